Background: an optimization exercise with open tools, aiming at small area, a short achievable clock period and few clock cycles per item. Do not read the settings as production practice. At most, simulation tests tie the RTL to the original design; equivalence was not proved. The runs stand in the order in which they began. Some may have run side by side, so a run need not build on the results above it, and the first need not be the original design. Not every run is shown, and edits may drop behaviour that the tests do not exercise. No functional check of the RTL was part of runs 7, 15 to 20, 25 to 27, 30, 32, 35, 38, 43 and 44.

==> design/flow/design.v <==
`default_nettype none
package macc_pkg;
  typedef logic signed [16-1:0] data_t;  
  typedef logic signed [(2*16 + 4)-1:0] acc_t;  
  typedef logic [4-1:0] len_t;  
  typedef logic [4-1:0] filt_t;  
  typedef enum logic [2:0] {
    IDLE = 3'b000,
    MUL_RUN = 3'b001,  
    MUL_END = 3'b011,  
    ACC_RUN = 3'b101,  
    ACC_END = 3'b100
  } seq_state_t;
endpackage
`default_nettype wire
`timescale 1ns/1ps
`default_nettype none
module psum_sequencer (
  input logic clk,
  input logic rst_n,
  input logic mac_begin,
  input logic acc_begin,
  input macc_pkg::len_t conv_len,
  input macc_pkg::filt_t filter_num,
  output logic issue,
  output logic issue_first,
  output logic issue_last,
  output logic issue_acc,
  output logic issue_end,
  output logic mul_enable,
  output logic acc_enable,
  output macc_pkg::len_t cnt_a,
  output macc_pkg::filt_t cnt_b
);
  macc_pkg::seq_state_t state_q;
  macc_pkg::seq_state_t state_d;
  macc_pkg::len_t len_last;
  macc_pkg::filt_t filt_last;
  logic a_at_len;  
  logic b_at_filt;  
  logic a_at_filt;  
  assign len_last = conv_len - 1'b1;
  assign filt_last = filter_num - 1'b1;
  assign a_at_len = (cnt_a == len_last);
  assign b_at_filt = (cnt_b == filt_last);
  assign a_at_filt = (cnt_a == filt_last);
  always_ff @(posedge clk or negedge rst_n) begin
    if (!rst_n) begin
      state_q <= macc_pkg::IDLE;
    end else begin
      state_q <= state_d;
    end
  end
  always_comb begin
    state_d = state_q;
    case (state_q)
      macc_pkg::IDLE: begin
        if (mac_begin && !acc_begin) begin
          state_d = macc_pkg::MUL_RUN;
        end else if (acc_begin && !mac_begin) begin
          state_d = macc_pkg::ACC_RUN;
        end
      end
      macc_pkg::MUL_RUN: begin
        if (a_at_len) begin
          state_d = macc_pkg::MUL_END;
        end
      end
      macc_pkg::MUL_END: begin
        state_d = b_at_filt ? macc_pkg::IDLE : macc_pkg::MUL_RUN;
      end
      macc_pkg::ACC_RUN: begin
        if (a_at_filt) begin
          state_d = macc_pkg::ACC_END;
        end
      end
      macc_pkg::ACC_END: state_d = macc_pkg::IDLE;
      default: state_d = macc_pkg::IDLE;
    endcase
  end
  always_ff @(posedge clk or negedge rst_n) begin
    if (!rst_n) begin
      cnt_a <= '0;
      cnt_b <= '0;
    end else begin
      case (state_q)
        macc_pkg::MUL_RUN: cnt_a <= a_at_len ? '0 : cnt_a + 1'b1;  
        macc_pkg::MUL_END: cnt_b <= b_at_filt ? '0 : cnt_b + 1'b1;  
        macc_pkg::ACC_RUN: cnt_a <= a_at_filt ? '0 : cnt_a + 1'b1;  
        default: begin
          cnt_a <= '0;
          cnt_b <= '0;
        end
      endcase
    end
  end
  assign mul_enable = (state_q == macc_pkg::MUL_RUN);
  assign acc_enable = (state_q == macc_pkg::ACC_RUN);
  assign issue = mul_enable | acc_enable;
  assign issue_acc = acc_enable;
  assign issue_first = mul_enable ? (cnt_a == '0) : acc_enable;
  assign issue_last = mul_enable ? a_at_len : acc_enable;
  assign issue_end = (mul_enable & a_at_len & b_at_filt) | (acc_enable & a_at_filt);
endmodule
`default_nettype wire
`timescale 1ns/1ps
`default_nettype none
module operand_stage (
  input logic clk,
  input logic rst_n,
  input logic issue,
  input logic issue_first,
  input logic issue_last,
  input logic issue_acc,
  input logic issue_end,
  input macc_pkg::data_t weight_in,
  input macc_pkg::data_t ifmap_in,
  input macc_pkg::data_t external_psum,
  input macc_pkg::acc_t internal_psum,
  output logic op_valid,
  output logic op_first,
  output logic op_last,
  output logic op_acc,
  output logic op_end,
  output macc_pkg::data_t op_weight,
  output macc_pkg::data_t op_ifmap,
  output macc_pkg::data_t op_ext_psum,
  output macc_pkg::acc_t op_int_psum
);
  logic [4:0] tag_pipe [2];
  logic [4:0] tag_out;
  logic mul_hit;  
  logic acc_hit;  
  always_ff @(posedge clk or negedge rst_n) begin
    if (!rst_n) begin
      for (int i = 0; i < 2; i++) begin
        tag_pipe[i] <= '0;
      end
    end else begin
      tag_pipe[0] <= {issue, issue_first, issue_last, issue_acc, issue_end};
      for (int i = 1; i < 2; i++) begin
        tag_pipe[i] <= tag_pipe[i-1];
      end
    end
  end
  assign tag_out = tag_pipe[2-1];
  assign mul_hit = tag_out[4] & ~tag_out[1];
  assign acc_hit = tag_out[4] & tag_out[1];
  always_ff @(posedge clk or negedge rst_n) begin
    if (!rst_n) begin
      {op_valid, op_first, op_last, op_acc, op_end} <= '0;
    end else begin
      {op_valid, op_first, op_last, op_acc, op_end} <= tag_out;
    end
  end
  always_ff @(posedge clk) begin
    if (mul_hit) begin
      op_weight <= weight_in;
      op_ifmap <= ifmap_in;
    end
    if (acc_hit) begin
      op_ext_psum <= external_psum;  
      op_int_psum <= internal_psum;
    end
  end
endmodule
`default_nettype wire
`timescale 1ns/1ps
`default_nettype none
module macc_unit (
  input logic clk,
  input logic rst_n,
  input logic op_valid,
  input logic op_first,
  input logic op_last,
  input logic op_acc,
  input logic op_end,
  input macc_pkg::data_t op_weight,
  input macc_pkg::data_t op_ifmap,
  input macc_pkg::data_t op_ext_psum,
  input macc_pkg::acc_t op_int_psum,
  output macc_pkg::acc_t accum_out,
  output logic psum_store,
  output logic mac_finish,
  output logic acc_finish
);
  logic signed [2*16-1:0] prod_q;  
  logic mul_valid;
  logic mul_first;
  logic mul_last;
  logic mul_end;
  logic add_hit;  
  logic store_end;  
  logic store_acc;  
  assign add_hit = op_valid & op_acc;
  always_ff @(posedge clk) begin
    if (op_valid && !op_acc) begin
      prod_q <= op_weight * op_ifmap;  
    end
  end
  always_ff @(posedge clk or negedge rst_n) begin
    if (!rst_n) begin
      {mul_valid, mul_first, mul_last, mul_end} <= '0;
    end else begin
      mul_valid <= op_valid & ~op_acc;
      mul_first <= op_first;
      mul_last <= op_last;
      mul_end <= op_end;
    end
  end
  always_ff @(posedge clk or negedge rst_n) begin
    if (!rst_n) begin
      accum_out <= '0;
    end else if (add_hit) begin
      accum_out <= macc_pkg::acc_t'(op_ext_psum) + op_int_psum;  
    end else if (mul_valid) begin
      if (mul_first) begin
        accum_out <= macc_pkg::acc_t'(prod_q);  
      end else begin
        accum_out <= accum_out + macc_pkg::acc_t'(prod_q);
      end
    end
  end
  always_ff @(posedge clk or negedge rst_n) begin
    if (!rst_n) begin
      psum_store <= 1'b0;
      store_end <= 1'b0;
      store_acc <= 1'b0;
      mac_finish <= 1'b0;
      acc_finish <= 1'b0;
    end else begin
      psum_store <= add_hit | (mul_valid & mul_last);
      store_end <= (add_hit & op_end) | (mul_valid & mul_last & mul_end);
      store_acc <= add_hit;
      mac_finish <= psum_store & store_end & ~store_acc;
      acc_finish <= psum_store & store_end & store_acc;
    end
  end
endmodule
`default_nettype wire
`timescale 1ns/1ps
`default_nettype none
module macc_control_top (
  input logic clk,
  input logic rst_n,
  input logic mac_begin,
  input logic acc_begin,
  input macc_pkg::len_t conv_len,
  input macc_pkg::filt_t filter_num,
  input macc_pkg::data_t weight_in,
  input macc_pkg::data_t ifmap_in,
  input macc_pkg::data_t external_psum,
  input macc_pkg::acc_t internal_psum,
  output logic mul_enable,
  output logic acc_enable,
  output macc_pkg::len_t cnt_a,
  output macc_pkg::filt_t cnt_b,
  output macc_pkg::acc_t accum_out,
  output logic psum_store,
  output logic mac_finish,
  output logic acc_finish
);
  logic issue;
  logic issue_first;
  logic issue_last;
  logic issue_acc;
  logic issue_end;
  logic op_valid;
  logic op_first;
  logic op_last;
  logic op_acc;
  logic op_end;
  macc_pkg::data_t op_weight;
  macc_pkg::data_t op_ifmap;
  macc_pkg::data_t op_ext_psum;
  macc_pkg::acc_t op_int_psum;
  psum_sequencer u_seq (
    .clk (clk),
    .rst_n (rst_n),
    .mac_begin (mac_begin),
    .acc_begin (acc_begin),
    .conv_len (conv_len),
    .filter_num (filter_num),
    .issue (issue),
    .issue_first (issue_first),
    .issue_last (issue_last),
    .issue_acc (issue_acc),
    .issue_end (issue_end),
    .mul_enable (mul_enable),
    .acc_enable (acc_enable),
    .cnt_a (cnt_a),
    .cnt_b (cnt_b)
  );
  operand_stage u_ops (
    .clk (clk),
    .rst_n (rst_n),
    .issue (issue),
    .issue_first (issue_first),
    .issue_last (issue_last),
    .issue_acc (issue_acc),
    .issue_end (issue_end),
    .weight_in (weight_in),
    .ifmap_in (ifmap_in),
    .external_psum (external_psum),
    .internal_psum (internal_psum),
    .op_valid (op_valid),
    .op_first (op_first),
    .op_last (op_last),
    .op_acc (op_acc),
    .op_end (op_end),
    .op_weight (op_weight),
    .op_ifmap (op_ifmap),
    .op_ext_psum (op_ext_psum),
    .op_int_psum (op_int_psum)
  );
  macc_unit u_mac (
    .clk (clk),
    .rst_n (rst_n),
    .op_valid (op_valid),
    .op_first (op_first),
    .op_last (op_last),
    .op_acc (op_acc),
    .op_end (op_end),
    .op_weight (op_weight),
    .op_ifmap (op_ifmap),
    .op_ext_psum (op_ext_psum),
    .op_int_psum (op_int_psum),
    .accum_out (accum_out),
    .psum_store (psum_store),
    .mac_finish (mac_finish),
    .acc_finish (acc_finish)
  );
endmodule
`default_nettype wire
==> design/flow/run.sh <==
#!/bin/bash
# synth_recipe.tcl (not shown) runs the flow's synth.tcl, then flattens the netlist and writes it again
# the make line also repeats each setting of config.mk as NAME=value (left out here)
make -C /OpenROAD-flow-scripts/flow DESIGN_CONFIG=/design/flow/config.mk WORK_HOME=/design/flow/orfs CLKGATE_MAP_FILE= SYNTH_SCRIPT=/design/flow/synth_recipe.tcl finish
==> design/flow/config.mk <==
export PLATFORM = sky130hd
export DESIGN_NAME = macc_control_top
export DESIGN_NICKNAME = macc_control_top
export VERILOG_FILES = /design/flow/design.v
export SDC_FILE = /design/flow/constraint.sdc
export NUM_CORES = 4
export LEC_CHECK = 0
export CAP_MARGIN = 20
export CORE_MARGIN = 2
export CORE_UTILIZATION = 40
export SLEW_MARGIN = 20
==> design/flow/constraint.sdc <==
create_clock -name core_clock -period 7.0 [get_ports {clk}]
set_input_delay 1.4000 -clock core_clock [delete_from_list [all_inputs] [get_ports {clk}]]
set_output_delay 1.4000 -clock core_clock [all_outputs]
set_load 0.01 [all_outputs]
==> results of run 1 <==
[area by class of cell]
cell class | count | area (um2)
multi-input combinational | 1441 | 13410
inverter | 316 | 1186
tap | 672 | 840.8
clock buffer | 17 | 425.4
fill | 4753 | 27040
timing repair buffer | 155 | 1521
sequential | 187 | 5261
clock inverter | 15 | 177.7
[metal layers]
metal	up-vias	track usage (%)	routed length, um
met3	46	3.762	2155
li1	6900	-	-
met4	0	5.556	840
met2	292	30.03	21320
met1	7049	27.28	23260
met5	-	0	0
[through the flow]
step	instance area, um2	hold slack [ps]
floorplan	20080	331.2
global placement	22220	333.4
detailed placement	22220	334.7
CTS	22830	349.2
global route	22830	359.3
finish	22830	348.3
[flip-flops by register name (all words and copies together) (netlist names), 10 cells and up]
| name | flops |
|---|---|
| u_ops.op_ifmap | 16 |
| u_ops.op_weight | 16 |
| u_mac.accum_out | 36 |
| u_mac.prod_q | 32 |
| u_ops.tag_pipe | 10 |
| u_ops.op_int_psum | 36 |
| u_ops.op_ext_psum | 16 |
[placed cells by master, fill, tap and decap left out, types with 17 or more instances in the layout]
cell             instances
a21o_1                  49
a21oi_1                 82
and2_1                 133
and3_1                  19
clkbuf_16               17
clkdlybuf4s50_1        143
dfrtp_1                 70
edfxtp_1               116
fa_1                   264
ha_1                   157
inv_1                  316
nand2_1                193
nand3_1                 18
nand4_1                 17
nor2_1                  74
nor3_1                  20
o211ai_1                35
o21ai_0                 50
o21ai_1                 32
xnor2_1                 59
xor2_1                  47
[path summary, 6_finish.rpt]
check / startpoint / to / slack (ps) / depth (start not counted)
min in group asynchronous: rst_n / u_seq.cnt_b[0] / 1030 / 1
worst min-delay path: u_ops.tag_pipe[1][0] / u_ops.op_end / 350 / 0
worst max register to register: u_ops.op_ifmap[1] / u_mac.prod_q[30] / 440 / 20
worst max-delay path: u_ops.op_ifmap[1] / u_mac.prod_q[30] / 440 / 20
max in group asynchronous: rst_n / u_mac.mul_valid / 5240 / 1
worst min register to register: u_ops.tag_pipe[1][0] / u_ops.op_end / 350 / 0
[cell families (layout without fill, tap and decap cells)]
family                     Yosys count  count (layout)  share of synthesized area [%]
AOI/OAI and AO/OA                  373             373                          12.36
xor gates and xnor gates           106             106                          4.623
adders and majority gates          421             421                          36.10
buffers and inverters              378             503                          7.065
DFF                                187             187                          26.19
muxes                                6               6                         0.3053
and+or+nand+nor                    535             535                          13.36
==> flow_metrics.tcl, run 1 <==
set metrics [dict create \
    yosysTopAreaCell "fa_1" \
    skew_ps 15.33 \
    area_delta_synth_final_pct 13.66 \
    crit_type "reg -> reg" \
    ys_ff_latch 187 \
    initial_core_util_pct 40.28 \
    hp-class "reg -> reg" \
    first_global_vias 15016 \
    worst_path_most_repeated_cell "fa_1" \
    synthCells 2006 \
    crit_family "adder cells" \
    io_pins 145 \
    end_kind "flip-flop" \
    drt_pass1_iterations 5 \
    die_w_um 228.1 \
    fin_setup_tns_ps 0 \
    rows 82 \
    critPathLaunchType "flip-flop" \
    drive_above_1_share_pct 2.909 \
    cts.htree.levels 4 \
    clockRootBuffer "clkbuf_16" \
    numCtsBuffers 17 \
    synth_area_leaders "fa_1, edfxtp_1, ha_1, dfrtp_1, inv_1" \
    setup_violations 0 \
    cp_data_arrival_time_ps 6790 \
    antenna_cells 0 \
    fin_cells 2803 \
    die_h_um 228.1 \
    yosysSeqAreaShare_pct 26.19 \
    slew_viol_final 0 \
    clkLatencyLatePin_ps 480 \
    drtAntennaViolNets 0 \
    cp.buffers_inverters 3 \
    rsz0062_at_grt "false" \
    ys_warn_count 4 \
    finalHoldViolations 0 \
    synth_edf_count 116 \
    cpPeakStageDelay_ps 710 \
    final_core_utilization_pct 45.78 \
    post-route-period-util_pct 93.76 \
    cts_resized 0 \
    yosysMostFrequentCell "inv_1" \
    first_iter_violations 610 \
    post-place-ws_ps 406.3 \
    crit_chain "nand2_1 -> fa_1 -> fa_1 -> fa_1 -> inv_1 -> fa_1 -> fa_1 -> inv_1 -> fa_1 -> inv_1 -> ha_1 -> nand4_1 -> a211oi_1 -> a221oi_2 -> o311ai_1 -> a31oi_1 -> o21ai_1 -> a21o_1 -> a21oi_1 -> xnor2_1" \
    maxCapViolCount 0 \
    track_usage_pct 19.25 \
    cp_max_fo 16 \
    portBuffers 144 \
    vias 14287 \
    finalWirelength_mm 47.57 \
    relSlewSlack_pct 35.49 \
    synth_cell_types 76 \
    post-route-drc-count 0 \
    grt_pass1_wl_mm 79.99 \
    netlist.area_leader.share_pct 26.32 \
    grt_max_degree 72 \
    syn_avg_cell_area_um2 10.01 \
    path_clk_slew_ps 80 \
    hpwl_mm 38.10 \
    fmax_mhz 152.4 \
    gp_congestion 0.8697 \
    tightest_slew_ps 967.6 \
    worst_slack_ps 436.5 \
    post-cts-setup-buffer-count 0 \
    nNetsFinal 2635 \
    synth_top_flop_cell "edfxtp_1" \
    wl_per_cell_um 16.97 \
    ctsHoldBuffers 0 \
    grt_overflow_total 0 \
    ys_top_cells_by_count "inv_1, fa_1, nand2_1, ha_1, and2_1" \
    clock_path_buffers 2 \
    antenna_found_initial 0 \
    netlist_area_um2 20080 \
    cp.required_ps 7230 \
    place_inst 2771 \
    dieArea_um2 52020 \
    core_um2 49860 \
    cp_slowest_cell "edfxtp_1" \
    period_minus_slack_ps 6564 \
    clock_sinks 187 \
    async_flop_share_pct 37.97 \
    viasPerCell 5.097 \
    cts_tree "done" \
    status "complete, no violations" \
]
Testbench counts, summed over its fixed seeds: cycles 26,793, items 22,427.
Power of run 1 is not shown: default switching activity piles up to over one toggle a cycle in this logic, so the estimate is an artifact.
==> run 2: too many edits to list; what changed since run 1 <==
design/flow/design.v: 334 -> 1066 lines; modules unchanged: 0
  psum_sequencer: edited, 87 -> 61 lines, not shown
  operand_stage: edited, 59 -> 45 lines
  macc_unit: edited, 70 -> 56 lines, not shown
  macc_tree: new, 801 lines, shown in part
  macc_control_top: edited, 91 -> 83 lines, not shown
  code outside the modules changed too, not shown
==> module operand_stage as of run 2 <==
module operand_stage (
  input logic clk,
  input logic rst_n,
  input logic acc_enable,
  input logic issue_first,
  input logic issue_last,
  input logic issue_end,
  input macc_pkg::data_t weight_in,
  input macc_pkg::data_t ifmap_in,
  input macc_pkg::data_t external_psum,
  output logic pad_acc,  
  output logic op_first,  
  output logic op_acc,  
  output logic op_last,
  output logic op_end,
  output macc_pkg::data_t op_w,
  output macc_pkg::data_t op_x
);
  logic [1:0] acc_pipe;
  logic [1:0] first_pipe;
  logic [2:0] last_pipe;
  logic [2:0] end_pipe;
  always_ff @(posedge clk or negedge rst_n) begin
    if (!rst_n) begin
      last_pipe <= '0;
      end_pipe <= '0;
    end else begin
      last_pipe <= {last_pipe[1:0], issue_last};
      end_pipe <= {end_pipe[1:0], issue_end};
    end
  end
  always_ff @(posedge clk) begin
    acc_pipe <= {acc_pipe[0], acc_enable};
    first_pipe <= {first_pipe[0], issue_first};
    op_acc <= acc_pipe[1];
    op_first <= first_pipe[1];
  end
  assign pad_acc = acc_pipe[1];
  assign op_last = last_pipe[2];
  assign op_end = end_pipe[2];
  always_ff @(posedge clk) begin
    op_w <= pad_acc ? external_psum : weight_in;
    op_x <= pad_acc ? macc_pkg::data_t'(1) : ifmap_in;
  end
endmodule
==> module macc_tree as of run 2, first 39 of 801 lines <==
module macc_tree (
  input  logic [15:0] w,
  input  logic [15:0] x,
  input  logic [35:0] sfb,
  input  logic [35:0] cfb,
  output logic [35:0] s_o,
  output logic [35:0] c_o
);
  wire one0 = x[0] ^ 1'b0;
  wire two0 = (x[1] & ~x[0] & ~1'b0) | (~x[1] & x[0] & 1'b0);
  wire neg0 = x[1];
  wire pp0_0 = ((one0 & w[0]) | (two0 & 1'b0)) ^ neg0;
  wire pp0_1 = ((one0 & w[1]) | (two0 & w[0])) ^ neg0;
  wire pp0_2 = ((one0 & w[2]) | (two0 & w[1])) ^ neg0;
  wire pp0_3 = ((one0 & w[3]) | (two0 & w[2])) ^ neg0;
  wire pp0_4 = ((one0 & w[4]) | (two0 & w[3])) ^ neg0;
  wire pp0_5 = ((one0 & w[5]) | (two0 & w[4])) ^ neg0;
  wire pp0_6 = ((one0 & w[6]) | (two0 & w[5])) ^ neg0;
  wire pp0_7 = ((one0 & w[7]) | (two0 & w[6])) ^ neg0;
  wire pp0_8 = ((one0 & w[8]) | (two0 & w[7])) ^ neg0;
  wire pp0_9 = ((one0 & w[9]) | (two0 & w[8])) ^ neg0;
  wire pp0_10 = ((one0 & w[10]) | (two0 & w[9])) ^ neg0;
  wire pp0_11 = ((one0 & w[11]) | (two0 & w[10])) ^ neg0;
  wire pp0_12 = ((one0 & w[12]) | (two0 & w[11])) ^ neg0;
  wire pp0_13 = ((one0 & w[13]) | (two0 & w[12])) ^ neg0;
  wire pp0_14 = ((one0 & w[14]) | (two0 & w[13])) ^ neg0;
  wire pp0_15 = ((one0 & w[15]) | (two0 & w[14])) ^ neg0;
  wire pp0_16 = ((one0 & w[15]) | (two0 & w[15])) ^ neg0;
  wire npp0_16 = ~pp0_16;
  wire one1 = x[2] ^ x[1];
  wire two1 = (x[3] & ~x[2] & ~x[1]) | (~x[3] & x[2] & x[1]);
  wire neg1 = x[3];
  wire pp1_0 = ((one1 & w[0]) | (two1 & 1'b0)) ^ neg1;
  wire pp1_1 = ((one1 & w[1]) | (two1 & w[0])) ^ neg1;
  wire pp1_2 = ((one1 & w[2]) | (two1 & w[1])) ^ neg1;
  wire pp1_3 = ((one1 & w[3]) | (two1 & w[2])) ^ neg1;
  wire pp1_4 = ((one1 & w[4]) | (two1 & w[3])) ^ neg1;
  wire pp1_5 = ((one1 & w[5]) | (two1 & w[4])) ^ neg1;
  wire pp1_6 = ((one1 & w[6]) | (two1 & w[5])) ^ neg1;
==> run 2 against run 1 <==
Against the previous run: still clean on timing, DRC and antenna; via count decreased by 11%; wire length shrank 11%; sequential share of layout area is 3.3 points lower; cell area shrank 23%; synthesized area is 24% lower; fmax increased by 52%; die area decreased by 24%.
==> flow_metrics.tcl, run 2 <==
set metrics [dict create \
    die_h_um 199.1 \
    io_pins 145 \
    ys_top_cells_by_count "nand2_1, dfxtp_1, fa_1, inv_1, a21oi_1" \
    skew_ps 16.38 \
    synth_area_leaders "dfxtp_1, fa_1, ha_1, nand2_1, a21oi_1" \
    ys_warn_count 3 \
    top_regs "u_mac.accum_out (36), u_mac.c_q (36), u_mac.s_q (36)" \
    post-route-period-util_pct 61.65 \
    fin_cells 2353 \
    clkLatencyLatePin_ps 450 \
    initial_core_util_pct 40.53 \
    viasPerCell 5.404 \
    relSlewSlack_pct 31.62 \
    numCtsBuffers 17 \
    yosysMostFrequentCell "nand2_1" \
    clockRootBuffer "clkbuf_16" \
    first_iter_violations 915 \
    cts.htree.levels 4 \
    cp.required_ps 7350 \
    fill_cells 3675 \
    fin_setup_tns_ps 0 \
    hpwl_mm 31.05 \
    rows 71 \
    clock_sinks 169 \
    setup_violations 0 \
    dieArea_um2 39650 \
    syn_avg_cell_area_um2 8.474 \
    grt_pass1_wl_mm 68.25 \
    clock_path_buffers 2 \
    yosysTopAreaCell "dfxtp_1" \
    hp-class "reg -> reg" \
    maxCapViolCount 0 \
    antenna_cells 0 \
    drive_above_1_share_pct 7.275 \
    first_global_vias 12476 \
    async_flop_share_pct 8.284 \
    portBuffers 144 \
    antenna_found_initial 0 \
    wl_per_cell_um 17.93 \
    end_kind "flip-flop" \
    rsz0062_at_grt "false" \
    status "complete, no violations" \
    grt_max_degree 71 \
    nNetsFinal 2139 \
    critPathLaunchType "flip-flop" \
    layout_common_cells "nand2_1, inv_1, fa_1" \
    slew_viol_final 0 \
    crit_type "reg -> reg" \
    netlist_area_um2 15230 \
    path_clk_slew_ps 80 \
    synth_edf_count 1 \
    yosysSeqAreaShare_pct 22.74 \
    period_minus_slack_ps 4316 \
    core_um2 37580 \
    vias 12716 \
    synthCells 1797 \
    post-cts-setup-buffer-count 0 \
    drtAntennaViolNets 0 \
    place_inst 2321 \
    netlist.area_leader.share_pct 20.24 \
    synth_top_flop_cell "dfxtp_1" \
    ys_ff_latch 169 \
    ctsHoldBuffers 0 \
    gp_congestion 0.8952 \
    cp_max_fo 19 \
    cts_resized 0 \
    grt_overflow_total 0 \
    drt_pass1_iterations 5 \
    post-route-drc-count 0 \
    die_w_um 199.1 \
    layout_commonest_cell "nand2_1" \
    cts_tree "done" \
    area_delta_synth_final_pct 15.33 \
    finalHoldViolations 0 \
    finalWirelength_mm 42.19 \
    tightest_slew_ps 1022 \
    synth_cell_types 61 \
    fmax_mhz 231.7 \
    track_usage_pct 22.16 \
    cp_data_arrival_time_ps 4660 \
]
-- run 2: cell count changes in the layout (fill, tap and decap cells not counted), sizes merged, moves of 49 or more --
cell	previous run	this run
dfxtp	0	154
inv	322	159
ha	157	64
a22oi	1	50
a21oi	83	147
edfxtp	116	1
mux2	1	52
dfrtp	71	14
fa	264	150
and2	134	36
-- run 2: cell type report --
class	count	area [um2]	area share, %
clock inverter	15	176.4	1.004
inverter	151	566.8	3.227
sequential	169	3472	19.77
timing repair buffer	179	1704	9.703
multi-input combinational	1311	10580	60.23
clock buffer	17	425.4	2.422
tap	511	639.4	3.640
-- run 2: layer usage --
metal / global-route usage (%) / part of all wire (%) / up-vias
met5: 0 / 0 / -
met4: 5.998 / 1.7 / 0
met3: 4.304 / 7.3 / 36
met2: 34.24 / 45 / 458
met1: 31.61 / 46 / 6109
li1: - / - / 6113
-- run 2: stage by stage --
stage          worst slack [ps]  area (um2)  util, %  hold WS [ps]
2_1_floorplan              3038       15230        -         309.6
3_3_place_gp               2713       16960    45.12         312.4
3_5_place_dp               2647       16960    45.12         316.5
4_1_cts                    2639       17560    46.72         332.9
5_1_grt                    2519       17560    46.74         334.1
6_report                   2684       17560    46.74         329.7
-- run 2: worst max-delay path, stage by stage, from the launching register on --
cell,delay (ps)
dfxtp_1,430
nand2b_1,770
buf_4,380
nand2_1,90
ha_1,350
fa_1,510
fa_1,510
inv_1,60
fa_1,470
fa_1,360
mux2_2,270
-- run 2: kinds of logic after synthesis --
kind of cell | after synthesis | synth area share (%)
XOR/XNOR | 67 | 3.853
AND/OR/NAND/NOR | 466 | 13.94
buffers and inverters | 317 | 7.830
flip-flops | 169 | 22.74
AO/OA/AOI/OAI | 457 | 19.19
multiplexers | 74 | 5.291
adder cells (fa/ha/maj) | 247 | 27.15
-- run 2: worst paths after layout --
path | slack, ps | start | endpoint | cells past startpoint
min reg2reg | 330 | u_ops.acc_pipe[0] | u_ops.acc_pipe[1] | 0
max | 2680 | u_ops.op_acc | u_mac.s_q[17] | 10
min in group asynchronous | 1340 | rst_n | u_seq.acc_run | 1
min | 330 | u_ops.acc_pipe[0] | u_ops.acc_pipe[1] | 0
max reg2reg | 2680 | u_ops.op_acc | u_mac.s_q[17] | 10
max in group asynchronous | 5260 | rst_n | u_ops.last_pipe[2] | 1
Testbench counts for the RTL of run 2, summed over its fixed seeds: cycles 24,960, items 22,427.
Power of run 2 is left out for the same reason.
==> inputs of run 3 (changes only) <==
--- a/design/flow/config.mk
+++ b/design/flow/config.mk
@@ -5,7 +5,9 @@
 export SDC_FILE = /design/flow/constraint.sdc
 export NUM_CORES = 4
 export LEC_CHECK = 0
+export ABC_CLOCK_PERIOD_IN_PS = 3000
 export CAP_MARGIN = 20
 export CORE_MARGIN = 2
 export CORE_UTILIZATION = 40
+export SETUP_SLACK_MARGIN = 3.5
 export SLEW_MARGIN = 20
==> run 3 against run 2 <==
Against the previous run: still clean; first-iteration DRC count increased by 33%; utilization increased by 4.5 points; wire length increased by 11%; non-clock buffer count increased by 83; fmax increased by 19%; global-route usage increased by 1.4 points; critical path depth increased by 2; worst hold slack got worse by 4.4 ps; synthesized cell count unchanged; synthesized area unchanged; clock skew decreased by 4.6 ps; critical path type unchanged; critical endpoint is now u_mac.s_q[18]; largest cell class unchanged.
==> flow_metrics.tcl, run 3 <==
set metrics [dict create \
    yosysMostFrequentCell "nand2_1" \
    synth_top_flop_cell "dfxtp_1" \
    layout_commonest_cell "nand2_1" \
    rows 71 \
    slew_viol_final 0 \
    antenna_found_initial 1 \
    finalHoldViolations 0 \
    grt_max_degree 71 \
    portBuffers 144 \
    crit_family "adder cells" \
    synthCells 1797 \
    grt_pass1_wl_mm 71.54 \
    dieArea_um2 39650 \
    vias 13483 \
    yosysSeqAreaShare_pct 22.74 \
    netlist.area_leader.share_pct 20.24 \
    fin_cells 2441 \
    period_minus_slack_ps 3626 \
    clockRootBuffer "clkbuf_16" \
    fill_cells 3476 \
    hp-class "reg -> reg" \
    yosysTopAreaCell "dfxtp_1" \
    nNetsFinal 2227 \
    wl_per_cell_um 19.24 \
    skew_ps 11.82 \
    drtAntennaViolNets 0 \
    hpwl_mm 30.86 \
    netlist_area_um2 15230 \
    clock_sinks 169 \
    viasPerCell 5.524 \
    die_w_um 199.1 \
    cp.buffers_inverters 5 \
    place_inst 2313 \
    setup_violations 0 \
    cpPeakStageDelay_ps 540 \
    top_regs "u_mac.accum_out (36), u_mac.c_q (36), u_mac.s_q (36)" \
    synth_area_leaders "dfxtp_1, fa_1, ha_1, nand2_1, a21oi_1" \
    ys_top_cells_by_count "nand2_1, dfxtp_1, fa_1, inv_1, a21oi_1" \
    synth_cell_types 61 \
    ctsHoldBuffers 0 \
    grt_overflow_total 0 \
    initial_core_util_pct 40.53 \
    area_delta_synth_final_pct 26.55 \
    antenna_cells 0 \
    numCtsBuffers 17 \
    io_pins 145 \
    crit_chain "buf_4 -> buf_6 -> mux2_2 -> fa_1 -> inv_1 -> fa_1 -> inv_1 -> fa_2 -> inv_2 -> fa_1 -> fa_2 -> mux2_2" \
    finalWirelength_mm 46.98 \
    path_clk_slew_ps 70 \
    crit_type "reg -> reg" \
    syn_avg_cell_area_um2 8.474 \
    fin_setup_tns_ps 0 \
    first_iter_violations 1220 \
    clock_path_buffers 2 \
    cts_tree "done" \
    fmax_mhz 275.8 \
    ys_ff_latch 169 \
    relSlewSlack_pct 32.11 \
    tightest_slew_ps 1004 \
    drt_pass1_iterations 8 \
    first_global_vias 12970 \
    maxCapViolCount 0 \
    die_h_um 199.1 \
    critPathLaunchType "flip-flop" \
    design_area_um2 19270 \
    end_kind "flip-flop" \
    gp_congestion 0.8773 \
    track_usage_pct 23.58 \
    cp_max_fo 9 \
    worst_slack_ps 3374 \
    core_um2 37580 \
    placed_area_um2 16900 \
    cp_slowest_cell "fa_1" \
    post-route-drc-count 0 \
    cts.htree.levels 4 \
    drive_above_1_share_pct 18.55 \
    ys_warn_count 3 \
    worst_path_most_repeated_cell "fa_1" \
    synth_edf_count 1 \
    cp_data_arrival_time_ps 3970 \
    cp.required_ps 7340 \
    async_flop_share_pct 8.284 \
    layout_common_cells "nand2_1, clkdlybuf4s50_1, a21oi_1" \
    clkLatencyLatePin_ps 460 \
    rsz0062_at_grt "true" \
    post-route-period-util_pct 51.80 \
    status "complete, no violations" \
    post-place-ws_ps 2236 \
]
## run 3: cell counts after synthesis
Identical to the previous run, type by type.
## run 3: final timing paths
check                                  start           endpoint  slack, ps  cells past startpoint
max in group asynchronous              rst_n   u_mac.psum_store       5300                      1
hold / removal             u_ops.acc_pipe[0]  u_ops.acc_pipe[1]        330                      0
setup / recovery               u_ops.op_x[1]      u_mac.s_q[18]       3370                     12
min in group asynchronous              rst_n      u_seq.acc_run       1310                      1
hold reg to reg            u_ops.acc_pipe[0]  u_ops.acc_pipe[1]        330                      0
setup reg to reg               u_ops.op_x[1]      u_mac.s_q[18]       3370                     12
## run 3: cell type report
type	count	area [um2]	area share [%]
inverters	151	579.3	3.006
clock inverters	15	163.9	0.8505
clock buffers	17	425.4	2.208
well taps	511	639.4	3.318
multi-input cells	1316	11210	58.17
flip-flops and latches	169	3527	18.30
repair buffers	262	2725	14.14
## run 3: per-stage QoR
step           hold WS, ps  utilization (%)
2_1_floorplan        309.6                -
3_3_place_gp         310.8            44.98
3_5_place_dp         312.5            44.98
4_1_cts              326.5            49.41
5_1_grt              327.5            51.28
6_report             325.3            51.28
## run 3: repair_timing
item | in CTS | in global routing
pin swaps | 13 | 35
setup buffers | 56 | 27
cloned | 6 | 7
resized for setup | 148 | 114
endpoints found under the setup margin | 52 | 30
## run 3: cells by family (layout without fill, tap and decap cells)
family | after synthesis | in the layout | synth area share [%]
AO/OA/AOI/OAI | 457 | 457 | 19.19
XOR/XNOR | 67 | 67 | 3.853
buffers and inverters | 317 | 445 | 7.830
AND/OR/NAND/NOR | 466 | 471 | 13.94
multiplexers | 74 | 74 | 5.291
adder cells (fa/ha/maj) | 247 | 247 | 27.15
flip-flops | 169 | 169 | 22.74
## run 3: layer usage
layer  GRT usage, %  up-vias  wire length (um)
li1               -     6323                 -
met1          32.47     6460             20850
met2          36.24      612             20680
met3          4.827       88              3767
met4          9.287        0              1679
met5              0        -                 0
Power of run 3 is left out for the same reason.
==> inputs of run 4 (changes only) <==
--- a/design/flow/config.mk
+++ b/design/flow/config.mk
@@ -5,9 +5,8 @@
 export SDC_FILE = /design/flow/constraint.sdc
 export NUM_CORES = 4
 export LEC_CHECK = 0
-export ABC_CLOCK_PERIOD_IN_PS = 3000
 export CAP_MARGIN = 20
 export CORE_MARGIN = 2
 export CORE_UTILIZATION = 40
-export SETUP_SLACK_MARGIN = 3.5
+export SETUP_SLACK_MARGIN = 3.0
 export SLEW_MARGIN = 20
==> run 4 against run 3 <==
Against the previous run: clock-buffer cell count unchanged; worst hold slack better by 4.4 ps; still clean on timing, DRC and antenna; register-to-register slack worse by 280 ps; sequential share of layout area up 1.4 points; critical path type unchanged; wire length down 9.9%; non-clock buffer count down 78.
==> flow_metrics.tcl, run 4 <==
set metrics [dict create \
    clkLatencyLatePin_ps 460 \
    clockRootBuffer "clkbuf_16" \
    status "complete, no violations" \
    first_iter_violations 967 \
    syn_avg_cell_area_um2 8.474 \
    synth_top_flop_cell "dfxtp_1" \
    netlist_area_um2 15230 \
    cts_tree "done" \
    clock_path_buffers 2 \
    critPathLaunchType "flip-flop" \
    initial_core_util_pct 40.53 \
    maxCapViolCount 0 \
    wl_met3_mm 3.010 \
    highest_layer "met4" \
    finalWirelength_mm 42.30 \
    cp.required_ps 7350 \
    crit_type "reg -> reg" \
    yosysTopAreaCell "dfxtp_1" \
    fmax_mhz 255.8 \
    crit_chain "buf_12 -> xor2_1 -> and2_2 -> a22oi_1 -> o21ai_0 -> fa_1 -> inv_1 -> fa_1 -> inv_1 -> fa_1 -> inv_1 -> fa_1 -> fa_1 -> mux2_2" \
    dieArea_um2 39650 \
    grt_overflow_total 0 \
    yosysSeqAreaShare_pct 22.74 \
    wl_met2_mm 18.89 \
    relSlewSlack_pct 34.58 \
    layout_commonest_cell "nand2_1" \
    synth_cell_types 61 \
    post-route-period-util_pct 55.84 \
    fill_cells 3651 \
    skew_ps 15.79 \
    finalHoldViolations 0 \
    synth_area_leaders "dfxtp_1, fa_1, ha_1, nand2_1, a21oi_1" \
    area_delta_synth_final_pct 16.33 \
    path_clk_slew_ps 80 \
    slew_viol_final 0 \
    hpwl_mm 31.05 \
    core_um2 37580 \
    cp_data_arrival_time_ps 4260 \
    cpPeakStageDelay_ps 500 \
    ys_top_cells_by_count "nand2_1, dfxtp_1, fa_1, inv_1, a21oi_1" \
    numCtsBuffers 17 \
    async_flop_share_pct 8.284 \
    rows 71 \
    drtAntennaViolNets 0 \
    post-route-drc-count 0 \
    nNetsFinal 2144 \
    wl_per_cell_um 17.94 \
    viasPerCell 5.415 \
    cts.htree.levels 4 \
    met1_length_mm 19.70 \
    multi_input_area_um2 10630 \
    antenna_cells 0 \
    track_usage_pct 22.18 \
    setup_violations 0 \
    ys_warn_count 3 \
    end_kind "flip-flop" \
    portBuffers 144 \
    clock_sinks 169 \
    drt_pass1_iterations 5 \
    ys_ff_latch 169 \
    gp_congestion 0.8952 \
    grt_max_degree 71 \
    grt_pass1_wl_mm 68.34 \
    hp-class "reg -> reg" \
    yosysMostFrequentCell "nand2_1" \
    die_h_um 199.1 \
    io_pins 145 \
    antenna_found_initial 0 \
    ctsHoldBuffers 0 \
    fin_setup_tns_ps 0 \
    cp_max_fo 34 \
    synth_edf_count 1 \
    worst_path_most_repeated_cell "fa_1" \
    period_minus_slack_ps 3909 \
    ff_latch_area_um2 3483 \
    tightest_slew_ps 981.3 \
    netlist.area_leader.share_pct 20.24 \
    cp_slowest_cell "fa_1" \
    vias 12769 \
    layout_common_cells "nand2_1, fa_1, inv_1" \
    synthCells 1797 \
    drive_above_1_share_pct 8.933 \
    first_global_vias 12494 \
    die_w_um 199.1 \
    r2r_slack_ps 3090 \
    rsz0062_at_grt "true" \
    top_regs "u_mac.accum_out (36), u_mac.c_q (36), u_mac.s_q (36)" \
]
## run 4: cell counts after synthesis
No cell type changed its count.
## run 4: through the flow
stage | hold slack, ps | cell area (um2) | setup slack, ps | std cells | utilization, %
final | 329.7 | 17710 | 3091 | 2358 | 47.14
after global routing | 334.1 | 17710 | 2904 | 2358 | 47.14
after CTS | 332.9 | 17600 | 3003 | 2353 | 46.85
after detailed placement | 316.5 | 16960 | 2647 | 2321 | 45.12
after global placement | 312.4 | 16960 | 2713 | 2321 | 45.12
after floorplan | 309.6 | 15230 | 3038 | 1797 | -
## run 4: worst paths after layout
| check | startpoint | endpoint | cells after the start |
|---|---|---|---|
| max | u_ops.op_x[3] | u_mac.s_q[18] | 14 |
| min | u_ops.acc_pipe[0] | u_ops.acc_pipe[1] | 0 |
| max reg2reg | u_ops.op_x[3] | u_mac.s_q[18] | 14 |
| min reg2reg | u_ops.acc_pipe[0] | u_ops.acc_pipe[1] | 0 |
| max in group asynchronous | rst_n | u_ops.last_pipe[2] | 1 |
| min in group asynchronous | rst_n | u_seq.acc_run | 1 |
## run 4: cells by family after synthesis
kind of cell | count (synthesis) | synth area share [%]
AOI/OAI and AO/OA | 457 | 19.19
adders and majority gates | 247 | 27.15
muxes | 74 | 5.291
buffers and inverters | 317 | 7.830
and+or+nand+nor | 466 | 13.94
DFF | 169 | 22.74
xor gates and xnor gates | 67 | 3.853
## run 4: cell type report
class | instances | share of cell area, %
Timing Repair Buffer | 184 | 10.08
Inverter | 151 | 3.242
Multi-Input combinational cell | 1311 | 60.01
Tap cell | 511 | 3.609
Sequential cell | 169 | 19.66
Clock buffer | 17 | 2.401
Clock inverter | 15 | 0.9959
## run 4: routing by layer
layer  up-vias  track usage, %
li1       6126               -
met1      6152           31.59
met2       457           34.31
met3        34           4.321
met4         0           5.998
met5         -               0
## run 4: worst max-delay path, delay by kind of cell (launching register included)
kind	cells	cell delay [ps]
multiplexers	1	260
XOR/XNOR	1	100
adder cells (fa/ha/maj)	5	2120
buffers and inverters	4	370
flip-flops	1	360
AND/OR/NAND/NOR	1	320
AO/OA/AOI/OAI	2	280
## run 4: repair_timing
action,CTS,global route
gates resized for setup,20,24
setup buffers,0,5
endpoints found under the setup margin,15,21
Power of run 4 is left out for the same reason.
## Run 5: large edit since run 4, in outline
design/flow/design.v: 1066 -> 1011 lines; modules unchanged: 0
  psum_sequencer: edited, 61 -> 58 lines, not shown
  operand_stage: edited, 45 -> 58 lines, not shown
  macc_unit: edited, 56 -> 60 lines, not shown
  macc_tree: edited, 801 -> 723 lines, not shown
  macc_control_top: edited, 83 -> 92 lines
==> module macc_control_top, changes in run 5 <==
@@ -22,13 +22,16 @@
   logic issue_last;
   logic issue_end;
   logic run_acc;
-  logic pad_acc;
-  logic op_first;
-  logic op_acc;
+  logic op_keep_s;
+  logic op_keep_c;
+  logic op_use_i;
   logic op_last;
   logic op_end;
   macc_pkg::data_t op_w;
-  macc_pkg::data_t op_x;
+  logic [7:0] op_one;
+  logic [7:0] op_two;
+  logic [7:0] op_neg;
+  macc_pkg::acc_t op_i;
   psum_sequencer u_seq (
     .clk (clk),
     .rst_n (rst_n),
@@ -55,26 +58,32 @@
     .weight_in (weight_in),
     .ifmap_in (ifmap_in),
     .external_psum (external_psum),
-    .pad_acc (pad_acc),
-    .op_first (op_first),
-    .op_acc (op_acc),
+    .internal_psum (internal_psum),
+    .op_keep_s (op_keep_s),
+    .op_keep_c (op_keep_c),
+    .op_use_i (op_use_i),
     .op_last (op_last),
     .op_end (op_end),
     .op_w (op_w),
-    .op_x (op_x)
+    .op_one (op_one),
+    .op_two (op_two),
+    .op_neg (op_neg),
+    .op_i (op_i)
   );
   macc_unit u_mac (
     .clk (clk),
     .rst_n (rst_n),
-    .pad_acc (pad_acc),
-    .op_first (op_first),
-    .op_acc (op_acc),
+    .op_keep_s (op_keep_s),
+    .op_keep_c (op_keep_c),
+    .op_use_i (op_use_i),
     .op_last (op_last),
     .op_end (op_end),
     .run_acc (run_acc),
     .op_w (op_w),
-    .op_x (op_x),
-    .internal_psum (internal_psum),
+    .op_one (op_one),
+    .op_two (op_two),
+    .op_neg (op_neg),
+    .op_i (op_i),
     .accum_out (accum_out),
     .psum_store (psum_store),
     .mac_finish (mac_finish),
--- a/design/flow/config.mk
+++ b/design/flow/config.mk
@@ -8,5 +8,5 @@
 export CAP_MARGIN = 20
 export CORE_MARGIN = 2
 export CORE_UTILIZATION = 40
-export SETUP_SLACK_MARGIN = 3.0
+export SETUP_SLACK_MARGIN = 4.0
 export SLEW_MARGIN = 20
==> run 5 against run 4 <==
Against the previous run: utilization grew 6.5 points; clock-buffer cell count grew 16; global-route usage shrank 2.0 points; largest cell class unchanged; non-clock buffer count grew 79; synthesized area shrank 10%; via count shrank 19%; first-iteration DRC count grew 3.9%; sequential share of layout area grew 5.1 points.
==> flow_metrics.tcl, run 5 <==
set metrics [dict create \
    status "complete, no violations" \
    placed_area_um2 15400 \
    wl_per_cell_um 18.21 \
    hpwl_mm 24.41 \
    portBuffers 144 \
    finalHoldViolations 0 \
    cp.buffers_inverters 2 \
    die_w_um 188.7 \
    netlist_area_um2 13640 \
    antenna_cells 0 \
    cp.required_ps 7420 \
    dieArea_um2 35590 \
    synth_top_flop_cell "dfxtp_1" \
    fmax_mhz 306.2 \
    antenna_found_initial 1 \
    cpPeakStageDelay_ps 520 \
    worst_path_most_repeated_cell "fa_1" \
    area_delta_synth_final_pct 31.88 \
    layout_common_cells "dfxtp_1, clkdlybuf4s50_1, inv_1" \
    skew_ps 18.44 \
    grt_pass1_wl_mm 56.77 \
    maxCapViolCount 0 \
    core_um2 33530 \
    track_usage_pct 20.19 \
    finalWirelength_mm 36.45 \
    crit_chain "a22oi_2 -> xnor2_1 -> fa_1 -> inv_2 -> fa_1 -> inv_1 -> fa_1 -> fa_1 -> fa_1" \
    yosysSeqAreaShare_pct 31.67 \
    path_clk_slew_ps 60 \
    async_flop_share_pct 6.132 \
    ys_warn_count 3 \
    synth_area_leaders "dfxtp_1, fa_1, xnor2_1, a22oi_1, ha_1" \
    cp_data_arrival_time_ps 3680 \
    post-route-drc-count 0 \
    nNetsFinal 1835 \
    cts.htree.levels 1 \
    crit_type "reg -> reg" \
    die_h_um 188.7 \
    rows 67 \
    grt_overflow_total 0 \
    initial_core_util_pct 40.68 \
    numCtsBuffers 25 \
    drt_pass1_iterations 6 \
    clockRootBuffer "clkbuf_16" \
    gp_congestion 0.8934 \
    synth_mux_area_share_pct 1.688 \
    drive_above_1_share_pct 23.12 \
    cp_max_fo 16 \
    cp_slowest_cell "fa_1" \
    layout_commonest_cell "dfxtp_1" \
    yosysMostFrequentCell "dfxtp_1" \
    drtAntennaViolNets 0 \
    period_minus_slack_ps 3266 \
    clock_path_buffers 3 \
    relSlewSlack_pct 33.74 \
    grt_max_degree 51 \
    r2r_slack_ps 3730 \
    syn_avg_cell_area_um2 10.21 \
    cts_tree "done" \
    rsz0062_at_grt "true" \
    io_pins 145 \
    synth_fa_ha_area_share_pct 26.68 \
    synthSimpleGateAreaFrac_pct 6.082 \
    rr_worst_depth 9 \
    end_kind "flip-flop" \
    cp.depth 9 \
    synthCells 1336 \
    yosys.area_share.xor_xnor_pct 12.33 \
    critPathLaunchType "flip-flop" \
    clkLatencyLatePin_ps 550 \
    first_iter_violations 1005 \
    ys_top_cells_by_count "dfxtp_1, inv_1, a22oi_1, fa_1, xnor2_1" \
    netlist.area_leader.share_pct 29.06 \
    crit_family "adder cells" \
    ys_ff_latch 212 \
    tightest_slew_ps 980.1 \
    yosysTopAreaCell "dfxtp_1" \
    first_global_vias 10565 \
    hp-class "reg -> reg" \
    synth_comb_area_leader "adder cells" \
    holdPathStages 0 \
    post-route-period-util_pct 46.66 \
    synth_edf_count 1 \
    viasPerCell 5.167 \
    clock_sinks 212 \
    fin_setup_tns_ps 0 \
    slew_viol_final 0 \
    synth_cell_types 55 \
    synth_compound_area_share_pct 14.53 \
    design_area_um2 17990 \
    setup_violations 0 \
    vias 10339 \
]
==> run 5: cell types whose count changed after synthesis, sizes merged, moves of 33 or more <==
cell and change:
nor2 -60, a21oi -108, xnor2 +97, a221oi -37, o21ai -57, maj3 -33, a22oi +94, o22ai -47
nand2 -140, mux2 -36, nor2b -47, clkbuf -53, dfxtp +44
==> run 5: worst paths after layout <==
| path | from | end |
|---|---|---|
| min in group asynchronous | rst_n | u_mac.acc_finish |
| setup reg to reg | u_ops.op_w[5] | u_mac.c_q[18] |
| hold reg to reg | u_ops.acc_pipe[0] | u_ops.acc_pipe[1] |
| setup / recovery | u_ops.op_w[5] | u_mac.c_q[18] |
| hold / removal | u_ops.acc_pipe[0] | u_ops.acc_pipe[1] |
| max in group asynchronous | rst_n | u_seq.mul_enable |
==> run 5: routing by layer <==
layer  part of all wire, %  vias up  GRT usage [%]
met5                     0        -              0
li1                      -     4785              -
met1                    42     4944          27.21
met3                   9.9      123          5.644
met4                   3.8        0          6.581
met2                    44      487          31.36
==> run 5: stage by stage <==
step / hold WS, ps / util [%] / setup slack (ps) / instances
2_1_floorplan: 309.6 / - / 3679 / 1336
3_3_place_gp: 312.2 / 45.94 / 3200 / 1846
3_5_place_dp: 312.1 / 45.94 / 3218 / 1846
4_1_cts: 329.0 / 52.18 / 3772 / 1979
5_1_grt: 343.9 / 53.64 / 3669 / 2001
6_report: 325.2 / 53.64 / 3734 / 2001
==> run 5: final cells by class <==
| type | count | area (um2) |
|---|---|---|
| fillers | 2915 | 15540 |
| flip-flops and latches | 212 | 4459 |
| repair buffers | 263 | 2495 |
| multi-input cells | 869 | 8902 |
| clock buffers | 33 | 737.0 |
| inverters | 163 | 636.9 |
| well taps | 448 | 560.5 |
| clock inverters | 13 | 196.4 |
==> run 5: cells by family after synthesis <==
kind of cell,Yosys count
AOI/OAI and AO/OA,276
buffers and inverters,255
DFF,212
adders and majority gates,205
xor gates and xnor gates,192
and+or+nand+nor,175
muxes,21
==> run 5: repair_timing <==
item,CTS,global route
pin swaps,31,43
gates cloned,1,0
setup buffers,86,22
endpoints found under the setup margin,58,39
resized for setup,149,88
hold buffers,0,0
Testbench counts for the RTL of run 5, summed over its fixed seeds: cycles 24,347, items 22,427.
Power of run 5 is left out for the same reason.
==> inputs of run 6 (changes only) <==
--- a/design/flow/config.mk
+++ b/design/flow/config.mk
@@ -8,5 +8,5 @@
 export CAP_MARGIN = 20
 export CORE_MARGIN = 2
 export CORE_UTILIZATION = 40
-export SETUP_SLACK_MARGIN = 4.0
+export SETUP_SLACK_MARGIN = 3.5
 export SLEW_MARGIN = 20
==> run 6 against run 5 <==
Against the previous run: cell area fell by 8.5%; die area did not move; clock skew rose by 9.9 ps; worst hold slack improved by 2.7 ps; sequential cell count did not move; critical path depth rose by 1; non-clock buffer count fell by 99; synthesized cell count did not move; synthesized area did not move; fmax fell by 3.9%; utilization fell by 4.5 points; cell count fell by 4.9%; critical path type unchanged.
==> flow_metrics.tcl, run 6 <==
set metrics [dict create \
    netlist_area_um2 13640 \
    period_minus_slack_ps 3400 \
    end_kind "flip-flop" \
    antenna_cells 0 \
    worst_path_most_repeated_cell "fa_1" \
    yosysTopAreaCell "dfxtp_1" \
    crit_type "reg -> reg" \
    hp-class "reg -> reg" \
    ys_ff_latch 212 \
    critPathLaunchType "flip-flop" \
    grt_pass1_wl_mm 53.32 \
    hp-start "u_ops.acc_pipe[0]" \
    dieArea_um2 35590 \
    placed_area_um2 15360 \
    numCtsBuffers 26 \
    async_flop_share_pct 6.132 \
    first_iter_violations 816 \
    portBuffers 144 \
    synth_cell_types 55 \
    initial_core_util_pct 40.68 \
    core_um2 33530 \
    finalHoldViolations 0 \
    whs_endpoint "u_ops.acc_pipe[1]" \
    vias 9610 \
    first_global_vias 9881 \
    cts_tree "done" \
    nNetsFinal 1737 \
    clkLatencyLatePin_ps 550 \
    final_core_utilization_pct 49.10 \
    design_area_um2 16460 \
    rr_worst_depth 10 \
    antenna_found_initial 1 \
    viasPerCell 5.050 \
    io_pins 145 \
    drtAntennaViolNets 0 \
    r2r_end "u_mac.c_q[18]" \
    cp_max_fo 16 \
    yosysMostFrequentCell "dfxtp_1" \
    fin_setup_tns_ps 0 \
    synth_edf_count 1 \
    rsz0062_at_grt "true" \
    track_usage_pct 18.74 \
    cp_slowest_cell "dfxtp_2" \
    clockRootBuffer "clkbuf_16" \
    status "complete, no violations" \
    synth_area_leaders "dfxtp_1, fa_1, xnor2_1, a22oi_1, ha_1" \
    whs_ps 327.9 \
    tightest_slew_ps 700.2 \
    skew_ps 28.30 \
    synthCells 1336 \
    drt_pass1_iterations 6 \
    area_delta_synth_final_pct 20.71 \
    post-route-drc-count 0 \
    wl_per_cell_um 17.06 \
    r2r-start "u_ops.op_w[10]" \
    ys_warn_count 3 \
    die_h_um 188.7 \
    hpwl_mm 24.26 \
    setup_violations 0 \
    gp_congestion 0.8758 \
    grt_overflow_total 0 \
    path_clk_slew_ps 60 \
    relSlewSlack_pct 53.25 \
    clock_path_buffers 3 \
    grt_max_degree 41 \
    layout_common_cells "dfxtp_1, inv_1, a22oi_1, clkdlybuf4s50_1, fa_1" \
    synth_top_flop_cell "dfxtp_1" \
    cts.htree.levels 1 \
    clock_sinks 212 \
    fmax_mhz 294.1 \
    r2r_slack_ps 3600 \
    cpPeakStageDelay_ps 600 \
    maxCapViolCount 0 \
    ys_top_cells_by_count "dfxtp_1, inv_1, a22oi_1, fa_1, xnor2_1" \
    netlist.area_leader.share_pct 29.06 \
    finalWirelength_mm 32.47 \
    holdPathStages 0 \
    post-route-period-util_pct 48.57 \
    slew_viol_final 0 \
    drive_above_1_share_pct 9.141 \
    cp.required_ps 7430 \
    die_w_um 188.7 \
    layout_commonest_cell "dfxtp_1" \
    syn_avg_cell_area_um2 10.21 \
    ctsHoldBuffers 0 \
    crit_chain "a22oi_1 -> xnor2_1 -> fa_1 -> inv_1 -> fa_1 -> inv_1 -> fa_1 -> fa_1 -> inv_1 -> fa_1" \
    yosysSeqAreaShare_pct 31.67 \
    cp_data_arrival_time_ps 3830 \
    rows 67 \
]
==> run 6: metal layers <==
metal / GRT usage, % / vias up / part of all wire (%)
met2: 29.55 / 304 / 45
met3: 4.004 / 46 / 7.1
met5: 0 / - / 0
li1: - / 4588 / -
met4: 4.838 / 0 / 1.8
met1: 26.19 / 4672 / 46
==> run 6: worst max-delay path by stage <==
stage | startpoint | to | slack, ps | cells after the start
finish | u_ops.op_w[10] | u_mac.c_q[18] | 3600 | 10
global route | u_ops.op_one[3] | u_mac.c_q[20] | 3480 | 8
CTS | u_mac.s_q[0] | u_mac.accum_out[34] | 3490 | 11
detailed placement | u_ops.op_neg[4] | u_mac.c_q[18] | 3050 | 10
global placement | u_ops.op_neg[4] | u_mac.c_q[18] | 3130 | 10
floorplan | u_ops.op_keep_s | u_mac.c_q[18] | 3500 | 12
==> run 6: timing repair <==
action                     in CTS  in global routing
resized for setup              38                 17
pin swaps                       0                  2
setup endpoints to repair      26                 14
cloned                          0                  0
setup buffers                   4                  7
==> run 6: cells by family after synthesis <==
group	Yosys count	synth area share (%)
adders and majority gates	205	26.68
and+or+nand+nor	175	6.082
muxes	21	1.688
AOI/OAI and AO/OA	276	14.53
buffers and inverters	255	7.027
DFF	212	31.67
xor gates and xnor gates	192	12.33
==> run 6: cell type report <==
cell class,instances,area [um2]
clock buffer,33,706.9
clock inverter,14,195.2
fill,3104,17070
inverter,163,629.4
multi-input combinational,869,8376
sequential,212,4377
tap,448,560.5
timing repair buffer,164,1620
==> run 6: stage by stage <==
stage / std cells / setup slack [ps]
after detailed placement: 1845 / 3048
final: 1903 / 3600
after global routing: 1903 / 3477
after global placement: 1845 / 3128
after floorplan: 1336 / 3500
after CTS: 1896 / 3487
==> run 6: critical path, delay by kind of cell, from the launching register on <==
family / cells / cell delay, ps
flip-flops: 1 / 600
XOR/XNOR: 1 / 190
buffers and inverters: 3 / 190
AO/OA/AOI/OAI: 1 / 190
adder cells (fa/ha/maj): 5 / 2110
Power of run 6 is left out for the same reason.
--- run 7: outline of the changes from run 6 ---
design/flow/design.v: 1011 -> 851 lines; modules unchanged: 4
  macc_tree: edited, 723 -> 555 lines, shown in part
  macc_fa: new, 4 lines
  macc_ha: new, 4 lines
==> module macc_tree, changes in run 7, first 37 of 678 lines <==
@@ -145,509 +145,341 @@
   wire pp7_15 = ((one[7] & w[15]) | (two[7] & w[14])) ^ neg[7];
   wire pp7_16 = ~(((one[7] & w[15]) | (two[7] & w[15])) ^ neg[7]);
   wire s1, s1c;
-  assign s1 = neg[0] ^ sfb[0] ^ cfb[0];
-  assign s1c = (neg[0] & sfb[0]) | (neg[0] & cfb[0]) | (sfb[0] & cfb[0]);
+  macc_fa u_s1 (.a(neg[0]), .b(sfb[0]), .c(cfb[0]), .s(s1), .co(s1c));
   wire s2, s2c;
-  assign s2 = sfb[1] ^ cfb[1] ^ pp0_1;
-  assign s2c = (sfb[1] & cfb[1]) | (sfb[1] & pp0_1) | (cfb[1] & pp0_1);
+  macc_fa u_s2 (.a(sfb[1]), .b(cfb[1]), .c(pp0_1), .s(s2), .co(s2c));
   wire s3, s3c;
-  assign s3 = neg[1] ^ sfb[2] ^ cfb[2];
-  assign s3c = (neg[1] & sfb[2]) | (neg[1] & cfb[2]) | (sfb[2] & cfb[2]);
+  macc_fa u_s3 (.a(neg[1]), .b(sfb[2]), .c(cfb[2]), .s(s3), .co(s3c));
   wire s4, s4c;
-  assign s4 = pp0_2 ^ pp1_0 ^ s3;
-  assign s4c = (pp0_2 & pp1_0) | (pp0_2 & s3) | (pp1_0 & s3);
+  macc_fa u_s4 (.a(pp0_2), .b(pp1_0), .c(s3), .s(s4), .co(s4c));
   wire s5, s5c;
-  assign s5 = sfb[3] ^ cfb[3] ^ pp0_3;
-  assign s5c = (sfb[3] & cfb[3]) | (sfb[3] & pp0_3) | (cfb[3] & pp0_3);
+  macc_fa u_s5 (.a(sfb[3]), .b(cfb[3]), .c(pp0_3), .s(s5), .co(s5c));
   wire s6, s6c;
-  assign s6 = pp1_1 ^ s3c ^ s5;
-  assign s6c = (pp1_1 & s3c) | (pp1_1 & s5) | (s3c & s5);
+  macc_fa u_s6 (.a(pp1_1), .b(s3c), .c(s5), .s(s6), .co(s6c));
   wire s7, s7c;
-  assign s7 = neg[2] ^ sfb[4] ^ cfb[4];
-  assign s7c = (neg[2] & sfb[4]) | (neg[2] & cfb[4]) | (sfb[4] & cfb[4]);
+  macc_fa u_s7 (.a(neg[2]), .b(sfb[4]), .c(cfb[4]), .s(s7), .co(s7c));
   wire s8, s8c;
-  assign s8 = pp0_4 ^ pp1_2 ^ pp2_0;
-  assign s8c = (pp0_4 & pp1_2) | (pp0_4 & pp2_0) | (pp1_2 & pp2_0);
+  macc_fa u_s8 (.a(pp0_4), .b(pp1_2), .c(pp2_0), .s(s8), .co(s8c));
   wire s9, s9c;
-  assign s9 = s7 ^ s5c ^ s8;
==> module macc_fa as of run 7 <==
module macc_fa (input logic a, input logic b, input logic c, output logic s, output logic co);
  assign s = a ^ b ^ c;
  assign co = (a & b) | (a & c) | (b & c);
endmodule
==> module macc_ha as of run 7 <==
module macc_ha (input logic a, input logic b, output logic s, output logic co);
  assign s = a ^ b;
  assign co = a & b;
endmodule
--- a/design/flow/config.mk
+++ b/design/flow/config.mk
@@ -10,3 +10,5 @@
 export CORE_UTILIZATION = 40
 export SETUP_SLACK_MARGIN = 3.5
 export SLEW_MARGIN = 20
+export SYNTH_HIERARCHICAL = 1
+export SYNTH_MINIMUM_KEEP_SIZE = 0
==> run 7 against run 6 <==
Against the previous run: first-iteration DRC count down 12%; non-clock buffer count down 5; worst hold slack about the same; die area up 6.6%; sequential share of layout area up 0.17 points; global-route usage is 0.50 points lower; setup slack got worse by 30 ps; clock-buffer cell count rose by 1; wire length rose by 6.3%; critical path depth shrank 2; critical endpoint unchanged; largest cell class unchanged; highest routed layer unchanged.
==> flow_metrics.tcl, run 7 <==
set metrics [dict create \
    status "complete, no violations" \
    syn_avg_cell_area_um2 11.29 \
    finalHoldViolations 0 \
    drtAntennaViolNets 0 \
    clock_sinks 212 \
    rows 69 \
    critPathLaunchType "flip-flop" \
    layout_common_cells "xnor2_1, dfxtp_1, fa_1" \
    drive_above_1_share_pct 10.79 \
    setup_violations 0 \
    clock_path_buffers 3 \
    yosysMostFrequentCell "dfxtp_1" \
    hp-class "reg -> reg" \
    portBuffers 144 \
    ys_ff_latch 212 \
    netlist.area_leader.share_pct 27.23 \
    first_global_vias 9716 \
    crit_type "reg -> reg" \
    synth_top_flop_cell "dfxtp_1" \
    synth_edf_count 1 \
    antenna_found_initial 0 \
    relSlewSlack_pct 37.06 \
    ys_top_cells_by_count "dfxtp_1, xnor2_1, fa_1, a22oi_1, buf_4" \
    grt_max_degree 41 \
    synth_cell_types 72 \
    ys_warn_count 9 \
    clkLatencyLatePin_ps 530 \
    post-route-drc-count 0 \
    synthCells 1289 \
    cp_max_fo 7 \
    async_flop_share_pct 6.132 \
    die_w_um 194.8 \
    netlist_area_um2 14560 \
    ctsHoldBuffers 0 \
    gp_congestion 0.8486 \
    grt_overflow_total 0 \
    slew_viol_final 0 \
    dieArea_um2 37930 \
    skew_ps 15.39 \
    track_usage_pct 18.24 \
    initial_core_util_pct 40.72 \
    viasPerCell 5.222 \
    cp.required_ps 7400 \
    cp_data_arrival_time_ps 3830 \
    vias 9379 \
    period_minus_slack_ps 3430 \
    yosysTopAreaCell "dfxtp_1" \
    nNetsFinal 1624 \
    maxCapViolCount 0 \
    tightest_slew_ps 944.1 \
    clockRootBuffer "clkbuf_16" \
    drt_pass1_iterations 5 \
    yosysSeqAreaShare_pct 29.67 \
    rsz0062_at_grt "true" \
    grt_pass1_wl_mm 54.89 \
    cts.htree.levels 1 \
    end_kind "flip-flop" \
    io_pins 145 \
    fmax_mhz 291.5 \
    first_iter_violations 715 \
    hpwl_mm 25.82 \
    wl_per_cell_um 19.22 \
    fin_setup_tns_ps 0 \
    synth_area_leaders "dfxtp_1, fa_1, xnor2_1, a22oi_1, buf_4" \
    post-route-period-util_pct 49.00 \
    area_delta_synth_final_pct 13.25 \
    fill_cells 3328 \
    core_um2 35740 \
    numCtsBuffers 25 \
    die_h_um 194.8 \
    cts_tree "done" \
    layout_commonest_cell "xnor2_1" \
    antenna_cells 0 \
    finalWirelength_mm 34.51 \
    path_clk_slew_ps 60 \
]
==> run 7: changes by cell type after synthesis, sizes merged, moves of 23 or more <==
cell | previous run | this run
xnor2 | 137 | 160
clkbuf | 85 | 16
and2 | 13 | 40
inv | 161 | 14
buf | 7 | 150
xor2 | 55 | 25
a22oi | 144 | 120
a22o | 11 | 36
nand2 | 64 | 41
==> run 7: routing by layer <==
layer / vias to the layer above / share of wire (%) / GRT usage [%]
met2: 320 / 42 / 26.79
met3: 39 / 7.5 / 4.286
li1: 4408 / - / -
met5: - / 0 / 0
met4: 0 / 1.6 / 4.269
met1: 4612 / 49 / 27.08
==> run 7: path summary, 6_finish.rpt <==
path,start,end,slack (ps),cells past startpoint
max,u_ops.op_keep_c,u_mac.c_q[18],3570,8
min,u_ops.acc_pipe[0],u_ops.acc_pipe[1],330,0
max reg2reg,u_ops.op_keep_c,u_mac.c_q[18],3570,8
min reg2reg,u_ops.acc_pipe[0],u_ops.acc_pipe[1],330,0
max in group asynchronous,rst_n,u_ops.last_pipe[2],5400,1
min in group asynchronous,rst_n,u_mac.mac_finish,1230,1
==> run 7: layout make-up <==
cell class,instances,area [um2],share of cell area (%)
clock inverters,7,87.58,0.5313
repair buffers,159,1639,9.944
multi-input cells,909,8986,54.52
flip-flops and latches,212,4410,26.76
inverters,14,52.55,0.3188
well taps,461,576.8,3.499
clock buffers,34,730.7,4.433
==> run 7: cell families after synthesis <==
group,Yosys count,synth area share [%]
fa+ha+maj,207,25.84
flops,212,29.67
buf+inv,180,8.949
compound gates,279,14.85
simple gates,201,7.659
other cells,1,0.02576
mux,23,1.719
xor+xnor,186,11.29
==> run 7: timing repair <==
item	CTS	global route
setup buffers	1	6
pin swaps	0	3
gates cloned	1	2
setup endpoints to repair	20	7
gates resized for setup	41	19
==> run 7: modules after synthesis, one instance, submodules excluded, a selection <==
module	cells inside	area, um2
macc_fa	1	20.02
psum_sequencer	72	674.4
macc_tree	416	3416
macc_unit	477	4861
operand_stage	156	2338
macc_ha	1	12.51
==> run 7: per-stage QoR <==
step	instances	util [%]	worst slack, ps	hold slack, ps	instance area, um2
floorplan	1301	-	3450	309.6	14620
global placement	1745	43.13	2911	311.0	15420
detailed placement	1745	43.13	2875	314.9	15420
CTS	1788	45.72	3493	327.7	16340
global route	1796	46.12	3475	332.1	16480
finish	1796	46.12	3570	327.4	16480
==> run 7: worst max-delay path, stage by stage, from the launching register on <==
cell and delay, ps:
dfxtp_4 350, buf_12 130, a22o_1 240, fa_1 490, fa_1 520, fa_2 350, fa_1 460, fa_2 350
fa_1 420
Power of run 7 is left out for the same reason.
==> inputs of run 8 (changes only) <==
==> design/flow/design.v: back to that of run 5 <==
==> design/flow/flow/run.sh (new file) <==
#!/bin/bash
# standard layout, with the port buffers made from the smallest plain buffer
set -euo pipefail
export BUFFER_PORTS_ARGS="-buffer_cell sky130_fd_sc_hd__buf_1"
bash standard.sh > standard_flow.log 2>&1
==> design/flow/standard.sh (new file) <==
#!/bin/bash
# synth_recipe.tcl (not shown) runs the flow's synth.tcl, then flattens the netlist and writes it again
# the make line also repeats each setting of config.mk as NAME=value (left out here)
make -C /OpenROAD-flow-scripts/flow DESIGN_CONFIG=/design/flow/config.mk WORK_HOME=/design/flow/orfs CLKGATE_MAP_FILE= SYNTH_SCRIPT=/design/flow/synth_recipe.tcl "${@:-finish}"
--- a/design/flow/config.mk
+++ b/design/flow/config.mk
@@ -10,5 +10,3 @@
 export CORE_UTILIZATION = 40
 export SETUP_SLACK_MARGIN = 3.5
 export SLEW_MARGIN = 20
-export SYNTH_HIERARCHICAL = 1
-export SYNTH_MINIMUM_KEEP_SIZE = 0
removed: design/flow/run.sh
==> run 8 against run 7 <==
Against the previous run: still clean; setup slack worse by 2.1 ps; synthesized area down 6.3%; critical path depth up 1; fmax hardly changed.
==> flow_metrics.tcl, run 8 <==
set metrics [dict create \
    post-route-period-util_pct 49.03 \
    skew_ps 12.94 \
    synthCells 1336 \
    vias 9577 \
    track_usage_pct 18.50 \
    synth_cell_types 55 \
    grt_util_met2_pct 29.06 \
    worst_slack_ps 3568 \
    whs_ps 323.9 \
    relSlewSlack_pct 31.05 \
    gp_congestion 0.8699 \
    synth_comb_area_leader "adder cells" \
    grt_overflow_total 0 \
    setup_violations 0 \
    synth_fa_ha_area_share_pct 26.68 \
    nNetsFinal 1734 \
    initial_core_util_pct 40.68 \
    clkLatencyLatePin_ps 530 \
    clockRootBuffer "clkbuf_16" \
    numCtsBuffers 24 \
    async_flop_share_pct 6.132 \
    critPathLaunchType "flip-flop" \
    clock_path_buffers 3 \
    post-place-ws_ps 3056 \
    synthSimpleGateAreaFrac_pct 6.082 \
    antenna_cells 0 \
    synth_compound_area_share_pct 14.53 \
    grt_pass1_wl_mm 52.60 \
    layout_commonest_cell "dfxtp_1" \
    ys_ff_latch 212 \
    cts_tree "done" \
    io_pins 145 \
    period_minus_slack_ps 3432 \
    netlist_area_um2 13640 \
    met3_usage_pct 3.762 \
    clock_sinks 212 \
    hpwl_mm 23.88 \
    status "complete, no violations" \
    synth_edf_count 1 \
    cp.required_ps 7420 \
    die_h_um 188.7 \
    netlist.area_leader.share_pct 29.06 \
    finalWirelength_mm 32.26 \
    portBuffers 144 \
    synth_top_flop_cell "dfxtp_1" \
    busiest_layer "met2" \
    globalRouteMet1Util_pct 26.09 \
    rows 67 \
    ctsHoldBuffers 0 \
    first_global_vias 9877 \
    maxCapViolCount 0 \
    layout_common_cells "dfxtp_1, inv_1, buf_1" \
    yosysMostFrequentCell "dfxtp_1" \
    wl_per_cell_um 16.99 \
    slew_viol_final 0 \
    r2r_slack_ps 3570 \
    drtAntennaViolNets 0 \
    grt_max_degree 41 \
    end_kind "flip-flop" \
    viasPerCell 5.043 \
    cts.htree.levels 1 \
    path_clk_slew_ps 70 \
    core_um2 33530 \
    yosysTopAreaCell "dfxtp_1" \
    ys_warn_count 3 \
    first_iter_violations 871 \
    cp_max_fo 16 \
    die_w_um 188.7 \
    antenna_found_initial 0 \
    crit_type "reg -> reg" \
    yosysSeqAreaShare_pct 31.67 \
    finalHoldViolations 0 \
    fin_setup_tns_ps 0 \
    syn_avg_cell_area_um2 10.21 \
    ys_top_cells_by_count "dfxtp_1, inv_1, a22oi_1, fa_1, xnor2_1" \
    synth_mux_area_share_pct 1.688 \
    tightest_slew_ps 1020 \
    post-route-drc-count 0 \
    synth_area_leaders "dfxtp_1, fa_1, xnor2_1, a22oi_1, ha_1" \
    hp-class "reg -> reg" \
    yosys.area_share.xor_xnor_pct 12.33 \
    area_delta_synth_final_pct 14.22 \
    dieArea_um2 35590 \
    rsz0062_at_grt "true" \
    drive_above_1_share_pct 9.235 \
    fmax_mhz 291.4 \
    cp_data_arrival_time_ps 3850 \
    drt_pass1_iterations 5 \
]
[run 8: timing repair]
action | 4_1_cts | 5_1_grt
pin swaps | 0 | 1
endpoints found under the setup margin | 26 | 14
setup buffers | 5 | 4
resized for setup | 40 | 23
gates cloned | 0 | 1
[run 8: kinds of logic (layout without fill, tap and decap cells)]
kind of cell	after synthesis	in the layout
compound gates	276	276
buf+inv	255	370
flops	212	212
fa+ha+maj	205	205
xor+xnor	192	192
simple gates	175	175
mux	21	21
[run 8: worst paths after layout]
check | start | depth (start not counted) | to
setup reg to reg | u_ops.op_w[9] | 9 | u_mac.c_q[18]
max in group asynchronous | rst_n | 1 | u_mac.sum_end
hold reg to reg | u_ops.first_pipe[0] | 0 | u_ops.first_pipe[1]
setup / recovery | u_ops.op_w[9] | 9 | u_mac.c_q[18]
min in group asynchronous | rst_n | 1 | u_mac.acc_finish
hold / removal | u_ops.first_pipe[0] | 0 | u_ops.first_pipe[1]
[run 8: routing by layer]
metal / up-vias / wire [um]
met2: 314 / 14340
met4: 0 / 673
met3: 45 / 2266
met1: 4634 / 14980
met5: - / 0
li1: 4584 / -
[run 8: worst max-delay path: stages, from the launching register on]
cell and delay (ps):
dfxtp_2 570, a22oi_1 170, xnor2_1 190, fa_1 440
inv_1 100, fa_1 420, inv_1 80, fa_1 420
fa_1 520, fa_1 410
[run 8: through the flow]
step / std cells / util, % / cell area [um2]
finish: 1899 / 46.46 / 15580
CTS: 1894 / 46.12 / 15460
floorplan: 1336 / - / 13660
detailed placement: 1845 / 43.13 / 14460
global route: 1899 / 46.46 / 15580
global placement: 1845 / 43.13 / 14460
[run 8: layout make-up]
type / instances / area, um2
multi-input combinational: 869 / 8374
inverter: 163 / 629.4
clock inverter: 15 / 217.7
timing repair buffer: 163 / 729.5
tap: 448 / 560.5
fill: 3187 / 17950
sequential: 212 / 4397
clock buffer: 29 / 670.6
Testbench counts for the RTL of run 8, summed over its fixed seeds: cycles 24,347, items 22,427.
Power of run 8 is left out for the same reason.
==> inputs of run 9 (changes only) <==
==> design/flow/run.sh (new file) <==
#!/bin/bash
# synth_recipe.tcl (not shown) runs the flow's synth.tcl, then flattens the netlist and writes it again
# the make line also repeats each setting of config.mk as NAME=value (left out here)
make -C /OpenROAD-flow-scripts/flow DESIGN_CONFIG=/design/flow/config.mk WORK_HOME=/design/flow/orfs CLKGATE_MAP_FILE= SYNTH_SCRIPT=/design/flow/synth_recipe.tcl finish
--- a/design/flow/config.mk
+++ b/design/flow/config.mk
@@ -8,5 +8,6 @@
 export CAP_MARGIN = 20
 export CORE_MARGIN = 2
 export CORE_UTILIZATION = 40
+export CTS_BUF_LIST = sky130_fd_sc_hd__clkbuf_4
 export SETUP_SLACK_MARGIN = 3.5
 export SLEW_MARGIN = 20
removed: design/flow/flow/run.sh
removed: design/flow/standard.sh
==> run 9 against run 8 <==
Against the previous run: die area did not move; setup slack improved by 61 ps; cell area rose by 4.8%; critical path type unchanged; via count rose by 1.4%; non-clock buffer count fell by 6; fmax rose by 1.8%; synthesized area did not move.
==> flow_metrics.tcl, run 9 <==
set metrics [dict create \
    yosysSeqAreaShare_pct 31.67 \
    layout_commonest_cell "dfxtp_1" \
    cp.buffers_inverters 4 \
    whs_ps 331.4 \
    grt_pass1_wl_mm 53.42 \
    syn_avg_cell_area_um2 10.21 \
    final_core_utilization_pct 48.70 \
    area_delta_synth_final_pct 19.73 \
    cts_tree "done" \
    synth_cell_types 55 \
    cts.htree.levels 2 \
    netlist.area_leader.share_pct 29.06 \
    cp_data_arrival_time_ps 4020 \
    synth_top_flop_cell "dfxtp_1" \
    rows 67 \
    r2r_slack_ps 3630 \
    synth_mux_area_share_pct 1.688 \
    whs_endpoint "u_ops.first_pipe[1]" \
    clock_path_buffers 3 \
    period_minus_slack_ps 3371 \
    async_flop_share_pct 6.132 \
    synth_edf_count 1 \
    crit_family "adder cells" \
    vias 9710 \
    antenna_found_initial 2 \
    slew_viol_final 0 \
    die_h_um 188.7 \
    clkLatencyLatePin_ps 760 \
    ys_warn_count 3 \
    layout_common_cells "dfxtp_1, inv_1, a22oi_1, clkdlybuf4s50_1, fa_1" \
    cp_slowest_cell "fa_1" \
    yosysMostFrequentCell "dfxtp_1" \
    synthSimpleGateAreaFrac_pct 6.082 \
    path_clk_slew_ps 80 \
    fmax_mhz 296.6 \
    fin_setup_tns_ps 0 \
    crit_type "reg -> reg" \
    ys_ff_latch 212 \
    skew_ps 66.65 \
    hp-class "reg -> reg" \
    drive_above_1_share_pct 11.90 \
    portBuffers 144 \
    drtAntennaViolNets 0 \
    rsz0062_at_grt "true" \
    synth_area_leaders "dfxtp_1, fa_1, xnor2_1, a22oi_1, ha_1" \
    hp-start "u_ops.first_pipe[0]" \
    clockRootBuffer "clkbuf_4" \
    synth_compound_area_share_pct 14.53 \
    first_iter_violations 732 \
    clock_sinks 212 \
    hpwl_mm 24.26 \
    synth_comb_area_leader "adder cells" \
    io_pins 145 \
    initial_core_util_pct 40.68 \
    cpPeakStageDelay_ps 480 \
    post-route-period-util_pct 48.16 \
    gp_congestion 0.8758 \
    rr_worst_depth 11 \
    post-route-drc-count 0 \
    first_global_vias 10218 \
    end_kind "flip-flop" \
    r2r_end "u_mac.c_q[18]" \
    finalWirelength_mm 32.39 \
    synth_fa_ha_area_share_pct 26.68 \
    viasPerCell 4.952 \
    finalHoldViolations 0 \
    grt_overflow_total 0 \
    netlist_area_um2 13640 \
    grt_max_degree 41 \
    critPathLaunchType "flip-flop" \
    yosys.area_share.xor_xnor_pct 12.33 \
    relSlewSlack_pct 53.22 \
    wl_per_cell_um 16.52 \
    yosysTopAreaCell "dfxtp_1" \
    tightest_slew_ps 700.7 \
    numCtsBuffers 59 \
    crit_chain "buf_8 -> a22oi_1 -> ha_1 -> fa_1 -> inv_1 -> fa_1 -> inv_1 -> fa_1 -> fa_1 -> inv_1 -> fa_1" \
    cp_max_fo 36 \
    holdPathStages 0 \
    track_usage_pct 18.95 \
    die_w_um 188.7 \
    dieArea_um2 35590 \
    synthCells 1336 \
    drt_pass1_iterations 6 \
    nNetsFinal 1763 \
    r2r-start "u_ops.op_use_i" \
    ys_top_cells_by_count "dfxtp_1, inv_1, a22oi_1, fa_1, xnor2_1" \
    maxCapViolCount 0 \
    cp.required_ps 7650 \
    core_um2 33530 \
    status "complete, no violations" \
    worst_path_most_repeated_cell "fa_1" \
    setup_violations 0 \
]
==> run 9: changes by cell type in the layout (fill, tap and decap cells not counted), sizes merged, moves of 3 or more <==
cell | before | now
clkbuf | 30 | 88
buf | 162 | 13
clkdlybuf4s50 | 0 | 144
clkinv | 6 | 22
clkinvlp | 6 | 2
bufinv | 5 | 2
==> run 9: repair_timing <==
action                                  CTS  global route
pin swaps                                 0             2
resized for setup                        36            22
setup buffers                             4             0
hold buffers                              0             0
endpoints found under the setup margin   25            27
cloned                                    0             0
==> run 9: cells by family (layout without fill, tap and decap cells) <==
logic type / Yosys count / in the layout
compound gates: 276 / 276
buf+inv: 255 / 431
flops: 212 / 212
fa+ha+maj: 205 / 205
xor+xnor: 192 / 192
simple gates: 175 / 175
mux: 21 / 21
other cells: 0 / 1
==> run 9: layout make-up <==
type	count	area, um2
well taps	448	560.5
clock inverters	23	147.6
clock buffers	88	660.6
flip-flops and latches	212	4382
inverters	163	629.4
repair buffers	157	1563
diodes	1	2.502
fillers	3162	17200
multi-input cells	869	8386
==> run 9: worst max path at each step <==
stage | from | end | slack (ps) | depth (start not counted)
2_1_floorplan | u_ops.op_keep_s | u_mac.c_q[18] | 3500 | 12
3_3_place_gp | u_ops.op_neg[4] | u_mac.c_q[18] | 3130 | 10
3_5_place_dp | u_ops.op_neg[4] | u_mac.c_q[18] | 3050 | 10
4_1_cts | u_ops.op_neg[5] | u_mac.c_q[20] | 3500 | 8
5_1_grt | u_ops.op_one[3] | u_mac.c_q[20] | 3490 | 8
6_report | u_ops.op_use_i | u_mac.c_q[18] | 3630 | 11
==> run 9: per-layer routing <==
layer  part of all wire [%]  GRT usage (%)  wire (um)  vias to the layer above
met1                     46          25.50      14840                     4676
met3                    7.5          4.861       2414                       52
li1                       -              -          -                     4674
met5                      0              0          0                        -
met4                    2.2          7.031        723                        0
met2                     44          29.41      14410                      308
==> run 9: metrics by stage <==
step           cell area, um2  std cells  setup WS (ps)
2_1_floorplan           13660       1336           3500
4_1_cts                 16270       1960           3504
3_3_place_gp            15360       1845           3128
5_1_grt                 16330       1961           3487
6_report                16330       1961           3629
3_5_place_dp            15360       1845           3048
Power of run 9 is left out for the same reason.
==> inputs of run 10 (changes only) <==
--- a/design/flow/config.mk
+++ b/design/flow/config.mk
@@ -8,6 +8,7 @@
 export CAP_MARGIN = 20
 export CORE_MARGIN = 2
 export CORE_UTILIZATION = 40
-export CTS_BUF_LIST = sky130_fd_sc_hd__clkbuf_4
+export CTS_BUF_LIST = sky130_fd_sc_hd__clkbuf_8
+export CTS_CLUSTER_SIZE = 30
 export SETUP_SLACK_MARGIN = 3.5
 export SLEW_MARGIN = 20
==> run 10 against run 9 <==
Against the previous run: fmax is 0.90% lower; non-clock buffer count is 1 higher; worst hold slack worse by 2.3 ps; cell count is 2.0% lower; register-to-register slack worse by 30 ps; synthesized cell count stayed put; clock skew is 55 ps lower; clock-buffer cell count is 36 lower; critical path type unchanged.
==> flow_metrics.tcl, run 10 <==
set metrics [dict create \
    antenna_cells 0 \
    maxCapViolCount 0 \
    period_minus_slack_ps 3402 \
    clock_path_buffers 3 \
    syn_avg_cell_area_um2 10.21 \
    holdPathStages 0 \
    post-route-drc-count 0 \
    worst_path_most_repeated_cell "fa_1" \
    tightest_slew_ps 674.9 \
    crit_family "adder cells" \
    drive_above_1_share_pct 10.12 \
    die_h_um 188.7 \
    crit_chain "a22oi_1 -> xnor2_1 -> fa_1 -> inv_1 -> fa_1 -> inv_1 -> fa_1 -> fa_1 -> fa_1" \
    async_flop_share_pct 6.132 \
    grt_max_degree 41 \
    wl_met2_mm 14.44 \
    cts_tree "done" \
    wl_met3_mm 2.357 \
    cp.buffers_inverters 2 \
    r2r_end "u_mac.c_q[18]" \
    critPathLaunchType "flip-flop" \
    finalWirelength_mm 32.37 \
    fmax_mhz 294.0 \
    status "complete, no violations" \
    fin_setup_tns_ps 0 \
    hp-class "reg -> reg" \
    rsz0062_at_grt "true" \
    io_pins 145 \
    first_global_vias 10031 \
    synth_area_leaders "dfxtp_1, fa_1, xnor2_1, a22oi_1, ha_1" \
    post-route-period-util_pct 48.60 \
    rows 67 \
    end_kind "flip-flop" \
    track_usage_pct 18.82 \
    r2r-start "u_ops.op_w[7]" \
    cts.htree.levels 2 \
    ys_ff_latch 212 \
    layout_common_cells "inv_1, dfxtp_1, a22oi_1, clkdlybuf4s50_1, fa_1" \
    cp_data_arrival_time_ps 3830 \
    die_w_um 188.7 \
    crit_type "reg -> reg" \
    nNetsFinal 1744 \
    hp-start "u_ops.first_pipe[0]" \
    core_um2 33530 \
    numCtsBuffers 39 \
    grt_pass1_wl_mm 53.28 \
    netlist_area_um2 13640 \
    r2r_slack_ps 3600 \
    synth_edf_count 1 \
    path_clk_slew_ps 60 \
    met1_length_mm 14.88 \
    slew_viol_final 0 \
    vias 9618 \
    layout_commonest_cell "inv_1" \
    antenna_found_initial 1 \
    cpPeakStageDelay_ps 570 \
    drt_pass1_iterations 6 \
    first_iter_violations 826 \
    clockRootBuffer "clkbuf_8" \
    gp_congestion 0.8758 \
    highest_layer "met4" \
    yosysTopAreaCell "dfxtp_1" \
    dieArea_um2 35590 \
    whs_endpoint "u_ops.first_pipe[1]" \
    ys_warn_count 3 \
    synth_cell_types 55 \
    netlist.area_leader.share_pct 29.06 \
    relSlewSlack_pct 54.95 \
    viasPerCell 5.007 \
    wl_per_cell_um 16.85 \
    synth_top_flop_cell "dfxtp_1" \
    grt_overflow_total 0 \
    ys_top_cells_by_count "dfxtp_1, inv_1, a22oi_1, fa_1, xnor2_1" \
    yosysSeqAreaShare_pct 31.67 \
    area_delta_synth_final_pct 20.29 \
    portBuffers 144 \
    drtAntennaViolNets 0 \
    skew_ps 11.86 \
    clkLatencyLatePin_ps 560 \
    setup_violations 0 \
    initial_core_util_pct 40.68 \
    synthCells 1336 \
    clock_sinks 212 \
    rr_worst_depth 9 \
    hpwl_mm 24.26 \
    finalHoldViolations 0 \
    cp_slowest_cell "dfxtp_2" \
    yosysMostFrequentCell "dfxtp_1" \
    cp_max_fo 16 \
    cp.required_ps 7430 \
]
[run 10: worst max path at each step]
stage | from | endpoint | slack (ps) | cells past startpoint
6_report | u_ops.op_w[7] | u_mac.c_q[18] | 3600 | 9
5_1_grt | u_ops.op_keep_s | u_mac.c_q[18] | 3490 | 11
2_1_floorplan | u_ops.op_keep_s | u_mac.c_q[18] | 3500 | 12
4_1_cts | u_ops.op_two[5] | u_mac.c_q[18] | 3440 | 9
3_5_place_dp | u_ops.op_neg[4] | u_mac.c_q[18] | 3050 | 10
3_3_place_gp | u_ops.op_neg[4] | u_mac.c_q[18] | 3130 | 10
[run 10: layer usage]
| metal | vias up | GRT usage [%] |
|---|---|---|
| li1 | 4600 | - |
| met1 | 4655 | 26.00 |
| met2 | 310 | 29.43 |
| met3 | 53 | 4.470 |
| met4 | 0 | 5.439 |
| met5 | - | 0 |
[run 10: logic make-up (layout without fill, tap and decap cells)]
kind of cell | count (synthesis) | in the layout | synth area share, %
flip-flops | 212 | 212 | 31.67
AO/OA/AOI/OAI | 276 | 276 | 14.53
adder cells (fa/ha/maj) | 205 | 205 | 26.68
buffers and inverters | 255 | 392 | 7.027
XOR/XNOR | 192 | 192 | 12.33
multiplexers | 21 | 21 | 1.688
AND/OR/NAND/NOR | 175 | 175 | 6.082
[run 10: area by class of cell]
type                    count  area, um2
multi-input cells         869       8383
repair buffers            158       1575
clock inverters            19      152.6
clock buffers              52      715.7
fillers                  3122      17130
well taps                 448      560.5
flip-flops and latches    212       4390
inverters                 163      629.4
[run 10: stage by stage]
step	hold slack, ps	setup WS (ps)	cell area (um2)	utilization, %	cells
after floorplan	309.6	3500	13660	-	1336
after global placement	310.7	3128	15360	45.82	1845
after detailed placement	315.7	3048	15360	45.82	1845
after CTS	328.9	3441	16340	48.72	1921
after global routing	340.9	3488	16410	48.93	1921
final	329.1	3598	16410	48.93	1921
[run 10: what timing repair did]
| item | CTS | global route |
|---|---|---|
| setup buffers | 5 | 0 |
| setup endpoints to repair | 26 | 17 |
| resized for setup | 36 | 26 |
| pin swaps | 0 | 1 |
| hold buffers | 0 | 0 |
Power of run 10 is left out for the same reason.
## Run 11: large edit since run 10, in outline
design/flow/design.v: 1011 -> 1084 lines; modules unchanged: 3
  macc_unit: edited, 60 -> 66 lines, not shown
  macc_tree: edited, 723 -> 568 lines, not shown
  macc_fa: new, 4 lines
  macc_ha: new, 4 lines
  macc_fx: new, 8 lines
  macc_hx: new, 4 lines
  macc_xor2: new, 3 lines
  macc_xnor2: new, 3 lines
  macc_or2: new, 3 lines
  macc_and2: new, 3 lines
  macc_ao21: new, 3 lines
  macc_cpa: new, 187 lines, not shown
==> module macc_fa as of run 11 <==
module macc_fa (input logic a, input logic b, input logic c, output logic s, output logic co);
  assign s = a ^ b ^ c;
  assign co = (a & b) | (a & c) | (b & c);
endmodule
==> module macc_ha as of run 11 <==
module macc_ha (input logic a, input logic b, output logic s, output logic co);
  assign s = a ^ b;
  assign co = a & b;
endmodule
==> module macc_fx as of run 11 <==
module macc_fx (input logic a, input logic b, input logic c, output logic s, output logic co);
  logic ab;
  logic g;
  macc_xor2 u_ab (.a(a), .b(b), .y(ab));
  macc_xor2 u_s (.a(ab), .b(c), .y(s));
  macc_and2 u_g (.a(a), .b(b), .y(g));
  macc_ao21 u_co (.a(c), .b(ab), .c(g), .y(co));
endmodule
==> module macc_hx as of run 11 <==
module macc_hx (input logic a, input logic b, output logic s, output logic co);
  macc_xor2 u_s (.a(a), .b(b), .y(s));
  assign co = a & b;
endmodule
==> module macc_xor2 as of run 11 <==
module macc_xor2 (input logic a, input logic b, output logic y);
  assign y = a ^ b;
endmodule
==> module macc_xnor2 as of run 11 <==
module macc_xnor2 (input logic a, input logic b, output logic y);
  assign y = ~(a ^ b);
endmodule
==> module macc_or2 as of run 11 <==
module macc_or2 (input logic a, input logic b, output logic y);
  assign y = a | b;
endmodule
==> module macc_and2 as of run 11 <==
module macc_and2 (input logic a, input logic b, output logic y);
  assign y = a & b;
endmodule
==> module macc_ao21 as of run 11 <==
module macc_ao21 (input logic a, input logic b, input logic c, output logic y);
  assign y = (a & b) | c;
endmodule
--- a/design/flow/config.mk
+++ b/design/flow/config.mk
@@ -8,7 +8,7 @@
 export CAP_MARGIN = 20
 export CORE_MARGIN = 2
 export CORE_UTILIZATION = 40
-export CTS_BUF_LIST = sky130_fd_sc_hd__clkbuf_8
-export CTS_CLUSTER_SIZE = 30
-export SETUP_SLACK_MARGIN = 3.5
+export SETUP_SLACK_MARGIN = 4.0
 export SLEW_MARGIN = 20
+export SYNTH_HIERARCHICAL = 1
+export SYNTH_MINIMUM_KEEP_SIZE = 0
==> run 11 against run 10 <==
Against the previous run: cell count up 3.1%; worst hold slack got worse by 8.2 ps; clock-buffer cell count fell by 20; utilization fell by 0.45 points; fmax increased by 16%; critical endpoint is now cnt_b[3].
==> flow_metrics.tcl, run 11 <==
set metrics [dict create \
    crit_chain "clkdlybuf4s50_1" \
    area_delta_synth_final_pct 20.09 \
    cp_slowest_cell "clkdlybuf4s50_1" \
    drive_above_1_share_pct 18.32 \
    netlist.area_leader.share_pct 26.95 \
    status "complete, no violations" \
    post-route-period-util_pct 41.85 \
    slew_viol_final 0 \
    whs_ps 321.0 \
    setup_violations 0 \
    core_um2 36430 \
    cp_data_arrival_time_ps 1530 \
    end_kind "primary output" \
    fill_cells 3367 \
    io_pins 145 \
    first_global_vias 9763 \
    crit_type "reg -> out" \
    vias 9823 \
    layout_common_cells "xnor2_1, dfxtp_1, clkdlybuf4s50_1" \
    numCtsBuffers 26 \
    ys_top_cells_by_count "dfxtp_1, xnor2_1, xor2_1, a22oi_1, fa_1" \
    async_flop_share_pct 6.132 \
    crit_family "buffers and inverters" \
    hp-class "reg -> reg" \
    yosysTopAreaCell "dfxtp_1" \
    first_iter_violations 421 \
    relSlewSlack_pct 37.31 \
    cpPeakStageDelay_ps 580 \
    ys_ff_latch 212 \
    yosysSeqAreaShare_pct 29.36 \
    syn_avg_cell_area_um2 10.70 \
    drt_pass1_iterations 5 \
    viasPerCell 4.961 \
    gp_congestion 0.8285 \
    synth_cell_types 69 \
    layout_commonest_cell "xnor2_1" \
    clockRootBuffer "clkbuf_16" \
    clkLatencyLatePin_ps 550 \
    cts_tree "done" \
    portBuffers 144 \
    fin_setup_tns_ps 0 \
    ys_warn_count 9 \
    grt_pass1_wl_mm 52.87 \
    die_h_um 195.8 \
    r2r-start "u_ops.op_two[2]" \
    maxCapViolCount 0 \
    cp.required_ps 5600 \
    antenna_found_initial 1 \
    finalWirelength_mm 33.66 \
    post-route-drc-count 0 \
    cts.htree.levels 1 \
    cp.buffers_inverters 1 \
    period_minus_slack_ps 2929 \
    die_w_um 195.8 \
    ff_latch_area_um2 4454 \
    fmax_mhz 341.4 \
    rows 70 \
    synth_area_leaders "dfxtp_1, fa_1, xnor2_1, xor2_1, a22oi_1" \
    grt_max_degree 41 \
    cp_max_fo 4 \
    r2r_slack_ps 4090 \
    critPathLaunchType "flip-flop" \
    tightest_slew_ps 940.3 \
    drtAntennaViolNets 0 \
    synthCells 1375 \
    wl_per_cell_um 17.00 \
    path_clk_slew_ps 60 \
    yosysMostFrequentCell "dfxtp_1" \
    ctsHoldBuffers 0 \
    grt_overflow_total 0 \
    antenna_cells 0 \
    skew_ps 9.919 \
    rsz0062_at_grt "true" \
    synth_edf_count 1 \
    hpwl_mm 23.66 \
    netlist_area_um2 14710 \
    clock_path_buffers 3 \
    dieArea_um2 38320 \
    hp-start "u_ops.acc_pipe[0]" \
    cp-startpoint "u_seq.cnt_b[3]" \
    track_usage_pct 17.07 \
    nNetsFinal 1733 \
    clock_sinks 212 \
    multi_input_area_um2 9218 \
    synth_top_flop_cell "dfxtp_1" \
    initial_core_util_pct 40.37 \
    finalHoldViolations 0 \
]
run 11: layout make-up:
type                       count  area share, %
sequential                   212          25.22
clock inverter                15          1.062
inverter                      33         0.7012
tap                          468          3.315
timing repair buffer         251          13.54
multi-input combinational    969          52.18
clock buffer                  32          3.981
run 11: stage by stage:
stage          instance area, um2  setup slack [ps]  cells  utilization [%]
4_1_cts                     16540              3985   1885            45.41
3_3_place_gp                15520              3570   1835            42.59
2_1_floorplan               14710              4005   1375                -
5_1_grt                     17660              3900   1980            48.48
6_report                    17660              4071   1980            48.48
3_5_place_dp                15520              3502   1835            42.59
run 11: what timing repair did:
item / in CTS / in global routing
gates cloned: 0 / 1
gates resized for setup: 58 / 72
pin swaps: 0 / 55
endpoints found under the setup margin: 38 / 25
setup buffers: 3 / 94
run 11: routing by layer:
| layer | up-vias | wire length [um] | global-route usage (%) |
|---|---|---|---|
| li1 | 4796 | - | - |
| met1 | 4753 | 15830 | 24.08 |
| met2 | 225 | 15210 | 26.81 |
| met3 | 47 | 1899 | 3.198 |
| met4 | 2 | 705 | 4.686 |
| met5 | - | 12 | 0 |
run 11: cells by family (layout without fill, tap and decap cells):
| kind of cell | after synthesis | count (layout) | share of synthesized area, % |
|---|---|---|---|
| and+or+nand+nor | 217 | 217 | 8.711 |
| buffers and inverters | 194 | 331 | 9.595 |
| adders and majority gates | 144 | 144 | 17.20 |
| DFF | 212 | 212 | 29.36 |
| AOI/OAI and AO/OA | 286 | 286 | 15.53 |
| muxes | 23 | 23 | 1.701 |
| xor gates and xnor gates | 299 | 299 | 17.90 |
run 11: worst paths after layout:
path | end | cells past startpoint
worst max-delay path | cnt_b[3] | 1
worst min-delay path | u_ops.acc_pipe[1] | 0
worst max register to register | u_mac.s_q[19] | 11
worst min register to register | u_ops.acc_pipe[1] | 0
max in group asynchronous | u_seq.acc_enable | 1
min in group asynchronous | u_mac.psum_store | 1
run 11: modules after synthesis (local to each module, per instance), a selection:
| module | flops+latches | cells inside | cell area (um2) |
|---|---|---|---|
| macc_or2 | 0 | 1 | 6.256 |
| operand_stage | 88 | 156 | 2338 |
| macc_xnor2 | 0 | 1 | 8.758 |
| macc_unit | 113 | 198 | 2953 |
| macc_tree | 0 | 415 | 3412 |
| macc_hx | 0 | 1 | 6.256 |
| macc_fa | 0 | 1 | 20.02 |
Testbench counts for the RTL of run 11, summed over its fixed seeds: cycles 24,347, items 22,427.
Power of run 11 is left out for the same reason.
==> inputs of run 12 (changes only) <==
==> design/flow/flow/run.sh (new file) <==
#!/bin/bash
# standard layout, with the port buffers made from the smallest plain buffer
set -euo pipefail
export BUFFER_PORTS_ARGS="-buffer_cell sky130_fd_sc_hd__buf_1"
bash standard.sh > standard_flow.log 2>&1
==> design/flow/standard.sh (new file) <==
#!/bin/bash
# synth_recipe.tcl (not shown) runs the flow's synth.tcl, then flattens the netlist and writes it again
# the make line also repeats each setting of config.mk as NAME=value (left out here)
make -C /OpenROAD-flow-scripts/flow DESIGN_CONFIG=/design/flow/config.mk WORK_HOME=/design/flow/orfs CLKGATE_MAP_FILE= SYNTH_SCRIPT=/design/flow/synth_recipe.tcl "${@:-finish}"
--- a/design/flow/config.mk
+++ b/design/flow/config.mk
@@ -8,7 +8,7 @@
 export CAP_MARGIN = 20
 export CORE_MARGIN = 2
 export CORE_UTILIZATION = 40
-export SETUP_SLACK_MARGIN = 4.0
+export SETUP_SLACK_MARGIN = 4.3
 export SLEW_MARGIN = 20
 export SYNTH_HIERARCHICAL = 1
 export SYNTH_MINIMUM_KEEP_SIZE = 0
removed: design/flow/run.sh
==> run 12 against run 11 <==
Against the previous run: cell count grew 1.4%; fmax fell by 1.6%; sequential share of layout area fell by 0.12 points; synthesized cell count did not move; critical path type is now reg -> reg.
==> flow_metrics.tcl, run 12 <==
set metrics [dict create \
    post-route-period-util_pct 42.51 \
    first_global_vias 10194 \
    r2r-start "u_ops.op_keep_c" \
    dieArea_um2 38320 \
    clock_path_buffers 3 \
    ys_ff_latch 212 \
    holdPathStages 0 \
    clock_sinks 212 \
    status "complete, no violations" \
    numCtsBuffers 27 \
    first_iter_violations 581 \
    r2r_end "u_mac.c_q[8]" \
    fin_setup_tns_ps 0 \
    async_flop_share_pct 6.132 \
    fmax_mhz 336.1 \
    netlist.area_leader.share_pct 26.95 \
    multi_input_area_um2 9711 \
    skew_ps 11.07 \
    cts_tree "done" \
    grt_overflow_total 0 \
    clockRootBuffer "clkbuf_16" \
    drive_above_1_share_pct 25.13 \
    syn_avg_cell_area_um2 10.70 \
    rsz0062_at_grt "true" \
    cp_data_arrival_time_ps 3410 \
    hp-class "reg -> reg" \
    finalWirelength_mm 37.05 \
    wl_per_cell_um 18.45 \
    clkLatencyLatePin_ps 560 \
    grt_max_degree 41 \
    hp-start "u_ops.acc_pipe[0]" \
    hpwl_mm 23.85 \
    netlist_area_um2 14710 \
    io_pins 145 \
    finalHoldViolations 0 \
    setup_violations 0 \
    track_usage_pct 18.36 \
    viasPerCell 5.095 \
    ys_warn_count 9 \
    yosysMostFrequentCell "dfxtp_1" \
    cp_max_fo 6 \
    rr_worst_depth 7 \
    die_w_um 195.8 \
    whs_endpoint "u_ops.acc_pipe[1]" \
    nNetsFinal 1759 \
    yosysSeqAreaShare_pct 29.36 \
    path_clk_slew_ps 60 \
    maxCapViolCount 0 \
    slew_viol_final 0 \
    r2r_slack_ps 4020 \
    ff_latch_area_um2 4454 \
    synth_cell_types 69 \
    area_delta_synth_final_pct 20.65 \
    critPathLaunchType "flip-flop" \
    drt_pass1_iterations 5 \
    synth_top_flop_cell "dfxtp_1" \
    post-route-drc-count 0 \
    die_h_um 195.8 \
    synthCells 1375 \
    antenna_cells 0 \
    gp_congestion 0.8428 \
    ys_top_cells_by_count "dfxtp_1, xnor2_1, xor2_1, a22oi_1, fa_1" \
    yosysTopAreaCell "dfxtp_1" \
    end_kind "flip-flop" \
    layout_common_cells "dfxtp_1, xnor2_1, buf_1" \
    cts.htree.levels 1 \
    antenna_found_initial 1 \
    synth_area_leaders "dfxtp_1, fa_1, xnor2_1, xor2_1, a22oi_1" \
    ctsHoldBuffers 0 \
    grt_pass1_wl_mm 55.39 \
    portBuffers 144 \
    period_minus_slack_ps 2976 \
    rows 70 \
    vias 10230 \
    crit_type "reg -> reg" \
    fill_cells 3334 \
    synth_edf_count 1 \
    core_um2 36430 \
    relSlewSlack_pct 36.14 \
    drtAntennaViolNets 0 \
    cp.required_ps 7430 \
    initial_core_util_pct 40.37 \
    tightest_slew_ps 957.8 \
    layout_commonest_cell "dfxtp_1" \
]
[run 12: cell counts after synthesis]
Identical to the previous run, type by type.
[run 12: per-layer routing]
metal  vias to the layer above  wire [um]  GRT usage [%]
met4                         0       1405          6.453
met2                       311      16800          29.05
li1                       4854          -              -
met5                         -          0              0
met1                      4991      16510          25.29
met3                        74       2329          3.301
[run 12: worst max-delay path by stage]
stage | depth (start not counted) | endpoint | slack (ps) | from
floorplan | 9 | u_mac.c_q[8] | 4010 | u_ops.op_keep_c
global placement | 10 | u_mac.c_q[18] | 3720 | u_ops.op_neg[5]
detailed placement | 8 | u_mac.s_q[19] | 3660 | u_ops.op_neg[5]
CTS | 11 | u_mac.s_q[19] | 4170 | u_ops.op_use_i
global route | 11 | u_mac.c_q[18] | 3810 | u_ops.op_w[8]
finish | 7 | u_mac.c_q[8] | 4020 | u_ops.op_keep_c
[run 12: metrics by stage]
stage          util, %  area [um2]  worst slack [ps]  hold WS [ps]  instances
3_5_place_dp     40.27       14670              3663         313.5       1835
4_1_cts          45.68       16640              4172         328.8       1954
5_1_grt          48.71       17750              3813         333.2       2008
3_3_place_gp     40.27       14670              3715         309.8       1835
2_1_floorplan        -       14780              4011         309.6       1375
6_report         48.71       17750              4024         328.3       2008
[run 12: kinds of logic after synthesis]
group,synth area share (%)
AOI/OAI and AO/OA,15.53
xor gates and xnor gates,17.90
adders and majority gates,17.20
buffers and inverters,9.595
DFF,29.36
muxes,1.701
and+or+nand+nor,8.711
[run 12: worst max-delay path, stage by stage, from the launching register on]
cell and delay (ps):
dfxtp_4 400, buf_8 160, buf_12 130, a22o_1 220
fa_1 510, fa_2 450, fa_2 570, fa_2 430
[run 12: timing repair]
item | CTS | global route
setup buffers | 68 | 49
gates cloned | 1 | 5
resized for setup | 112 | 115
setup endpoints to repair | 59 | 49
pin swaps | 47 | 113
[run 12: modules after synthesis (local to each module, per instance), a selection]
| module | copies in the design | cell area (um2) |
|---|---|---|
| operand_stage | 1 | 2338 |
| macc_fa | 91 | 20.02 |
| macc_cpa | 1 | 1555 |
| macc_or2 | 12 | 6.256 |
| macc_xnor2 | 13 | 8.758 |
| macc_tree | 1 | 3412 |
| macc_hx | 3 | 6.256 |
| macc_xor2 | 105 | 8.758 |
[run 12: area by class of cell]
cell class | instances | share of cell area (%)
Multi-Input combinational cell | 969 | 54.72
Clock inverter | 10 | 0.6768
Tap cell | 468 | 3.299
Inverter | 33 | 0.6980
Timing Repair Buffer | 276 | 10.98
Sequential cell | 212 | 25.10
Clock buffer | 40 | 4.533
Power of run 12 is left out for the same reason.
==> inputs of run 13 (changes only) <==
--- a/design/flow/config.mk
+++ b/design/flow/config.mk
@@ -8,6 +8,7 @@
 export CAP_MARGIN = 20
 export CORE_MARGIN = 2
 export CORE_UTILIZATION = 40
+export CTS_BUF_LIST = sky130_fd_sc_hd__clkbuf_4
 export SETUP_SLACK_MARGIN = 4.3
 export SLEW_MARGIN = 20
 export SYNTH_HIERARCHICAL = 1
==> run 13 against run 12 <==
Against the previous run: setup slack worse by 47 ps; fmax is 1.5% lower; cell count up 4.0%; clock skew up 64 ps; die area unchanged; cell area is 0.37% lower; global-route usage increased by 0.59 points; via count is 2.4% higher.
==> flow_metrics.tcl, run 13 <==
set metrics [dict create \
    status "complete, no violations" \
    skew_ps 75.45 \
    yosysTopAreaCell "dfxtp_1" \
    rows 70 \
    cp_slowest_cell "dfxtp_4" \
    clock_sinks 212 \
    grt_max_degree 41 \
    rsz0062_at_grt "true" \
    layout_common_cells "xnor2_1, dfxtp_1, buf_4" \
    yosysMostFrequentCell "dfxtp_1" \
    place_inst 1835 \
    crit_chain "a22oi_1 -> xnor2_1 -> xor2_1 -> xor2_1 -> xor2_1 -> xor2_1 -> xor2_1 -> xor2_1 -> xor2_1 -> a21o_1 -> xor2_1" \
    clock_path_buffers 3 \
    core_um2 36430 \
    relSlewSlack_pct 35.79 \
    portBuffers 144 \
    cts.htree.levels 2 \
    first_global_vias 10746 \
    ys_ff_latch 212 \
    antenna_found_initial 2 \
    io_pins 145 \
    setup_violations 0 \
    ys_top_cells_by_count "dfxtp_1, xnor2_1, xor2_1, a22oi_1, fa_1" \
    hp-class "reg -> reg" \
    wl_per_cell_um 17.66 \
    grt_overflow_total 0 \
    endpoint "u_mac.c_q[18]" \
    ys_warn_count 9 \
    synthCells 1375 \
    maxCapViolCount 0 \
    clkLatencyLatePin_ps 790 \
    cp-startpoint "u_ops.op_w[8]" \
    fmax_mhz 330.9 \
    cp.required_ps 7680 \
    rr_worst_depth 11 \
    clockRootBuffer "clkbuf_4" \
    r2r_slack_ps 3980 \
    initial_core_util_pct 40.37 \
    hpwl_mm 23.85 \
    cp_data_arrival_time_ps 3700 \
    fin_cells 2088 \
    tightest_slew_ps 963.2 \
    drive_above_1_share_pct 30.64 \
    r2r-start "u_ops.op_w[8]" \
    die_h_um 195.8 \
    synth_edf_count 1 \
    r2r_end "u_mac.c_q[18]" \
    path_clk_slew_ps 70 \
    end_kind "flip-flop" \
    netlist_area_um2 14710 \
    cp.depth 11 \
    netlist.area_leader.share_pct 26.95 \
    final_core_utilization_pct 48.53 \
    layout_commonest_cell "xnor2_1" \
    post-route-period-util_pct 43.17 \
    yosysSeqAreaShare_pct 29.36 \
    dieArea_um2 38320 \
    slew_viol_final 0 \
    finalWirelength_mm 36.87 \
    synth_top_flop_cell "dfxtp_1" \
    vias 10480 \
    crit_family "XOR/XNOR gates" \
    die_w_um 195.8 \
    area_delta_synth_final_pct 20.21 \
    drt_pass1_iterations 5 \
    synth_cell_types 69 \
    fin_setup_tns_ps 0 \
    worst_path_most_repeated_cell "xor2_1" \
    numCtsBuffers 60 \
    gp_congestion 0.8428 \
    cp.buffers_inverters 0 \
    crit_type "reg -> reg" \
    grt_pass1_wl_mm 56.52 \
    cp_max_fo 7 \
    drtAntennaViolNets 0 \
    cts_tree "done" \
    viasPerCell 5.019 \
    finalHoldViolations 0 \
    post-route-drc-count 0 \
    track_usage_pct 18.95 \
    first_iter_violations 493 \
    syn_avg_cell_area_um2 10.70 \
    critPathLaunchType "flip-flop" \
    ctsHoldBuffers 0 \
    whs_ps 329.3 \
    period_minus_slack_ps 3022 \
    async_flop_share_pct 6.132 \
    nNetsFinal 1812 \
    cpPeakStageDelay_ps 390 \
    synth_area_leaders "dfxtp_1, fa_1, xnor2_1, xor2_1, a22oi_1" \
]
run 13: cell type report:
class | count | area (um2)
clock inverters | 28 | 125.1
multi-input cells | 969 | 9638
well taps | 468 | 585.6
repair buffers | 296 | 2122
diodes | 1 | 2.502
clock buffers | 81 | 608.1
flip-flops and latches | 212 | 4477
fillers | 3419 | 18750
inverters | 33 | 123.9
run 13: metrics by stage:
| stage | area (um2) | worst slack (ps) |
|---|---|---|
| 2_1_floorplan | 14780 | 4011 |
| 3_3_place_gp | 14670 | 3715 |
| 3_5_place_dp | 14670 | 3663 |
| 4_1_cts | 16810 | 4145 |
| 5_1_grt | 17680 | 3739 |
| 6_report | 17680 | 3978 |
run 13: worst min path at each step:
stage,slack [ps],end,startpoint,cells past startpoint
6_report,330,u_ops.first_pipe[1],u_ops.first_pipe[0],0
5_1_grt,340,u_ops.acc_pipe[1],u_ops.acc_pipe[0],0
4_1_cts,330,u_ops.acc_pipe[1],u_ops.acc_pipe[0],0
3_5_place_dp,310,u_ops.first_pipe[1],u_ops.first_pipe[0],0
3_3_place_gp,310,u_ops.first_pipe[1],u_ops.first_pipe[0],0
2_1_floorplan,310,u_ops.acc_pipe[1],u_ops.acc_pipe[0],0
run 13: timing repair:
item                                    in CTS  in global routing
endpoints found under the setup margin     102                 67
gates resized for setup                    180                101
hold endpoints to repair                     0                  0
setup buffers                              100                 40
pin swaps                                   54                100
gates cloned                                 1                  2
run 13: layer usage:
layer  up-vias  global-route usage (%)  part of all wire, %  wire length [um]
met5         -                       0                    0                 0
met4         0                   8.642                  3.2              1188
li1       5011                       -                    -                 -
met1      5035                   25.43                   45             16630
met3        75                   3.816                  6.8              2495
met2       359                   29.55                   45             16550
run 13: Yosys stat by module, one instance, submodules excluded, a selection:
module          times used  cells inside
macc_tree                1           415
macc_unit                1           198
operand_stage            1           156
macc_cpa                 1           198
psum_sequencer           1            72
macc_fa                 91             1
macc_ha                 10             1
macc_xnor2              13             1
macc_xor2              105             1
macc_ao21               51             1
macc_and2               51             1
macc_hx                  3             1
macc_or2                12             1
run 13: cell families after synthesis:
logic type	synth area share (%)
xor gates and xnor gates	17.90
AOI/OAI and AO/OA	15.53
and+or+nand+nor	8.711
DFF	29.36
buffers and inverters	9.595
adders and majority gates	17.20
muxes	1.701
Power of run 13 is left out for the same reason.
==> inputs of run 14 (changes only) <==
--- a/design/flow/config.mk
+++ b/design/flow/config.mk
@@ -8,8 +8,7 @@
 export CAP_MARGIN = 20
 export CORE_MARGIN = 2
 export CORE_UTILIZATION = 40
-export CTS_BUF_LIST = sky130_fd_sc_hd__clkbuf_4
-export SETUP_SLACK_MARGIN = 4.3
+export SETUP_SLACK_MARGIN = 4.0
 export SLEW_MARGIN = 20
 export SYNTH_HIERARCHICAL = 1
 export SYNTH_MINIMUM_KEEP_SIZE = 0
==> run 14 against run 13 <==
Against the previous run: utilization decreased by 2.8 points; non-clock buffer count down 46; sequential cell count stayed put; global-route usage shrank 2.4 points; cell area fell by 5.8%; critical path type unchanged.
==> flow_metrics.tcl, run 14 <==
set metrics [dict create \
    post-route-drc-count 0 \
    end_kind "flip-flop" \
    setup_violations 0 \
    portBuffers 144 \
    worst_path_most_repeated_cell "buf_4" \
    syn_avg_cell_area_um2 10.70 \
    synth_compound_area_share_pct 15.53 \
    period_minus_slack_ps 2886 \
    fmax_mhz 346.5 \
    crit_type "reg -> reg" \
    fin_cells 1980 \
    relSlewSlack_pct 36.11 \
    netlist.area_leader.share_pct 26.95 \
    status "complete, no violations" \
    layout_common_cells "xnor2_1, dfxtp_1, buf_1" \
    track_usage_pct 16.55 \
    cts_tree "done" \
    rows 70 \
    place_inst 1833 \
    ys_warn_count 9 \
    first_global_vias 9554 \
    synth_area_leaders "dfxtp_1, fa_1, xnor2_1, xor2_1, a22oi_1" \
    cp_max_fo 16 \
    yosys.area_share.xor_xnor_pct 17.90 \
    hpwl_mm 23.48 \
    critPathLaunchType "flip-flop" \
    synth_fa_ha_area_share_pct 17.20 \
    io_pins 145 \
    fill_cells 3397 \
    drive_above_1_share_pct 17.39 \
    cp_slowest_cell "fa_2" \
    first_iter_violations 473 \
    layout_commonest_cell "xnor2_1" \
    core_um2 36430 \
    tightest_slew_ps 958.4 \
    clock_sinks 212 \
    crit_chain "buf_4 -> buf_4 -> buf_4 -> a22o_1 -> fa_2 -> fa_2 -> fa_1 -> a21o_1" \
    cp.required_ps 7440 \
    ys_top_cells_by_count "dfxtp_1, xnor2_1, xor2_1, a22oi_1, fa_1" \
    yosysMostFrequentCell "dfxtp_1" \
    viasPerCell 5.008 \
    rsz0062_at_grt "true" \
    gp_congestion 0.8658 \
    wl_per_cell_um 16.81 \
    clkLatencyLatePin_ps 550 \
    synth_comb_area_leader "XOR/XNOR gates" \
    grt_pass1_wl_mm 50.85 \
    ctsHoldBuffers 0 \
    finalHoldViolations 0 \
    synthCells 1375 \
    cts.htree.levels 1 \
    synth_top_flop_cell "dfxtp_1" \
    synth_cell_types 69 \
    synth_mux_area_share_pct 1.701 \
    yosysTopAreaCell "dfxtp_1" \
    cpPeakStageDelay_ps 550 \
    yosysSeqAreaShare_pct 29.36 \
    cp_data_arrival_time_ps 3320 \
    post-route-period-util_pct 41.23 \
    vias 9915 \
    initial_core_util_pct 40.37 \
    die_h_um 195.8 \
    synthSimpleGateAreaFrac_pct 8.710 \
    maxCapViolCount 0 \
    slew_viol_final 0 \
    area_delta_synth_final_pct 13.19 \
    die_w_um 195.8 \
    hp-class "reg -> reg" \
    async_flop_share_pct 6.132 \
    crit_family "adder cells" \
    netlist_area_um2 14710 \
    synth_edf_count 1 \
    finalWirelength_mm 33.29 \
    ys_ff_latch 212 \
    dieArea_um2 38320 \
    antenna_cells 0 \
    grt_overflow_total 0 \
    numCtsBuffers 26 \
    whs_ps 324.4 \
    cp.buffers_inverters 3 \
    path_clk_slew_ps 60 \
    drtAntennaViolNets 0 \
    grt_max_degree 41 \
    skew_ps 6.730 \
    clockRootBuffer "clkbuf_16" \
    drt_pass1_iterations 5 \
    antenna_found_initial 0 \
    clock_path_buffers 3 \
    fin_setup_tns_ps 0 \
    nNetsFinal 1732 \
]
[run 14: cell counts after synthesis]
Identical to the previous run, type by type.
[run 14: Yosys stat by module, one instance, submodules excluded, a selection]
module          copies in the design  cells inside  area, um2
macc_or2                          12             1      6.256
macc_ao21                         51             1      7.507
macc_tree                          1           415       3412
macc_unit                          1           198       2953
macc_cpa                           1           198       1555
macc_xnor2                        13             1      8.758
macc_fa                           91             1      20.02
macc_and2                         51             1      6.256
psum_sequencer                     1            72      674.4
macc_xor2                        105             1      8.758
operand_stage                      1           156       2338
[run 14: kinds of logic (layout without fill, tap and decap cells)]
logic type	count (synthesis)	count (layout)
compound gates	286	286
buf+inv	194	331
xor+xnor	299	299
flops	212	212
fa+ha+maj	144	144
mux	23	23
simple gates	217	217
[run 14: repair_timing]
| action | 4_1_cts | 5_1_grt |
|---|---|---|
| setup endpoints to repair | 38 | 26 |
| pin swaps | 0 | 51 |
| resized for setup | 58 | 58 |
| setup buffers | 1 | 96 |
| hold endpoints to repair | 0 | 0 |
| gates cloned | 0 | 2 |
[run 14: cell type report]
type | instances | area [um2] | area share (%)
clock buffer | 38 | 745.7 | 4.479
sequential | 212 | 4448 | 26.72
tap | 468 | 585.6 | 3.517
clock inverter | 10 | 117.6 | 0.7064
inverter | 33 | 123.9 | 0.7440
multi-input combinational | 969 | 9155 | 54.99
timing repair buffer | 250 | 1474 | 8.852
[run 14: path summary, 6_finish.rpt]
kind / start / end / slack (ps) / cells after the start
setup / recovery: u_ops.op_keep_c / u_mac.s_q[13] / 4110 / 8
hold / removal: u_ops.first_pipe[0] / u_ops.first_pipe[1] / 320 / 0
setup reg to reg: u_ops.op_keep_c / u_mac.s_q[13] / 4110 / 8
hold reg to reg: u_ops.first_pipe[0] / u_ops.first_pipe[1] / 320 / 0
max in group asynchronous: rst_n / u_ops.end_pipe[2] / 5720 / 1
min in group asynchronous: rst_n / u_ops.end_pipe[1] / 860 / 1
[run 14: metrics by stage]
step / util, % / setup slack, ps / area (um2)
detailed placement: 40.08 / 3548 / 14600
global placement: 40.08 / 3580 / 14600
finish: 45.70 / 4114 / 16650
floorplan: - / 4005 / 14710
CTS: 42.80 / 3980 / 15590
global route: 45.70 / 3887 / 16650
[run 14: routing by layer]
| metal | routed length, um | global-route usage, % | vias up |
|---|---|---|---|
| met5 | 0 | 0 | - |
| met2 | 15300 | 26.30 | 224 |
| met4 | 551 | 4.574 | 0 |
| li1 | - | - | 4808 |
| met3 | 1569 | 2.716 | 31 |
| met1 | 15880 | 23.35 | 4852 |
Power of run 14 is left out for the same reason.
==> run 15: too many edits to list; what changed since run 14 <==
design/flow/design.v: 1084 -> 1296 lines; modules unchanged: 10
  operand_stage: edited, 58 -> 56 lines, not shown
  macc_unit: edited, 66 -> 83 lines, not shown
  macc_fbgate: new, 19 lines
  macc_tree: edited, 568 -> 568 lines, shown in part
  macc_cpa: edited, 187 -> 358 lines, not shown
  macc_pgen: new, 4 lines
  macc_gcell: new, 3 lines
  macc_pcell: new, 3 lines
  macc_control_top: edited, 92 -> 89 lines, not shown
==> module macc_fbgate as of run 15 <==
module macc_fbgate (
  input logic clk,
  input logic keep_d,
  input logic use_i_d,
  input logic [17:0] s_q,
  input logic [17:0] c_q,
  input logic [17:0] op_i,
  output logic [17:0] s_fb,
  output logic [17:0] c_fb
);
  logic keep;
  logic use_i;
  always_ff @(posedge clk) begin
    keep <= keep_d;
    use_i <= use_i_d;
  end
  assign s_fb = (s_q & {18{keep}}) | (op_i & {18{use_i}});
  assign c_fb = c_q & {18{keep}};
endmodule
==> module macc_tree, changes in run 15, first 34 of 584 lines <==
@@ -145,359 +145,359 @@
   wire pp7_15 = (((one[7] & w[15]) | (two[7] & w[14])) ^ neg[7]);
   wire pp7_16 = ~(((one[7] & w[15]) | (two[7] & w[15])) ^ neg[7]);
   wire t1s, t1c;
-  macc_fa u_t1s (.a(neg[0]), .b(sfb[0]), .c(cfb[0]), .s(t1s), .co(t1c));
+  macc_fa u_t1s (.a(neg[0]), .b(pp0_0), .c(sfb[0]), .s(t1s), .co(t1c));
   wire t2s, t2c;
-  macc_fa u_t2s (.a(sfb[1]), .b(cfb[1]), .c(pp0_1), .s(t2s), .co(t2c));
+  macc_fa u_t2s (.a(pp0_1), .b(sfb[1]), .c(cfb[1]), .s(t2s), .co(t2c));
   wire t3s, t3c;
-  macc_fa u_t3s (.a(neg[1]), .b(sfb[2]), .c(cfb[2]), .s(t3s), .co(t3c));
+  macc_fa u_t3s (.a(neg[1]), .b(pp0_2), .c(pp1_0), .s(t3s), .co(t3c));
   wire t4s, t4c;
-  macc_fa u_t4s (.a(pp0_2), .b(pp1_0), .c(t3s), .s(t4s), .co(t4c));
+  macc_fa u_t4s (.a(sfb[2]), .b(cfb[2]), .c(t2c), .s(t4s), .co(t4c));
   wire t5s, t5c;
-  macc_fa u_t5s (.a(sfb[3]), .b(cfb[3]), .c(pp0_3), .s(t5s), .co(t5c));
+  macc_fa u_t5s (.a(pp0_3), .b(pp1_1), .c(sfb[3]), .s(t5s), .co(t5c));
   wire t6s, t6c;
-  macc_fa u_t6s (.a(pp1_1), .b(t3c), .c(t5s), .s(t6s), .co(t6c));
+  macc_fa u_t6s (.a(cfb[3]), .b(t3c), .c(t5s), .s(t6s), .co(t6c));
   wire t7s, t7c;
-  macc_fa u_t7s (.a(neg[2]), .b(sfb[4]), .c(cfb[4]), .s(t7s), .co(t7c));
+  macc_fa u_t7s (.a(neg[2]), .b(pp0_4), .c(pp1_2), .s(t7s), .co(t7c));
   wire t8s, t8c;
-  macc_fa u_t8s (.a(pp0_4), .b(pp1_2), .c(pp2_0), .s(t8s), .co(t8c));
+  macc_fa u_t8s (.a(pp2_0), .b(sfb[4]), .c(cfb[4]), .s(t8s), .co(t8c));
   wire t9s, t9c;
-  macc_fa u_t9s (.a(t7s), .b(t5c), .c(t8s), .s(t9s), .co(t9c));
+  macc_fa u_t9s (.a(t5c), .b(t7s), .c(t8s), .s(t9s), .co(t9c));
   wire t10s, t10c;
-  macc_fa u_t10s (.a(sfb[5]), .b(cfb[5]), .c(pp0_5), .s(t10s), .co(t10c));
+  macc_fa u_t10s (.a(pp0_5), .b(pp1_3), .c(pp2_1), .s(t10s), .co(t10c));
   wire t11s, t11c;
==> module macc_pgen as of run 15 <==
module macc_pgen (input logic a, input logic b, output logic p, output logic g);
  assign p = a ^ b;
  assign g = a & b;
endmodule
==> module macc_gcell as of run 15 <==
module macc_gcell (input logic gh, input logic ph, input logic gl, output logic g);
  assign g = gh | (ph & gl);
endmodule
==> module macc_pcell as of run 15 <==
module macc_pcell (input logic ph, input logic pl, output logic p);
  assign p = ph & pl;
endmodule
==> run 15 against run 14 <==
Against the previous run: still clean; global-route usage is 0.49 points lower; utilization decreased by 0.81 points; setup slack worse by 83 ps; wire length fell by 5.7%; non-clock buffer count down 46; die area fell by 0.74%; clock-buffer cell count fell by 4; worst hold slack better by 1.0 ps; cell count decreased by 6.6%; critical path depth is the same; sequential share of layout area up 1.4 points; cell area fell by 3.6%; highest routed layer unchanged.
==> flow_metrics.tcl, run 15 <==
set metrics [dict create \
    drive_above_1_share_pct 15.27 \
    holdPathStages 0 \
    synth_compound_area_share_pct 15.49 \
    grt_max_degree 42 \
    path_clk_slew_ps 60 \
    area_delta_synth_final_pct 9.900 \
    post-place-ws_ps 3573 \
    yosysTopAreaCell "dfxtp_1" \
    clock_sinks 214 \
    cp_max_fo 9 \
    nNetsFinal 1635 \
    track_usage_pct 16.06 \
    antenna_cells 0 \
    synth_mux_area_share_pct 1.714 \
    synth_edf_count 1 \
    synth_cell_types 43 \
    cp.required_ps 7420 \
    grt_pass1_wl_mm 49.55 \
    wl_per_cell_um 16.99 \
    gp_congestion 0.8261 \
    ctsHoldBuffers 0 \
    layout_commonest_cell "dfxtp_1" \
    fill_cells 3416 \
    netlist_area_um2 14600 \
    die_w_um 195.0 \
    hp-class "reg -> reg" \
    r2r_end "u_mac.c_q[11]" \
    clkLatencyLatePin_ps 570 \
    crit_family "adder cells" \
    tightest_slew_ps 712.6 \
    layout_common_cells "dfxtp_1, xnor2_1, buf_1" \
    drt_pass1_iterations 7 \
    end_kind "flip-flop" \
    status "complete, no violations" \
    yosysSeqAreaShare_pct 29.86 \
    cpPeakStageDelay_ps 510 \
    post-route-drc-count 0 \
    finalHoldViolations 0 \
    maxCapViolCount 0 \
    grt_overflow_total 0 \
    crit_chain "buf_4 -> buf_4 -> a22oi_2 -> xnor2_1 -> fa_2 -> fa_2 -> fa_1 -> fa_1" \
    slew_viol_final 0 \
    ys_warn_count 10 \
    relSlewSlack_pct 52.49 \
    dieArea_um2 38040 \
    hpwl_mm 22.61 \
    cts_tree "done" \
    crit_type "reg -> reg" \
    synthCells 1298 \
    first_global_vias 9270 \
    core_um2 35740 \
    yosys.area_share.xor_xnor_pct 14.97 \
    cp_slowest_cell "fa_1" \
    fmax_mhz 336.8 \
    rr_worst_depth 8 \
    vias 9222 \
    period_minus_slack_ps 2969 \
    async_flop_share_pct 6.075 \
    io_pins 145 \
    whs_ps 325.4 \
    clockRootBuffer "clkbuf_16" \
    ys_top_cells_by_count "dfxtp_1, xnor2_1, fa_1, and2_1, a21o_1" \
    hp-start "u_ops.acc_pipe[0]" \
    critPathLaunchType "flip-flop" \
    whs_endpoint "u_ops.acc_pipe[1]" \
    first_iter_violations 532 \
    cp.buffers_inverters 2 \
    r2r-start "u_ops.op_w[9]" \
    synth_top_flop_cell "dfxtp_1" \
    finalWirelength_mm 31.41 \
    yosysMostFrequentCell "dfxtp_1" \
    ys_ff_latch 214 \
    cp_data_arrival_time_ps 3390 \
    synth_area_leaders "dfxtp_1, fa_1, xnor2_1, a21o_1, xor2_1" \
    synth_comb_area_leader "adder cells" \
    drtAntennaViolNets 0 \
    rows 69 \
    antenna_found_initial 0 \
    rsz0062_at_grt "true" \
    viasPerCell 4.988 \
    cts.htree.levels 1 \
    portBuffers 144 \
    numCtsBuffers 26 \
    synthSimpleGateAreaFrac_pct 7.963 \
    setup_violations 0 \
    fin_setup_tns_ps 0 \
    initial_core_util_pct 40.84 \
    post-route-period-util_pct 42.42 \
    synth_fa_ha_area_share_pct 20.83 \
    clock_path_buffers 3 \
    syn_avg_cell_area_um2 11.25 \
    fin_cells 1849 \
    worst_slack_ps 4031 \
    skew_ps 29.04 \
    netlist.area_leader.share_pct 27.43 \
    r2r_slack_ps 4030 \
    place_inst 1746 \
    die_h_um 195.0 \
]
run 15: cell types whose count changed after synthesis, moves of 6 or more:
cell | previous run | this run
inv_1 | 33 | 7
o21ai_0 | 15 | 9
xnor2_1 | 173 | 156
and2_1 | 96 | 110
a22o_1 | 30 | 36
nor2_1 | 25 | 16
a21o_1 | 57 | 108
a21oi_1 | 18 | 3
fa_1 | 97 | 120
xor2_1 | 125 | 91
nand2_1 | 25 | 15
a22o_2 | 7 | 0
run 15: worst max-delay path by stage:
stage	slack (ps)	from	cells past startpoint	endpoint
finish	4030	u_ops.op_w[9]	8	u_mac.c_q[11]
global route	3950	u_ops.op_w[9]	8	u_mac.c_q[11]
CTS	3990	u_ops.op_neg[6]	8	u_mac.c_q[17]
detailed placement	3570	u_ops.op_neg[5]	6	u_mac.c_q[24]
global placement	3630	u_ops.op_neg[0]	6	u_mac.s_q[19]
floorplan	4030	u_ops.op_w[10]	9	u_mac.c_q[14]
run 15: layer usage:
| metal | track usage [%] | share of wire, % | vias to the layer above |
|---|---|---|---|
| met3 | 3.230 | 5.8 | 43 |
| li1 | - | - | 4449 |
| met1 | 21.60 | 44 | 4485 |
| met5 | 0 | 0 | - |
| met2 | 26.68 | 48 | 245 |
| met4 | 3.647 | 2.1 | 0 |
run 15: Yosys stat by module, one instance, submodules excluded, excerpt:
module	cell area, um2	cells inside	times used	flops+latches
macc_fbgate	375.4	44	2	2
macc_unit	2303	115	1	113
macc_or2	6.256	1	12	0
macc_pcell	6.256	1	51	0
macc_pgen	12.51	1	36	0
macc_ha	12.51	1	12	0
macc_fa	20.02	1	120	0
macc_xnor2	8.758	1	13	0
macc_xor2	8.758	1	80	0
macc_ao21	7.507	1	22	0
psum_sequencer	674.4	72	1	11
macc_and2	6.256	1	22	0
operand_stage	2291	153	1	86
macc_cpa	7.507	1	1	0
macc_hx	6.256	1	1	0
macc_tree	3412	415	1	0
run 15: cell type report:
class	instances	area (um2)	area share, %
clock buffers	34	720.7	4.492
clock inverters	14	137.6	0.8579
inverters	7	26.28	0.1638
multi-input cells	915	9050	56.41
flip-flops and latches	214	4509	28.11
well taps	461	576.8	3.595
repair buffers	204	1022	6.372
run 15: kinds of logic after synthesis:
kind of cell    Yosys count
flops                   214
simple gates            189
fa+ha+maj               171
compound gates          284
buf+inv                 169
xor+xnor                248
mux                      23
run 15: what timing repair did:
item / 4_1_cts / 5_1_grt
resized for setup: 63 / 54
setup endpoints to repair: 42 / 21
setup buffers: 0 / 55
pin swaps: 0 / 16
run 15: through the flow:
stage,utilization (%),area (um2)
4_1_cts,43.11,15410
2_1_floorplan,-,14600
3_3_place_gp,40.41,14440
5_1_grt,44.89,16040
6_report,44.89,16040
3_5_place_dp,40.41,14440
Power of run 15 is left out for the same reason.
==> inputs of run 16 (changes only) <==
--- a/design/flow/config.mk
+++ b/design/flow/config.mk
@@ -8,7 +8,7 @@
 export CAP_MARGIN = 20
 export CORE_MARGIN = 2
 export CORE_UTILIZATION = 40
-export SETUP_SLACK_MARGIN = 4.0
+export SETUP_SLACK_MARGIN = 3.8
 export SLEW_MARGIN = 20
 export SYNTH_HIERARCHICAL = 1
 export SYNTH_MINIMUM_KEEP_SIZE = 0
==> run 16 against run 15 <==
Against the previous run: synthesized area unchanged; via count decreased by 1.3%; utilization down 1.7 points; wire length shrank 1.9%; clock skew decreased by 11 ps; global-route usage increased by 0.16 points; worst hold slack barely moved; setup slack lost 120 ps; register-to-register slack got worse by 120 ps; sequential share of layout area grew 0.75 points; critical path depth is the same.
==> flow_metrics.tcl, run 16 <==
set metrics [dict create \
    relSlewSlack_pct 46.17 \
    cp_data_arrival_time_ps 3510 \
    finalWirelength_mm 30.80 \
    ys_top_cells_by_count "dfxtp_1, xnor2_1, fa_1, and2_1, a21o_1" \
    path_clk_slew_ps 60 \
    clkLatencyLatePin_ps 560 \
    setup_violations 0 \
    period_minus_slack_ps 3088 \
    synthCells 1298 \
    die_h_um 195.0 \
    skew_ps 18.19 \
    ctsHoldBuffers 0 \
    end_kind "flip-flop" \
    syn_avg_cell_area_um2 11.25 \
    track_usage_pct 16.22 \
    clockRootBuffer "clkbuf_16" \
    drt_pass1_iterations 6 \
    cp.required_ps 7430 \
    design_area_um2 15440 \
    grt_pass1_wl_mm 50.00 \
    grt_max_degree 42 \
    post-route-period-util_pct 44.11 \
    initial_core_util_pct 40.84 \
    cts_tree "done" \
    dieArea_um2 38040 \
    status "complete, no violations" \
    ys_ff_latch 214 \
    first_iter_violations 486 \
    rsz0062_at_grt "true" \
    numCtsBuffers 25 \
    cts.htree.levels 1 \
    post-cts-setup-buffer-count 0 \
    die_w_um 195.0 \
    clock_path_buffers 3 \
    gp_congestion 0.8356 \
    fin_setup_tns_ps 0 \
    io_pins 145 \
    finalHoldViolations 0 \
    hp-class "reg -> reg" \
    fmax_mhz 323.9 \
    grt_overflow_total 0 \
    hpwl_mm 22.85 \
    core_um2 35740 \
    area_delta_synth_final_pct 5.785 \
    drtAntennaViolNets 0 \
    netlist.area_leader.share_pct 27.43 \
    rows 69 \
    viasPerCell 5.086 \
    yosysMostFrequentCell "dfxtp_1" \
    clock_sinks 214 \
    layout_commonest_cell "dfxtp_1" \
    yosysTopAreaCell "dfxtp_1" \
    final_core_utilization_pct 43.21 \
    drive_above_1_share_pct 9.631 \
    fill_cells 3441 \
    portBuffers 144 \
    place_inst 1744 \
    layout_common_cells "dfxtp_1, xnor2_1, buf_1" \
    fin_cells 1790 \
    wl_per_cell_um 17.21 \
    tightest_slew_ps 806.4 \
    ys_warn_count 10 \
    cp_max_fo 16 \
    synth_area_leaders "dfxtp_1, fa_1, xnor2_1, a21o_1, xor2_1" \
    antenna_found_initial 0 \
    placed_area_um2 14430 \
    slew_viol_final 0 \
    async_flop_share_pct 6.075 \
    first_global_vias 9533 \
    nNetsFinal 1577 \
    yosysSeqAreaShare_pct 29.86 \
    netlist_area_um2 14600 \
    vias 9104 \
    post-route-drc-count 0 \
    critPathLaunchType "flip-flop" \
    antenna_cells 0 \
    synth_edf_count 1 \
    crit_type "reg -> reg" \
    synth_cell_types 43 \
    synth_top_flop_cell "dfxtp_1" \
    maxCapViolCount 0 \
]
## run 16: stage by stage
stage | setup WS [ps] | hold WS (ps)
floorplan | 3977 | 309.6
global placement | 3522 | 310.5
detailed placement | 3460 | 313.8
CTS | 3862 | 327.5
global route | 3783 | 328.9
finish | 3912 | 325.4
## run 16: layer usage
metal	global-route usage [%]	part of all wire [%]	wire, um
met1	21.23	44	13550
met2	27.10	48	14660
met3	3.454	5.5	1699
met4	4.439	2.9	884
met5	0.5109	0	0
## run 16: cell type report
cell class | count | area (um2) | share of cell area (%)
clock buffer | 35 | 764.5 | 4.951
clock inverter | 11 | 155.1 | 1.005
inverter | 7 | 26.28 | 0.1702
multi-input combinational | 915 | 8900 | 57.63
sequential | 214 | 4457 | 28.86
tap | 461 | 576.8 | 3.735
timing repair buffer | 147 | 563.0 | 3.646
## run 16: cell families after synthesis
logic type      share of synthesized area [%]
compound gates                          15.49
xor+xnor                                14.97
fa+ha+maj                               20.83
buf+inv                                 9.171
flops                                   29.86
mux                                     1.714
simple gates                            7.963
## run 16: timing repair
| action | in CTS | in global routing |
|---|---|---|
| pin swaps | 0 | 0 |
| gates cloned | 0 | 0 |
| resized for setup | 39 | 19 |
| endpoints found under the setup margin | 32 | 8 |
## run 16: worst paths after layout
kind                                    from            endpoint  slack (ps)  cells past startpoint
max                            u_ops.op_w[3]       u_mac.c_q[18]        3910                      8
min                        u_ops.acc_pipe[0]   u_ops.acc_pipe[1]         330                      0
max reg2reg                    u_ops.op_w[3]       u_mac.c_q[18]        3910                      8
min reg2reg                u_ops.acc_pipe[0]   u_ops.acc_pipe[1]         330                      0
max in group asynchronous              rst_n    u_mac.mac_finish        5710                      1
min in group asynchronous              rst_n  u_ops.last_pipe[1]         860                      1
## run 16: per-module statistics from Yosys, one instance, submodules excluded, a selection
module	cells	copies in the design
macc_tree	415	1
operand_stage	153	1
macc_fbgate	44	2
macc_fa	1	120
macc_ha	1	12
macc_xor2	1	80
macc_xnor2	1	13
macc_gcell	1	85
macc_cpa	1	1
macc_ao21	1	22
macc_hx	1	1
macc_pcell	1	51
macc_and2	1	22
## run 16: worst max-delay path: stages (launching register included)
cell	delay (ps)
dfxtp_2	580
a22oi_1	180
xnor2_1	270
fa_1	480
xor2_1	190
a21o_1	180
fa_1	490
fa_1	410
xor2_1	170
Power of run 16 is left out for the same reason.
==> inputs of run 17 (changes only) <==
--- a/design/flow/config.mk
+++ b/design/flow/config.mk
@@ -7,8 +7,8 @@
 export LEC_CHECK = 0
 export CAP_MARGIN = 20
 export CORE_MARGIN = 2
-export CORE_UTILIZATION = 40
-export SETUP_SLACK_MARGIN = 3.8
+export CORE_UTILIZATION = 60
+export SETUP_SLACK_MARGIN = 4.0
 export SLEW_MARGIN = 20
 export SYNTH_HIERARCHICAL = 1
 export SYNTH_MINIMUM_KEEP_SIZE = 0
==> run 17 against run 16 <==
Against the previous run: clock-buffer cell count up 2; via count increased by 1.5%; largest cell class unchanged; global-route usage increased by 7.6 points; critical path depth down 1.
==> flow_metrics.tcl, run 17 <==
set metrics [dict create \
    setup_violations 0 \
    ctsHoldBuffers 0 \
    syn_avg_cell_area_um2 11.25 \
    maxCapViolCount 0 \
    initial_core_util_pct 60.56 \
    wl_per_cell_um 17.69 \
    ys_top_cells_by_count "dfxtp_1, xnor2_1, fa_1, and2_1, a21o_1" \
    yosysSeqAreaShare_pct 29.86 \
    yosysMostFrequentCell "dfxtp_1" \
    netlist_area_um2 14600 \
    synth_top_flop_cell "dfxtp_1" \
    status "complete, no violations" \
    skew_ps 10.58 \
    numCtsBuffers 24 \
    crit_type "reg -> reg" \
    cp.required_ps 7400 \
    core_um2 24110 \
    vias 9239 \
    area_delta_synth_final_pct 7.740 \
    synth_area_leaders "dfxtp_1, fa_1, xnor2_1, a21o_1, xor2_1" \
    viasPerCell 5.419 \
    synth_edf_count 1 \
    antenna_cells 0 \
    hpwl_mm 21.33 \
    r2r_slack_ps 4050 \
    crit_chain "buf_6 -> a22oi_1 -> xnor2_1 -> fa_2 -> fa_1 -> fa_1 -> fa_1" \
    die_w_um 160.0 \
    drt_pass1_iterations 6 \
    cts.htree.levels 1 \
    die_h_um 160.0 \
    grt_max_degree 42 \
    grt_pass1_wl_mm 49.29 \
    clockRootBuffer "clkbuf_16" \
    cts_tree "done" \
    post-route-period-util_pct 42.09 \
    ys_ff_latch 214 \
    rows 57 \
    path_clk_slew_ps 60 \
    ys_warn_count 10 \
    finalWirelength_mm 30.16 \
    period_minus_slack_ps 2946 \
    fin_setup_tns_ps 0 \
    drtAntennaViolNets 0 \
    portBuffers 144 \
    cp_slowest_cell "fa_1" \
    rsz0062_at_grt "true" \
    layout_commonest_cell "dfxtp_1" \
    tightest_slew_ps 937.5 \
    synth_cell_types 43 \
    track_usage_pct 23.77 \
    synthCells 1298 \
    hp-class "reg -> reg" \
    cpPeakStageDelay_ps 530 \
    slew_viol_final 0 \
    async_flop_share_pct 6.075 \
    first_global_vias 9608 \
    clkLatencyLatePin_ps 530 \
    critPathLaunchType "flip-flop" \
    first_iter_violations 541 \
    clock_path_buffers 3 \
    finalHoldViolations 0 \
    grt_overflow_total 0 \
    cp_max_fo 9 \
    nNetsFinal 1630 \
    antenna_found_initial 0 \
    post-route-drc-count 0 \
    fmax_mhz 339.4 \
    yosysTopAreaCell "dfxtp_1" \
    cp_data_arrival_time_ps 3350 \
    gp_congestion 0.8453 \
    layout_common_cells "dfxtp_1, xnor2_1, buf_1" \
    clock_sinks 214 \
    drive_above_1_share_pct 13.98 \
    io_pins 145 \
    netlist.area_leader.share_pct 27.43 \
    dieArea_um2 25590 \
    relSlewSlack_pct 37.50 \
    worst_path_most_repeated_cell "fa_1" \
    end_kind "flip-flop" \
]
[run 17: cells by family (layout without fill, tap and decap cells)]
logic type	Yosys count	after routing	synth area share, %
AOI/OAI and AO/OA	284	284	15.49
xor gates and xnor gates	248	248	14.97
adders and majority gates	171	171	20.83
buffers and inverters	169	252	9.171
DFF	214	214	29.86
muxes	23	23	1.714
and+or+nand+nor	189	189	7.963
[run 17: through the flow]
step	instances	cell area [um2]	setup slack [ps]	hold slack, ps	util [%]
after floorplan	1298	14600	4027	309.6	-
after global placement	1608	14260	3531	310.5	59.18
after detailed placement	1608	14270	3471	312.0	59.18
after CTS	1652	15160	3982	325.8	62.88
after global routing	1705	15730	3968	335.9	65.24
final	1705	15730	4054	325.9	65.24
[run 17: layout make-up]
| cell class | instances | area, um2 |
|---|---|---|
| Sequential cell | 214 | 4508 |
| Inverter | 7 | 26.28 |
| Clock buffer | 37 | 679.4 |
| Fill cell | 2031 | 8378 |
| Multi-Input combinational cell | 915 | 9037 |
| Timing Repair Buffer | 201 | 972.2 |
| Clock inverter | 7 | 98.84 |
| Tap cell | 324 | 405.4 |
[run 17: what timing repair did]
item | CTS | global route
gates resized for setup | 63 | 40
setup endpoints to repair | 42 | 22
setup buffers | 0 | 53
pin swaps | 0 | 11
[run 17: critical path: cells and delay by family, from the launching register on]
kind	cells	cell delay, ps
buf+inv	1	170
flops	1	400
fa+ha+maj	4	1810
compound gates	1	230
xor+xnor	1	190
[run 17: modules after synthesis, one instance, submodules excluded, excerpt]
module,cells inside,flops+latches
macc_cpa,1,0
macc_fa,1,0
macc_fbgate,44,2
macc_pcell,1,0
operand_stage,153,86
psum_sequencer,72,11
[run 17: worst paths after layout]
check                                   from                 end  cells past startpoint
max reg2reg                   u_ops.op_w[10]       u_mac.c_q[12]                      7
min                        u_ops.acc_pipe[0]   u_ops.acc_pipe[1]                      0
max                           u_ops.op_w[10]       u_mac.c_q[12]                      7
min reg2reg                u_ops.acc_pipe[0]   u_ops.acc_pipe[1]                      0
min in group asynchronous              rst_n  u_ops.last_pipe[0]                      1
max in group asynchronous              rst_n    u_mac.acc_finish                      1
[run 17: layer usage]
metal | track usage (%) | routed length, um | up-vias
met2 | 43.27 | 15470 | 253
met1 | 29.20 | 12320 | 4482
met4 | 7.658 | 954 | 0
met3 | 3.195 | 1418 | 66
li1 | - | - | 4438
met5 | 0 | 0 | -
Power of run 17 is left out for the same reason.
==> inputs of run 18 (changes only) <==
--- a/design/flow/design.v
+++ b/design/flow/design.v
@@ -840,6 +840,9 @@
 );
   logic [35:0] p;
   logic [35:0] g;
+  logic [35:0] c;  
+  logic [8:0] gg;
+  logic [8:0] gp;
   macc_pgen u_pg0 (.a(a[0]), .b(b[0]), .p(p[0]), .g(g[0]));
   macc_pgen u_pg1 (.a(a[1]), .b(b[1]), .p(p[1]), .g(g[1]));
   macc_pgen u_pg2 (.a(a[2]), .b(b[2]), .p(p[2]), .g(g[2]));
@@ -876,325 +879,119 @@
   macc_pgen u_pg33 (.a(a[33]), .b(b[33]), .p(p[33]), .g(g[33]));
   macc_pgen u_pg34 (.a(a[34]), .b(b[34]), .p(p[34]), .g(g[34]));
   macc_pgen u_pg35 (.a(a[35]), .b(b[35]), .p(p[35]), .g(g[35]));
-  logic gg1;
-  macc_gcell u_g1 (.gh(g[1]), .ph(p[1]), .gl(g[0]), .g(gg1));
-  logic gg2;
-  macc_gcell u_g2 (.gh(g[3]), .ph(p[3]), .gl(g[2]), .g(gg2));
-  logic pp2;
-  macc_pcell u_p2 (.ph(p[3]), .pl(p[2]), .p(pp2));
-  logic gg3;
-  macc_gcell u_g3 (.gh(g[5]), .ph(p[5]), .gl(g[4]), .g(gg3));
-  logic pp3;
-  macc_pcell u_p3 (.ph(p[5]), .pl(p[4]), .p(pp3));
-  logic gg4;
-  macc_gcell u_g4 (.gh(g[7]), .ph(p[7]), .gl(g[6]), .g(gg4));
-  logic pp4;
-  macc_pcell u_p4 (.ph(p[7]), .pl(p[6]), .p(pp4));
-  logic gg5;
-  macc_gcell u_g5 (.gh(g[9]), .ph(p[9]), .gl(g[8]), .g(gg5));
-  logic pp5;
-  macc_pcell u_p5 (.ph(p[9]), .pl(p[8]), .p(pp5));
-  logic gg6;
-  macc_gcell u_g6 (.gh(g[11]), .ph(p[11]), .gl(g[10]), .g(gg6));
-  logic pp6;
-  macc_pcell u_p6 (.ph(p[11]), .pl(p[10]), .p(pp6));
-  logic gg7;
-  macc_gcell u_g7 (.gh(g[13]), .ph(p[13]), .gl(g[12]), .g(gg7));
-  logic pp7;
-  macc_pcell u_p7 (.ph(p[13]), .pl(p[12]), .p(pp7));
-  logic gg8;
-  macc_gcell u_g8 (.gh(g[15]), .ph(p[15]), .gl(g[14]), .g(gg8));
-  logic pp8;
-  macc_pcell u_p8 (.ph(p[15]), .pl(p[14]), .p(pp8));
-  logic gg9;
-  macc_gcell u_g9 (.gh(g[17]), .ph(p[17]), .gl(g[16]), .g(gg9));
-  logic pp9;
-  macc_pcell u_p9 (.ph(p[17]), .pl(p[16]), .p(pp9));
-  logic gg10;
-  macc_gcell u_g10 (.gh(g[19]), .ph(p[19]), .gl(g[18]), .g(gg10));
-  logic pp10;
-  macc_pcell u_p10 (.ph(p[19]), .pl(p[18]), .p(pp10));
-  logic gg11;
-  macc_gcell u_g11 (.gh(g[21]), .ph(p[21]), .gl(g[20]), .g(gg11));
-  logic pp11;
-  macc_pcell u_p11 (.ph(p[21]), .pl(p[20]), .p(pp11));
-  logic gg12;
-  macc_gcell u_g12 (.gh(g[23]), .ph(p[23]), .gl(g[22]), .g(gg12));
-  logic pp12;
-  macc_pcell u_p12 (.ph(p[23]), .pl(p[22]), .p(pp12));
-  logic gg13;
-  macc_gcell u_g13 (.gh(g[25]), .ph(p[25]), .gl(g[24]), .g(gg13));
-  logic pp13;
-  macc_pcell u_p13 (.ph(p[25]), .pl(p[24]), .p(pp13));
-  logic gg14;
-  macc_gcell u_g14 (.gh(g[27]), .ph(p[27]), .gl(g[26]), .g(gg14));
-  logic pp14;
-  macc_pcell u_p14 (.ph(p[27]), .pl(p[26]), .p(pp14));
-  logic gg15;
-  macc_gcell u_g15 (.gh(g[29]), .ph(p[29]), .gl(g[28]), .g(gg15));
-  logic pp15;
-  macc_pcell u_p15 (.ph(p[29]), .pl(p[28]), .p(pp15));
-  logic gg16;
-  macc_gcell u_g16 (.gh(g[31]), .ph(p[31]), .gl(g[30]), .g(gg16));
-  logic pp16;
-  macc_pcell u_p16 (.ph(p[31]), .pl(p[30]), .p(pp16));
-  logic gg17;
-  macc_gcell u_g17 (.gh(g[33]), .ph(p[33]), .gl(g[32]), .g(gg17));
-  logic pp17;
-  macc_pcell u_p17 (.ph(p[33]), .pl(p[32]), .p(pp17));
-  logic gg18;
-  macc_gcell u_g18 (.gh(g[35]), .ph(p[35]), .gl(g[34]), .g(gg18));
-  logic gg19;
-  macc_gcell u_g19 (.gh(g[2]), .ph(p[2]), .gl(gg1), .g(gg19));
-  logic gg20;
-  macc_gcell u_g20 (.gh(gg2), .ph(pp2), .gl(gg1), .g(gg20));
-  logic gg21;
-  macc_gcell u_g21 (.gh(g[6]), .ph(p[6]), .gl(gg3), .g(gg21));
-  logic pp21;
-  macc_pcell u_p21 (.ph(p[6]), .pl(pp3), .p(pp21));
-  logic gg22;
-  macc_gcell u_g22 (.gh(gg4), .ph(pp4), .gl(gg3), .g(gg22));
-  logic pp22;
-  macc_pcell u_p22 (.ph(pp4), .pl(pp3), .p(pp22));
-  logic gg23;
-  macc_gcell u_g23 (.gh(g[10]), .ph(p[10]), .gl(gg5), .g(gg23));
-  logic pp23;
-  macc_pcell u_p23 (.ph(p[10]), .pl(pp5), .p(pp23));
-  logic gg24;
-  macc_gcell u_g24 (.gh(gg6), .ph(pp6), .gl(gg5), .g(gg24));
-  logic pp24;
-  macc_pcell u_p24 (.ph(pp6), .pl(pp5), .p(pp24));
-  logic gg25;
-  macc_gcell u_g25 (.gh(g[14]), .ph(p[14]), .gl(gg7), .g(gg25));
-  logic pp25;
-  macc_pcell u_p25 (.ph(p[14]), .pl(pp7), .p(pp25));
-  logic gg26;
-  macc_gcell u_g26 (.gh(gg8), .ph(pp8), .gl(gg7), .g(gg26));
-  logic pp26;
-  macc_pcell u_p26 (.ph(pp8), .pl(pp7), .p(pp26));
-  logic gg27;
-  macc_gcell u_g27 (.gh(g[18]), .ph(p[18]), .gl(gg9), .g(gg27));
-  logic pp27;
-  macc_pcell u_p27 (.ph(p[18]), .pl(pp9), .p(pp27));
-  logic gg28;
-  macc_gcell u_g28 (.gh(gg10), .ph(pp10), .gl(gg9), .g(gg28));
-  logic pp28;
-  macc_pcell u_p28 (.ph(pp10), .pl(pp9), .p(pp28));
-  logic gg29;
-  macc_gcell u_g29 (.gh(g[22]), .ph(p[22]), .gl(gg11), .g(gg29));
-  logic pp29;
-  macc_pcell u_p29 (.ph(p[22]), .pl(pp11), .p(pp29));
-  logic gg30;
-  macc_gcell u_g30 (.gh(gg12), .ph(pp12), .gl(gg11), .g(gg30));
-  logic pp30;
-  macc_pcell u_p30 (.ph(pp12), .pl(pp11), .p(pp30));
-  logic gg31;
-  macc_gcell u_g31 (.gh(g[26]), .ph(p[26]), .gl(gg13), .g(gg31));
-  logic pp31;
-  macc_pcell u_p31 (.ph(p[26]), .pl(pp13), .p(pp31));
-  logic gg32;
-  macc_gcell u_g32 (.gh(gg14), .ph(pp14), .gl(gg13), .g(gg32));
-  logic pp32;
-  macc_pcell u_p32 (.ph(pp14), .pl(pp13), .p(pp32));
-  logic gg33;
-  macc_gcell u_g33 (.gh(g[30]), .ph(p[30]), .gl(gg15), .g(gg33));
-  logic pp33;
-  macc_pcell u_p33 (.ph(p[30]), .pl(pp15), .p(pp33));
-  logic gg34;
-  macc_gcell u_g34 (.gh(gg16), .ph(pp16), .gl(gg15), .g(gg34));
-  logic pp34;
-  macc_pcell u_p34 (.ph(pp16), .pl(pp15), .p(pp34));
-  logic gg35;
-  macc_gcell u_g35 (.gh(g[34]), .ph(p[34]), .gl(gg17), .g(gg35));
-  logic pp35;
-  macc_pcell u_p35 (.ph(p[34]), .pl(pp17), .p(pp35));
-  logic gg36;
-  macc_gcell u_g36 (.gh(gg18), .ph(p[35]), .gl(gg17), .g(gg36));
-  logic gg37;
-  macc_gcell u_g37 (.gh(g[4]), .ph(p[4]), .gl(gg20), .g(gg37));
-  logic gg38;
-  macc_gcell u_g38 (.gh(gg3), .ph(pp3), .gl(gg20), .g(gg38));
-  logic gg39;
-  macc_gcell u_g39 (.gh(gg21), .ph(pp21), .gl(gg20), .g(gg39));
-  logic gg40;
-  macc_gcell u_g40 (.gh(gg22), .ph(pp22), .gl(gg20), .g(gg40));
-  logic gg41;
-  macc_gcell u_g41 (.gh(g[12]), .ph(p[12]), .gl(gg24), .g(gg41));
-  logic pp41;
-  macc_pcell u_p41 (.ph(p[12]), .pl(pp24), .p(pp41));
-  logic gg42;
-  macc_gcell u_g42 (.gh(gg7), .ph(pp7), .gl(gg24), .g(gg42));
-  logic pp42;
-  macc_pcell u_p42 (.ph(pp7), .pl(pp24), .p(pp42));
-  logic gg43;
-  macc_gcell u_g43 (.gh(gg25), .ph(pp25), .gl(gg24), .g(gg43));
-  logic pp43;
-  macc_pcell u_p43 (.ph(pp25), .pl(pp24), .p(pp43));
-  logic gg44;
-  macc_gcell u_g44 (.gh(gg26), .ph(pp26), .gl(gg24), .g(gg44));
-  logic pp44;
-  macc_pcell u_p44 (.ph(pp26), .pl(pp24), .p(pp44));
-  logic gg45;
-  macc_gcell u_g45 (.gh(g[20]), .ph(p[20]), .gl(gg28), .g(gg45));
-  logic pp45;
-  macc_pcell u_p45 (.ph(p[20]), .pl(pp28), .p(pp45));
-  logic gg46;
-  macc_gcell u_g46 (.gh(gg11), .ph(pp11), .gl(gg28), .g(gg46));
-  logic pp46;
-  macc_pcell u_p46 (.ph(pp11), .pl(pp28), .p(pp46));
-  logic gg47;
-  macc_gcell u_g47 (.gh(gg29), .ph(pp29), .gl(gg28), .g(gg47));
-  logic pp47;
-  macc_pcell u_p47 (.ph(pp29), .pl(pp28), .p(pp47));
-  logic gg48;
-  macc_gcell u_g48 (.gh(gg30), .ph(pp30), .gl(gg28), .g(gg48));
-  logic pp48;
-  macc_pcell u_p48 (.ph(pp30), .pl(pp28), .p(pp48));
-  logic gg49;
-  macc_gcell u_g49 (.gh(g[28]), .ph(p[28]), .gl(gg32), .g(gg49));
-  logic pp49;
-  macc_pcell u_p49 (.ph(p[28]), .pl(pp32), .p(pp49));
-  logic gg50;
-  macc_gcell u_g50 (.gh(gg15), .ph(pp15), .gl(gg32), .g(gg50));
-  logic pp50;
-  macc_pcell u_p50 (.ph(pp15), .pl(pp32), .p(pp50));
-  logic gg51;
-  macc_gcell u_g51 (.gh(gg33), .ph(pp33), .gl(gg32), .g(gg51));
-  logic pp51;
-  macc_pcell u_p51 (.ph(pp33), .pl(pp32), .p(pp51));
-  logic gg52;
-  macc_gcell u_g52 (.gh(gg34), .ph(pp34), .gl(gg32), .g(gg52));
-  logic pp52;
-  macc_pcell u_p52 (.ph(pp34), .pl(pp32), .p(pp52));
-  logic gg53;
-  macc_gcell u_g53 (.gh(g[8]), .ph(p[8]), .gl(gg40), .g(gg53));
-  logic gg54;
-  macc_gcell u_g54 (.gh(gg5), .ph(pp5), .gl(gg40), .g(gg54));
-  logic gg55;
-  macc_gcell u_g55 (.gh(gg23), .ph(pp23), .gl(gg40), .g(gg55));
-  logic gg56;
-  macc_gcell u_g56 (.gh(gg24), .ph(pp24), .gl(gg40), .g(gg56));
-  logic gg57;
-  macc_gcell u_g57 (.gh(gg41), .ph(pp41), .gl(gg40), .g(gg57));
-  logic gg58;
-  macc_gcell u_g58 (.gh(gg42), .ph(pp42), .gl(gg40), .g(gg58));
-  logic gg59;
-  macc_gcell u_g59 (.gh(gg43), .ph(pp43), .gl(gg40), .g(gg59));
-  logic gg60;
-  macc_gcell u_g60 (.gh(gg44), .ph(pp44), .gl(gg40), .g(gg60));
-  logic gg61;
-  macc_gcell u_g61 (.gh(g[24]), .ph(p[24]), .gl(gg48), .g(gg61));
-  logic pp61;
-  macc_pcell u_p61 (.ph(p[24]), .pl(pp48), .p(pp61));
-  logic gg62;
-  macc_gcell u_g62 (.gh(gg13), .ph(pp13), .gl(gg48), .g(gg62));
-  logic pp62;
-  macc_pcell u_p62 (.ph(pp13), .pl(pp48), .p(pp62));
-  logic gg63;
-  macc_gcell u_g63 (.gh(gg31), .ph(pp31), .gl(gg48), .g(gg63));
-  logic pp63;
-  macc_pcell u_p63 (.ph(pp31), .pl(pp48), .p(pp63));
-  logic gg64;
-  macc_gcell u_g64 (.gh(gg32), .ph(pp32), .gl(gg48), .g(gg64));
-  logic pp64;
-  macc_pcell u_p64 (.ph(pp32), .pl(pp48), .p(pp64));
-  logic gg65;
-  macc_gcell u_g65 (.gh(gg49), .ph(pp49), .gl(gg48), .g(gg65));
-  logic pp65;
-  macc_pcell u_p65 (.ph(pp49), .pl(pp48), .p(pp65));
-  logic gg66;
-  macc_gcell u_g66 (.gh(gg50), .ph(pp50), .gl(gg48), .g(gg66));
-  logic pp66;
-  macc_pcell u_p66 (.ph(pp50), .pl(pp48), .p(pp66));
-  logic gg67;
-  macc_gcell u_g67 (.gh(gg51), .ph(pp51), .gl(gg48), .g(gg67));
-  logic pp67;
-  macc_pcell u_p67 (.ph(pp51), .pl(pp48), .p(pp67));
-  logic gg68;
-  macc_gcell u_g68 (.gh(gg52), .ph(pp52), .gl(gg48), .g(gg68));
-  logic pp68;
-  macc_pcell u_p68 (.ph(pp52), .pl(pp48), .p(pp68));
-  logic gg69;
-  macc_gcell u_g69 (.gh(g[16]), .ph(p[16]), .gl(gg60), .g(gg69));
-  logic gg70;
-  macc_gcell u_g70 (.gh(gg9), .ph(pp9), .gl(gg60), .g(gg70));
-  logic gg71;
-  macc_gcell u_g71 (.gh(gg27), .ph(pp27), .gl(gg60), .g(gg71));
-  logic gg72;
-  macc_gcell u_g72 (.gh(gg28), .ph(pp28), .gl(gg60), .g(gg72));
-  logic gg73;
-  macc_gcell u_g73 (.gh(gg45), .ph(pp45), .gl(gg60), .g(gg73));
-  logic gg74;
-  macc_gcell u_g74 (.gh(gg46), .ph(pp46), .gl(gg60), .g(gg74));
-  logic gg75;
-  macc_gcell u_g75 (.gh(gg47), .ph(pp47), .gl(gg60), .g(gg75));
-  logic gg76;
-  macc_gcell u_g76 (.gh(gg48), .ph(pp48), .gl(gg60), .g(gg76));
-  logic gg77;
-  macc_gcell u_g77 (.gh(gg61), .ph(pp61), .gl(gg60), .g(gg77));
-  logic gg78;
-  macc_gcell u_g78 (.gh(gg62), .ph(pp62), .gl(gg60), .g(gg78));
-  logic gg79;
-  macc_gcell u_g79 (.gh(gg63), .ph(pp63), .gl(gg60), .g(gg79));
-  logic gg80;
-  macc_gcell u_g80 (.gh(gg64), .ph(pp64), .gl(gg60), .g(gg80));
-  logic gg81;
-  macc_gcell u_g81 (.gh(gg65), .ph(pp65), .gl(gg60), .g(gg81));
-  logic gg82;
-  macc_gcell u_g82 (.gh(gg66), .ph(pp66), .gl(gg60), .g(gg82));
-  logic gg83;
-  macc_gcell u_g83 (.gh(gg67), .ph(pp67), .gl(gg60), .g(gg83));
-  logic gg84;
-  macc_gcell u_g84 (.gh(gg68), .ph(pp68), .gl(gg60), .g(gg84));
-  logic gg85;
-  macc_gcell u_g85 (.gh(g[32]), .ph(p[32]), .gl(gg84), .g(gg85));
-  logic gg86;
-  macc_gcell u_g86 (.gh(gg17), .ph(pp17), .gl(gg84), .g(gg86));
-  logic gg87;
-  macc_gcell u_g87 (.gh(gg35), .ph(pp35), .gl(gg84), .g(gg87));
-  logic gg88;
-  macc_gcell u_g88 (.gh(gg36), .ph(p[35]), .gl(gg84), .g(gg88));
+  macc_gp4 u_gp0 (.g(g[3:0]), .p(p[3:0]), .gg(gg[0]), .gp(gp[0]));
+  macc_gp4 u_gp1 (.g(g[7:4]), .p(p[7:4]), .gg(gg[1]), .gp(gp[1]));
+  macc_gp4 u_gp2 (.g(g[11:8]), .p(p[11:8]), .gg(gg[2]), .gp(gp[2]));
+  macc_gp4 u_gp3 (.g(g[15:12]), .p(p[15:12]), .gg(gg[3]), .gp(gp[3]));
+  macc_gp4 u_gp4 (.g(g[19:16]), .p(p[19:16]), .gg(gg[4]), .gp(gp[4]));
+  macc_gp4 u_gp5 (.g(g[23:20]), .p(p[23:20]), .gg(gg[5]), .gp(gp[5]));
+  macc_gp4 u_gp6 (.g(g[27:24]), .p(p[27:24]), .gg(gg[6]), .gp(gp[6]));
+  macc_gp4 u_gp7 (.g(g[31:28]), .p(p[31:28]), .gg(gg[7]), .gp(gp[7]));
+  macc_gp4 u_gp8 (.g(g[35:32]), .p(p[35:32]), .gg(gg[8]), .gp(gp[8]));
+  logic xg1;
+  macc_gcell u_g1 (.gh(gg[1]), .ph(gp[1]), .gl(gg[0]), .g(xg1));
+  logic xg2;
+  macc_gcell u_g2 (.gh(gg[3]), .ph(gp[3]), .gl(gg[2]), .g(xg2));
+  logic xp2;
+  macc_pcell u_p2 (.ph(gp[3]), .pl(gp[2]), .p(xp2));
+  logic xg3;
+  macc_gcell u_g3 (.gh(gg[5]), .ph(gp[5]), .gl(gg[4]), .g(xg3));
+  logic xp3;
+  macc_pcell u_p3 (.ph(gp[5]), .pl(gp[4]), .p(xp3));
+  logic xg4;
+  macc_gcell u_g4 (.gh(gg[7]), .ph(gp[7]), .gl(gg[6]), .g(xg4));
+  logic xp4;
+  macc_pcell u_p4 (.ph(gp[7]), .pl(gp[6]), .p(xp4));
+  logic xg5;
+  macc_gcell u_g5 (.gh(gg[2]), .ph(gp[2]), .gl(xg1), .g(xg5));
+  logic xg6;
+  macc_gcell u_g6 (.gh(xg2), .ph(xp2), .gl(xg1), .g(xg6));
+  logic xg7;
+  macc_gcell u_g7 (.gh(gg[6]), .ph(gp[6]), .gl(xg3), .g(xg7));
+  logic xp7;
+  macc_pcell u_p7 (.ph(gp[6]), .pl(xp3), .p(xp7));
+  logic xg8;
+  macc_gcell u_g8 (.gh(xg4), .ph(xp4), .gl(xg3), .g(xg8));
+  logic xp8;
+  macc_pcell u_p8 (.ph(xp4), .pl(xp3), .p(xp8));
+  logic xg9;
+  macc_gcell u_g9 (.gh(gg[4]), .ph(gp[4]), .gl(xg6), .g(xg9));
+  logic xg10;
+  macc_gcell u_g10 (.gh(xg3), .ph(xp3), .gl(xg6), .g(xg10));
+  logic xg11;
+  macc_gcell u_g11 (.gh(xg7), .ph(xp7), .gl(xg6), .g(xg11));
+  logic xg12;
+  macc_gcell u_g12 (.gh(xg8), .ph(xp8), .gl(xg6), .g(xg12));
+  logic xg13;
+  macc_gcell u_g13 (.gh(gg[8]), .ph(gp[8]), .gl(xg12), .g(xg13));
+  assign c[0] = 1'b0;
+  macc_cg4 u_cg0 (.cin(1'b0), .g(g[2:0]), .p(p[2:0]), .c(c[3:1]));
+  assign c[4] = gg[0];
+  macc_cg4 u_cg1 (.cin(gg[0]), .g(g[6:4]), .p(p[6:4]), .c(c[7:5]));
+  assign c[8] = xg1;
+  macc_cg4 u_cg2 (.cin(xg1), .g(g[10:8]), .p(p[10:8]), .c(c[11:9]));
+  assign c[12] = xg5;
+  macc_cg4 u_cg3 (.cin(xg5), .g(g[14:12]), .p(p[14:12]), .c(c[15:13]));
+  assign c[16] = xg6;
+  macc_cg4 u_cg4 (.cin(xg6), .g(g[18:16]), .p(p[18:16]), .c(c[19:17]));
+  assign c[20] = xg9;
+  macc_cg4 u_cg5 (.cin(xg9), .g(g[22:20]), .p(p[22:20]), .c(c[23:21]));
+  assign c[24] = xg10;
+  macc_cg4 u_cg6 (.cin(xg10), .g(g[26:24]), .p(p[26:24]), .c(c[27:25]));
+  assign c[28] = xg11;
+  macc_cg4 u_cg7 (.cin(xg11), .g(g[30:28]), .p(p[30:28]), .c(c[31:29]));
+  assign c[32] = xg12;
+  macc_cg4 u_cg8 (.cin(xg12), .g(g[34:32]), .p(p[34:32]), .c(c[35:33]));
   assign y[0] = p[0];
-  macc_xor2 u_y1 (.a(p[1]), .b(g[0]), .y(y[1]));
-  macc_xor2 u_y2 (.a(p[2]), .b(gg1), .y(y[2]));
-  macc_xor2 u_y3 (.a(p[3]), .b(gg19), .y(y[3]));
-  macc_xor2 u_y4 (.a(p[4]), .b(gg20), .y(y[4]));
-  macc_xor2 u_y5 (.a(p[5]), .b(gg37), .y(y[5]));
-  macc_xor2 u_y6 (.a(p[6]), .b(gg38), .y(y[6]));
-  macc_xor2 u_y7 (.a(p[7]), .b(gg39), .y(y[7]));
-  macc_xor2 u_y8 (.a(p[8]), .b(gg40), .y(y[8]));
-  macc_xor2 u_y9 (.a(p[9]), .b(gg53), .y(y[9]));
-  macc_xor2 u_y10 (.a(p[10]), .b(gg54), .y(y[10]));
-  macc_xor2 u_y11 (.a(p[11]), .b(gg55), .y(y[11]));
-  macc_xor2 u_y12 (.a(p[12]), .b(gg56), .y(y[12]));
-  macc_xor2 u_y13 (.a(p[13]), .b(gg57), .y(y[13]));
-  macc_xor2 u_y14 (.a(p[14]), .b(gg58), .y(y[14]));
-  macc_xor2 u_y15 (.a(p[15]), .b(gg59), .y(y[15]));
-  macc_xor2 u_y16 (.a(p[16]), .b(gg60), .y(y[16]));
-  macc_xor2 u_y17 (.a(p[17]), .b(gg69), .y(y[17]));
-  macc_xor2 u_y18 (.a(p[18]), .b(gg70), .y(y[18]));
-  macc_xor2 u_y19 (.a(p[19]), .b(gg71), .y(y[19]));
-  macc_xor2 u_y20 (.a(p[20]), .b(gg72), .y(y[20]));
-  macc_xor2 u_y21 (.a(p[21]), .b(gg73), .y(y[21]));
-  macc_xor2 u_y22 (.a(p[22]), .b(gg74), .y(y[22]));
-  macc_xor2 u_y23 (.a(p[23]), .b(gg75), .y(y[23]));
-  macc_xor2 u_y24 (.a(p[24]), .b(gg76), .y(y[24]));
-  macc_xor2 u_y25 (.a(p[25]), .b(gg77), .y(y[25]));
-  macc_xor2 u_y26 (.a(p[26]), .b(gg78), .y(y[26]));
-  macc_xor2 u_y27 (.a(p[27]), .b(gg79), .y(y[27]));
-  macc_xor2 u_y28 (.a(p[28]), .b(gg80), .y(y[28]));
-  macc_xor2 u_y29 (.a(p[29]), .b(gg81), .y(y[29]));
-  macc_xor2 u_y30 (.a(p[30]), .b(gg82), .y(y[30]));
-  macc_xor2 u_y31 (.a(p[31]), .b(gg83), .y(y[31]));
-  macc_xor2 u_y32 (.a(p[32]), .b(gg84), .y(y[32]));
-  macc_xor2 u_y33 (.a(p[33]), .b(gg85), .y(y[33]));
-  macc_xor2 u_y34 (.a(p[34]), .b(gg86), .y(y[34]));
-  macc_xor2 u_y35 (.a(p[35]), .b(gg87), .y(y[35]));
+  macc_xor2 u_y1 (.a(p[1]), .b(c[1]), .y(y[1]));
+  macc_xor2 u_y2 (.a(p[2]), .b(c[2]), .y(y[2]));
+  macc_xor2 u_y3 (.a(p[3]), .b(c[3]), .y(y[3]));
+  macc_xor2 u_y4 (.a(p[4]), .b(c[4]), .y(y[4]));
+  macc_xor2 u_y5 (.a(p[5]), .b(c[5]), .y(y[5]));
+  macc_xor2 u_y6 (.a(p[6]), .b(c[6]), .y(y[6]));
+  macc_xor2 u_y7 (.a(p[7]), .b(c[7]), .y(y[7]));
+  macc_xor2 u_y8 (.a(p[8]), .b(c[8]), .y(y[8]));
+  macc_xor2 u_y9 (.a(p[9]), .b(c[9]), .y(y[9]));
+  macc_xor2 u_y10 (.a(p[10]), .b(c[10]), .y(y[10]));
+  macc_xor2 u_y11 (.a(p[11]), .b(c[11]), .y(y[11]));
+  macc_xor2 u_y12 (.a(p[12]), .b(c[12]), .y(y[12]));
+  macc_xor2 u_y13 (.a(p[13]), .b(c[13]), .y(y[13]));
+  macc_xor2 u_y14 (.a(p[14]), .b(c[14]), .y(y[14]));
+  macc_xor2 u_y15 (.a(p[15]), .b(c[15]), .y(y[15]));
+  macc_xor2 u_y16 (.a(p[16]), .b(c[16]), .y(y[16]));
+  macc_xor2 u_y17 (.a(p[17]), .b(c[17]), .y(y[17]));
+  macc_xor2 u_y18 (.a(p[18]), .b(c[18]), .y(y[18]));
+  macc_xor2 u_y19 (.a(p[19]), .b(c[19]), .y(y[19]));
+  macc_xor2 u_y20 (.a(p[20]), .b(c[20]), .y(y[20]));
+  macc_xor2 u_y21 (.a(p[21]), .b(c[21]), .y(y[21]));
+  macc_xor2 u_y22 (.a(p[22]), .b(c[22]), .y(y[22]));
+  macc_xor2 u_y23 (.a(p[23]), .b(c[23]), .y(y[23]));
+  macc_xor2 u_y24 (.a(p[24]), .b(c[24]), .y(y[24]));
+  macc_xor2 u_y25 (.a(p[25]), .b(c[25]), .y(y[25]));
+  macc_xor2 u_y26 (.a(p[26]), .b(c[26]), .y(y[26]));
+  macc_xor2 u_y27 (.a(p[27]), .b(c[27]), .y(y[27]));
+  macc_xor2 u_y28 (.a(p[28]), .b(c[28]), .y(y[28]));
+  macc_xor2 u_y29 (.a(p[29]), .b(c[29]), .y(y[29]));
+  macc_xor2 u_y30 (.a(p[30]), .b(c[30]), .y(y[30]));
+  macc_xor2 u_y31 (.a(p[31]), .b(c[31]), .y(y[31]));
+  macc_xor2 u_y32 (.a(p[32]), .b(c[32]), .y(y[32]));
+  macc_xor2 u_y33 (.a(p[33]), .b(c[33]), .y(y[33]));
+  macc_xor2 u_y34 (.a(p[34]), .b(c[34]), .y(y[34]));
+  macc_xor2 u_y35 (.a(p[35]), .b(c[35]), .y(y[35]));
 endmodule
 module macc_pgen (input logic a, input logic b, output logic p, output logic g);
   assign p = a ^ b;
   assign g = a & b;
 endmodule
+module macc_gp4 (input logic [3:0] g, input logic [3:0] p, output logic gg, output logic gp);
+  assign gg = g[3] | (p[3] & g[2]) | (p[3] & p[2] & g[1]) | (p[3] & p[2] & p[1] & g[0]);
+  assign gp = &p;
+endmodule
+module macc_cg4 (input logic cin, input logic [2:0] g, input logic [2:0] p, output logic [3:1] c);
+  assign c[1] = g[0] | (p[0] & cin);
+  assign c[2] = g[1] | (p[1] & g[0]) | (p[1] & p[0] & cin);
+  assign c[3] = g[2] | (p[2] & g[1]) | (p[2] & p[1] & g[0]) | (p[2] & p[1] & p[0] & cin);
+endmodule
 module macc_gcell (input logic gh, input logic ph, input logic gl, output logic g);
   assign g = gh | (ph & gl);
 endmodule
--- a/design/flow/config.mk
+++ b/design/flow/config.mk
@@ -7,7 +7,7 @@
 export LEC_CHECK = 0
 export CAP_MARGIN = 20
 export CORE_MARGIN = 2
-export CORE_UTILIZATION = 60
+export CORE_UTILIZATION = 40
 export SETUP_SLACK_MARGIN = 4.0
 export SLEW_MARGIN = 20
 export SYNTH_HIERARCHICAL = 1
==> run 18 against run 17 <==
Against the previous run: die area is 45% higher; worst hold slack better by 1.3 ps; cell area is 0.49% lower; critical endpoint is now u_mac.c_q[17]; sequential share of layout area is 0.17 points higher; highest routed layer unchanged; clock-buffer cell count is 2 higher; largest cell class unchanged; utilization is 21 points lower; non-clock buffer count stayed put; still clean on timing, DRC and antenna.
==> flow_metrics.tcl, run 18 <==
set metrics [dict create \
    critPathLaunchType "flip-flop" \
    clockRootBuffer "clkbuf_16" \
    post-route-drc-count 0 \
    layout_commonest_cell "dfxtp_1" \
    core_um2 35310 \
    worst_slack_ps 4038 \
    first_iter_violations 502 \
    track_usage_pct 16.39 \
    portBuffers 144 \
    drive_above_1_share_pct 14.61 \
    area_delta_synth_final_pct 9.825 \
    io_pins 145 \
    highest_layer "met4" \
    tightest_slew_ps 675.2 \
    die_h_um 192.7 \
    hp-class "reg -> reg" \
    clock_sinks 214 \
    nNetsFinal 1596 \
    finalHoldViolations 0 \
    fin_setup_tns_ps 0 \
    synthCells 1262 \
    drtAntennaViolNets 0 \
    drt_pass1_iterations 7 \
    vias 9109 \
    cp_data_arrival_time_ps 3380 \
    maxCapViolCount 0 \
    grt_overflow_total 0 \
    post-route-period-util_pct 42.32 \
    clkLatencyLatePin_ps 540 \
    rr_worst_depth 9 \
    gp_congestion 0.8245 \
    slew_viol_final 0 \
    setup_violations 0 \
    finalWirelength_mm 30.55 \
    crit_type "reg -> reg" \
    hpwl_mm 21.84 \
    fill_cells 3351 \
    clock_path_buffers 3 \
    die_w_um 192.7 \
    grt_max_degree 42 \
    viasPerCell 5.035 \
    rsz0062_at_grt "true" \
    numCtsBuffers 26 \
    wl_per_cell_um 16.89 \
    period_minus_slack_ps 2962 \
    relSlewSlack_pct 54.57 \
    path_clk_slew_ps 60 \
    first_global_vias 9284 \
    holdPathStages 0 \
    post-place-ws_ps 3511 \
    end_kind "flip-flop" \
    final_core_utilization_pct 44.32 \
    ys_warn_count 10 \
    layout_common_cells "dfxtp_1, xnor2_1, buf_1" \
    r2r_slack_ps 4040 \
    wl_met2_mm 14.80 \
    antenna_cells 0 \
    cp.required_ps 7420 \
    whs_ps 327.2 \
    syn_avg_cell_area_um2 11.29 \
    skew_ps 9.607 \
    grt_pass1_wl_mm 48.31 \
    cts_tree "done" \
    status "complete, no violations" \
    met1_length_mm 13.23 \
    dieArea_um2 37150 \
    wl_met3_mm 1.800 \
    cts.htree.levels 1 \
    initial_core_util_pct 40.36 \
    netlist_area_um2 14250 \
    cp_max_fo 16 \
    fmax_mhz 337.6 \
    rows 69 \
    antenna_found_initial 0 \
]
-- run 18: per-layer routing --
layer / global-route usage (%) / vias to the layer above
li1: - / 4342
met1: 21.50 / 4451
met2: 27.60 / 267
met3: 2.710 / 49
met4: 5.021 / 0
met5: 0 / -
-- run 18: timing repair --
action	in CTS	in global routing
endpoints found under the setup margin	42	21
pin swaps	0	15
resized for setup	65	38
setup buffers	0	54
hold buffers	0	0
-- run 18: layout make-up --
cell class                 count  area (um2)  share of cell area [%]
timing repair buffer         201       984.7                   6.292
multi-input combinational    879        8665                   55.36
sequential                   214        4513                   28.84
clock buffer                  39       760.7                   4.861
tap                          461       576.8                   3.686
clock inverter                 8       123.9                  0.7915
inverter                       7       26.28                  0.1679
-- run 18: worst max-delay path, cell delays in order, from the launching register on --
cell and delay, ps:
dfxtp_4 490, a22oi_2 130, xnor2_1 240, fa_1 500, fa_1 430, a21o_1 230
xor2_2 190, xor2_1 160, ha_1 190, ha_1 260
-- run 18: path summary, 6_finish.rpt --
check,from,end
min in group asynchronous,rst_n,u_seq.acc_enable
max reg2reg,u_ops.op_w[11],u_mac.c_q[17]
min,u_ops.first_pipe[0],u_ops.first_pipe[1]
min reg2reg,u_ops.first_pipe[0],u_ops.first_pipe[1]
max,u_ops.op_w[11],u_mac.c_q[17]
max in group asynchronous,rst_n,u_mac.acc_finish
-- run 18: through the flow --
stage,cell area (um2),instances
2_1_floorplan,14250,1262
3_3_place_gp,14080,1708
3_5_place_dp,14080,1708
4_1_cts,15080,1755
5_1_grt,15650,1809
6_report,15650,1809
Power of run 18 is left out for the same reason.
==> inputs of run 19 (changes only) <==
--- a/design/flow/config.mk
+++ b/design/flow/config.mk
@@ -7,8 +7,9 @@
 export LEC_CHECK = 0
 export CAP_MARGIN = 20
 export CORE_MARGIN = 2
-export CORE_UTILIZATION = 40
+export CORE_UTILIZATION = 60
 export SETUP_SLACK_MARGIN = 4.0
 export SLEW_MARGIN = 20
 export SYNTH_HIERARCHICAL = 1
 export SYNTH_MINIMUM_KEEP_SIZE = 0
+export TNS_END_PERCENT = 10
==> run 19 against run 18 <==
Against the previous run: still clean on timing, DRC and antenna; first-iteration DRC count is 17% higher; utilization rose by 22 points; clock skew grew 6.2 ps; register-to-register slack lost 20 ps; critical path type unchanged; critical endpoint is now u_mac.c_q[14]; largest cell class unchanged.
==> flow_metrics.tcl, run 19 <==
set metrics [dict create \
    area_delta_synth_final_pct 8.324 \
    drive_above_1_share_pct 14.97 \
    core_um2 23400 \
    clockRootBuffer "clkbuf_16" \
    skew_ps 15.83 \
    wl_per_cell_um 18.21 \
    first_iter_violations 589 \
    portBuffers 144 \
    post-route-drc-count 0 \
    nNetsFinal 1594 \
    initial_core_util_pct 60.89 \
    hp-class "reg -> reg" \
    drtAntennaViolNets 0 \
    cp_slowest_cell "fa_1" \
    crit_family "adder cells" \
    cp.buffers_inverters 1 \
    numCtsBuffers 24 \
    finalHoldViolations 0 \
    die_w_um 158.1 \
    setup_violations 0 \
    fmax_mhz 335.6 \
    cts_tree "done" \
    tightest_slew_ps 948.2 \
    highest_layer "met4" \
    io_pins 145 \
    ctsHoldBuffers 0 \
    die_h_um 158.1 \
    cts.htree.levels 1 \
    netlist_area_um2 14250 \
    grt_max_degree 42 \
    final_core_utilization_pct 65.96 \
    post-route-period-util_pct 42.57 \
    cp_data_arrival_time_ps 3390 \
    synthCells 1262 \
    first_global_vias 9200 \
    ys_warn_count 10 \
    clock_path_buffers 3 \
    finalWirelength_mm 30.27 \
    cp.required_ps 7410 \
    viasPerCell 5.513 \
    period_minus_slack_ps 2980 \
    vias 9162 \
    crit_type "reg -> reg" \
    rows 56 \
    maxCapViolCount 0 \
    antenna_cells 0 \
    cpPeakStageDelay_ps 530 \
    track_usage_pct 24.54 \
    critPathLaunchType "flip-flop" \
    status "complete, no violations" \
    grt_pass1_wl_mm 48.23 \
    path_clk_slew_ps 60 \
    wl_met2_mm 14.63 \
    grt_overflow_total 0 \
    layout_commonest_cell "dfxtp_1" \
    layout_common_cells "dfxtp_1, xnor2_1, buf_1" \
    cp_max_fo 9 \
    clkLatencyLatePin_ps 540 \
    end_kind "flip-flop" \
    rsz0062_at_grt "true" \
    drt_pass1_iterations 6 \
    syn_avg_cell_area_um2 11.29 \
    met1_length_mm 12.78 \
    crit_chain "buf_4 -> a22oi_2 -> xnor2_2 -> fa_2 -> fa_2 -> fa_1 -> fa_1" \
    clock_sinks 214 \
    wl_met3_mm 1.904 \
    fin_setup_tns_ps 0 \
    relSlewSlack_pct 36.78 \
    gp_congestion 0.8436 \
    dieArea_um2 25000 \
    antenna_found_initial 0 \
    hpwl_mm 21.33 \
    slew_viol_final 0 \
]
run 19: changes by cell type in the layout (fill, tap and decap cells not counted), moves of 2 or more:
cell,previous run,this run
dfxtp_1,157,159
fa_2,4,10
clkbuf_16,27,24
buf_4,53,51
clkbuf_4,2,0
fa_1,116,110
bufinv_16,3,0
buf_12,1,3
xnor2_2,1,4
xnor2_1,155,152
run 19: worst reg2reg max path: cells and delay by family, from the launching register on:
kind                       cells  cell delay (ps)
AOI/OAI and AO/OA              1              250
xor gates and xnor gates       1              170
adders and majority gates      4             1860
buffers and inverters          1              190
DFF                            1              390
run 19: cell type report:
type / instances / area [um2]
inverters: 7 / 26.28
clock buffers: 36 / 695.7
fillers: 1940 / 7966
repair buffers: 201 / 1033
well taps: 319 / 399.1
multi-input cells: 879 / 8710
clock inverters: 6 / 63.81
flip-flops and latches: 214 / 4508
run 19: layer usage:
metal	vias to the layer above	GRT usage [%]
met3	70	3.586
met5	-	0
li1	4318	-
met2	315	42.57
met1	4459	32.18
met4	0	6.564
run 19: what timing repair did:
action | 4_1_cts | 5_1_grt
pin swaps | 0 | 18
resized for setup | 63 | 49
setup buffers | 0 | 52
setup endpoints to repair | 42 | 23
run 19: metrics by stage:
stage                     hold WS, ps  setup slack [ps]  cells  area (um2)
after floorplan                 309.6              4027   1262       14250
after global placement          311.4              3535   1567       13910
after detailed placement        313.8              3545   1568       13940
after CTS                       324.7              4003   1610       14810
after global routing            335.6              3911   1662       15440
final                           320.0              4020   1662       15440
run 19: worst paths after layout:
check                                      end  depth (start not counted)                 from  slack [ps]
max                              u_mac.c_q[14]                          7        u_ops.op_w[8]        4020
min                        u_ops.first_pipe[1]                          0  u_ops.first_pipe[0]         320
max reg2reg                      u_mac.c_q[14]                          7        u_ops.op_w[8]        4020
min reg2reg                u_ops.first_pipe[1]                          0  u_ops.first_pipe[0]         320
max in group asynchronous     u_mac.mac_finish                          1                rst_n        5700
min in group asynchronous   u_ops.last_pipe[0]                          1                rst_n         870
Power of run 19 is left out for the same reason.
==> inputs of run 20 (changes only) <==
--- a/design/flow/config.mk
+++ b/design/flow/config.mk
@@ -8,8 +8,9 @@
 export CAP_MARGIN = 20
 export CORE_MARGIN = 2
 export CORE_UTILIZATION = 60
+export CTS_CLUSTER_DIAMETER = 100
+export CTS_CLUSTER_SIZE = 25
 export SETUP_SLACK_MARGIN = 4.0
 export SLEW_MARGIN = 20
 export SYNTH_HIERARCHICAL = 1
 export SYNTH_MINIMUM_KEEP_SIZE = 0
-export TNS_END_PERCENT = 10
==> run 20 against run 19 <==
Against the previous run: die area stayed put; global-route usage is 0.34 points lower; via count is 0.48% higher; synthesized area stayed put; synthesized cell count stayed put; non-clock buffer count is 37 higher; clock skew is 4.4 ps lower; cell area is 0.29% lower; clock-buffer cell count is 20 lower; worst hold slack better by 11 ps; critical path depth stayed put; cell count is 0.72% higher; critical path type unchanged; highest routed layer unchanged.
==> flow_metrics.tcl, run 20 <==
set metrics [dict create \
    status "complete, no violations" \
    fin_setup_tns_ps 0 \
    grt_overflow_total 0 \
    hpwl_mm 21.33 \
    clock_path_buffers 3 \
    die_h_um 158.1 \
    finalWirelength_mm 30.64 \
    slew_viol_final 0 \
    fill_cells 1928 \
    gp_congestion 0.8436 \
    drive_above_1_share_pct 17.12 \
    antenna_cells 0 \
    design_area_um2 15390 \
    cp_slowest_cell "fa_1" \
    area_delta_synth_final_pct 8.008 \
    drt_pass1_iterations 6 \
    tightest_slew_ps 934.8 \
    clkLatencyLatePin_ps 470 \
    post-route-period-util_pct 42.32 \
    cp_max_fo 8 \
    track_usage_pct 24.20 \
    cp.required_ps 7360 \
    ys_warn_count 10 \
    crit_chain "buf_6 -> a22oi_1 -> xnor2_1 -> fa_2 -> fa_1 -> fa_1 -> fa_1" \
    hp-class "reg -> reg" \
    period_minus_slack_ps 2962 \
    layout_common_cells "dfxtp_1, xnor2_1, buf_1" \
    skew_ps 11.41 \
    cp_data_arrival_time_ps 3320 \
    numCtsBuffers 12 \
    die_w_um 158.1 \
    path_clk_slew_ps 90 \
    vias 9206 \
    synthCells 1262 \
    maxCapViolCount 0 \
    core_um2 23400 \
    rows 56 \
    drtAntennaViolNets 0 \
    crit_type "reg -> reg" \
    layout_commonest_cell "dfxtp_1" \
    post-route-drc-count 0 \
    ctsHoldBuffers 0 \
    placed_area_um2 13940 \
    netlist_area_um2 14250 \
    finalHoldViolations 0 \
    portBuffers 144 \
    relSlewSlack_pct 37.68 \
    first_iter_violations 741 \
    setup_violations 0 \
    antenna_found_initial 0 \
    viasPerCell 5.499 \
    cts.htree.levels 1 \
    dieArea_um2 25000 \
    first_global_vias 9062 \
    syn_avg_cell_area_um2 11.29 \
    rsz0062_at_grt "true" \
    io_pins 145 \
    end_kind "flip-flop" \
    clock_sinks 214 \
    worst_path_most_repeated_cell "fa_1" \
    cts_tree "done" \
    initial_core_util_pct 60.89 \
    rr_worst_depth 7 \
    holdPathStages 0 \
    critPathLaunchType "flip-flop" \
    fin_cells 1674 \
    final_core_utilization_pct 65.77 \
    clockRootBuffer "clkbuf_16" \
    place_inst 1568 \
    wl_per_cell_um 18.30 \
    cpPeakStageDelay_ps 540 \
    grt_max_degree 42 \
    nNetsFinal 1619 \
    fmax_mhz 337.6 \
    grt_pass1_wl_mm 47.62 \
]
run 20: worst max-delay path: cells and delay by family (launching register included):
| kind | cells | cell delay [ps] |
|---|---|---|
| XOR/XNOR | 1 | 180 |
| adder cells (fa/ha/maj) | 4 | 1850 |
| AO/OA/AOI/OAI | 1 | 250 |
| buffers and inverters | 1 | 160 |
| flip-flops | 1 | 400 |
run 20: final timing paths:
kind                                    from            endpoint  slack [ps]
min reg2reg                u_ops.acc_pipe[0]   u_ops.acc_pipe[1]         330
max reg2reg                   u_ops.op_w[10]       u_mac.c_q[12]        4040
max                           u_ops.op_w[10]       u_mac.c_q[12]        4040
min in group asynchronous              rst_n  u_ops.last_pipe[0]         940
min                        u_ops.acc_pipe[0]   u_ops.acc_pipe[1]         330
max in group asynchronous              rst_n   u_ops.end_pipe[2]        5630
run 20: timing repair:
action                                  CTS  global route
pin swaps                                 0            26
endpoints found under the setup margin   42            24
setup buffers                             0            89
gates resized for setup                  61            67
run 20: area by class of cell:
cell class,instances,area (um2),share of cell area (%)
Multi-Input combinational cell,879,8762,56.93
Sequential cell,214,4508,29.29
Timing Repair Buffer,238,1297,8.430
Tap cell,319,399.1,2.593
Clock buffer,16,367.9,2.390
Clock inverter,1,30.03,0.1951
Inverter,7,26.28,0.1707
run 20: per-stage QoR:
step	setup slack, ps	hold WS, ps
final	4038	330.9
after detailed placement	3545	313.8
after CTS	3997	331.9
after floorplan	4027	309.6
after global placement	3535	311.4
after global routing	3946	341.3
run 20: per-layer routing:
layer | up-vias | wire [um] | GRT usage (%)
met5 | - | 0 | 0
met4 | 0 | 1032 | 6.521
met3 | 74 | 1666 | 3.148
met2 | 300 | 14710 | 41.78
met1 | 4483 | 13230 | 32.15
li1 | 4349 | - | -
Power of run 20 is left out for the same reason.
==> inputs of run 21 (changes only) <==
--- a/design/flow/design.v
+++ b/design/flow/design.v
@@ -451,9 +451,9 @@
   wire t37s, t37c;
   macc_fa u_t37s (.a(pp0_11), .b(pp1_9), .c(pp2_7), .s(t37s), .co(t37c));
   wire t38s, t38c;
-  macc_fa u_t38s (.a(pp3_5), .b(pp4_3), .c(pp5_1), .s(t38s), .co(t38c));
+  macc_fa u_t38s (.a(pp3_5), .b(pp4_3), .c(sfb[11]), .s(t38s), .co(t38c));
   wire t39s, t39c;
-  macc_fa u_t39s (.a(sfb[11]), .b(cfb[11]), .c(t31c), .s(t39s), .co(t39c));
+  macc_fa u_t39s (.a(pp5_1), .b(cfb[11]), .c(t31c), .s(t39s), .co(t39c));
   wire t40s, t40c;
   macc_fa u_t40s (.a(t32c), .b(t33c), .c(t37s), .s(t40s), .co(t40c));
   wire t41s, t41c;
@@ -491,9 +491,9 @@
   wire t57s, t57c;
   macc_fa u_t57s (.a(neg[7]), .b(pp0_14), .c(pp1_12), .s(t57s), .co(t57c));
   wire t58s, t58c;
-  macc_fx u_t58s (.a(pp2_10), .b(pp3_8), .c(pp4_6), .s(t58s), .co(t58c));
+  macc_fa u_t58s (.a(pp2_10), .b(pp3_8), .c(pp4_6), .s(t58s), .co(t58c));
   wire t59s, t59c;
-  macc_fx u_t59s (.a(pp5_4), .b(pp6_2), .c(pp7_0), .s(t59s), .co(t59c));
+  macc_fa u_t59s (.a(pp5_4), .b(pp6_2), .c(pp7_0), .s(t59s), .co(t59c));
   wire t60s, t60c;
   macc_fx u_t60s (.a(sfb[14]), .b(cfb[14]), .c(t50c), .s(t60s), .co(t60c));
   wire t61s, t61c;
@@ -511,7 +511,7 @@
   wire t67s, t67c;
   macc_fa u_t67s (.a(pp6_3), .b(pp7_1), .c(sfb[15]), .s(t67s), .co(t67c));
   wire t68s, t68c;
-  macc_fx u_t68s (.a(cfb[15]), .b(t57c), .c(t58c), .s(t68s), .co(t68c));
+  macc_fa u_t68s (.a(cfb[15]), .b(t57c), .c(t58c), .s(t68s), .co(t68c));
   wire t69s, t69c;
   macc_fa u_t69s (.a(t59c), .b(t65s), .c(t66s), .s(t69s), .co(t69c));
   wire t70s, t70c;
@@ -530,34 +530,33 @@
   wire t76s, t76c;
   macc_fx u_t76s (.a(sfb[16]), .b(cfb[16]), .c(t65c), .s(t76s), .co(t76c));
   wire t77s, t77c;
-  macc_fa u_t77s (.a(t66c), .b(t67c), .c(t73s), .s(t77s), .co(t77c));
+  macc_fx u_t77s (.a(t66c), .b(t67c), .c(t73s), .s(t77s), .co(t77c));
   wire t78s, t78c;
-  macc_fx u_t78s (.a(t74s), .b(t75s), .c(t76s), .s(t78s), .co(t78c));
+  macc_fa u_t78s (.a(t74s), .b(t75s), .c(t76s), .s(t78s), .co(t78c));
   wire t79s, t79c;
   macc_fa u_t79s (.a(t68c), .b(t69c), .c(t77s), .s(t79s), .co(t79c));
   wire t80s, t80c;
   macc_fx u_t80s (.a(t78s), .b(t70c), .c(t71c), .s(t80s), .co(t80c));
   wire t81s, t81c;
   macc_ha u_t81s (.a(t79s), .b(t80s), .s(t81s), .co(t81c));
-  wire t82s, t82c;
-  macc_xnor2 u_t82s (.a(pp1_15), .b(pp2_13), .y(t82s));
-  macc_or2 u_t82c (.a(pp1_15), .b(pp2_13), .y(t82c));
+  wire t82s = ~pp1_15;
+  wire t82c = pp1_15;
   wire t83s, t83c;
-  macc_fa u_t83s (.a(pp3_11), .b(pp4_9), .c(pp5_7), .s(t83s), .co(t83c));
+  macc_fa u_t83s (.a(pp2_13), .b(pp3_11), .c(pp4_9), .s(t83s), .co(t83c));
   wire t84s, t84c;
-  macc_fa u_t84s (.a(pp6_5), .b(pp7_3), .c(sfb[17]), .s(t84s), .co(t84c));
+  macc_fa u_t84s (.a(pp5_7), .b(pp6_5), .c(pp7_3), .s(t84s), .co(t84c));
   wire t85s, t85c;
-  macc_fa u_t85s (.a(cfb[17]), .b(t73c), .c(t74c), .s(t85s), .co(t85c));
+  macc_fx u_t85s (.a(sfb[17]), .b(cfb[17]), .c(t82s), .s(t85s), .co(t85c));
   wire t86s, t86c;
-  macc_fx u_t86s (.a(t75c), .b(t82s), .c(t83s), .s(t86s), .co(t86c));
+  macc_fa u_t86s (.a(t73c), .b(t74c), .c(t75c), .s(t86s), .co(t86c));
   wire t87s, t87c;
-  macc_fx u_t87s (.a(t84s), .b(t76c), .c(t77c), .s(t87s), .co(t87c));
+  macc_fa u_t87s (.a(t83s), .b(t84s), .c(t85s), .s(t87s), .co(t87c));
   wire t88s, t88c;
-  macc_fa u_t88s (.a(t78c), .b(t85s), .c(t86s), .s(t88s), .co(t88c));
+  macc_fx u_t88s (.a(t76c), .b(t77c), .c(t78c), .s(t88s), .co(t88c));
   wire t89s, t89c;
-  macc_fa u_t89s (.a(t87s), .b(t79c), .c(t88s), .s(t89s), .co(t89c));
+  macc_fx u_t89s (.a(t86s), .b(t87s), .c(t79c), .s(t89s), .co(t89c));
   wire t90s, t90c;
-  macc_ha u_t90s (.a(t80c), .b(t81c), .s(t90s), .co(t90c));
+  macc_fx u_t90s (.a(t88s), .b(t80c), .c(t89s), .s(t90s), .co(t90c));
   wire t91s, t91c;
   macc_fa u_t91s (.a(pp1_16), .b(pp2_14), .c(pp3_12), .s(t91s), .co(t91c));
   wire t92s, t92c;
@@ -567,13 +566,13 @@
   wire t94s, t94c;
   macc_fa u_t94s (.a(t82c), .b(t83c), .c(t84c), .s(t94s), .co(t94c));
   wire t95s, t95c;
-  macc_fa u_t95s (.a(t91s), .b(t92s), .c(t93s), .s(t95s), .co(t95c));
+  macc_fa u_t95s (.a(t85c), .b(t91s), .c(t92s), .s(t95s), .co(t95c));
   wire t96s, t96c;
-  macc_fa u_t96s (.a(t85c), .b(t86c), .c(t94s), .s(t96s), .co(t96c));
+  macc_fx u_t96s (.a(t93s), .b(t86c), .c(t87c), .s(t96s), .co(t96c));
   wire t97s, t97c;
-  macc_fx u_t97s (.a(t95s), .b(t87c), .c(t88c), .s(t97s), .co(t97c));
+  macc_fx u_t97s (.a(t94s), .b(t95s), .c(t88c), .s(t97s), .co(t97c));
   wire t98s, t98c;
-  macc_fx u_t98s (.a(t96s), .b(t97s), .c(t89c), .s(t98s), .co(t98c));
+  macc_fa u_t98s (.a(t96s), .b(t97s), .c(t89c), .s(t98s), .co(t98c));
   wire t99s, t99c;
   macc_xnor2 u_t99s (.a(pp2_15), .b(pp3_13), .y(t99s));
   macc_or2 u_t99c (.a(pp2_15), .b(pp3_13), .y(t99c));
@@ -759,7 +758,7 @@
   assign c_o[15] = t72s;
   assign s_o[16] = t72c;
   assign c_o[16] = t81s;
-  assign s_o[17] = t89s;
+  assign s_o[17] = t81c;
   assign c_o[17] = t90s;
   assign s_o[18] = t90c;
   assign c_o[18] = t98s;
--- a/design/flow/config.mk
+++ b/design/flow/config.mk
@@ -8,8 +8,6 @@
 export CAP_MARGIN = 20
 export CORE_MARGIN = 2
 export CORE_UTILIZATION = 60
-export CTS_CLUSTER_DIAMETER = 100
-export CTS_CLUSTER_SIZE = 25
 export SETUP_SLACK_MARGIN = 4.0
 export SLEW_MARGIN = 20
 export SYNTH_HIERARCHICAL = 1
==> run 21 against run 20 <==
Against the previous run: largest cell class unchanged; die area about the same; critical path type unchanged; non-clock buffer count down 65; clock skew up 13 ps; highest routed layer unchanged; still clean on timing, DRC and antenna; cell count down 2.5%; utilization down 0.66 points; clock-buffer cell count up 19; fmax up 0.29%; critical endpoint is now u_mac.c_q[14]; cell area down 1.0%.
==> flow_metrics.tcl, run 21 <==
set metrics [dict create \
    status "complete, no violations" \
    clockRootBuffer "clkbuf_16" \
    clock_path_buffers 3 \
    r2r_end "u_mac.c_q[14]" \
    first_iter_violations 662 \
    ys_warn_count 10 \
    dieArea_um2 24980 \
    numCtsBuffers 24 \
    die_w_um 158.1 \
    post-route-drc-count 0 \
    grt_pass1_wl_mm 46.91 \
    slew_viol_final 0 \
    hp-class "reg -> reg" \
    antenna_found_initial 0 \
    cts.htree.levels 1 \
    grt_max_degree 42 \
    synthCells 1258 \
    viasPerCell 5.429 \
    crit_type "reg -> reg" \
    syn_avg_cell_area_um2 11.32 \
    ctsHoldBuffers 0 \
    rsz0062_at_grt "true" \
    antenna_cells 0 \
    fin_cells 1632 \
    rows 56 \
    netlist_area_um2 14240 \
    io_pins 145 \
    gp_congestion 0.8693 \
    first_global_vias 8926 \
    tightest_slew_ps 914.8 \
    fmax_mhz 338.6 \
    post-route-period-util_pct 42.19 \
    layout_commonest_cell "dfxtp_1" \
    area_delta_synth_final_pct 6.985 \
    die_h_um 158.1 \
    fin_setup_tns_ps 0 \
    clock_sinks 214 \
    cp_max_fo 12 \
    cts_tree "done" \
    layout_common_cells "dfxtp_1, xnor2_1, buf_1" \
    maxCapViolCount 0 \
    drtAntennaViolNets 0 \
    drt_pass1_iterations 6 \
    setup_violations 0 \
    rr_worst_depth 7 \
    period_minus_slack_ps 2954 \
    drive_above_1_share_pct 12.19 \
    path_clk_slew_ps 60 \
    vias 8860 \
    nNetsFinal 1563 \
    endpoint "u_mac.c_q[14]" \
    hpwl_mm 21.04 \
    critPathLaunchType "flip-flop" \
    finalHoldViolations 0 \
    cp.required_ps 7400 \
    relSlewSlack_pct 39.01 \
    cp-startpoint "u_ops.op_two[4]" \
    r2r_slack_ps 4050 \
    grt_overflow_total 0 \
    r2r-start "u_ops.op_two[4]" \
    core_um2 23400 \
    track_usage_pct 23.83 \
    whs_ps 332.3 \
    skew_ps 24.66 \
    place_inst 1562 \
    portBuffers 144 \
    clkLatencyLatePin_ps 520 \
    finalWirelength_mm 29.25 \
    wl_per_cell_um 17.93 \
    end_kind "flip-flop" \
    initial_core_util_pct 60.85 \
    cp_data_arrival_time_ps 3360 \
]
run 21: layout make-up:
cell class,count,area (um2)
repair buffers,173,824.5
fillers,1923,8167
multi-input cells,875,8597
inverters,7,26.28
well taps,319,399.1
clock buffers,35,732.0
clock inverters,9,145.1
flip-flops and latches,214,4512
run 21: through the flow:
stage,setup WS (ps),utilization (%),instance area (um2)
finish,4046,65.10,15240
global route,3955,65.10,15240
CTS,3998,63.61,14890
detailed placement,3480,59.22,13860
global placement,3530,59.22,13860
floorplan,4017,-,14250
run 21: critical path, cell delays in order, from the launching register on:
cell and delay, ps:
dfxtp_4 410, buf_12 150, a22oi_1 200, xnor2_1 200, fa_2 490, fa_1 430, fa_2 550, fa_1 400
run 21: what timing repair did:
| action | 4_1_cts | 5_1_grt |
|---|---|---|
| setup buffers | 0 | 26 |
| endpoints found under the setup margin | 43 | 18 |
| resized for setup | 77 | 22 |
| pin swaps | 0 | 7 |
run 21: per-layer routing:
layer	wire (um)	track usage (%)
met1	13370	34.02
met2	13760	38.84
met3	1576	3.093
met4	546	5.491
met5	0	0
run 21: worst min-delay path by stage:
stage	cells past startpoint	startpoint	end	slack, ps
after detailed placement	0	u_ops.acc_pipe[0]	u_ops.acc_pipe[1]	320
after global routing	0	u_ops.acc_pipe[0]	u_ops.acc_pipe[1]	340
after global placement	0	u_ops.acc_pipe[0]	u_ops.acc_pipe[1]	310
after floorplan	0	u_ops.acc_pipe[0]	u_ops.acc_pipe[1]	310
final	0	u_ops.first_pipe[0]	u_ops.first_pipe[1]	330
after CTS	0	u_ops.first_pipe[0]	u_ops.first_pipe[1]	330
Testbench counts for the RTL of run 21, summed over its fixed seeds: cycles 24,347, items 22,427.
Power of run 21 is left out for the same reason.
==> inputs of run 22 (changes only) <==
--- a/design/flow/config.mk
+++ b/design/flow/config.mk
@@ -8,7 +8,7 @@
 export CAP_MARGIN = 20
 export CORE_MARGIN = 2
 export CORE_UTILIZATION = 60
-export SETUP_SLACK_MARGIN = 4.0
+export SETUP_SLACK_MARGIN = 4.1
 export SLEW_MARGIN = 20
 export SYNTH_HIERARCHICAL = 1
 export SYNTH_MINIMUM_KEEP_SIZE = 0
==> run 22 against run 21 <==
Against the previous run: register-to-register slack improved by 30 ps; via count is 2.0% higher; still clean on timing, DRC and antenna; critical endpoint is now u_mac.c_q[24]; cell count grew 1.9%; synthesized area unchanged; critical path type unchanged.
==> flow_metrics.tcl, run 22 <==
set metrics [dict create \
    status "complete, no violations" \
    worst_slack_ps 4074 \
    portBuffers 144 \
    syn_avg_cell_area_um2 11.32 \
    nNetsFinal 1597 \
    post-place-ws_ps 3558 \
    finalHoldViolations 0 \
    ff_latch_area_um2 4511 \
    skew_ps 13.91 \
    wl_per_cell_um 17.85 \
    die_h_um 158.1 \
    netlist_area_um2 14240 \
    core_um2 23400 \
    gp_congestion 0.8542 \
    vias 9039 \
    synthCells 1258 \
    track_usage_pct 23.60 \
    fill_cells 1896 \
    cts_tree "done" \
    multi_input_area_um2 8837 \
    maxCapViolCount 0 \
    dieArea_um2 24980 \
    post-route-period-util_pct 41.79 \
    grt_pass1_wl_mm 46.30 \
    die_w_um 158.1 \
    cts.htree.levels 1 \
    fmax_mhz 341.8 \
    layout_common_cells "dfxtp_1, xnor2_1, buf_1" \
    drive_above_1_share_pct 18.15 \
    numCtsBuffers 23 \
    end_kind "flip-flop" \
    whs_ps 331.4 \
    layout_commonest_cell "dfxtp_1" \
    cp.required_ps 7390 \
    drt_pass1_iterations 5 \
    setup_violations 0 \
    period_minus_slack_ps 2926 \
    rsz0062_at_grt "true" \
    grt_overflow_total 0 \
    hp-class "reg -> reg" \
    ys_warn_count 10 \
    fin_setup_tns_ps 0 \
    critPathLaunchType "flip-flop" \
    first_iter_violations 522 \
    path_clk_slew_ps 60 \
    cp_data_arrival_time_ps 3310 \
    viasPerCell 5.435 \
    hpwl_mm 20.80 \
    first_global_vias 8977 \
    r2r_slack_ps 4070 \
    clockRootBuffer "clkbuf_16" \
    grt_max_degree 42 \
    slew_viol_final 0 \
    rows 56 \
    clock_sinks 214 \
    initial_core_util_pct 60.85 \
    io_pins 145 \
    post-route-drc-count 0 \
    ctsHoldBuffers 0 \
    finalWirelength_mm 29.68 \
    tightest_slew_ps 914.5 \
    relSlewSlack_pct 39.04 \
    antenna_cells 0 \
    clkLatencyLatePin_ps 520 \
    drtAntennaViolNets 0 \
    area_delta_synth_final_pct 9.963 \
    crit_type "reg -> reg" \
    antenna_found_initial 0 \
    cp_max_fo 16 \
    clock_path_buffers 3 \
]
## run 22: critical path, cell delays in order (launching register included)
cell	delay, ps
dfxtp_4	480
buf_4	160
a22oi_2	50
xnor2_1	160
fa_2	410
fa_2	350
fa_1	510
a21o_1	220
fa_1	450
## run 22: worst paths after layout
| kind | from | to | cells after the start |
|---|---|---|---|
| worst max-delay path | u_ops.op_w[11] | u_mac.c_q[24] | 8 |
| worst min register to register | u_ops.first_pipe[0] | u_ops.first_pipe[1] | 0 |
| min in group asynchronous | rst_n | u_ops.last_pipe[0] | 1 |
| max in group asynchronous | rst_n | u_seq.acc_enable | 1 |
| worst min-delay path | u_ops.first_pipe[0] | u_ops.first_pipe[1] | 0 |
| worst max register to register | u_ops.op_w[11] | u_mac.c_q[24] | 8 |
## run 22: layout make-up
type | instances | area share (%)
Clock inverter | 6 | 0.5353
Inverter | 7 | 0.1678
Sequential cell | 214 | 28.80
Timing Repair Buffer | 208 | 7.127
Multi-Input combinational cell | 875 | 56.43
Clock buffer | 34 | 4.386
Tap cell | 319 | 2.549
## run 22: repair_timing
action                                  4_1_cts  5_1_grt
resized for setup                            77       55
endpoints found under the setup margin       44       21
pin swaps                                     0       18
setup buffers                                 2       56
cloned                                        0        1
## run 22: metal layers
metal  global-route usage (%)  part of all wire, %
met1                    32.43                   45
met2                    39.65                   47
met3                    3.997                  5.9
met4                    4.547                  1.6
met5                        0                    0
## run 22: per-stage QoR
step                      util (%)  instances  area (um2)
final                        66.92       1663       15660
after global routing         66.92       1663       15660
after CTS                    63.68       1606       14900
after detailed placement     59.62       1564       13950
after global placement       59.62       1564       13950
after floorplan                  -       1258       14350
Power of run 22 is left out for the same reason.
==> inputs of run 23 (changes only) <==
--- a/design/flow/config.mk
+++ b/design/flow/config.mk
@@ -8,7 +8,9 @@
 export CAP_MARGIN = 20
 export CORE_MARGIN = 2
 export CORE_UTILIZATION = 60
-export SETUP_SLACK_MARGIN = 4.1
+export CTS_CLUSTER_DIAMETER = 100
+export CTS_CLUSTER_SIZE = 25
+export SETUP_SLACK_MARGIN = 4.0
 export SLEW_MARGIN = 20
 export SYNTH_HIERARCHICAL = 1
 export SYNTH_MINIMUM_KEEP_SIZE = 0
==> run 23 against run 22 <==
Against the previous run: synthesized cell count unchanged; die area stayed put; critical path depth decreased by 1; setup slack lost 24 ps; wire length down 1.8%; via count decreased by 2.5%; synthesized area unchanged; cell area decreased by 5.2%; critical endpoint is now u_mac.c_q[14]; largest cell class unchanged; highest routed layer unchanged.
==> flow_metrics.tcl, run 23 <==
set metrics [dict create \
    hpwl_mm 21.04 \
    whs_ps 319.2 \
    antenna_cells 0 \
    critPathLaunchType "flip-flop" \
    maxCapViolCount 0 \
    track_usage_pct 23.55 \
    fin_cells 1620 \
    r2r_slack_ps 4050 \
    netlist_area_um2 14240 \
    clock_path_buffers 3 \
    cp-startpoint "u_ops.op_two[4]" \
    wl_per_cell_um 18.00 \
    die_h_um 158.1 \
    numCtsBuffers 12 \
    viasPerCell 5.438 \
    io_pins 145 \
    grt_pass1_wl_mm 46.28 \
    tightest_slew_ps 914.6 \
    antenna_found_initial 0 \
    skew_ps 34.99 \
    design_area_um2 14850 \
    cp_max_fo 12 \
    cts.htree.levels 1 \
    place_inst 1562 \
    globalRouteMet1Util_pct 33.86 \
    hp-start "u_ops.acc_pipe[0]" \
    met3_usage_pct 3.504 \
    path_clk_slew_ps 90 \
    rows 56 \
    vias 8810 \
    drive_above_1_share_pct 11.76 \
    clkLatencyLatePin_ps 500 \
    layout_common_cells "dfxtp_1, xnor2_1, buf_1" \
    portBuffers 144 \
    crit_chain "buf_12 -> a22oi_1 -> xnor2_1 -> fa_1 -> fa_1 -> fa_2 -> fa_1" \
    status "complete, no violations" \
    cts_tree "done" \
    setup_violations 0 \
    grt_overflow_total 0 \
    placed_area_um2 13860 \
    ctsHoldBuffers 0 \
    cp.buffers_inverters 1 \
    busiest_layer "met2" \
    r2r-start "u_ops.op_two[4]" \
    grt_max_degree 42 \
    gp_congestion 0.8693 \
    dieArea_um2 24980 \
    grt_util_met2_pct 38.28 \
    syn_avg_cell_area_um2 11.32 \
    die_w_um 158.1 \
    crit_type "reg -> reg" \
    fill_cells 1967 \
    post-route-period-util_pct 42.13 \
    post-route-drc-count 0 \
    cp_slowest_cell "fa_2" \
    clock_sinks 214 \
    finalWirelength_mm 29.16 \
    crit_family "adder cells" \
    cp.required_ps 7390 \
    initial_core_util_pct 60.85 \
    slew_viol_final 0 \
    drt_pass1_iterations 6 \
    drtAntennaViolNets 0 \
    rsz0062_at_grt "true" \
    end_kind "flip-flop" \
    synthCells 1258 \
    core_um2 23400 \
    fmax_mhz 339.1 \
    area_delta_synth_final_pct 4.252 \
    ys_warn_count 10 \
    layout_commonest_cell "dfxtp_1" \
    fin_setup_tns_ps 0 \
    period_minus_slack_ps 2949 \
    relSlewSlack_pct 39.03 \
    finalHoldViolations 0 \
    cpPeakStageDelay_ps 550 \
    first_global_vias 8710 \
    first_iter_violations 589 \
    hp-class "reg -> reg" \
    cp_data_arrival_time_ps 3340 \
    worst_path_most_repeated_cell "fa_1" \
    nNetsFinal 1568 \
    clockRootBuffer "clkbuf_16" \
]
## run 23: layout make-up
cell class / count / area (um2) / share of cell area [%]
Tap cell: 319 / 399.1 / 2.688
Inverter: 7 / 26.28 / 0.1770
Clock inverter: 2 / 32.53 / 0.2191
Clock buffer: 13 / 304.0 / 2.048
Multi-Input combinational cell: 875 / 8620 / 58.06
Timing Repair Buffer: 190 / 953.4 / 6.422
Sequential cell: 214 / 4512 / 30.39
## run 23: layer usage
layer | vias to the layer above | routed length (um)
li1 | 4255 | -
met1 | 4253 | 13400
met2 | 270 | 13640
met3 | 32 | 1682
met4 | 0 | 438
met5 | - | 0
## run 23: what timing repair did
action                     in CTS  in global routing
pin swaps                       1                 10
setup endpoints to repair      43                 20
resized for setup              79                 25
setup buffers                   2                 41
hold endpoints to repair        0                  0
## run 23: worst paths after layout
| path | end | cells after the start |
|---|---|---|
| worst min register to register | u_ops.acc_pipe[1] | 0 |
| worst max register to register | u_mac.c_q[14] | 7 |
| worst min-delay path | u_ops.acc_pipe[1] | 0 |
| worst max-delay path | u_mac.c_q[14] | 7 |
| max in group asynchronous | u_mac.mac_finish | 1 |
| min in group asynchronous | u_mac.acc_finish | 1 |
## run 23: stage by stage
step,worst slack [ps],utilization (%)
2_1_floorplan,4017,-
3_3_place_gp,3530,59.22
3_5_place_dp,3480,59.22
4_1_cts,4001,61.39
5_1_grt,3963,63.44
6_report,4051,63.44
Power of run 23 is left out for the same reason.
==> inputs of run 24 (changes only) <==
--- a/design/flow/config.mk
+++ b/design/flow/config.mk
@@ -8,8 +8,8 @@
 export CAP_MARGIN = 20
 export CORE_MARGIN = 2
 export CORE_UTILIZATION = 60
-export CTS_CLUSTER_DIAMETER = 100
-export CTS_CLUSTER_SIZE = 25
+export CTS_CLUSTER_DIAMETER = 120
+export CTS_CLUSTER_SIZE = 32
 export SETUP_SLACK_MARGIN = 4.0
 export SLEW_MARGIN = 20
 export SYNTH_HIERARCHICAL = 1
==> run 24 against run 23 <==
Against the previous run: cell area shrank 0.52%; die area is the same; first-iteration DRC count shrank 14%; still clean on timing, DRC and antenna; global-route usage is essentially flat; critical endpoint is now u_mac.c_q[24]; utilization shrank 0.33 points; highest routed layer unchanged; non-clock buffer count shrank 5; cell count shrank 0.37%; register-to-register slack is essentially flat.
==> flow_metrics.tcl, run 24 <==
set metrics [dict create \
    viasPerCell 5.431 \
    multi_input_area_um2 8627 \
    maxCapViolCount 0 \
    relSlewSlack_pct 38.77 \
    ctsHoldBuffers 0 \
    antenna_found_initial 0 \
    core_um2 23400 \
    vias 8766 \
    cp_data_arrival_time_ps 3320 \
    antenna_cells 0 \
    grt_max_degree 42 \
    fill_cells 1977 \
    end_kind "flip-flop" \
    cts_tree "done" \
    finalHoldViolations 0 \
    drive_above_1_share_pct 11.43 \
    critPathLaunchType "flip-flop" \
    netlist_area_um2 14240 \
    layout_commonest_cell "dfxtp_1" \
    clock_path_buffers 3 \
    die_h_um 158.1 \
    crit_type "reg -> reg" \
    hpwl_mm 21.04 \
    io_pins 145 \
    numCtsBuffers 10 \
    portBuffers 144 \
    setup_violations 0 \
    initial_core_util_pct 60.85 \
    syn_avg_cell_area_um2 11.32 \
    cp_max_fo 15 \
    post-route-drc-count 0 \
    cp.required_ps 7380 \
    grt_pass1_wl_mm 46.27 \
    drtAntennaViolNets 0 \
    slew_viol_final 0 \
    finalWirelength_mm 29.01 \
    placed_area_um2 13860 \
    cts.htree.levels 1 \
    status "complete, no violations" \
    first_iter_violations 507 \
    hp-class "reg -> reg" \
    tightest_slew_ps 918.5 \
    area_delta_synth_final_pct 3.708 \
    period_minus_slack_ps 2938 \
    post-route-period-util_pct 41.97 \
    wl_per_cell_um 17.98 \
    ys_warn_count 10 \
    first_global_vias 8689 \
    synthCells 1258 \
    clockRootBuffer "clkbuf_16" \
    drt_pass1_iterations 6 \
    clock_sinks 214 \
    track_usage_pct 23.51 \
    gp_congestion 0.8693 \
    rows 56 \
    dieArea_um2 24980 \
    design_area_um2 14770 \
    fin_setup_tns_ps 0 \
    path_clk_slew_ps 120 \
    nNetsFinal 1561 \
    fmax_mhz 340.4 \
    skew_ps 15.39 \
    grt_overflow_total 0 \
    rsz0062_at_grt "true" \
    clkLatencyLatePin_ps 490 \
    ff_latch_area_um2 4512 \
    layout_common_cells "dfxtp_1, xnor2_1, buf_1" \
    die_w_um 158.1 \
]
## run 24: changes by cell type in the layout (fill, tap and decap cells not counted), sizes merged
cell	previous run	this run
buf	188	184
clkbuf	15	13
clkinv	2	1
inv	7	8
## run 24: metal layers
layer	vias to the layer above	track usage, %	routed length (um)
met4	0	4.333	450
met1	4273	34.11	13390
met3	30	2.847	1521
li1	4232	-	-
met2	231	38.36	13650
met5	-	0	0
## run 24: through the flow
stage	utilization [%]	std cells	setup WS, ps	hold slack (ps)
after floorplan	-	1258	4017	309.6
after detailed placement	59.22	1562	3480	316.8
final	63.11	1614	4062	330.0
after CTS	61.06	1576	4000	339.5
after global routing	63.11	1614	3976	336.7
after global placement	59.22	1562	3530	309.9
## run 24: layout make-up
class                      instances  share of cell area (%)
inverter                           7                  0.1779
timing repair buffer             185                   6.176
sequential                       214                   30.55
clock inverter                     2                 0.09319
multi-input combinational        875                   58.41
tap                              319                   2.702
clock buffer                      12                   1.889
## run 24: path summary, 6_finish.rpt
path	from	endpoint	slack [ps]	depth (start not counted)
hold reg to reg	u_ops.acc_pipe[0]	u_ops.acc_pipe[1]	330	0
setup / recovery	u_ops.op_w[8]	u_mac.c_q[24]	4060	8
min in group asynchronous	rst_n	u_mac.psum_store	900	1
setup reg to reg	u_ops.op_w[8]	u_mac.c_q[24]	4060	8
max in group asynchronous	rst_n	u_mac.acc_finish	5690	1
hold / removal	u_ops.acc_pipe[0]	u_ops.acc_pipe[1]	330	0
## run 24: worst max-delay path: stages (launching register included)
cell	delay, ps
dfxtp_4	510
buf_4	170
a22oi_2	70
xnor2_1	150
fa_1	420
fa_1	380
fa_1	480
a21o_1	210
fa_1	430
## run 24: timing repair
item,4_1_cts,5_1_grt
setup endpoints to repair,43,21
setup buffers,0,38
pin swaps,0,7
gates resized for setup,74,29
Power of run 24 is left out for the same reason.
## Run 25: large edit since run 24, in outline
design/flow/design.v: 1092 -> 1100 lines; modules unchanged: 17
  operand_stage: edited, 56 -> 74 lines, not shown
  macc_unit: edited, 83 -> 85 lines
  macc_tree: edited, 567 -> 552 lines, not shown
  macc_control_top: edited, 89 -> 92 lines
==> module macc_unit, changes in run 25 <==
@@ -7,6 +7,7 @@
   input logic op_end,
   input logic run_acc,
   input macc_pkg::data_t op_w,
+  input logic [16:0] op_pp0,
   input logic [7:0] op_one,
   input logic [7:0] op_two,
   input logic [7:0] op_neg,
@@ -47,6 +48,7 @@
   );
   macc_tree u_tree (
     .w (op_w),
+    .pp0 (op_pp0),
     .one (op_one),
     .two (op_two),
     .neg (op_neg),
==> module macc_control_top, changes in run 25 <==
@@ -27,6 +27,7 @@
   logic op_last;
   logic op_end;
   macc_pkg::data_t op_w;
+  logic [16:0] op_pp0;
   logic [7:0] op_one;
   logic [7:0] op_two;
   logic [7:0] op_neg;
@@ -63,6 +64,7 @@
     .op_last (op_last),
     .op_end (op_end),
     .op_w (op_w),
+    .op_pp0 (op_pp0),
     .op_one (op_one),
     .op_two (op_two),
     .op_neg (op_neg),
@@ -77,6 +79,7 @@
     .op_end (op_end),
     .run_acc (run_acc),
     .op_w (op_w),
+    .op_pp0 (op_pp0),
     .op_one (op_one),
     .op_two (op_two),
     .op_neg (op_neg),
--- a/design/flow/config.mk
+++ b/design/flow/config.mk
@@ -8,8 +8,8 @@
 export CAP_MARGIN = 20
 export CORE_MARGIN = 2
 export CORE_UTILIZATION = 60
-export CTS_CLUSTER_DIAMETER = 120
-export CTS_CLUSTER_SIZE = 32
+export CTS_CLUSTER_DIAMETER = 100
+export CTS_CLUSTER_SIZE = 25
 export SETUP_SLACK_MARGIN = 4.0
 export SLEW_MARGIN = 20
 export SYNTH_HIERARCHICAL = 1
==> run 25 against run 24 <==
Against the previous run: wire length grew 0.72%; setup slack gained 37 ps; non-clock buffer count shrank 37; sequential share of layout area grew 1.4 points; cell count grew 4.6%.
==> flow_metrics.tcl, run 25 <==
set metrics [dict create \
    status "complete, no violations" \
    setup_violations 0 \
    drive_above_1_share_pct 6.897 \
    numCtsBuffers 13 \
    cts.htree.levels 1 \
    clock_path_buffers 3 \
    crit_chain "a22oi_2 -> xnor2_1 -> fa_1 -> fa_1 -> fa_1 -> fa_1" \
    hpwl_mm 22.36 \
    ys_warn_count 10 \
    critPathLaunchType "flip-flop" \
    wl_per_cell_um 17.30 \
    io_pins 145 \
    cp.buffers_inverters 0 \
    grt_overflow_total 0 \
    post-cts-setup-buffer-count 0 \
    post-route-drc-count 0 \
    clock_sinks 229 \
    portBuffers 144 \
    endpoint "u_mac.c_q[9]" \
    r2r_end "u_mac.c_q[9]" \
    crit_family "adder cells" \
    cpPeakStageDelay_ps 580 \
    antenna_found_initial 2 \
    rsz0062_at_grt "true" \
    fin_setup_tns_ps 0 \
    post-route-period-util_pct 41.45 \
    cp.depth 6 \
    grt_max_degree 64 \
    dieArea_um2 25790 \
    worst_path_most_repeated_cell "fa_1" \
    drt_pass1_iterations 5 \
    track_usage_pct 23.28 \
    clkLatencyLatePin_ps 490 \
    fill_cells 2100 \
    viasPerCell 5.446 \
    cp.required_ps 7370 \
    layout_common_cells "dfxtp_1, xnor2_1, buf_1" \
    cp_slowest_cell "dfxtp_2" \
    layout_commonest_cell "dfxtp_1" \
    syn_avg_cell_area_um2 10.91 \
    cp_data_arrival_time_ps 3270 \
    period_minus_slack_ps 2901 \
    finalHoldViolations 0 \
    skew_ps 20.38 \
    first_global_vias 9381 \
    area_delta_synth_final_pct 1.412 \
    grt_pass1_wl_mm 48.58 \
    netlist_area_um2 14710 \
    hp-class "reg -> reg" \
    path_clk_slew_ps 90 \
    synthCells 1348 \
    tightest_slew_ps 1053 \
    rows 57 \
    cp_max_fo 14 \
    cts_tree "done" \
    first_iter_violations 478 \
    drtAntennaViolNets 0 \
    r2r-start "u_ops.op_w[6]" \
    r2r_slack_ps 4100 \
    clockRootBuffer "clkbuf_16" \
    fmax_mhz 344.7 \
    slew_viol_final 0 \
    die_w_um 160.6 \
    gp_congestion 0.8619 \
    relSlewSlack_pct 29.80 \
    crit_type "reg -> reg" \
    rr_worst_depth 6 \
    core_um2 24180 \
    initial_core_util_pct 60.85 \
    nNetsFinal 1618 \
    cp-startpoint "u_ops.op_w[6]" \
    maxCapViolCount 0 \
    vias 9199 \
    die_h_um 160.6 \
    end_kind "flip-flop" \
    finalWirelength_mm 29.22 \
]
==> run 25: metal layers <==
layer / track usage [%] / vias up / wire (um)
met3: 3.409 / 37 / 1456
met5: 0 / - / 0
met1: 32.20 / 4459 / 13340
met2: 39.07 / 208 / 13830
li1: - / 4495 / -
met4: 5.078 / 0 / 596
==> run 25: area by class of cell <==
type | instances | area [um2] | area share, %
timing repair buffer | 148 | 570.5 | 3.824
clock buffer | 14 | 329.1 | 2.205
multi-input combinational | 948 | 8737 | 58.56
inverter | 21 | 78.83 | 0.5283
sequential | 229 | 4761 | 31.91
tap | 324 | 405.4 | 2.717
clock inverter | 3 | 33.78 | 0.2264
antenna | 2 | 5.005 | 0.03354
==> run 25: worst min path at each step <==
| stage | cells past startpoint | to | start | slack [ps] |
|---|---|---|---|---|
| 2_1_floorplan | 0 | u_ops.acc_pipe[1] | u_ops.acc_pipe[0] | 310 |
| 3_3_place_gp | 0 | u_ops.first_pipe[1] | u_ops.first_pipe[0] | 310 |
| 3_5_place_dp | 0 | u_ops.acc_pipe[1] | u_ops.acc_pipe[0] | 310 |
| 4_1_cts | 0 | u_ops.acc_pipe[1] | u_ops.acc_pipe[0] | 340 |
| 5_1_grt | 0 | u_ops.acc_pipe[1] | u_ops.acc_pipe[0] | 340 |
| 6_report | 0 | u_ops.acc_pipe[1] | u_ops.acc_pipe[0] | 330 |
==> run 25: metrics by stage <==
step / instances / hold WS (ps) / area, um2 / setup slack [ps] / util [%]
6_report: 1689 / 332.8 / 14920 / 4099 / 61.71
3_5_place_dp: 1670 / 314.2 / 14450 / 3663 / 59.75
2_1_floorplan: 1348 / 309.6 / 14710 / 4115 / -
4_1_cts: 1687 / 337.3 / 14850 / 4051 / 61.44
5_1_grt: 1688 / 344.9 / 14920 / 4000 / 61.70
3_3_place_gp: 1670 / 311.9 / 14450 / 3714 / 59.75
==> run 25: worst reg2reg max path, stage by stage (launching register included) <==
cell and delay [ps]:
dfxtp_2 580, a22oi_2 100, xnor2_1 200, fa_1 510, fa_1 440, fa_1 570
fa_1 400
==> run 25: what timing repair did <==
item / CTS / global route
gates resized for setup: 37 / 23
hold buffers: 0 / 0
endpoints found under the setup margin: 42 / 20
Power of run 25 is left out for the same reason.
==> inputs of run 26 (changes only) <==
--- a/design/flow/design.v
+++ b/design/flow/design.v
@@ -19,11 +19,22 @@
   output logic issue_last,  
   output logic issue_end,  
   output logic run_acc,  
+  output logic issue_acc,  
   output logic mul_enable,
   output logic acc_enable,
   output macc_pkg::len_t cnt_a,
   output macc_pkg::filt_t cnt_b
 );
+  logic mul_en;  
+  logic acc_en;
+  logic mul_en_d;
+  logic acc_en_d;
+  macc_pkg::len_t a_q;
+  macc_pkg::filt_t b_q;
+  macc_pkg::len_t a_d;
+  macc_pkg::filt_t b_d;
+  macc_pkg::len_t len_q;  
+  macc_pkg::filt_t filt_q;
   logic idle;
   logic start_mul;
   logic start_acc;
@@ -31,40 +42,77 @@
   logic b_last;  
   macc_pkg::len_t a_inc;
   macc_pkg::filt_t b_inc;
-  assign idle = ~mul_enable & ~acc_enable;
+  assign idle = ~mul_en & ~acc_en;
   assign start_mul = idle & mac_begin & ~acc_begin;
   assign start_acc = idle & acc_begin & ~mac_begin;
-  assign a_inc = cnt_a + 1'b1;
-  assign b_inc = cnt_b + 1'b1;
-  assign a_last = (a_inc == (acc_enable ? filter_num : conv_len));
-  assign b_last = (b_inc == filter_num);
+  assign a_inc = a_q + 1'b1;
+  assign b_inc = b_q + 1'b1;
+  assign a_last = (a_inc == (acc_en ? filt_q : len_q));
+  assign b_last = (b_inc == filt_q);
+  assign mul_en_d = start_mul | (mul_en & ~(a_last & b_last));
+  assign acc_en_d = start_acc | (acc_en & ~a_last);
+  assign a_d = (start_mul | start_acc | (mul_en & a_last)) ? '0 : a_inc;
+  assign b_d = start_mul ? '0 : (mul_en & a_last) ? b_inc : b_q;
   always_ff @(posedge clk or negedge rst_n) begin
     if (!rst_n) begin
-      mul_enable <= 1'b0;
-      acc_enable <= 1'b0;
+      mul_en <= 1'b0;
+      acc_en <= 1'b0;
     end else begin
-      mul_enable <= start_mul | (mul_enable & ~(a_last & b_last));
-      acc_enable <= start_acc | (acc_enable & ~a_last);
+      mul_en <= mul_en_d;
+      acc_en <= acc_en_d;
     end
   end
   always_ff @(posedge clk) begin
+    len_q <= conv_len;
+    filt_q <= filter_num;
     if (start_mul | start_acc) begin
       run_acc <= start_acc;
     end
-    if (start_mul | start_acc | (mul_enable & a_last)) begin
-      cnt_a <= '0;
+    a_q <= a_d;
+    b_q <= b_d;
+  end
+  macc_oreg u_out (
+    .clk (clk),
+    .rst_n (rst_n),
+    .mul_en_d (mul_en_d),
+    .acc_en_d (acc_en_d),
+    .a_d (a_d),
+    .b_d (b_d),
+    .mul_enable (mul_enable),
+    .acc_enable (acc_enable),
+    .cnt_a (cnt_a),
+    .cnt_b (cnt_b)
+  );
+  assign issue_acc = acc_en;
+  assign issue_first = ~mul_en | (a_q == '0);
+  assign issue_last = acc_en | (mul_en & a_last);
+  assign issue_end = (acc_en | mul_en) & a_last & (acc_en | b_last);
+endmodule
+module macc_oreg (
+  input logic clk,
+  input logic rst_n,
+  input logic mul_en_d,
+  input logic acc_en_d,
+  input macc_pkg::len_t a_d,
+  input macc_pkg::filt_t b_d,
+  output logic mul_enable,
+  output logic acc_enable,
+  output macc_pkg::len_t cnt_a,
+  output macc_pkg::filt_t cnt_b
+);
+  always_ff @(posedge clk or negedge rst_n) begin
+    if (!rst_n) begin
+      mul_enable <= 1'b0;
+      acc_enable <= 1'b0;
     end else begin
-      cnt_a <= a_inc;
-    end
-    if (start_mul) begin
-      cnt_b <= '0;
-    end else if (mul_enable & a_last) begin
-      cnt_b <= b_inc;
+      mul_enable <= mul_en_d;
+      acc_enable <= acc_en_d;
     end
   end
-  assign issue_first = ~mul_enable | (cnt_a == '0);
-  assign issue_last = acc_enable | (mul_enable & a_last);
-  assign issue_end = (acc_enable | mul_enable) & a_last & (acc_enable | b_last);
+  always_ff @(posedge clk) begin
+    cnt_a <= a_d;
+    cnt_b <= b_d;
+  end
 endmodule
 `default_nettype wire
 `timescale 1ns/1ps
@@ -1029,6 +1077,7 @@
   logic issue_last;
   logic issue_end;
   logic run_acc;
+  logic issue_acc;
   logic keep_d;
   logic use_i_d;
   logic op_last;
@@ -1050,6 +1099,7 @@
     .issue_last (issue_last),
     .issue_end (issue_end),
     .run_acc (run_acc),
+    .issue_acc (issue_acc),
     .mul_enable (mul_enable),
     .acc_enable (acc_enable),
     .cnt_a (cnt_a),
@@ -1058,7 +1108,7 @@
   operand_stage u_ops (
     .clk (clk),
     .rst_n (rst_n),
-    .acc_enable (acc_enable),
+    .acc_enable (issue_acc),
     .issue_first (issue_first),
     .issue_last (issue_last),
     .issue_end (issue_end),
==> run 26 against run 25 <==
Against the previous run: still clean on timing, DRC and antenna; worst hold slack got worse by 15 ps; first-iteration DRC count rose by 3.3%; cell area rose by 2.5%; fmax rose by 0.65%; largest cell class unchanged.
==> flow_metrics.tcl, run 26 <==
set metrics [dict create \
    r2r_slack_ps 4120 \
    core_um2 24890 \
    critPathLaunchType "flip-flop" \
    die_h_um 162.5 \
    skew_ps 10.78 \
    dieArea_um2 26410 \
    wl_per_cell_um 17.29 \
    status "complete, no violations" \
    finalWirelength_mm 29.53 \
    period_minus_slack_ps 2883 \
    area_delta_synth_final_pct 1.436 \
    io_pins 145 \
    cts_tree "done" \
    syn_avg_cell_area_um2 11.06 \
    ys_warn_count 11 \
    vias 9254 \
    track_usage_pct 23.24 \
    rows 58 \
    netlist_area_um2 15080 \
    initial_core_util_pct 60.58 \
    cts_resized 37 \
    path_clk_slew_ps 100 \
    numCtsBuffers 13 \
    relSlewSlack_pct 33.10 \
    layout_commonest_cell "dfxtp_1" \
    nNetsFinal 1632 \
    hpwl_mm 22.77 \
    rr_worst_depth 6 \
    clock_sinks 247 \
    end_kind "flip-flop" \
    cp_data_arrival_time_ps 3250 \
    cp_max_fo 14 \
    grt_overflow_total 0 \
    drtAntennaViolNets 0 \
    ff_latch_area_um2 5152 \
    clockRootBuffer "clkbuf_16" \
    post-cts-setup-buffer-count 0 \
    slew_viol_final 0 \
    rsz0062_at_grt "false" \
    grt_max_degree 64 \
    first_iter_violations 494 \
    multi_input_area_um2 8735 \
    tightest_slew_ps 1003 \
    finalHoldViolations 0 \
    layout_common_cells "dfxtp_1, xnor2_1, buf_1" \
    first_global_vias 9572 \
    post-route-period-util_pct 41.18 \
    clkLatencyLatePin_ps 490 \
    viasPerCell 5.418 \
    setup_violations 0 \
    maxCapViolCount 0 \
    antenna_found_initial 3 \
    hp-class "reg -> reg" \
    holdPathStages 0 \
    fin_setup_tns_ps 0 \
    crit_type "reg -> reg" \
    synthCells 1363 \
    gp_congestion 0.8201 \
    fill_cells 2119 \
    post-route-drc-count 0 \
    grt_pass1_wl_mm 48.89 \
    drt_pass1_iterations 5 \
    portBuffers 144 \
    drive_above_1_share_pct 6.749 \
    cts.htree.levels 1 \
    ctsHoldBuffers 0 \
    antenna_cells 0 \
    cp.required_ps 7370 \
    clock_path_buffers 3 \
    fmax_mhz 346.9 \
    die_w_um 162.5 \
]
==> run 26: per-stage QoR <==
| step | utilization, % | cell area (um2) | cells | setup slack [ps] | hold slack, ps |
|---|---|---|---|---|---|
| after floorplan | - | 15080 | 1363 | 4115 | 309.6 |
| final | 61.45 | 15290 | 1708 | 4117 | 318.1 |
| after detailed placement | 59.50 | 14810 | 1690 | 3695 | 312.0 |
| after global routing | 61.45 | 15290 | 1708 | 4006 | 327.6 |
| after CTS | 61.08 | 15200 | 1708 | 3981 | 317.4 |
| after global placement | 59.50 | 14810 | 1690 | 3742 | 311.3 |
==> run 26: routing by layer <==
layer	wire length (um)	track usage (%)
met1	13000	30.14
met2	14630	41.32
met3	1252	3.616
met4	612	4.787
met5	37	0
==> run 26: path summary, 6_finish.rpt <==
check / start / end
max: u_ops.op_w[8] / u_mac.c_q[12]
min: u_ops.acc_pipe[0] / u_ops.acc_pipe[1]
max reg2reg: u_ops.op_w[8] / u_mac.c_q[12]
min reg2reg: u_ops.acc_pipe[0] / u_ops.acc_pipe[1]
max in group asynchronous: rst_n / u_mac.sum_end
min in group asynchronous: rst_n / u_mac.mac_finish
==> run 26: worst max-delay path, cell delays in order, from the launching register on <==
cell and delay (ps):
dfxtp_2 560, a22oi_2 140, xnor2_1 150, fa_1 450
fa_1 480, fa_1 550, fa_1 420
==> run 26: cell type report <==
type                            instances  share of cell area, %
Sequential cell                       247                  33.69
Tap cell                              330                  2.700
Clock inverter                          1                0.05726
Inverter                               22                 0.5399
Multi-Input combinational cell        944                  57.11
Timing Repair Buffer                  147                  3.681
Clock buffer                           17                  2.225
Power of run 26 is left out for the same reason.
## Run 27: large edit since run 26, in outline
design/flow/design.v: 1150 -> 1150 lines; modules unchanged: 21
  macc_tree: edited, 552 -> 552 lines, shown in part
==> module macc_tree, changes in run 27, first 34 of 480 lines <==
@@ -133,93 +133,93 @@
   wire t2s, t2c;
   macc_fa u_t2s (.a(pp0[1]), .b(sfb[1]), .c(cfb[1]), .s(t2s), .co(t2c));
   wire t3s, t3c;
-  macc_fa u_t3s (.a(pp0[2]), .b(neg[1]), .c(pp1_0), .s(t3s), .co(t3c));
+  macc_fa u_t3s (.a(pp0[2]), .b(neg[1]), .c(sfb[2]), .s(t3s), .co(t3c));
   wire t4s, t4c;
-  macc_fa u_t4s (.a(sfb[2]), .b(cfb[2]), .c(t3s), .s(t4s), .co(t4c));
+  macc_fa u_t4s (.a(cfb[2]), .b(pp1_0), .c(t3s), .s(t4s), .co(t4c));
   wire t5s, t5c;
-  macc_fa u_t5s (.a(pp0[3]), .b(pp1_1), .c(sfb[3]), .s(t5s), .co(t5c));
+  macc_fa u_t5s (.a(pp0[3]), .b(sfb[3]), .c(cfb[3]), .s(t5s), .co(t5c));
   wire t6s, t6c;
-  macc_fa u_t6s (.a(cfb[3]), .b(t3c), .c(t4c), .s(t6s), .co(t6c));
+  macc_fa u_t6s (.a(pp1_1), .b(t3c), .c(t5s), .s(t6s), .co(t6c));
   wire t7s, t7c;
-  macc_fa u_t7s (.a(pp0[4]), .b(neg[2]), .c(pp1_2), .s(t7s), .co(t7c));
+  macc_fa u_t7s (.a(pp0[4]), .b(neg[2]), .c(sfb[4]), .s(t7s), .co(t7c));
   wire t8s, t8c;
-  macc_fa u_t8s (.a(pp2_0), .b(sfb[4]), .c(cfb[4]), .s(t8s), .co(t8c));
+  macc_fa u_t8s (.a(cfb[4]), .b(pp1_2), .c(pp2_0), .s(t8s), .co(t8c));
   wire t9s, t9c;
   macc_fa u_t9s (.a(t7s), .b(t5c), .c(t8s), .s(t9s), .co(t9c));
   wire t10s, t10c;
-  macc_fa u_t10s (.a(pp0[5]), .b(pp1_3), .c(pp2_1), .s(t10s), .co(t10c));
+  macc_fa u_t10s (.a(pp0[5]), .b(sfb[5]), .c(cfb[5]), .s(t10s), .co(t10c));
   wire t11s, t11c;
-  macc_fa u_t11s (.a(sfb[5]), .b(cfb[5]), .c(t7c), .s(t11s), .co(t11c));
+  macc_fa u_t11s (.a(pp1_3), .b(pp2_1), .c(t7c), .s(t11s), .co(t11c));
   wire t12s, t12c;
-  macc_fa u_t12s (.a(t8c), .b(t10s), .c(t11s), .s(t12s), .co(t12c));
+  macc_fa u_t12s (.a(t10s), .b(t8c), .c(t11s), .s(t12s), .co(t12c));
   wire t13s, t13c;
-  macc_fa u_t13s (.a(pp0[6]), .b(neg[3]), .c(pp1_4), .s(t13s), .co(t13c));
==> run 27 against run 26 <==
Against the previous run: highest routed layer unchanged; largest cell class unchanged; setup slack got worse by 31 ps; critical path type unchanged; synthesized cell count rose by 1.1%; register-to-register slack got worse by 30 ps.
==> flow_metrics.tcl, run 27 <==
set metrics [dict create \
    status "complete, no violations" \
    nNetsFinal 1642 \
    wl_met3_mm 1.311 \
    maxCapViolCount 0 \
    area_delta_synth_final_pct 1.298 \
    vias 9342 \
    dieArea_um2 26510 \
    drive_above_1_share_pct 6.681 \
    cp_max_fo 18 \
    highest_layer "met5" \
    whs_endpoint "u_ops.acc_pipe[1]" \
    layout_common_cells "dfxtp_1, xnor2_1, buf_1" \
    rows 58 \
    hp-start "u_ops.acc_pipe[0]" \
    end_kind "flip-flop" \
    fill_cells 2175 \
    grt_max_degree 64 \
    die_w_um 162.8 \
    met1_length_mm 13.42 \
    critPathLaunchType "flip-flop" \
    synthCells 1378 \
    r2r-start "u_mac.u_fb_lo.use_i" \
    clockRootBuffer "clkbuf_16" \
    hpwl_mm 23.11 \
    worst_path_most_repeated_cell "fa_1" \
    placed_area_um2 14870 \
    gp_congestion 0.8474 \
    netlist_area_um2 15130 \
    grt_overflow_total 0 \
    crit_type "reg -> reg" \
    drtAntennaViolNets 0 \
    skew_ps 25.07 \
    rsz0062_at_grt "false" \
    drt_pass1_iterations 5 \
    holdPathStages 0 \
    fmax_mhz 343.2 \
    rr_worst_depth 5 \
    die_h_um 162.8 \
    crit_chain "a22o_1 -> fa_1 -> fa_1 -> fa_1 -> fa_1" \
    clock_sinks 247 \
    first_iter_violations 554 \
    cpPeakStageDelay_ps 660 \
    wl_per_cell_um 17.34 \
    syn_avg_cell_area_um2 10.98 \
    core_um2 24960 \
    cp_slowest_cell "dfxtp_2" \
    setup_violations 0 \
    finalWirelength_mm 29.88 \
    multi_input_area_um2 8783 \
    slew_viol_final 0 \
    ff_latch_area_um2 5127 \
    hp-class "reg -> reg" \
    antenna_found_initial 1 \
    grt_pass1_wl_mm 48.72 \
    clkLatencyLatePin_ps 500 \
    finalHoldViolations 0 \
    path_clk_slew_ps 100 \
    post-route-drc-count 0 \
    post-route-period-util_pct 41.62 \
    initial_core_util_pct 60.63 \
    cp.required_ps 7370 \
    layout_commonest_cell "dfxtp_1" \
    r2r_end "u_mac.c_q[12]" \
    clock_path_buffers 3 \
    cp_data_arrival_time_ps 3280 \
    tightest_slew_ps 1043 \
    cts_tree "done" \
    design_area_um2 15330 \
    r2r_slack_ps 4090 \
    io_pins 145 \
    cts.htree.levels 1 \
    track_usage_pct 23.17 \
    viasPerCell 5.422 \
    numCtsBuffers 13 \
    period_minus_slack_ps 2913 \
    post-cts-setup-buffer-count 0 \
    portBuffers 144 \
    ys_warn_count 11 \
    wl_met2_mm 14.49 \
    fin_setup_tns_ps 0 \
    relSlewSlack_pct 30.47 \
    post-place-ws_ps 3656 \
    first_global_vias 9289 \
    worst_slack_ps 4087 \
]
run 27: repair_timing:
| item | CTS | global route |
|---|---|---|
| pin swaps | 0 | 0 |
| hold buffers | 0 | 0 |
| setup endpoints to repair | 39 | 20 |
| resized for setup | 37 | 23 |
run 27: worst max path at each step:
stage / from / end
2_1_floorplan: u_ops.op_neg[2] / u_mac.c_q[15]
3_3_place_gp: u_ops.op_neg[1] / u_mac.c_q[15]
3_5_place_dp: u_mac.u_fb_hi.keep / u_mac.c_q[24]
4_1_cts: u_ops.op_two[1] / u_mac.c_q[15]
5_1_grt: u_ops.op_two[4] / u_mac.c_q[15]
6_report: u_mac.u_fb_lo.use_i / u_mac.c_q[12]
run 27: layer usage:
layer	vias up	track usage, %
li1	4602	-
met1	4516	30.96
met2	184	39.77
met3	38	3.692
met4	2	5.189
met5	-	0
run 27: critical path: cells and delay by family (launching register included):
family / cells / cell delay [ps]
AOI/OAI and AO/OA: 1 / 240
adders and majority gates: 4 / 1870
DFF: 1 / 660
run 27: layout make-up:
class	instances	share of cell area (%)
Antenna cell	1	0.01632
Clock inverter	1	0.05713
Tap cell	330	2.693
Inverter	22	0.5386
Clock buffer	16	2.261
Timing Repair Buffer	147	3.697
Sequential cell	247	33.44
Multi-Input combinational cell	959	57.29
run 27: per-stage QoR:
| step | util [%] | hold slack [ps] | std cells |
|---|---|---|---|
| 5_1_grt | 61.40 | 342.0 | 1722 |
| 4_1_cts | 61.16 | 332.3 | 1722 |
| 6_report | 61.41 | 329.7 | 1723 |
| 3_3_place_gp | 59.55 | 310.2 | 1705 |
| 2_1_floorplan | - | 309.6 | 1378 |
| 3_5_place_dp | 59.55 | 313.5 | 1705 |
Power of run 27 is left out for the same reason.
==> inputs of run 28 (changes only) <==
--- a/design/flow/design.v
+++ b/design/flow/design.v
@@ -19,22 +19,11 @@
   output logic issue_last,  
   output logic issue_end,  
   output logic run_acc,  
-  output logic issue_acc,  
   output logic mul_enable,
   output logic acc_enable,
   output macc_pkg::len_t cnt_a,
   output macc_pkg::filt_t cnt_b
 );
-  logic mul_en;  
-  logic acc_en;
-  logic mul_en_d;
-  logic acc_en_d;
-  macc_pkg::len_t a_q;
-  macc_pkg::filt_t b_q;
-  macc_pkg::len_t a_d;
-  macc_pkg::filt_t b_d;
-  macc_pkg::len_t len_q;  
-  macc_pkg::filt_t filt_q;
   logic idle;
   logic start_mul;
   logic start_acc;
@@ -42,77 +31,40 @@
   logic b_last;  
   macc_pkg::len_t a_inc;
   macc_pkg::filt_t b_inc;
-  assign idle = ~mul_en & ~acc_en;
+  assign idle = ~mul_enable & ~acc_enable;
   assign start_mul = idle & mac_begin & ~acc_begin;
   assign start_acc = idle & acc_begin & ~mac_begin;
-  assign a_inc = a_q + 1'b1;
-  assign b_inc = b_q + 1'b1;
-  assign a_last = (a_inc == (acc_en ? filt_q : len_q));
-  assign b_last = (b_inc == filt_q);
-  assign mul_en_d = start_mul | (mul_en & ~(a_last & b_last));
-  assign acc_en_d = start_acc | (acc_en & ~a_last);
-  assign a_d = (start_mul | start_acc | (mul_en & a_last)) ? '0 : a_inc;
-  assign b_d = start_mul ? '0 : (mul_en & a_last) ? b_inc : b_q;
+  assign a_inc = cnt_a + 1'b1;
+  assign b_inc = cnt_b + 1'b1;
+  assign a_last = (a_inc == (acc_enable ? filter_num : conv_len));
+  assign b_last = (b_inc == filter_num);
   always_ff @(posedge clk or negedge rst_n) begin
     if (!rst_n) begin
-      mul_en <= 1'b0;
-      acc_en <= 1'b0;
+      mul_enable <= 1'b0;
+      acc_enable <= 1'b0;
     end else begin
-      mul_en <= mul_en_d;
-      acc_en <= acc_en_d;
+      mul_enable <= start_mul | (mul_enable & ~(a_last & b_last));
+      acc_enable <= start_acc | (acc_enable & ~a_last);
     end
   end
   always_ff @(posedge clk) begin
-    len_q <= conv_len;
-    filt_q <= filter_num;
     if (start_mul | start_acc) begin
       run_acc <= start_acc;
     end
-    a_q <= a_d;
-    b_q <= b_d;
-  end
-  macc_oreg u_out (
-    .clk (clk),
-    .rst_n (rst_n),
-    .mul_en_d (mul_en_d),
-    .acc_en_d (acc_en_d),
-    .a_d (a_d),
-    .b_d (b_d),
-    .mul_enable (mul_enable),
-    .acc_enable (acc_enable),
-    .cnt_a (cnt_a),
-    .cnt_b (cnt_b)
-  );
-  assign issue_acc = acc_en;
-  assign issue_first = ~mul_en | (a_q == '0);
-  assign issue_last = acc_en | (mul_en & a_last);
-  assign issue_end = (acc_en | mul_en) & a_last & (acc_en | b_last);
-endmodule
-module macc_oreg (
-  input logic clk,
-  input logic rst_n,
-  input logic mul_en_d,
-  input logic acc_en_d,
-  input macc_pkg::len_t a_d,
-  input macc_pkg::filt_t b_d,
-  output logic mul_enable,
-  output logic acc_enable,
-  output macc_pkg::len_t cnt_a,
-  output macc_pkg::filt_t cnt_b
-);
-  always_ff @(posedge clk or negedge rst_n) begin
-    if (!rst_n) begin
-      mul_enable <= 1'b0;
-      acc_enable <= 1'b0;
+    if (start_mul | start_acc | (mul_enable & a_last)) begin
+      cnt_a <= '0;
     end else begin
-      mul_enable <= mul_en_d;
-      acc_enable <= acc_en_d;
+      cnt_a <= a_inc;
+    end
+    if (start_mul) begin
+      cnt_b <= '0;
+    end else if (mul_enable & a_last) begin
+      cnt_b <= b_inc;
     end
   end
-  always_ff @(posedge clk) begin
-    cnt_a <= a_d;
-    cnt_b <= b_d;
-  end
+  assign issue_first = ~mul_enable | (cnt_a == '0);
+  assign issue_last = acc_enable | (mul_enable & a_last);
+  assign issue_end = (acc_enable | mul_enable) & a_last & (acc_enable | b_last);
 endmodule
 `default_nettype wire
 `timescale 1ns/1ps
@@ -1077,7 +1029,6 @@
   logic issue_last;
   logic issue_end;
   logic run_acc;
-  logic issue_acc;
   logic keep_d;
   logic use_i_d;
   logic op_last;
@@ -1099,7 +1050,6 @@
     .issue_last (issue_last),
     .issue_end (issue_end),
     .run_acc (run_acc),
-    .issue_acc (issue_acc),
     .mul_enable (mul_enable),
     .acc_enable (acc_enable),
     .cnt_a (cnt_a),
@@ -1108,7 +1058,7 @@
   operand_stage u_ops (
     .clk (clk),
     .rst_n (rst_n),
-    .acc_enable (issue_acc),
+    .acc_enable (acc_enable),
     .issue_first (issue_first),
     .issue_last (issue_last),
     .issue_end (issue_end),
==> run 28 against run 27 <==
Against the previous run: clock skew fell by 13 ps; critical endpoint is now u_mac.c_q[15]; register-to-register slack improved by 30 ps; still clean on timing, DRC and antenna; first-iteration DRC count decreased by 13%; highest routed layer unchanged; fmax rose by 1.2%; critical path type unchanged; sequential share of layout area fell by 1.8 points; synthesized cell count down 1.1%.
==> flow_metrics.tcl, run 28 <==
set metrics [dict create \
    numCtsBuffers 13 \
    core_um2 24250 \
    period_minus_slack_ps 2880 \
    cts_tree "done" \
    slew_viol_final 0 \
    grt_overflow_total 0 \
    ff_latch_area_um2 4738 \
    cp_max_fo 18 \
    portBuffers 144 \
    finalHoldViolations 0 \
    grt_max_degree 64 \
    skew_ps 12.05 \
    fill_cells 2092 \
    clkLatencyLatePin_ps 490 \
    initial_core_util_pct 60.91 \
    crit_type "reg -> reg" \
    whs_ps 331.6 \
    multi_input_area_um2 8786 \
    nNetsFinal 1630 \
    synthCells 1363 \
    fmax_mhz 347.3 \
    viasPerCell 5.466 \
    cts.htree.levels 1 \
    rows 57 \
    grt_pass1_wl_mm 48.68 \
    drt_pass1_iterations 5 \
    gp_congestion 0.8117 \
    rsz0062_at_grt "true" \
    area_delta_synth_final_pct 1.465 \
    end_kind "flip-flop" \
    tightest_slew_ps 1046 \
    cp_data_arrival_time_ps 3250 \
    first_iter_violations 481 \
    antenna_found_initial 2 \
    ctsHoldBuffers 0 \
    maxCapViolCount 0 \
    drtAntennaViolNets 0 \
    drive_above_1_share_pct 6.874 \
    dieArea_um2 25890 \
    post-route-period-util_pct 41.14 \
    fin_setup_tns_ps 0 \
    path_clk_slew_ps 90 \
    status "complete, no violations" \
    hpwl_mm 22.65 \
    first_global_vias 9593 \
    die_w_um 160.9 \
    track_usage_pct 23.36 \
    post-route-drc-count 0 \
    ys_warn_count 10 \
    layout_common_cells "dfxtp_1, xnor2_1, buf_1" \
    hp-class "reg -> reg" \
    clock_sinks 229 \
    syn_avg_cell_area_um2 10.84 \
    io_pins 145 \
    clockRootBuffer "clkbuf_16" \
    wl_per_cell_um 17.40 \
    finalWirelength_mm 29.71 \
    cp.required_ps 7370 \
    setup_violations 0 \
    die_h_um 160.9 \
    post-cts-setup-buffer-count 0 \
    critPathLaunchType "flip-flop" \
    relSlewSlack_pct 30.25 \
    vias 9330 \
    clock_path_buffers 3 \
    layout_commonest_cell "dfxtp_1" \
    netlist_area_um2 14770 \
]
-- run 28: final timing paths --
check / startpoint / endpoint / slack [ps] / depth (start not counted)
worst max-delay path: u_ops.op_neg[5] / u_mac.c_q[15] / 4120 / 5
worst min-delay path: u_ops.acc_pipe[0] / u_ops.acc_pipe[1] / 330 / 0
worst max register to register: u_ops.op_neg[5] / u_mac.c_q[15] / 4120 / 5
worst min register to register: u_ops.acc_pipe[0] / u_ops.acc_pipe[1] / 330 / 0
max in group asynchronous: rst_n / u_mac.mac_finish / 5690 / 1
min in group asynchronous: rst_n / u_ops.last_pipe[0] / 900 / 1
-- run 28: metal layers --
metal	global-route usage [%]	routed length (um)	up-vias
li1	-	-	4561
met1	31.59	13740	4520
met2	39.21	13830	209
met3	4.132	1522	38
met4	5.560	599	2
met5	0	16	-
-- run 28: repair_timing --
item | in CTS | in global routing
gates resized for setup | 33 | 17
endpoints found under the setup margin | 40 | 19
endpoints found under the hold margin | 0 | 0
pin swaps | 0 | 0
-- run 28: worst max-delay path, stage by stage (launching register included) --
cell	delay (ps)
dfxtp_2	760
xnor2_1	190
fa_1	500
fa_1	400
fa_1	450
fa_1	460
-- run 28: metrics by stage --
step	std cells	setup WS [ps]	util [%]	instance area [um2]
after global placement	1687	3705	59.87	14520
after detailed placement	1687	3720	59.87	14520
after global routing	1707	3964	61.80	14990
final	1707	4120	61.80	14990
after CTS	1706	4005	61.63	14940
after floorplan	1363	4146	-	14770
-- run 28: layout make-up --
class	instances	share of cell area, %
Sequential cell	229	31.62
Tap cell	324	2.705
Clock inverter	3	0.1920
Multi-Input combinational cell	963	58.63
Clock buffer	16	2.380
Timing Repair Buffer	150	3.933
Antenna cell	1	0.01670
Inverter	21	0.5260
Testbench counts for the RTL of run 28, summed over its fixed seeds: cycles 24,347, items 22,427.
Power of run 28 is left out for the same reason.
==> inputs of run 29 (changes only) <==
--- a/design/flow/config.mk
+++ b/design/flow/config.mk
@@ -10,7 +10,7 @@
 export CORE_UTILIZATION = 60
 export CTS_CLUSTER_DIAMETER = 100
 export CTS_CLUSTER_SIZE = 25
-export SETUP_SLACK_MARGIN = 4.0
+export SETUP_SLACK_MARGIN = 4.4
 export SLEW_MARGIN = 20
 export SYNTH_HIERARCHICAL = 1
 export SYNTH_MINIMUM_KEEP_SIZE = 0
==> run 29 against run 28 <==
Against the previous run: still clean; register-to-register slack gained 97 ps; cell area grew 13%; global-route usage grew 2.2 points; clock-buffer cell count is the same; sequential share of layout area shrank 3.1 points; first-iteration DRC count grew 72%; worst hold slack lost 1.0 ps; clock skew grew 14 ps; non-clock buffer count grew 117; sequential cell count is the same; synthesized area is the same; highest routed layer is now met4.
==> flow_metrics.tcl, run 29 <==
set metrics [dict create \
    grt_max_degree 64 \
    ctsHoldBuffers 0 \
    cts.htree.levels 1 \
    path_clk_slew_ps 100 \
    cp-startpoint "u_ops.op_two[3]" \
    r2r-start "u_ops.op_two[3]" \
    die_h_um 160.9 \
    io_pins 145 \
    first_iter_violations 827 \
    slew_viol_final 0 \
    period_minus_slack_ps 2783 \
    clkLatencyLatePin_ps 500 \
    status "complete, no violations" \
    layout_common_cells "dfxtp_1, buf_1, xnor2_1" \
    fill_cells 1833 \
    initial_core_util_pct 60.91 \
    cts_tree "done" \
    first_global_vias 10058 \
    post-route-period-util_pct 39.75 \
    dieArea_um2 25890 \
    cp_slowest_cell "fa_2" \
    fin_setup_tns_ps 0 \
    die_w_um 160.9 \
    clock_sinks 229 \
    hp-class "reg -> reg" \
    post-route-drc-count 0 \
    syn_avg_cell_area_um2 10.84 \
    crit_chain "buf_6 -> a22oi_2 -> xnor2_1 -> xor2_1 -> buf_4 -> buf_4 -> a21o_1 -> fa_2 -> xor2_2 -> fa_2" \
    hpwl_mm 22.95 \
    portBuffers 144 \
    drt_pass1_iterations 5 \
    area_delta_synth_final_pct 14.25 \
    setup_violations 0 \
    whs_ps 330.6 \
    clock_path_buffers 3 \
    wl_per_cell_um 18.95 \
    placed_area_um2 14690 \
    rows 57 \
    grt_pass1_wl_mm 52.54 \
    design_area_um2 16870 \
    gp_congestion 0.8216 \
    layout_commonest_cell "dfxtp_1" \
    numCtsBuffers 13 \
    tightest_slew_ps 1061 \
    skew_ps 26.04 \
    netlist_area_um2 14770 \
    drive_above_1_share_pct 23.35 \
    track_usage_pct 25.51 \
    cp.required_ps 7450 \
    nNetsFinal 1747 \
    cpPeakStageDelay_ps 520 \
    cp_max_fo 8 \
    synthCells 1363 \
    maxCapViolCount 0 \
    antenna_found_initial 1 \
    critPathLaunchType "flip-flop" \
    cp_data_arrival_time_ps 3230 \
    end_kind "flip-flop" \
    ys_warn_count 10 \
    place_inst 1687 \
    core_um2 24250 \
    crit_type "reg -> reg" \
    hp-start "u_ops.acc_pipe[0]" \
    multi_input_area_um2 9505 \
    finalHoldViolations 0 \
    clockRootBuffer "clkbuf_16" \
    fmax_mhz 359.4 \
    finalWirelength_mm 34.56 \
    fin_cells 1824 \
    relSlewSlack_pct 29.27 \
    ff_latch_area_um2 4806 \
    grt_overflow_total 0 \
    vias 10109 \
    drtAntennaViolNets 0 \
    viasPerCell 5.542 \
    rsz0062_at_grt "true" \
]
[run 29: worst paths after layout]
| path | endpoint | slack, ps | depth (start not counted) |
|---|---|---|---|
| worst max-delay path | u_mac.c_q[15] | 4220 | 10 |
| worst min-delay path | u_ops.acc_pipe[1] | 330 | 0 |
| worst max register to register | u_mac.c_q[15] | 4220 | 10 |
| worst min register to register | u_ops.acc_pipe[1] | 330 | 0 |
| max in group asynchronous | u_seq.mul_enable | 5630 | 1 |
| min in group asynchronous | u_ops.end_pipe[1] | 900 | 1 |
[run 29: area by class of cell]
type | instances | share of cell area, %
Multi-Input combinational cell | 963 | 56.33
Tap cell | 324 | 2.402
Antenna cell | 1 | 0.01483
Clock buffer | 16 | 2.054
Inverter | 21 | 0.4672
Timing Repair Buffer | 267 | 10.08
Sequential cell | 229 | 28.48
Clock inverter | 3 | 0.1705
[run 29: critical path, delay by kind of cell, from the launching register on]
family	cells	cell delay, ps
flip-flops	1	390
adder cells (fa/ha/maj)	2	1010
AO/OA/AOI/OAI	2	300
XOR/XNOR	3	650
buffers and inverters	3	390
[run 29: timing repair]
action,CTS,global route
setup buffers,59,55
setup endpoints to repair,58,49
pin swaps,41,58
resized for setup,117,87
cloned,1,2
[run 29: metal layers]
layer  share of wire, %  up-vias  track usage (%)
li1                   -     4761                -
met1                 44     4954            34.72
met2                 47      330            42.29
met3                6.5       64            4.081
met4                3.1        0            7.427
met5                  0        -                0
[run 29: through the flow]
step / setup slack (ps) / util [%]
after floorplan: 4209 / -
after global placement: 3761 / 60.57
after detailed placement: 3737 / 60.57
after CTS: 4312 / 65.77
after global routing: 4108 / 69.58
final: 4217 / 69.59
Power of run 29 is left out for the same reason.
==> inputs of run 30 (changes only) <==
==> design/flow/design.v: back to that of run 27 <==
--- a/design/flow/config.mk
+++ b/design/flow/config.mk
@@ -10,7 +10,7 @@
 export CORE_UTILIZATION = 60
 export CTS_CLUSTER_DIAMETER = 100
 export CTS_CLUSTER_SIZE = 25
-export SETUP_SLACK_MARGIN = 4.4
+export SETUP_SLACK_MARGIN = 4.2
 export SLEW_MARGIN = 20
 export SYNTH_HIERARCHICAL = 1
 export SYNTH_MINIMUM_KEEP_SIZE = 0
==> run 30 against run 29 <==
Against the previous run: critical path depth fell by 4; register-to-register slack barely moved; via count fell by 6.2%; synthesized cell count rose by 1.1%; cell count fell by 4.1%; setup slack got worse by 5.0 ps; die area rose by 2.4%; clock-buffer cell count rose by 1; sequential cell count rose by 18; largest cell class unchanged; highest routed layer is now met5.
==> flow_metrics.tcl, run 30 <==
set metrics [dict create \
    status "complete, no violations" \
    grt_max_degree 64 \
    drt_pass1_iterations 5 \
    dieArea_um2 26510 \
    io_pins 145 \
    first_iter_violations 500 \
    gp_congestion 0.8439 \
    rsz0062_at_grt "true" \
    layout_common_cells "dfxtp_1, xnor2_1, buf_1" \
    post-route-period-util_pct 39.83 \
    fill_cells 2124 \
    initial_core_util_pct 60.63 \
    viasPerCell 5.417 \
    vias 9480 \
    worst_slack_ps 4212 \
    cts_tree "done" \
    finalHoldViolations 0 \
    fin_setup_tns_ps 0 \
    track_usage_pct 23.51 \
    portBuffers 144 \
    grt_pass1_wl_mm 49.78 \
    wl_per_cell_um 17.31 \
    cpPeakStageDelay_ps 520 \
    drtAntennaViolNets 0 \
    crit_chain "buf_12 -> a22o_1 -> fa_1 -> fa_1 -> fa_1 -> fa_1" \
    clock_sinks 247 \
    critPathLaunchType "flip-flop" \
    setup_violations 0 \
    die_w_um 162.8 \
    fmax_mhz 358.7 \
    holdPathStages 0 \
    ys_warn_count 11 \
    hp-class "reg -> reg" \
    maxCapViolCount 0 \
    post-route-drc-count 0 \
    cp_max_fo 36 \
    worst_path_most_repeated_cell "fa_1" \
    ctsHoldBuffers 0 \
    nNetsFinal 1667 \
    syn_avg_cell_area_um2 10.98 \
    clockRootBuffer "clkbuf_16" \
    crit_type "reg -> reg" \
    die_h_um 162.8 \
    end_kind "flip-flop" \
    post-place-ws_ps 3727 \
    rr_worst_depth 6 \
    netlist_area_um2 15130 \
    cp_data_arrival_time_ps 3160 \
    cts.htree.levels 1 \
    finalWirelength_mm 30.29 \
    skew_ps 18.63 \
    first_global_vias 9720 \
    hpwl_mm 23.14 \
    grt_overflow_total 0 \
    relSlewSlack_pct 31.86 \
    rows 58 \
    layout_commonest_cell "dfxtp_1" \
    drive_above_1_share_pct 9.873 \
    path_clk_slew_ps 100 \
    cp.required_ps 7370 \
    numCtsBuffers 13 \
    period_minus_slack_ps 2788 \
    core_um2 24960 \
    area_delta_synth_final_pct 4.026 \
    slew_viol_final 0 \
    clock_path_buffers 3 \
    cp_slowest_cell "fa_1" \
    synthCells 1378 \
    antenna_found_initial 2 \
    tightest_slew_ps 1022 \
    clkLatencyLatePin_ps 500 \
]
-- run 30: path summary, 6_finish.rpt --
path,slack [ps],to,from
setup / recovery,4210,u_mac.c_q[12],u_mac.u_fb_lo.keep
hold / removal,330,u_ops.acc_pipe[1],u_ops.acc_pipe[0]
setup reg to reg,4210,u_mac.c_q[12],u_mac.u_fb_lo.keep
hold reg to reg,330,u_ops.acc_pipe[1],u_ops.acc_pipe[0]
max in group asynchronous,5600,u_seq.u_out.mul_enable,rst_n
min in group asynchronous,940,u_mac.sum_last,rst_n
-- run 30: stage by stage --
step                      utilization [%]  hold slack [ps]  cells  instance area [um2]
after global placement              59.63            311.4   1707                14890
after floorplan                         -            309.6   1378                15150
after global routing                63.06            345.8   1749                15740
final                               63.07            330.6   1750                15740
after CTS                           61.53            331.5   1725                15360
after detailed placement            59.63            312.0   1707                14890
-- run 30: metal layers --
layer | vias to the layer above | share of wire (%) | global-route usage (%)
li1 | 4645 | - | -
met1 | 4581 | 45 | 30.98
met2 | 201 | 48 | 39.98
met3 | 51 | 4.5 | 3.667
met4 | 2 | 3.1 | 7.200
met5 | - | 0.040 | 0
-- run 30: layout make-up --
type | count | area, um2 | area share [%]
inverters | 22 | 82.58 | 0.5245
multi-input cells | 959 | 8905 | 56.56
flip-flops and latches | 247 | 5170 | 32.84
clock buffers | 17 | 350.3 | 2.225
diodes | 2 | 5.005 | 0.03179
repair buffers | 172 | 809.5 | 5.142
well taps | 330 | 412.9 | 2.623
clock inverters | 1 | 8.758 | 0.05563
-- run 30: worst max-delay path, delay by kind of cell (launching register included) --
family	cells	cell delay [ps]
AO/OA/AOI/OAI	1	250
adder cells (fa/ha/maj)	4	1870
buffers and inverters	1	170
flip-flops	1	340
-- run 30: repair_timing --
item | 4_1_cts | 5_1_grt
pin swaps | 0 | 11
endpoints found under the setup margin | 41 | 31
gates resized for setup | 63 | 39
cloned | 0 | 1
setup buffers | 0 | 22
Power of run 30 is left out for the same reason.
==> inputs of run 31 (changes only) <==
==> design/flow/design.v: back to that of run 28 <==
--- a/design/flow/config.mk
+++ b/design/flow/config.mk
@@ -10,7 +10,7 @@
 export CORE_UTILIZATION = 60
 export CTS_CLUSTER_DIAMETER = 100
 export CTS_CLUSTER_SIZE = 25
-export SETUP_SLACK_MARGIN = 4.2
+export SETUP_SLACK_MARGIN = 4.3
 export SLEW_MARGIN = 20
 export SYNTH_HIERARCHICAL = 1
 export SYNTH_MINIMUM_KEEP_SIZE = 0
==> run 31 against run 30 <==
Against the previous run: non-clock buffer count rose by 73; wire length is 8.5% higher; synthesized area down 2.4%; worst hold slack about the same; first-iteration DRC count grew 33%; synthesized cell count is 1.1% lower; register-to-register slack gained 30 ps; critical endpoint is now u_mac.c_q[28].
==> flow_metrics.tcl, run 31 <==
set metrics [dict create \
    antenna_found_initial 2 \
    period_minus_slack_ps 2760 \
    end_kind "flip-flop" \
    critPathLaunchType "flip-flop" \
    crit_type "reg -> reg" \
    die_h_um 160.9 \
    viasPerCell 5.454 \
    area_delta_synth_final_pct 10.75 \
    gp_congestion 0.8468 \
    maxCapViolCount 0 \
    layout_commonest_cell "dfxtp_1" \
    slew_viol_final 0 \
    drive_above_1_share_pct 18.83 \
    post-route-period-util_pct 39.44 \
    skew_ps 19.06 \
    hpwl_mm 22.94 \
    io_pins 145 \
    clock_path_buffers 3 \
    initial_core_util_pct 60.91 \
    track_usage_pct 24.18 \
    syn_avg_cell_area_um2 10.84 \
    grt_pass1_wl_mm 50.16 \
    portBuffers 144 \
    nNetsFinal 1725 \
    cp_slowest_cell "fa_1" \
    hp-class "reg -> reg" \
    core_um2 24250 \
    cpPeakStageDelay_ps 460 \
    cp_max_fo 8 \
    fmax_mhz 362.3 \
    clockRootBuffer "clkbuf_16" \
    path_clk_slew_ps 90 \
    hp-start "u_ops.acc_pipe[0]" \
    netlist_area_um2 14770 \
    clock_sinks 229 \
    numCtsBuffers 13 \
    post-route-drc-count 0 \
    die_w_um 160.9 \
    wl_per_cell_um 18.23 \
    cp.required_ps 7360 \
    layout_common_cells "dfxtp_1, xnor2_1, buf_1" \
    vias 9829 \
    cp_data_arrival_time_ps 3120 \
    setup_violations 0 \
    clkLatencyLatePin_ps 490 \
    rows 57 \
    finalHoldViolations 0 \
    tightest_slew_ps 1046 \
    worst_path_most_repeated_cell "fa_1" \
    synthCells 1363 \
    cts.htree.levels 1 \
    rsz0062_at_grt "true" \
    ys_warn_count 10 \
    drt_pass1_iterations 5 \
    cts_tree "done" \
    cp-startpoint "u_ops.op_two[5]" \
    fin_setup_tns_ps 0 \
    drtAntennaViolNets 0 \
    crit_chain "buf_4 -> o21ai_0 -> xor2_1 -> fa_1 -> fa_1 -> fa_1 -> fa_1" \
    first_iter_violations 666 \
    dieArea_um2 25890 \
    grt_overflow_total 0 \
    status "complete, no violations" \
    finalWirelength_mm 32.85 \
    r2r-start "u_ops.op_two[5]" \
    grt_max_degree 64 \
    first_global_vias 9619 \
    relSlewSlack_pct 30.28 \
]
run 31: path summary, 6_finish.rpt:
kind / to / slack, ps / depth (start not counted)
min reg2reg: u_ops.acc_pipe[1] / 330 / 0
max in group asynchronous: u_seq.acc_enable / 5620 / 1
min: u_ops.acc_pipe[1] / 330 / 0
max: u_mac.c_q[28] / 4240 / 7
min in group asynchronous: u_ops.last_pipe[1] / 900 / 1
max reg2reg: u_mac.c_q[28] / 4240 / 7
run 31: timing repair:
action,CTS,global route
gates resized for setup,83,94
cloned,1,1
pin swaps,1,57
hold endpoints to repair,0,0
setup buffers,22,71
hold buffers,0,0
setup endpoints to repair,50,26
run 31: layout make-up:
type | count | area, um2
inverter | 21 | 78.83
multi-input combinational | 963 | 9214
sequential | 229 | 4808
timing repair buffer | 245 | 1484
clock buffer | 14 | 329.1
fill | 1907 | 7891
tap | 324 | 405.4
clock inverter | 4 | 32.53
antenna | 2 | 5.005
run 31: worst max-delay path, delay by kind of cell, from the launching register on:
family | cells | cell delay [ps]
XOR/XNOR | 1 | 180
AO/OA/AOI/OAI | 1 | 120
flip-flops | 1 | 430
buffers and inverters | 1 | 220
adder cells (fa/ha/maj) | 4 | 1690
run 31: per-stage QoR:
step | std cells | util, % | cell area [um2] | setup WS [ps] | hold slack, ps
6_report | 1802 | 67.46 | 16360 | 4240 | 331.1
4_1_cts | 1728 | 63.20 | 15320 | 4275 | 332.2
3_3_place_gp | 1686 | 59.94 | 14540 | 3784 | 309.9
3_5_place_dp | 1687 | 60.06 | 14560 | 3716 | 314.2
2_1_floorplan | 1363 | - | 14810 | 4209 | 309.6
5_1_grt | 1801 | 67.45 | 16350 | 4184 | 337.2
run 31: layer usage:
metal / track usage [%] / up-vias / routed length [um]
met5: 0 / - / 0
met2: 39.76 / 273 / 15370
met1: 33.75 / 4786 / 14860
li1: - / 4724 / -
met4: 6.006 / 0 / 726
met3: 3.616 / 46 / 1889
Testbench counts for the RTL of run 31, summed over its fixed seeds: cycles 24,347, items 22,427.
Power of run 31 is left out for the same reason.
==> inputs of run 32 (changes only) <==
--- a/design/flow/design.v
+++ b/design/flow/design.v
@@ -174,26 +174,18 @@
   logic [(2*16 + 4)-1:0] sum;
   logic sum_last;
   logic sum_end;
-  macc_fbgate u_fb_lo (
-    .clk (clk),
-    .keep_d (keep_d),
-    .use_i_d (use_i_d),
-    .s_q (s_q[17:0]),
-    .c_q (c_q[17:0]),
-    .op_i (op_i[17:0]),
-    .s_fb (s_fb[17:0]),
-    .c_fb (c_fb[17:0])
-  );
-  macc_fbgate u_fb_hi (
-    .clk (clk),
-    .keep_d (keep_d),
-    .use_i_d (use_i_d),
-    .s_q (s_q[35:18]),
-    .c_q (c_q[35:18]),
-    .op_i (op_i[35:18]),
-    .s_fb (s_fb[35:18]),
-    .c_fb (c_fb[35:18])
-  );
+  for (genvar q = 0; q < 4; q++) begin : g_fb
+    macc_fbgate u_fb (
+      .clk (clk),
+      .keep_d (keep_d),
+      .use_i_d (use_i_d),
+      .s_q (s_q[9*q+8:9*q]),
+      .c_q (c_q[9*q+8:9*q]),
+      .op_i (op_i[9*q+8:9*q]),
+      .s_fb (s_fb[9*q+8:9*q]),
+      .c_fb (c_fb[9*q+8:9*q])
+    );
+  end
   macc_tree u_tree (
     .w (op_w),
     .pp0 (op_pp0),
@@ -235,11 +227,11 @@
   input logic clk,
   input logic keep_d,
   input logic use_i_d,
-  input logic [17:0] s_q,
-  input logic [17:0] c_q,
-  input logic [17:0] op_i,
-  output logic [17:0] s_fb,
-  output logic [17:0] c_fb
+  input logic [8:0] s_q,
+  input logic [8:0] c_q,
+  input logic [8:0] op_i,
+  output logic [8:0] s_fb,
+  output logic [8:0] c_fb
 );
   logic keep;
   logic use_i;
@@ -247,8 +239,8 @@
     keep <= keep_d;
     use_i <= use_i_d;
   end
-  assign s_fb = (s_q & {18{keep}}) | (op_i & {18{use_i}});
-  assign c_fb = c_q & {18{keep}};
+  assign s_fb = (s_q & {9{keep}}) | (op_i & {9{use_i}});
+  assign c_fb = c_q & {9{keep}};
 endmodule
 module macc_tree (
   input  logic [15:0] w,
--- a/design/flow/config.mk
+++ b/design/flow/config.mk
@@ -10,7 +10,7 @@
 export CORE_UTILIZATION = 60
 export CTS_CLUSTER_DIAMETER = 100
 export CTS_CLUSTER_SIZE = 25
-export SETUP_SLACK_MARGIN = 4.3
+export SETUP_SLACK_MARGIN = 4.2
 export SLEW_MARGIN = 20
 export SYNTH_HIERARCHICAL = 1
 export SYNTH_MINIMUM_KEEP_SIZE = 0
==> run 32 against run 31 <==
Against the previous run: worst hold slack worse by 1.6 ps; first-iteration DRC count down 3.2%; clock skew down 6.1 ps; cell count down 3.1%; global-route usage down 0.68 points; via count down 3.7%; critical path depth unchanged; fmax down 0.80%; sequential cell count up 4; highest routed layer is now met5.
==> flow_metrics.tcl, run 32 <==
set metrics [dict create \
    status "complete, no violations" \
    wl_per_cell_um 17.54 \
    layout_common_cells "dfxtp_1, xnor2_1, buf_1" \
    cp_max_fo 12 \
    crit_chain "buf_4 -> a22oi_2 -> xnor2_1 -> fa_1 -> fa_2 -> fa_1 -> fa_1" \
    fill_cells 2065 \
    finalWirelength_mm 30.63 \
    fin_setup_tns_ps 0 \
    first_global_vias 9354 \
    cts_tree "done" \
    viasPerCell 5.419 \
    grt_max_degree 66 \
    portBuffers 144 \
    skew_ps 12.98 \
    setup_violations 0 \
    gp_congestion 0.8339 \
    io_pins 145 \
    maxCapViolCount 0 \
    cp_slowest_cell "fa_1" \
    track_usage_pct 23.51 \
    core_um2 24320 \
    cts.htree.levels 1 \
    netlist_area_um2 14830 \
    fmax_mhz 359.3 \
    grt_overflow_total 0 \
    crit_type "reg -> reg" \
    rows 57 \
    slew_viol_final 0 \
    vias 9462 \
    nNetsFinal 1665 \
    initial_core_util_pct 60.98 \
    die_w_um 161.2 \
    area_delta_synth_final_pct 4.598 \
    hpwl_mm 23.28 \
    post-route-drc-count 0 \
    grt_pass1_wl_mm 48.88 \
    hp-class "reg -> reg" \
    worst_path_most_repeated_cell "fa_1" \
    clock_path_buffers 3 \
    dieArea_um2 25990 \
    syn_avg_cell_area_um2 10.85 \
    cpPeakStageDelay_ps 480 \
    critPathLaunchType "flip-flop" \
    clock_sinks 233 \
    drtAntennaViolNets 0 \
    die_h_um 161.2 \
    crit_family "adder cells" \
    clkLatencyLatePin_ps 490 \
    cp.buffers_inverters 1 \
    tightest_slew_ps 677.7 \
    finalHoldViolations 0 \
    clockRootBuffer "clkbuf_16" \
    numCtsBuffers 13 \
    cp_data_arrival_time_ps 3160 \
    drt_pass1_iterations 5 \
    layout_commonest_cell "dfxtp_1" \
    period_minus_slack_ps 2783 \
    antenna_found_initial 5 \
    first_iter_violations 645 \
    synthCells 1367 \
    ys_warn_count 10 \
    relSlewSlack_pct 54.82 \
    cp.required_ps 7370 \
    post-route-period-util_pct 39.75 \
    rsz0062_at_grt "true" \
    end_kind "flip-flop" \
    drive_above_1_share_pct 10.37 \
    path_clk_slew_ps 100 \
]
==> run 32: changes by cell type in the layout (fill, tap and decap cells not counted), sizes merged <==
cell and delta:
buf -61, dfxtp +4, inv -3, bufinv +2, diode +2, bufbuf -1
clkinv +1
==> run 32: path summary, 6_finish.rpt <==
| kind | startpoint | to | slack [ps] | cells past startpoint |
|---|---|---|---|---|
| max in group asynchronous | rst_n | u_seq.mul_enable | 5660 | 1 |
| hold reg to reg | u_ops.acc_pipe[0] | u_ops.acc_pipe[1] | 330 | 0 |
| setup reg to reg | u_ops.op_two[3] | u_mac.c_q[15] | 4220 | 7 |
| setup / recovery | u_ops.op_two[3] | u_mac.c_q[15] | 4220 | 7 |
| min in group asynchronous | rst_n | u_ops.last_pipe[2] | 910 | 1 |
| hold / removal | u_ops.acc_pipe[0] | u_ops.acc_pipe[1] | 330 | 0 |
==> run 32: final cells by class <==
class | count | area (um2) | share of cell area, %
Tap cell | 324 | 405.4 | 2.614
Clock inverter | 4 | 77.57 | 0.5001
Inverter | 21 | 78.83 | 0.5082
Clock buffer | 16 | 346.6 | 2.234
Timing Repair Buffer | 181 | 830.8 | 5.356
Sequential cell | 233 | 4895 | 31.56
Antenna cell | 4 | 10.01 | 0.06453
Multi-Input combinational cell | 963 | 8867 | 57.17
==> run 32: worst reg2reg max path, delay by kind of cell (launching register included) <==
family,cells,cell delay (ps)
fa+ha+maj,4,1780
flops,1,460
buf+inv,1,180
xor+xnor,1,160
compound gates,1,80
==> run 32: routing by layer <==
metal	GRT usage [%]	wire length, um	vias up
met1	32.16	13830	4527
met5	0	16	-
met4	5.479	622	2
li1	-	-	4630
met2	37.50	13860	271
met3	6.343	2298	32
==> run 32: repair_timing <==
action,in CTS,in global routing
pin swaps,0,12
setup buffers,0,36
endpoints found under the setup margin,42,26
hold buffers,0,0
resized for setup,57,37
==> run 32: per-stage QoR <==
stage	worst slack [ps]	utilization, %	instance area (um2)	hold slack, ps	instances
6_report	4217	63.78	15510	329.5	1746
5_1_grt	4132	63.74	15500	348.3	1742
4_1_cts	4155	62.00	15080	331.2	1706
3_5_place_dp	3740	59.88	14560	312.0	1686
3_3_place_gp	3774	59.88	14560	309.9	1686
2_1_floorplan	4207	-	14840	309.6	1367
Power of run 32 is left out for the same reason.
==> inputs of run 33 (changes only) <==
--- a/design/flow/design.v
+++ b/design/flow/design.v
@@ -174,18 +174,26 @@
   logic [(2*16 + 4)-1:0] sum;
   logic sum_last;
   logic sum_end;
-  for (genvar q = 0; q < 4; q++) begin : g_fb
-    macc_fbgate u_fb (
-      .clk (clk),
-      .keep_d (keep_d),
-      .use_i_d (use_i_d),
-      .s_q (s_q[9*q+8:9*q]),
-      .c_q (c_q[9*q+8:9*q]),
-      .op_i (op_i[9*q+8:9*q]),
-      .s_fb (s_fb[9*q+8:9*q]),
-      .c_fb (c_fb[9*q+8:9*q])
-    );
-  end
+  macc_fbgate u_fb_lo (
+    .clk (clk),
+    .keep_d (keep_d),
+    .use_i_d (use_i_d),
+    .s_q (s_q[17:0]),
+    .c_q (c_q[17:0]),
+    .op_i (op_i[17:0]),
+    .s_fb (s_fb[17:0]),
+    .c_fb (c_fb[17:0])
+  );
+  macc_fbgate u_fb_hi (
+    .clk (clk),
+    .keep_d (keep_d),
+    .use_i_d (use_i_d),
+    .s_q (s_q[35:18]),
+    .c_q (c_q[35:18]),
+    .op_i (op_i[35:18]),
+    .s_fb (s_fb[35:18]),
+    .c_fb (c_fb[35:18])
+  );
   macc_tree u_tree (
     .w (op_w),
     .pp0 (op_pp0),
@@ -227,11 +235,11 @@
   input logic clk,
   input logic keep_d,
   input logic use_i_d,
-  input logic [8:0] s_q,
-  input logic [8:0] c_q,
-  input logic [8:0] op_i,
-  output logic [8:0] s_fb,
-  output logic [8:0] c_fb
+  input logic [17:0] s_q,
+  input logic [17:0] c_q,
+  input logic [17:0] op_i,
+  output logic [17:0] s_fb,
+  output logic [17:0] c_fb
 );
   logic keep;
   logic use_i;
@@ -239,8 +247,8 @@
     keep <= keep_d;
     use_i <= use_i_d;
   end
-  assign s_fb = (s_q & {9{keep}}) | (op_i & {9{use_i}});
-  assign c_fb = c_q & {9{keep}};
+  assign s_fb = (s_q & {18{keep}}) | (op_i & {18{use_i}});
+  assign c_fb = c_q & {18{keep}};
 endmodule
 module macc_tree (
   input  logic [15:0] w,
--- a/design/flow/config.mk
+++ b/design/flow/config.mk
@@ -5,12 +5,12 @@
 export SDC_FILE = /design/flow/constraint.sdc
 export NUM_CORES = 4
 export LEC_CHECK = 0
-export CAP_MARGIN = 20
+export CAP_MARGIN = 0
 export CORE_MARGIN = 2
 export CORE_UTILIZATION = 60
 export CTS_CLUSTER_DIAMETER = 100
 export CTS_CLUSTER_SIZE = 25
 export SETUP_SLACK_MARGIN = 4.2
-export SLEW_MARGIN = 20
+export SLEW_MARGIN = 0
 export SYNTH_HIERARCHICAL = 1
 export SYNTH_MINIMUM_KEEP_SIZE = 0
==> run 33 against run 32 <==
Against the previous run: worst hold slack improved by 2.0 ps; critical path type unchanged; sequential cell count decreased by 4; clock skew increased by 9.9 ps; largest cell class unchanged; clock-buffer cell count decreased by 2.
==> flow_metrics.tcl, run 33 <==
set metrics [dict create \
    portBuffers 144 \
    end_kind "flip-flop" \
    first_global_vias 9699 \
    layout_commonest_cell "dfxtp_1" \
    cp_max_fo 18 \
    ctsHoldBuffers 0 \
    netlist_area_um2 14770 \
    worst_path_most_repeated_cell "fa_1" \
    finalHoldViolations 0 \
    fin_setup_tns_ps 0 \
    die_h_um 160.9 \
    finalWirelength_mm 30.81 \
    hpwl_mm 23.10 \
    drt_pass1_iterations 5 \
    area_delta_synth_final_pct 4.304 \
    synthCells 1363 \
    worst_slack_ps 4240 \
    cts.htree.levels 1 \
    ys_warn_count 10 \
    relSlewSlack_pct 30.06 \
    crit_family "adder cells" \
    cp.buffers_inverters 1 \
    period_minus_slack_ps 2760 \
    fmax_mhz 362.3 \
    status "complete, no violations" \
    initial_core_util_pct 60.91 \
    whs_ps 331.5 \
    antenna_found_initial 1 \
    core_um2 24250 \
    post-route-drc-count 0 \
    cp.required_ps 7380 \
    drive_above_1_share_pct 10.07 \
    tightest_slew_ps 1049 \
    grt_max_degree 64 \
    setup_violations 0 \
    clockRootBuffer "clkbuf_16" \
    vias 9469 \
    syn_avg_cell_area_um2 10.84 \
    path_clk_slew_ps 100 \
    drtAntennaViolNets 0 \
    hp-class "reg -> reg" \
    track_usage_pct 23.99 \
    layout_common_cells "dfxtp_1, xnor2_1, buf_1" \
    crit_chain "buf_12 -> a22o_1 -> fa_1 -> fa_1 -> fa_1 -> fa_1" \
    cp_data_arrival_time_ps 3140 \
    gp_congestion 0.8298 \
    cp_slowest_cell "fa_1" \
    critPathLaunchType "flip-flop" \
    clkLatencyLatePin_ps 490 \
    io_pins 145 \
    nNetsFinal 1650 \
    post-route-period-util_pct 39.43 \
    fill_cells 2055 \
    crit_type "reg -> reg" \
    clock_path_buffers 3 \
    rows 57 \
    slew_viol_final 0 \
    die_w_um 160.9 \
    skew_ps 22.84 \
    maxCapViolCount 0 \
    cpPeakStageDelay_ps 490 \
    rsz0062_at_grt "true" \
    numCtsBuffers 13 \
    viasPerCell 5.489 \
    first_iter_violations 671 \
    grt_overflow_total 0 \
    cts_tree "done" \
    grt_pass1_wl_mm 50.12 \
    clock_sinks 229 \
    wl_per_cell_um 17.86 \
    dieArea_um2 25890 \
    post-place-ws_ps 3775 \
]
-- run 33: through the flow --
stage | cells | util [%] | instance area [um2]
after CTS | 1703 | 61.84 | 15000
after floorplan | 1363 | - | 14780
after global placement | 1686 | 59.86 | 14520
after global routing | 1725 | 63.53 | 15400
final | 1725 | 63.53 | 15400
after detailed placement | 1686 | 59.86 | 14520
-- run 33: what timing repair did --
action / in CTS / in global routing
gates resized for setup: 60 / 46
setup endpoints to repair: 41 / 32
pin swaps: 0 / 8
setup buffers: 0 / 20
gates cloned: 0 / 1
-- run 33: area by class of cell --
cell class	instances	area, um2	share of cell area [%]
Multi-Input combinational cell	963	8944	58.06
Sequential cell	229	4798	31.15
Timing Repair Buffer	170	814.5	5.288
Tap cell	324	405.4	2.632
Clock buffer	14	329.1	2.136
Inverter	21	78.83	0.5117
Clock inverter	3	32.53	0.2112
Antenna cell	1	2.502	0.01624
-- run 33: path summary, 6_finish.rpt --
path,slack [ps],cells past startpoint,to,start
max in group asynchronous,5680,1,u_seq.mul_enable,rst_n
hold reg to reg,330,0,u_ops.first_pipe[1],u_ops.first_pipe[0]
min in group asynchronous,890,1,u_ops.end_pipe[0],rst_n
hold / removal,330,0,u_ops.first_pipe[1],u_ops.first_pipe[0]
setup reg to reg,4240,6,u_mac.c_q[15],u_mac.u_fb_lo.keep
setup / recovery,4240,6,u_mac.c_q[15],u_mac.u_fb_lo.keep
-- run 33: layer usage --
| metal | wire length [um] | vias up | track usage (%) |
|---|---|---|---|
| met3 | 1473 | 38 | 4.003 |
| met2 | 14400 | 222 | 39.39 |
| met4 | 709 | 0 | 5.804 |
| met5 | 0 | - | 0 |
| met1 | 14220 | 4626 | 33.31 |
| li1 | - | 4583 | - |
Testbench counts for the RTL of run 33, summed over its fixed seeds: cycles 24,347, items 22,427.
Power of run 33 is left out for the same reason.
==> inputs of run 34 (changes only) <==
--- a/design/flow/config.mk
+++ b/design/flow/config.mk
@@ -5,12 +5,12 @@
 export SDC_FILE = /design/flow/constraint.sdc
 export NUM_CORES = 4
 export LEC_CHECK = 0
-export CAP_MARGIN = 0
+export CAP_MARGIN = 20
 export CORE_MARGIN = 2
 export CORE_UTILIZATION = 60
 export CTS_CLUSTER_DIAMETER = 100
 export CTS_CLUSTER_SIZE = 25
 export SETUP_SLACK_MARGIN = 4.2
-export SLEW_MARGIN = 0
+export SLEW_MARGIN = 20
 export SYNTH_HIERARCHICAL = 1
 export SYNTH_MINIMUM_KEEP_SIZE = 0
==> run 34 against run 33 <==
Against the previous run: sequential cell count unchanged; still clean; worst hold slack unchanged; critical path type unchanged; synthesized cell count unchanged; cell area unchanged.
==> flow_metrics.tcl, run 34 <==
set metrics [dict create \
    vias 9469 \
    gp_congestion 0.8298 \
    fmax_mhz 362.3 \
    rows 57 \
    core_um2 24250 \
    antenna_found_initial 1 \
    crit_type "reg -> reg" \
    drive_above_1_share_pct 10.07 \
    placed_area_um2 14520 \
    cp.required_ps 7380 \
    finalHoldViolations 0 \
    clockRootBuffer "clkbuf_16" \
    nNetsFinal 1650 \
    finalWirelength_mm 30.81 \
    period_minus_slack_ps 2760 \
    path_clk_slew_ps 100 \
    wl_per_cell_um 17.86 \
    drtAntennaViolNets 0 \
    place_inst 1686 \
    drt_pass1_iterations 5 \
    track_usage_pct 23.99 \
    clock_path_buffers 3 \
    tightest_slew_ps 1049 \
    critPathLaunchType "flip-flop" \
    cpPeakStageDelay_ps 490 \
    cp.buffers_inverters 1 \
    cts_tree "done" \
    die_h_um 160.9 \
    skew_ps 22.84 \
    cts.htree.levels 1 \
    syn_avg_cell_area_um2 10.84 \
    worst_path_most_repeated_cell "fa_1" \
    relSlewSlack_pct 30.06 \
    post-route-drc-count 0 \
    status "complete, no violations" \
    layout_common_cells "dfxtp_1, xnor2_1, buf_1" \
    grt_max_degree 64 \
    dieArea_um2 25890 \
    first_iter_violations 671 \
    layout_commonest_cell "dfxtp_1" \
    numCtsBuffers 13 \
    clock_sinks 229 \
    portBuffers 144 \
    synthCells 1363 \
    fin_cells 1725 \
    end_kind "flip-flop" \
    post-route-period-util_pct 39.43 \
    io_pins 145 \
    crit_family "adder cells" \
    first_global_vias 9699 \
    fin_setup_tns_ps 0 \
    grt_pass1_wl_mm 50.12 \
    hpwl_mm 23.10 \
    ys_warn_count 10 \
    die_w_um 160.9 \
    ctsHoldBuffers 0 \
    cp_slowest_cell "fa_1" \
    grt_overflow_total 0 \
    initial_core_util_pct 60.91 \
    setup_violations 0 \
    viasPerCell 5.489 \
    netlist_area_um2 14770 \
    cp_data_arrival_time_ps 3140 \
    rsz0062_at_grt "true" \
    crit_chain "buf_12 -> a22o_1 -> fa_1 -> fa_1 -> fa_1 -> fa_1" \
    area_delta_synth_final_pct 4.304 \
    clkLatencyLatePin_ps 490 \
    design_area_um2 15400 \
    maxCapViolCount 0 \
    cp_max_fo 18 \
    hp-class "reg -> reg" \
    slew_viol_final 0 \
]
-- run 34: final cells by class --
class                      count  area, um2
antenna                        1      2.502
clock inverter                 3      32.53
sequential                   229       4798
clock buffer                  14      329.1
fill                        2055       8843
multi-input combinational    963       8944
inverter                      21      78.83
timing repair buffer         170      814.5
tap                          324      405.4
-- run 34: metrics by stage --
stage	utilization (%)	hold WS, ps	setup slack [ps]
final	63.53	331.5	4240
after global routing	63.53	333.9	4108
after CTS	61.84	335.4	4200
after detailed placement	59.86	318.4	3775
after global placement	59.86	310.4	3816
after floorplan	-	309.6	4203
-- run 34: final timing paths --
check | slack (ps) | endpoint | cells after the start | from
setup / recovery | 4240 | u_mac.c_q[15] | 6 | u_mac.u_fb_lo.keep
hold / removal | 330 | u_ops.first_pipe[1] | 0 | u_ops.first_pipe[0]
setup reg to reg | 4240 | u_mac.c_q[15] | 6 | u_mac.u_fb_lo.keep
hold reg to reg | 330 | u_ops.first_pipe[1] | 0 | u_ops.first_pipe[0]
max in group asynchronous | 5680 | u_seq.mul_enable | 1 | rst_n
min in group asynchronous | 890 | u_ops.end_pipe[0] | 1 | rst_n
-- run 34: metal layers --
layer,track usage [%],vias to the layer above,wire length (um)
met5,0,-,0
met4,5.804,0,709
met3,4.003,38,1473
met2,39.39,222,14400
met1,33.31,4626,14220
li1,-,4583,-
-- run 34: repair_timing --
| item | CTS | global route |
|---|---|---|
| resized for setup | 60 | 46 |
| setup buffers | 0 | 20 |
| pin swaps | 0 | 8 |
| setup endpoints to repair | 41 | 32 |
| gates cloned | 0 | 1 |
Power of run 34 is left out for the same reason.
==> inputs of run 35 (changes only) <==
--- a/design/flow/design.v
+++ b/design/flow/design.v
@@ -19,11 +19,22 @@
   output logic issue_last,  
   output logic issue_end,  
   output logic run_acc,  
+  output logic issue_acc,  
   output logic mul_enable,
   output logic acc_enable,
   output macc_pkg::len_t cnt_a,
   output macc_pkg::filt_t cnt_b
 );
+  logic mul_en;  
+  logic acc_en;
+  logic mul_en_d;
+  logic acc_en_d;
+  macc_pkg::len_t a_q;
+  macc_pkg::filt_t b_q;
+  macc_pkg::len_t a_d;
+  macc_pkg::filt_t b_d;
+  macc_pkg::len_t len_q;  
+  macc_pkg::filt_t filt_q;
   logic idle;
   logic start_mul;
   logic start_acc;
@@ -31,40 +42,77 @@
   logic b_last;  
   macc_pkg::len_t a_inc;
   macc_pkg::filt_t b_inc;
-  assign idle = ~mul_enable & ~acc_enable;
+  assign idle = ~mul_en & ~acc_en;
   assign start_mul = idle & mac_begin & ~acc_begin;
   assign start_acc = idle & acc_begin & ~mac_begin;
-  assign a_inc = cnt_a + 1'b1;
-  assign b_inc = cnt_b + 1'b1;
-  assign a_last = (a_inc == (acc_enable ? filter_num : conv_len));
-  assign b_last = (b_inc == filter_num);
+  assign a_inc = a_q + 1'b1;
+  assign b_inc = b_q + 1'b1;
+  assign a_last = (a_inc == (acc_en ? filt_q : len_q));
+  assign b_last = (b_inc == filt_q);
+  assign mul_en_d = start_mul | (mul_en & ~(a_last & b_last));
+  assign acc_en_d = start_acc | (acc_en & ~a_last);
+  assign a_d = (start_mul | start_acc | (mul_en & a_last)) ? '0 : a_inc;
+  assign b_d = start_mul ? '0 : (mul_en & a_last) ? b_inc : b_q;
   always_ff @(posedge clk or negedge rst_n) begin
     if (!rst_n) begin
-      mul_enable <= 1'b0;
-      acc_enable <= 1'b0;
+      mul_en <= 1'b0;
+      acc_en <= 1'b0;
     end else begin
-      mul_enable <= start_mul | (mul_enable & ~(a_last & b_last));
-      acc_enable <= start_acc | (acc_enable & ~a_last);
+      mul_en <= mul_en_d;
+      acc_en <= acc_en_d;
     end
   end
   always_ff @(posedge clk) begin
+    len_q <= conv_len;
+    filt_q <= filter_num;
     if (start_mul | start_acc) begin
       run_acc <= start_acc;
     end
-    if (start_mul | start_acc | (mul_enable & a_last)) begin
-      cnt_a <= '0;
+    a_q <= a_d;
+    b_q <= b_d;
+  end
+  macc_oreg u_out (
+    .clk (clk),
+    .rst_n (rst_n),
+    .mul_en_d (mul_en_d),
+    .acc_en_d (acc_en_d),
+    .a_d (a_d),
+    .b_d (b_d),
+    .mul_enable (mul_enable),
+    .acc_enable (acc_enable),
+    .cnt_a (cnt_a),
+    .cnt_b (cnt_b)
+  );
+  assign issue_acc = acc_en;
+  assign issue_first = ~mul_en | (a_q == '0);
+  assign issue_last = acc_en | (mul_en & a_last);
+  assign issue_end = (acc_en | mul_en) & a_last & (acc_en | b_last);
+endmodule
+module macc_oreg (
+  input logic clk,
+  input logic rst_n,
+  input logic mul_en_d,
+  input logic acc_en_d,
+  input macc_pkg::len_t a_d,
+  input macc_pkg::filt_t b_d,
+  output logic mul_enable,
+  output logic acc_enable,
+  output macc_pkg::len_t cnt_a,
+  output macc_pkg::filt_t cnt_b
+);
+  always_ff @(posedge clk or negedge rst_n) begin
+    if (!rst_n) begin
+      mul_enable <= 1'b0;
+      acc_enable <= 1'b0;
     end else begin
-      cnt_a <= a_inc;
-    end
-    if (start_mul) begin
-      cnt_b <= '0;
-    end else if (mul_enable & a_last) begin
-      cnt_b <= b_inc;
+      mul_enable <= mul_en_d;
+      acc_enable <= acc_en_d;
     end
   end
-  assign issue_first = ~mul_enable | (cnt_a == '0);
-  assign issue_last = acc_enable | (mul_enable & a_last);
-  assign issue_end = (acc_enable | mul_enable) & a_last & (acc_enable | b_last);
+  always_ff @(posedge clk) begin
+    cnt_a <= a_d;
+    cnt_b <= b_d;
+  end
 endmodule
 `default_nettype wire
 `timescale 1ns/1ps
@@ -174,26 +222,18 @@
   logic [(2*16 + 4)-1:0] sum;
   logic sum_last;
   logic sum_end;
-  macc_fbgate u_fb_lo (
-    .clk (clk),
-    .keep_d (keep_d),
-    .use_i_d (use_i_d),
-    .s_q (s_q[17:0]),
-    .c_q (c_q[17:0]),
-    .op_i (op_i[17:0]),
-    .s_fb (s_fb[17:0]),
-    .c_fb (c_fb[17:0])
-  );
-  macc_fbgate u_fb_hi (
-    .clk (clk),
-    .keep_d (keep_d),
-    .use_i_d (use_i_d),
-    .s_q (s_q[35:18]),
-    .c_q (c_q[35:18]),
-    .op_i (op_i[35:18]),
-    .s_fb (s_fb[35:18]),
-    .c_fb (c_fb[35:18])
-  );
+  for (genvar q = 0; q < 4; q++) begin : g_fb
+    macc_fbgate u_fb (
+      .clk (clk),
+      .keep_d (keep_d),
+      .use_i_d (use_i_d),
+      .s_q (s_q[9*q+8:9*q]),
+      .c_q (c_q[9*q+8:9*q]),
+      .op_i (op_i[9*q+8:9*q]),
+      .s_fb (s_fb[9*q+8:9*q]),
+      .c_fb (c_fb[9*q+8:9*q])
+    );
+  end
   macc_tree u_tree (
     .w (op_w),
     .pp0 (op_pp0),
@@ -235,11 +275,11 @@
   input logic clk,
   input logic keep_d,
   input logic use_i_d,
-  input logic [17:0] s_q,
-  input logic [17:0] c_q,
-  input logic [17:0] op_i,
-  output logic [17:0] s_fb,
-  output logic [17:0] c_fb
+  input logic [8:0] s_q,
+  input logic [8:0] c_q,
+  input logic [8:0] op_i,
+  output logic [8:0] s_fb,
+  output logic [8:0] c_fb
 );
   logic keep;
   logic use_i;
@@ -247,8 +287,8 @@
     keep <= keep_d;
     use_i <= use_i_d;
   end
-  assign s_fb = (s_q & {18{keep}}) | (op_i & {18{use_i}});
-  assign c_fb = c_q & {18{keep}};
+  assign s_fb = (s_q & {9{keep}}) | (op_i & {9{use_i}});
+  assign c_fb = c_q & {9{keep}};
 endmodule
 module macc_tree (
   input  logic [15:0] w,
@@ -1029,6 +1069,7 @@
   logic issue_last;
   logic issue_end;
   logic run_acc;
+  logic issue_acc;
   logic keep_d;
   logic use_i_d;
   logic op_last;
@@ -1050,6 +1091,7 @@
     .issue_last (issue_last),
     .issue_end (issue_end),
     .run_acc (run_acc),
+    .issue_acc (issue_acc),
     .mul_enable (mul_enable),
     .acc_enable (acc_enable),
     .cnt_a (cnt_a),
@@ -1058,7 +1100,7 @@
   operand_stage u_ops (
     .clk (clk),
     .rst_n (rst_n),
-    .acc_enable (acc_enable),
+    .acc_enable (issue_acc),
     .issue_first (issue_first),
     .issue_last (issue_last),
     .issue_end (issue_end),
==> run 35 against run 34 <==
Against the previous run: synthesized area is 2.9% higher; critical path type unchanged; cell area is 3.4% higher; critical endpoint unchanged; non-clock buffer count is 13 higher.
==> flow_metrics.tcl, run 35 <==
set metrics [dict create \
    status "complete, no violations" \
    syn_avg_cell_area_um2 10.99 \
    layout_commonest_cell "dfxtp_1" \
    gp_congestion 0.8610 \
    grt_util_met2_pct 38.29 \
    busiest_layer "met2" \
    netlist_area_um2 15190 \
    fmax_mhz 360.3 \
    critPathLaunchType "flip-flop" \
    r2r_end "u_mac.c_q[15]" \
    clock_sinks 251 \
    holdPathStages 0 \
    die_h_um 163.1 \
    die_w_um 163.1 \
    path_clk_slew_ps 90 \
    first_iter_violations 505 \
    ys_warn_count 11 \
    track_usage_pct 23.99 \
    clkLatencyLatePin_ps 510 \
    cts_tree "done" \
    rows 58 \
    dieArea_um2 26610 \
    skew_ps 29.25 \
    clockRootBuffer "clkbuf_16" \
    met3_usage_pct 5.256 \
    cp_max_fo 14 \
    end_kind "flip-flop" \
    post-route-drc-count 0 \
    whs_endpoint "u_ops.acc_pipe[1]" \
    setup_violations 0 \
    finalWirelength_mm 31.51 \
    maxCapViolCount 0 \
    synthCells 1382 \
    cp_data_arrival_time_ps 3150 \
    hpwl_mm 23.32 \
    rsz0062_at_grt "true" \
    drtAntennaViolNets 0 \
    viasPerCell 5.469 \
    placed_area_um2 14940 \
    rr_worst_depth 6 \
    wl_per_cell_um 17.81 \
    cts.htree.levels 1 \
    r2r-start "u_ops.op_w[6]" \
    clock_path_buffers 3 \
    ctsHoldBuffers 0 \
    initial_core_util_pct 60.69 \
    relSlewSlack_pct 49.64 \
    grt_pass1_wl_mm 50.65 \
    cp.required_ps 7380 \
    drive_above_1_share_pct 11.29 \
    area_delta_synth_final_pct 4.842 \
    design_area_um2 15930 \
    portBuffers 144 \
    fill_cells 2088 \
    globalRouteMet1Util_pct 33.17 \
    first_global_vias 9746 \
    ff_latch_area_um2 5265 \
    nNetsFinal 1683 \
    io_pins 145 \
    fin_cells 1769 \
    place_inst 1708 \
    finalHoldViolations 0 \
    slew_viol_final 0 \
    core_um2 25040 \
    grt_max_degree 66 \
    vias 9674 \
    crit_type "reg -> reg" \
    post-route-period-util_pct 39.65 \
    tightest_slew_ps 755.3 \
    grt_overflow_total 0 \
    hp-start "u_ops.acc_pipe[0]" \
    drt_pass1_iterations 5 \
    layout_common_cells "dfxtp_1, xnor2_1, buf_1" \
    hp-class "reg -> reg" \
    multi_input_area_um2 8910 \
    antenna_found_initial 5 \
    period_minus_slack_ps 2775 \
    r2r_slack_ps 4220 \
    fin_setup_tns_ps 0 \
    numCtsBuffers 14 \
]
## run 35: how the worst max path moves through the flow
stage	from	to	slack (ps)	cells past startpoint
final	u_ops.op_w[6]	u_mac.c_q[15]	4220	6
after global placement	u_ops.op_neg[1]	u_mac.c_q[12]	3740	5
after floorplan	u_ops.op_one[3]	u_mac.c_q[15]	4210	9
after global routing	u_ops.op_w[11]	u_mac.c_q[15]	4120	9
after CTS	u_ops.op_w[2]	u_mac.c_q[15]	4160	6
after detailed placement	u_ops.op_neg[3]	u_mac.c_q[15]	3720	5
## run 35: timing repair
action / 4_1_cts / 5_1_grt
pin swaps: 0 / 16
resized for setup: 63 / 47
setup endpoints to repair: 42 / 32
setup buffers: 0 / 37
## run 35: critical path: stages (launching register included)
cell and delay (ps):
dfxtp_4 490, a22oi_2 130, xnor2_1 300, fa_2 500
fa_2 380, fa_2 390, fa_1 450
## run 35: stage by stage
| step | hold WS [ps] | util [%] | setup slack (ps) |
|---|---|---|---|
| after floorplan | 309.6 | - | 4207 |
| after global placement | 309.9 | 59.68 | 3744 |
| after detailed placement | 313.2 | 59.68 | 3723 |
| after CTS | 336.5 | 61.72 | 4157 |
| after global routing | 340.9 | 63.60 | 4118 |
| final | 334.6 | 63.63 | 4225 |
## run 35: final cells by class
class                           instances  share of cell area (%)
Clock inverter                          4                  0.2906
Clock buffer                           16                   2.246
Tap cell                              330                   2.592
Sequential cell                       251                   33.05
Timing Repair Buffer                  183                   5.309
Multi-Input combinational cell        959                   55.93
Antenna cell                            4                 0.06283
Inverter                               22                  0.5184
## run 35: layer usage
layer  up-vias  part of all wire, %
li1       4691                    -
met1      4694                   46
met2       256                   45
met3        33                  6.3
met4         0                  2.3
met5         -                    0
Power of run 35 is left out for the same reason.
==> inputs of run 36 (changes only) <==
==> design/flow/design.v: back to that of run 28 <==
--- a/design/flow/config.mk
+++ b/design/flow/config.mk
@@ -7,9 +7,10 @@
 export LEC_CHECK = 0
 export CAP_MARGIN = 20
 export CORE_MARGIN = 2
-export CORE_UTILIZATION = 60
+export CORE_UTILIZATION = 70
 export CTS_CLUSTER_DIAMETER = 100
 export CTS_CLUSTER_SIZE = 25
+export PLACE_DENSITY = 0.75
 export SETUP_SLACK_MARGIN = 4.2
 export SLEW_MARGIN = 20
 export SYNTH_HIERARCHICAL = 1
==> run 36 against run 35 <==
Against the previous run: die area fell by 16%; synthesized area fell by 2.8%; critical path depth did not move; non-clock buffer count rose by 27; clock-buffer cell count fell by 2; clock skew fell by 13 ps; setup slack improved by 4.7 ps; wire length fell by 1.4%; largest cell class unchanged; highest routed layer unchanged.
==> flow_metrics.tcl, run 36 <==
set metrics [dict create \
    post-route-drc-count 0 \
    tightest_slew_ps 1060 \
    synthCells 1363 \
    ys_warn_count 10 \
    cp_data_arrival_time_ps 3130 \
    hp-start "u_ops.first_pipe[0]" \
    design_area_um2 15720 \
    viasPerCell 5.701 \
    clkLatencyLatePin_ps 480 \
    drt_pass1_iterations 6 \
    first_global_vias 9836 \
    gp_congestion 0.8886 \
    vias 9778 \
    period_minus_slack_ps 2771 \
    nNetsFinal 1690 \
    skew_ps 16.32 \
    first_iter_violations 478 \
    die_w_um 149.3 \
    whs_endpoint "u_ops.first_pipe[1]" \
    finalWirelength_mm 31.06 \
    r2r_slack_ps 4230 \
    cp_max_fo 18 \
    fin_cells 1715 \
    relSlewSlack_pct 29.35 \
    post-route-period-util_pct 39.58 \
    drive_above_1_share_pct 13.96 \
    slew_viol_final 0 \
    r2r_end "u_mac.c_q[12]" \
    final_core_utilization_pct 75.26 \
    area_delta_synth_final_pct 6.439 \
    cts.htree.levels 1 \
    grt_util_met2_pct 46.08 \
    core_um2 20890 \
    r2r-start "u_mac.u_fb_lo.keep" \
    finalHoldViolations 0 \
    antenna_found_initial 0 \
    grt_pass1_wl_mm 48.06 \
    rows 53 \
    maxCapViolCount 0 \
    setup_violations 0 \
    syn_avg_cell_area_um2 10.84 \
    fin_setup_tns_ps 0 \
    numCtsBuffers 13 \
    netlist_area_um2 14770 \
    portBuffers 144 \
    drtAntennaViolNets 0 \
    dieArea_um2 22280 \
    rr_worst_depth 6 \
    clockRootBuffer "clkbuf_16" \
    path_clk_slew_ps 90 \
    hpwl_mm 21.93 \
    cts_tree "done" \
    wl_per_cell_um 18.11 \
    busiest_layer "met2" \
    antenna_cells 0 \
    layout_common_cells "dfxtp_1, xnor2_1, buf_1" \
    globalRouteMet1Util_pct 35.19 \
    grt_overflow_total 0 \
    die_h_um 149.3 \
    io_pins 145 \
    placed_area_um2 14430 \
    holdPathStages 0 \
    fmax_mhz 360.9 \
    initial_core_util_pct 70.70 \
    end_kind "flip-flop" \
    track_usage_pct 27.01 \
    met3_usage_pct 4.679 \
    clock_path_buffers 3 \
    hp-class "reg -> reg" \
    place_inst 1634 \
    status "complete, no violations" \
    grt_max_degree 64 \
    rsz0062_at_grt "true" \
    critPathLaunchType "flip-flop" \
    layout_commonest_cell "dfxtp_1" \
    clock_sinks 229 \
    crit_type "reg -> reg" \
    ctsHoldBuffers 0 \
    cp.required_ps 7360 \
]
run 36: worst max-delay path by stage:
stage / endpoint / cells after the start / slack [ps] / from
2_1_floorplan: u_mac.c_q[12] / 8 / 4200 / u_mac.u_fb_lo.keep
3_3_place_gp: u_mac.c_q[11] / 5 / 3810 / u_mac.u_fb_lo.use_i
3_5_place_dp: u_mac.s_q[21] / 8 / 3670 / u_mac.u_fb_hi.keep
4_1_cts: u_mac.c_q[17] / 7 / 4200 / u_ops.op_w[13]
5_1_grt: u_mac.c_q[19] / 9 / 4100 / u_ops.op_w[14]
6_report: u_mac.c_q[12] / 6 / 4230 / u_mac.u_fb_lo.keep
run 36: repair_timing:
| action | CTS | global route |
|---|---|---|
| gates resized for setup | 64 | 65 |
| setup buffers | 0 | 63 |
| cloned | 0 | 1 |
| endpoints found under the setup margin | 42 | 34 |
| pin swaps | 0 | 32 |
run 36: layout make-up:
type                            count  area, um2
Tap cell                          275      344.1
Inverter                           21      78.83
Multi-Input combinational cell    963       9026
Clock buffer                       14      329.1
Clock inverter                      3      32.53
Sequential cell                   229       4815
Timing Repair Buffer              210       1095
Fill cell                        1451       5169
run 36: metal layers:
metal  up-vias  part of all wire [%]
li1       4665                     -
met1      4783                    42
met2       275                    49
met3        55                   6.2
met4         0                   3.0
met5         -                     0
run 36: metrics by stage:
step / worst slack, ps / hold slack, ps
2_1_floorplan: 4203 / 309.6
3_3_place_gp: 3814 / 311.4
3_5_place_dp: 3666 / 317.8
4_1_cts: 4202 / 338.5
5_1_grt: 4104 / 336.4
6_report: 4229 / 337.4
run 36: worst max-delay path: stages, from the launching register on:
cell	delay, ps
dfxtp_4	360
buf_12	150
a22o_1	240
fa_1	530
fa_2	430
fa_1	530
fa_1	400
Testbench counts for the RTL of run 36, summed over its fixed seeds: cycles 24,347, items 22,427.
Power of run 36 is left out for the same reason.
==> inputs of run 37 (changes only) <==
--- a/design/flow/config.mk
+++ b/design/flow/config.mk
@@ -7,10 +7,10 @@
 export LEC_CHECK = 0
 export CAP_MARGIN = 20
 export CORE_MARGIN = 2
-export CORE_UTILIZATION = 70
+export CORE_UTILIZATION = 60
 export CTS_CLUSTER_DIAMETER = 100
 export CTS_CLUSTER_SIZE = 25
-export PLACE_DENSITY = 0.75
+export GPL_ROUTABILITY_DRIVEN = 0
 export SETUP_SLACK_MARGIN = 4.2
 export SLEW_MARGIN = 20
 export SYNTH_HIERARCHICAL = 1
==> run 37 against run 36 <==
Against the previous run: still clean on timing, DRC and antenna; via count fell by 3.2%; register-to-register slack about the same; die area rose by 16%; sequential share of layout area increased by 0.52 points; setup slack better by 10 ps; clock skew is 6.5 ps higher; critical path type unchanged.
==> flow_metrics.tcl, run 37 <==
set metrics [dict create \
    core_um2 24250 \
    clockRootBuffer "clkbuf_16" \
    endpoint "u_mac.c_q[15]" \
    layout_commonest_cell "dfxtp_1" \
    first_global_vias 9699 \
    syn_avg_cell_area_um2 10.84 \
    wl_per_cell_um 17.86 \
    cp_max_fo 18 \
    portBuffers 144 \
    io_pins 145 \
    area_delta_synth_final_pct 4.304 \
    initial_core_util_pct 60.91 \
    fmax_mhz 362.3 \
    status "complete, no violations" \
    grt_pass1_wl_mm 50.12 \
    track_usage_pct 23.99 \
    period_minus_slack_ps 2760 \
    antenna_found_initial 1 \
    post-route-period-util_pct 39.43 \
    drive_above_1_share_pct 10.07 \
    end_kind "flip-flop" \
    cp_data_arrival_time_ps 3140 \
    viasPerCell 5.489 \
    clock_path_buffers 3 \
    die_w_um 160.9 \
    clkLatencyLatePin_ps 490 \
    numCtsBuffers 13 \
    rr_worst_depth 6 \
    r2r_slack_ps 4240 \
    skew_ps 22.84 \
    drt_pass1_iterations 5 \
    hpwl_mm 23.10 \
    slew_viol_final 0 \
    cts.htree.levels 1 \
    post-route-drc-count 0 \
    finalWirelength_mm 30.81 \
    tightest_slew_ps 1049 \
    cp-startpoint "u_mac.u_fb_lo.keep" \
    crit_type "reg -> reg" \
    nNetsFinal 1650 \
    grt_overflow_total 0 \
    maxCapViolCount 0 \
    r2r-start "u_mac.u_fb_lo.keep" \
    rsz0062_at_grt "true" \
    critPathLaunchType "flip-flop" \
    first_iter_violations 671 \
    netlist_area_um2 14770 \
    r2r_end "u_mac.c_q[15]" \
    clock_sinks 229 \
    setup_violations 0 \
    grt_max_degree 64 \
    ys_warn_count 10 \
    fin_setup_tns_ps 0 \
    dieArea_um2 25890 \
    relSlewSlack_pct 30.06 \
    cp.required_ps 7380 \
    drtAntennaViolNets 0 \
    synthCells 1363 \
    finalHoldViolations 0 \
    hp-class "reg -> reg" \
    path_clk_slew_ps 100 \
    die_h_um 160.9 \
    layout_common_cells "dfxtp_1, xnor2_1, buf_1" \
    rows 57 \
    vias 9469 \
    cts_tree "done" \
]
-- run 37: changes by cell type in the layout (fill, tap and decap cells not counted), moves of 2 or more --
cell     before  now
fa_2         13    4
a22oi_1      70   72
buf_4        61   19
dfxtp_1     173  176
dfxtp_2       1    3
a22oi_2      35   33
fa_1         92  101
dfxtp_4      41   36
xnor2_1     144  149
xnor2_2       6    1
-- run 37: layout make-up --
cell class | count | area, um2
Multi-Input combinational cell | 963 | 8944
Fill cell | 2055 | 8843
Sequential cell | 229 | 4798
Timing Repair Buffer | 170 | 814.5
Tap cell | 324 | 405.4
Clock buffer | 14 | 329.1
Inverter | 21 | 78.83
Clock inverter | 3 | 32.53
Antenna cell | 1 | 2.502
-- run 37: how the worst min path moves through the flow --
stage	to	slack [ps]	startpoint	cells after the start
2_1_floorplan	u_ops.acc_pipe[1]	310	u_ops.acc_pipe[0]	0
3_3_place_gp	u_ops.acc_pipe[1]	310	u_ops.acc_pipe[0]	0
3_5_place_dp	u_ops.first_pipe[1]	320	u_ops.first_pipe[0]	0
4_1_cts	u_ops.last_pipe[2]	340	u_ops.last_pipe[1]	0
5_1_grt	u_mac.sum_end	330	u_ops.end_pipe[2]	0
6_report	u_ops.first_pipe[1]	330	u_ops.first_pipe[0]	0
-- run 37: routing by layer --
| metal | GRT usage, % | vias up | share of wire [%] | wire length (um) |
|---|---|---|---|---|
| met3 | 4.003 | 38 | 4.8 | 1473 |
| li1 | - | 4583 | - | - |
| met4 | 5.804 | 0 | 2.3 | 709 |
| met2 | 39.39 | 222 | 47 | 14400 |
| met5 | 0 | - | 0 | 0 |
| met1 | 33.31 | 4626 | 46 | 14220 |
-- run 37: stage by stage --
stage / hold slack, ps / utilization (%) / setup slack (ps) / std cells / cell area [um2]
after floorplan: 309.6 / - / 4203 / 1363 / 14780
after global routing: 333.9 / 63.53 / 4108 / 1725 / 15400
after detailed placement: 318.4 / 59.86 / 3775 / 1686 / 14520
final: 331.5 / 63.53 / 4240 / 1725 / 15400
after global placement: 310.4 / 59.86 / 3816 / 1686 / 14520
after CTS: 335.4 / 61.84 / 4200 / 1703 / 15000
-- run 37: timing repair --
| item | 4_1_cts | 5_1_grt |
|---|---|---|
| endpoints found under the setup margin | 41 | 32 |
| pin swaps | 0 | 8 |
| setup buffers | 0 | 20 |
| hold buffers | 0 | 0 |
| resized for setup | 60 | 46 |
| gates cloned | 0 | 1 |
-- run 37: critical path: stages, from the launching register on --
cell	delay, ps
dfxtp_2	370
buf_12	160
a22o_1	250
fa_1	490
fa_1	450
fa_1	480
fa_1	460
Power of run 37 is left out for the same reason.
==> inputs of run 38 (changes only) <==
--- a/design/flow/design.v
+++ b/design/flow/design.v
@@ -127,15 +127,16 @@
     end
     pp0[16] = ~pp0[16];
   end
+  assign op_i[15:0] = op_w;
   assign op_one[0] = 1'b0;
   assign op_two[0] = 1'b0;
   always_ff @(posedge clk) begin
     acc_pipe <= {acc_pipe[0], acc_enable};
     first_pipe <= {first_pipe[0], issue_first};
-    op_w <= w;
+    op_w <= pad_acc ? internal_psum[15:0] : weight_in;
     op_pp0 <= pp0;
     op_neg[0] <= xe[2];
-    op_i <= internal_psum;
+    op_i[35:16] <= internal_psum[35:16];
     for (int i = 1; i < 8; i++) begin
       op_one[i] <= xe[2*i+1] ^ xe[2*i];
       op_two[i] <= (xe[2*i+2] & ~xe[2*i+1] & ~xe[2*i]) | (~xe[2*i+2] & xe[2*i+1] & xe[2*i]);
--- a/design/flow/config.mk
+++ b/design/flow/config.mk
@@ -10,7 +10,6 @@
 export CORE_UTILIZATION = 60
 export CTS_CLUSTER_DIAMETER = 100
 export CTS_CLUSTER_SIZE = 25
-export GPL_ROUTABILITY_DRIVEN = 0
 export SETUP_SLACK_MARGIN = 4.2
 export SLEW_MARGIN = 20
 export SYNTH_HIERARCHICAL = 1
==> run 38 against run 37 <==
Against the previous run: still clean; utilization grew 0.28 points; synthesized cell count shrank 0.29%; setup slack gained 9.2 ps; wire length grew 3.0%; worst hold slack gained 0.51 ps; sequential share of layout area shrank 2.1 points; cell count grew 0.75%; register-to-register slack is essentially flat; non-clock buffer count grew 36; clock-buffer cell count grew 2; global-route usage grew 0.31 points; largest cell class unchanged; highest routed layer is now met5.
==> flow_metrics.tcl, run 38 <==
set metrics [dict create \
    core_um2 24180 \
    clock_sinks 213 \
    track_usage_pct 24.30 \
    fin_setup_tns_ps 0 \
    fill_cells 2011 \
    hpwl_mm 22.96 \
    cts.htree.levels 1 \
    first_iter_violations 733 \
    whs_ps 332.0 \
    fmax_mhz 363.5 \
    grt_max_degree 75 \
    initial_core_util_pct 60.81 \
    wl_per_cell_um 18.26 \
    rr_worst_depth 7 \
    synthCells 1359 \
    hp-start "u_ops.acc_pipe[0]" \
    top_regs "u_mac.accum_out (36), u_mac.c_q (36), u_mac.s_q (36)" \
    r2r_end "u_mac.c_q[15]" \
    ctsHoldBuffers 0 \
    maxCapViolCount 0 \
    ys_warn_count 10 \
    cp.required_ps 7370 \
    clock_path_buffers 3 \
    status "complete, no violations" \
    antenna_found_initial 1 \
    netlist_area_um2 14700 \
    tightest_slew_ps 747.3 \
    skew_ps 10.28 \
    vias 9623 \
    layout_common_cells "dfxtp_1, buf_1, xnor2_1" \
    cts_tree "done" \
    finalWirelength_mm 31.73 \
    layout_commonest_cell "dfxtp_1" \
    numCtsBuffers 12 \
    post-route-drc-count 0 \
    holdPathStages 0 \
    r2r_slack_ps 4250 \
    whs_endpoint "u_ops.acc_pipe[1]" \
    nNetsFinal 1662 \
    area_delta_synth_final_pct 4.918 \
    hp-class "reg -> reg" \
    antenna_cells 0 \
    relSlewSlack_pct 50.18 \
    grt_overflow_total 0 \
    first_global_vias 9248 \
    r2r-start "u_ops.op_w[5]" \
    cp_data_arrival_time_ps 3120 \
    clockRootBuffer "clkbuf_16" \
    period_minus_slack_ps 2751 \
    critPathLaunchType "flip-flop" \
    die_w_um 160.5 \
    viasPerCell 5.537 \
    drtAntennaViolNets 0 \
    io_pins 145 \
    end_kind "flip-flop" \
    path_clk_slew_ps 100 \
    slew_viol_final 0 \
    final_core_utilization_pct 63.80 \
    rsz0062_at_grt "true" \
    rows 57 \
    die_h_um 160.5 \
    drt_pass1_iterations 5 \
    portBuffers 144 \
    gp_congestion 0.8383 \
    finalHoldViolations 0 \
    drive_above_1_share_pct 13.58 \
    syn_avg_cell_area_um2 10.82 \
    clkLatencyLatePin_ps 490 \
    cp_max_fo 10 \
    grt_pass1_wl_mm 50.03 \
    dieArea_um2 25770 \
    crit_type "reg -> reg" \
    setup_violations 0 \
    post-route-period-util_pct 39.30 \
]
-- run 38: timing repair --
| action | in CTS | in global routing |
|---|---|---|
| setup endpoints to repair | 41 | 31 |
| hold endpoints to repair | 0 | 0 |
| setup buffers | 0 | 52 |
| gates cloned | 0 | 1 |
| resized for setup | 56 | 47 |
| pin swaps | 0 | 12 |
-- run 38: stage by stage --
| stage | std cells | area (um2) | setup slack (ps) |
|---|---|---|---|
| 2_1_floorplan | 1359 | 14720 | 4177 |
| 3_3_place_gp | 1667 | 14340 | 3819 |
| 3_5_place_dp | 1667 | 14340 | 3762 |
| 4_1_cts | 1685 | 14790 | 4194 |
| 5_1_grt | 1738 | 15430 | 4138 |
| 6_report | 1738 | 15430 | 4249 |
-- run 38: worst max-delay path by stage --
| stage | cells past startpoint | slack, ps | startpoint | to |
|---|---|---|---|---|
| after floorplan | 9 | 4180 | u_ops.op_w[6] | u_mac.c_q[15] |
| after CTS | 8 | 4190 | u_ops.op_w[9] | u_mac.c_q[20] |
| after detailed placement | 8 | 3760 | u_ops.op_one[2] | u_mac.c_q[20] |
| after global routing | 9 | 4140 | u_ops.op_w[6] | u_mac.c_q[15] |
| final | 7 | 4250 | u_ops.op_w[5] | u_mac.c_q[15] |
| after global placement | 8 | 3820 | u_ops.op_one[2] | u_mac.c_q[20] |
-- run 38: layout make-up --
class	count	area (um2)	area share, %
sequential	213	4477	29.02
timing repair buffer	206	1089	7.057
clock buffer	16	336.6	2.182
inverter	10	37.54	0.2433
tap	324	405.4	2.628
multi-input combinational	967	9066	58.77
clock inverter	2	15.01	0.09733
-- run 38: worst max-delay path, stage by stage, from the launching register on --
cell     delay [ps]
dfxtp_4         400
buf_4           150
a22oi_1         170
xnor2_1         120
fa_1            500
fa_1            480
fa_2            370
fa_1            450
-- run 38: routing by layer --
| layer | GRT usage (%) | vias up | routed length (um) |
|---|---|---|---|
| li1 | - | 4609 | - |
| met5 | 0 | - | 13 |
| met4 | 4.300 | 2 | 463 |
| met1 | 36.62 | 4668 | 15230 |
| met3 | 4.520 | 35 | 2322 |
| met2 | 36.93 | 309 | 13700 |
Power of run 38 is left out for the same reason.
==> inputs of run 39 (changes only) <==
--- a/design/flow/design.v
+++ b/design/flow/design.v
@@ -127,16 +127,15 @@
     end
     pp0[16] = ~pp0[16];
   end
-  assign op_i[15:0] = op_w;
   assign op_one[0] = 1'b0;
   assign op_two[0] = 1'b0;
   always_ff @(posedge clk) begin
     acc_pipe <= {acc_pipe[0], acc_enable};
     first_pipe <= {first_pipe[0], issue_first};
-    op_w <= pad_acc ? internal_psum[15:0] : weight_in;
+    op_w <= w;
     op_pp0 <= pp0;
     op_neg[0] <= xe[2];
-    op_i[35:16] <= internal_psum[35:16];
+    op_i <= internal_psum;
     for (int i = 1; i < 8; i++) begin
       op_one[i] <= xe[2*i+1] ^ xe[2*i];
       op_two[i] <= (xe[2*i+2] & ~xe[2*i+1] & ~xe[2*i]) | (~xe[2*i+2] & xe[2*i+1] & xe[2*i]);
--- a/design/flow/config.mk
+++ b/design/flow/config.mk
@@ -8,8 +8,9 @@
 export CAP_MARGIN = 20
 export CORE_MARGIN = 2
 export CORE_UTILIZATION = 60
-export CTS_CLUSTER_DIAMETER = 100
-export CTS_CLUSTER_SIZE = 25
+export CTS_BUF_LIST = sky130_fd_sc_hd__clkbuf_8
+export CTS_CLUSTER_DIAMETER = 60
+export CTS_CLUSTER_SIZE = 16
 export SETUP_SLACK_MARGIN = 4.2
 export SLEW_MARGIN = 20
 export SYNTH_HIERARCHICAL = 1
==> run 39 against run 38 <==
Against the previous run: cell area rose by 0.67%; utilization rose by 0.24 points; largest cell class unchanged; wire length fell by 1.9%; clock skew rose by 17 ps; worst hold slack improved by 3.5 ps; non-clock buffer count fell by 35; critical path type unchanged; fmax fell by 0.52%.
==> flow_metrics.tcl, run 39 <==
set metrics [dict create \
    viasPerCell 5.468 \
    whs_endpoint "u_ops.acc_pipe[1]" \
    clockRootBuffer "clkbuf_8" \
    slew_viol_final 0 \
    rsz0062_at_grt "true" \
    wl_per_cell_um 17.84 \
    crit_type "reg -> reg" \
    first_iter_violations 651 \
    cpPeakStageDelay_ps 560 \
    hp-start "u_ops.acc_pipe[0]" \
    layout_commonest_cell "dfxtp_1" \
    period_minus_slack_ps 2765 \
    numCtsBuffers 21 \
    path_clk_slew_ps 100 \
    nNetsFinal 1659 \
    cp_max_fo 14 \
    post-place-ws_ps 3775 \
    finalWirelength_mm 31.13 \
    skew_ps 27.24 \
    clkLatencyLatePin_ps 570 \
    cts_tree "done" \
    cts.htree.levels 1 \
    die_w_um 160.9 \
    r2r-start "u_ops.op_w[3]" \
    fmax_mhz 361.6 \
    worst_path_most_repeated_cell "fa_1" \
    cp_data_arrival_time_ps 3210 \
    portBuffers 144 \
    cp.required_ps 7450 \
    finalHoldViolations 0 \
    dieArea_um2 25890 \
    fill_cells 2045 \
    setup_violations 0 \
    area_delta_synth_final_pct 5.142 \
    worst_slack_ps 4235 \
    drt_pass1_iterations 5 \
    cp_slowest_cell "dfxtp_2" \
    syn_avg_cell_area_um2 10.84 \
    die_h_um 160.9 \
    netlist_area_um2 14770 \
    maxCapViolCount 0 \
    hp-class "reg -> reg" \
    clock_sinks 229 \
    rows 57 \
    gp_congestion 0.8298 \
    grt_pass1_wl_mm 50.65 \
    ys_warn_count 10 \
    core_um2 24250 \
    critPathLaunchType "flip-flop" \
    post-route-drc-count 0 \
    tightest_slew_ps 699.0 \
    status "complete, no violations" \
    synthCells 1363 \
    antenna_found_initial 1 \
    vias 9541 \
    drive_above_1_share_pct 10.99 \
    first_global_vias 9827 \
    crit_chain "a22oi_1 -> xnor2_1 -> fa_1 -> fa_2 -> fa_1 -> fa_1" \
    grt_max_degree 64 \
    end_kind "flip-flop" \
    rr_worst_depth 6 \
    drtAntennaViolNets 0 \
    io_pins 145 \
    track_usage_pct 24.24 \
    holdPathStages 0 \
    ctsHoldBuffers 0 \
    post-route-period-util_pct 39.51 \
    relSlewSlack_pct 52.97 \
    clock_path_buffers 3 \
    initial_core_util_pct 60.91 \
    hpwl_mm 23.10 \
    fin_setup_tns_ps 0 \
    r2r_slack_ps 4230 \
    grt_overflow_total 0 \
    layout_common_cells "dfxtp_1, xnor2_1, buf_1" \
    r2r_end "u_mac.c_q[15]" \
]
==> run 39: worst max path at each step <==
stage                  startpoint             to  cells after the start
2_1_floorplan  u_mac.u_fb_lo.keep  u_mac.c_q[12]                      8
3_3_place_gp      u_ops.op_neg[3]  u_mac.c_q[15]                      5
3_5_place_dp      u_ops.op_neg[4]  u_mac.c_q[15]                      5
4_1_cts             u_ops.op_w[5]  u_mac.c_q[15]                      6
5_1_grt           u_ops.op_neg[7]  u_mac.c_q[15]                      8
6_report            u_ops.op_w[3]  u_mac.c_q[15]                      6
==> run 39: routing by layer <==
metal  part of all wire (%)  vias up  GRT usage [%]
met3                    5.5       46          4.210
met4                    2.1        0          5.560
li1                       -     4611              -
met2                     47      236          40.30
met5                      0        -              0
met1                     45     4648          33.26
==> run 39: cell type report <==
cell class              instances  area (um2)  area share [%]
inverters                      21       78.83          0.5076
well taps                     324       405.4           2.611
clock buffers                  23       316.6           2.039
diodes                          1       2.502         0.01611
multi-input cells             963        8916           57.42
clock inverters                13       163.9           1.056
repair buffers                171       850.8           5.479
flip-flops and latches        229        4795           30.88
==> run 39: worst max-delay path, delay by kind of cell (launching register included) <==
kind | cells | cell delay, ps
compound gates | 1 | 170
flops | 1 | 560
xor+xnor | 1 | 160
fa+ha+maj | 4 | 1750
==> run 39: per-stage QoR <==
step,area [um2],util [%],hold WS (ps),instances
6_report,15530,64.04,335.5,1745
5_1_grt,15530,64.04,340.5,1745
4_1_cts,15120,62.37,339.0,1722
3_5_place_dp,14520,59.86,318.4,1686
3_3_place_gp,14520,59.86,310.4,1686
2_1_floorplan,14780,-,309.6,1363
==> run 39: repair_timing <==
item	in CTS	in global routing
endpoints found under the hold margin	0	0
pin swaps	0	8
gates cloned	0	1
endpoints found under the setup margin	41	34
setup buffers	0	20
gates resized for setup	62	40
Testbench counts for the RTL of run 39, summed over its fixed seeds: cycles 24,347, items 22,427.
Power of run 39 is left out for the same reason.
==> inputs of run 40 (changes only) <==
==> design/flow/config.mk (replaced) <==
export PLATFORM = sky130hd
export DESIGN_NAME = macc_control_top
export DESIGN_NICKNAME = macc_control_top
export VERILOG_FILES = /design/flow/design.v
export SDC_FILE = /design/flow/constraint.sdc
export NUM_CORES = 4
export LEC_CHECK = 0
export ABC_AREA = 1
export CAP_MARGIN = 20
export CORE_MARGIN = 2
export CORE_UTILIZATION = 60
export CTS_CLUSTER_DIAMETER = 100
export CTS_CLUSTER_SIZE = 25
export SETUP_SLACK_MARGIN = 4.2
export SLEW_MARGIN = 20
export SYNTH_HIERARCHICAL = 1
export SYNTH_MINIMUM_KEEP_SIZE = 0
==> run 40 against run 39 <==
Against the previous run: die area grew 21%; non-clock buffer count grew 31; highest routed layer unchanged; clock skew shrank 3.1 ps; via count grew 63%; critical endpoint is now u_mac.c_q[12].
==> flow_metrics.tcl, run 40 <==
set metrics [dict create \
    crit_type "reg -> reg" \
    clkLatencyLatePin_ps 510 \
    track_usage_pct 26.79 \
    hp-start "u_ops.first_pipe[0]" \
    grt_overflow_total 0 \
    first_iter_violations 946 \
    setup_violations 0 \
    syn_avg_cell_area_um2 6.386 \
    post-place-ws_ps 3646 \
    cts.htree.levels 1 \
    rows 63 \
    die_w_um 176.8 \
    placed_area_um2 17510 \
    dieArea_um2 31240 \
    fmax_mhz 362.3 \
    r2r-start "u_mac.u_fb_lo.keep" \
    area_delta_synth_final_pct 4.395 \
    cp.required_ps 7380 \
    core_um2 29480 \
    drtAntennaViolNets 0 \
    status "complete, no violations" \
    path_clk_slew_ps 90 \
    r2r_slack_ps 4240 \
    antenna_cells 0 \
    ys_warn_count 10 \
    rsz0062_at_grt "true" \
    skew_ps 24.16 \
    fill_cells 2739 \
    cp_slowest_cell "fa_1" \
    gp_congestion 0.8712 \
    final_core_utilization_pct 63.41 \
    viasPerCell 4.789 \
    cp_max_fo 7 \
    ctsHoldBuffers 0 \
    end_kind "flip-flop" \
    relSlewSlack_pct 53.27 \
    slew_viol_final 0 \
    layout_commonest_cell "nand2_1" \
    grt_pass1_wl_mm 68.02 \
    die_h_um 176.8 \
    vias 15575 \
    netlist_area_um2 17910 \
    post-route-drc-count 0 \
    nNetsFinal 3110 \
    io_pins 145 \
    cts_tree "done" \
    numCtsBuffers 14 \
    worst_path_most_repeated_cell "fa_1" \
    worst_slack_ps 4240 \
    hp-class "reg -> reg" \
    grt_max_degree 40 \
    period_minus_slack_ps 2760 \
    holdPathStages 0 \
    whs_endpoint "u_ops.first_pipe[1]" \
    finalHoldViolations 0 \
    crit_chain "buf_12 -> nand2_4 -> nand2_4 -> fa_1 -> fa_1 -> fa_1 -> fa_1" \
    maxCapViolCount 0 \
    cpPeakStageDelay_ps 580 \
    clockRootBuffer "clkbuf_16" \
    clock_path_buffers 3 \
    design_area_um2 18690 \
    drive_above_1_share_pct 7.338 \
    tightest_slew_ps 700.0 \
    r2r_end "u_mac.c_q[12]" \
    cp_data_arrival_time_ps 3140 \
    post-route-period-util_pct 39.43 \
    finalWirelength_mm 41.73 \
    critPathLaunchType "flip-flop" \
    initial_core_util_pct 60.74 \
    fin_setup_tns_ps 0 \
    first_global_vias 14126 \
    drt_pass1_iterations 6 \
    portBuffers 144 \
    rr_worst_depth 7 \
    synthCells 2804 \
    hpwl_mm 31.63 \
    wl_per_cell_um 12.83 \
    clock_sinks 229 \
    antenna_found_initial 0 \
    layout_common_cells "nand2_1, inv_1, dfxtp_1" \
]
==> run 40: layout make-up <==
type / count / area [um2] / area share (%)
multi-input cells: 1919 / 9998 / 53.49
repair buffers: 202 / 1107 / 5.924
clock inverters: 5 / 75.07 / 0.4016
flip-flops and latches: 229 / 4806 / 25.71
clock buffers: 15 / 354.1 / 1.894
inverters: 492 / 1864 / 9.973
well taps: 390 / 488.0 / 2.610
==> run 40: through the flow <==
step	hold WS, ps	cells
after floorplan	309.6	2804
after global placement	312.2	3177
after detailed placement	316.1	3177
after CTS	338.4	3211
after global routing	353.2	3252
final	334.7	3252
==> run 40: worst max-delay path by stage <==
stage,startpoint,to,slack [ps],depth (start not counted)
floorplan,u_ops.op_neg[4],u_mac.c_q[15],4210,10
global placement,u_ops.op_neg[2],u_mac.c_q[15],3690,7
detailed placement,u_ops.op_neg[4],u_mac.c_q[15],3650,7
CTS,u_ops.op_w[5],u_mac.c_q[15],4170,7
global route,u_ops.op_one[3],u_mac.c_q[20],4150,18
finish,u_mac.u_fb_lo.keep,u_mac.c_q[12],4240,7
==> run 40: timing repair <==
item,CTS,global route
resized for setup,62,49
setup buffers,12,40
cloned,2,1
pin swaps,4,3
endpoints found under the setup margin,42,32
==> run 40: layer usage <==
metal	vias to the layer above	global-route usage (%)	part of all wire [%]
met2	425	44.86	44
li1	8191	-	-
met1	6901	37.33	47
met3	58	3.501	6.3
met5	-	0	0
met4	0	5.131	2.1
==> run 40: critical path: cells and delay by family (launching register included) <==
family	cells	cell delay, ps
fa+ha+maj	4	1950
flops	1	390
buf+inv	1	160
simple gates	2	120
Power of run 40 is left out for the same reason.
==> inputs of run 41 (changes only) <==
--- a/design/flow/config.mk
+++ b/design/flow/config.mk
@@ -5,13 +5,12 @@
 export SDC_FILE = /design/flow/constraint.sdc
 export NUM_CORES = 4
 export LEC_CHECK = 0
-export ABC_AREA = 1
 export CAP_MARGIN = 20
 export CORE_MARGIN = 2
 export CORE_UTILIZATION = 60
 export CTS_CLUSTER_DIAMETER = 100
 export CTS_CLUSTER_SIZE = 25
-export SETUP_SLACK_MARGIN = 4.2
+export SETUP_SLACK_MARGIN = 4.1
 export SLEW_MARGIN = 20
 export SYNTH_HIERARCHICAL = 1
 export SYNTH_MINIMUM_KEEP_SIZE = 0
==> run 41 against run 40 <==
Against the previous run: clock skew shrank 16 ps; cell count shrank 47%; fmax shrank 0.47%; synthesized cell count shrank 51%; critical endpoint is now u_mac.c_q[17]; global-route usage shrank 3.4 points; synthesized area shrank 18%.
==> flow_metrics.tcl, run 41 <==
set metrics [dict create \
    status "complete, no violations" \
    post-route-period-util_pct 39.62 \
    relSlewSlack_pct 31.20 \
    rsz0062_at_grt "false" \
    final_core_utilization_pct 62.60 \
    clkLatencyLatePin_ps 480 \
    initial_core_util_pct 60.91 \
    portBuffers 144 \
    wl_per_cell_um 17.34 \
    slew_viol_final 0 \
    rows 57 \
    syn_avg_cell_area_um2 10.84 \
    whs_ps 331.6 \
    skew_ps 7.715 \
    first_global_vias 9593 \
    area_delta_synth_final_pct 2.770 \
    crit_chain "a22oi_1 -> xnor2_1 -> fa_1 -> fa_1 -> fa_1 -> xor2_1 -> xor2_1" \
    layout_commonest_cell "dfxtp_1" \
    r2r_end "u_mac.c_q[17]" \
    post-route-drc-count 0 \
    fmax_mhz 360.6 \
    setup_violations 0 \
    crit_family "adder cells" \
    cp_slowest_cell "fa_1" \
    core_um2 24250 \
    r2r_slack_ps 4230 \
    drt_pass1_iterations 5 \
    ctsHoldBuffers 0 \
    viasPerCell 5.504 \
    nNetsFinal 1643 \
    whs_endpoint "u_ops.acc_pipe[1]" \
    hp-class "reg -> reg" \
    critPathLaunchType "flip-flop" \
    first_iter_violations 421 \
    hpwl_mm 22.65 \
    vias 9467 \
    cp_data_arrival_time_ps 3150 \
    clockRootBuffer "clkbuf_16" \
    finalHoldViolations 0 \
    dieArea_um2 25890 \
    cp.required_ps 7380 \
    r2r-start "u_ops.op_two[1]" \
    gp_congestion 0.8117 \
    numCtsBuffers 13 \
    grt_overflow_total 0 \
    finalWirelength_mm 29.83 \
    fin_setup_tns_ps 0 \
    tightest_slew_ps 1032 \
    drive_above_1_share_pct 7.957 \
    cpPeakStageDelay_ps 500 \
    rr_worst_depth 7 \
    grt_max_degree 64 \
    maxCapViolCount 0 \
    drtAntennaViolNets 0 \
    hp-start "u_ops.acc_pipe[0]" \
    path_clk_slew_ps 90 \
    layout_common_cells "dfxtp_1, xnor2_1, buf_1" \
    cp.buffers_inverters 0 \
    die_h_um 160.9 \
    clock_path_buffers 3 \
    cts.htree.levels 1 \
    clock_sinks 229 \
    period_minus_slack_ps 2773 \
    end_kind "flip-flop" \
    crit_type "reg -> reg" \
    synthCells 1363 \
    die_w_um 160.9 \
    track_usage_pct 23.37 \
    cts_tree "done" \
    holdPathStages 0 \
    netlist_area_um2 14770 \
    ys_warn_count 10 \
    io_pins 145 \
    worst_path_most_repeated_cell "fa_1" \
    antenna_found_initial 2 \
    cp_max_fo 16 \
    grt_pass1_wl_mm 48.71 \
]
==> run 41: cell count changes in the layout (fill, tap and decap cells not counted), moves of 20 or more <==
cell | before | now
a22oi_2 | 0 | 28
nand3_1 | 160 | 3
a22o_1 | 0 | 36
inv_1 | 476 | 21
nand4_1 | 20 | 0
nand2_2 | 42 | 0
a22oi_1 | 0 | 77
nand2_1 | 1437 | 63
buf_4 | 48 | 16
xnor2_1 | 3 | 149
a21o_1 | 0 | 77
and2_1 | 1 | 79
xor2_1 | 9 | 120
==> run 41: layout make-up <==
class | count | area, um2
Inverter | 21 | 78.83
Antenna cell | 1 | 2.502
Timing Repair Buffer | 163 | 706.9
Fill cell | 2065 | 9070
Tap cell | 324 | 405.4
Multi-Input combinational cell | 963 | 8808
Clock inverter | 3 | 28.78
Sequential cell | 229 | 4791
Clock buffer | 16 | 356.6
==> run 41: timing repair <==
action	4_1_cts	5_1_grt
resized for setup	39	40
setup buffers	0	13
pin swaps	0	0
setup endpoints to repair	40	25
==> run 41: how the worst max path moves through the flow <==
stage / endpoint / cells past startpoint / start / slack, ps
6_report: u_mac.c_q[17] / 7 / u_ops.op_two[1] / 4230
3_3_place_gp: u_mac.c_q[15] / 5 / u_ops.op_neg[5] / 3710
5_1_grt: u_mac.c_q[20] / 8 / u_ops.op_two[7] / 4110
3_5_place_dp: u_mac.c_q[15] / 5 / u_ops.op_neg[5] / 3720
4_1_cts: u_mac.c_q[15] / 6 / u_ops.op_two[2] / 4090
2_1_floorplan: u_mac.c_q[15] / 8 / u_ops.op_neg[2] / 4150
==> run 41: per-layer routing <==
metal / wire [um] / vias up / global-route usage, %
li1: - / 4587 / -
met1: 13670 / 4622 / 31.63
met2: 13970 / 218 / 39.21
met3: 1593 / 38 / 4.132
met4: 586 / 2 / 5.560
met5: 16 / - / 0
==> run 41: metrics by stage <==
step | setup slack, ps | instances | area (um2)
floorplan | 4146 | 1363 | 14770
global placement | 3705 | 1687 | 14520
detailed placement | 3720 | 1687 | 14520
CTS | 4094 | 1706 | 14950
global route | 4106 | 1720 | 15180
finish | 4227 | 1720 | 15180
Power of run 41 is left out for the same reason.
==> inputs of run 42 (changes only) <==
--- a/design/flow/config.mk
+++ b/design/flow/config.mk
@@ -10,7 +10,7 @@
 export CORE_UTILIZATION = 60
 export CTS_CLUSTER_DIAMETER = 100
 export CTS_CLUSTER_SIZE = 25
-export SETUP_SLACK_MARGIN = 4.1
+export SETUP_SLACK_MARGIN = 4.25
 export SLEW_MARGIN = 20
 export SYNTH_HIERARCHICAL = 1
 export SYNTH_MINIMUM_KEEP_SIZE = 0
==> run 42 against run 41 <==
Against the previous run: utilization is 2.5 points higher; fmax is 0.64% higher; clock-buffer cell count is 2 lower; cell area is 4.0% higher; register-to-register slack better by 20 ps; synthesized cell count stayed put; critical endpoint is now u_mac.s_q[21]; synthesized area stayed put; die area stayed put; via count is 1.7% higher; clock skew is 23 ps higher.
==> flow_metrics.tcl, run 42 <==
set metrics [dict create \
    crit_type "reg -> reg" \
    area_delta_synth_final_pct 6.896 \
    ctsHoldBuffers 0 \
    dieArea_um2 25890 \
    initial_core_util_pct 60.91 \
    fmax_mhz 362.9 \
    holdPathStages 0 \
    drive_above_1_share_pct 13.15 \
    whs_ps 331.2 \
    grt_pass1_wl_mm 50.77 \
    io_pins 145 \
    track_usage_pct 24.60 \
    setup_violations 0 \
    vias 9625 \
    maxCapViolCount 0 \
    tightest_slew_ps 1043 \
    critPathLaunchType "flip-flop" \
    first_global_vias 9819 \
    layout_commonest_cell "dfxtp_1" \
    drtAntennaViolNets 0 \
    worst_slack_ps 4245 \
    rows 57 \
    cp_data_arrival_time_ps 3130 \
    slew_viol_final 0 \
    status "complete, no violations" \
    portBuffers 144 \
    post-place-ws_ps 3767 \
    cts.htree.levels 1 \
    post-route-period-util_pct 39.36 \
    cp.required_ps 7380 \
    antenna_found_initial 1 \
    period_minus_slack_ps 2755 \
    relSlewSlack_pct 30.47 \
    path_clk_slew_ps 90 \
    layout_common_cells "dfxtp_1, xnor2_1, buf_1" \
    netlist_area_um2 14770 \
    cp_max_fo 9 \
    clock_path_buffers 3 \
    end_kind "flip-flop" \
    numCtsBuffers 13 \
    finalWirelength_mm 32.13 \
    syn_avg_cell_area_um2 10.84 \
    ys_warn_count 10 \
    grt_overflow_total 0 \
    clkLatencyLatePin_ps 500 \
    fin_setup_tns_ps 0 \
    antenna_cells 0 \
    drt_pass1_iterations 5 \
    rr_worst_depth 9 \
    viasPerCell 5.487 \
    post-route-drc-count 0 \
    clockRootBuffer "clkbuf_16" \
    rsz0062_at_grt "true" \
    skew_ps 30.38 \
    hpwl_mm 23.16 \
    nNetsFinal 1679 \
    synthCells 1363 \
    grt_max_degree 64 \
    die_h_um 160.9 \
    hp-class "reg -> reg" \
    clock_sinks 229 \
    wl_per_cell_um 18.32 \
    first_iter_violations 620 \
    cts_tree "done" \
    finalHoldViolations 0 \
    core_um2 24250 \
    die_w_um 160.9 \
    gp_congestion 0.8509 \
]
run 42: cell count changes in the layout (fill, tap and decap cells not counted), moves of 3 or more:
cell | previous run | this run
a22oi_1 | 77 | 70
a22oi_2 | 28 | 35
buf_12 | 1 | 7
buf_4 | 16 | 40
clkbuf_16 | 13 | 16
dfxtp_4 | 34 | 37
fa_1 | 105 | 90
fa_2 | 0 | 15
xor2_1 | 120 | 104
xor2_2 | 2 | 17
run 42: through the flow:
stage / utilization (%) / cell area (um2) / std cells
2_1_floorplan: - / 14790 / 1363
3_3_place_gp: 59.94 / 14540 / 1688
3_5_place_dp: 59.94 / 14540 / 1688
4_1_cts: 62.10 / 15060 / 1706
5_1_grt: 65.11 / 15790 / 1754
6_report: 65.11 / 15790 / 1754
run 42: final cells by class:
| class | count | area, um2 |
|---|---|---|
| inverter | 21 | 78.83 |
| tap | 324 | 405.4 |
| timing repair buffer | 199 | 1110 |
| multi-input combinational | 963 | 9031 |
| fill | 2003 | 8461 |
| clock inverter | 4 | 33.78 |
| sequential | 229 | 4800 |
| clock buffer | 14 | 329.1 |
run 42: critical path, stage by stage (launching register included):
cell     delay (ps)
dfxtp_4         370
buf_12          140
a22o_4          250
and2_1          170
a21o_1          190
fa_2            650
xor2_4          220
xor2_2          200
xor2_1          190
ha_1            250
run 42: path summary, 6_finish.rpt:
| check | slack (ps) | endpoint | from |
|---|---|---|---|
| setup reg to reg | 4240 | u_mac.s_q[21] | u_mac.u_fb_hi.keep |
| min in group asynchronous | 890 | u_ops.last_pipe[2] | rst_n |
| hold reg to reg | 330 | u_ops.acc_pipe[1] | u_ops.acc_pipe[0] |
| setup / recovery | 4240 | u_mac.s_q[21] | u_mac.u_fb_hi.keep |
| max in group asynchronous | 5690 | u_seq.mul_enable | rst_n |
| hold / removal | 330 | u_ops.acc_pipe[1] | u_ops.acc_pipe[0] |
run 42: routing by layer:
| layer | vias to the layer above | track usage (%) | routed length, um |
|---|---|---|---|
| met5 | - | 0 | 15 |
| met4 | 2 | 6.818 | 795 |
| met3 | 49 | 4.184 | 1836 |
| met2 | 259 | 41.16 | 15210 |
| met1 | 4673 | 33.13 | 14270 |
| li1 | 4642 | - | - |
run 42: timing repair:
item                                    CTS  global route
endpoints found under the setup margin   42            39
pin swaps                                 0            22
gates resized for setup                  75            50
setup buffers                             0            45
gates cloned                              0             3
Power of run 42 is left out for the same reason.
==> inputs of run 43 (changes only) <==
--- a/design/flow/design.v
+++ b/design/flow/design.v
@@ -491,13 +491,13 @@
   wire t55s, t55c;
   macc_fx u_t55s (.a(t46c), .b(t53s), .c(t47c), .s(t55s), .co(t55c));
   wire t56s, t56c;
-  macc_fx u_t56s (.a(t54s), .b(t48c), .c(t55s), .s(t56s), .co(t56c));
+  macc_fa u_t56s (.a(t54s), .b(t48c), .c(t55s), .s(t56s), .co(t56c));
   wire t57s, t57c;
   macc_fx u_t57s (.a(pp0[14]), .b(neg[7]), .c(sfb[14]), .s(t57s), .co(t57c));
   wire t58s, t58c;
-  macc_fx u_t58s (.a(cfb[14]), .b(pp1_12), .c(pp2_10), .s(t58s), .co(t58c));
+  macc_fa u_t58s (.a(cfb[14]), .b(pp1_12), .c(pp2_10), .s(t58s), .co(t58c));
   wire t59s, t59c;
-  macc_fx u_t59s (.a(pp3_8), .b(pp4_6), .c(pp5_4), .s(t59s), .co(t59c));
+  macc_fa u_t59s (.a(pp3_8), .b(pp4_6), .c(pp5_4), .s(t59s), .co(t59c));
   wire t60s, t60c;
   macc_fa u_t60s (.a(pp6_2), .b(pp7_0), .c(t57s), .s(t60s), .co(t60c));
   wire t61s, t61c;
@@ -507,7 +507,7 @@
   wire t63s, t63c;
   macc_fa u_t63s (.a(t53c), .b(t54c), .c(t61s), .s(t63s), .co(t63c));
   wire t64s, t64c;
-  macc_fx u_t64s (.a(t62s), .b(t55c), .c(t63s), .s(t64s), .co(t64c));
+  macc_fa u_t64s (.a(t62s), .b(t55c), .c(t63s), .s(t64s), .co(t64c));
   wire t65s, t65c;
   macc_fa u_t65s (.a(pp0[15]), .b(sfb[15]), .c(cfb[15]), .s(t65s), .co(t65c));
   wire t66s, t66c;
@@ -528,21 +528,21 @@
   macc_xnor2 u_t73s (.a(pp0[16]), .b(sfb[16]), .y(t73s));
   macc_or2 u_t73c (.a(pp0[16]), .b(sfb[16]), .y(t73c));
   wire t74s, t74c;
-  macc_fa u_t74s (.a(cfb[16]), .b(pp1_14), .c(pp2_12), .s(t74s), .co(t74c));
+  macc_fx u_t74s (.a(cfb[16]), .b(pp1_14), .c(pp2_12), .s(t74s), .co(t74c));
   wire t75s, t75c;
   macc_fa u_t75s (.a(pp3_10), .b(pp4_8), .c(pp5_6), .s(t75s), .co(t75c));
   wire t76s, t76c;
   macc_ha u_t76s (.a(pp6_4), .b(pp7_2), .s(t76s), .co(t76c));
   wire t77s, t77c;
-  macc_fa u_t77s (.a(t73s), .b(t76s), .c(t65c), .s(t77s), .co(t77c));
+  macc_fx u_t77s (.a(t73s), .b(t76s), .c(t65c), .s(t77s), .co(t77c));
   wire t78s, t78c;
   macc_fa u_t78s (.a(t66c), .b(t67c), .c(t74s), .s(t78s), .co(t78c));
   wire t79s, t79c;
-  macc_fx u_t79s (.a(t75s), .b(t68c), .c(t77s), .s(t79s), .co(t79c));
+  macc_fa u_t79s (.a(t75s), .b(t68c), .c(t77s), .s(t79s), .co(t79c));
   wire t80s, t80c;
   macc_fa u_t80s (.a(t69c), .b(t70c), .c(t78s), .s(t80s), .co(t80c));
   wire t81s, t81c;
-  macc_fx u_t81s (.a(t79s), .b(t71c), .c(t80s), .s(t81s), .co(t81c));
+  macc_fa u_t81s (.a(t79s), .b(t71c), .c(t80s), .s(t81s), .co(t81c));
   wire t82s, t82c;
   macc_xnor2 u_t82s (.a(sfb[17]), .b(cfb[17]), .y(t82s));
   macc_or2 u_t82c (.a(sfb[17]), .b(cfb[17]), .y(t82c));
@@ -551,11 +551,11 @@
   wire t84s, t84c;
   macc_ha u_t84s (.a(pp4_9), .b(pp5_7), .s(t84s), .co(t84c));
   wire t85s, t85c;
-  macc_fx u_t85s (.a(pp6_5), .b(pp7_3), .c(t73c), .s(t85s), .co(t85c));
+  macc_fa u_t85s (.a(pp6_5), .b(pp7_3), .c(t73c), .s(t85s), .co(t85c));
   wire t86s, t86c;
-  macc_fx u_t86s (.a(t76c), .b(t84s), .c(t82s), .s(t86s), .co(t86c));
+  macc_fa u_t86s (.a(t76c), .b(t84s), .c(t82s), .s(t86s), .co(t86c));
   wire t87s, t87c;
-  macc_fx u_t87s (.a(t74c), .b(t75c), .c(t83s), .s(t87s), .co(t87c));
+  macc_fa u_t87s (.a(t74c), .b(t75c), .c(t83s), .s(t87s), .co(t87c));
   wire t88s, t88c;
   macc_fa u_t88s (.a(t85s), .b(t77c), .c(t86s), .s(t88s), .co(t88c));
   wire t89s, t89c;
@@ -563,7 +563,7 @@
   wire t90s, t90c;
   macc_fx u_t90s (.a(t88s), .b(t80c), .c(t89s), .s(t90s), .co(t90c));
   wire t91s, t91c;
-  macc_fx u_t91s (.a(sfb[18]), .b(cfb[18]), .c(pp1_16), .s(t91s), .co(t91c));
+  macc_fa u_t91s (.a(sfb[18]), .b(cfb[18]), .c(pp1_16), .s(t91s), .co(t91c));
   wire t92s, t92c;
   macc_fa u_t92s (.a(pp2_14), .b(pp3_12), .c(pp4_10), .s(t92s), .co(t92c));
   wire t93s, t93c;
@@ -619,7 +619,7 @@
   wire t117s, t117c;
   macc_fa u_t117s (.a(t114s), .b(t108c), .c(t115s), .s(t117s), .co(t117c));
   wire t118s, t118c;
-  macc_fx u_t118s (.a(t109c), .b(t116s), .c(t110c), .s(t118s), .co(t118c));
+  macc_fa u_t118s (.a(t109c), .b(t116s), .c(t110c), .s(t118s), .co(t118c));
   wire t119s, t119c;
   macc_fx u_t119s (.a(t117s), .b(t111c), .c(t118s), .s(t119s), .co(t119c));
   wire t120s, t120c;
@@ -629,9 +629,9 @@
   wire t122s, t122c;
   macc_fa u_t122s (.a(pp4_14), .b(pp5_12), .c(pp6_10), .s(t122s), .co(t122c));
   wire t123s, t123c;
-  macc_fx u_t123s (.a(pp7_8), .b(t114c), .c(t121s), .s(t123s), .co(t123c));
+  macc_fa u_t123s (.a(pp7_8), .b(t114c), .c(t121s), .s(t123s), .co(t123c));
   wire t124s, t124c;
-  macc_fx u_t124s (.a(t115c), .b(t122s), .c(t116c), .s(t124s), .co(t124c));
+  macc_fa u_t124s (.a(t115c), .b(t122s), .c(t116c), .s(t124s), .co(t124c));
   wire t125s, t125c;
   macc_fx u_t125s (.a(t123s), .b(t117c), .c(t124s), .s(t125s), .co(t125c));
   wire t126s, t126c;
@@ -650,7 +650,7 @@
   wire t132s, t132c;
   macc_ha u_t132s (.a(t125c), .b(t131s), .s(t132s), .co(t132c));
   wire t133s, t133c;
-  macc_fx u_t133s (.a(sfb[24]), .b(cfb[24]), .c(pp4_16), .s(t133s), .co(t133c));
+  macc_fa u_t133s (.a(sfb[24]), .b(cfb[24]), .c(pp4_16), .s(t133s), .co(t133c));
   wire t134s, t134c;
   macc_fa u_t134s (.a(pp5_14), .b(pp6_12), .c(pp7_10), .s(t134s), .co(t134c));
   wire t135s, t135c;
--- a/design/flow/config.mk
+++ b/design/flow/config.mk
@@ -10,7 +10,7 @@
 export CORE_UTILIZATION = 60
 export CTS_CLUSTER_DIAMETER = 100
 export CTS_CLUSTER_SIZE = 25
-export SETUP_SLACK_MARGIN = 4.25
+export SETUP_SLACK_MARGIN = 4.2
 export SLEW_MARGIN = 20
 export SYNTH_HIERARCHICAL = 1
 export SYNTH_MINIMUM_KEEP_SIZE = 0
==> run 43 against run 42 <==
Against the previous run: still clean; non-clock buffer count up 18; die area down 0.89%; sequential share of layout area about the same; critical path depth down 2; cell area up 0.16%.
==> flow_metrics.tcl, run 43 <==
set metrics [dict create \
    grt_max_degree 64 \
    slew_viol_final 0 \
    syn_avg_cell_area_um2 11.03 \
    post-route-drc-count 0 \
    dieArea_um2 25660 \
    r2r_end "u_mac.c_q[24]" \
    holdPathStages 0 \
    hp-start "u_ops.acc_pipe[0]" \
    first_iter_violations 632 \
    portBuffers 144 \
    core_um2 24110 \
    grt_pass1_wl_mm 48.70 \
    wl_per_cell_um 18.38 \
    end_kind "flip-flop" \
    ys_warn_count 10 \
    viasPerCell 5.488 \
    antenna_cells 0 \
    clock_sinks 229 \
    fmax_mhz 358.4 \
    finalWirelength_mm 31.91 \
    rsz0062_at_grt "true" \
    tightest_slew_ps 660.6 \
    cp.required_ps 7420 \
    whs_endpoint "u_ops.acc_pipe[1]" \
    vias 9528 \
    synthCells 1327 \
    drive_above_1_share_pct 16.36 \
    first_global_vias 9351 \
    clockRootBuffer "clkbuf_16" \
    setup_violations 0 \
    relSlewSlack_pct 55.96 \
    layout_commonest_cell "dfxtp_1" \
    hp-class "reg -> reg" \
    gp_congestion 0.8522 \
    cts.htree.levels 1 \
    skew_ps 20.97 \
    die_h_um 160.2 \
    netlist_area_um2 14630 \
    nNetsFinal 1673 \
    finalHoldViolations 0 \
    rows 57 \
    clock_path_buffers 3 \
    layout_common_cells "dfxtp_1, xnor2_1, buf_1" \
    period_minus_slack_ps 2790 \
    grt_overflow_total 0 \
    r2r_slack_ps 4210 \
    drtAntennaViolNets 0 \
    critPathLaunchType "flip-flop" \
    fin_setup_tns_ps 0 \
    track_usage_pct 23.78 \
    numCtsBuffers 13 \
    antenna_found_initial 1 \
    cts_tree "done" \
    path_clk_slew_ps 100 \
    maxCapViolCount 0 \
    cp_max_fo 8 \
    clkLatencyLatePin_ps 500 \
    initial_core_util_pct 60.71 \
    status "complete, no violations" \
    die_w_um 160.2 \
    cp_data_arrival_time_ps 3210 \
    drt_pass1_iterations 5 \
    io_pins 145 \
    area_delta_synth_final_pct 8.054 \
    crit_type "reg -> reg" \
    hpwl_mm 22.72 \
    rr_worst_depth 7 \
    post-route-period-util_pct 39.86 \
    r2r-start "u_ops.op_two[4]" \
]
==> run 43: worst max path at each step <==
stage               slack, ps                from       endpoint
floorplan                4180     u_ops.op_one[6]  u_mac.c_q[14]
global placement         3630  u_mac.u_fb_hi.keep  u_mac.s_q[21]
detailed placement       3730     u_ops.op_neg[4]  u_mac.c_q[14]
CTS                      4180     u_ops.op_one[4]  u_mac.c_q[24]
global route             4110     u_ops.op_two[4]  u_mac.c_q[24]
finish                   4210     u_ops.op_two[4]  u_mac.c_q[24]
==> run 43: metrics by stage <==
step | area (um2) | utilization [%] | setup slack (ps) | std cells | hold slack (ps)
after floorplan | 14740 | - | 4177 | 1327 | 309.6
after global placement | 14460 | 59.99 | 3632 | 1651 | 312.0
after detailed placement | 14460 | 59.99 | 3726 | 1651 | 312.7
after CTS | 14990 | 62.17 | 4183 | 1671 | 331.8
after global routing | 15810 | 65.60 | 4108 | 1736 | 349.0
final | 15810 | 65.60 | 4210 | 1736 | 331.8
==> run 43: final cells by class <==
class | instances | area, um2
clock buffers | 14 | 329.1
clock inverters | 4 | 36.28
fillers | 1963 | 8293
inverters | 21 | 78.83
multi-input cells | 927 | 8992
flip-flops and latches | 229 | 4800
well taps | 324 | 405.4
repair buffers | 217 | 1171
==> run 43: repair_timing <==
action / in CTS / in global routing
setup buffers: 2 / 64
pin swaps: 2 / 38
setup endpoints to repair: 44 / 34
resized for setup: 73 / 66
gates cloned: 0 / 0
hold buffers: 0 / 0
==> run 43: per-layer routing <==
layer | GRT usage [%] | vias up | routed length [um] | part of all wire (%)
met1 | 32.87 | 4671 | 14270 | 45
met3 | 4.026 | 38 | 1726 | 5.4
met4 | 5.160 | 2 | 644 | 2.0
met5 | 0 | - | 11 | 0.034
met2 | 39.57 | 265 | 15250 | 48
li1 | - | 4552 | - | -
==> run 43: critical path, stage by stage, from the launching register on <==
cell     delay [ps]
dfxtp_4         410
o21ai_1         160
xor2_1          260
fa_1            480
fa_1            470
fa_1            580
xor2_2          180
xor2_1          180
Power of run 43 is left out for the same reason.
==> inputs of run 44 (changes only) <==
--- a/design/flow/design.v
+++ b/design/flow/design.v
@@ -471,7 +471,7 @@
   wire t45s, t45c;
   macc_fa u_t45s (.a(pp3_6), .b(pp4_4), .c(pp5_2), .s(t45s), .co(t45c));
   wire t46s, t46c;
-  macc_fa u_t46s (.a(pp6_0), .b(t43s), .c(t37c), .s(t46s), .co(t46c));
+  macc_fx u_t46s (.a(pp6_0), .b(t43s), .c(t37c), .s(t46s), .co(t46c));
   wire t47s, t47c;
   macc_fa u_t47s (.a(t38c), .b(t39c), .c(t44s), .s(t47s), .co(t47c));
   wire t48s, t48c;
@@ -491,7 +491,7 @@
   wire t55s, t55c;
   macc_fx u_t55s (.a(t46c), .b(t53s), .c(t47c), .s(t55s), .co(t55c));
   wire t56s, t56c;
-  macc_fa u_t56s (.a(t54s), .b(t48c), .c(t55s), .s(t56s), .co(t56c));
+  macc_fx u_t56s (.a(t54s), .b(t48c), .c(t55s), .s(t56s), .co(t56c));
   wire t57s, t57c;
   macc_fx u_t57s (.a(pp0[14]), .b(neg[7]), .c(sfb[14]), .s(t57s), .co(t57c));
   wire t58s, t58c;
@@ -507,7 +507,7 @@
   wire t63s, t63c;
   macc_fa u_t63s (.a(t53c), .b(t54c), .c(t61s), .s(t63s), .co(t63c));
   wire t64s, t64c;
-  macc_fa u_t64s (.a(t62s), .b(t55c), .c(t63s), .s(t64s), .co(t64c));
+  macc_fx u_t64s (.a(t62s), .b(t55c), .c(t63s), .s(t64s), .co(t64c));
   wire t65s, t65c;
   macc_fa u_t65s (.a(pp0[15]), .b(sfb[15]), .c(cfb[15]), .s(t65s), .co(t65c));
   wire t66s, t66c;
@@ -517,13 +517,13 @@
   wire t68s, t68c;
   macc_fx u_t68s (.a(pp7_1), .b(t57c), .c(t65s), .s(t68s), .co(t68c));
   wire t69s, t69c;
-  macc_fa u_t69s (.a(t58c), .b(t59c), .c(t60c), .s(t69s), .co(t69c));
+  macc_fx u_t69s (.a(t58c), .b(t59c), .c(t60c), .s(t69s), .co(t69c));
   wire t70s, t70c;
   macc_fx u_t70s (.a(t66s), .b(t67s), .c(t68s), .s(t70s), .co(t70c));
   wire t71s, t71c;
-  macc_fx u_t71s (.a(t61c), .b(t62c), .c(t69s), .s(t71s), .co(t71c));
+  macc_fa u_t71s (.a(t61c), .b(t62c), .c(t69s), .s(t71s), .co(t71c));
   wire t72s, t72c;
-  macc_fa u_t72s (.a(t70s), .b(t63c), .c(t71s), .s(t72s), .co(t72c));
+  macc_fx u_t72s (.a(t70s), .b(t63c), .c(t71s), .s(t72s), .co(t72c));
   wire t73s, t73c;
   macc_xnor2 u_t73s (.a(pp0[16]), .b(sfb[16]), .y(t73s));
   macc_or2 u_t73c (.a(pp0[16]), .b(sfb[16]), .y(t73c));
@@ -534,28 +534,28 @@
   wire t76s, t76c;
   macc_ha u_t76s (.a(pp6_4), .b(pp7_2), .s(t76s), .co(t76c));
   wire t77s, t77c;
-  macc_fx u_t77s (.a(t73s), .b(t76s), .c(t65c), .s(t77s), .co(t77c));
+  macc_fa u_t77s (.a(t73s), .b(t76s), .c(t65c), .s(t77s), .co(t77c));
   wire t78s, t78c;
   macc_fa u_t78s (.a(t66c), .b(t67c), .c(t74s), .s(t78s), .co(t78c));
   wire t79s, t79c;
-  macc_fa u_t79s (.a(t75s), .b(t68c), .c(t77s), .s(t79s), .co(t79c));
+  macc_fx u_t79s (.a(t75s), .b(t68c), .c(t77s), .s(t79s), .co(t79c));
   wire t80s, t80c;
   macc_fa u_t80s (.a(t69c), .b(t70c), .c(t78s), .s(t80s), .co(t80c));
   wire t81s, t81c;
-  macc_fa u_t81s (.a(t79s), .b(t71c), .c(t80s), .s(t81s), .co(t81c));
+  macc_fx u_t81s (.a(t79s), .b(t71c), .c(t80s), .s(t81s), .co(t81c));
   wire t82s, t82c;
   macc_xnor2 u_t82s (.a(sfb[17]), .b(cfb[17]), .y(t82s));
   macc_or2 u_t82c (.a(sfb[17]), .b(cfb[17]), .y(t82c));
   wire t83s, t83c;
   macc_fa u_t83s (.a(pp1_15), .b(pp2_13), .c(pp3_11), .s(t83s), .co(t83c));
   wire t84s, t84c;
-  macc_ha u_t84s (.a(pp4_9), .b(pp5_7), .s(t84s), .co(t84c));
+  macc_hx u_t84s (.a(pp4_9), .b(pp5_7), .s(t84s), .co(t84c));
   wire t85s, t85c;
-  macc_fa u_t85s (.a(pp6_5), .b(pp7_3), .c(t73c), .s(t85s), .co(t85c));
+  macc_fx u_t85s (.a(pp6_5), .b(pp7_3), .c(t73c), .s(t85s), .co(t85c));
   wire t86s, t86c;
-  macc_fa u_t86s (.a(t76c), .b(t84s), .c(t82s), .s(t86s), .co(t86c));
+  macc_fx u_t86s (.a(t76c), .b(t84s), .c(t82s), .s(t86s), .co(t86c));
   wire t87s, t87c;
-  macc_fa u_t87s (.a(t74c), .b(t75c), .c(t83s), .s(t87s), .co(t87c));
+  macc_fx u_t87s (.a(t74c), .b(t75c), .c(t83s), .s(t87s), .co(t87c));
   wire t88s, t88c;
   macc_fa u_t88s (.a(t85s), .b(t77c), .c(t86s), .s(t88s), .co(t88c));
   wire t89s, t89c;
@@ -563,7 +563,7 @@
   wire t90s, t90c;
   macc_fx u_t90s (.a(t88s), .b(t80c), .c(t89s), .s(t90s), .co(t90c));
   wire t91s, t91c;
-  macc_fa u_t91s (.a(sfb[18]), .b(cfb[18]), .c(pp1_16), .s(t91s), .co(t91c));
+  macc_fx u_t91s (.a(sfb[18]), .b(cfb[18]), .c(pp1_16), .s(t91s), .co(t91c));
   wire t92s, t92c;
   macc_fa u_t92s (.a(pp2_14), .b(pp3_12), .c(pp4_10), .s(t92s), .co(t92c));
   wire t93s, t93c;
@@ -602,7 +602,7 @@
   wire t109s, t109c;
   macc_fx u_t109s (.a(pp6_8), .b(pp7_6), .c(t99c), .s(t109s), .co(t109c));
   wire t110s, t110c;
-  macc_fa u_t110s (.a(t107s), .b(t100c), .c(t101c), .s(t110s), .co(t110c));
+  macc_fx u_t110s (.a(t107s), .b(t100c), .c(t101c), .s(t110s), .co(t110c));
   wire t111s, t111c;
   macc_fx u_t111s (.a(t108s), .b(t109s), .c(t102c), .s(t111s), .co(t111c));
   wire t112s, t112c;
@@ -623,15 +623,15 @@
   wire t119s, t119c;
   macc_fx u_t119s (.a(t117s), .b(t111c), .c(t118s), .s(t119s), .co(t119c));
   wire t120s, t120c;
-  macc_ha u_t120s (.a(t112c), .b(t119s), .s(t120s), .co(t120c));
+  macc_hx u_t120s (.a(t112c), .b(t119s), .s(t120s), .co(t120c));
   wire t121s, t121c;
   macc_fa u_t121s (.a(sfb[22]), .b(cfb[22]), .c(pp3_16), .s(t121s), .co(t121c));
   wire t122s, t122c;
   macc_fa u_t122s (.a(pp4_14), .b(pp5_12), .c(pp6_10), .s(t122s), .co(t122c));
   wire t123s, t123c;
-  macc_fa u_t123s (.a(pp7_8), .b(t114c), .c(t121s), .s(t123s), .co(t123c));
+  macc_fx u_t123s (.a(pp7_8), .b(t114c), .c(t121s), .s(t123s), .co(t123c));
   wire t124s, t124c;
-  macc_fa u_t124s (.a(t115c), .b(t122s), .c(t116c), .s(t124s), .co(t124c));
+  macc_fx u_t124s (.a(t115c), .b(t122s), .c(t116c), .s(t124s), .co(t124c));
   wire t125s, t125c;
   macc_fx u_t125s (.a(t123s), .b(t117c), .c(t124s), .s(t125s), .co(t125c));
   wire t126s, t126c;
@@ -656,7 +656,7 @@
   wire t135s, t135c;
   macc_fa u_t135s (.a(t127c), .b(t133s), .c(t128c), .s(t135s), .co(t135c));
   wire t136s, t136c;
-  macc_fa u_t136s (.a(t134s), .b(t129c), .c(t135s), .s(t136s), .co(t136c));
+  macc_fx u_t136s (.a(t134s), .b(t129c), .c(t135s), .s(t136s), .co(t136c));
   wire t137s, t137c;
   macc_fx u_t137s (.a(t130c), .b(t136s), .c(t131c), .s(t137s), .co(t137c));
   wire t138s, t138c;
==> run 44 against run 43 <==
Against the previous run: still clean on timing, DRC and antenna; register-to-register slack hardly changed; fmax is 0.45% lower; die area is 1.0% higher; largest cell class unchanged.
==> flow_metrics.tcl, run 44 <==
set metrics [dict create \
    maxCapViolCount 0 \
    track_usage_pct 23.26 \
    hp-class "reg -> reg" \
    syn_avg_cell_area_um2 10.81 \
    finalWirelength_mm 29.98 \
    core_um2 24250 \
    vias 9408 \
    cts.htree.levels 1 \
    antenna_cells 0 \
    clock_sinks 229 \
    skew_ps 24.72 \
    io_pins 145 \
    rows 57 \
    grt_overflow_total 0 \
    ys_warn_count 10 \
    cp.required_ps 7430 \
    fmax_mhz 356.8 \
    antenna_found_initial 0 \
    fin_setup_tns_ps 0 \
    cpPeakStageDelay_ps 520 \
    ctsHoldBuffers 0 \
    initial_core_util_pct 60.98 \
    wl_per_cell_um 17.31 \
    cts_tree "done" \
    die_w_um 161.0 \
    path_clk_slew_ps 90 \
    clkLatencyLatePin_ps 490 \
    tightest_slew_ps 663.5 \
    crit_chain "buf_12 -> a22o_1 -> fa_1 -> xor2_1 -> xor2_1 -> fa_1 -> fa_2" \
    slew_viol_final 0 \
    netlist_area_um2 14790 \
    cp_data_arrival_time_ps 3230 \
    die_h_um 161.0 \
    area_delta_synth_final_pct 4.062 \
    drtAntennaViolNets 0 \
    rsz0062_at_grt "true" \
    gp_congestion 0.8300 \
    crit_family "adder cells" \
    numCtsBuffers 13 \
    viasPerCell 5.432 \
    portBuffers 144 \
    period_minus_slack_ps 2802 \
    synthCells 1368 \
    dieArea_um2 25910 \
    first_global_vias 9456 \
    crit_type "reg -> reg" \
    finalHoldViolations 0 \
    grt_pass1_wl_mm 48.53 \
    cp_max_fo 18 \
    cp_slowest_cell "fa_1" \
    cp.buffers_inverters 1 \
    setup_violations 0 \
    critPathLaunchType "flip-flop" \
    layout_commonest_cell "dfxtp_1" \
    whs_ps 326.4 \
    post-route-drc-count 0 \
    grt_max_degree 64 \
    post-route-period-util_pct 40.04 \
    fill_cells 2080 \
    first_iter_violations 525 \
    status "complete, no violations" \
    nNetsFinal 1654 \
    relSlewSlack_pct 55.77 \
    hpwl_mm 22.79 \
    clock_path_buffers 3 \
    layout_common_cells "dfxtp_1, xnor2_1, buf_1" \
    drive_above_1_share_pct 9.872 \
    drt_pass1_iterations 5 \
    end_kind "flip-flop" \
    clockRootBuffer "clkbuf_16" \
]
run 44: changes by cell type in the layout (fill, tap and decap cells not counted), sizes merged:
cell	change
clkbuf	-1
clkinvlp	+1
clkinv	-1
ha	-2
fa	-13
buf	-44
and2	+15
a21o	+13
xor2	+28
run 44: path summary, 6_finish.rpt:
path	startpoint	endpoint	slack, ps	cells past startpoint
setup / recovery	u_mac.u_fb_lo.keep	u_mac.c_q[12]	4200	7
hold / removal	u_ops.acc_pipe[0]	u_ops.acc_pipe[1]	330	0
setup reg to reg	u_mac.u_fb_lo.keep	u_mac.c_q[12]	4200	7
hold reg to reg	u_ops.acc_pipe[0]	u_ops.acc_pipe[1]	330	0
max in group asynchronous	rst_n	u_mac.acc_finish	5670	1
min in group asynchronous	rst_n	u_seq.mul_enable	910	1
run 44: cell type report:
cell class                 count  area, um2  share of cell area [%]
timing repair buffer         172      825.8                   5.367
inverter                      21      78.83                  0.5123
clock buffer                  14      329.1                   2.139
multi-input combinational    968       8916                   57.95
clock inverter                 4      33.78                  0.2196
tap                          324      405.4                   2.635
sequential                   229       4797                   31.18
run 44: routing by layer:
metal / up-vias / part of all wire [%] / track usage (%)
li1: 4603 / - / -
met1: 4514 / 46 / 32.49
met2: 254 / 45 / 37.83
met3: 37 / 6.4 / 4.828
met4: 0 / 1.8 / 4.667
met5: - / 0 / 0
run 44: through the flow:
| step | cell area (um2) | setup WS (ps) | instances | util, % |
|---|---|---|---|---|
| 2_1_floorplan | 14790 | 4222 | 1368 | - |
| 3_3_place_gp | 14530 | 3881 | 1692 | 59.93 |
| 3_5_place_dp | 14530 | 3819 | 1692 | 59.93 |
| 4_1_cts | 14980 | 4190 | 1710 | 61.78 |
| 5_1_grt | 15390 | 4101 | 1732 | 63.45 |
| 6_report | 15390 | 4198 | 1732 | 63.45 |
run 44: timing repair:
item                                    in CTS  in global routing
endpoints found under the setup margin      41                 32
gates cloned                                 0                  1
pin swaps                                    0                 15
resized for setup                           49                 53
setup buffers                                0                 21
Power of run 44 is left out for the same reason.

## port drivers added, routing unchanged
The flow's constraints put no driver on any port. The routed layouts listed below were extracted and timed again, unchanged, in two steps. Step 1 assumes that a clkbuf_16 drives the clock port and a buf_2 every other input. Step 2 moves the port delays by t, midway between the first and last clock arrival at a register: inputs arrive t later, outputs are due t later. That takes back most of the time a late clock gives input paths. Three values: no drivers, after step 1, after step 2; two values: the first two.
| run | t, ns | setup WS [ns] | hold WS [ns] |
|---|---|---|---|
| run 1 | 0.527 | 0.436 / 0.436 / 0.436 | 0.348 / 0.348 / 0.348 |
| run 2 | 0.501 | 2.684 / 2.684 / 2.684 | 0.330 / 0.330 / 0.330 |
| run 3 | 0.506 | 3.374 / 3.374 / 3.374 | 0.325 / 0.325 / 0.325 |
| run 4 | 0.504 | 3.091 / 3.091 / 3.091 | 0.330 / 0.330 / 0.330 |
| run 5 | 0.597 | 3.734 / 3.734 / 3.688 | 0.325 / 0.325 / 0.325 |
| run 6 | 0.591 | 3.600 / 3.600 / 3.600 | 0.328 / 0.328 / 0.328 |
| run 7 | 0.577 | 3.570 / 3.570 / 3.422 | 0.327 / 0.327 / 0.327 |
| run 8 | 0.579 | 3.568 / 3.568 / 3.568 | 0.324 / 0.324 / 0.324 |
| run 9 | 0.772 | 3.629 / 3.629 / 3.629 | 0.331 / 0.331 / 0.331 |
| run 10 | 0.601 | 3.598 / 3.598 / 3.598 | 0.329 / 0.329 / 0.329 |
| run 11 | 0.596 | 4.071 / 4.018 / 3.651 | 0.321 / 0.321 / 0.321 |
| run 12 | 0.605 | 4.024 / 4.024 / 3.875 | 0.328 / 0.328 / 0.328 |
| run 13 | 0.805 | 3.978 / 3.978 / 3.918 | 0.329 / 0.329 / 0.329 |
| run 14 | 0.594 | 4.114 / 4.114 / 3.805 | 0.324 / 0.324 / 0.324 |
| run 15 | 0.607 | 4.031 / 4.031 / 3.872 | 0.325 / 0.325 / 0.325 |
| run 16 | 0.603 | 3.912 / 3.912 / 3.888 | 0.325 / 0.325 / 0.325 |
| run 17 | 0.575 | 4.054 / 4.054 / 3.890 | 0.326 / 0.326 / 0.326 |
| run 18 | 0.589 | 4.038 / 4.038 / 3.792 | 0.327 / 0.327 / 0.327 |
| run 19 | 0.580 | 4.020 / 4.020 / 3.857 | 0.320 / 0.320 / 0.320 |
| run 20 | 0.519 | 4.038 / 4.038 / 3.887 | 0.331 / 0.331 / 0.331 |
| run 21 | 0.560 | 4.046 / 4.046 / 3.897 | 0.332 / 0.332 / 0.332 |
| run 22 | 0.561 | 4.075 / 4.075 / 3.878 | 0.331 / 0.331 / 0.331 |
| run 23 | 0.536 | 4.051 / 4.051 / 3.912 | 0.319 / 0.319 / 0.319 |
| run 24 | 0.530 | 4.062 / 4.062 / 3.911 | 0.330 / 0.330 / 0.330 |
| run 25 | 0.522 | 4.099 / 4.099 / 3.819 | 0.333 / 0.333 / 0.333 |
| run 26 | 0.532 | 4.117 / 4.117 / 4.117 | 0.318 / 0.318 / 0.318 |
| run 27 | 0.534 | 4.087 / 4.087 / 4.087 | 0.330 / 0.330 / 0.330 |
| run 28 | 0.531 | 4.120 / 4.120 / 3.798 | 0.332 / 0.332 / 0.332 |
| run 29 | 0.538 | 4.217 / 4.217 / 4.083 | 0.331 / 0.331 / 0.331 |
| run 30 | 0.534 | 4.212 / 4.212 / 4.212 | 0.331 / 0.331 / 0.331 |
| run 31 | 0.533 | 4.240 / 4.240 / 3.957 | 0.331 / 0.331 / 0.331 |
| run 32 | 0.535 | 4.217 / 4.217 / 3.944 | 0.329 / 0.329 / 0.329 |
| run 33 | 0.526 | 4.240 / 4.240 / 3.936 | 0.331 / 0.331 / 0.331 |
| run 34 | 0.526 | 4.240 / 4.240 / 3.936 | 0.331 / 0.331 / 0.331 |
| run 35 | 0.547 | 4.225 / 4.225 / 4.225 | 0.335 / 0.335 / 0.335 |
| run 36 | 0.522 | 4.229 / 4.229 / 3.944 | 0.337 / 0.337 / 0.337 |
| run 37 | 0.526 | 4.240 / 4.240 / 3.936 | 0.331 / 0.331 / 0.331 |
| run 38 | 0.530 | 4.249 / 4.249 / 3.987 | 0.332 / 0.332 / 0.332 |
| run 39 | 0.595 | 4.235 / 4.235 / 3.827 | 0.335 / 0.335 / 0.335 |
| run 40 | 0.554 | 4.240 / 4.240 / 4.240 | 0.335 / 0.335 / 0.335 |
| run 41 | 0.530 | 4.227 / 4.227 / 3.802 | 0.332 / 0.332 / 0.332 |
| run 42 | 0.534 | 4.245 / 4.245 / 3.942 | 0.331 / 0.331 / 0.331 |
| run 43 | 0.537 | 4.210 / 4.210 / 3.989 | 0.332 / 0.332 / 0.332 |
| run 44 | 0.528 | 4.198 / 4.198 / 3.989 | 0.326 / 0.326 / 0.326 |
After both steps setup and hold are still met in every run listed. The setup slack of run 41, which loses most, moves by 0.000 ns with the drivers and by -0.425 ns with both steps.
